This design comes from an exercise in tuning for small area, a short achievable clock period and few clock cycles per item on the open sky130 flow, not from production work. At most, simulation tests tie the RTL to the original design; equivalence was not proved. Order is by start time. A run may have started before the one above it ended, and the first run may already hold edits. Some runs may be left out. An edit can pass the tests and still lose a function that they never use. Only the layout flow was run in runs 4, 11, 12, 14 to 22, 25, 27, 30, 31, 37, 39 and 40; the RTL was not checked for function there. Power figures rest on the tool's default switching activity, not on a simulated workload.

`flow/config.mk`:
```
export PLATFORM = sky130hd
export DESIGN_NAME = vliwExecCore
export DESIGN_NICKNAME = vliwExecCore
export VERILOG_FILES = /design/flow/design.v
export SDC_FILE = /design/flow/constraint.sdc
export NUM_CORES = 4
export LEC_CHECK = 0
export CAP_MARGIN = 20
export CORE_MARGIN = 2
export CORE_UTILIZATION = 40
export SLEW_MARGIN = 20
```
`flow/constraint.sdc`:
```
create_clock -name core_clock -period 4.0 [get_ports {clock_i}]
set_input_delay 0.8000 -clock core_clock [delete_from_list [all_inputs] [get_ports {clock_i}]]
set_output_delay 0.8000 -clock core_clock [all_outputs]
set_load 0.01 [all_outputs]
```
`flow/design.v`:
```
`default_nettype none
package isaPkg;
	localparam int DATA_W = 16;
	localparam int REG_ADDR_W = 5;
	localparam int OPCODE_W = 7;
	typedef enum logic [OPCODE_W-1:0] {
		OP_ADD = 7'd1,
		OP_SUB = 7'd2,
		OP_AND = 7'd3,
		OP_OR  = 7'd4,
		OP_XOR = 7'd5,
		OP_SHL = 7'd6,
		OP_SHR = 7'd7,
		OP_MOV = 7'd8
	} opcode_e;
	typedef logic [DATA_W-1:0] data_t;
	typedef logic [REG_ADDR_W-1:0] regAddr_t;
	typedef struct packed {
		logic overflow;
		logic underflow;
	} status_t;
endpackage
`default_nettype wire
`default_nettype none
package busPkg;
	localparam int BUNDLE_W = 90;
	localparam int COMMIT_W = 48;
	typedef struct packed {
		logic isWb;
		logic [7-1:0] opcode;
		logic [4:0] wbAddr;
		logic [15:0] pOperand;
		logic [15:0] sOperand;
	} laneOp_t;
	typedef struct packed {
		laneOp_t laneA;
		laneOp_t laneB;
	} bundle_t;
	typedef struct packed {
		logic issued;
		logic wbValid;
		logic [4:0] wbAddr;
		logic [15:0] wbData;
		logic [1:0] status;
	} laneResult_t;
	typedef struct packed {
		logic wbValid;
		logic [4:0] wbAddr;
		logic [15:0] wbData;
		logic [1:0] status;
	} commitHalf_t;
	typedef struct packed {
		commitHalf_t laneA;
		commitHalf_t laneB;
	} commit_t;
endpackage
`default_nettype wire
`default_nettype none
module creditFifo #(
	parameter int DEPTH = 4,
	parameter int WIDTH = 1
) (
	input wire logic clock_i,
	input wire logic reset_i,
	input wire logic push_i,
	input wire logic [WIDTH-1:0] item_i,
	input wire logic ready_i,
	output logic outValid_o,
	output logic [WIDTH-1:0] item_o,
	output logic [$clog2(DEPTH+1)-1:0] count_o
);
	localparam int CNT_W = $clog2(DEPTH + 1);
	localparam int PTR_W = (DEPTH > 1) ? $clog2(DEPTH) : 1;
	logic [WIDTH-1:0] mem [DEPTH];
	logic [PTR_W-1:0] rdPtr;
	logic [PTR_W-1:0] wrPtr;
	logic doPop;
	logic doPush;
	assign doPop = ready_i && (count_o != '0);
	assign doPush = push_i && ((count_o != CNT_W'(DEPTH)) || doPop);
	always_ff @(posedge clock_i)
	begin
		if (doPush)
		begin
			mem[wrPtr] <= item_i;
		end
		if (doPop)
		begin
			item_o <= mem[rdPtr];
		end
	end
	always_ff @(posedge clock_i)
	begin
		if (reset_i)
		begin
			rdPtr <= '0;
			wrPtr <= '0;
			count_o <= '0;
			outValid_o <= 1'b0;
		end
		else
		begin
			outValid_o <= doPop;
			if (doPush)
			begin
				wrPtr <= (wrPtr == PTR_W'(DEPTH - 1)) ? '0 : wrPtr + 1'b1;
			end
			if (doPop)
			begin
				rdPtr <= (rdPtr == PTR_W'(DEPTH - 1)) ? '0 : rdPtr + 1'b1;
			end
			case ({doPush, doPop})
				2'b10: count_o <= count_o + 1'b1;
				2'b01: count_o <= count_o - 1'b1;
				default: count_o <= count_o;
			endcase
		end
	end
endmodule
`default_nettype wire
`default_nettype none
module arithLane (
	input wire logic clock_i,
	input wire logic reset_i,
	input wire logic issue_i,
	input wire busPkg::laneOp_t op_i,
	output busPkg::laneResult_t result_o
);
	logic [isaPkg::DATA_W:0] sumWide;
	isaPkg::data_t aluData;
	isaPkg::status_t aluStatus;
	logic legalOp;
	logic wbValid;
	assign sumWide = {1'b0, op_i.pOperand} + {1'b0, op_i.sOperand};
	always_comb
	begin
		aluData = '0;
		aluStatus = '0;
		legalOp = 1'b1;
		case (op_i.opcode)
			isaPkg::OP_ADD:
			begin
				aluData = sumWide[isaPkg::DATA_W-1:0];
				aluStatus.overflow = sumWide[isaPkg::DATA_W];
			end
			isaPkg::OP_SUB:
			begin
				aluData = op_i.pOperand - op_i.sOperand;
				aluStatus.underflow = op_i.pOperand < op_i.sOperand;
			end
			isaPkg::OP_AND: aluData = op_i.pOperand & op_i.sOperand;
			isaPkg::OP_OR: aluData = op_i.pOperand | op_i.sOperand;
			isaPkg::OP_XOR: aluData = op_i.pOperand ^ op_i.sOperand;
			isaPkg::OP_SHL: aluData = op_i.pOperand << op_i.sOperand[3:0];
			isaPkg::OP_SHR: aluData = op_i.pOperand >> op_i.sOperand[3:0];
			isaPkg::OP_MOV: aluData = op_i.sOperand;
			default: legalOp = 1'b0;
		endcase
	end
	assign wbValid = op_i.isWb && legalOp;
	always_ff @(posedge clock_i)
	begin
		if (reset_i)
		begin
			result_o <= '0;
		end
		else
		begin
			result_o.issued <= issue_i;
			if (issue_i)
			begin
				result_o.wbValid <= wbValid;
				result_o.wbAddr <= wbValid ? op_i.wbAddr : '0;
				result_o.wbData <= wbValid ? aluData : '0;
				result_o.status <= wbValid ? aluStatus : '0;
			end
		end
	end
endmodule
`default_nettype wire
`default_nettype none
module commitMerge #(
	parameter int COMMIT_DEPTH = 4,
	parameter int COMMIT_CREDITS = 2
) (
	input wire logic clock_i,
	input wire logic reset_i,
	input wire busPkg::laneResult_t resultA_i,
	input wire busPkg::laneResult_t resultB_i,
	input wire logic commitCredit_i,
	output logic issueReady_o,
	output logic commitValid_o,
	output busPkg::commit_t commit_o
);
	localparam int CNT_W = $clog2(COMMIT_DEPTH + 1);
	localparam int CREDIT_W = (COMMIT_CREDITS > 0) ? $clog2(COMMIT_CREDITS + 1) : 1;
	localparam int ISSUE_SLACK = 3;
	busPkg::commitHalf_t halfA;
	busPkg::commitHalf_t halfB;
	busPkg::commit_t mergedRecord;
	logic sameDest;
	logic bundleDone;
	logic [CNT_W-1:0] commitCount;
	logic [CREDIT_W-1:0] creditCount;
	logic creditAvail;
	logic commitPop;
	assign sameDest = resultA_i.wbValid && resultB_i.wbValid
		&& (resultA_i.wbAddr == resultB_i.wbAddr);
	always_comb
	begin
		halfA.wbValid = resultA_i.wbValid;
		halfA.wbAddr = resultA_i.wbAddr;
		halfA.wbData = resultA_i.wbData;
		halfA.status = resultA_i.status;
		if (sameDest)
		begin
			halfA = '0;
		end
	end
	assign halfB.wbValid = resultB_i.wbValid;
	assign halfB.wbAddr = resultB_i.wbAddr;
	assign halfB.wbData = resultB_i.wbData;
	assign halfB.status = resultB_i.status;
	assign mergedRecord.laneA = halfA;
	assign mergedRecord.laneB = halfB;
	assign bundleDone = resultA_i.issued && resultB_i.issued;
	assign creditAvail = creditCount != '0;
	assign commitPop = creditAvail && (commitCount != '0);
	creditFifo #(
		.DEPTH(COMMIT_DEPTH),
		.WIDTH(busPkg::COMMIT_W)
	) commitQueue (
		.clock_i(clock_i),
		.reset_i(reset_i),
		.push_i(bundleDone),
		.item_i(mergedRecord),
		.ready_i(creditAvail),
		.outValid_o(commitValid_o),
		.item_o(commit_o),
		.count_o(commitCount)
	);
	always_ff @(posedge clock_i)
	begin
		if (reset_i)
		begin
			creditCount <= CREDIT_W'(COMMIT_CREDITS);
		end
		else
		begin
			case ({commitPop, commitCredit_i})
				2'b10: creditCount <= creditCount - 1'b1;
				2'b01: creditCount <= creditCount + 1'b1;
				default: creditCount <= creditCount;
			endcase
		end
	end
	assign issueReady_o = (int'(commitCount) + ISSUE_SLACK) <= COMMIT_DEPTH;
endmodule
`default_nettype wire
`default_nettype none
module vliwExecCore #(
	parameter int BUNDLE_DEPTH = 4,
	parameter int COMMIT_DEPTH = 4,
	parameter int COMMIT_CREDITS = 2
) (
	input wire logic clock_i,
	input wire logic reset_i,
	input wire logic bundleValid_i,
	input wire busPkg::bundle_t bundle_i,
	output wire logic bundleCredit_o,
	input wire logic commitCredit_i,
	output wire logic commitValid_o,
	output wire busPkg::commit_t commit_o
);
	logic issueStrobe;
	busPkg::bundle_t issuedBundle;
	logic issueReady;
	busPkg::laneResult_t resultA;
	busPkg::laneResult_t resultB;
	creditFifo #(
		.DEPTH(BUNDLE_DEPTH),
		.WIDTH(busPkg::BUNDLE_W)
	) bundleQueue (
		.clock_i(clock_i),
		.reset_i(reset_i),
		.push_i(bundleValid_i),
		.item_i(bundle_i),
		.ready_i(issueReady),
		.outValid_o(issueStrobe),
		.item_o(issuedBundle),
		.count_o()
	);
	assign bundleCredit_o = issueStrobe;
	arithLane laneA (
		.clock_i(clock_i),
		.reset_i(reset_i),
		.issue_i(issueStrobe),
		.op_i(issuedBundle.laneA),
		.result_o(resultA)
	);
	arithLane laneB (
		.clock_i(clock_i),
		.reset_i(reset_i),
		.issue_i(issueStrobe),
		.op_i(issuedBundle.laneB),
		.result_o(resultB)
	);
	commitMerge #(
		.COMMIT_DEPTH(COMMIT_DEPTH),
		.COMMIT_CREDITS(COMMIT_CREDITS)
	) merger (
		.clock_i(clock_i),
		.reset_i(reset_i),
		.resultA_i(resultA),
		.resultB_i(resultB),
		.commitCredit_i(commitCredit_i),
		.issueReady_o(issueReady),
		.commitValid_o(commitValid_o),
		.commit_o(commit_o)
	);
endmodule
`default_nettype wire
```
`flow/run.sh`:
```
#!/bin/bash
# synth_recipe.tcl (not shown) runs the flow's synth.tcl, then flattens the netlist and writes it again
# the make line also repeats each setting of config.mk as NAME=value (left out here)
make -C /OpenROAD-flow-scripts/flow DESIGN_CONFIG=/design/flow/config.mk WORK_HOME=/design/flow/orfs CLKGATE_MAP_FILE= SYNTH_SCRIPT=/design/flow/synth_recipe.tcl finish
```
==> impl_metrics.csv, run 1 <==
group,metric,value,unit
outcome,outcome,"no timing/DRC/antenna violations",
yosys,synth.distinct_cells,88,
clocking,cts.sinks,757,
min_path,worstHoldEndpoint,"laneA.result_o[9]$_SDFFE_PP0P_",
die,num_io_pins,144,
yosys,synth_nets,2505,
flow_run,drv_cap,0,
detailed_routing,drtPass1Iterations,6,
detailed_routing,dr.first_iter.drc_count,2025,
clocking,cts_buffers,81,
critical_path,cp_cell_sequence,"ha_1 -> inv_1 -> fa_1 -> nor2b_1 -> o31ai_1 -> a21oi_1 -> a31oi_1 -> o41a_1 -> a221oi_1 -> a21oi_1 -> o31a_1",
timing,min_period,3.276,ns
die,chipHeight,297.5,um
min_path,hp-start,"laneA.result_o[9]$_SDFFE_PP0P_",
detailed_routing,ant_nets,0,
critical_path,reg2regPathDepth,11,
critical_path,cp_max_fo,7,
timing,hold_viol,0,
critical_path,slowest_delay,0.50,ns
critical_path,timing.critical_path.from_type,"flop",
timing,fmax,305.2,MHz
timing,skew,0.04124,ns
global_routing,grt_pass1_vias,21578,
yosys,syn_inst,2290,
timing,report.final.setup_viol,0,
global_routing,grt_overflow,0,
power_and_ir_drop,p_leak,13.67,nW
clocking,cts_root_buffer,"clkbuf_16",
yosys,synthesis.area,0.03445,mm^2
clocking,postCtsSetupBuffers,0,
yosys,synth-async-reset-ratio,0,%
yosys,synth_edf_count,690,
timing,rsz0062_at_grt,"false",
clocking,ctsResizeCount,0,
yosys,yosysWarningCount,4,
global_routing,grt_use_total,20.88,%
timing,slew_headroom,38.07,%
critical_path,reg2reg_to,"laneB.result_o[16]$_SDFFE_PP0P_",
clocking,cts_tree,"built",
min_path,hold_path_class,"flop to flop",
die,dieArea,0.08849,mm^2
global_routing,antenna_found_initial,0,
power_and_ir_drop,power_density,773.8,mW/mm^2
yosys,seq_area_frac_synth,64.03,%
clocking,cts_buffer_depth,3,
detailed_routing,vias_per_cell,5.691,
yosys,synth_seq_cells,757,
critical_path,worst-setup-path-type,"flop to flop",
critical_path,regToRegSetupSlack,0.72,ns
min_path,hold-path-cell-count,2,
yosys,avgSynthCellArea,15.04,um^2
timing,worst_slew_pin_slew,0.9289,ns
cells_and_area,drive_gt1_share,16.43,%
detailed_routing,num_vias,21069,
cells_and_area,post-route-util,47.26,%
die,dieWidth,297.5,um
critical_path,endpoint_kind,"flop",
timing,maxSlewViolCount,0,
clocking,clk_pin_slew_worst_paths,0.06,ns
place,globalplace.congestion,0.9599,
place,io_buffers,143,
timing,holdWs,0.4690,ns
die,start_util,40.40,%
detailed_routing,drt_wl_total,93060,um
global_routing,grt_pass1_wl,139300,um
place,place_hpwl,64030,um
critical_path,cp_data_arrival_time,3.79,ns
power_and_ir_drop,peakVddDrop,0.3587,mV
clocking,hold_buffers,0,
critical_path,r2r_start,"bundleQueue.item_o[16]$_DFFE_PP_",
clocking,htreeDepth,3,
clocking,insertion_delay,0.66,ns
timing,setup_tns,0,ns
cells_and_area,area_growth,17.00,%
place,preCtsSetupSlack,0.7919,ns
critical_path,required,4.51,ns
critical_path,crit_path_frequent_cell,"a21oi_1",
detailed_routing,wl_per_cell,25.14,um
die,core_area,0.08528,mm^2
yosys,synth-main-ff-cell,"edfxtp_1",
cells_and_area,fin_nets,2706,
critical_path,cp_slowest_cell,"edfxtp_1",
timing,setup_ws,0.7238,ns
timing,fin_crit_sh,81.90,%
global_routing,grt_start_max_net_pins,91,
detailed_routing,drc,0,
die,placementRows,107,
-- worst max-delay path by stage --
stage,startpoint,endpoint,slack [ns],cells past startpoint
2_1_floorplan,bundleValid_i,bundleQueue.mem[0][0]$_DFFE_PP_,0.48,2
3_3_place_gp,bundleQueue.item_o[45]$_DFFE_PP_,laneA.result_o[11]$_SDFFE_PP0P_,0.83,9
3_5_place_dp,bundleQueue.item_o[45]$_DFFE_PP_,laneA.result_o[14]$_SDFFE_PP0P_,0.79,11
4_1_cts,bundleQueue.item_o[45]$_DFFE_PP_,laneA.result_o[11]$_SDFFE_PP0P_,0.79,9
5_1_grt,bundleQueue.item_o[16]$_DFFE_PP_,laneB.result_o[16]$_SDFFE_PP0P_,0.51,11
6_report,bundleQueue.item_o[16]$_DFFE_PP_,laneB.result_o[16]$_SDFFE_PP0P_,0.72,11
-- placed cells by master, fill, tap and decap left out, types with 8 or more instances in the layout --
cell type        count
edfxtp_1           690
mux4_2             165
nor2_1             147
clkdlybuf4s50_1    142
nand2_1            126
ha_1               115
inv_1              103
a21oi_1             99
o21ai_0             86
buf_4               86
clkbuf_16           81
dfxtp_1             63
mux2i_1             44
nor3_1              39
a22oi_1             39
and2_1              34
nand3_1             26
a211oi_1            26
a21o_1              22
o211ai_1            21
nor2b_1             19
a221oi_1            19
o22ai_1             19
clkbuf_1            19
nand2b_1            18
clkinv_2            15
nand4_1             14
xnor2_1             13
a31oi_1             12
a22o_1              12
xor2_1              11
clkinv_1            10
o21bai_1            10
o21a_1               9
o2111ai_1            9
nor3b_1              8
a221o_1              8
-- layout make-up --
type / instances / area [um^2]
Sequential cell: 757 / 22070
Multi-Input combinational cell: 1309 / 11550
Timing Repair Buffer: 235 / 2192
Fill cell: 7330 / 44970
Tap cell: 1144 / 1431
Clock buffer: 105 / 2167
Antenna cell: 1 / 2.502
Clock inverter: 44 / 490.5
Inverter: 107 / 401.6
-- cells in the mapped netlist (7+ instances only) --
library cell	n	share of area, %
a2111oi_0	7	0.18
a211oi_1	26	0.57
a21o_1	22	0.48
a21oi_1	99	1.4
a221o_1	8	0.23
a221oi_1	19	0.48
a22o_1	12	0.31
a22oi_1	39	0.85
a31oi_1	12	0.22
and2_1	38	0.69
and3_1	8	0.15
buf_1	21	0.23
buf_2	15	0.22
clkbuf_1	79	0.86
dfxtp_1	67	3.9
edfxtp_1	690	60
ha_1	115	4.2
inv_1	104	1.1
mux2i_1	44	1.3
mux4_2	165	11
nand2_1	126	1.4
nand2b_1	18	0.33
nand3_1	26	0.38
nand4_1	14	0.25
nor2_1	147	1.6
nor2b_1	19	0.35
nor3_1	39	0.57
nor3b_1	8	0.17
nor4_1	9	0.16
o2111ai_1	9	0.23
o211ai_1	21	0.46
o21a_1	9	0.20
o21ai_0	86	1.2
o21bai_1	10	0.22
o22ai_1	19	0.35
or3_1	7	0.13
xnor2_1	13	0.33
xor2_1	11	0.28
-- cell families (layout without fill, tap and decap cells) --
| group | after synthesis | in the layout | share of synthesized area (%) |
|---|---|---|---|
| XOR/XNOR | 24 | 24 | 0.6101 |
| buffers and inverters | 224 | 491 | 2.528 |
| adder cells (fa/ha/maj) | 121 | 121 | 4.525 |
| AND/OR/NAND/NOR | 482 | 482 | 6.795 |
| multiplexers | 212 | 212 | 12.16 |
| AO/OA/AOI/OAI | 470 | 470 | 9.344 |
| other | 0 | 1 | 0 |
| flip-flops | 757 | 757 | 64.03 |
-- layer usage --
metal  up-vias  wire (um)  track usage [%]
met2       694      41790            32.32
li1       9433          -                -
met1     10801      43640            30.83
met4         0       2266            5.892
met5         -          0                0
met3       141       5372            2.892
-- report_power, final --
group	leakage, nW	total [mW]	internal, mW	switching, mW
Clock	1.29	7.38	4.22	3.16
Combinational	5.44	12.3	5.01	7.31
Sequential	6.94	11.5	10.2	1.24
-- per-stage QoR --
| step | instances | area [um^2] | power (mW) |
|---|---|---|---|
| after floorplan | 2290 | 34450 | 19.21 |
| after global placement | 3552 | 37650 | 23.86 |
| after detailed placement | 3552 | 37650 | 23.89 |
| after CTS | 3701 | 40300 | 31.35 |
| after global routing | 3701 | 40300 | 32.80 |
| final | 3702 | 40310 | 31.19 |
-- worst max-delay path: cells and delay by family (launching register included) --
family | cells | cell delay [ns]
adders and majority gates | 2 | 0.70
AOI/OAI and AO/OA | 7 | 1.68
DFF | 1 | 0.50
and+or+nand+nor | 1 | 0.18
buffers and inverters | 1 | 0.07
-- sequential cells by signal, summed over array words and instances (netlist names) --
| signal | flops |
|---|---|
| bundleQueue.mem | 360 |
| merger.commitQueue.mem | 192 |
| bundleQueue.item_o | 90 |
| merger.commitQueue.item_o | 48 |
| laneA.result_o | 25 |
| laneB.result_o | 24 |
| bundleQueue.count_o | 3 |
| merger.commitQueue.count_o | 3 |
| bundleQueue.rdPtr | 2 |
| bundleQueue.wrPtr | 2 |
| merger.commitQueue.rdPtr | 2 |
| merger.commitQueue.wrPtr | 2 |
| merger.creditCount | 2 |
| bundleQueue.outValid_o | 1 |
| merger.commitQueue.outValid_o | 1 |
Testbench counts, summed over its fixed seeds: cycles 4,714, items 3,200.
==> run 2, diff against run 1 <==
==> flow/design.v (replaced) <==
`default_nettype none
package isaPkg;
	localparam int DATA_W = 16;
	localparam int REG_ADDR_W = 5;
	localparam int OPCODE_W = 7;
	typedef enum logic [OPCODE_W-1:0] {
		OP_ADD = 7'd1,
		OP_SUB = 7'd2,
		OP_AND = 7'd3,
		OP_OR  = 7'd4,
		OP_XOR = 7'd5,
		OP_SHL = 7'd6,
		OP_SHR = 7'd7,
		OP_MOV = 7'd8
	} opcode_e;
	typedef logic [DATA_W-1:0] data_t;
	typedef logic [REG_ADDR_W-1:0] regAddr_t;
	typedef struct packed {
		logic overflow;
		logic underflow;
	} status_t;
endpackage
`default_nettype wire
`default_nettype none
package busPkg;
	localparam int BUNDLE_W = 90;
	localparam int COMMIT_W = 48;
	localparam int SLOT_W = 46;
	typedef struct packed {
		logic isWb;
		logic [7-1:0] opcode;
		logic [4:0] wbAddr;
		logic [15:0] pOperand;
		logic [15:0] sOperand;
	} laneOp_t;
	typedef struct packed {
		laneOp_t laneA;
		laneOp_t laneB;
	} bundle_t;
	typedef struct packed {
		logic [1:0] code;
		logic [4:0] wbAddr;
		logic [15:0] wbData;
	} slotHalf_t;
	typedef struct packed {
		slotHalf_t laneA;
		slotHalf_t laneB;
	} slot_t;
	typedef struct packed {
		logic wbValid;
		logic [4:0] wbAddr;
		logic [15:0] wbData;
		logic [1:0] status;
	} commitHalf_t;
	typedef struct packed {
		commitHalf_t laneA;
		commitHalf_t laneB;
	} commit_t;
endpackage
`default_nettype wire
`default_nettype none
module creditFifo #(
	parameter int DEPTH = 4,
	parameter int WIDTH = 1
) (
	input wire logic clock_i,
	input wire logic reset_i,
	input wire logic push_i,
	input wire logic [WIDTH-1:0] item_i,
	input wire logic pop_i,
	output logic [WIDTH-1:0] item_o
);
	localparam int PTR_W = (DEPTH > 1) ? $clog2(DEPTH) : 1;
	logic [WIDTH-1:0] mem [DEPTH];
	logic [PTR_W-1:0] rdPtr;
	logic [PTR_W-1:0] wrPtr;
	always_ff @(posedge clock_i)
	begin
		if (push_i)
		begin
			mem[wrPtr] <= item_i;
		end
	end
	assign item_o = mem[rdPtr];
	always_ff @(posedge clock_i)
	begin
		if (reset_i)
		begin
			rdPtr <= '0;
			wrPtr <= '0;
		end
		else
		begin
			if (push_i)
			begin
				wrPtr <= (wrPtr == PTR_W'(DEPTH - 1)) ? '0 : wrPtr + 1'b1;
			end
			if (pop_i)
			begin
				rdPtr <= (rdPtr == PTR_W'(DEPTH - 1)) ? '0 : rdPtr + 1'b1;
			end
		end
	end
endmodule
`default_nettype wire
`default_nettype none
module arithLane (
	input wire busPkg::laneOp_t op_i,
	input wire logic kill_i,
	output logic wbValid_o,
	output busPkg::slotHalf_t half_o
);
	logic [15:0] p;
	logic [15:0] s;
	logic isAdd, isSub, isAnd, isOr, isXor, isShl, isShr, isMov;
	logic legalOp;
	logic keep;
	logic [15:0] sx;
	logic [16:0] sumWide;
	logic [15:0] shIn;
	logic [15:0] shOut;
	logic [15:0] shRev;
	assign p = op_i.pOperand;
	assign s = op_i.sOperand;
	assign isAdd = op_i.opcode == 7'd1;
	assign isSub = op_i.opcode == 7'd2;
	assign isAnd = op_i.opcode == 7'd3;
	assign isOr = op_i.opcode == 7'd4;
	assign isXor = op_i.opcode == 7'd5;
	assign isShl = op_i.opcode == 7'd6;
	assign isShr = op_i.opcode == 7'd7;
	assign isMov = op_i.opcode == 7'd8;
	assign legalOp = (op_i.opcode != 7'd0) && (op_i.opcode <= 7'd8);
	assign wbValid_o = op_i.isWb && legalOp;
	assign keep = wbValid_o && !kill_i;
	assign sx = isSub ? ~s : s;
	assign sumWide = {1'b0, p} + {1'b0, sx} + {16'd0, isSub};
	always_comb
	begin
		for (int i = 0; i < 16; i++)
		begin
			shIn[i] = isShl ? p[15-i] : p[i];
		end
	end
	assign shOut = shIn >> s[3:0];
	always_comb
	begin
		for (int i = 0; i < 16; i++)
		begin
			shRev[i] = shOut[15-i];
		end
	end
	assign half_o.wbAddr = keep ? op_i.wbAddr : 5'd0;
	assign half_o.wbData = ({16{keep && (isAdd || isSub)}} & sumWide[15:0])
		| ({16{keep && isAnd}} & (p & s))
		| ({16{keep && isOr}} & (p | s))
		| ({16{keep && isXor}} & (p ^ s))
		| ({16{keep && isShl}} & shRev)
		| ({16{keep && isShr}} & shOut)
		| ({16{keep && isMov}} & s);
	assign half_o.code[1] = keep && ((isAdd && sumWide[16]) || (isSub && !sumWide[16]));
	assign half_o.code[0] = keep && !(isAdd && sumWide[16]);
endmodule
`default_nettype wire
`default_nettype none
module commitMerge (
	input wire busPkg::bundle_t bundle_i,
	output busPkg::slot_t slot_o
);
	logic wbA;
	logic wbB;
	logic sameDest;
	assign sameDest = wbA && wbB && (bundle_i.laneA.wbAddr == bundle_i.laneB.wbAddr);
	arithLane laneA (
		.op_i(bundle_i.laneA),
		.kill_i(sameDest),
		.wbValid_o(wbA),
		.half_o(slot_o.laneA)
	);
	arithLane laneB (
		.op_i(bundle_i.laneB),
		.kill_i(1'b0),
		.wbValid_o(wbB),
		.half_o(slot_o.laneB)
	);
endmodule
`default_nettype wire
`default_nettype none
module vliwExecCore #(
	parameter int BUNDLE_DEPTH = 4,
	parameter int COMMIT_CREDITS = 2
) (
	input wire logic clock_i,
	input wire logic reset_i,
	input wire logic bundleValid_i,
	input wire busPkg::bundle_t bundle_i,
	output wire logic bundleCredit_o,
	input wire logic commitCredit_i,
	output wire logic commitValid_o,
	output wire busPkg::commit_t commit_o
);
	localparam int CNT_W = $clog2(BUNDLE_DEPTH + 1);
	localparam int CREDIT_W = $clog2(COMMIT_CREDITS + 1);
	busPkg::slot_t newSlot;
	busPkg::slot_t headSlot;
	logic [CNT_W-1:0] count;
	logic [CNT_W-1:0] countNext;
	logic [CREDIT_W-1:0] credits;
	logic [CREDIT_W-1:0] creditsAvail;
	logic commitValid;
	logic commitNext;
	logic bundleCredit;
	commitMerge merger (
		.bundle_i(bundle_i),
		.slot_o(newSlot)
	);
	creditFifo #(
		.DEPTH(BUNDLE_DEPTH),
		.WIDTH(busPkg::SLOT_W)
	) recordQueue (
		.clock_i(clock_i),
		.reset_i(reset_i),
		.push_i(bundleValid_i),
		.item_i(newSlot),
		.pop_i(commitValid),
		.item_o(headSlot)
	);
	assign countNext = count - CNT_W'(commitValid) + CNT_W'(bundleValid_i);
	assign creditsAvail = credits + CREDIT_W'(commitCredit_i);
	assign commitNext = (creditsAvail != '0) && (countNext != '0);
	always_ff @(posedge clock_i)
	begin
		if (reset_i)
		begin
			count <= '0;
			credits <= CREDIT_W'(COMMIT_CREDITS);
			commitValid <= 1'b0;
			bundleCredit <= 1'b0;
		end
		else
		begin
			count <= countNext;
			credits <= creditsAvail - CREDIT_W'(commitNext);
			commitValid <= commitNext;
			bundleCredit <= commitNext;
		end
	end
	assign commitValid_o = commitValid;
	assign bundleCredit_o = bundleCredit;
	assign commit_o.laneA.wbValid = |headSlot.laneA.code;
	assign commit_o.laneA.wbAddr = headSlot.laneA.wbAddr;
	assign commit_o.laneA.wbData = headSlot.laneA.wbData;
	assign commit_o.laneA.status = {headSlot.laneA.code[1] & ~headSlot.laneA.code[0],
		headSlot.laneA.code[1] & headSlot.laneA.code[0]};
	assign commit_o.laneB.wbValid = |headSlot.laneB.code;
	assign commit_o.laneB.wbAddr = headSlot.laneB.wbAddr;
	assign commit_o.laneB.wbData = headSlot.laneB.wbData;
	assign commit_o.laneB.status = {headSlot.laneB.code[1] & ~headSlot.laneB.code[0],
		headSlot.laneB.code[1] & headSlot.laneB.code[0]};
endmodule
`default_nettype wire
==> run 2 against run 1 <==
  * Still clean on timing, DRC and antenna
  * Maximum frequency fell by 17%
  * Global-route usage rose by 2.4 points
  * Wire length fell by 55%
  * Sequential share of layout area fell by 23 points
  * Non-clock buffer count rose by 154
  * Clock skew fell by 0.034 ns
  * Register-to-register slack improved by 0.99 ns
  * Die area fell by 59%
  * First-iteration DRC count fell by 54%
  * Worst hold slack improved by 0.073 ns
  * Final area fell by 54%
  * Critical endpoint is now recordQueue.mem[1][45]$_DFFE_PP_
  * Highest routed layer unchanged
==> impl_metrics.csv, run 2 <==
group,metric,value,unit
timing,maxSlewViolCount,0,
critical_path,slowest_delay,0.56,ns
yosys,synthMostInstantiatedCell,"edfxtp_1",
yosys,yosysWarningCount,3,
critical_path,cp_slowest_cell,"or4_4",
outcome,outcome,"no timing/DRC/antenna violations",
global_routing,grt_pass1_vias,11270,
yosys,synth-main-ff-cell,"edfxtp_1",
timing,skew,0.007566,ns
global_routing,grt_overflow,0,
cells_and_area,post-route-util,53.35,%
critical_path,worst-setup-path-type,"input port to flop",
cells_and_area,fin_nets,1736,
place,io_buffers,143,
min_path,hold_path_class,"flop to flop",
place,globalplace.congestion,0.9703,
yosys,synth_seq_cells,196,
clocking,cts_buffer_depth,2,
global_routing,grt_start_max_net_pins,25,
detailed_routing,num_vias,11359,
yosys,synth_top_cell_area_share,39.53,%
detailed_routing,wl_per_cell,21.09,um
place,place_hpwl,32930,um
timing,rsz0062_at_grt,"true",
critical_path,timing.critical_path.from_type,"input port",
clocking,cts_root_buffer,"clkbuf_16",
detailed_routing,drtPass1Iterations,5,
yosys,avgSynthCellArea,11.78,um^2
die,dieArea,0.03645,mm^2
clocking,htreeDepth,4,
timing,report.final.setup_viol,0,
yosys,synth_common_cells,"edfxtp_1, ha_1, mux4_2, nand2_1, inv_1",
critical_path,cp_max_fo,6,
clocking,clk_pin_slew_worst_paths,0.08,ns
yosys,synth.distinct_cells,92,
power_and_ir_drop,power_density,343.1,mW/mm^2
die,dieWidth,190.9,um
clocking,cts_tree,"built",
critical_path,crit_family,"compound AO/OA/AOI/OAI gates",
yosys,synthesis.area,0.01398,mm^2
power_and_ir_drop,p_leak,7.228,nW
global_routing,grt_pass1_wl,65140,um
yosys,synth.area.top_cells,"edfxtp_1, mux4_2, ha_1",
detailed_routing,ant_nets,0,
cells_and_area,drive_gt1_share,27.93,%
critical_path,cp_cell_sequence,"buf_6 -> or4_4 -> nor2_4 -> and2_4 -> buf_6 -> xnor2_2 -> ha_1 -> a211oi_2 -> o211ai_1 -> buf_4 -> a2111oi_4 -> o31ai_4 -> a31o_2 -> mux2i_1 -> nor4_2 -> buf_4",
die,num_io_pins,144,
yosys,synth_comb_area_leader,"multiplexers",
global_routing,grt_use_total,23.28,%
cells_and_area,area_growth,31.54,%
yosys,synth_simple_gate_area_share,10.58,%
die,core_area,0.03446,mm^2
yosys,synth-async-reset-ratio,0,%
cells_and_area,mostFrequentLayoutCells,"buf_4, edfxtp_1, clkdlybuf4s50_1",
timing,min_period,3.939,ns
yosys,synthMuxAreaShare,15.65,%
timing,fin_crit_sh,98.47,%
yosys,seq_area_frac_synth,41.25,%
cells_and_area,largest_register_ffs,184,
cells_and_area,top_regs,"recordQueue.mem (184), count (3)",
detailed_routing,vias_per_cell,5.680,
yosys,syn_inst,1186,
timing,worst_slew_pin_slew,0.8334,ns
detailed_routing,drc,0,
clocking,cts_buffers,17,
die,chipHeight,190.9,um
flow_run,drv_cap,0,
timing,slew_headroom,44.23,%
power_and_ir_drop,peakVddDrop,0.2980,mV
clocking,cts.sinks,196,
die,start_util,40.56,%
cells_and_area,mostFrequentLayoutCell,"buf_4",
detailed_routing,dr.first_iter.drc_count,933,
critical_path,cp_data_arrival_time,4.24,ns
clocking,hold_buffers,0,
critical_path,required,4.31,ns
timing,fmax,253.9,MHz
timing,hold_viol,0,
yosys,synth_compound_area_share,13.78,%
yosys,synth_edf_count,184,
global_routing,antenna_found_initial,2,
critical_path,cp_num_buf_inv,4,
power_and_ir_drop,p_total,6.307,mW
yosys,synth_fa_ha_area_share,10.19,%
die,placementRows,68,
clocking,insertion_delay,0.43,ns
yosys,synth_largest_area_cell,"edfxtp_1",
critical_path,endpoint_kind,"flop",
cells_and_area,largest_register,"recordQueue.mem",
detailed_routing,drt_wl_total,42180,um
yosys,synth_nets,1392,
yosys,synthXorXnorAreaFrac,4.136,%
[run 2: final cells by class]
type / instances / area (um^2)
Antenna cell: 2 / 5.005
Clock inverter: 15 / 143.9
Timing Repair Buffer: 389 / 3339
Tap cell: 455 / 569.3
Multi-Input combinational cell: 848 / 7838
Inverter: 78 / 292.8
Fill cell: 3064 / 16070
Sequential cell: 196 / 5771
Clock buffer: 17 / 425.4
[run 2: final timing paths]
path	from	end	slack, ns	depth (start not counted)
worst min-delay path	recordQueue.rdPtr[1]$_SDFFE_PP0P_	flop	0.54	2
worst min register to register	recordQueue.rdPtr[1]$_SDFFE_PP0P_	flop	0.54	2
worst max register to register	bundleCredit$_SDFF_PP0_	credits[1]$_SDFF_PP1_	1.71	9
worst max-delay path	bundle_i[85]	recordQueue.mem[1][45]$_DFFE_PP_	0.06	16
[run 2: what timing repair did]
item | in CTS | in global routing
setup buffers | 8 | 7
pin swaps | 12 | 15
cloned | 0 | 0
endpoints found under the setup margin | 32 | 88
gates resized for setup | 18 | 30
[run 2: kinds of logic (layout without fill, tap and decap cells)]
| kind of cell | Yosys count | after routing |
|---|---|---|
| AOI/OAI and AO/OA | 266 | 266 |
| DFF | 196 | 196 |
| adders and majority gates | 112 | 112 |
| and+or+nand+nor | 287 | 287 |
| buffers and inverters | 142 | 499 |
| other | 0 | 2 |
| muxes | 117 | 117 |
| xor gates and xnor gates | 66 | 66 |
[run 2: per-layer routing]
metal / share of wire (%) / vias to the layer above / GRT usage, %
li1: - / 5307 / -
met1: 48 / 5542 / 34.90
met2: 44 / 451 / 34.77
met3: 6.9 / 59 / 3.855
met4: 1.9 / 0 / 6.291
met5: 0 / - / 0
[run 2: power by group]
part | switching (mW) | internal (mW) | leakage, nW
registers | 0.0993 | 2.33 | 1.95
clock network | 0.775 | 0.825 | 0.272
logic | 1.04 | 1.24 | 5.01
total | 1.91 | 4.40 | 7.23
[run 2: through the flow]
| stage | setup WS, ns | cell area [um^2] | hold WS (ns) | instances | setup TNS [ns] |
|---|---|---|---|---|---|
| final | 0.06113 | 18380 | 0.5417 | 2000 | 0 |
| after global routing | -0.07656 | 18380 | 0.5916 | 1998 | -0.3369 |
| after CTS | 0.03438 | 18230 | 0.5399 | 1992 | 0 |
| after detailed placement | -0.8192 | 17540 | 0.5207 | 1952 | -48.06 |
| after global placement | -0.7474 | 17540 | 0.5182 | 1952 | -40.99 |
| after floorplan | -0.2677 | 14100 | 0.4915 | 1186 | -2.331 |
[run 2: worst min-delay path, delay by kind of cell (launching register included)]
kind,cells,cell delay [ns]
flip-flops,1,0.32
multiplexers,1,0.12
AND/OR/NAND/NOR,1,0.07
Testbench counts for the RTL of run 2, summed over its fixed seeds: cycles 4,247, items 3,200.
==> run 3, diff against run 2 <==
--- a/flow/design.v
+++ b/flow/design.v
@@ -118,2 +118,3 @@
 	logic [15:0] sx;
+	logic [17:0] sumRaw;
 	logic [16:0] sumWide;
@@ -135,4 +136,5 @@
 	assign keep = wbValid_o && !kill_i;
-	assign sx = isSub ? ~s : s;
-	assign sumWide = {1'b0, p} + {1'b0, sx} + {16'd0, isSub};
+	assign sx = op_i.opcode[1] ? ~s : s;
+	assign sumRaw = {1'b0, p, 1'b1} + {1'b0, sx, op_i.opcode[1]};
+	assign sumWide = sumRaw[17:1];
 	always_comb
@@ -141,3 +143,3 @@
 		begin
-			shIn[i] = isShl ? p[15-i] : p[i];
+			shIn[i] = op_i.opcode[0] ? p[i] : p[15-i];
 		end
@@ -160,3 +162,3 @@
 		| ({16{keep && isMov}} & s);
-	assign half_o.code[1] = keep && ((isAdd && sumWide[16]) || (isSub && !sumWide[16]));
+	assign half_o.code[1] = keep && (isAdd || isSub) && (sumWide[16] ^ op_i.opcode[1]);
 	assign half_o.code[0] = keep && !(isAdd && sumWide[16]);
==> run 3 against run 2 <==
  * First-iteration DRC count up 7.7%
  * Maximum frequency up 5.6%
  * Wire length down 7.6%
  * Clock skew up 0.0012 ns
  * Count of clock-buffer cells in the layout unchanged
  * Critical endpoint is now recordQueue.mem[2][15]$_DFFE_PP_
  * Worst hold slack worse by 0.019 ns
  * Clock power up 14%
  * Still clean
  * Largest power group unchanged
  * Largest cell class unchanged
  * Utilization down 2.9 points
==> impl_metrics.csv, run 3 <==
group,metric,value,unit
cells_and_area,final_cell_area,0.01699,mm^2
yosys,synth_largest_area_cell,"edfxtp_1",
cells_and_area,fin_nets,1576,
place,placed_cell_area,0.01632,mm^2
critical_path,cp_data_arrival_time,3.88,ns
power_and_ir_drop,peakVddDrop,0.3364,mV
critical_path,cp_slowest_cell,"clkdlybuf4s50_1",
detailed_routing,drc,0,
yosys,avgSynthCellArea,11.84,um^2
timing,fin_crit_sh,93.22,%
detailed_routing,num_vias,10508,
place,place_hpwl,29840,um
clocking,insertion_delay,0.43,ns
cells_and_area,top_regs,"recordQueue.mem (184), count (3)",
clocking,cts.sinks,196,
yosys,synth.area.top_cells,"edfxtp_1, mux4_2, ha_1",
detailed_routing,ant_nets,0,
die,num_io_pins,144,
power_and_ir_drop,p_total,6.573,mW
critical_path,crit_family,"compound AO/OA/AOI/OAI gates",
clocking,cts_root_buffer,"clkbuf_16",
yosys,synthMostInstantiatedCell,"edfxtp_1",
yosys,synth-async-reset-ratio,0,%
cells_and_area,drive_gt1_share,19.00,%
critical_path,cp_cell_sequence,"clkdlybuf4s50_1 -> buf_12 -> xor2_1 -> ha_1 -> a21o_1 -> a21o_1 -> a221o_1 -> a31oi_1 -> buf_4 -> o21ai_1 -> o41ai_1 -> buf_4 -> mux2i_1 -> o21ai_1",
timing,worst_slew_pin_slew,0.7337,ns
detailed_routing,drtPass1Iterations,6,
detailed_routing,vias_per_cell,5.752,
global_routing,grt_pass1_vias,10067,
outcome,outcome,"no timing/DRC/antenna violations",
power_and_ir_drop,power_density,386.9,mW/mm^2
critical_path,endpoint_kind,"flop",
cells_and_area,n_fill_cell,2971,
global_routing,grt_pass1_wl,59810,um
yosys,synth-main-ff-cell,"edfxtp_1",
cells_and_area,largest_register,"recordQueue.mem",
clocking,ctsResizeCount,0,
clocking,cts_buffer_depth,2,
die,start_util,40.81,%
critical_path,timing.critical_path.from_type,"input port",
place,globalplace.congestion,0.9359,
critical_path,slowest_delay,0.50,ns
critical_path,worst-setup-path-type,"input port to flop",
critical_path,cp_max_fo,13,
clocking,cts_buffers,17,
cells_and_area,mostFrequentLayoutCell,"edfxtp_1",
global_routing,antenna_found_initial,0,
die,placementRows,67,
min_path,hold_path_class,"flop to flop",
clocking,postCtsSetupBuffers,0,
timing,report.final.setup_viol,0,
detailed_routing,wl_per_cell,21.33,um
cells_and_area,diodes,0,
global_routing,grt_overflow,0,
die,dieWidth,189.4,um
global_routing,grt_use_total,21.74,%
critical_path,required,4.15,ns
timing,setup_tns,0,ns
yosys,synthesis.area,0.01375,mm^2
cells_and_area,area_growth,23.53,%
timing,hold_viol,0,
yosys,seq_area_frac_synth,41.92,%
yosys,yosysWarningCount,3,
die,dieArea,0.03588,mm^2
timing,skew,0.008793,ns
detailed_routing,drt_wl_total,38970,um
yosys,synth_nets,1372,
yosys,synth_edf_count,184,
timing,min_period,3.729,ns
power_and_ir_drop,p_leak,6.677,nW
clocking,cts_tree,"built",
flow_run,drv_cap,0,
yosys,synth_top_cell_area_share,40.17,%
clocking,htreeDepth,4,
place,io_buffers,143,
yosys,synth.distinct_cells,78,
global_routing,grt_start_max_net_pins,47,
timing,slew_headroom,50.57,%
timing,rsz0062_at_grt,"false",
timing,maxSlewViolCount,0,
critical_path,cp_num_buf_inv,4,
cells_and_area,mostFrequentLayoutCells,"edfxtp_1, clkdlybuf4s50_1, ha_1",
yosys,syn_inst,1162,
timing,fmax,268.2,MHz
detailed_routing,dr.first_iter.drc_count,1005,
clocking,clk_pin_slew_worst_paths,0.08,ns
yosys,synth_seq_cells,196,
clocking,hold_buffers,0,
die,chipHeight,189.4,um
die,core_area,0.03370,mm^2
timing,holdWs,0.5222,ns
cells_and_area,largest_register_ffs,184,
yosys,synth_common_cells,"edfxtp_1, ha_1, inv_1, mux4_2, nor2_1",
## run 3: worst min-delay path, delay by kind of cell (launching register included)
kind	cells	cell delay, ns
XOR/XNOR	1	0.09
flip-flops	1	0.33
AND/OR/NAND/NOR	1	0.08
## run 3: through the flow
step,utilization [%],cells,setup slack (ns)
6_report,50.42,1827,0.2710
5_1_grt,50.42,1827,0.1369
4_1_cts,50.39,1826,0.2591
3_5_place_dp,48.41,1794,-0.1704
3_3_place_gp,48.38,1793,-0.1386
2_1_floorplan,-,1162,0.01716
## run 3: power breakdown
| part | internal [mW] | switching [mW] |
|---|---|---|
| clock | 0.906 | 0.915 |
| sequential | 2.34 | 0.106 |
| combinational | 1.22 | 1.09 |
## run 3: final timing paths
path,depth (start not counted),to,slack [ns],start
worst max-delay path,14,recordQueue.mem[2][15]$_DFFE_PP_,0.27,bundle_i[38]
worst min-delay path,2,count[2]$_SDFF_PP0_,0.52,count[2]$_SDFF_PP0_
worst max register to register,11,credits[1]$_SDFF_PP1_,1.64,bundleCredit$_SDFF_PP0_
worst min register to register,2,count[2]$_SDFF_PP0_,0.52,count[2]$_SDFF_PP0_
## run 3: routing by layer
metal | global-route usage [%] | part of all wire [%] | up-vias | wire (um)
li1 | - | - | 4895 | -
met1 | 31.80 | 46 | 5167 | 17980
met2 | 33.40 | 45 | 402 | 17650
met3 | 3.429 | 6.4 | 44 | 2488
met4 | 6.261 | 2.2 | 0 | 855
met5 | 0 | 0 | - | 0
## run 3: cells by family (layout without fill, tap and decap cells)
group                      Yosys count  count (layout)  share of synthesized area [%]
and+or+nand+nor                    256             256                          9.152
AOI/OAI and AO/OA                  244             244                          12.59
DFF                                196             196                          41.92
buffers and inverters              157             374                          4.603
muxes                              122             122                          16.60
adders and majority gates          116             116                          10.61
xor gates and xnor gates            71              71                          4.521
## run 3: final cells by class
cell class	instances	area, um^2	area share, %
clock buffer	17	425.4	2.504
clock inverter	15	241.5	1.421
inverter	91	341.6	2.010
multi-input combinational	809	7365	43.35
sequential	196	5771	33.96
tap	448	560.5	3.299
timing repair buffer	251	2286	13.45
Testbench counts for the RTL of run 3, summed over its fixed seeds: cycles 4,247, items 3,200.
==> run 4, diff against run 3 <==
--- a/flow/design.v
+++ b/flow/design.v
@@ -114,8 +114,13 @@
 	logic [15:0] s;
-	logic isAdd, isSub, isAnd, isOr, isXor, isShl, isShr, isMov;
+	logic [3:0] opLo;
 	logic legalOp;
 	logic keep;
-	logic [15:0] sx;
-	logic [17:0] sumRaw;
-	logic [16:0] sumWide;
+	logic selArith, selAnd, selOr, selXor, selShl, selShr, selMov;
+	logic sub;
+	logic [15:0] andPs;
+	logic [15:0] xorPs;
+	logic [15:0] gen;
+	logic [15:0] prop;
+	logic [16:0] carry;
+	logic [15:0] sum;
 	logic [15:0] shIn;
@@ -125,21 +130,44 @@
 	assign s = op_i.sOperand;
-	assign isAdd = op_i.opcode == 7'd1;
-	assign isSub = op_i.opcode == 7'd2;
-	assign isAnd = op_i.opcode == 7'd3;
-	assign isOr = op_i.opcode == 7'd4;
-	assign isXor = op_i.opcode == 7'd5;
-	assign isShl = op_i.opcode == 7'd6;
-	assign isShr = op_i.opcode == 7'd7;
-	assign isMov = op_i.opcode == 7'd8;
-	assign legalOp = (op_i.opcode != 7'd0) && (op_i.opcode <= 7'd8);
+	assign opLo = op_i.opcode[3:0];
+	assign legalOp = (op_i.opcode[6:4] == 3'd0) && (opLo != 4'd0)
+		&& (!opLo[3] || (opLo[2:0] == 3'd0));
 	assign wbValid_o = op_i.isWb && legalOp;
 	assign keep = wbValid_o && !kill_i;
-	assign sx = op_i.opcode[1] ? ~s : s;
-	assign sumRaw = {1'b0, p, 1'b1} + {1'b0, sx, op_i.opcode[1]};
-	assign sumWide = sumRaw[17:1];
+	assign selArith = keep && (opLo == 4'd1 || opLo == 4'd2);
+	assign selAnd = keep && (opLo == 4'd3);
+	assign selOr = keep && (opLo == 4'd4);
+	assign selXor = keep && (opLo == 4'd5);
+	assign selShl = keep && (opLo == 4'd6);
+	assign selShr = keep && (opLo == 4'd7);
+	assign selMov = keep && (opLo == 4'd8);
+	assign sub = opLo[1];
+	assign andPs = p & s;
+	assign xorPs = p ^ s;
+	assign gen = sub ? (p & ~s) : andPs;
+	assign prop = sub ? ~xorPs : xorPs;
 	always_comb
 	begin
+		logic [16:0] g;
+		logic [16:0] t;
+		g = {gen, sub};
+		t = {prop, 1'b0};
+		for (int l = 0; l < 5; l++)
+		begin
+			for (int i = 16; i >= 0; i--)
+			begin
+				if (((i >> l) & 1) == 1)
+				begin
+					g[i] = g[i] | (t[i] & g[((i >> l) << l) - 1]);
+					t[i] = t[i] & t[((i >> l) << l) - 1];
+				end
+			end
+		end
+		carry = g;
+	end
+	assign sum = prop ^ carry[15:0];
+	always_comb
+	begin
 		for (int i = 0; i < 16; i++)
 		begin
-			shIn[i] = op_i.opcode[0] ? p[i] : p[15-i];
+			shIn[i] = opLo[0] ? p[i] : p[15-i];
 		end
@@ -155,11 +183,11 @@
 	assign half_o.wbAddr = keep ? op_i.wbAddr : 5'd0;
-	assign half_o.wbData = ({16{keep && (isAdd || isSub)}} & sumWide[15:0])
-		| ({16{keep && isAnd}} & (p & s))
-		| ({16{keep && isOr}} & (p | s))
-		| ({16{keep && isXor}} & (p ^ s))
-		| ({16{keep && isShl}} & shRev)
-		| ({16{keep && isShr}} & shOut)
-		| ({16{keep && isMov}} & s);
-	assign half_o.code[1] = keep && (isAdd || isSub) && (sumWide[16] ^ op_i.opcode[1]);
-	assign half_o.code[0] = keep && !(isAdd && sumWide[16]);
+	assign half_o.wbData = ({16{selArith}} & sum)
+		| ({16{selAnd}} & andPs)
+		| ({16{selOr}} & (andPs | xorPs))
+		| ({16{selXor}} & xorPs)
+		| ({16{selShl}} & shRev)
+		| ({16{selShr}} & shOut)
+		| ({16{selMov}} & s);
+	assign half_o.code[1] = selArith && (carry[16] ^ sub);
+	assign half_o.code[0] = keep && !(selArith && !sub && carry[16]);
 endmodule
==> run 4 against run 3 <==
  * Still clean
  * Sequential cell count stayed put
  * Maximum frequency decreased by 4.1%
  * Worst hold slack barely moved
  * Critical path type unchanged
  * Critical endpoint is now recordQueue.mem[1][15]$_DFFE_PP_
  * Largest cell class unchanged
  * Highest routed layer unchanged
==> impl_metrics.csv, run 4 <==
group,metric,value,unit
detailed_routing,top_layer,"met4",
cells_and_area,largest_register_ffs,184,
place,place_hpwl,29080,um
detailed_routing,ant_nets,0,
detailed_routing,met3_length,1934,um
place,place_inst,1915,
clocking,cts.sinks,196,
timing,worst_slew_pin_slew,1.061,ns
timing,report.final.setup_viol,0,
cells_and_area,drive_gt1_share,25.83,%
critical_path,worst-setup-path-type,"input port to flop",
critical_path,endpoint_kind,"flop",
clocking,cts_buffer_depth,2,
yosys,synth_nets,1393,
critical_path,cp_slowest_cell,"clkdlybuf4s50_1",
detailed_routing,drc,0,
place,globalplace.congestion,0.9187,
yosys,synth-main-ff-cell,"edfxtp_1",
min_path,hold_path_class,"flop to flop",
cells_and_area,multi_input_area,0.007328,mm^2
power_and_ir_drop,peakVddDrop,0.3189,mV
yosys,synth_seq_cells,196,
cells_and_area,final_cell_area,0.01772,mm^2
critical_path,regToRegSetupSlack,1.62,ns
timing,min_period,3.889,ns
timing,skew,0.009663,ns
power_and_ir_drop,seqPwrFrac,38.8,%
global_routing,grt_use_total,21.43,%
critical_path,cp_num_buf_inv,2,
yosys,synth_largest_area_cell,"edfxtp_1",
die,chipHeight,188.8,um
yosys,seq_area_frac_synth,42.22,%
cells_and_area,n_fill_cell,2954,
timing,holdWs,0.5223,ns
timing,maxSlewViolCount,0,
yosys,avgSynthCellArea,11.51,um^2
timing,slew_headroom,28.40,%
critical_path,timing.critical_path.from_type,"input port",
detailed_routing,num_vias,10864,
global_routing,grt_pass1_wl,59730,um
global_routing,grt_start_max_net_pins,38,
global_routing,antenna_found_initial,2,
min_path,hp-start,"count[2]$_SDFF_PP0_",
yosys,synth_common_cells,"edfxtp_1, nor2_1, ha_1, inv_1, mux4_2",
cells_and_area,post-route-util,52.72,%
cells_and_area,top_regs,"recordQueue.mem (184), count (3)",
timing,hold_viol,0,
power_and_ir_drop,p_total,6.276,mW
clocking,htreeDepth,4,
flow_run,drv_cap,0,
cells_and_area,largest_register,"recordQueue.mem",
detailed_routing,vias_per_cell,5.566,
yosys,synth_edf_count,184,
detailed_routing,drt_wl_total,38160,um
timing,setup_tns,0,ns
cells_and_area,fin_nets,1695,
critical_path,reg2reg_to,"credits[1]$_SDFF_PP1_",
yosys,yosysWarningCount,3,
power_and_ir_drop,p_leak,7.038,nW
cells_and_area,mostFrequentLayoutCells,"buf_4, edfxtp_1, clkdlybuf4s50_1",
yosys,synth.distinct_cells,85,
detailed_routing,wl_per_cell,19.55,um
clocking,cts_tree,"built",
clocking,cts_buffers,17,
die,placementRows,67,
detailed_routing,dr.first_iter.drc_count,739,
yosys,synthesis.area,0.01366,mm^2
critical_path,crit_family,"compound AO/OA/AOI/OAI gates",
critical_path,cp_data_arrival_time,4.02,ns
yosys,synthMostInstantiatedCell,"edfxtp_1",
critical_path,slowest_delay,0.53,ns
clocking,hold_buffers,0,
place,preCtsSetupSlack,-0.5917,ns
global_routing,grt_overflow,0,
die,core_area,0.03362,mm^2
critical_path,cp_max_fo,4,
min_path,hold-path-cell-count,2,
power_and_ir_drop,p_sw,1.873,mW
critical_path,r2r_start,"bundleCredit$_SDFF_PP0_",
clocking,clk_pin_slew_worst_paths,0.07,ns
die,start_util,40.63,%
detailed_routing,drtPass1Iterations,5,
global_routing,grt_pass1_vias,10769,
critical_path,required,4.13,ns
cells_and_area,area_growth,29.78,%
power_and_ir_drop,intPower,4.403,mW
timing,fmax,257.1,MHz
yosys,syn_inst,1187,
power_and_ir_drop,clockPowerShare,25.3,%
yosys,synth_top_cell_area_share,40.46,%
yosys,synth.area.top_cells,"edfxtp_1, mux4_2, ha_1",
clocking,cts_root_buffer,"clkbuf_16",
clocking,insertion_delay,0.43,ns
cells_and_area,stdcell_count,1952,
timing,setup_ws,0.1110,ns
die,dieWidth,188.8,um
power_and_ir_drop,combPwrFrac,36.0,%
cells_and_area,mostFrequentLayoutCell,"buf_4",
die,num_io_pins,144,
place,io_buffers,143,
outcome,outcome,"no timing/DRC/antenna violations",
cells_and_area,regArea,0.005771,mm^2
critical_path,cp_cell_sequence,"clkdlybuf4s50_1 -> inv_1 -> ha_1 -> a2111o_1 -> and4_4 -> o31ai_4 -> a31o_4 -> and3_1 -> a2111oi_4 -> o21ai_1 -> ha_2 -> a222oi_1 -> o211ai_1",
min_path,worstHoldEndpoint,"count[2]$_SDFF_PP0_",
power_and_ir_drop,power_density,354.1,mW/mm^2
yosys,synth-async-reset-ratio,0,%
detailed_routing,wl_met2,17280,um
die,dieArea,0.03564,mm^2
detailed_routing,m1WireLength,18210,um
timing,fin_crit_sh,97.22,%
place,placed_cell_area,0.01703,mm^2
power_and_ir_drop,swShare,29.85,%
critical_path,reg2regPathDepth,11,
[run 4: area by class of cell]
cell class	count	share of cell area (%)
Antenna cell	2	0.02824
Tap cell	448	3.163
Sequential cell	196	32.56
Multi-Input combinational cell	823	41.35
Clock inverter	12	0.5930
Timing Repair Buffer	356	17.78
Inverter	95	2.012
Clock buffer	20	2.520
[run 4: power by group through the flow]
stage | clock network [mW] | logic (mW) | registers (mW)
6_report | 1.59 | 2.26 | 2.43
5_1_grt | 1.70 | 2.45 | 2.45
4_1_cts | 1.62 | 2.26 | 2.44
3_5_place_dp | 0 | 2.24 | 2.48
3_3_place_gp | 0 | 2.22 | 2.48
2_1_floorplan | 0 | 1.31 | 2.41
[run 4: worst max-delay path by stage]
| stage | start | endpoint | depth (start not counted) |
|---|---|---|---|
| 2_1_floorplan | bundle_i[46] | recordQueue.mem[0][44]$_DFFE_PP_ | 18 |
| 3_3_place_gp | bundle_i[3] | recordQueue.mem[0][15]$_DFFE_PP_ | 15 |
| 3_5_place_dp | bundle_i[3] | recordQueue.mem[2][15]$_DFFE_PP_ | 15 |
| 4_1_cts | bundle_i[3] | recordQueue.mem[1][15]$_DFFE_PP_ | 15 |
| 5_1_grt | bundle_i[17] | recordQueue.mem[3][15]$_DFFE_PP_ | 13 |
| 6_report | bundle_i[17] | recordQueue.mem[1][15]$_DFFE_PP_ | 13 |
[run 4: per-layer routing]
| layer | vias up | global-route usage (%) |
|---|---|---|
| li1 | 5140 | - |
| met1 | 5337 | 30.96 |
| met2 | 347 | 34.28 |
| met3 | 40 | 2.570 |
| met4 | 0 | 5.589 |
| met5 | - | 0 |
[run 4: cell families (layout without fill, tap and decap cells)]
family / after synthesis / after routing / synth area share (%)
AO/OA/AOI/OAI: 271 / 271 / 14.08
XOR/XNOR: 40 / 40 / 2.565
adder cells (fa/ha/maj): 112 / 112 / 10.32
buffers and inverters: 168 / 483 / 5.094
flip-flops: 196 / 196 / 42.22
multiplexers: 108 / 108 / 15.23
other: 0 / 2 / 0
AND/OR/NAND/NOR: 292 / 292 / 10.50
[run 4: what timing repair did]
action / CTS / global route
setup buffers: 0 / 3
pin swaps: 2 / 14
endpoints found under the setup margin: 8 / 28
gates cloned: 0 / 0
gates resized for setup: 4 / 22
[run 4: tightest hold or removal path: cells and delay by family, from the launching register on]
kind          cells  cell delay [ns]
flops             1             0.33
xor+xnor          1             0.09
simple gates      1             0.08
==> run 5, diff against run 4 <==
==> flow/design.v: back to that of run 3 <==
--- a/flow/config.mk
+++ b/flow/config.mk
@@ -10,2 +10,3 @@
 export CORE_UTILIZATION = 40
+export SETUP_SLACK_MARGIN = 1.2
 export SLEW_MARGIN = 20
==> run 5 against run 4 <==
  * Still clean
  * Cell count down 3.1%
  * Die area increased by 0.69%
  * Utilization grew 3.2 points
  * Sequential share of layout area is 1.9 points lower
  * Wire length rose by 8.1%
  * Area after synthesis grew 0.71%
  * Non-clock buffer count is 42 lower
  * Maximum frequency is 28% higher
  * Critical path type unchanged
  * Critical endpoint is now recordQueue.mem[0][38]$_DFFE_PP_
  * Highest routed layer is now met5
==> impl_metrics.csv, run 5 <==
group,metric,value,unit
clocking,cts_buffers,17,
cells_and_area,top_regs,"recordQueue.mem (184), count (3)",
power_and_ir_drop,power_density,362.9,mW/mm^2
cells_and_area,n_fill_cell,2843,
detailed_routing,drt_wl_total,41250,um
cells_and_area,drive_gt1_share,35.85,%
cells_and_area,post-route-util,55.92,%
detailed_routing,vias_per_cell,5.815,
die,dieWidth,189.4,um
detailed_routing,drtPass1Iterations,8,
clocking,htreeDepth,4,
min_path,hp-start,"recordQueue.rdPtr[1]$_SDFFE_PP0P_",
detailed_routing,num_vias,10997,
yosys,synth_top_cell_area_share,40.17,%
flow_run,drv_cap,0,
cells_and_area,final_cell_area,0.01884,mm^2
timing,hold_viol,0,
yosys,synth-main-ff-cell,"edfxtp_1",
power_and_ir_drop,p_leak,7.478,nW
yosys,synthMostInstantiatedCell,"edfxtp_1",
global_routing,antenna_found_initial,4,
yosys,syn_inst,1162,
place,place_hpwl,29320,um
yosys,synth_seq_cells,196,
critical_path,worst-setup-path-type,"input port to flop",
detailed_routing,drc,0,
cells_and_area,area_growth,37.02,%
timing,fin_crit_sh,75.82,%
global_routing,grt_pass1_vias,10608,
yosys,yosysWarningCount,3,
place,preCtsSetupSlack,-0.03679,ns
clocking,cts.sinks,196,
detailed_routing,ant_nets,0,
die,dieArea,0.03588,mm^2
clocking,cts_buffer_depth,2,
power_and_ir_drop,peakVddDrop,0.3013,mV
yosys,synth.distinct_cells,78,
clocking,cts_tree,"built",
yosys,avgSynthCellArea,11.84,um^2
die,chipHeight,189.4,um
cells_and_area,largest_register_ffs,184,
yosys,synth_nets,1372,
clocking,insertion_delay,0.42,ns
cells_and_area,mostFrequentLayoutCells,"edfxtp_1, buf_4, ha_1",
clocking,clk_pin_slew_worst_paths,0.07,ns
critical_path,endpoint_kind,"flop",
die,placementRows,67,
cells_and_area,mostFrequentLayoutCell,"edfxtp_1",
detailed_routing,dr.first_iter.drc_count,956,
yosys,synthesis.area,0.01375,mm^2
cells_and_area,largest_register,"recordQueue.mem",
min_path,hold_path_class,"flop to flop",
timing,slew_headroom,50.59,%
detailed_routing,wl_per_cell,21.81,um
yosys,synth_edf_count,184,
clocking,hold_buffers,0,
critical_path,timing.critical_path.from_type,"input port",
die,num_io_pins,144,
critical_path,startpoint,"bundle_i[83]",
critical_path,required,4.12,ns
timing,maxSlewViolCount,0,
yosys,synth-async-reset-ratio,0,%
critical_path,cp_max_fo,6,
critical_path,cp_data_arrival_time,3.15,ns
power_and_ir_drop,p_total,6.838,mW
timing,fmax,329.7,MHz
cells_and_area,fin_nets,1640,
critical_path,r2r_start,"bundleCredit$_SDFF_PP0_",
place,globalplace.congestion,0.9349,
global_routing,grt_use_total,22.50,%
timing,report.final.setup_viol,0,
yosys,seq_area_frac_synth,41.92,%
die,start_util,40.81,%
timing,skew,0.009621,ns
timing,setup_ws,0.9672,ns
timing,setup_tns,0,ns
global_routing,grt_overflow,0,
global_routing,grt_start_max_net_pins,47,
timing,worst_slew_pin_slew,0.7412,ns
place,io_buffers,143,
yosys,synth.area.top_cells,"edfxtp_1, mux4_2, ha_1",
outcome,outcome,"no timing/DRC/antenna violations",
die,core_area,0.03370,mm^2
clocking,cts_root_buffer,"clkbuf_16",
timing,rsz0062_at_grt,"true",
yosys,synth_common_cells,"edfxtp_1, ha_1, inv_1, mux4_2, nor2_1",
yosys,synth_largest_area_cell,"edfxtp_1",
place,placed_cell_area,0.01634,mm^2
timing,min_period,3.033,ns
global_routing,grt_pass1_wl,62080,um
run 5: cells by family after synthesis:
family,synth area share (%)
AND/OR/NAND/NOR,9.152
buffers and inverters,4.603
flip-flops,41.92
adder cells (fa/ha/maj),10.61
XOR/XNOR,4.521
multiplexers,16.60
AO/OA/AOI/OAI,12.59
run 5: final cells by class:
type / instances / area (um^2) / share of cell area, %
Antenna cell: 1 / 2.502 / 0.01328
Clock buffer: 18 / 429.2 / 2.277
Clock inverter: 13 / 157.7 / 0.8366
Inverter: 91 / 346.6 / 1.839
Multi-Input combinational cell: 810 / 8627 / 45.78
Sequential cell: 196 / 5773 / 30.64
Tap cell: 448 / 560.5 / 2.975
Timing Repair Buffer: 314 / 2948 / 15.64
run 5: stage by stage:
step / hold slack, ns / instances
3_3_place_gp: 0.5060 / 1779
2_1_floorplan: 0.4813 / 1162
5_1_grt: 0.5770 / 1890
3_5_place_dp: 0.5195 / 1779
4_1_cts: 0.5250 / 1863
6_report: 0.5264 / 1891
run 5: path summary, 6_finish.rpt:
path,slack (ns),cells after the start,to
worst max-delay path,0.97,13,recordQueue.mem[0][38]$_DFFE_PP_
worst min register to register,0.53,2,flop
worst min-delay path,0.53,2,flop
worst max register to register,1.64,11,credits[1]$_SDFF_PP1_
run 5: critical path: stages:
cell       delay, ns
buf_16          0.13
xor2_4          0.15
buf_6           0.12
ha_4            0.22
buf_4           0.15
nand3_4         0.09
o2111ai_4       0.15
a31oi_4         0.25
o21ai_4         0.10
a2111o_1        0.42
and3_4          0.19
o211ai_1        0.17
o211ai_1        0.20
run 5: report_power, final:
part / switching (mW) / internal [mW] / leakage (nW)
Clock: 0.699 / 0.979 / 0.278
Sequential: 0.0599 / 2.34 / 1.95
Combinational: 1.36 / 1.41 / 5.25
run 5: what timing repair did:
item | 4_1_cts | 5_1_grt
gates resized for setup | 346 | 139
hold endpoints to repair | 0 | 0
pin swaps | 88 | 83
cloned | 4 | 1
setup buffers | 49 | 26
endpoints found under the setup margin | 212 | 193
run 5: per-layer routing:
| metal | global-route usage [%] | part of all wire [%] | wire length (um) | vias to the layer above |
|---|---|---|---|---|
| met2 | 35.35 | 47 | 19580 | 415 |
| met4 | 4.681 | 1.3 | 519 | 6 |
| met3 | 3.559 | 6.2 | 2551 | 44 |
| met1 | 33.01 | 45 | 18570 | 5520 |
| li1 | - | - | - | 5012 |
| met5 | 0 | 0.078 | 32 | - |
Testbench counts for the RTL of run 5, summed over its fixed seeds: cycles 4,247, items 3,200.
==> run 6, diff against run 5 <==
==> flow/flow/run.sh (new file) <==
#!/bin/bash
# Standard ORFS layout, with plain buffers on the ports instead of the
# default delay-cell buffers. Each tool's full output goes to its own log
# here; ORFS's per-step logs are under orfs/logs/.
set -euo pipefail
export BUFFER_PORTS_ARGS="-buffer_cell sky130_fd_sc_hd__buf_1"
bash standard.sh synth > synth.log 2>&1
bash standard.sh finish > layout.log 2>&1
==> flow/standard.sh (new file) <==
#!/bin/bash
# synth_recipe.tcl (not shown) runs the flow's synth.tcl, then flattens the netlist and writes it again
# the make line also repeats each setting of config.mk as NAME=value (left out here)
make -C /OpenROAD-flow-scripts/flow DESIGN_CONFIG=/design/flow/config.mk WORK_HOME=/design/flow/orfs CLKGATE_MAP_FILE= SYNTH_SCRIPT=/design/flow/synth_recipe.tcl "${@:-finish}"
removed: flow/run.sh
==> run 6 against run 5 <==
  * Sequential share of layout area increased by 3.5 points
  * Critical path depth is 2 lower
  * Still clean
  * Register-to-register slack barely moved
  * Die area is the same
  * Area after synthesis did not move
  * Largest cell class unchanged
==> impl_metrics.csv, run 6 <==
group,metric,value,unit
outcome,outcome,"no timing/DRC/antenna violations",
timing,setup_ws,0.9970,ns
global_routing,grt_pass1_vias,10121,
place,place_hpwl,28660,um
critical_path,cp_max_fo,5,
timing,rsz0062_at_grt,"true",
timing,maxSlewViolCount,0,
cells_and_area,mostFrequentLayoutCells,"edfxtp_1, buf_1, ha_1",
critical_path,worst-setup-path-type,"input port to flop",
power_and_ir_drop,combPwrFrac,36.4,%
yosys,synth_nets,1372,
clocking,cts_tree,"built",
detailed_routing,ant_nets,0,
timing,slew_headroom,43.56,%
detailed_routing,dr.first_iter.drc_count,1075,
yosys,synthXorXnorAreaFrac,4.521,%
yosys,synthesis.area,0.01375,mm^2
place,io_buffers,143,
timing,hold_viol,0,
cells_and_area,top_regs,"recordQueue.mem (184), count (3)",
global_routing,grt_overflow,0,
place,place_inst,1741,
yosys,seq_area_frac_synth,41.92,%
yosys,synth_simple_gate_area_share,9.152,%
timing,min_period,3.003,ns
critical_path,endpoint_kind,"flop",
clocking,htreeDepth,4,
yosys,synth-async-reset-ratio,0,%
yosys,synth_edf_count,184,
clocking,cts_buffers,17,
yosys,synth_largest_area_cell,"edfxtp_1",
yosys,synth_comb_area_leader,"multiplexers",
clocking,cts.sinks,196,
yosys,synth.distinct_cells,78,
timing,fin_crit_sh,75.07,%
yosys,synth_seq_cells,196,
die,dieWidth,189.4,um
die,core_area,0.03370,mm^2
detailed_routing,wl_per_cell,21.94,um
cells_and_area,stdcell_count,1826,
cells_and_area,final_cell_area,0.01692,mm^2
clocking,hold_buffers,0,
yosys,synth_top_cell_area_share,40.17,%
yosys,syn_inst,1162,
die,dieArea,0.03588,mm^2
cells_and_area,mostFrequentLayoutCell,"edfxtp_1",
yosys,synth_compound_area_share,12.59,%
clocking,clk_pin_slew_worst_paths,0.07,ns
detailed_routing,drt_wl_total,40070,um
flow_run,drv_cap,0,
cells_and_area,fin_nets,1575,
timing,holdWs,0.5148,ns
clocking,insertion_delay,0.42,ns
timing,skew,0.009976,ns
min_path,hold_path_class,"flop to flop",
power_and_ir_drop,swShare,33.08,%
power_and_ir_drop,peakVddDrop,0.2423,mV
detailed_routing,vias_per_cell,5.899,
power_and_ir_drop,clockPowerShare,25.2,%
yosys,synth.area.top_cells,"edfxtp_1, mux4_2, ha_1",
die,placementRows,67,
yosys,yosysWarningCount,3,
timing,fmax,333.0,MHz
yosys,synthMostInstantiatedCell,"edfxtp_1",
critical_path,cp_data_arrival_time,3.23,ns
detailed_routing,drc,0,
global_routing,grt_use_total,21.63,%
clocking,cts_root_buffer,"clkbuf_16",
global_routing,grt_start_max_net_pins,47,
clocking,cts_buffer_depth,2,
global_routing,antenna_found_initial,3,
die,chipHeight,189.4,um
yosys,synth_common_cells,"edfxtp_1, ha_1, inv_1, mux4_2, nor2_1",
place,globalplace.congestion,0.9674,
critical_path,timing.critical_path.from_type,"input port",
place,placed_cell_area,0.01517,mm^2
power_and_ir_drop,intPower,4.178,mW
power_and_ir_drop,p_sw,2.065,mW
critical_path,required,4.23,ns
place,preCtsSetupSlack,0.1782,ns
yosys,synth-main-ff-cell,"edfxtp_1",
timing,report.final.setup_viol,0,
die,start_util,40.81,%
power_and_ir_drop,seqPwrFrac,38.4,%
yosys,avgSynthCellArea,11.84,um^2
yosys,synth_fa_ha_area_share,10.61,%
timing,setup_tns,0,ns
power_and_ir_drop,power_density,368.9,mW/mm^2
cells_and_area,area_growth,23.05,%
global_routing,grt_pass1_wl,59640,um
cells_and_area,drive_gt1_share,28.40,%
detailed_routing,num_vias,10771,
cells_and_area,post-route-util,50.22,%
power_and_ir_drop,p_leak,6.495,nW
cells_and_area,largest_register,"recordQueue.mem",
cells_and_area,largest_register_ffs,184,
timing,worst_slew_pin_slew,0.8466,ns
detailed_routing,drtPass1Iterations,6,
yosys,synthMuxAreaShare,16.60,%
die,num_io_pins,144,
power_and_ir_drop,p_total,6.243,mW
run 6: worst paths after layout:
kind / start / endpoint / slack, ns / depth (start not counted)
worst max-delay path: bundle_i[83] / recordQueue.mem[0][45]$_DFFE_PP_ / 1.0 / 11
worst min-delay path: count[2]$_SDFF_PP0_ / count[2]$_SDFF_PP0_ / 0.51 / 2
worst max register to register: bundleCredit$_SDFF_PP0_ / credits[1]$_SDFF_PP1_ / 1.64 / 11
worst min register to register: count[2]$_SDFF_PP0_ / count[2]$_SDFF_PP0_ / 0.51 / 2
run 6: per-layer routing:
metal  vias to the layer above  wire [um]  global-route usage, %
met5                         -         27                      0
met4                         4        900                  6.798
met2                       462      18120                  33.22
li1                       4880          -                      -
met3                        68       2578                  2.576
met1                      5357      18450                  32.02
run 6: final cells by class:
cell class / instances / area (um^2)
Antenna cell: 1 / 2.502
Clock buffer: 17 / 425.4
Clock inverter: 14 / 121.4
Fill cell: 2945 / 16780
Inverter: 91 / 345.3
Multi-Input combinational cell: 810 / 8129
Sequential cell: 196 / 5773
Tap cell: 448 / 560.5
Timing Repair Buffer: 249 / 1567
run 6: critical path, cell delays in order:
cell	delay, ns
clkbuf_16	0.15
xor2_1	0.14
ha_1	0.36
and3_4	0.21
a221oi_4	0.29
a21oi_2	0.08
o32a_1	0.38
a21oi_2	0.20
o311a_1	0.21
xnor2_1	0.09
nor3_2	0.29
run 6: logic make-up after synthesis:
family / after synthesis
flip-flops: 196
buffers and inverters: 157
multiplexers: 122
AND/OR/NAND/NOR: 256
AO/OA/AOI/OAI: 244
adder cells (fa/ha/maj): 116
XOR/XNOR: 71
run 6: power by group through the flow:
stage | registers [mW] | clock network, mW | logic (mW)
floorplan | 2.41 | 0 | 1.44
detailed placement | 2.51 | 0 | 1.97
CTS | 2.40 | 1.61 | 2.18
finish | 2.40 | 1.57 | 2.27
global placement | 2.50 | 0 | 1.96
global route | 2.41 | 1.69 | 2.45
run 6: what timing repair did:
item,in CTS,in global routing
setup buffers,30,19
endpoints found under the setup margin,181,124
gates resized for setup,72,103
gates cloned,2,2
pin swaps,40,50
==> run 7, diff against run 6 <==
--- a/flow/config.mk
+++ b/flow/config.mk
@@ -10,3 +10,2 @@
 export CORE_UTILIZATION = 40
-export SETUP_SLACK_MARGIN = 1.2
 export SLEW_MARGIN = 20
==> run 7 against run 6 <==
  * Utilization is 3.9 points lower
  * Maximum frequency down 13%
  * Sequential power up 2%
  * Critical path depth unchanged
  * Combinational power decreased by 16%
  * Worst setup slack got worse by 0.44 ns
  * Critical path type unchanged
==> impl_metrics.csv, run 7 <==
group,metric,value,unit
outcome,outcome,"no timing/DRC/antenna violations",
die,core_area,0.03370,mm^2
critical_path,r2r_start,"bundleCredit$_SDFF_PP0_",
yosys,synth_top_cell_area_share,40.17,%
yosys,synth_edf_count,184,
timing,setup_tns,0,ns
place,placed_cell_area,0.01501,mm^2
detailed_routing,drtPass1Iterations,5,
timing,fin_crit_sh,85.95,%
cells_and_area,fin_nets,1518,
detailed_routing,wl_per_cell,20.85,um
yosys,synth-main-ff-cell,"edfxtp_1",
critical_path,cp_data_arrival_time,3.64,ns
place,place_inst,1737,
global_routing,grt_pass1_vias,9882,
critical_path,cp_max_fo,12,
die,placementRows,67,
global_routing,grt_pass1_wl,57090,um
detailed_routing,drc,0,
power_and_ir_drop,power_density,388.0,mW/mm^2
place,globalplace.congestion,0.9195,
die,dieWidth,189.4,um
critical_path,endpoint_kind,"flop",
clocking,cts_root_buffer,"clkbuf_16",
timing,fmax,290.9,MHz
detailed_routing,dr.first_iter.drc_count,1081,
critical_path,timing.critical_path.from_type,"input port",
cells_and_area,stdcell_count,1771,
detailed_routing,drt_wl_total,36930,um
die,chipHeight,189.4,um
yosys,yosysWarningCount,3,
clocking,hold_buffers,0,
power_and_ir_drop,p_leak,5.991,nW
yosys,synth_nets,1372,
cells_and_area,mostFrequentLayoutCell,"edfxtp_1",
timing,hold_viol,0,
cells_and_area,mostFrequentLayoutCells,"edfxtp_1, buf_1, ha_1",
cells_and_area,drive_gt1_share,15.59,%
yosys,synth_seq_cells,196,
timing,min_period,3.438,ns
die,start_util,40.81,%
cells_and_area,area_growth,13.59,%
clocking,cts_buffer_depth,2,
cells_and_area,final_cell_area,0.01562,mm^2
min_path,hold-path-cell-count,2,
timing,slew_headroom,44.89,%
critical_path,reg2reg_to,"credits[1]$_SDFF_PP1_",
yosys,synth-async-reset-ratio,0,%
yosys,avgSynthCellArea,11.84,um^2
yosys,synth.distinct_cells,78,
clocking,cts_tree,"built",
min_path,hold_path_class,"flop to flop",
clocking,htreeDepth,4,
yosys,synthMostInstantiatedCell,"edfxtp_1",
flow_run,drv_cap,0,
yosys,synth_common_cells,"edfxtp_1, ha_1, inv_1, mux4_2, nor2_1",
global_routing,antenna_found_initial,2,
critical_path,reg2regPathDepth,11,
min_path,hp-start,"count[2]$_SDFF_PP0_",
clocking,insertion_delay,0.43,ns
detailed_routing,vias_per_cell,5.783,
yosys,synth.area.top_cells,"edfxtp_1, mux4_2, ha_1",
place,place_hpwl,27380,um
critical_path,required,4.20,ns
yosys,seq_area_frac_synth,41.92,%
yosys,syn_inst,1162,
timing,skew,0.007953,ns
clocking,cts_buffers,17,
clocking,ctsResizeCount,0,
yosys,synthesis.area,0.01375,mm^2
cells_and_area,largest_register_ffs,184,
global_routing,grt_use_total,20.64,%
global_routing,grt_overflow,0,
detailed_routing,ant_nets,0,
global_routing,grt_start_max_net_pins,47,
timing,rsz0062_at_grt,"false",
cells_and_area,top_regs,"recordQueue.mem (184), count (3)",
timing,worst_slew_pin_slew,0.8267,ns
clocking,cts.sinks,196,
power_and_ir_drop,peakVddDrop,0.3127,mV
min_path,worstHoldEndpoint,"count[2]$_SDFF_PP0_",
critical_path,worst-setup-path-type,"input port to flop",
yosys,synth_largest_area_cell,"edfxtp_1",
detailed_routing,num_vias,10241,
timing,maxSlewViolCount,0,
critical_path,regToRegSetupSlack,1.64,ns
power_and_ir_drop,p_total,6.061,mW
clocking,clk_pin_slew_worst_paths,0.07,ns
place,io_buffers,143,
die,dieArea,0.03588,mm^2
clocking,postCtsSetupBuffers,0,
timing,report.final.setup_viol,0,
die,num_io_pins,144,
cells_and_area,largest_register,"recordQueue.mem",
[run 7: cell counts after synthesis]
No cell type changed its count.
[run 7: power breakdown]
part           switching (mW)  internal, mW  leakage [nW]  total (mW)
Sequential              0.115          2.34          1.95        2.45
Combinational            1.05         0.858          3.75        1.91
Clock                   0.805         0.900         0.298        1.70
[run 7: final cells by class]
cell class | count | area, um^2
Inverter | 91 | 341.6
Antenna cell | 2 | 5.005
Timing Repair Buffer | 193 | 968.4
Tap cell | 448 | 560.5
Multi-Input combinational cell | 809 | 7365
Fill cell | 3105 | 18080
Clock buffer | 17 | 425.4
Clock inverter | 15 | 186.4
Sequential cell | 196 | 5771
[run 7: metal layers]
metal / routed length, um / vias to the layer above / GRT usage [%]
met2: 16690 / 397 / 31.81
li1: - / 4779 / -
met5: 0 / - / 0
met1: 16810 / 5011 / 29.90
met4: 767 / 0 / 5.784
met3: 2662 / 54 / 3.707
[run 7: kinds of logic (layout without fill, tap and decap cells)]
| logic type | after synthesis | in the layout | share of synthesized area, % |
|---|---|---|---|
| AOI/OAI and AO/OA | 244 | 244 | 12.59 |
| xor gates and xnor gates | 71 | 71 | 4.521 |
| adders and majority gates | 116 | 116 | 10.61 |
| buffers and inverters | 157 | 316 | 4.603 |
| DFF | 196 | 196 | 41.92 |
| muxes | 122 | 122 | 16.60 |
| other | 0 | 2 | 0 |
| and+or+nand+nor | 256 | 256 | 9.152 |
[run 7: worst max-delay path by stage]
stage,start,end,depth (start not counted)
floorplan,bundle_i[83],recordQueue.mem[0][45]$_DFFE_PP_,13
global placement,bundle_i[38],recordQueue.mem[0][15]$_DFFE_PP_,11
detailed placement,bundle_i[83],recordQueue.mem[1][45]$_DFFE_PP_,11
CTS,bundle_i[83],recordQueue.mem[2][45]$_DFFE_PP_,11
global route,bundle_i[83],recordQueue.mem[0][45]$_DFFE_PP_,11
finish,bundle_i[83],recordQueue.mem[0][45]$_DFFE_PP_,11
[run 7: worst max-delay path, stage by stage]
cell,delay [ns]
clkbuf_2,0.30
xor2_1,0.24
ha_1,0.29
a21o_1,0.22
a221oi_1,0.35
a21oi_1,0.14
o32a_1,0.44
a21oi_1,0.23
o311a_1,0.24
xnor2_1,0.07
nor3_1,0.30
[run 7: per-stage QoR]
stage | setup slack [ns] | util [%] | hold WS (ns)
global placement | 0.1890 | 44.53 | 0.4977
finish | 0.5619 | 46.36 | 0.5255
floorplan | 0.01716 | - | 0.4813
global route | 0.3221 | 46.34 | 0.5802
CTS | 0.5957 | 46.34 | 0.5335
detailed placement | 0.1597 | 44.53 | 0.5130
==> run 8, diff against run 7 <==
==> flow/flow/run.sh (replaced) <==
#!/bin/bash
# Standard ORFS layout (standard.sh, synthesis unchanged), with plain
# buffers on the ports instead of the default delay-cell buffers, plus the
# settings in flow/extra.env. Each tool's full output goes to its own log
# here; ORFS's per-step logs are under orfs/logs/.
set -euo pipefail
export BUFFER_PORTS_ARGS="-buffer_cell sky130_fd_sc_hd__buf_1"
if [[ -f flow/extra.env ]]; then
  set -a
  source flow/extra.env
  set +a
fi
bash standard.sh synth > synth.log 2>&1
bash standard.sh finish > layout.log 2>&1
==> flow/flow/extra.env (new file) <==
RECOVER_POWER=100
--- a/flow/config.mk
+++ b/flow/config.mk
@@ -10,2 +10,3 @@
 export CORE_UTILIZATION = 40
+export SETUP_SLACK_MARGIN = 1.2
 export SLEW_MARGIN = 20
==> run 8 against run 7 <==
  * The layout now fails its checks (capacitance limit, slew limit)
  * Area after synthesis did not move
  * Synthesized cell count did not move
  * Worst hold slack worse by 0.011 ns
  * Sequential cell count stayed put
  * Wire length grew 8.7%
  * Worst setup slack got worse by 0.035 ns
  * Power increased by 2.1%
  * Critical path type unchanged
==> impl_metrics.csv, run 8 <==
group,metric,value,unit
clocking,cts_root_buffer,"clkbuf_16",
yosys,synth_top_cell_area_share,40.17,%
place,placed_cell_area,0.01517,mm^2
timing,setup_tns,0,ns
outcome,outcome,"complete, but fails checks",
timing,slew_headroom,-55.22,%
timing,min_period,3.473,ns
critical_path,slowest_delay,0.64,ns
cells_and_area,largest_register_ffs,184,
cells_and_area,top_regs,"recordQueue.mem (184), count (3)",
clocking,cts_tree,"built",
die,start_util,40.81,%
clocking,htreeDepth,4,
power_and_ir_drop,power_density,372.4,mW/mm^2
min_path,hp-start,"count[2]$_SDFF_PP0_",
cells_and_area,regArea,0.005769,mm^2
cells_and_area,mostFrequentLayoutCells,"edfxtp_1, buf_1, ha_1",
clocking,insertion_delay,0.42,ns
detailed_routing,drtPass1Iterations,6,
die,chipHeight,189.4,um
global_routing,grt_pass1_vias,10121,
power_and_ir_drop,intPower,4.136,mW
critical_path,crit_path_frequent_cell,"clkbuf_1",
yosys,synth.area.top_cells,"edfxtp_1, mux4_2, ha_1",
detailed_routing,drt_wl_total,40130,um
yosys,seq_area_frac_synth,41.92,%
power_and_ir_drop,swShare,33.15,%
outcome,violations,"capacitance limit, slew limit",
die,dieWidth,189.4,um
critical_path,cp_cell_sequence,"clkbuf_1 -> clkbuf_1 -> or4_2 -> and3_1 -> a311o_4 -> or3_1 -> clkbuf_1 -> clkbuf_1 -> o221ai_4",
power_and_ir_drop,seqPwrFrac,38.7,%
yosys,synthMostInstantiatedCell,"edfxtp_1",
detailed_routing,wl_per_cell,21.98,um
cells_and_area,n_fill_cell,2997,
yosys,synth_seq_cells,196,
yosys,synth-main-ff-cell,"edfxtp_1",
power_and_ir_drop,p_leak,6.360,nW
yosys,syn_inst,1162,
flow_run,drv_cap,3,
critical_path,cp_max_fo,6,
cells_and_area,post-route-util,49.29,%
critical_path,cp_data_arrival_time,3.70,ns
global_routing,antenna_found_initial,3,
global_routing,grt_start_max_net_pins,47,
yosys,synth.distinct_cells,78,
critical_path,worst-setup-path-type,"input port to flop",
global_routing,grt_use_total,21.63,%
detailed_routing,ant_nets,0,
global_routing,grt_overflow,0,
critical_path,required,4.22,ns
yosys,synth_largest_area_cell,"edfxtp_1",
clocking,cts.sinks,196,
power_and_ir_drop,combPwrFrac,35.8,%
yosys,yosysWarningCount,3,
cells_and_area,drive_gt1_share,24.62,%
timing,maxSlewViolCount,77,
yosys,synth-async-reset-ratio,0,%
critical_path,endpoint_kind,"flop",
power_and_ir_drop,p_sw,2.051,mW
min_path,hold_path_class,"flop to flop",
yosys,synth_common_cells,"edfxtp_1, ha_1, inv_1, mux4_2, nor2_1",
power_and_ir_drop,peakVddDrop,0.2407,mV
timing,fmax,287.9,MHz
yosys,synth_edf_count,184,
clocking,clk_pin_slew_worst_paths,0.07,ns
die,num_io_pins,144,
cells_and_area,fin_nets,1575,
timing,rsz0062_at_grt,"true",
detailed_routing,num_vias,10843,
critical_path,startpoint,"bundle_i[38]",
timing,hold_viol,0,
timing,worst_slew_pin_slew,2.327,ns
detailed_routing,drc,0,
yosys,synth_nets,1372,
die,core_area,0.03370,mm^2
place,io_buffers,143,
timing,skew,0.008969,ns
yosys,synthesis.area,0.01375,mm^2
clocking,cts_buffers,17,
cells_and_area,area_growth,20.78,%
cells_and_area,multi_input_area,0.007945,mm^2
detailed_routing,dr.first_iter.drc_count,1135,
die,placementRows,67,
cells_and_area,final_cell_area,0.01661,mm^2
critical_path,r2r_start,"recordQueue.wrPtr[0]$_SDFFE_PP0P_",
die,dieArea,0.03588,mm^2
clocking,hold_buffers,0,
cells_and_area,mostFrequentLayoutCell,"edfxtp_1",
detailed_routing,vias_per_cell,5.938,
cells_and_area,largest_register,"recordQueue.mem",
critical_path,cp_slowest_cell,"or4_2",
critical_path,timing.critical_path.from_type,"input port",
place,globalplace.congestion,0.9674,
clocking,cts_buffer_depth,2,
power_and_ir_drop,clockPowerShare,25.5,%
yosys,avgSynthCellArea,11.84,um^2
timing,fin_crit_sh,86.82,%
timing,report.final.setup_viol,0,
global_routing,grt_pass1_wl,59640,um
place,place_hpwl,28660,um
[run 8: cell counts after synthesis]
No cell type changed its count.
[run 8: layout make-up]
type / count / area share (%)
Antenna cell: 1 / 0.01506
Sequential cell: 196 / 34.73
Inverter: 91 / 2.079
Clock inverter: 14 / 0.7306
Multi-Input combinational cell: 810 / 47.83
Clock buffer: 17 / 2.561
Timing Repair Buffer: 249 / 8.677
Tap cell: 448 / 3.375
[run 8: power groups by stage]
stage	clock, mW	combinational (mW)	sequential (mW)
3_3_place_gp	0	1.96	2.50
5_1_grt	1.69	2.39	2.41
4_1_cts	1.61	2.18	2.40
6_report	1.58	2.21	2.40
2_1_floorplan	0	1.44	2.41
3_5_place_dp	0	1.97	2.51
[run 8: worst paths after layout]
kind,end,slack [ns],cells past startpoint
hold / removal,count[2]$_SDFF_PP0_,0.51,2
hold reg to reg,count[2]$_SDFF_PP0_,0.51,2
setup / recovery,recordQueue.mem[3][26]$_DFFE_PP_,0.53,9
setup reg to reg,recordQueue.mem[1][22]$_DFFE_PP_,0.89,3
[run 8: per-layer routing]
layer	track usage, %	part of all wire (%)	vias up
met4	6.798	2.3	4
met5	0	0.067	-
met3	2.576	6.2	70
li1	-	-	4881
met1	32.02	46	5416
met2	33.22	45	472
[run 8: what timing repair did]
item,4_1_cts,5_1_grt
setup buffers,30,19
cloned,2,2
pin swaps,40,50
resized for setup,72,103
endpoints found under the hold margin,0,0
endpoints found under the setup margin,181,124
[run 8: worst max-delay path, delay by kind of cell]
kind                   cells  cell delay, ns
buffers and inverters      4            0.83
AO/OA/AOI/OAI              2            0.71
AND/OR/NAND/NOR            3            1.34
[run 8: through the flow]
stage	total power [mW]	hold slack, ns	worst slack (ns)	instances
after floorplan	3.852	0.4813	0.3777	1162
after global placement	4.460	0.4955	0.2575	1741
after detailed placement	4.474	0.5012	0.1782	1741
after CTS	6.191	0.5221	0.9964	1804
after global routing	6.492	0.5689	0.4628	1825
final	6.187	0.5149	0.5271	1826
[run 8: cell families (layout without fill, tap and decap cells)]
family	Yosys count	count (layout)	synth area share (%)
AND/OR/NAND/NOR	256	257	9.152
multiplexers	122	122	16.60
adder cells (fa/ha/maj)	116	116	10.61
AO/OA/AOI/OAI	244	244	12.59
buffers and inverters	157	371	4.603
XOR/XNOR	71	71	4.521
flip-flops	196	196	41.92
other	0	1	0
==> run 9, diff against run 8 <==
--- a/flow/config.mk
+++ b/flow/config.mk
@@ -10,3 +10,3 @@
 export CORE_UTILIZATION = 40
-export SETUP_SLACK_MARGIN = 1.2
+export SETUP_SLACK_MARGIN = 2.0
 export SLEW_MARGIN = 20
removed: flow/flow/extra.env
==> run 9 against run 8 <==
  * The run now finishes clean
  * Die area is the same
  * Synthesized cell count stayed put
  * Sequential share of layout area decreased by 4.4 points
==> impl_metrics.csv, run 9 <==
group,metric,value,unit
outcome,outcome,"no timing/DRC/antenna violations",
global_routing,grt_start_max_net_pins,35,
timing,fin_crit_sh,75.52,%
die,dieArea,0.03588,mm^2
power_and_ir_drop,swShare,32.85,%
detailed_routing,dr.first_iter.drc_count,1247,
power_and_ir_drop,p_sw,2.320,mW
timing,slew_headroom,56.80,%
timing,min_period,3.021,ns
yosys,synth.area.top_cells,"edfxtp_1, mux4_2, ha_1",
cells_and_area,mostFrequentLayoutCell,"edfxtp_1",
yosys,synthMostInstantiatedCell,"edfxtp_1",
critical_path,required,4.16,ns
die,num_io_pins,144,
global_routing,grt_pass1_vias,10717,
yosys,synth_seq_cells,196,
flow_run,drv_cap,0,
yosys,synth_edf_count,184,
die,start_util,40.81,%
clocking,clk_pin_slew_worst_paths,0.07,ns
yosys,seq_area_frac_synth,41.92,%
timing,hold_viol,0,
yosys,synth-async-reset-ratio,0,%
cells_and_area,mostFrequentLayoutCells,"edfxtp_1, buf_4, ha_1",
power_and_ir_drop,peakVddDrop,0.3026,mV
global_routing,grt_pass1_wl,62490,um
place,globalplace.congestion,0.9273,
detailed_routing,drc,0,
clocking,cts_tree,"built",
detailed_routing,drtPass1Iterations,6,
detailed_routing,wl_per_cell,22.27,um
min_path,hold_path_class,"flop to flop",
clocking,cts.sinks,196,
place,place_hpwl,27630,um
timing,rsz0062_at_grt,"true",
die,chipHeight,189.4,um
critical_path,cp_data_arrival_time,3.18,ns
detailed_routing,num_vias,11274,
detailed_routing,ant_nets,0,
power_and_ir_drop,intPower,4.743,mW
power_and_ir_drop,clockPowerShare,22.5,%
clocking,htreeDepth,4,
clocking,cts_root_buffer,"clkbuf_16",
yosys,avgSynthCellArea,11.84,um^2
power_and_ir_drop,power_density,370.9,mW/mm^2
die,core_area,0.03370,mm^2
timing,worst_slew_pin_slew,0.6481,ns
cells_and_area,drive_gt1_share,42.91,%
clocking,hold_buffers,0,
place,io_buffers,143,
yosys,synth-main-ff-cell,"edfxtp_1",
clocking,cts_buffer_depth,2,
yosys,synth_nets,1372,
cells_and_area,area_growth,38.46,%
timing,setup_tns,0,ns
yosys,synth_largest_area_cell,"edfxtp_1",
critical_path,endpoint_kind,"flop",
timing,report.final.setup_viol,0,
power_and_ir_drop,seqPwrFrac,34.1,%
timing,skew,0.007574,ns
power_and_ir_drop,combPwrFrac,43.4,%
cells_and_area,largest_register_ffs,184,
die,placementRows,67,
yosys,synthesis.area,0.01375,mm^2
timing,fmax,331.0,MHz
cells_and_area,fin_nets,1642,
yosys,synth_common_cells,"edfxtp_1, ha_1, inv_1, mux4_2, nor2_1",
detailed_routing,drt_wl_total,42190,um
timing,maxSlewViolCount,0,
die,dieWidth,189.4,um
detailed_routing,vias_per_cell,5.952,
global_routing,antenna_found_initial,3,
clocking,insertion_delay,0.43,ns
cells_and_area,top_regs,"recordQueue.mem (184), count (3)",
cells_and_area,largest_register,"recordQueue.mem",
critical_path,worst-setup-path-type,"input port to flop",
power_and_ir_drop,p_leak,7.377,nW
critical_path,cp_max_fo,17,
clocking,cts_buffers,17,
yosys,syn_inst,1162,
cells_and_area,post-route-util,56.50,%
yosys,synth_top_cell_area_share,40.17,%
global_routing,grt_use_total,22.58,%
critical_path,timing.critical_path.from_type,"input port",
global_routing,grt_overflow,0,
yosys,yosysWarningCount,3,
yosys,synth.distinct_cells,78,
## run 9: cell counts after synthesis
No cell type changed its count.
## run 9: stage by stage
stage	cell area, um^2	power, mW	instances	hold slack (ns)	setup WS [ns]
5_1_grt	19040	7.400	1893	0.5793	0.9013
3_3_place_gp	15210	4.487	1726	0.4889	0.2054
6_report	19040	7.063	1894	0.5375	0.9791
3_5_place_dp	15210	4.503	1726	0.5004	0.2091
4_1_cts	17910	6.779	1840	0.5380	1.107
2_1_floorplan	14340	3.936	1162	0.4717	0.3777
## run 9: cell families (layout without fill, tap and decap cells)
kind of cell,Yosys count,count (layout),synth area share (%)
adders and majority gates,116,116,10.61
and+or+nand+nor,256,261,9.152
buffers and inverters,157,435,4.603
DFF,196,196,41.92
other,0,1,0
xor gates and xnor gates,71,71,4.521
AOI/OAI and AO/OA,244,244,12.59
muxes,122,122,16.60
## run 9: final cells by class
cell class | instances | area (um^2)
Antenna cell | 1 | 2.502
Clock buffer | 17 | 425.4
Clock inverter | 15 | 137.6
Fill cell | 2757 | 14660
Inverter | 91 | 360.3
Multi-Input combinational cell | 814 | 9091
Sequential cell | 196 | 5778
Tap cell | 448 | 560.5
Timing Repair Buffer | 312 | 2686
## run 9: worst max-delay path: stages
cell,delay [ns]
clkbuf_2,0.35
buf_4,0.32
mux4_2,0.40
nand2_1,0.10
nor2_1,0.05
nand2_1,0.06
o31ai_1,0.13
a222oi_1,0.45
o211ai_1,0.16
a211o_1,0.35
## run 9: layer usage
layer / vias up / share of wire (%) / GRT usage, % / wire length (um)
li1: 5023 / - / - / -
met1: 5622 / 43 / 31.66 / 17950
met2: 526 / 47 / 36.00 / 20030
met3: 99 / 7.4 / 4.171 / 3107
met4: 4 / 2.5 / 6.261 / 1073
met5: - / 0.062 / 0 / 26
## run 9: path summary, 6_finish.rpt
kind,slack [ns],cells past startpoint,startpoint,endpoint
min reg2reg,0.54,2,recordQueue.rdPtr[1]$_SDFFE_PP0P_,flop
max,0.98,10,bundle_i[82],recordQueue.mem[2][37]$_DFFE_PP_
max reg2reg,1.87,12,count[0]$_SDFF_PP0_,credits[1]$_SDFF_PP1_
min,0.54,2,recordQueue.rdPtr[1]$_SDFFE_PP0P_,flop
## run 9: power groups by stage
| stage | Clock, mW | Sequential (mW) | Combinational (mW) |
|---|---|---|---|
| floorplan | 0 | 2.41 | 1.52 |
| global placement | 0 | 2.51 | 1.98 |
| detailed placement | 0 | 2.52 | 1.99 |
| CTS | 1.63 | 2.40 | 2.75 |
| global route | 1.71 | 2.41 | 3.28 |
| finish | 1.59 | 2.41 | 3.07 |
## run 9: timing repair
item	CTS	global route
setup endpoints to repair	249	242
resized for setup	282	162
cloned	11	2
pin swaps	72	92
setup buffers	71	51
==> run 10, diff against run 9 <==
--- a/flow/config.mk
+++ b/flow/config.mk
@@ -9,4 +9,4 @@
 export CORE_MARGIN = 2
-export CORE_UTILIZATION = 40
-export SETUP_SLACK_MARGIN = 2.0
+export CORE_UTILIZATION = 70
+export SETUP_SLACK_MARGIN = 1.2
 export SLEW_MARGIN = 20
==> run 10 against run 9 <==
  * Sequential power up 2%
  * Via count up 13%
  * Largest power group unchanged
  * Still clean
  * Sequential cell count unchanged
==> impl_metrics.csv, run 10 <==
group,metric,value,unit
place,place_hpwl,28060,um
detailed_routing,drtPass1Iterations,12,
cells_and_area,post-route-util,89.52,%
yosys,synthMostInstantiatedCell,"edfxtp_1",
power_and_ir_drop,clockPowerShare,25.1,%
critical_path,cp_slowest_cell,"o32a_1",
cells_and_area,n_fill_cell,737,
cells_and_area,drive_gt1_share,31.80,%
critical_path,worst-setup-path-type,"input port to flop",
detailed_routing,vias_per_cell,7.702,
detailed_routing,ant_nets,0,
cells_and_area,mostFrequentLayoutCells,"edfxtp_1, buf_1, ha_1",
cells_and_area,largest_register_ffs,184,
place,place_inst,1556,
timing,fin_crit_sh,81.93,%
timing,rsz0062_at_grt,"true",
timing,holdWs,0.6413,ns
timing,skew,0.007731,ns
global_routing,grt_start_max_net_pins,47,
power_and_ir_drop,peakVddDrop,0.3304,mV
critical_path,timing.critical_path.from_type,"input port",
clocking,hold_buffers,0,
clocking,cts.sinks,196,
timing,hold_viol,0,
detailed_routing,num_vias,12793,
die,num_io_pins,144,
detailed_routing,dr.first_iter.drc_count,2369,
flow_run,drv_cap,0,
yosys,synth.distinct_cells,78,
timing,maxSlewViolCount,0,
critical_path,cp_max_fo,4,
clocking,insertion_delay,0.44,ns
yosys,synth_top_cell_area_share,40.17,%
place,globalplace.congestion,0.9584,
timing,worst_slew_pin_slew,0.8296,ns
yosys,synth_nets,1372,
clocking,clk_pin_slew_worst_paths,0.07,ns
detailed_routing,wl_per_cell,31.89,um
global_routing,grt_pass1_vias,11209,
critical_path,required,4.19,ns
timing,setup_tns,0,ns
yosys,synth-main-ff-cell,"edfxtp_1",
yosys,synth-async-reset-ratio,0,%
cells_and_area,fin_nets,1587,
timing,setup_ws,0.7228,ns
clocking,cts_root_buffer,"clkbuf_16",
clocking,cts_tree,"built",
min_path,hold_path_class,"flop to flop",
yosys,synth_edf_count,184,
global_routing,grt_pass1_wl,67230,um
yosys,avgSynthCellArea,11.84,um^2
yosys,synth_seq_cells,196,
yosys,synth_common_cells,"edfxtp_1, ha_1, inv_1, mux4_2, nor2_1",
clocking,htreeDepth,4,
yosys,synthesis.area,0.01375,mm^2
timing,min_period,3.277,ns
cells_and_area,stdcell_count,1661,
global_routing,grt_use_total,44.10,%
cells_and_area,final_cell_area,0.01737,mm^2
power_and_ir_drop,power_density,402.2,mW/mm^2
timing,fmax,305.1,MHz
cells_and_area,top_regs,"recordQueue.mem (184), count (3)",
detailed_routing,drc,0,
die,chipHeight,144.2,um
die,dieWidth,144.2,um
power_and_ir_drop,swShare,36.03,%
cells_and_area,area_growth,26.26,%
clocking,cts_buffer_depth,2,
cells_and_area,largest_register,"recordQueue.mem",
die,dieArea,0.02079,mm^2
critical_path,cp_cell_sequence,"buf_1 -> xor2_2 -> ha_1 -> a21oi_1 -> o22ai_2 -> o32a_1 -> a21oi_2 -> o311a_1 -> xnor2_2 -> nor3_2 -> buf_4",
place,io_buffers,143,
timing,report.final.setup_viol,0,
die,core_area,0.01940,mm^2
yosys,seq_area_frac_synth,41.92,%
power_and_ir_drop,seqPwrFrac,35.1,%
critical_path,endpoint_kind,"flop",
power_and_ir_drop,intPower,4.468,mW
critical_path,cp_data_arrival_time,3.47,ns
power_and_ir_drop,p_leak,6.717,nW
outcome,outcome,"no timing/DRC/antenna violations",
yosys,syn_inst,1162,
power_and_ir_drop,combPwrFrac,39.8,%
global_routing,grt_overflow,0,
die,placementRows,51,
power_and_ir_drop,p_total,6.985,mW
power_and_ir_drop,p_sw,2.517,mW
timing,slew_headroom,44.51,%
yosys,synth.area.top_cells,"edfxtp_1, mux4_2, ha_1",
place,preCtsSetupSlack,0.1290,ns
clocking,cts_buffers,17,
detailed_routing,drt_wl_total,52970,um
yosys,yosysWarningCount,3,
place,placed_cell_area,0.01490,mm^2
cells_and_area,mostFrequentLayoutCell,"edfxtp_1",
critical_path,slowest_delay,0.41,ns
die,start_util,70.90,%
yosys,synth_largest_area_cell,"edfxtp_1",
global_routing,antenna_found_initial,12,
[run 10: cell count changes in the layout (fill, tap and decap cells not counted), moves of 9 or more]
cell,before,now
buf_1,66,123
buf_4,107,94
buf_12,21,6
and2_1,1,13
and2_4,15,3
clkbuf_2,36,4
buf_6,49,17
buf_2,13,4
[run 10: worst max-delay path, delay by kind of cell]
kind,cells,cell delay [ns]
buf+inv,2,0.48
compound gates,5,1.40
xor+xnor,2,0.41
fa+ha+maj,1,0.30
simple gates,1,0.05
[run 10: area by class of cell]
type                    count  area (um^2)  area share (%)
clock inverters            10        80.08          0.4611
repair buffers            262         1727           9.943
multi-input cells         809         8568           49.34
inverters                  91        341.6           1.967
well taps                 265        331.6           1.909
flip-flops and latches    196         5774           33.25
diodes                      6        15.01         0.08646
clock buffers              22        528.0           3.041
[run 10: routing by layer]
metal / vias to the layer above / share of wire, % / GRT usage (%)
li1: 4909 / - / -
met1: 5986 / 32 / 58.15
met2: 1439 / 44 / 69.37
met3: 443 / 16 / 11.72
met4: 16 / 8.4 / 19.67
met5: - / 0.42 / 1.003
[run 10: power groups by stage]
stage | Clock (mW) | Combinational [mW] | Sequential [mW]
finish | 1.75 | 2.78 | 2.45
global route | 1.80 | 2.91 | 2.46
CTS | 1.71 | 2.21 | 2.44
detailed placement | 0 | 1.94 | 2.51
global placement | 0 | 1.87 | 2.50
floorplan | 0 | 1.44 | 2.41
[run 10: kinds of logic (layout without fill, tap and decap cells)]
logic type	Yosys count	in the layout	synth area share [%]
multiplexers	122	122	16.60
adder cells (fa/ha/maj)	116	116	10.61
AND/OR/NAND/NOR	256	256	9.152
AO/OA/AOI/OAI	244	244	12.59
flip-flops	196	196	41.92
XOR/XNOR	71	71	4.521
buffers and inverters	157	385	4.603
other	0	6	0
[run 10: final timing paths]
kind	startpoint	to	slack, ns	cells past startpoint
worst max-delay path	bundle_i[54]	recordQueue.mem[3][45]$_DFFE_PP_	0.72	11
worst min-delay path	count[2]$_SDFF_PP0_	count[2]$_SDFF_PP0_	0.64	2
worst max register to register	count[0]$_SDFF_PP0_	credits[1]$_SDFF_PP1_	1.09	12
worst min register to register	count[2]$_SDFF_PP0_	count[2]$_SDFF_PP0_	0.64	2
[run 10: what timing repair did]
| action | 4_1_cts | 5_1_grt |
|---|---|---|
| gates cloned | 2 | 1 |
| endpoints found under the setup margin | 196 | 188 |
| pin swaps | 44 | 55 |
| setup buffers | 31 | 33 |
| resized for setup | 94 | 158 |
==> run 11, diff against run 10 <==
--- a/flow/design.v
+++ b/flow/design.v
@@ -114,7 +114,11 @@
 	logic [15:0] s;
-	logic isAdd, isSub, isAnd, isOr, isXor, isShl, isShr, isMov;
+	logic [3:0] opLo;
 	logic legalOp;
 	logic keep;
+	logic isArith;
+	logic isShift;
+	logic sub;
+	logic [3:0] table4;
+	logic [15:0] logicRes;
 	logic [15:0] sx;
-	logic [17:0] sumRaw;
 	logic [16:0] sumWide;
@@ -122,19 +126,28 @@
 	logic [15:0] shOut;
-	logic [15:0] shRev;
+	logic [15:0] shRes;
 	assign p = op_i.pOperand;
 	assign s = op_i.sOperand;
-	assign isAdd = op_i.opcode == 7'd1;
-	assign isSub = op_i.opcode == 7'd2;
-	assign isAnd = op_i.opcode == 7'd3;
-	assign isOr = op_i.opcode == 7'd4;
-	assign isXor = op_i.opcode == 7'd5;
-	assign isShl = op_i.opcode == 7'd6;
-	assign isShr = op_i.opcode == 7'd7;
-	assign isMov = op_i.opcode == 7'd8;
-	assign legalOp = (op_i.opcode != 7'd0) && (op_i.opcode <= 7'd8);
+	assign opLo = op_i.opcode[3:0];
+	assign legalOp = (op_i.opcode[6:4] == 3'd0) && (opLo != 4'd0)
+		&& (!opLo[3] || (opLo[2:0] == 3'd0));
 	assign wbValid_o = op_i.isWb && legalOp;
 	assign keep = wbValid_o && !kill_i;
-	assign sx = op_i.opcode[1] ? ~s : s;
-	assign sumRaw = {1'b0, p, 1'b1} + {1'b0, sx, op_i.opcode[1]};
-	assign sumWide = sumRaw[17:1];
+	assign isArith = keep && (opLo == 4'd1 || opLo == 4'd2);
+	assign isShift = keep && (opLo == 4'd6 || opLo == 4'd7);
+	always_comb
+	begin
+		case (opLo)
+			4'd1: table4 = 4'b0110;
+			4'd2: table4 = 4'b1001;
+			4'd3: table4 = 4'b1000;
+			4'd4: table4 = 4'b1110;
+			4'd5: table4 = 4'b0110;
+			4'd8: table4 = 4'b1010;
+			default: table4 = 4'b0000;
+		endcase
+		if (!keep)
+		begin
+			table4 = 4'b0000;
+		end
+	end
 	always_comb
@@ -143,3 +156,13 @@
 		begin
-			shIn[i] = op_i.opcode[0] ? p[i] : p[15-i];
+			logicRes[i] = table4[{p[i], s[i]}];
+		end
+	end
+	assign sub = opLo[1];
+	assign sx = sub ? ~s : s;
+	assign sumWide = ({1'b0, p, 1'b1} + {1'b0, sx, sub}) >> 1;
+	always_comb
+	begin
+		for (int i = 0; i < 16; i++)
+		begin
+			shIn[i] = opLo[0] ? p[i] : p[15-i];
 		end
@@ -151,15 +174,10 @@
 		begin
-			shRev[i] = shOut[15-i];
-		end
-	end
+			shRes[i] = opLo[0] ? shOut[i] : shOut[15-i];
+		end
+	end
+	assign half_o.wbData = isShift ? shRes
+		: (logicRes ^ ({16{isArith}} & (sumWide[15:0] ^ p ^ sx)));
 	assign half_o.wbAddr = keep ? op_i.wbAddr : 5'd0;
-	assign half_o.wbData = ({16{keep && (isAdd || isSub)}} & sumWide[15:0])
-		| ({16{keep && isAnd}} & (p & s))
-		| ({16{keep && isOr}} & (p | s))
-		| ({16{keep && isXor}} & (p ^ s))
-		| ({16{keep && isShl}} & shRev)
-		| ({16{keep && isShr}} & shOut)
-		| ({16{keep && isMov}} & s);
-	assign half_o.code[1] = keep && (isAdd || isSub) && (sumWide[16] ^ op_i.opcode[1]);
-	assign half_o.code[0] = keep && !(isAdd && sumWide[16]);
+	assign half_o.code[1] = isArith && (sumWide[16] ^ sub);
+	assign half_o.code[0] = keep && !(isArith && !sub && sumWide[16]);
 endmodule
--- a/flow/config.mk
+++ b/flow/config.mk
@@ -9,3 +9,4 @@
 export CORE_MARGIN = 2
-export CORE_UTILIZATION = 70
+export CORE_UTILIZATION = 40
+export CTS_BUF_LIST = sky130_fd_sc_hd__clkbuf_4 sky130_fd_sc_hd__clkbuf_8
 export SETUP_SLACK_MARGIN = 1.2
==> run 11 against run 10 <==
  * Register-to-register slack improved by 0.65 ns
  * Non-clock buffer count up 7
  * Highest routed layer unchanged
  * Still clean on timing, DRC and antenna
  * Synthesized cell count increased by 1.7%
==> impl_metrics.csv, run 11 <==
group,metric,value,unit
outcome,outcome,"no timing/DRC/antenna violations",
clocking,cts_buffers,17,
yosys,synth_edf_count,184,
die,start_util,40.64,%
global_routing,grt_overflow,0,
yosys,synth_seq_cells,196,
cells_and_area,regArea,0.005773,mm^2
clocking,cts.sinks,196,
yosys,synth_common_cells,"edfxtp_1, mux4_2, nor2_1, xnor2_1",
die,dieWidth,191.6,um
cells_and_area,largest_register,"recordQueue.mem",
clocking,htreeDepth,4,
clocking,cts_tree,"built",
clocking,insertion_delay,0.46,ns
global_routing,antenna_found_initial,1,
place,place_hpwl,27440,um
detailed_routing,dr.first_iter.drc_count,1040,
detailed_routing,met3_length,2510,um
timing,worst_slew_pin_slew,0.7369,ns
cells_and_area,area_growth,27.63,%
timing,maxSlewViolCount,0,
detailed_routing,drc,0,
detailed_routing,num_vias,10631,
timing,skew,0.01745,ns
yosys,synthesis.area,0.01407,mm^2
yosys,synth-async-reset-ratio,0,%
timing,min_period,3.109,ns
die,core_area,0.03463,mm^2
die,num_io_pins,144,
critical_path,regToRegSetupSlack,1.74,ns
timing,fin_crit_sh,77.72,%
critical_path,r2r_start,"bundleCredit$_SDFF_PP0_",
critical_path,reg2regPathDepth,10,
yosys,avgSynthCellArea,11.91,um^2
critical_path,endpoint_kind,"flop",
detailed_routing,wl_per_cell,21.25,um
critical_path,required,4.21,ns
place,globalplace.congestion,0.8965,
detailed_routing,m1WireLength,17590,um
yosys,synth.distinct_cells,74,
min_path,hold_path_class,"flop to flop",
min_path,hp-start,"recordQueue.rdPtr[1]$_SDFFE_PP0P_",
timing,hold_viol,0,
cells_and_area,fin_nets,1532,
detailed_routing,ant_nets,0,
flow_run,drv_cap,0,
cells_and_area,mostFrequentLayoutCells,"edfxtp_1, buf_1, mux4_2",
yosys,synth_top_cell_area_share,39.26,%
timing,fmax,321.7,MHz
yosys,yosysWarningCount,3,
cells_and_area,multi_input_area,0.009239,mm^2
detailed_routing,vias_per_cell,5.740,
critical_path,cp_data_arrival_time,3.32,ns
die,chipHeight,191.6,um
clocking,cts_root_buffer,"clkbuf_8",
detailed_routing,drt_wl_total,39350,um
yosys,synthMostInstantiatedCell,"edfxtp_1",
cells_and_area,diodes,0,
global_routing,grt_start_max_net_pins,51,
timing,setup_ws,0.8913,ns
cells_and_area,top_regs,"recordQueue.mem (184), count (3)",
yosys,synth-main-ff-cell,"edfxtp_1",
min_path,hold-path-cell-count,2,
place,io_buffers,143,
yosys,synth.area.top_cells,"edfxtp_1, mux4_2, xnor2_1",
timing,rsz0062_at_grt,"true",
timing,report.final.setup_viol,0,
detailed_routing,drtPass1Iterations,5,
power_and_ir_drop,peakVddDrop,0.3238,mV
yosys,seq_area_frac_synth,40.97,%
detailed_routing,top_layer,"met5",
critical_path,cp_max_fo,7,
cells_and_area,largest_register_ffs,184,
yosys,synth_nets,1330,
timing,setup_tns,0,ns
clocking,clk_pin_slew_worst_paths,0.11,ns
cells_and_area,mostFrequentLayoutCell,"edfxtp_1",
die,placementRows,68,
yosys,syn_inst,1182,
global_routing,grt_pass1_vias,10322,
detailed_routing,wl_met2,18770,um
place,preCtsSetupSlack,0.2487,ns
die,dieArea,0.03670,mm^2
critical_path,timing.critical_path.from_type,"input port",
power_and_ir_drop,p_leak,6.262,nW
timing,holdWs,0.5389,ns
yosys,synth_largest_area_cell,"edfxtp_1",
power_and_ir_drop,p_total,6.332,mW
critical_path,worst-setup-path-type,"input port to flop",
power_and_ir_drop,power_density,352.5,mW/mm^2
global_routing,grt_pass1_wl,59300,um
clocking,cts_buffer_depth,2,
global_routing,grt_use_total,21.35,%
cells_and_area,n_fill_cell,2986,
timing,slew_headroom,50.87,%
cells_and_area,drive_gt1_share,34.72,%
critical_path,reg2reg_to,"credits[1]$_SDFF_PP1_",
==> run 11: cells by family (layout without fill, tap and decap cells) <==
family,count (synthesis),count (layout),share of synthesized area [%]
compound gates,212,212,9.425
buf+inv,111,326,3.325
flops,196,196,40.97
fa+ha+maj,54,54,4.855
simple gates,292,292,10.27
xor+xnor,157,157,9.772
mux,160,160,21.38
==> run 11: layout make-up <==
cell class              instances  area share [%]
multi-input cells             875           51.44
flip-flops and latches        196           32.14
repair buffers                269           10.50
well taps                     455           3.170
clock buffers                  17           1.303
clock inverters                15          0.8708
inverters                      25          0.5782
==> run 11: routing by layer <==
layer / vias up / global-route usage, %
met2: 378 / 34.77
met5: - / 0
met3: 39 / 2.992
met4: 2 / 4.379
met1: 5314 / 30.49
li1: 4898 / -
==> run 11: through the flow <==
| stage | std cells | util [%] | instance area, um^2 |
|---|---|---|---|
| after CTS | 1835 | 50.08 | 17340 |
| after detailed placement | 1748 | 45.23 | 15660 |
| final | 1852 | 51.87 | 17960 |
| after global placement | 1748 | 45.23 | 15660 |
| after floorplan | 1182 | - | 14670 |
| after global routing | 1852 | 51.87 | 17960 |
==> run 11: worst max-delay path by stage <==
stage                  from                               end  slack [ns]  cells past startpoint
5_1_grt        bundle_i[38]  recordQueue.mem[1][15]$_DFFE_PP_        0.85                     13
3_3_place_gp   bundle_i[40]  recordQueue.mem[2][36]$_DFFE_PP_        0.29                     10
6_report       bundle_i[38]  recordQueue.mem[0][15]$_DFFE_PP_        0.89                     13
2_1_floorplan   bundle_i[1]  recordQueue.mem[0][15]$_DFFE_PP_        0.65                     13
4_1_cts        bundle_i[38]  recordQueue.mem[0][15]$_DFFE_PP_        0.90                     12
3_5_place_dp   bundle_i[38]  recordQueue.mem[0][36]$_DFFE_PP_        0.25                     11
==> run 11: worst max-delay path, cell delays in order <==
cell,delay (ns)
clkbuf_16,0.12
buf_12,0.14
buf_4,0.15
xor2_2,0.20
ha_4,0.32
nand2_2,0.07
nor2_2,0.10
and3_4,0.20
a221oi_4,0.07
o31a_1,0.29
a311o_1,0.31
a2111oi_4,0.41
o21ai_2,0.13
==> run 11: power by group <==
part	internal, mW	switching (mW)	leakage [nW]
sequential	2.34	0.0488	1.93
clock	0.467	0.749	0.195
combinational	1.30	1.42	4.13
total	4.11	2.22	6.26
==> run 11: timing repair <==
item | CTS | global route
pin swaps | 48 | 48
setup endpoints to repair | 163 | 151
resized for setup | 141 | 85
setup buffers | 52 | 16
hold buffers | 0 | 0
gates cloned | 3 | 1
==> run 12, diff against run 11 <==
--- a/flow/design.v
+++ b/flow/design.v
@@ -114,70 +114,38 @@
 	logic [15:0] s;
-	logic [3:0] opLo;
+	logic isAdd, isSub, isAnd, isOr, isXor, isShl, isShr, isMov;
 	logic legalOp;
 	logic keep;
-	logic isArith;
-	logic isShift;
-	logic sub;
-	logic [3:0] table4;
-	logic [15:0] logicRes;
 	logic [15:0] sx;
+	logic [17:0] sumRaw;
 	logic [16:0] sumWide;
-	logic [15:0] shIn;
 	logic [15:0] shOut;
-	logic [15:0] shRes;
+	logic [15:0] shRev;
 	assign p = op_i.pOperand;
 	assign s = op_i.sOperand;
-	assign opLo = op_i.opcode[3:0];
-	assign legalOp = (op_i.opcode[6:4] == 3'd0) && (opLo != 4'd0)
-		&& (!opLo[3] || (opLo[2:0] == 3'd0));
+	assign isAdd = op_i.opcode == 7'd1;
+	assign isSub = op_i.opcode == 7'd2;
+	assign isAnd = op_i.opcode == 7'd3;
+	assign isOr = op_i.opcode == 7'd4;
+	assign isXor = op_i.opcode == 7'd5;
+	assign isShl = op_i.opcode == 7'd6;
+	assign isShr = op_i.opcode == 7'd7;
+	assign isMov = op_i.opcode == 7'd8;
+	assign legalOp = (op_i.opcode != 7'd0) && (op_i.opcode <= 7'd8);
 	assign wbValid_o = op_i.isWb && legalOp;
 	assign keep = wbValid_o && !kill_i;
-	assign isArith = keep && (opLo == 4'd1 || opLo == 4'd2);
-	assign isShift = keep && (opLo == 4'd6 || opLo == 4'd7);
-	always_comb
-	begin
-		case (opLo)
-			4'd1: table4 = 4'b0110;
-			4'd2: table4 = 4'b1001;
-			4'd3: table4 = 4'b1000;
-			4'd4: table4 = 4'b1110;
-			4'd5: table4 = 4'b0110;
-			4'd8: table4 = 4'b1010;
-			default: table4 = 4'b0000;
-		endcase
-		if (!keep)
-		begin
-			table4 = 4'b0000;
-		end
-	end
-	always_comb
-	begin
-		for (int i = 0; i < 16; i++)
-		begin
-			logicRes[i] = table4[{p[i], s[i]}];
-		end
-	end
-	assign sub = opLo[1];
-	assign sx = sub ? ~s : s;
-	assign sumWide = ({1'b0, p, 1'b1} + {1'b0, sx, sub}) >> 1;
-	always_comb
-	begin
-		for (int i = 0; i < 16; i++)
-		begin
-			shIn[i] = opLo[0] ? p[i] : p[15-i];
-		end
-	end
-	assign shOut = shIn >> s[3:0];
-	always_comb
-	begin
-		for (int i = 0; i < 16; i++)
-		begin
-			shRes[i] = opLo[0] ? shOut[i] : shOut[15-i];
-		end
-	end
-	assign half_o.wbData = isShift ? shRes
-		: (logicRes ^ ({16{isArith}} & (sumWide[15:0] ^ p ^ sx)));
+	assign sx = op_i.opcode[1] ? ~s : s;
+	assign sumRaw = {1'b0, p, 1'b1} + {1'b0, sx, op_i.opcode[1]};
+	assign sumWide = sumRaw[17:1];
+	assign shRev = p << s[3:0];
+	assign shOut = p >> s[3:0];
 	assign half_o.wbAddr = keep ? op_i.wbAddr : 5'd0;
-	assign half_o.code[1] = isArith && (sumWide[16] ^ sub);
-	assign half_o.code[0] = keep && !(isArith && !sub && sumWide[16]);
+	assign half_o.wbData = ({16{keep && (isAdd || isSub)}} & sumWide[15:0])
+		| ({16{keep && isAnd}} & (p & s))
+		| ({16{keep && isOr}} & (p | s))
+		| ({16{keep && isXor}} & (p ^ s))
+		| ({16{keep && isShl}} & shRev)
+		| ({16{keep && isShr}} & shOut)
+		| ({16{keep && isMov}} & s);
+	assign half_o.code[1] = keep && (isAdd || isSub) && (sumWide[16] ^ op_i.opcode[1]);
+	assign half_o.code[0] = keep && !(isAdd && sumWide[16]);
 endmodule
==> run 12 against run 11 <==
  * Wire length up 6.3%
  * Power down 4.8%
  * First-iteration DRC count down 1.1%
  * Critical path depth down 3
  * Maximum frequency up 9.5%
  * Global-route usage up 0.60 points
  * Synthesized cell count up 6.3%
  * Cell count up 3.0%
  * Clock power up 3%
  * Sequential cell count unchanged
  * Worst hold slack worse by 0.0049 ns
  * Worst setup slack better by 0.27 ns
  * Largest cell class unchanged
==> impl_metrics.csv, run 12 <==
group,metric,value,unit
die,num_io_pins,144,
power_and_ir_drop,combPwrFrac,39.4,%
detailed_routing,wl_per_cell,21.93,um
yosys,synth.distinct_cells,77,
die,placementRows,69,
critical_path,r2r_start,"bundleCredit$_SDFF_PP0_",
yosys,synth.area.top_cells,"edfxtp_1, mux4_2, ha_1",
timing,fmax,352.1,MHz
min_path,hold-path-cell-count,2,
yosys,synthMostInstantiatedCell,"edfxtp_1",
yosys,synth_nets,1469,
power_and_ir_drop,swShare,34.83,%
clocking,cts_root_buffer,"clkbuf_8",
detailed_routing,drtPass1Iterations,8,
cells_and_area,drive_gt1_share,24.69,%
clocking,cts.sinks,196,
cells_and_area,top_regs,"recordQueue.mem (184), count (3)",
place,globalplace.congestion,0.9739,
die,core_area,0.03540,mm^2
power_and_ir_drop,peakVddDrop,0.3369,mV
power_and_ir_drop,intPower,3.927,mW
clocking,cts_buffers,17,
power_and_ir_drop,p_sw,2.099,mW
critical_path,startpoint,"bundle_i[38]",
clocking,insertion_delay,0.47,ns
cells_and_area,area_growth,18.86,%
yosys,synthXorXnorAreaFrac,4.165,%
cells_and_area,n_fill_cell,3264,
yosys,seq_area_frac_synth,40.32,%
place,io_buffers,143,
yosys,synth-main-ff-cell,"edfxtp_1",
die,dieArea,0.03728,mm^2
yosys,synth_top_cell_area_share,38.64,%
critical_path,regToRegSetupSlack,1.64,ns
cells_and_area,mostFrequentLayoutCells,"edfxtp_1, buf_1, ha_1",
yosys,avgSynthCellArea,11.38,um^2
detailed_routing,vias_per_cell,5.933,
critical_path,cp_max_fo,8,
timing,worst_slew_pin_slew,0.7098,ns
timing,slew_headroom,52.68,%
timing,report.final.setup_viol,0,
cells_and_area,mostFrequentLayoutCell,"edfxtp_1",
die,dieWidth,193.1,um
critical_path,reg2regPathDepth,11,
timing,min_period,2.840,ns
yosys,synth_largest_area_cell,"edfxtp_1",
critical_path,endpoint,"recordQueue.mem[0][22]$_DFFE_PP_",
timing,setup_ws,1.160,ns
place,preCtsSetupSlack,0.1979,ns
die,chipHeight,193.1,um
clocking,cts_tree,"built",
cells_and_area,fin_nets,1645,
critical_path,endpoint_kind,"flop",
power_and_ir_drop,p_leak,6.529,nW
timing,maxSlewViolCount,0,
yosys,synth_seq_cells,196,
min_path,hold_path_class,"flop to flop",
critical_path,timing.critical_path.from_type,"input port",
yosys,synthesis.area,0.01430,mm^2
critical_path,worst-setup-path-type,"input port to flop",
yosys,synth_compound_area_share,13.72,%
detailed_routing,drc,0,
critical_path,reg2reg_to,"credits[1]$_SDFF_PP1_",
clocking,htreeDepth,4,
clocking,hold_buffers,0,
detailed_routing,num_vias,11320,
outcome,outcome,"no timing/DRC/antenna violations",
global_routing,grt_overflow,0,
critical_path,required,4.21,ns
power_and_ir_drop,power_density,354.5,mW/mm^2
critical_path,cp_data_arrival_time,3.05,ns
clocking,clk_pin_slew_worst_paths,0.11,ns
timing,skew,0.02238,ns
global_routing,antenna_found_initial,1,
global_routing,grt_pass1_wl,62470,um
yosys,synth_fa_ha_area_share,10.38,%
yosys,yosysWarningCount,2,
detailed_routing,drt_wl_total,41850,um
yosys,synthMuxAreaShare,16.75,%
cells_and_area,largest_register_ffs,184,
die,start_util,40.40,%
timing,rsz0062_at_grt,"true",
timing,fin_crit_sh,71.00,%
timing,setup_tns,0,ns
detailed_routing,ant_nets,0,
global_routing,grt_pass1_vias,10808,
power_and_ir_drop,seqPwrFrac,39.7,%
timing,hold_viol,0,
place,place_hpwl,30120,um
yosys,synth_simple_gate_area_share,10.30,%
yosys,synth_edf_count,184,
flow_run,drv_cap,0,
detailed_routing,dr.first_iter.drc_count,1029,
yosys,synth-async-reset-ratio,0,%
cells_and_area,largest_register,"recordQueue.mem",
global_routing,grt_use_total,21.95,%
clocking,cts_buffer_depth,2,
yosys,synth_comb_area_leader,"multiplexers",
power_and_ir_drop,clockPowerShare,20.9,%
yosys,syn_inst,1257,
yosys,synth_common_cells,"edfxtp_1, ha_1, nor2_1, mux4_2, inv_1",
global_routing,grt_start_max_net_pins,47,
run 12: changes by cell type in the layout (fill, tap and decap cells not counted), moves of 20 or more:
cell	delta
xnor2_2	-21
ha_4	-20
o21ai_2	-22
o21ai_0	+23
inv_1	+59
ha_1	+83
mux4_2	-21
xnor2_1	-59
run 12: layout make-up:
type	count	area [um^2]	area share (%)
clock inverter	14	138.9	0.8171
multi-input combinational	903	8517	50.11
antenna	1	2.502	0.01472
tap	461	576.8	3.393
sequential	196	5773	33.96
clock buffer	18	241.5	1.421
timing repair buffer	230	1425	8.384
inverter	85	322.8	1.899
run 12: per-layer routing:
metal / GRT usage [%] / wire, um
met2: 34.85 / 19450
met1: 31.10 / 18580
met5: 0 / 0
met3: 3.638 / 2917
met4: 6.090 / 897
run 12: cells by family (layout without fill, tap and decap cells):
| logic type | after synthesis | after routing |
|---|---|---|
| AND/OR/NAND/NOR | 305 | 305 |
| XOR/XNOR | 68 | 68 |
| other | 0 | 1 |
| adder cells (fa/ha/maj) | 118 | 118 |
| flip-flops | 196 | 196 |
| buffers and inverters | 159 | 347 |
| AO/OA/AOI/OAI | 280 | 281 |
| multiplexers | 131 | 131 |
run 12: what timing repair did:
action	in CTS	in global routing
setup buffers	6	19
endpoints found under the setup margin	169	147
pin swaps	8	25
cloned	1	3
gates resized for setup	31	81
run 12: worst min-delay path by stage:
stage | start | end | slack [ns]
2_1_floorplan | count[2]$_SDFF_PP0_ | count[2]$_SDFF_PP0_ | 0.48
3_3_place_gp | count[2]$_SDFF_PP0_ | count[2]$_SDFF_PP0_ | 0.50
3_5_place_dp | count[2]$_SDFF_PP0_ | count[2]$_SDFF_PP0_ | 0.51
4_1_cts | count[2]$_SDFF_PP0_ | count[2]$_SDFF_PP0_ | 0.54
5_1_grt | recordQueue.rdPtr[0]$_SDFFE_PP0P_ | flop | 0.60
6_report | count[2]$_SDFF_PP0_ | count[2]$_SDFF_PP0_ | 0.53
run 12: critical path, cell delays in order:
cell and delay [ns]:
clkbuf_16 0.16, buf_6 0.14, xor2_2 0.18, ha_1 0.35, or2_2 0.31, a31oi_1 0.34
o31ai_4 0.13, a221o_1 0.38, xnor2_1 0.18, nor2_2 0.08
run 12: metrics by stage:
step	cell area (um^2)	utilization (%)	total power, mW	hold WS, ns	std cells
4_1_cts	16420	46.40	5.907	0.5381	1885
5_1_grt	17000	48.01	6.373	0.5977	1907
3_5_place_dp	15810	44.66	4.546	0.5087	1846
2_1_floorplan	14780	-	3.908	0.4813	1257
3_3_place_gp	15810	44.66	4.529	0.4962	1846
6_report	17000	48.02	6.025	0.5341	1908
run 12: power groups by stage:
stage                     Combinational [mW]  Clock, mW  Sequential, mW
after floorplan                         1.50          0            2.41
after global placement                  2.05          0            2.48
after detailed placement                2.06          0            2.49
after CTS                               2.20       1.30            2.41
after global routing                    2.59       1.38            2.41
final                                   2.37       1.26            2.39
==> run 13, diff against run 12 <==
--- a/flow/design.v
+++ b/flow/design.v
@@ -120,2 +120,3 @@
 	logic [16:0] sumWide;
+	logic [15:0] shIn;
 	logic [15:0] shOut;
@@ -138,4 +139,17 @@
 	assign sumWide = sumRaw[17:1];
-	assign shRev = p << s[3:0];
-	assign shOut = p >> s[3:0];
+	always_comb
+	begin
+		for (int i = 0; i < 16; i++)
+		begin
+			shIn[i] = op_i.opcode[0] ? p[i] : p[15-i];
+		end
+	end
+	assign shOut = shIn >> s[3:0];
+	always_comb
+	begin
+		for (int i = 0; i < 16; i++)
+		begin
+			shRev[i] = shOut[15-i];
+		end
+	end
 	assign half_o.wbAddr = keep ? op_i.wbAddr : 5'd0;
==> run 13 against run 12 <==
  * Via count is 5.4% lower
  * Global-route usage is 0.51 points lower
  * Wire length is 4.6% lower
  * Critical endpoint is now recordQueue.mem[0][37]$_DFFE_PP_
==> impl_metrics.csv, run 13 <==
group,metric,value,unit
critical_path,cp_cell_sequence,"clkbuf_16 -> xor2_1 -> ha_1 -> and3_4 -> a221oi_4 -> a21oi_2 -> o32a_1 -> buf_6 -> nand2_4 -> nor4b_4 -> a41o_1 -> a211o_1",
die,core_area,0.03370,mm^2
clocking,cts_buffers,17,
detailed_routing,drtPass1Iterations,6,
global_routing,grt_pass1_vias,10080,
detailed_routing,drt_wl_total,39910,um
clocking,cts_root_buffer,"clkbuf_8",
global_routing,grt_start_max_net_pins,47,
min_path,hold_path_class,"flop to flop",
cells_and_area,diodes,0,
place,io_buffers,143,
clocking,cts.sinks,196,
yosys,synth_largest_area_cell,"edfxtp_1",
clocking,clk_pin_slew_worst_paths,0.10,ns
cells_and_area,mostFrequentLayoutCell,"edfxtp_1",
cells_and_area,largest_register_ffs,184,
yosys,yosysWarningCount,3,
cells_and_area,top_regs,"recordQueue.mem (184), count (3)",
timing,fin_crit_sh,75.10,%
global_routing,grt_pass1_wl,59010,um
die,num_io_pins,144,
timing,min_period,3.004,ns
critical_path,cp_max_fo,5,
cells_and_area,n_fill_cell,2985,
yosys,synth_nets,1372,
global_routing,grt_use_total,21.44,%
detailed_routing,drc,0,
yosys,synth-async-reset-ratio,0,%
clocking,cts_buffer_depth,2,
global_routing,antenna_found_initial,3,
cells_and_area,area_growth,21.22,%
timing,skew,0.01423,ns
cells_and_area,mostFrequentLayoutCells,"edfxtp_1, buf_1, ha_1",
critical_path,cp_data_arrival_time,3.18,ns
timing,rsz0062_at_grt,"true",
clocking,insertion_delay,0.45,ns
yosys,synth_edf_count,184,
clocking,htreeDepth,4,
yosys,synth.area.top_cells,"edfxtp_1, mux4_2, ha_1",
timing,report.final.setup_viol,0,
die,dieWidth,189.4,um
yosys,seq_area_frac_synth,41.92,%
timing,slew_headroom,44.32,%
yosys,synth_common_cells,"edfxtp_1, ha_1, inv_1, mux4_2, nor2_1",
timing,worst_slew_pin_slew,0.8351,ns
critical_path,worst-setup-path-type,"input port to flop",
cells_and_area,drive_gt1_share,27.64,%
detailed_routing,wl_per_cell,21.94,um
critical_path,required,4.18,ns
flow_run,drv_cap,0,
cells_and_area,fin_nets,1569,
critical_path,reg2regPathDepth,11,
yosys,avgSynthCellArea,11.84,um^2
critical_path,endpoint_kind,"flop",
yosys,syn_inst,1162,
die,dieArea,0.03588,mm^2
detailed_routing,ant_nets,0,
timing,maxSlewViolCount,0,
die,start_util,40.81,%
cells_and_area,largest_register,"recordQueue.mem",
clocking,cts_tree,"built",
min_path,hold-path-cell-count,2,
outcome,outcome,"no timing/DRC/antenna violations",
critical_path,timing.critical_path.from_type,"input port",
timing,setup_tns,0,ns
detailed_routing,dr.first_iter.drc_count,1072,
yosys,synth-main-ff-cell,"edfxtp_1",
global_routing,grt_overflow,0,
timing,fmax,332.9,MHz
critical_path,slowest_delay,0.38,ns
critical_path,cp_slowest_cell,"o32a_1",
yosys,synth_top_cell_area_share,40.17,%
place,place_hpwl,28660,um
power_and_ir_drop,peakVddDrop,0.2151,mV
timing,holdWs,0.5219,ns
place,globalplace.congestion,0.9674,
yosys,synth_seq_cells,196,
detailed_routing,vias_per_cell,5.887,
power_and_ir_drop,p_leak,6.386,nW
die,chipHeight,189.4,um
power_and_ir_drop,power_density,353.9,mW/mm^2
yosys,synth.distinct_cells,78,
yosys,synthesis.area,0.01375,mm^2
yosys,synthMostInstantiatedCell,"edfxtp_1",
die,placementRows,67,
detailed_routing,num_vias,10708,
timing,hold_viol,0,
==> run 13: final timing paths <==
check / from / endpoint / slack [ns]
worst max-delay path: bundle_i[83] / recordQueue.mem[0][37]$_DFFE_PP_ / 1.0
worst min-delay path: count[2]$_SDFF_PP0_ / count[2]$_SDFF_PP0_ / 0.52
worst max register to register: bundleCredit$_SDFF_PP0_ / credits[1]$_SDFF_PP1_ / 1.64
worst min register to register: count[2]$_SDFF_PP0_ / count[2]$_SDFF_PP0_ / 0.52
==> run 13: kinds of logic (layout without fill, tap and decap cells) <==
logic type,count (synthesis),in the layout,share of synthesized area (%)
AOI/OAI and AO/OA,244,244,12.59
xor gates and xnor gates,71,71,4.521
muxes,122,122,16.60
DFF,196,196,41.92
buffers and inverters,157,366,4.603
and+or+nand+nor,256,256,9.152
adders and majority gates,116,116,10.61
==> run 13: power breakdown <==
part           switching (mW)  leakage (nW)  internal [mW]  total, mW
combinational            1.28          4.26           1.09       2.37
clock                   0.703         0.182          0.447       1.15
sequential             0.0458          1.95           2.34       2.38
==> run 13: cell type report <==
class                      instances  area [um^2]  share of cell area (%)
clock buffer                      17        234.0                   1.403
clock inverter                    14        121.4                  0.7280
inverter                          91        345.3                   2.071
multi-input combinational        809         8089                   48.52
sequential                       196         5773                   34.63
tap                              448        560.5                   3.362
timing repair buffer             244         1549                   9.291
==> run 13: repair_timing <==
item,4_1_cts,5_1_grt
gates resized for setup,59,108
pin swaps,26,48
setup buffers,23,20
cloned,2,2
hold buffers,0,0
endpoints found under the setup margin,192,140
==> run 13: per-layer routing <==
layer,GRT usage (%),vias up,wire (um)
met5,0,-,41
met4,7.245,6,1078
met3,3.151,82,2566
met2,32.22,411,17830
met1,31.73,5341,18390
li1,-,4868,-
==> run 13: critical path: cells and delay by family <==
| kind | cells | cell delay (ns) |
|---|---|---|
| AO/OA/AOI/OAI | 5 | 1.26 |
| adder cells (fa/ha/maj) | 1 | 0.35 |
| AND/OR/NAND/NOR | 3 | 0.33 |
| buffers and inverters | 2 | 0.31 |
| XOR/XNOR | 1 | 0.14 |
==> run 13: stage by stage <==
stage / utilization, % / area (um^2) / cells / setup slack (ns) / total power [mW]
after floorplan: - / 14110 / 1162 / 0.3777 / 3.852
after global placement: 45.00 / 15170 / 1741 / 0.2575 / 4.460
after detailed placement: 45.00 / 15170 / 1741 / 0.1782 / 4.474
after CTS: 47.41 / 15980 / 1797 / 1.044 / 5.780
after global routing: 49.47 / 16670 / 1819 / 0.9510 / 6.212
final: 49.47 / 16670 / 1819 / 0.9958 / 5.900
Testbench counts for the RTL of run 13, summed over its fixed seeds: cycles 4,247, items 3,200.
==> run 14, diff against run 13 <==
--- a/flow/design.v
+++ b/flow/design.v
@@ -118,5 +118,3 @@
 	logic [15:0] sx;
-	logic [17:0] sumRaw;
 	logic [16:0] sumWide;
-	logic [15:0] shIn;
 	logic [15:0] shOut;
@@ -137,27 +135,45 @@
 	assign sx = op_i.opcode[1] ? ~s : s;
-	assign sumRaw = {1'b0, p, 1'b1} + {1'b0, sx, op_i.opcode[1]};
-	assign sumWide = sumRaw[17:1];
 	always_comb
 	begin
-		for (int i = 0; i < 16; i++)
-		begin
-			shIn[i] = op_i.opcode[0] ? p[i] : p[15-i];
-		end
-	end
-	assign shOut = shIn >> s[3:0];
+		logic [16:0] g;
+		logic [16:0] t;
+		g = {p & sx & {16{!op_i.opcode[2]}}, op_i.opcode[1] & !op_i.opcode[2]};
+		t = {p ^ sx, 1'b0};
+		for (int l = 0; l < 5; l++)
+		begin
+			for (int i = 16; i >= 0; i--)
+			begin
+				if (((i >> l) & 1) == 1)
+				begin
+					g[i] = g[i] | (t[i] & g[((i >> l) << l) - 1]);
+					t[i] = t[i] & t[((i >> l) << l) - 1];
+				end
+			end
+		end
+		sumWide = {g[16], p ^ sx ^ g[15:0]};
+	end
 	always_comb
 	begin
-		for (int i = 0; i < 16; i++)
-		begin
-			shRev[i] = shOut[15-i];
-		end
+		logic [15:0] l;
+		logic [15:0] r;
+		l = p;
+		r = p;
+		l = s[3] ? {l[7:0], 8'd0} : l;
+		r = s[3] ? {8'd0, r[15:8]} : r;
+		l = s[2] ? {l[11:0], 4'd0} : l;
+		r = s[2] ? {4'd0, r[15:4]} : r;
+		l = s[1] ? {l[13:0], 2'd0} : l;
+		r = s[1] ? {2'd0, r[15:2]} : r;
+		l = s[0] ? {l[14:0], 1'd0} : l;
+		r = s[0] ? {1'd0, r[15:1]} : r;
+		shRev = l;
+		shOut = r;
 	end
 	assign half_o.wbAddr = keep ? op_i.wbAddr : 5'd0;
-	assign half_o.wbData = ({16{keep && (isAdd || isSub)}} & sumWide[15:0])
+	assign half_o.wbData = ({16{keep && (isAdd || isSub || isXor)}} & sumWide[15:0])
 		| ({16{keep && isAnd}} & (p & s))
 		| ({16{keep && isOr}} & (p | s))
-		| ({16{keep && isXor}} & (p ^ s))
+		| ({16{keep && isMov}} & s)
 		| ({16{keep && isShl}} & shRev)
-		| ({16{keep && isShr}} & shOut)
-		| ({16{keep && isMov}} & s);
+		| ({16{keep && isShr}} & shOut);
 	assign half_o.code[1] = keep && (isAdd || isSub) && (sumWide[16] ^ op_i.opcode[1]);
==> run 14 against run 13 <==
  * Sequential power barely moved
  * Highest routed layer is now met4
  * Sequential share of layout area is 0.25 points higher
  * Sequential cell count stayed put
  * Area after synthesis decreased by 4.5%
  * First-iteration DRC count fell by 1.2%
==> impl_metrics.csv, run 14 <==
group,metric,value,unit
timing,fin_crit_sh,78.50,%
yosys,seq_area_frac_synth,43.88,%
clocking,cts_buffers,17,
yosys,synth-async-reset-ratio,0,%
cells_and_area,mostFrequentLayoutCells,"edfxtp_1, buf_1, buf_4",
yosys,synth-main-ff-cell,"edfxtp_1",
critical_path,cp_num_buf_inv,4,
yosys,synth.distinct_cells,76,
global_routing,grt_use_total,23.08,%
timing,setup_tns,0,ns
critical_path,endpoint_kind,"flop",
power_and_ir_drop,power_density,349.2,mW/mm^2
place,place_hpwl,28050,um
timing,skew,0.01247,ns
cells_and_area,largest_register_ffs,184,
clocking,cts_buffer_depth,2,
clocking,insertion_delay,0.46,ns
cells_and_area,n_fill_cell,2921,
place,place_inst,1711,
timing,report.final.setup_viol,0,
timing,setup_ws,0.8599,ns
yosys,synth.area.top_cells,"edfxtp_1, mux4_2, mux2i_1",
detailed_routing,drt_wl_total,40110,um
detailed_routing,dr.first_iter.drc_count,1059,
clocking,cts.sinks,196,
clocking,hold_buffers,0,
cells_and_area,diodes,0,
power_and_ir_drop,p_leak,6.043,nW
cells_and_area,fin_nets,1519,
place,io_buffers,143,
die,core_area,0.03245,mm^2
cells_and_area,multi_input_area,0.007661,mm^2
cells_and_area,area_growth,25.96,%
die,num_io_pins,144,
min_path,hold-path-cell-count,2,
timing,min_period,3.140,ns
timing,hold_viol,0,
power_and_ir_drop,peakVddDrop,0.1850,mV
timing,slew_headroom,32.18,%
clocking,htreeDepth,4,
yosys,avgSynthCellArea,11.56,um^2
outcome,outcome,"no timing/DRC/antenna violations",
critical_path,crit_family,"compound AO/OA/AOI/OAI gates",
yosys,synthesis.area,0.01314,mm^2
place,placed_cell_area,0.01466,mm^2
critical_path,reg2reg_to,"credits[1]$_SDFF_PP1_",
timing,fmax,318.5,MHz
critical_path,crit_path_frequent_cell,"buf_12",
critical_path,reg2regPathDepth,11,
yosys,synth_common_cells,"edfxtp_1, nor2_1, mux2i_1, mux4_2, nand2_1",
cells_and_area,top_regs,"recordQueue.mem (184), count (3)",
yosys,synth_seq_cells,196,
yosys,synth_nets,1283,
critical_path,regToRegSetupSlack,1.66,ns
yosys,synth_edf_count,184,
critical_path,worst-setup-path-type,"input port to flop",
critical_path,r2r_start,"bundleCredit$_SDFF_PP0_",
place,preCtsSetupSlack,0.1629,ns
global_routing,grt_overflow,0,
die,start_util,40.49,%
cells_and_area,stdcell_count,1828,
yosys,synth_largest_area_cell,"edfxtp_1",
critical_path,required,4.17,ns
die,dieWidth,185.2,um
min_path,hp-start,"count[2]$_SDFF_PP0_",
die,chipHeight,185.2,um
place,globalplace.congestion,0.9237,
yosys,syn_inst,1137,
cells_and_area,largest_register,"recordQueue.mem",
yosys,synth_fa_ha_area_share,5.009,%
clocking,cts_root_buffer,"clkbuf_8",
critical_path,cp_cell_sequence,"buf_12 -> buf_12 -> buf_16 -> xor2_1 -> ha_1 -> a21oi_2 -> nor2_4 -> o211ai_1 -> buf_4 -> a31oi_4 -> o21ai_2 -> o22ai_2 -> ha_2 -> a222oi_1 -> o21ai_1",
detailed_routing,drc,0,
timing,holdWs,0.5263,ns
clocking,clk_pin_slew_worst_paths,0.10,ns
yosys,synth_compound_area_share,14.71,%
global_routing,grt_pass1_wl,60110,um
min_path,hold_path_class,"flop to flop",
detailed_routing,drtPass1Iterations,6,
flow_run,drv_cap,0,
detailed_routing,num_vias,10732,
detailed_routing,vias_per_cell,5.871,
die,dieArea,0.03432,mm^2
detailed_routing,ant_nets,0,
global_routing,grt_start_max_net_pins,52,
yosys,yosysWarningCount,3,
global_routing,grt_pass1_vias,10305,
yosys,synth_top_cell_area_share,42.05,%
critical_path,timing.critical_path.from_type,"input port",
detailed_routing,wl_per_cell,21.94,um
cells_and_area,mostFrequentLayoutCell,"edfxtp_1",
cells_and_area,final_cell_area,0.01655,mm^2
critical_path,cp_slowest_cell,"ha_1",
critical_path,slowest_delay,0.36,ns
yosys,synthMuxAreaShare,17.42,%
cells_and_area,regArea,0.005773,mm^2
yosys,synth_comb_area_leader,"multiplexers",
critical_path,cp_max_fo,6,
critical_path,cp_data_arrival_time,3.31,ns
min_path,worstHoldEndpoint,"count[2]$_SDFF_PP0_",
timing,maxSlewViolCount,0,
cells_and_area,drive_gt1_share,29.29,%
timing,rsz0062_at_grt,"true",
global_routing,antenna_found_initial,0,
clocking,cts_tree,"built",
yosys,synthXorXnorAreaFrac,3.666,%
yosys,synth_simple_gate_area_share,11.62,%
yosys,synthMostInstantiatedCell,"edfxtp_1",
die,placementRows,66,
timing,worst_slew_pin_slew,1.013,ns
[run 14: cell types whose count changed after synthesis, sizes merged, moves of 10 or more]
| cell | previous run | this run |
|---|---|---|
| nor2b | 6 | 23 |
| buf | 26 | 40 |
| mux2i | 29 | 70 |
| mux4 | 84 | 64 |
| ha | 115 | 51 |
| o22ai | 2 | 12 |
| o2bb2ai | 1 | 11 |
| inv | 89 | 40 |
| xor2 | 54 | 36 |
[run 14: power by group]
group          internal, mW  total [mW]  switching [mW]
registers              2.34        2.40          0.0575
clock network         0.446        1.14           0.694
logic                  1.06        2.24            1.19
[run 14: worst max-delay path by stage]
stage                       from                                to  slack [ns]  cells after the start
global placement    bundle_i[38]  recordQueue.mem[0][22]$_DFFE_PP_        0.29                     16
CTS                 bundle_i[38]  recordQueue.mem[0][22]$_DFFE_PP_        0.83                     18
global route        bundle_i[38]  recordQueue.mem[1][15]$_DFFE_PP_        0.73                     15
detailed placement  bundle_i[38]  recordQueue.mem[0][22]$_DFFE_PP_        0.16                     16
floorplan           bundle_i[38]  recordQueue.mem[0][15]$_DFFE_PP_        0.40                     14
finish              bundle_i[38]  recordQueue.mem[1][15]$_DFFE_PP_        0.86                     15
[run 14: layout make-up]
cell class                 instances  share of cell area, %
multi-input combinational        824                  46.29
timing repair buffer             294                  12.41
clock buffer                      17                  1.414
tap                              442                  3.341
sequential                       196                  34.88
clock inverter                    15                 0.7560
inverter                          40                 0.9072
[run 14: timing repair]
action                     4_1_cts  5_1_grt
gates cloned                     3        3
pin swaps                       52       54
setup buffers                   52       27
resized for setup               98       68
setup endpoints to repair      177      157
[run 14: layer usage]
| metal | global-route usage (%) | share of wire [%] |
|---|---|---|
| met5 | 0 | 0 |
| met4 | 6.794 | 2.2 |
| met2 | 35.85 | 46 |
| met1 | 33.54 | 46 |
| met3 | 3.244 | 6.6 |
[run 14: per-stage QoR]
| stage | utilization, % | power, mW |
|---|---|---|
| 6_report | 51.00 | 5.780 |
| 5_1_grt | 51.00 | 6.088 |
| 4_1_cts | 49.26 | 5.675 |
| 3_5_place_dp | 45.18 | 4.323 |
| 3_3_place_gp | 45.18 | 4.301 |
| 2_1_floorplan | - | 3.759 |
[run 14: cell families (layout without fill, tap and decap cells)]
family | after synthesis | in the layout
muxes | 147 | 147
xor gates and xnor gates | 55 | 55
adders and majority gates | 52 | 52
and+or+nand+nor | 298 | 298
buffers and inverters | 117 | 366
DFF | 196 | 196
AOI/OAI and AO/OA | 272 | 272
[run 14: worst min-delay path, delay by kind of cell, from the launching register on]
kind,cells,cell delay [ns]
AND/OR/NAND/NOR,1,0.07
XOR/XNOR,1,0.08
flip-flops,1,0.34
==> run 15, diff against run 14 <==
--- a/flow/design.v
+++ b/flow/design.v
@@ -156,16 +156,16 @@
 	begin
-		logic [15:0] l;
 		logic [15:0] r;
-		l = p;
-		r = p;
-		l = s[3] ? {l[7:0], 8'd0} : l;
+		for (int i = 0; i < 16; i++)
+		begin
+			r[i] = op_i.opcode[0] ? p[i] : p[15-i];
+		end
 		r = s[3] ? {8'd0, r[15:8]} : r;
-		l = s[2] ? {l[11:0], 4'd0} : l;
 		r = s[2] ? {4'd0, r[15:4]} : r;
-		l = s[1] ? {l[13:0], 2'd0} : l;
 		r = s[1] ? {2'd0, r[15:2]} : r;
-		l = s[0] ? {l[14:0], 1'd0} : l;
 		r = s[0] ? {1'd0, r[15:1]} : r;
-		shRev = l;
 		shOut = r;
+		for (int i = 0; i < 16; i++)
+		begin
+			shRev[i] = r[15-i];
+		end
 	end
==> run 15 against run 14 <==
  * Power hardly changed
  * Die area decreased by 6.1%
  * Clock power grew 13%
  * Still clean on timing, DRC and antenna
  * Register-to-register slack lost 0.02 ns
  * First-iteration DRC count decreased by 22%
  * Maximum frequency down 0.84%
  * Non-clock buffer count is 56 lower
  * Sequential power about the same
  * Clock skew rose by 0.0094 ns
  * Global-route usage decreased by 1.8 points
==> impl_metrics.csv, run 15 <==
group,metric,value,unit
outcome,outcome,"no timing/DRC/antenna violations",
cells_and_area,mostFrequentLayoutCells,"edfxtp_1, buf_1, nand2_1",
clocking,cts_root_buffer,"clkbuf_8",
critical_path,slowest_delay,0.31,ns
critical_path,worst-setup-path-type,"input port to flop",
detailed_routing,wl_per_cell,21.65,um
power_and_ir_drop,swShare,33.81,%
global_routing,grt_pass1_wl,53690,um
yosys,synth_common_cells,"edfxtp_1, nand2_1, mux4_2, nor2_1, ha_1",
power_and_ir_drop,p_sw,1.953,mW
power_and_ir_drop,p_total,5.776,mW
clocking,cts_tree,"built",
cells_and_area,final_cell_area,0.01495,mm^2
yosys,avgSynthCellArea,12.08,um^2
die,core_area,0.03043,mm^2
critical_path,cp_num_buf_inv,3,
timing,skew,0.02188,ns
detailed_routing,drt_wl_total,35170,um
timing,rsz0062_at_grt,"true",
yosys,syn_inst,1020,
yosys,synth_top_cell_area_share,44.84,%
power_and_ir_drop,combPwrFrac,36.0,%
power_and_ir_drop,seqPwrFrac,41.6,%
detailed_routing,drtPass1Iterations,6,
critical_path,endpoint_kind,"flop",
power_and_ir_drop,p_leak,5.553,nW
die,chipHeight,179.5,um
cells_and_area,area_growth,21.29,%
critical_path,cp_slowest_cell,"a221o_1",
critical_path,cp_max_fo,5,
yosys,synth-main-ff-cell,"edfxtp_1",
yosys,synth_nets,1166,
place,place_hpwl,25440,um
yosys,synth.area.top_cells,"edfxtp_1, mux4_2, ha_1",
critical_path,cp_cell_sequence,"buf_12 -> buf_12 -> xor2_1 -> ha_1 -> ha_2 -> inv_2 -> a211oi_4 -> nor2_4 -> o311ai_4 -> a41oi_2 -> o2bb2ai_2 -> ha_1 -> nand2_1 -> o211ai_1 -> a221o_1",
place,place_inst,1550,
yosys,synthMostInstantiatedCell,"edfxtp_1",
die,placementRows,64,
yosys,synthXorXnorAreaFrac,4.264,%
yosys,synth_largest_area_cell,"edfxtp_1",
timing,maxSlewViolCount,0,
yosys,synth_fa_ha_area_share,5.341,%
clocking,cts_buffer_depth,2,
yosys,synth_edf_count,184,
critical_path,crit_family,"compound AO/OA/AOI/OAI gates",
yosys,synth-async-reset-ratio,0,%
min_path,hold_path_class,"flop to flop",
global_routing,grt_start_max_net_pins,29,
yosys,synth_compound_area_share,12.84,%
critical_path,cp_data_arrival_time,3.37,ns
power_and_ir_drop,intPower,3.823,mW
cells_and_area,largest_register_ffs,184,
yosys,synthesis.area,0.01232,mm^2
detailed_routing,drc,0,
critical_path,r2r_start,"bundleCredit$_SDFF_PP0_",
critical_path,required,4.21,ns
clocking,htreeDepth,4,
place,preCtsSetupSlack,0.1613,ns
clocking,cts_buffers,17,
yosys,seq_area_frac_synth,46.79,%
detailed_routing,num_vias,9539,
timing,min_period,3.167,ns
global_routing,grt_overflow,0,
global_routing,grt_use_total,21.32,%
cells_and_area,largest_register,"recordQueue.mem",
timing,fmax,315.8,MHz
timing,setup_ws,0.8332,ns
timing,report.final.setup_viol,0,
place,globalplace.congestion,0.9653,
cells_and_area,mostFrequentLayoutCell,"edfxtp_1",
power_and_ir_drop,power_density,386.4,mW/mm^2
detailed_routing,dr.first_iter.drc_count,824,
timing,holdWs,0.5450,ns
yosys,synth_comb_area_leader,"multiplexers",
cells_and_area,post-route-util,49.12,%
clocking,hold_buffers,0,
place,placed_cell_area,0.01371,mm^2
critical_path,startpoint,"bundle_i[83]",
flow_run,drv_cap,0,
timing,hold_viol,0,
cells_and_area,drive_gt1_share,26.55,%
yosys,synthMuxAreaShare,16.26,%
timing,worst_slew_pin_slew,0.6996,ns
clocking,cts.sinks,196,
yosys,synth_seq_cells,196,
detailed_routing,vias_per_cell,5.874,
cells_and_area,fin_nets,1361,
cells_and_area,top_regs,"recordQueue.mem (184), count (3)",
power_and_ir_drop,peakVddDrop,0.2418,mV
timing,setup_tns,0,ns
die,num_io_pins,144,
global_routing,antenna_found_initial,0,
yosys,synth_simple_gate_area_share,11.25,%
critical_path,timing.critical_path.from_type,"input port",
cells_and_area,stdcell_count,1624,
cells_and_area,diodes,0,
timing,fin_crit_sh,79.17,%
place,io_buffers,143,
clocking,clk_pin_slew_worst_paths,0.12,ns
yosys,synth.distinct_cells,79,
power_and_ir_drop,clockPowerShare,22.4,%
clocking,insertion_delay,0.47,ns
min_path,hp-start,"recordQueue.rdPtr[1]$_SDFFE_PP0P_",
die,start_util,40.50,%
timing,slew_headroom,53.36,%
yosys,yosysWarningCount,3,
detailed_routing,ant_nets,0,
die,dieArea,0.03223,mm^2
global_routing,grt_pass1_vias,9203,
die,dieWidth,179.5,um
## run 15: cell types whose count changed after synthesis, sizes merged, moves of 12 or more
cell | before | now
mux2i | 70 | 28
a211oi | 19 | 3
o21ai | 52 | 38
nor2 | 81 | 64
a21o | 4 | 19
nand2 | 55 | 86
inv | 40 | 28
a22oi | 8 | 22
## run 15: power groups by stage
stage          Clock, mW  Combinational, mW  Sequential [mW]
2_1_floorplan          0               1.27             2.41
3_3_place_gp           0               1.78             2.48
3_5_place_dp           0               1.79             2.48
4_1_cts             1.33               2.01             2.40
5_1_grt             1.41               2.25             2.42
6_report            1.29               2.08             2.40
## run 15: cell families after synthesis
group / count (synthesis)
AOI/OAI and AO/OA: 226
buffers and inverters: 94
xor gates and xnor gates: 60
muxes: 115
and+or+nand+nor: 277
adders and majority gates: 52
DFF: 196
## run 15: timing repair
action | 4_1_cts | 5_1_grt
hold endpoints to repair | 0 | 0
setup buffers | 24 | 16
cloned | 1 | 1
resized for setup | 60 | 41
pin swaps | 41 | 38
endpoints found under the setup margin | 145 | 143
## run 15: per-layer routing
metal | global-route usage [%] | vias up | wire, um
li1 | - | 4367 | -
met1 | 31.13 | 4745 | 15800
met2 | 33.38 | 387 | 16550
met3 | 2.978 | 40 | 2108
met4 | 5.886 | 0 | 712
met5 | 0 | - | 0
## run 15: cell type report
| cell class | instances | area (um^2) |
|---|---|---|
| clock inverter | 15 | 196.4 |
| inverter | 32 | 120.1 |
| multi-input combinational | 730 | 6591 |
| tap | 396 | 495.5 |
| timing repair buffer | 238 | 1536 |
| clock buffer | 17 | 234.0 |
| sequential | 196 | 5773 |
| fill | 2744 | 15480 |
## run 15: final timing paths
check,slack [ns],endpoint,cells past startpoint
worst min register to register,0.54,flop,2
worst max-delay path,0.83,recordQueue.mem[0][38]$_DFFE_PP_,15
worst min-delay path,0.54,flop,2
worst max register to register,1.64,credits[1]$_SDFF_PP1_,11
## run 15: tightest hold or removal path, delay by kind of cell (launching register included)
family,cells,cell delay [ns]
flip-flops,1,0.33
multiplexers,1,0.12
AND/OR/NAND/NOR,1,0.06
==> run 16, diff against run 15 <==
--- a/flow/config.mk
+++ b/flow/config.mk
@@ -10,3 +10,3 @@
 export CORE_UTILIZATION = 40
-export CTS_BUF_LIST = sky130_fd_sc_hd__clkbuf_4 sky130_fd_sc_hd__clkbuf_8
+export CTS_BUF_LIST = sky130_fd_sc_hd__clkbuf_8 sky130_fd_sc_hd__clkbuf_16
 export SETUP_SLACK_MARGIN = 1.2
==> run 16 against run 15 <==
  * Still clean
  * Area after synthesis did not move
  * Global-route usage increased by 0.12 points
  * First-iteration DRC count down 1.5%
  * Largest power group unchanged
==> impl_metrics.csv, run 16 <==
group,metric,value,unit
global_routing,grt_start_max_net_pins,29,
detailed_routing,top_layer,"met4",
detailed_routing,drtPass1Iterations,6,
timing,setup_tns,0,ns
die,num_io_pins,144,
timing,slew_headroom,53.51,%
cells_and_area,largest_register,"recordQueue.mem",
critical_path,reg2regPathDepth,11,
die,core_area,0.03043,mm^2
critical_path,endpoint_kind,"flop",
critical_path,worst-setup-path-type,"input port to flop",
timing,report.final.setup_viol,0,
cells_and_area,mostFrequentLayoutCell,"edfxtp_1",
yosys,synth.distinct_cells,79,
die,dieArea,0.03223,mm^2
detailed_routing,drt_wl_total,35280,um
clocking,htreeDepth,4,
clocking,insertion_delay,0.44,ns
detailed_routing,ant_nets,0,
min_path,hold-path-cell-count,2,
place,place_hpwl,25440,um
critical_path,required,4.17,ns
place,preCtsSetupSlack,0.1613,ns
critical_path,cp_data_arrival_time,3.38,ns
clocking,cts_buffers,17,
cells_and_area,top_regs,"recordQueue.mem (184), count (3)",
cells_and_area,fin_nets,1367,
timing,min_period,3.211,ns
timing,worst_slew_pin_slew,0.6948,ns
yosys,synth_largest_area_cell,"edfxtp_1",
yosys,synth_common_cells,"edfxtp_1, nand2_1, mux4_2, nor2_1, ha_1",
yosys,synth_seq_cells,196,
clocking,cts_root_buffer,"clkbuf_16",
yosys,synth-async-reset-ratio,0,%
critical_path,startpoint,"bundle_i[83]",
clocking,clk_pin_slew_worst_paths,0.08,ns
timing,rsz0062_at_grt,"true",
die,chipHeight,179.5,um
clocking,cts_buffer_depth,2,
yosys,syn_inst,1020,
outcome,outcome,"no timing/DRC/antenna violations",
clocking,cts.sinks,196,
cells_and_area,drive_gt1_share,27.39,%
yosys,synth.area.top_cells,"edfxtp_1, mux4_2, ha_1",
global_routing,grt_pass1_vias,9204,
yosys,synthesis.area,0.01232,mm^2
timing,holdWs,0.5372,ns
critical_path,timing.critical_path.from_type,"input port",
yosys,synth_nets,1166,
flow_run,drv_cap,0,
detailed_routing,m1WireLength,15950,um
timing,setup_ws,0.7893,ns
die,start_util,40.50,%
detailed_routing,drc,0,
critical_path,r2r_start,"bundleCredit$_SDFF_PP0_",
detailed_routing,wl_met2,16400,um
min_path,hp-start,"count[2]$_SDFF_PP0_",
cells_and_area,post-route-util,49.90,%
detailed_routing,vias_per_cell,5.864,
power_and_ir_drop,peakVddDrop,0.3274,mV
global_routing,grt_overflow,0,
timing,hold_viol,0,
yosys,synthMostInstantiatedCell,"edfxtp_1",
place,io_buffers,143,
critical_path,cp_max_fo,5,
clocking,hold_buffers,0,
power_and_ir_drop,power_density,404.3,mW/mm^2
min_path,hold_path_class,"flop to flop",
power_and_ir_drop,p_leak,5.662,nW
timing,maxSlewViolCount,0,
detailed_routing,met3_length,2118,um
timing,fmax,311.5,MHz
cells_and_area,largest_register_ffs,184,
power_and_ir_drop,p_total,6.138,mW
timing,fin_crit_sh,80.27,%
global_routing,grt_use_total,21.44,%
die,dieWidth,179.5,um
detailed_routing,num_vias,9558,
detailed_routing,wl_per_cell,21.64,um
place,globalplace.congestion,0.9653,
yosys,synth_top_cell_area_share,44.84,%
cells_and_area,diodes,0,
detailed_routing,dr.first_iter.drc_count,812,
yosys,synth_edf_count,184,
yosys,synth-main-ff-cell,"edfxtp_1",
global_routing,grt_pass1_wl,53920,um
global_routing,antenna_found_initial,0,
cells_and_area,area_growth,23.21,%
cells_and_area,mostFrequentLayoutCells,"edfxtp_1, buf_1, nand2_1",
clocking,cts_tree,"built",
yosys,yosysWarningCount,3,
yosys,avgSynthCellArea,12.08,um^2
timing,skew,0.01726,ns
die,placementRows,64,
yosys,seq_area_frac_synth,46.79,%
[run 16: cell counts after synthesis]
Identical to the previous run, type by type.
[run 16: routing by layer]
layer | track usage [%] | up-vias
li1 | - | 4378
met1 | 31.33 | 4754
met2 | 33.26 | 373
met3 | 3.201 | 53
met4 | 6.179 | 0
met5 | 0 | -
[run 16: per-stage QoR]
step | cell area [um^2] | cells
2_1_floorplan | 12590 | 1020
3_3_place_gp | 13710 | 1550
3_5_place_dp | 13710 | 1550
4_1_cts | 14790 | 1606
5_1_grt | 15180 | 1630
6_report | 15180 | 1630
[run 16: worst paths after layout]
check                           slack [ns]                                to
worst min register to register        0.54               count[2]$_SDFF_PP0_
worst max register to register        1.65             credits[1]$_SDFF_PP1_
worst min-delay path                  0.54               count[2]$_SDFF_PP0_
worst max-delay path                  0.79  recordQueue.mem[0][38]$_DFFE_PP_
[run 16: cells by family after synthesis]
kind of cell | share of synthesized area (%)
and+or+nand+nor | 11.25
adders and majority gates | 5.341
xor gates and xnor gates | 4.264
DFF | 46.79
buffers and inverters | 3.259
AOI/OAI and AO/OA | 12.84
muxes | 16.26
[run 16: area by class of cell]
class	instances	area, um^2
clock buffers	17	425.4
clock inverters	15	196.4
fillers	2723	15250
inverters	32	123.9
multi-input cells	730	6614
flip-flops and latches	196	5773
well taps	396	495.5
repair buffers	244	1555
[run 16: report_power, final]
part	switching, mW	leakage [nW]	internal [mW]
logic	1.07	3.42	0.941
registers	0.0743	1.94	2.34
clock network	0.850	0.300	0.862
[run 16: what timing repair did]
action / 4_1_cts / 5_1_grt
resized for setup: 63 / 44
endpoints found under the setup margin: 157 / 146
setup buffers: 23 / 23
pin swaps: 46 / 44
cloned: 1 / 1
[run 16: worst max-delay path, stage by stage]
cell and delay (ns):
buf_12 0.11, buf_12 0.13, xor2_1 0.15, ha_1 0.28
ha_2 0.18, inv_2 0.04, a211oi_4 0.28, nor2_4 0.08
o311ai_4 0.24, a41oi_2 0.20, o2bb2ai_2 0.18, ha_1 0.24
nand2_1 0.07, o211ai_1 0.09, a221o_1 0.31
==> run 17, diff against run 16 <==
--- a/flow/config.mk
+++ b/flow/config.mk
@@ -10,4 +10,4 @@
 export CORE_UTILIZATION = 40
-export CTS_BUF_LIST = sky130_fd_sc_hd__clkbuf_8 sky130_fd_sc_hd__clkbuf_16
-export SETUP_SLACK_MARGIN = 1.2
+export CTS_BUF_LIST = sky130_fd_sc_hd__clkbuf_4 sky130_fd_sc_hd__clkbuf_8
+export SETUP_SLACK_MARGIN = 1.5
 export SLEW_MARGIN = 20
==> run 17 against run 16 <==
  * First-iteration DRC count fell by 1.1%
  * Worst setup slack improved by 0.054 ns
  * Register-to-register slack improved by 0.03 ns
  * Sequential cell count did not move
  * Critical path depth fell by 2
  * Wire length rose by 6.1%
  * Sequential share of layout area fell by 2.4 points
  * Highest routed layer unchanged
  * Clock power fell by 23%
  * Via count rose by 4.9%
  * Cell count rose by 3.8%
  * Critical path type unchanged
  * Largest cell class unchanged
  * Die area did not move
==> impl_metrics.csv, run 17 <==
group,metric,value,unit
timing,slew_headroom,44.49,%
clocking,insertion_delay,0.48,ns
min_path,hp-start,"count[2]$_SDFF_PP0_",
critical_path,crit_family,"compound AO/OA/AOI/OAI gates",
clocking,cts.sinks,196,
timing,holdWs,0.5416,ns
outcome,outcome,"no timing/DRC/antenna violations",
yosys,synth_seq_cells,196,
power_and_ir_drop,p_total,6.191,mW
cells_and_area,largest_register,"recordQueue.mem",
critical_path,required,4.20,ns
cells_and_area,largest_register_ffs,184,
cells_and_area,area_growth,31.63,%
global_routing,grt_pass1_vias,9674,
detailed_routing,wl_per_cell,22.12,um
clocking,cts_buffer_depth,2,
critical_path,worst-setup-path-type,"input port to flop",
detailed_routing,num_vias,10030,
min_path,hold-path-cell-count,2,
critical_path,crit_path_frequent_cell,"ha_1",
yosys,synth-main-ff-cell,"edfxtp_1",
die,dieArea,0.03223,mm^2
clocking,htreeDepth,4,
die,dieWidth,179.5,um
power_and_ir_drop,p_leak,6.201,nW
place,place_hpwl,25840,um
cells_and_area,top_regs,"recordQueue.mem (184), count (3)",
critical_path,reg2reg_to,"credits[1]$_SDFF_PP1_",
yosys,synth_top_cell_area_share,44.84,%
critical_path,reg2regPathDepth,11,
cells_and_area,drive_gt1_share,37.90,%
timing,report.final.setup_viol,0,
timing,maxSlewViolCount,0,
yosys,synth_edf_count,184,
yosys,synth_nets,1166,
global_routing,grt_start_max_net_pins,47,
global_routing,antenna_found_initial,3,
clocking,cts_buffers,17,
timing,skew,0.03347,ns
yosys,synthesis.area,0.01232,mm^2
critical_path,cp_cell_sequence,"buf_12 -> buf_8 -> buf_4 -> xor2_1 -> ha_1 -> nand4_1 -> o311ai_4 -> a41oi_2 -> o2bb2ai_2 -> ha_1 -> nand2_1 -> o211ai_1 -> a221o_1",
critical_path,cp_slowest_cell,"o311ai_4",
cells_and_area,post-route-util,53.31,%
timing,min_period,3.156,ns
critical_path,cp_num_buf_inv,3,
yosys,synth_largest_area_cell,"edfxtp_1",
timing,worst_slew_pin_slew,0.8326,ns
critical_path,timing.critical_path.from_type,"input port",
global_routing,grt_overflow,0,
timing,setup_ws,0.8436,ns
cells_and_area,mostFrequentLayoutCell,"edfxtp_1",
critical_path,path_depth,13,
place,io_buffers,143,
yosys,synth-async-reset-ratio,0,%
power_and_ir_drop,power_density,381.7,mW/mm^2
min_path,worstHoldEndpoint,"count[2]$_SDFF_PP0_",
critical_path,cp_data_arrival_time,3.36,ns
detailed_routing,ant_nets,0,
timing,setup_tns,0,ns
detailed_routing,drt_wl_total,37420,um
yosys,synth_common_cells,"edfxtp_1, nand2_1, mux4_2, nor2_1, ha_1",
yosys,synth.distinct_cells,79,
yosys,yosysWarningCount,3,
power_and_ir_drop,peakVddDrop,0.2305,mV
yosys,syn_inst,1020,
place,preCtsSetupSlack,0.04505,ns
timing,hold_viol,0,
cells_and_area,n_fill_cell,2652,
clocking,cts_root_buffer,"clkbuf_8",
detailed_routing,drc,0,
cells_and_area,mostFrequentLayoutCells,"edfxtp_1, buf_4, buf_1",
flow_run,drv_cap,0,
cells_and_area,fin_nets,1426,
global_routing,grt_use_total,22.63,%
die,chipHeight,179.5,um
clocking,cts_tree,"built",
detailed_routing,drtPass1Iterations,6,
timing,rsz0062_at_grt,"true",
yosys,seq_area_frac_synth,46.79,%
clocking,clk_pin_slew_worst_paths,0.12,ns
min_path,hold_path_class,"flop to flop",
yosys,synth.area.top_cells,"edfxtp_1, mux4_2, ha_1",
timing,fin_crit_sh,78.91,%
detailed_routing,dr.first_iter.drc_count,803,
critical_path,r2r_start,"bundleCredit$_SDFF_PP0_",
die,start_util,40.50,%
global_routing,grt_pass1_wl,56840,um
clocking,hold_buffers,0,
critical_path,endpoint_kind,"flop",
die,core_area,0.03043,mm^2
timing,fmax,316.8,MHz
place,globalplace.congestion,0.9625,
yosys,avgSynthCellArea,12.08,um^2
die,num_io_pins,144,
detailed_routing,vias_per_cell,5.928,
critical_path,slowest_delay,0.38,ns
die,placementRows,64,
yosys,synthMostInstantiatedCell,"edfxtp_1",
critical_path,cp_max_fo,5,
critical_path,regToRegSetupSlack,1.68,ns
==> run 17: cell counts after synthesis <==
Identical to the previous run, type by type.
==> run 17: worst min-delay path, cell delays in order, from the launching register on <==
cell	delay (ns)
dfxtp_1	0.35
xnor2_1	0.08
nor2_1	0.09
==> run 17: worst max-delay path by stage <==
stage / end / from / slack (ns)
global route: recordQueue.mem[0][38]$_DFFE_PP_ / bundle_i[83] / 0.75
finish: recordQueue.mem[2][38]$_DFFE_PP_ / bundle_i[83] / 0.84
global placement: recordQueue.mem[1][38]$_DFFE_PP_ / bundle_i[83] / 0.09
CTS: recordQueue.mem[3][38]$_DFFE_PP_ / bundle_i[83] / 0.87
detailed placement: recordQueue.mem[3][38]$_DFFE_PP_ / bundle_i[83] / 0.05
floorplan: recordQueue.mem[0][38]$_DFFE_PP_ / bundle_i[45] / 0.21
==> run 17: cells by family (layout without fill, tap and decap cells) <==
group	Yosys count	count (layout)	synth area share (%)
and+or+nand+nor	277	278	11.25
AOI/OAI and AO/OA	226	226	12.84
DFF	196	196	46.79
muxes	115	115	16.26
buffers and inverters	94	366	3.259
xor gates and xnor gates	60	60	4.264
adders and majority gates	52	52	5.341
other	0	3	0
==> run 17: timing repair <==
| item | 4_1_cts | 5_1_grt |
|---|---|---|
| cloned | 8 | 1 |
| resized for setup | 170 | 115 |
| pin swaps | 63 | 69 |
| setup buffers | 53 | 37 |
| endpoints found under the setup margin | 192 | 213 |
==> run 17: cell type report <==
cell class	instances	area [um^2]	share of cell area, %
repair buffers	302	2377	14.66
multi-input cells	731	7010	43.22
clock buffers	18	241.5	1.489
flip-flops and latches	196	5777	35.61
inverters	32	127.6	0.7868
diodes	3	7.507	0.04628
well taps	396	495.5	3.055
clock inverters	14	183.9	1.134
==> run 17: per-stage QoR <==
step	instance area [um^2]	cells
floorplan	12630	1020
global placement	13740	1558
detailed placement	13740	1558
CTS	15450	1651
global route	16220	1690
finish	16220	1692
==> run 17: report_power, final <==
group / total [mW] / switching, mW / internal, mW
combinational: 2.47 / 1.20 / 1.27
clock: 1.32 / 0.777 / 0.543
sequential: 2.40 / 0.0580 / 2.34
==> run 17: layer usage <==
| layer | vias to the layer above | GRT usage (%) | part of all wire [%] | wire, um |
|---|---|---|---|---|
| met5 | - | 0 | 0 | 0 |
| li1 | 4491 | - | - | - |
| met1 | 4996 | 30.94 | 42 | 15650 |
| met4 | 0 | 7.154 | 3.1 | 1149 |
| met3 | 86 | 3.971 | 7.3 | 2717 |
| met2 | 457 | 36.83 | 48 | 17910 |
==> run 18, diff against run 17 <==
--- a/flow/design.v
+++ b/flow/design.v
@@ -117,3 +117,2 @@
 	logic keep;
-	logic [15:0] sx;
 	logic [16:0] sumWide;
@@ -134,3 +133,51 @@
 	assign keep = wbValid_o && !kill_i;
-	assign sx = op_i.opcode[1] ? ~s : s;
+	logic [15:0] xps;
+	logic [16:0] carryAdd;
+	logic [16:0] carrySub;
+	logic [16:0] carry;
+	assign xps = p ^ s;
+	carryPrefix addCarries (
+		.g_i({p & s & {16{!op_i.opcode[2]}}, 1'b0}),
+		.t_i({xps, 1'b0}),
+		.c_o(carryAdd)
+	);
+	carryPrefix subCarries (
+		.g_i({p & ~s, 1'b1}),
+		.t_i({~xps, 1'b0}),
+		.c_o(carrySub)
+	);
+	assign carry = op_i.opcode[1] ? ~carrySub : carryAdd;
+	assign sumWide = {carry[16], xps ^ carry[15:0]};
+	always_comb
+	begin
+		logic [15:0] r;
+		for (int i = 0; i < 16; i++)
+		begin
+			r[i] = op_i.opcode[0] ? p[i] : p[15-i];
+		end
+		r = s[3] ? {8'd0, r[15:8]} : r;
+		r = s[2] ? {4'd0, r[15:4]} : r;
+		r = s[1] ? {2'd0, r[15:2]} : r;
+		r = s[0] ? {1'd0, r[15:1]} : r;
+		shOut = r;
+		for (int i = 0; i < 16; i++)
+		begin
+			shRev[i] = r[15-i];
+		end
+	end
+	assign half_o.wbAddr = keep ? op_i.wbAddr : 5'd0;
+	assign half_o.wbData = ({16{keep && (isAdd || isSub || isXor)}} & sumWide[15:0])
+		| ({16{keep && isAnd}} & (p & s))
+		| ({16{keep && isOr}} & (p | s))
+		| ({16{keep && isMov}} & s)
+		| ({16{keep && isShl}} & shRev)
+		| ({16{keep && isShr}} & shOut);
+	assign half_o.code[1] = keep && (isAdd || isSub) && sumWide[16];
+	assign half_o.code[0] = keep && !(isAdd && sumWide[16]);
+endmodule
+module carryPrefix (
+	input wire logic [16:0] g_i,
+	input wire logic [16:0] t_i,
+	output logic [16:0] c_o
+);
 	always_comb
@@ -139,4 +186,4 @@
 		logic [16:0] t;
-		g = {p & sx & {16{!op_i.opcode[2]}}, op_i.opcode[1] & !op_i.opcode[2]};
-		t = {p ^ sx, 1'b0};
+		g = g_i;
+		t = t_i;
 		for (int l = 0; l < 5; l++)
@@ -152,30 +199,4 @@
 		end
-		sumWide = {g[16], p ^ sx ^ g[15:0]};
-	end
-	always_comb
-	begin
-		logic [15:0] r;
-		for (int i = 0; i < 16; i++)
-		begin
-			r[i] = op_i.opcode[0] ? p[i] : p[15-i];
-		end
-		r = s[3] ? {8'd0, r[15:8]} : r;
-		r = s[2] ? {4'd0, r[15:4]} : r;
-		r = s[1] ? {2'd0, r[15:2]} : r;
-		r = s[0] ? {1'd0, r[15:1]} : r;
-		shOut = r;
-		for (int i = 0; i < 16; i++)
-		begin
-			shRev[i] = r[15-i];
-		end
-	end
-	assign half_o.wbAddr = keep ? op_i.wbAddr : 5'd0;
-	assign half_o.wbData = ({16{keep && (isAdd || isSub || isXor)}} & sumWide[15:0])
-		| ({16{keep && isAnd}} & (p & s))
-		| ({16{keep && isOr}} & (p | s))
-		| ({16{keep && isMov}} & s)
-		| ({16{keep && isShl}} & shRev)
-		| ({16{keep && isShr}} & shOut);
-	assign half_o.code[1] = keep && (isAdd || isSub) && (sumWide[16] ^ op_i.opcode[1]);
-	assign half_o.code[0] = keep && !(isAdd && sumWide[16]);
+		c_o = g;
+	end
 endmodule
--- a/flow/config.mk
+++ b/flow/config.mk
@@ -11,3 +11,3 @@
 export CTS_BUF_LIST = sky130_fd_sc_hd__clkbuf_4 sky130_fd_sc_hd__clkbuf_8
-export SETUP_SLACK_MARGIN = 1.5
+export SETUP_SLACK_MARGIN = 1.2
 export SLEW_MARGIN = 20
==> run 18 against run 17 <==
  * Synthesized cell count grew 19%
  * Critical endpoint is now recordQueue.mem[2][37]$_DFFE_PP_
  * Wire length is 12% higher
  * Clock power is 5% higher
  * Worst setup slack improved by 0.24 ns
  * Area after synthesis is 9.8% higher
  * Still clean
  * Clock skew is 0.015 ns lower
  * Global-route usage rose by 0.17 points
==> impl_metrics.csv, run 18 <==
group,metric,value,unit
detailed_routing,num_vias,11197,
timing,setup_tns,0,ns
yosys,synth-async-reset-ratio,0,%
clocking,hold_buffers,0,
clocking,cts_buffers,17,
power_and_ir_drop,power_density,349.6,mW/mm^2
power_and_ir_drop,p_leak,6.457,nW
clocking,cts_buffer_depth,2,
yosys,synth_common_cells,"edfxtp_1, ha_1, inv_1, nor2_1, a21oi_1",
timing,fin_crit_sh,72.80,%
cells_and_area,largest_register,"recordQueue.mem",
yosys,seq_area_frac_synth,42.61,%
timing,maxSlewViolCount,0,
clocking,clk_pin_slew_worst_paths,0.12,ns
place,placed_cell_area,0.01507,mm^2
clocking,insertion_delay,0.45,ns
timing,min_period,2.912,ns
cells_and_area,largest_register_ffs,184,
global_routing,met1_usage,32.48,%
timing,slew_headroom,41.80,%
die,dieWidth,187.9,um
yosys,synth.area.top_cells,"edfxtp_1, mux4_2, ha_1",
cells_and_area,mostFrequentLayoutCells,"edfxtp_1, buf_1, buf_4",
detailed_routing,ant_nets,0,
detailed_routing,wl_per_cell,22.20,um
outcome,outcome,"no timing/DRC/antenna violations",
min_path,hold_path_class,"flop to flop",
power_and_ir_drop,peakVddDrop,0.2976,mV
die,dieArea,0.03532,mm^2
critical_path,endpoint_kind,"flop",
critical_path,timing.critical_path.from_type,"input port",
global_routing,grt.busiest_layer,"met2",
cells_and_area,fin_nets,1627,
cells_and_area,mostFrequentLayoutCell,"edfxtp_1",
cells_and_area,regArea,0.005773,mm^2
yosys,synth_largest_area_cell,"edfxtp_1",
clocking,htreeDepth,4,
global_routing,grt_pass1_vias,10598,
cells_and_area,n_fill_cell,2944,
global_routing,grt_start_max_net_pins,43,
yosys,yosysWarningCount,4,
place,io_buffers,143,
yosys,syn_inst,1215,
flow_run,drv_cap,0,
yosys,synth_nets,1415,
critical_path,cp_max_fo,7,
critical_path,worst-setup-path-type,"input port to flop",
cells_and_area,top_regs,"recordQueue.mem (184), count (3)",
global_routing,grt_overflow,0,
global_routing,grt_use_total,22.80,%
timing,fmax,343.4,MHz
timing,worst_slew_pin_slew,0.8730,ns
cells_and_area,multi_input_area,0.007906,mm^2
cells_and_area,post-route-util,50.87,%
die,core_area,0.03345,mm^2
power_and_ir_drop,p_total,5.949,mW
timing,holdWs,0.5348,ns
yosys,synth_seq_cells,196,
cells_and_area,final_cell_area,0.01702,mm^2
clocking,cts_root_buffer,"clkbuf_8",
place,globalplace.congestion,0.9852,
critical_path,cp_data_arrival_time,3.22,ns
yosys,synth-main-ff-cell,"edfxtp_1",
detailed_routing,drtPass1Iterations,8,
yosys,synth_top_cell_area_share,40.83,%
timing,report.final.setup_viol,0,
die,start_util,40.46,%
detailed_routing,drc,0,
global_routing,met3_usage,3.781,%
cells_and_area,drive_gt1_share,30.76,%
yosys,avgSynthCellArea,11.14,um^2
detailed_routing,dr.first_iter.drc_count,1429,
timing,rsz0062_at_grt,"true",
yosys,synthesis.area,0.01353,mm^2
detailed_routing,vias_per_cell,5.927,
global_routing,grt_use_met2,35.88,%
timing,hold_viol,0,
die,num_io_pins,144,
critical_path,required,4.31,ns
yosys,synthMostInstantiatedCell,"edfxtp_1",
global_routing,grt_pass1_wl,62220,um
clocking,cts.sinks,196,
global_routing,antenna_found_initial,1,
die,placementRows,67,
timing,skew,0.01798,ns
place,place_hpwl,30000,um
detailed_routing,drt_wl_total,41940,um
die,chipHeight,187.9,um
clocking,cts_tree,"built",
cells_and_area,area_growth,25.75,%
yosys,synth_edf_count,184,
yosys,synth.distinct_cells,72,
run 18: layer usage:
layer | wire length (um) | up-vias | part of all wire [%]
met5 | 0 | - | 0
met4 | 1002 | 0 | 2.4
met3 | 3253 | 70 | 7.8
met2 | 19230 | 550 | 46
met1 | 18450 | 5497 | 44
li1 | - | 5080 | -
run 18: worst max-delay path, stage by stage:
cell and delay (ns):
buf_12 0.11, or4_4 0.49, and3_4 0.22, a41o_1 0.21, or3_4 0.42, or3_4 0.42
buf_8 0.17, nor2_4 0.08, a21oi_2 0.03, o211ai_1 0.09, buf_4 0.16
run 18: metrics by stage:
stage,worst slack [ns],instances
after floorplan,0.6660,1215
after global placement,0.1958,1794
after detailed placement,0.1507,1794
after CTS,1.068,1855
after global routing,1.046,1888
final,1.088,1889
run 18: area by class of cell:
class / count / area share [%]
clock inverters: 15 / 1.331
clock buffers: 17 / 1.375
multi-input cells: 852 / 46.46
diodes: 1 / 0.01471
inverters: 94 / 2.316
well taps: 448 / 3.294
flip-flops and latches: 196 / 33.93
repair buffers: 266 / 11.28
run 18: repair_timing:
action | 4_1_cts | 5_1_grt
endpoints found under the setup margin | 184 | 153
gates cloned | 1 | 6
pin swaps | 27 | 43
gates resized for setup | 125 | 134
setup buffers | 28 | 27
run 18: final timing paths:
kind / to / slack [ns] / depth (start not counted) / startpoint
hold / removal: flop / 0.53 / 2 / recordQueue.rdPtr[1]$_SDFFE_PP0P_
setup / recovery: recordQueue.mem[2][37]$_DFFE_PP_ / 1.09 / 11 / bundle_i[39]
hold reg to reg: flop / 0.53 / 2 / recordQueue.rdPtr[1]$_SDFFE_PP0P_
setup reg to reg: credits[1]$_SDFF_PP1_ / 1.66 / 11 / bundleCredit$_SDFF_PP0_
run 18: cells by family (layout without fill, tap and decap cells):
kind of cell    count (synthesis)  in the layout  synth area share [%]
compound gates                322            322                 16.07
simple gates                  280            280                 10.06
flops                         196            196                 42.61
buf+inv                       167            392                 4.854
mux                           108            108                 14.22
fa+ha+maj                     106            106                 9.857
xor+xnor                       36             36                 2.330
other cells                     0              1                     0
run 18: power breakdown:
part           internal, mW  switching [mW]  total, mW
sequential             2.34          0.0731       2.41
clock                 0.613           0.767       1.38
combinational          1.01            1.15       2.16
total                  3.96            1.99       5.95
==> run 19, diff against run 18 <==
--- a/flow/config.mk
+++ b/flow/config.mk
@@ -10,3 +10,3 @@
 export CORE_UTILIZATION = 40
-export CTS_BUF_LIST = sky130_fd_sc_hd__clkbuf_4 sky130_fd_sc_hd__clkbuf_8
+export CTS_BUF_LIST = sky130_fd_sc_hd__clkbuf_8 sky130_fd_sc_hd__clkbuf_16
 export SETUP_SLACK_MARGIN = 1.2
==> run 19 against run 18 <==
  * Combinational power shrank 4%
  * Synthesized cell count is the same
  * Clock power grew about 30%
  * Maximum frequency shrank 2.6%
  * Cell count shrank 0.16%
  * Non-clock buffer count shrank 3
  * Worst hold slack lost 0.0051 ns
  * Clock skew shrank 0.0055 ns
  * Critical path type unchanged
  * Highest routed layer unchanged
==> impl_metrics.csv, run 19 <==
group,metric,value,unit
global_routing,antenna_found_initial,1,
place,io_buffers,143,
cells_and_area,area_growth,27.11,%
detailed_routing,drt_wl_total,41820,um
clocking,hold_buffers,0,
clocking,cts_buffer_depth,2,
yosys,syn_inst,1215,
timing,report.final.setup_viol,0,
global_routing,grt_pass1_vias,10637,
flow_run,drv_cap,0,
timing,slew_headroom,50.61,%
power_and_ir_drop,power_density,366.3,mW/mm^2
global_routing,grt_overflow,0,
cells_and_area,drive_gt1_share,30.69,%
detailed_routing,top_layer,"met4",
detailed_routing,drc,0,
die,start_util,40.46,%
min_path,hold_path_class,"flop to flop",
timing,maxSlewViolCount,0,
detailed_routing,num_vias,11185,
cells_and_area,fin_nets,1624,
yosys,synth_comb_area_leader,"compound AO/OA/AOI/OAI gates",
cells_and_area,top_regs,"recordQueue.mem (184), count (3)",
detailed_routing,drtPass1Iterations,9,
yosys,synth_top_cell_area_share,40.83,%
yosys,seq_area_frac_synth,42.61,%
global_routing,grt_use_total,22.89,%
critical_path,required,4.15,ns
clocking,cts.sinks,196,
yosys,synthXorXnorAreaFrac,2.330,%
yosys,yosysWarningCount,4,
timing,setup_tns,0,ns
place,globalplace.congestion,0.9852,
detailed_routing,met3_length,2889,um
critical_path,cp_max_fo,6,
yosys,synthesis.area,0.01353,mm^2
timing,fin_crit_sh,74.75,%
yosys,synth_fa_ha_area_share,9.857,%
timing,min_period,2.990,ns
power_and_ir_drop,peakVddDrop,0.3648,mV
timing,rsz0062_at_grt,"true",
yosys,avgSynthCellArea,11.14,um^2
min_path,hold-path-cell-count,2,
yosys,synth_edf_count,184,
cells_and_area,mostFrequentLayoutCells,"edfxtp_1, buf_1, buf_4",
yosys,synth-main-ff-cell,"edfxtp_1",
global_routing,grt_pass1_wl,62560,um
detailed_routing,wl_met2,19220,um
cells_and_area,largest_register_ffs,184,
yosys,synth_largest_area_cell,"edfxtp_1",
timing,hold_viol,0,
cells_and_area,largest_register,"recordQueue.mem",
detailed_routing,wl_per_cell,22.18,um
die,num_io_pins,144,
outcome,outcome,"no timing/DRC/antenna violations",
timing,fmax,334.5,MHz
die,dieWidth,187.9,um
critical_path,cp_data_arrival_time,3.14,ns
die,chipHeight,187.9,um
yosys,synth_common_cells,"edfxtp_1, ha_1, inv_1, nor2_1, a21oi_1",
detailed_routing,dr.first_iter.drc_count,1303,
yosys,synth_nets,1415,
die,dieArea,0.03532,mm^2
power_and_ir_drop,p_leak,6.532,nW
global_routing,grt_start_max_net_pins,43,
die,core_area,0.03345,mm^2
yosys,synth_seq_cells,196,
clocking,cts_tree,"built",
timing,skew,0.01251,ns
timing,worst_slew_pin_slew,0.7331,ns
clocking,cts_buffers,17,
die,placementRows,67,
yosys,synth_compound_area_share,16.07,%
clocking,insertion_delay,0.42,ns
power_and_ir_drop,p_total,6.300,mW
detailed_routing,m1WireLength,18680,um
detailed_routing,vias_per_cell,5.931,
critical_path,reg2regPathDepth,11,
yosys,synth-async-reset-ratio,0,%
cells_and_area,mostFrequentLayoutCell,"edfxtp_1",
yosys,synth_simple_gate_area_share,10.06,%
clocking,clk_pin_slew_worst_paths,0.08,ns
yosys,synthMostInstantiatedCell,"edfxtp_1",
place,place_hpwl,30000,um
cells_and_area,n_fill_cell,2928,
yosys,synth.distinct_cells,72,
clocking,htreeDepth,4,
critical_path,worst-setup-path-type,"input port to flop",
critical_path,timing.critical_path.from_type,"input port",
critical_path,endpoint_kind,"flop",
yosys,synth.area.top_cells,"edfxtp_1, mux4_2, ha_1",
detailed_routing,ant_nets,0,
yosys,synthMuxAreaShare,14.22,%
clocking,cts_root_buffer,"clkbuf_16",
-- run 19: cells by family after synthesis --
family                     after synthesis
AOI/OAI and AO/OA                      322
and+or+nand+nor                        280
DFF                                    196
buffers and inverters                  167
muxes                                  108
adders and majority gates              106
xor gates and xnor gates                36
-- run 19: power by group --
group          internal, mW  switching, mW  leakage (nW)
Combinational         0.953           1.13          4.27
Sequential             2.34         0.0820          1.95
Clock                 0.980          0.821         0.318
-- run 19: critical path, stage by stage --
cell,delay [ns]
buf_1,0.22
mux4_2,0.56
a221oi_2,0.33
mux2i_1,0.11
a21o_1,0.24
a222oi_1,0.28
o221ai_1,0.16
or3_4,0.44
-- run 19: routing by layer --
layer  track usage [%]  vias to the layer above
li1                  -                     5084
met2             36.08                      529
met3             3.612                       79
met1             32.61                     5493
met5                 0                        -
met4             6.784                        0
-- run 19: path summary, 6_finish.rpt --
| path | startpoint | slack [ns] | to |
|---|---|---|---|
| max | bundle_i[61] | 1.01 | recordQueue.mem[0][38]$_DFFE_PP_ |
| min | recordQueue.rdPtr[1]$_SDFFE_PP0P_ | 0.53 | flop |
| max reg2reg | bundleCredit$_SDFF_PP0_ | 1.66 | credits[1]$_SDFF_PP1_ |
| min reg2reg | recordQueue.rdPtr[1]$_SDFFE_PP0P_ | 0.53 | flop |
-- run 19: layout make-up --
class | instances | area, um^2 | area share [%]
repair buffers | 263 | 1841 | 10.70
diodes | 1 | 2.502 | 0.01455
inverters | 94 | 386.6 | 2.248
multi-input cells | 852 | 7985 | 46.42
well taps | 448 | 560.5 | 3.259
clock inverters | 15 | 226.5 | 1.317
clock buffers | 17 | 425.4 | 2.473
flip-flops and latches | 196 | 5773 | 33.56
-- run 19: what timing repair did --
item | 4_1_cts | 5_1_grt
endpoints found under the setup margin | 177 | 128
pin swaps | 31 | 51
setup buffers | 26 | 30
cloned | 2 | 1
resized for setup | 135 | 122
-- run 19: metrics by stage --
| stage | cells | area (um^2) | utilization (%) | setup slack (ns) | hold slack, ns |
|---|---|---|---|---|---|
| 3_3_place_gp | 1794 | 15070 | 45.06 | 0.1958 | 0.4975 |
| 2_1_floorplan | 1215 | 13900 | - | 0.6660 | 0.4813 |
| 3_5_place_dp | 1794 | 15070 | 45.06 | 0.1507 | 0.5094 |
| 4_1_cts | 1854 | 16490 | 49.30 | 1.065 | 0.5337 |
| 6_report | 1886 | 17200 | 51.42 | 1.010 | 0.5297 |
| 5_1_grt | 1885 | 17200 | 51.42 | 1.003 | 0.5848 |
==> run 20, diff against run 19 <==
==> flow/design.v: back to that of run 15 <==
--- a/flow/config.mk
+++ b/flow/config.mk
@@ -9,4 +9,4 @@
 export CORE_MARGIN = 2
-export CORE_UTILIZATION = 40
-export CTS_BUF_LIST = sky130_fd_sc_hd__clkbuf_8 sky130_fd_sc_hd__clkbuf_16
+export CORE_UTILIZATION = 55
+export CTS_BUF_LIST = sky130_fd_sc_hd__clkbuf_4 sky130_fd_sc_hd__clkbuf_8
 export SETUP_SLACK_MARGIN = 1.2
==> run 20 against run 19 <==
  * Still clean
  * Sequential cell count is the same
  * Count of clock-buffer cells in the layout did not move
  * Wire length shrank 20%
  * Global-route usage up 5.1 points
  * Final area shrank 14%
  * Critical path depth is 7 higher
  * Maximum frequency decreased by 7.5%
  * Worst hold slack barely moved
  * First-iteration DRC count decreased by 21%
  * Die area down 33%
  * Non-clock buffer count fell by 23
  * Sequential share of layout area rose by 5.6 points
  * Largest cell class unchanged
  * Highest routed layer unchanged
==> impl_metrics.csv, run 20 <==
group,metric,value,unit
outcome,outcome,"no timing/DRC/antenna violations",
detailed_routing,ant_nets,0,
global_routing,grt_pass1_wl,51340,um
critical_path,regToRegSetupSlack,1.68,ns
critical_path,worst-setup-path-type,"input port to flop",
critical_path,reg2regPathDepth,11,
timing,setup_ws,0.7683,ns
power_and_ir_drop,p_leak,5.554,nW
critical_path,required,4.18,ns
place,globalplace.congestion,0.9877,
place,place_hpwl,23850,um
clocking,hold_buffers,0,
yosys,avgSynthCellArea,12.08,um^2
timing,fin_crit_sh,80.79,%
place,place_inst,1432,
min_path,hold-path-cell-count,2,
global_routing,grt_use_total,28.01,%
yosys,synth_top_cell_area_share,44.84,%
timing,hold_viol,0,
timing,setup_tns,0,ns
critical_path,r2r_start,"bundleCredit$_SDFF_PP0_",
cells_and_area,fin_nets,1364,
timing,report.final.setup_viol,0,
timing,maxSlewViolCount,0,
cells_and_area,largest_register,"recordQueue.mem",
detailed_routing,num_vias,9618,
detailed_routing,drc,0,
cells_and_area,mostFrequentLayoutCell,"edfxtp_1",
cells_and_area,top_regs,"recordQueue.mem (184), count (3)",
critical_path,crit_family,"compound AO/OA/AOI/OAI gates",
cells_and_area,diodes,0,
clocking,insertion_delay,0.45,ns
die,dieArea,0.02362,mm^2
global_routing,grt_pass1_vias,9126,
cells_and_area,mostFrequentLayoutCells,"edfxtp_1, buf_1, nand2_1",
timing,fmax,309.4,MHz
yosys,synth.distinct_cells,79,
clocking,cts_tree,"built",
yosys,synth-async-reset-ratio,0,%
timing,min_period,3.232,ns
die,placementRows,54,
clocking,clk_pin_slew_worst_paths,0.10,ns
yosys,synth_edf_count,184,
critical_path,cp_slowest_cell,"a221o_1",
critical_path,timing.critical_path.from_type,"input port",
place,preCtsSetupSlack,0.1153,ns
clocking,cts_buffer_depth,2,
cells_and_area,drive_gt1_share,26.81,%
yosys,syn_inst,1020,
power_and_ir_drop,p_total,5.539,mW
detailed_routing,drt_wl_total,33360,um
global_routing,grt_overflow,0,
critical_path,cp_cell_sequence,"buf_12 -> buf_12 -> xor2_1 -> ha_1 -> ha_4 -> inv_2 -> a211oi_4 -> nor2_4 -> o311ai_4 -> a41oi_2 -> o2bb2ai_1 -> ha_1 -> nand2_1 -> o211ai_1 -> a221o_1",
clocking,htreeDepth,4,
critical_path,endpoint_kind,"flop",
global_routing,antenna_found_initial,0,
detailed_routing,drtPass1Iterations,5,
yosys,synth_largest_area_cell,"edfxtp_1",
yosys,synth_common_cells,"edfxtp_1, nand2_1, mux4_2, nor2_1, ha_1",
flow_run,drv_cap,0,
clocking,cts_buffers,17,
timing,skew,0.01584,ns
yosys,synth_seq_cells,196,
yosys,synthMostInstantiatedCell,"edfxtp_1",
critical_path,reg2reg_to,"credits[1]$_SDFF_PP1_",
yosys,synth_nets,1166,
timing,rsz0062_at_grt,"true",
critical_path,cp_max_fo,6,
yosys,synthesis.area,0.01232,mm^2
timing,slew_headroom,46.65,%
die,dieWidth,153.7,um
power_and_ir_drop,peakVddDrop,0.2354,mV
yosys,yosysWarningCount,3,
critical_path,startpoint,"bundle_i[83]",
die,start_util,56.29,%
critical_path,slowest_delay,0.33,ns
yosys,seq_area_frac_synth,46.79,%
critical_path,cp_num_buf_inv,3,
min_path,hp-start,"count[2]$_SDFF_PP0_",
die,num_io_pins,144,
cells_and_area,stdcell_count,1511,
cells_and_area,area_growth,19.59,%
place,io_buffers,143,
clocking,cts_root_buffer,"clkbuf_8",
die,chipHeight,153.7,um
min_path,worstHoldEndpoint,"count[2]$_SDFF_PP0_",
timing,worst_slew_pin_slew,0.8003,ns
detailed_routing,vias_per_cell,6.365,
power_and_ir_drop,power_density,375.9,mW/mm^2
min_path,hold_path_class,"flop to flop",
clocking,cts.sinks,196,
global_routing,grt_start_max_net_pins,47,
critical_path,cp_data_arrival_time,3.41,ns
detailed_routing,wl_per_cell,22.08,um
cells_and_area,largest_register_ffs,184,
yosys,synth-main-ff-cell,"edfxtp_1",
yosys,synth.area.top_cells,"edfxtp_1, mux4_2, ha_1",
detailed_routing,dr.first_iter.drc_count,1034,
die,core_area,0.02189,mm^2
==> run 20: metrics by stage <==
step / hold slack, ns / instance area [um^2] / util [%]
after global routing: 0.5768 / 14740 / 67.32
final: 0.5298 / 14740 / 67.32
after CTS: 0.5397 / 14410 / 65.83
after detailed placement: 0.5137 / 13490 / 61.63
after global placement: 0.4984 / 13490 / 61.63
after floorplan: 0.4813 / 12590 / -
==> run 20: cell families (layout without fill, tap and decap cells) <==
group | Yosys count | in the layout | share of synthesized area (%)
fa+ha+maj | 52 | 52 | 5.341
xor+xnor | 60 | 60 | 4.264
mux | 115 | 115 | 16.26
compound gates | 226 | 226 | 12.84
simple gates | 277 | 278 | 11.25
flops | 196 | 196 | 46.79
buf+inv | 94 | 304 | 3.259
==> run 20: timing repair <==
item / CTS / global route
setup buffers: 31 / 13
setup endpoints to repair: 187 / 145
endpoints found under the hold margin: 0 / 0
cloned: 2 / 1
resized for setup: 60 / 52
pin swaps: 44 / 43
==> run 20: metal layers <==
layer	GRT usage (%)	wire, um	up-vias	share of wire (%)
met5	0	0	-	0
met4	6.903	685	0	2.1
met2	43.98	15530	430	47
met1	41.65	14960	4755	45
li1	-	-	4380	-
met3	4.030	2183	53	6.5
==> run 20: worst max path at each step <==
stage,to,slack (ns),depth (start not counted)
floorplan,recordQueue.mem[0][38]$_DFFE_PP_,0.21,16
global placement,recordQueue.mem[2][38]$_DFFE_PP_,0.15,15
detailed placement,recordQueue.mem[2][38]$_DFFE_PP_,0.12,15
CTS,recordQueue.mem[3][38]$_DFFE_PP_,0.82,15
global route,recordQueue.mem[0][38]$_DFFE_PP_,0.66,15
finish,recordQueue.mem[3][38]$_DFFE_PP_,0.77,15
==> run 20: cell type report <==
cell class / count / area [um^2]
repair buffers: 240 / 1486
multi-input cells: 731 / 6626
inverters: 32 / 123.9
well taps: 280 / 350.3
clock inverters: 15 / 142.6
clock buffers: 17 / 234.0
flip-flops and latches: 196 / 5773
fillers: 1670 / 7154
==> run 20: tightest hold or removal path, delay by kind of cell (launching register included) <==
family,cells,cell delay (ns)
flops,1,0.34
xor+xnor,1,0.09
simple gates,1,0.08
==> run 20: power breakdown <==
| part | total [mW] | switching (mW) | internal (mW) |
|---|---|---|---|
| sequential | 2.42 | 0.0761 | 2.34 |
| combinational | 1.96 | 1.03 | 0.930 |
| clock | 1.16 | 0.706 | 0.457 |
==> run 21, diff against run 20 <==
--- a/flow/config.mk
+++ b/flow/config.mk
@@ -9,5 +9,5 @@
 export CORE_MARGIN = 2
-export CORE_UTILIZATION = 55
+export CORE_UTILIZATION = 40
 export CTS_BUF_LIST = sky130_fd_sc_hd__clkbuf_4 sky130_fd_sc_hd__clkbuf_8
-export SETUP_SLACK_MARGIN = 1.2
+export SETUP_SLACK_MARGIN = 0.8
 export SLEW_MARGIN = 20
==> run 21 against run 20 <==
  * Cell count is 5.8% higher
  * Die area increased by 36%
  * Worst setup slack got worse by 0.019 ns
  * Largest cell class unchanged
  * Via count is 2.7% lower
  * Clock skew rose by 0.0051 ns
  * Maximum frequency fell by 0.58%
  * Non-clock buffer count decreased by 28
  * Sequential power barely moved
==> impl_metrics.csv, run 21 <==
group,metric,value,unit
cells_and_area,largest_register_ffs,184,
clocking,cts_buffers,17,
critical_path,crit_path_frequent_cell,"ha_1",
power_and_ir_drop,power_density,385.7,mW/mm^2
yosys,synth-main-ff-cell,"edfxtp_1",
yosys,synth_comb_area_leader,"multiplexers",
critical_path,slowest_delay,0.32,ns
power_and_ir_drop,combPwrFrac,32.5,%
clocking,clk_pin_slew_worst_paths,0.12,ns
cells_and_area,regArea,0.005773,mm^2
yosys,synthesis.area,0.01232,mm^2
clocking,insertion_delay,0.46,ns
clocking,hold_buffers,0,
die,start_util,40.50,%
power_and_ir_drop,swShare,34.00,%
timing,worst_slew_pin_slew,0.9001,ns
timing,skew,0.02092,ns
cells_and_area,top_regs,"recordQueue.mem (184), count (3)",
timing,holdWs,0.5404,ns
cells_and_area,mostFrequentLayoutCells,"edfxtp_1, buf_1, nand2_1",
yosys,synth_seq_cells,196,
yosys,synth_common_cells,"edfxtp_1, nand2_1, mux4_2, nor2_1, ha_1",
timing,slew_headroom,39.73,%
yosys,syn_inst,1020,
min_path,hold_path_class,"flop to flop",
die,chipHeight,179.5,um
yosys,synth_simple_gate_area_share,11.25,%
yosys,synthMuxAreaShare,16.26,%
timing,hold_viol,0,
clocking,cts_root_buffer,"clkbuf_8",
yosys,synth_compound_area_share,12.84,%
outcome,outcome,"no timing/DRC/antenna violations",
power_and_ir_drop,p_leak,5.289,nW
cells_and_area,n_fill_cell,2838,
critical_path,cp_cell_sequence,"buf_6 -> buf_12 -> xor2_1 -> ha_1 -> ha_2 -> inv_2 -> a211oi_4 -> nor2_4 -> o311ai_4 -> a41oi_2 -> o2bb2ai_2 -> ha_1 -> nand2_1 -> o211ai_1 -> a221o_1",
yosys,synthMostInstantiatedCell,"edfxtp_1",
timing,rsz0062_at_grt,"true",
critical_path,cp_max_fo,6,
global_routing,grt_pass1_vias,8988,
global_routing,grt_overflow,0,
timing,min_period,3.251,ns
critical_path,timing.critical_path.from_type,"input port",
cells_and_area,area_growth,16.33,%
die,placementRows,64,
critical_path,endpoint_kind,"flop",
detailed_routing,ant_nets,0,
yosys,yosysWarningCount,3,
detailed_routing,drc,0,
place,io_buffers,143,
critical_path,worst-setup-path-type,"input port to flop",
global_routing,antenna_found_initial,1,
clocking,cts.sinks,196,
power_and_ir_drop,seqPwrFrac,44.2,%
yosys,synth-async-reset-ratio,0,%
clocking,cts_tree,"built",
timing,report.final.setup_viol,0,
power_and_ir_drop,intPower,3.649,mW
global_routing,grt_pass1_wl,52590,um
yosys,synth_edf_count,184,
detailed_routing,vias_per_cell,5.854,
critical_path,cp_slowest_cell,"a211oi_4",
cells_and_area,multi_input_area,0.006357,mm^2
flow_run,drv_cap,0,
detailed_routing,dr.first_iter.drc_count,948,
die,core_area,0.03043,mm^2
power_and_ir_drop,clockPowerShare,23.3,%
yosys,synth_nets,1166,
critical_path,required,4.20,ns
power_and_ir_drop,p_sw,1.880,mW
die,num_io_pins,144,
timing,fmax,307.6,MHz
yosys,avgSynthCellArea,12.08,um^2
power_and_ir_drop,peakVddDrop,0.2041,mV
cells_and_area,drive_gt1_share,21.63,%
detailed_routing,num_vias,9360,
die,dieWidth,179.5,um
yosys,synth.area.top_cells,"edfxtp_1, mux4_2, ha_1",
yosys,synth_fa_ha_area_share,5.341,%
die,dieArea,0.03223,mm^2
timing,fin_crit_sh,81.27,%
global_routing,grt_use_total,20.92,%
clocking,cts_buffer_depth,2,
place,place_hpwl,24880,um
yosys,synth_largest_area_cell,"edfxtp_1",
place,place_inst,1545,
global_routing,grt_start_max_net_pins,29,
yosys,synthXorXnorAreaFrac,4.264,%
detailed_routing,drtPass1Iterations,5,
yosys,synth_top_cell_area_share,44.84,%
cells_and_area,stdcell_count,1599,
power_and_ir_drop,p_total,5.530,mW
yosys,seq_area_frac_synth,46.79,%
detailed_routing,wl_per_cell,21.41,um
cells_and_area,mostFrequentLayoutCell,"edfxtp_1",
cells_and_area,fin_nets,1335,
timing,maxSlewViolCount,0,
yosys,synth.distinct_cells,79,
critical_path,cp_data_arrival_time,3.45,ns
clocking,htreeDepth,4,
detailed_routing,drt_wl_total,34230,um
timing,setup_tns,0,ns
place,globalplace.congestion,0.9767,
cells_and_area,largest_register,"recordQueue.mem",
-- run 21: stage by stage --
| step | cell area, um^2 | setup slack, ns | utilization (%) |
|---|---|---|---|
| final | 14340 | 0.7494 | 47.11 |
| after global placement | 13590 | 0.1865 | 44.65 |
| after floorplan | 12530 | 0.2105 | - |
| after detailed placement | 13590 | 0.1009 | 44.65 |
| after CTS | 14070 | 0.8098 | 46.24 |
| after global routing | 14330 | 0.6420 | 47.10 |
-- run 21: critical path: cells and delay by family --
family                     cells  cell delay [ns]
AOI/OAI and AO/OA              6             1.37
adders and majority gates      3             0.70
buffers and inverters          3             0.27
xor gates and xnor gates       1             0.15
and+or+nand+nor                2             0.15
-- run 21: power groups by stage --
stage               clock network [mW]  logic (mW)  registers [mW]
finish                            1.29        1.80            2.44
global route                      1.41        1.97            2.47
CTS                               1.33        1.77            2.45
detailed placement                   0        1.71            2.53
global placement                     0        1.70            2.52
floorplan                            0        1.26            2.41
-- run 21: path summary, 6_finish.rpt --
kind / from / to / slack, ns / cells past startpoint
worst max-delay path: bundle_i[83] / recordQueue.mem[3][38]$_DFFE_PP_ / 0.75 / 15
worst min-delay path: recordQueue.rdPtr[1]$_SDFFE_PP0P_ / flop / 0.54 / 2
worst max register to register: bundleCredit$_SDFF_PP0_ / credits[1]$_SDFF_PP1_ / 1.68 / 11
worst min register to register: recordQueue.rdPtr[1]$_SDFFE_PP0P_ / flop / 0.54 / 2
-- run 21: layout make-up --
type / count / share of cell area (%)
multi-input combinational: 730 / 44.35
sequential: 196 / 40.27
timing repair buffer: 212 / 8.117
tap: 396 / 3.456
clock buffer: 17 / 1.632
clock inverter: 15 / 1.318
inverter: 32 / 0.8379
antenna: 1 / 0.01746
-- run 21: kinds of logic after synthesis --
family	after synthesis
simple gates	277
flops	196
buf+inv	94
mux	115
xor+xnor	60
compound gates	226
fa+ha+maj	52
-- run 21: routing by layer --
metal  up-vias  GRT usage, %  wire [um]
met5         -             0          0
met2       387         32.34      15540
li1       4317             -          -
met3        61         3.343       2378
met1      4595         30.10      15250
met4         0         7.024       1054
-- run 21: repair_timing --
item                                    CTS  global route
hold endpoints to repair                  0             0
setup buffers                             2            18
cloned                                    0             1
pin swaps                                 5            32
resized for setup                         7            34
endpoints found under the setup margin   35            61
==> run 22, diff against run 21 <==
--- a/flow/config.mk
+++ b/flow/config.mk
@@ -11,3 +11,3 @@
 export CTS_BUF_LIST = sky130_fd_sc_hd__clkbuf_4 sky130_fd_sc_hd__clkbuf_8
-export SETUP_SLACK_MARGIN = 0.8
+export SETUP_SLACK_MARGIN = 0.5
 export SLEW_MARGIN = 20
==> run 22 against run 21 <==
  * Count of clock-buffer cells in the layout is the same
  * Largest cell class unchanged
  * Final area is 2.3% lower
  * Highest routed layer is now met5
  * Via count shrank 1.6%
  * Global-route usage shrank 0.28 points
  * First-iteration DRC count is 11% higher
  * Clock skew down 0.0015 ns
  * Wire length down 2.2%
  * Sequential share of layout area increased by 0.92 points
  * Non-clock buffer count down 15
==> impl_metrics.csv, run 22 <==
group,metric,value,unit
power_and_ir_drop,peakVddDrop,0.1910,mV
power_and_ir_drop,swShare,33.93,%
detailed_routing,vias_per_cell,5.813,
detailed_routing,wl_per_cell,21.14,um
cells_and_area,top_regs,"recordQueue.mem (184), count (3)",
die,dieArea,0.03223,mm^2
critical_path,cp_num_buf_inv,2,
detailed_routing,drt_wl_total,33490,um
clocking,insertion_delay,0.47,ns
critical_path,timing.critical_path.from_type,"input port",
yosys,synth_nets,1166,
place,place_hpwl,24730,um
yosys,synth_common_cells,"edfxtp_1, nand2_1, mux4_2, nor2_1, ha_1",
clocking,cts.sinks,196,
yosys,synth_top_cell_area_share,44.84,%
critical_path,slowest_delay,0.52,ns
detailed_routing,dr.first_iter.drc_count,1048,
min_path,hold-path-cell-count,2,
die,start_util,40.50,%
clocking,htreeDepth,4,
place,placed_cell_area,0.01355,mm^2
timing,skew,0.01942,ns
yosys,synth-main-ff-cell,"edfxtp_1",
critical_path,endpoint_kind,"flop",
timing,report.final.setup_viol,0,
yosys,synth_seq_cells,196,
critical_path,worst-setup-path-type,"input port to flop",
power_and_ir_drop,intPower,3.610,mW
yosys,synthMostInstantiatedCell,"edfxtp_1",
global_routing,grt_pass1_wl,52050,um
cells_and_area,final_cell_area,0.01401,mm^2
clocking,clk_pin_slew_worst_paths,0.12,ns
critical_path,cp_slowest_cell,"a222oi_1",
die,core_area,0.03043,mm^2
power_and_ir_drop,power_density,390.1,mW/mm^2
timing,fin_crit_sh,82.92,%
cells_and_area,mostFrequentLayoutCells,"edfxtp_1, buf_1, nand2_1",
yosys,synth.area.top_cells,"edfxtp_1, mux4_2, ha_1",
power_and_ir_drop,clockPowerShare,23.9,%
critical_path,cp_data_arrival_time,3.48,ns
clocking,cts_buffer_depth,2,
timing,hold_viol,0,
global_routing,grt_overflow,0,
detailed_routing,ant_nets,0,
die,num_io_pins,144,
global_routing,grt_start_max_net_pins,47,
power_and_ir_drop,p_leak,5.139,nW
place,io_buffers,143,
yosys,seq_area_frac_synth,46.79,%
timing,fmax,301.5,MHz
yosys,synth.distinct_cells,79,
yosys,synth_edf_count,184,
critical_path,required,4.17,ns
cells_and_area,largest_register,"recordQueue.mem",
detailed_routing,num_vias,9207,
timing,maxSlewViolCount,0,
min_path,hold_path_class,"flop to flop",
timing,rsz0062_at_grt,"false",
clocking,hold_buffers,0,
critical_path,cp_max_fo,9,
global_routing,grt_pass1_vias,8868,
yosys,synth-async-reset-ratio,0,%
power_and_ir_drop,combPwrFrac,31.3,%
yosys,synth_largest_area_cell,"edfxtp_1",
place,globalplace.congestion,0.9675,
yosys,synthesis.area,0.01232,mm^2
power_and_ir_drop,seqPwrFrac,44.9,%
cells_and_area,fin_nets,1320,
timing,worst_slew_pin_slew,1.023,ns
cells_and_area,mostFrequentLayoutCell,"edfxtp_1",
critical_path,path_depth,12,
timing,setup_tns,0,ns
cells_and_area,n_fill_cell,2851,
cells_and_area,drive_gt1_share,18.70,%
outcome,outcome,"no timing/DRC/antenna violations",
critical_path,crit_family,"compound AO/OA/AOI/OAI gates",
die,dieWidth,179.5,um
clocking,cts_root_buffer,"clkbuf_8",
yosys,syn_inst,1020,
yosys,avgSynthCellArea,12.08,um^2
cells_and_area,largest_register_ffs,184,
timing,slew_headroom,31.57,%
detailed_routing,drc,0,
critical_path,reg2regPathDepth,11,
cells_and_area,area_growth,13.67,%
yosys,yosysWarningCount,3,
power_and_ir_drop,p_sw,1.854,mW
global_routing,grt_use_total,20.64,%
timing,min_period,3.317,ns
die,chipHeight,179.5,um
global_routing,antenna_found_initial,2,
die,placementRows,64,
critical_path,cp_cell_sequence,"buf_1 -> buf_4 -> xor2_1 -> ha_1 -> a21oi_1 -> o22ai_1 -> o21bai_1 -> ha_1 -> a21oi_1 -> xnor2_1 -> a222oi_1 -> o221ai_2",
clocking,cts_tree,"built",
detailed_routing,drtPass1Iterations,6,
clocking,cts_buffers,17,
flow_run,drv_cap,0,
## run 22: cell count changes in the layout (fill, tap and decap cells not counted), sizes merged
cell / previous run / this run
clkbuf: 21 / 18
clkinvlp: 2 / 1
buf: 208 / 196
clkinv: 8 / 9
## run 22: worst paths after layout
check | end | from | slack [ns]
max | recordQueue.mem[3][8]$_DFFE_PP_ | bundle_i[38] | 0.68
min | count[2]$_SDFF_PP0_ | count[2]$_SDFF_PP0_ | 0.55
max reg2reg | credits[1]$_SDFF_PP1_ | bundleCredit$_SDFF_PP0_ | 1.61
min reg2reg | count[2]$_SDFF_PP0_ | count[2]$_SDFF_PP0_ | 0.55
## run 22: timing repair
action / 4_1_cts / 5_1_grt
endpoints found under the setup margin: 0 / 12
resized for setup: 0 / 3
setup buffers: 0 / 1
## run 22: tightest hold or removal path, delay by kind of cell, from the launching register on
kind	cells	cell delay, ns
simple gates	1	0.08
xor+xnor	1	0.09
flops	1	0.35
## run 22: layout make-up
cell class / count / area, um^2 / area share, %
Clock inverter: 15 / 197.7 / 1.411
Antenna cell: 1 / 2.502 / 0.01787
Clock buffer: 17 / 234.0 / 1.670
Tap cell: 396 / 495.5 / 3.537
Inverter: 32 / 120.1 / 0.8575
Timing Repair Buffer: 197 / 959.7 / 6.851
Multi-Input combinational cell: 730 / 6227 / 44.46
Sequential cell: 196 / 5771 / 41.20
## run 22: metrics by stage
| step | cells | util, % | hold WS, ns | worst slack, ns | power [mW] |
|---|---|---|---|---|---|
| after global placement | 1550 | 44.53 | 0.5047 | 0.1536 | 4.203 |
| after detailed placement | 1550 | 44.53 | 0.5078 | 0.1346 | 4.225 |
| after global routing | 1583 | 46.02 | 0.5934 | 0.5048 | 5.775 |
| final | 1584 | 46.03 | 0.5453 | 0.6832 | 5.464 |
| after floorplan | 1020 | - | 0.4813 | 0.1456 | 3.659 |
| after CTS | 1582 | 45.95 | 0.5417 | 0.6362 | 5.523 |
## run 22: cells by family (layout without fill, tap and decap cells)
group	Yosys count	after routing	share of synthesized area, %
adder cells (fa/ha/maj)	52	52	5.341
other	0	1	0
flip-flops	196	196	46.79
multiplexers	115	115	16.26
AND/OR/NAND/NOR	277	277	11.25
AO/OA/AOI/OAI	226	226	12.84
buffers and inverters	94	261	3.259
XOR/XNOR	60	60	4.264
## run 22: power groups by stage
stage	registers (mW)	clock network, mW	logic [mW]
2_1_floorplan	2.41	0	1.24
3_3_place_gp	2.50	0	1.70
3_5_place_dp	2.51	0	1.72
4_1_cts	2.46	1.34	1.72
5_1_grt	2.48	1.42	1.88
6_report	2.45	1.30	1.71
## run 22: per-layer routing
| metal | share of wire [%] | up-vias | track usage [%] |
|---|---|---|---|
| li1 | - | 4281 | - |
| met1 | 45 | 4490 | 30.21 |
| met2 | 46 | 380 | 31.63 |
| met3 | 6.8 | 54 | 3.404 |
| met4 | 2.3 | 2 | 6.146 |
| met5 | 0.039 | - | 0 |
==> run 23, diff against run 22 <==
--- a/flow/design.v
+++ b/flow/design.v
@@ -74,4 +74,4 @@
 	logic [WIDTH-1:0] mem [DEPTH];
-	logic [PTR_W-1:0] rdPtr;
 	logic [PTR_W-1:0] wrPtr;
+	logic [DEPTH-1:0] rdHot;
 	always_ff @(posedge clock_i)
@@ -83,3 +83,10 @@
 	end
-	assign item_o = mem[rdPtr];
+	always_comb
+	begin
+		item_o = '0;
+		for (int k = 0; k < DEPTH; k++)
+		begin
+			item_o = item_o | (mem[k] & {WIDTH{rdHot[k]}});
+		end
+	end
 	always_ff @(posedge clock_i)
@@ -88,4 +95,4 @@
 		begin
-			rdPtr <= '0;
 			wrPtr <= '0;
+			rdHot <= DEPTH'(1);
 		end
@@ -99,3 +106,3 @@
 			begin
-				rdPtr <= (rdPtr == PTR_W'(DEPTH - 1)) ? '0 : rdPtr + 1'b1;
+				rdHot <= {rdHot[DEPTH-2:0], rdHot[DEPTH-1]};
 			end
--- a/flow/config.mk
+++ b/flow/config.mk
@@ -11,3 +11,3 @@
 export CTS_BUF_LIST = sky130_fd_sc_hd__clkbuf_4 sky130_fd_sc_hd__clkbuf_8
-export SETUP_SLACK_MARGIN = 0.5
+export SETUP_SLACK_MARGIN = 0.8
 export SLEW_MARGIN = 20
==> run 23 against run 22 <==
  * Non-clock buffer count increased by 13
  * Sequential power grew 2%
  * Worst hold slack worse by 0.0080 ns
  * Maximum frequency rose by 2.7%
  * Clock power down 4%
  * Sequential share of layout area down 0.41 points
  * Utilization rose by 1.6 points
  * Register-to-register slack worse by 0.12 ns
  * Power grew 0.32%
  * Critical endpoint is now recordQueue.mem[1][15]$_DFFE_PP_
==> impl_metrics.csv, run 23 <==
group,metric,value,unit
global_routing,grt_use_total,22.14,%
yosys,syn_inst,1106,
cells_and_area,mostFrequentLayoutCells,"edfxtp_1, buf_1, nand2_1",
yosys,yosysWarningCount,3,
detailed_routing,wl_per_cell,21.62,um
timing,setup_tns,0,ns
yosys,synth_common_cells,"edfxtp_1, nand2_1, a22oi_1, nor2_1, ha_1",
detailed_routing,dr.first_iter.drc_count,1030,
cells_and_area,final_cell_area,0.01415,mm^2
die,dieArea,0.03161,mm^2
detailed_routing,drc,0,
yosys,synth_largest_area_cell,"edfxtp_1",
yosys,synth_seq_cells,196,
cells_and_area,post-route-util,47.61,%
die,placementRows,63,
global_routing,grt_overflow,0,
global_routing,grt_pass1_wl,53170,um
yosys,avgSynthCellArea,10.92,um^2
critical_path,cp_max_fo,5,
critical_path,endpoint_kind,"flop",
cells_and_area,mostFrequentLayoutCell,"edfxtp_1",
timing,fin_crit_sh,80.77,%
timing,slew_headroom,39.63,%
clocking,clk_pin_slew_worst_paths,0.11,ns
place,placed_cell_area,0.01331,mm^2
flow_run,drv_cap,0,
timing,hold_viol,0,
power_and_ir_drop,power_density,387.4,mW/mm^2
clocking,cts_root_buffer,"clkbuf_8",
place,io_buffers,143,
clocking,cts_tree,"built",
detailed_routing,drt_wl_total,35950,um
die,dieWidth,177.8,um
clocking,hold_buffers,0,
global_routing,grt_start_max_net_pins,47,
cells_and_area,largest_register_ffs,184,
clocking,insertion_delay,0.46,ns
detailed_routing,drtPass1Iterations,6,
place,globalplace.congestion,0.9526,
timing,report.final.setup_viol,0,
clocking,htreeDepth,4,
clocking,cts.sinks,196,
outcome,outcome,"no timing/DRC/antenna violations",
detailed_routing,num_vias,9825,
power_and_ir_drop,peakVddDrop,0.1908,mV
yosys,synthesis.area,0.01208,mm^2
clocking,cts_buffer_depth,2,
detailed_routing,vias_per_cell,5.908,
timing,skew,0.01616,ns
place,place_hpwl,25080,um
cells_and_area,n_fill_cell,2765,
cells_and_area,fin_nets,1404,
yosys,synth-async-reset-ratio,0,%
yosys,synth_top_cell_area_share,45.73,%
yosys,synthMostInstantiatedCell,"edfxtp_1",
yosys,synth-main-ff-cell,"edfxtp_1",
cells_and_area,largest_register,"recordQueue.mem",
yosys,seq_area_frac_synth,47.72,%
yosys,synth_nets,1251,
clocking,cts_buffers,17,
critical_path,cp_data_arrival_time,3.41,ns
timing,min_period,3.231,ns
die,start_util,40.66,%
yosys,synth.area.top_cells,"edfxtp_1, a22oi_1, ha_1",
critical_path,worst-setup-path-type,"input port to flop",
global_routing,antenna_found_initial,1,
timing,worst_slew_pin_slew,0.9056,ns
cells_and_area,drive_gt1_share,16.27,%
yosys,synth.distinct_cells,69,
critical_path,required,4.18,ns
cells_and_area,area_growth,17.09,%
power_and_ir_drop,p_leak,5.079,nW
timing,holdWs,0.5373,ns
global_routing,grt_pass1_vias,9082,
timing,rsz0062_at_grt,"true",
critical_path,timing.critical_path.from_type,"input port",
die,num_io_pins,144,
cells_and_area,top_regs,"recordQueue.mem (184), recordQueue.rdHot (4), count (3)",
timing,maxSlewViolCount,0,
timing,fmax,309.5,MHz
die,chipHeight,177.8,um
yosys,synth_edf_count,184,
die,core_area,0.02972,mm^2
min_path,hold_path_class,"flop to flop",
detailed_routing,ant_nets,0,
-- run 23: logic make-up (layout without fill, tap and decap cells) --
group,count (synthesis),in the layout,share of synthesized area [%]
compound gates,309,309,18.65
simple gates,306,306,11.65
flops,196,196,47.72
buf+inv,108,274,3.541
mux,75,75,8.678
xor+xnor,61,61,4.422
fa+ha+maj,51,51,5.343
other cells,0,1,0
-- run 23: layout make-up --
cell class	instances	area, um^2	area share, %
tap	390	488.0	3.449
multi-input combinational	802	6166	43.58
sequential	196	5771	40.79
inverter	32	120.1	0.8490
antenna	1	2.502	0.01769
timing repair buffer	210	1205	8.517
clock buffer	17	234.0	1.654
clock inverter	15	161.4	1.141
-- run 23: repair_timing --
action | 4_1_cts | 5_1_grt
setup endpoints to repair | 33 | 57
gates cloned | 2 | 2
setup buffers | 5 | 11
pin swaps | 16 | 32
resized for setup | 11 | 31
-- run 23: stage by stage --
step                setup slack (ns)  cells  power, mW
floorplan                     0.2883   1106      3.605
global placement              0.1992   1610      4.187
detailed placement            0.1111   1610      4.201
CTS                           0.7900   1649      5.471
global route                  0.6722   1662      5.782
finish                        0.7693   1663      5.481
-- run 23: worst paths after layout --
kind,from,to,slack (ns),cells past startpoint
max,bundle_i[38],recordQueue.mem[1][15]$_DFFE_PP_,0.77,14
min,count[2]$_SDFF_PP0_,count[2]$_SDFF_PP0_,0.54,2
max reg2reg,bundleCredit$_SDFF_PP0_,credits[1]$_SDFF_PP1_,1.49,11
min reg2reg,count[2]$_SDFF_PP0_,count[2]$_SDFF_PP0_,0.54,2
-- run 23: metal layers --
layer | up-vias | track usage, % | wire length [um]
li1 | 4579 | - | -
met1 | 4762 | 32.53 | 16280
met2 | 412 | 33.07 | 16110
met3 | 72 | 3.535 | 2632
met4 | 0 | 7.616 | 925
met5 | - | 0 | 0
-- run 23: worst max-delay path: stages --
cell	delay [ns]
buf_12	0.11
buf_12	0.14
buf_12	0.13
xor2_1	0.16
ha_1	0.34
nand2_1	0.10
or3_4	0.40
a31oi_4	0.20
o2111ai_2	0.20
nand2_1	0.10
a22o_1	0.17
ha_4	0.21
a22oi_2	0.19
o311ai_4	0.14
-- run 23: where the power goes --
part	internal, mW	switching, mW	leakage, nW
Combinational	0.692	1.05	3.21
Sequential	2.36	0.132	1.67
Clock	0.522	0.732	0.197
Total	3.57	1.91	5.08
Testbench counts for the RTL of run 23, summed over its fixed seeds: cycles 4,247, items 3,200.
==> run 24, diff against run 23 <==
--- a/flow/config.mk
+++ b/flow/config.mk
@@ -9,5 +9,5 @@
 export CORE_MARGIN = 2
-export CORE_UTILIZATION = 40
-export CTS_BUF_LIST = sky130_fd_sc_hd__clkbuf_4 sky130_fd_sc_hd__clkbuf_8
-export SETUP_SLACK_MARGIN = 0.8
+export CORE_UTILIZATION = 50
+export CTS_BUF_LIST = sky130_fd_sc_hd__clkbuf_4 sky130_fd_sc_hd__clkbuf_8 sky130_fd_sc_hd__clkbuf_16
+export SETUP_SLACK_MARGIN = 0.6
 export SLEW_MARGIN = 20
==> run 24 against run 23 <==
  * Final area is 0.60% lower
  * Count of clock-buffer cells in the layout is 1 higher
  * Still clean on timing, DRC and antenna
  * Register-to-register slack better by 0.03 ns
  * Clock skew is 0.0038 ns lower
  * Clock power is 26% higher
  * Maximum frequency is 6.0% lower
  * Non-clock buffer count stayed put
  * Sequential cell count stayed put
==> impl_metrics.csv, run 24 <==
group,metric,value,unit
global_routing,grt_pass1_wl,52580,um
detailed_routing,num_vias,9875,
cells_and_area,top_regs,"recordQueue.mem (184), recordQueue.rdHot (4), count (3)",
timing,rsz0062_at_grt,"true",
yosys,synth_seq_cells,196,
timing,maxSlewViolCount,0,
clocking,hold_buffers,0,
clocking,htreeDepth,4,
power_and_ir_drop,swShare,32.89,%
detailed_routing,dr.first_iter.drc_count,987,
die,core_area,0.02361,mm^2
global_routing,antenna_found_initial,0,
yosys,synth_edf_count,184,
critical_path,reg2regPathDepth,11,
clocking,cts_buffers,17,
critical_path,cp_max_fo,5,
cells_and_area,mostFrequentLayoutCell,"edfxtp_1",
min_path,worstHoldEndpoint,"count[2]$_SDFF_PP0_",
yosys,synth.area.top_cells,"edfxtp_1, a22oi_1, ha_1",
timing,setup_ws,0.5646,ns
min_path,hold_path_class,"flop to flop",
power_and_ir_drop,p_leak,5.117,nW
clocking,insertion_delay,0.42,ns
critical_path,required,4.10,ns
critical_path,slowest_delay,0.29,ns
yosys,synth_common_cells,"edfxtp_1, nand2_1, a22oi_1, nor2_1, ha_1",
critical_path,cp_num_buf_inv,3,
die,dieWidth,159.5,um
clocking,cts.sinks,196,
detailed_routing,wl_per_cell,21.50,um
yosys,syn_inst,1106,
power_and_ir_drop,combPwrFrac,29.3,%
global_routing,grt_use_total,26.34,%
timing,fin_crit_sh,85.88,%
critical_path,endpoint_kind,"flop",
yosys,synthMostInstantiatedCell,"edfxtp_1",
die,start_util,51.17,%
power_and_ir_drop,seqPwrFrac,43.4,%
place,place_hpwl,24270,um
place,globalplace.congestion,0.9400,
cells_and_area,multi_input_area,0.006062,mm^2
global_routing,grt_overflow,0,
critical_path,r2r_start,"bundleCredit$_SDFF_PP0_",
cells_and_area,regArea,0.005771,mm^2
cells_and_area,stdcell_count,1591,
detailed_routing,vias_per_cell,6.207,
min_path,hold-path-cell-count,2,
global_routing,grt_pass1_vias,9300,
yosys,synth-async-reset-ratio,0,%
critical_path,cp_data_arrival_time,3.54,ns
yosys,synth.distinct_cells,69,
power_and_ir_drop,peakVddDrop,0.2701,mV
die,placementRows,56,
yosys,synth_top_cell_area_share,45.73,%
clocking,cts_buffer_depth,2,
detailed_routing,drc,0,
critical_path,worst-setup-path-type,"input port to flop",
detailed_routing,ant_nets,0,
timing,report.final.setup_viol,0,
timing,slew_headroom,48.81,%
critical_path,crit_family,"compound AO/OA/AOI/OAI gates",
critical_path,timing.critical_path.from_type,"input port",
die,chipHeight,159.5,um
timing,skew,0.01232,ns
place,placed_cell_area,0.01325,mm^2
yosys,synth_nets,1251,
yosys,avgSynthCellArea,10.92,um^2
timing,setup_tns,0,ns
power_and_ir_drop,intPower,3.847,mW
timing,hold_viol,0,
place,io_buffers,143,
detailed_routing,drt_wl_total,34210,um
die,dieArea,0.02543,mm^2
power_and_ir_drop,power_density,407.7,mW/mm^2
clocking,cts_root_buffer,"clkbuf_16",
global_routing,grt_start_max_net_pins,38,
yosys,synthesis.area,0.01208,mm^2
place,place_inst,1546,
critical_path,cp_cell_sequence,"buf_12 -> buf_12 -> xor2_2 -> ha_1 -> ha_2 -> inv_2 -> a211oi_2 -> o211ai_1 -> a21oi_2 -> a41oi_2 -> o21ai_1 -> a22o_1 -> ha_1 -> a221oi_2 -> o211ai_1",
detailed_routing,drtPass1Iterations,8,
timing,holdWs,0.5410,ns
clocking,cts_tree,"built",
yosys,synth-main-ff-cell,"edfxtp_1",
min_path,hp-start,"count[2]$_SDFF_PP0_",
clocking,clk_pin_slew_worst_paths,0.07,ns
cells_and_area,fin_nets,1404,
cells_and_area,area_growth,16.38,%
cells_and_area,post-route-util,59.55,%
yosys,yosysWarningCount,3,
critical_path,cp_slowest_cell,"ha_1",
cells_and_area,final_cell_area,0.01406,mm^2
yosys,synth_largest_area_cell,"edfxtp_1",
cells_and_area,n_fill_cell,2086,
cells_and_area,largest_register,"recordQueue.mem",
critical_path,regToRegSetupSlack,1.52,ns
power_and_ir_drop,p_sw,1.885,mW
power_and_ir_drop,p_total,5.733,mW
yosys,seq_area_frac_synth,47.72,%
timing,worst_slew_pin_slew,0.7679,ns
outcome,outcome,"no timing/DRC/antenna violations",
timing,min_period,3.435,ns
flow_run,drv_cap,0,
cells_and_area,mostFrequentLayoutCells,"edfxtp_1, buf_1, nand2_1",
cells_and_area,diodes,0,
cells_and_area,largest_register_ffs,184,
timing,fmax,291.1,MHz
die,num_io_pins,144,
power_and_ir_drop,clockPowerShare,27.3,%
cells_and_area,drive_gt1_share,15.25,%
place,preCtsSetupSlack,0.1494,ns
critical_path,reg2reg_to,"credits[1]$_SDFF_PP1_",
-- run 24: cell counts after synthesis --
No cell type changed its count.
-- run 24: timing repair --
action / in CTS / in global routing
resized for setup: 0 / 31
gates cloned: 0 / 4
setup endpoints to repair: 4 / 61
setup buffers: 1 / 8
pin swaps: 4 / 18
-- run 24: worst max-delay path by stage --
stage                       startpoint                                to  depth (start not counted)  slack, ns
after global routing      bundle_i[83]  recordQueue.mem[2][38]$_DFFE_PP_                         15       0.45
after floorplan           bundle_i[38]  recordQueue.mem[0][15]$_DFFE_PP_                         15       0.29
after CTS                 bundle_i[83]  recordQueue.mem[2][38]$_DFFE_PP_                         15       0.61
after global placement    bundle_i[83]  recordQueue.mem[0][38]$_DFFE_PP_                         14       0.20
final                     bundle_i[83]  recordQueue.mem[2][38]$_DFFE_PP_                         15       0.56
after detailed placement  bundle_i[83]  recordQueue.mem[2][38]$_DFFE_PP_                         14       0.15
-- run 24: worst min-delay path, stage by stage (launching register included) --
cell and delay (ns):
dfxtp_1 0.33, xnor2_1 0.09, nor2_1 0.09
-- run 24: cells by family after synthesis --
kind of cell | Yosys count | share of synthesized area [%]
AO/OA/AOI/OAI | 309 | 18.65
XOR/XNOR | 61 | 4.422
flip-flops | 196 | 47.72
buffers and inverters | 108 | 3.541
AND/OR/NAND/NOR | 306 | 11.65
adder cells (fa/ha/maj) | 51 | 5.343
multiplexers | 75 | 8.678
-- run 24: power groups by stage --
stage / combinational [mW] / clock [mW] / sequential, mW
final: 1.68 / 1.57 / 2.49
after global routing: 1.86 / 1.67 / 2.50
after CTS: 1.65 / 1.59 / 2.49
after detailed placement: 1.64 / 0 / 2.54
after global placement: 1.63 / 0 / 2.53
after floorplan: 1.16 / 0 / 2.44
-- run 24: routing by layer --
metal | routed length, um | global-route usage (%) | vias to the layer above
li1 | - | - | 4577
met5 | 0 | 0 | -
met2 | 15730 | 42.09 | 471
met1 | 15440 | 38.80 | 4783
met3 | 2388 | 2.970 | 44
met4 | 653 | 6.033 | 0
-- run 24: layout make-up --
type / count / share of cell area [%]
Multi-Input combinational cell: 802 / 43.11
Sequential cell: 196 / 41.04
Clock buffer: 18 / 3.079
Tap cell: 319 / 2.838
Inverter: 32 / 0.8542
Timing Repair Buffer: 210 / 8.275
Clock inverter: 14 / 0.8097
==> run 25, diff against run 24 <==
--- a/flow/design.v
+++ b/flow/design.v
@@ -141,3 +141,4 @@
 	assign keep = wbValid_o && !kill_i;
-	assign sx = op_i.opcode[1] ? ~s : s;
+	assign sx[7:0] = op_i.opcode[1] ? ~s[7:0] : s[7:0];
+	assign sx[15:8] = op_i.opcode[0] ? s[15:8] : ~s[15:8];
 	always_comb
--- a/flow/config.mk
+++ b/flow/config.mk
@@ -9,5 +9,5 @@
 export CORE_MARGIN = 2
-export CORE_UTILIZATION = 50
-export CTS_BUF_LIST = sky130_fd_sc_hd__clkbuf_4 sky130_fd_sc_hd__clkbuf_8 sky130_fd_sc_hd__clkbuf_16
-export SETUP_SLACK_MARGIN = 0.6
+export CORE_UTILIZATION = 40
+export CTS_BUF_LIST = sky130_fd_sc_hd__clkbuf_4 sky130_fd_sc_hd__clkbuf_8
+export SETUP_SLACK_MARGIN = 0.8
 export SLEW_MARGIN = 20
==> run 25 against run 24 <==
  * Sequential power is essentially flat
  * Synthesized cell count is the same
  * Largest power group unchanged
  * Worst hold slack worse by 0.0066 ns
  * Critical path type unchanged
  * Sequential cell count unchanged
  * Cell count is 4.9% higher
  * Count of clock-buffer cells in the layout decreased by 1
  * Clock power shrank 23%
  * Die area increased by 24%
  * Sequential share of layout area down 0.31 points
  * Power decreased by 5.2%
  * Critical path depth down 1
  * Largest cell class unchanged
==> impl_metrics.csv, run 25 <==
group,metric,value,unit
global_routing,grt_use_total,22.50,%
power_and_ir_drop,clockPowerShare,22.3,%
clocking,hold_buffers,0,
global_routing,grt_start_max_net_pins,37,
yosys,synth_fa_ha_area_share,5.344,%
timing,min_period,3.187,ns
critical_path,timing.critical_path.from_type,"input port",
power_and_ir_drop,power_density,383.6,mW/mm^2
die,num_io_pins,144,
yosys,synth_comb_area_leader,"compound AO/OA/AOI/OAI gates",
yosys,synth_nets,1251,
die,placementRows,63,
die,chipHeight,177.8,um
yosys,synth_top_cell_area_share,45.74,%
detailed_routing,drc,0,
place,globalplace.congestion,0.9780,
global_routing,grt_pass1_vias,9414,
timing,rsz0062_at_grt,"true",
detailed_routing,drt_wl_total,35890,um
die,core_area,0.02972,mm^2
critical_path,endpoint_kind,"flop",
clocking,insertion_delay,0.44,ns
yosys,seq_area_frac_synth,47.73,%
cells_and_area,diodes,0,
global_routing,antenna_found_initial,0,
yosys,syn_inst,1106,
place,io_buffers,143,
timing,hold_viol,0,
die,start_util,40.65,%
clocking,htreeDepth,4,
timing,fin_crit_sh,79.67,%
detailed_routing,num_vias,9868,
detailed_routing,wl_per_cell,21.50,um
critical_path,cp_max_fo,5,
cells_and_area,area_growth,17.29,%
yosys,avgSynthCellArea,10.92,um^2
yosys,synthXorXnorAreaFrac,4.423,%
timing,slew_headroom,41.65,%
cells_and_area,mostFrequentLayoutCell,"edfxtp_1",
global_routing,grt_pass1_wl,54120,um
place,preCtsSetupSlack,0.1447,ns
detailed_routing,drtPass1Iterations,5,
cells_and_area,largest_register_ffs,184,
yosys,synthMostInstantiatedCell,"edfxtp_1",
cells_and_area,mostFrequentLayoutCells,"edfxtp_1, buf_1, nand2_1",
timing,worst_slew_pin_slew,0.8616,ns
critical_path,required,4.18,ns
yosys,synth-main-ff-cell,"edfxtp_1",
yosys,synthesis.area,0.01208,mm^2
timing,maxSlewViolCount,0,
yosys,synth.area.top_cells,"edfxtp_1, a22oi_1, ha_1",
yosys,synth_seq_cells,196,
die,dieWidth,177.8,um
cells_and_area,fin_nets,1411,
yosys,synth_edf_count,184,
timing,report.final.setup_viol,0,
flow_run,drv_cap,0,
detailed_routing,vias_per_cell,5.913,
power_and_ir_drop,swShare,34.51,%
yosys,synth.distinct_cells,70,
yosys,yosysWarningCount,3,
yosys,synth_compound_area_share,18.65,%
timing,skew,0.008120,ns
clocking,cts_tree,"built",
power_and_ir_drop,p_sw,1.876,mW
clocking,cts_buffers,17,
power_and_ir_drop,p_leak,5.052,nW
yosys,synthMuxAreaShare,8.679,%
detailed_routing,dr.first_iter.drc_count,827,
clocking,cts_root_buffer,"clkbuf_8",
power_and_ir_drop,intPower,3.559,mW
yosys,synth_common_cells,"edfxtp_1, nand2_1, a22oi_1, nor2_1, ha_1",
clocking,clk_pin_slew_worst_paths,0.10,ns
die,dieArea,0.03161,mm^2
global_routing,grt_overflow,0,
yosys,synth_largest_area_cell,"edfxtp_1",
outcome,outcome,"no timing/DRC/antenna violations",
critical_path,worst-setup-path-type,"input port to flop",
power_and_ir_drop,combPwrFrac,31.9,%
critical_path,cp_data_arrival_time,3.36,ns
yosys,synth-async-reset-ratio,0,%
clocking,cts.sinks,196,
timing,fmax,313.8,MHz
cells_and_area,top_regs,"recordQueue.mem (184), recordQueue.rdHot (4), count (3)",
cells_and_area,largest_register,"recordQueue.mem",
cells_and_area,drive_gt1_share,17.28,%
place,place_hpwl,26250,um
yosys,synth_simple_gate_area_share,11.65,%
clocking,cts_buffer_depth,2,
timing,setup_ws,0.8130,ns
power_and_ir_drop,peakVddDrop,0.2382,mV
timing,setup_tns,0,ns
detailed_routing,ant_nets,0,
cells_and_area,final_cell_area,0.01417,mm^2
min_path,hold_path_class,"flop to flop",
power_and_ir_drop,seqPwrFrac,45.8,%
place,placed_cell_area,0.01342,mm^2
[run 25: changes by cell type in the layout (fill, tap and decap cells not counted), moves of 3 or more]
cell,change
ha_1,-3
nand2_2,+3
buf_4,+7
clkbuf_8,+17
clkinv_4,+5
ha_4,+4
inv_6,-4
clkbuf_16,-19
xor2_1,-15
nand2_1,-3
xnor2_1,+15
[run 25: cell families after synthesis]
| logic type | after synthesis |
|---|---|
| AOI/OAI and AO/OA | 309 |
| and+or+nand+nor | 306 |
| DFF | 196 |
| buffers and inverters | 108 |
| muxes | 75 |
| xor gates and xnor gates | 61 |
| adders and majority gates | 51 |
[run 25: final timing paths]
path / from / end / slack, ns / depth (start not counted)
hold reg to reg: count[2]$_SDFF_PP0_ / count[2]$_SDFF_PP0_ / 0.53 / 2
hold / removal: count[2]$_SDFF_PP0_ / count[2]$_SDFF_PP0_ / 0.53 / 2
setup / recovery: bundle_i[38] / recordQueue.mem[0][15]$_DFFE_PP_ / 0.81 / 14
setup reg to reg: bundleCredit$_SDFF_PP0_ / credits[1]$_SDFF_PP1_ / 1.51 / 11
[run 25: repair_timing]
item | 4_1_cts | 5_1_grt
setup buffers | 8 | 8
hold endpoints to repair | 0 | 0
cloned | 0 | 2
pin swaps | 9 | 43
setup endpoints to repair | 27 | 81
gates resized for setup | 5 | 52
[run 25: area by class of cell]
type | count | area, um^2
Fill cell | 2738 | 15550
Multi-Input combinational cell | 802 | 6197
Sequential cell | 196 | 5771
Inverter | 32 | 120.1
Clock buffer | 17 | 234.0
Timing Repair Buffer | 217 | 1210
Tap cell | 390 | 488.0
Clock inverter | 15 | 148.9
[run 25: power groups by stage]
stage	clock, mW	combinational (mW)	sequential (mW)
floorplan	0	1.18	2.44
global placement	0	1.65	2.53
detailed placement	0	1.67	2.54
CTS	1.24	1.70	2.49
global route	1.31	1.92	2.51
finish	1.21	1.73	2.49
[run 25: through the flow]
| stage | cells | hold WS (ns) | util (%) | power (mW) |
|---|---|---|---|---|
| 2_1_floorplan | 1106 | 0.4813 | - | 3.621 |
| 3_3_place_gp | 1619 | 0.5070 | 45.13 | 4.189 |
| 3_5_place_dp | 1619 | 0.5158 | 45.15 | 4.214 |
| 4_1_cts | 1659 | 0.5405 | 46.68 | 5.429 |
| 5_1_grt | 1669 | 0.5787 | 47.68 | 5.742 |
| 6_report | 1669 | 0.5344 | 47.68 | 5.435 |
[run 25: routing by layer]
| layer | wire, um | up-vias | track usage [%] |
|---|---|---|---|
| met2 | 16560 | 374 | 35.37 |
| met4 | 885 | 0 | 6.660 |
| met1 | 16350 | 4838 | 32.34 |
| met5 | 0 | - | 0 |
| met3 | 2092 | 62 | 3.063 |
| li1 | - | 4594 | - |
[run 25: worst max-delay path, stage by stage]
cell       delay [ns]
buf_12           0.12
buf_12           0.13
xor2_1           0.15
ha_1             0.33
a21oi_2          0.07
o21a_1           0.19
or3_4            0.34
a31oi_4          0.22
o2111ai_2        0.15
nand2_1          0.10
a22o_1           0.18
ha_4             0.22
a22oi_2          0.20
o311ai_4         0.14
==> run 26, diff against run 25 <==
--- a/flow/design.v
+++ b/flow/design.v
@@ -141,4 +141,3 @@
 	assign keep = wbValid_o && !kill_i;
-	assign sx[7:0] = op_i.opcode[1] ? ~s[7:0] : s[7:0];
-	assign sx[15:8] = op_i.opcode[0] ? s[15:8] : ~s[15:8];
+	assign sx = op_i.opcode[1] ? ~s : s;
 	always_comb
--- a/flow/config.mk
+++ b/flow/config.mk
@@ -11,2 +11,3 @@
 export CTS_BUF_LIST = sky130_fd_sc_hd__clkbuf_4 sky130_fd_sc_hd__clkbuf_8
+export PLACE_DENSITY = 0.75
 export SETUP_SLACK_MARGIN = 0.8
==> run 26 against run 25 <==
  * Worst setup slack lost 0.11 ns
  * Clock power grew 9%
  * Combinational power is essentially flat
  * First-iteration DRC count grew 34%
  * Critical path type unchanged
==> impl_metrics.csv, run 26 <==
group,metric,value,unit
cells_and_area,regArea,0.005771,mm^2
timing,holdWs,0.5404,ns
critical_path,worst-setup-path-type,"input port to flop",
yosys,synth-async-reset-ratio,0,%
critical_path,timing.critical_path.from_type,"input port",
power_and_ir_drop,seqPwrFrac,44.9,%
global_routing,grt_pass1_wl,53590,um
detailed_routing,ant_nets,0,
yosys,synthMostInstantiatedCell,"edfxtp_1",
global_routing,grt_overflow,0,
clocking,cts_tree,"built",
cells_and_area,top_regs,"recordQueue.mem (184), recordQueue.rdHot (4), count (3)",
yosys,synth.distinct_cells,69,
die,start_util,40.66,%
yosys,syn_inst,1106,
detailed_routing,drt_wl_total,35640,um
global_routing,antenna_found_initial,0,
power_and_ir_drop,combPwrFrac,31.4,%
global_routing,grt_pass1_vias,9429,
power_and_ir_drop,intPower,3.700,mW
clocking,cts.sinks,196,
power_and_ir_drop,p_total,5.579,mW
place,globalplace.congestion,1.010,
timing,worst_slew_pin_slew,0.8458,ns
detailed_routing,wl_per_cell,21.22,um
power_and_ir_drop,peakVddDrop,0.2199,mV
yosys,avgSynthCellArea,10.92,um^2
die,num_io_pins,144,
timing,fin_crit_sh,82.38,%
die,placementRows,63,
detailed_routing,drc,0,
yosys,synth_largest_area_cell,"edfxtp_1",
yosys,synth.area.top_cells,"edfxtp_1, a22oi_1, ha_1",
yosys,synth_common_cells,"edfxtp_1, nand2_1, a22oi_1, nor2_1, ha_1",
yosys,synth_nets,1251,
cells_and_area,post-route-util,48.33,%
timing,min_period,3.295,ns
power_and_ir_drop,power_density,388.5,mW/mm^2
clocking,cts_root_buffer,"clkbuf_8",
power_and_ir_drop,p_sw,1.879,mW
cells_and_area,diodes,0,
yosys,synth-main-ff-cell,"edfxtp_1",
timing,skew,0.008527,ns
critical_path,endpoint_kind,"flop",
yosys,synth_seq_cells,196,
place,place_hpwl,25290,um
timing,setup_tns,0,ns
detailed_routing,vias_per_cell,6.043,
place,io_buffers,143,
clocking,clk_pin_slew_worst_paths,0.09,ns
detailed_routing,num_vias,10153,
critical_path,required,4.17,ns
cells_and_area,largest_register,"recordQueue.mem",
timing,rsz0062_at_grt,"true",
power_and_ir_drop,swShare,33.68,%
power_and_ir_drop,p_leak,5.174,nW
die,chipHeight,177.8,um
clocking,insertion_delay,0.46,ns
global_routing,grt_start_max_net_pins,37,
clocking,cts_buffers,17,
critical_path,cp_data_arrival_time,3.46,ns
timing,fmax,303.5,MHz
timing,slew_headroom,42.72,%
critical_path,cp_max_fo,6,
clocking,htreeDepth,4,
yosys,seq_area_frac_synth,47.72,%
timing,maxSlewViolCount,0,
cells_and_area,fin_nets,1423,
cells_and_area,n_fill_cell,2657,
global_routing,grt_use_total,22.10,%
timing,hold_viol,0,
yosys,synthesis.area,0.01208,mm^2
flow_run,drv_cap,0,
yosys,synth_top_cell_area_share,45.73,%
cells_and_area,mostFrequentLayoutCells,"edfxtp_1, buf_1, nand2_1",
cells_and_area,mostFrequentLayoutCell,"edfxtp_1",
yosys,yosysWarningCount,3,
timing,report.final.setup_viol,0,
cells_and_area,area_growth,18.86,%
min_path,hold_path_class,"flop to flop",
detailed_routing,drtPass1Iterations,8,
clocking,cts_buffer_depth,2,
outcome,outcome,"no timing/DRC/antenna violations",
die,core_area,0.02972,mm^2
cells_and_area,largest_register_ffs,184,
cells_and_area,drive_gt1_share,18.06,%
power_and_ir_drop,clockPowerShare,23.7,%
die,dieWidth,177.8,um
die,dieArea,0.03161,mm^2
yosys,synth_edf_count,184,
detailed_routing,dr.first_iter.drc_count,1107,
cells_and_area,multi_input_area,0.006215,mm^2
==> run 26: power by group through the flow <==
stage          logic [mW]  clock network (mW)  registers (mW)
5_1_grt              1.92                1.41            2.52
2_1_floorplan        1.17                   0            2.44
3_3_place_gp         1.62                   0            2.55
4_1_cts              1.69                1.35            2.51
3_5_place_dp         1.65                   0            2.55
6_report             1.75                1.32            2.51
==> run 26: final timing paths <==
kind,startpoint,endpoint,slack (ns),cells past startpoint
worst max-delay path,bundle_i[83],recordQueue.mem[3][38]$_DFFE_PP_,0.70,15
worst min-delay path,count[2]$_SDFF_PP0_,count[2]$_SDFF_PP0_,0.54,2
worst max register to register,bundleCredit$_SDFF_PP0_,credits[1]$_SDFF_PP1_,1.46,11
worst min register to register,count[2]$_SDFF_PP0_,count[2]$_SDFF_PP0_,0.54,2
==> run 26: kinds of logic after synthesis <==
kind of cell,synth area share [%]
xor gates and xnor gates,4.422
muxes,8.678
DFF,47.72
and+or+nand+nor,11.65
adders and majority gates,5.343
AOI/OAI and AO/OA,18.65
buffers and inverters,3.541
==> run 26: area by class of cell <==
| class | count | area share (%) |
|---|---|---|
| tap | 390 | 3.398 |
| timing repair buffer | 229 | 9.427 |
| inverter | 32 | 0.8364 |
| sequential | 196 | 40.18 |
| multi-input combinational | 802 | 43.27 |
| clock inverter | 13 | 1.202 |
| clock buffer | 18 | 1.681 |
==> run 26: per-stage QoR <==
step / instance area, um^2 / instances / setup slack (ns)
global placement: 13390 / 1618 / 0.2252
global route: 14360 / 1680 / 0.5205
floorplan: 12330 / 1106 / 0.2883
detailed placement: 13390 / 1618 / 0.1657
CTS: 13980 / 1660 / 0.7905
finish: 14360 / 1680 / 0.7049
==> run 26: what timing repair did <==
action	CTS	global route
setup buffers	9	19
pin swaps	11	37
setup endpoints to repair	20	90
hold buffers	0	0
resized for setup	13	45
cloned	2	1
==> run 26: critical path, cell delays in order <==
cell	delay, ns
buf_8	0.10
buf_12	0.13
buf_8	0.13
xor2_1	0.16
ha_1	0.34
nand2_2	0.08
a211oi_2	0.22
o211ai_1	0.16
a21oi_2	0.20
a41oi_2	0.12
o21ai_1	0.17
a22o_1	0.18
ha_4	0.21
a221oi_2	0.26
o211ai_1	0.18
==> run 26: routing by layer <==
layer  part of all wire (%)  vias up  track usage (%)
met4                    2.9        0            7.514
met3                    8.3       80            3.449
met5                      0        -                0
met1                     42     4984            31.10
met2                     47      481            34.74
li1                       -     4608                -
Testbench counts for the RTL of run 26, summed over its fixed seeds: cycles 4,247, items 3,200.
==> run 27, diff against run 26 <==
--- a/flow/design.v
+++ b/flow/design.v
@@ -141,3 +141,4 @@
 	assign keep = wbValid_o && !kill_i;
-	assign sx = op_i.opcode[1] ? ~s : s;
+	assign sx[7:0] = op_i.opcode[1] ? ~s[7:0] : s[7:0];
+	assign sx[15:8] = op_i.opcode[0] ? s[15:8] : ~s[15:8];
 	always_comb
--- a/flow/config.mk
+++ b/flow/config.mk
@@ -11,4 +11,3 @@
 export CTS_BUF_LIST = sky130_fd_sc_hd__clkbuf_4 sky130_fd_sc_hd__clkbuf_8
-export PLACE_DENSITY = 0.75
-export SETUP_SLACK_MARGIN = 0.8
+export SETUP_SLACK_MARGIN = 1.0
 export SLEW_MARGIN = 20
==> run 27 against run 26 <==
  * Combinational power is essentially flat
  * Clock power is essentially flat
  * Synthesized cell count is the same
  * Wire length grew 0.62%
  * Worst setup slack gained 0.15 ns
  * Area after synthesis is essentially flat
  * Register-to-register slack gained 0.03 ns
  * First-iteration DRC count grew 0.63%
  * Highest routed layer unchanged
==> impl_metrics.csv, run 27 <==
group,metric,value,unit
outcome,outcome,"no timing/DRC/antenna violations",
cells_and_area,largest_register,"recordQueue.mem",
detailed_routing,wl_per_cell,21.32,um
die,dieWidth,177.8,um
power_and_ir_drop,power_density,384.5,mW/mm^2
cells_and_area,mostFrequentLayoutCell,"edfxtp_1",
critical_path,reg2reg_to,"credits[1]$_SDFF_PP1_",
die,dieArea,0.03161,mm^2
clocking,cts_buffer_depth,2,
yosys,synthesis.area,0.01208,mm^2
yosys,synthMuxAreaShare,8.679,%
clocking,htreeDepth,4,
timing,report.final.setup_viol,0,
place,preCtsSetupSlack,0.1356,ns
global_routing,antenna_found_initial,0,
critical_path,endpoint,"recordQueue.mem[1][38]$_DFFE_PP_",
cells_and_area,fin_nets,1424,
critical_path,cp_max_fo,4,
timing,skew,0.01566,ns
yosys,syn_inst,1106,
place,place_hpwl,25280,um
critical_path,cp_slowest_cell,"ha_1",
detailed_routing,dr.first_iter.drc_count,1114,
yosys,synth_top_cell_area_share,45.74,%
cells_and_area,mostFrequentLayoutCells,"edfxtp_1, buf_1, nand2_1",
yosys,synth_nets,1251,
timing,worst_slew_pin_slew,0.8033,ns
power_and_ir_drop,p_total,5.577,mW
critical_path,timing.critical_path.from_type,"input port",
yosys,synth-main-ff-cell,"edfxtp_1",
yosys,synth_seq_cells,196,
cells_and_area,post-route-util,48.81,%
die,placementRows,63,
clocking,clk_pin_slew_worst_paths,0.09,ns
clocking,cts_buffers,17,
critical_path,endpoint_kind,"flop",
cells_and_area,drive_gt1_share,20.43,%
die,chipHeight,177.8,um
critical_path,required,4.17,ns
timing,rsz0062_at_grt,"true",
yosys,synth.area.top_cells,"edfxtp_1, a22oi_1, ha_1",
timing,holdWs,0.5372,ns
global_routing,grt_start_max_net_pins,38,
critical_path,cp_data_arrival_time,3.31,ns
yosys,synth_simple_gate_area_share,11.65,%
yosys,synth_compound_area_share,18.65,%
cells_and_area,final_cell_area,0.01451,mm^2
critical_path,reg2regPathDepth,11,
detailed_routing,drt_wl_total,35870,um
detailed_routing,met3_length,2516,um
timing,maxSlewViolCount,0,
clocking,cts_root_buffer,"clkbuf_8",
place,globalplace.congestion,0.9714,
die,core_area,0.02972,mm^2
power_and_ir_drop,p_leak,5.191,nW
clocking,cts.sinks,196,
cells_and_area,multi_input_area,0.006370,mm^2
yosys,synthXorXnorAreaFrac,4.423,%
cells_and_area,regArea,0.005778,mm^2
place,place_inst,1619,
timing,fin_crit_sh,78.51,%
critical_path,cp_cell_sequence,"buf_8 -> xor2_1 -> ha_1 -> ha_4 -> inv_2 -> a211oi_2 -> o211ai_1 -> a21oi_2 -> a41oi_2 -> o21ai_1 -> a22o_1 -> ha_4 -> a221oi_2 -> o211ai_1",
yosys,synth.distinct_cells,70,
global_routing,grt_pass1_wl,54080,um
critical_path,slowest_delay,0.33,ns
yosys,synth_largest_area_cell,"edfxtp_1",
yosys,synthMostInstantiatedCell,"edfxtp_1",
yosys,yosysWarningCount,3,
yosys,synth_fa_ha_area_share,5.344,%
yosys,synth_common_cells,"edfxtp_1, nand2_1, a22oi_1, nor2_1, ha_1",
yosys,synth_edf_count,184,
detailed_routing,drc,0,
critical_path,regToRegSetupSlack,1.49,ns
cells_and_area,n_fill_cell,2763,
global_routing,grt_use_total,22.60,%
place,placed_cell_area,0.01346,mm^2
place,io_buffers,143,
critical_path,worst-setup-path-type,"input port to flop",
die,start_util,40.65,%
global_routing,grt_overflow,0,
detailed_routing,top_layer,"met4",
critical_path,startpoint,"bundle_i[83]",
timing,setup_tns,0,ns
yosys,synth-async-reset-ratio,0,%
clocking,cts_tree,"built",
detailed_routing,ant_nets,0,
clocking,hold_buffers,0,
critical_path,r2r_start,"bundleCredit$_SDFF_PP0_",
cells_and_area,stdcell_count,1682,
die,num_io_pins,144,
timing,setup_ws,0.8595,ns
cells_and_area,area_growth,20.08,%
detailed_routing,vias_per_cell,5.947,
min_path,hold_path_class,"flop to flop",
timing,min_period,3.141,ns
detailed_routing,num_vias,10003,
clocking,insertion_delay,0.46,ns
yosys,synth_comb_area_leader,"compound AO/OA/AOI/OAI gates",
timing,hold_viol,0,
yosys,seq_area_frac_synth,47.73,%
flow_run,drv_cap,0,
cells_and_area,diodes,0,
timing,fmax,318.4,MHz
cells_and_area,top_regs,"recordQueue.mem (184), recordQueue.rdHot (4), count (3)",
detailed_routing,m1WireLength,15960,um
yosys,avgSynthCellArea,10.92,um^2
global_routing,grt_pass1_vias,9440,
detailed_routing,wl_met2,16310,um
cells_and_area,largest_register_ffs,184,
timing,slew_headroom,45.60,%
power_and_ir_drop,peakVddDrop,0.2155,mV
detailed_routing,drtPass1Iterations,7,
run 27: worst max-delay path: cells and delay by family:
kind | cells | cell delay [ns]
xor+xnor | 1 | 0.16
compound gates | 8 | 1.52
fa+ha+maj | 3 | 0.68
buf+inv | 2 | 0.15
run 27: kinds of logic after synthesis:
kind of cell | after synthesis
multiplexers | 75
AND/OR/NAND/NOR | 306
XOR/XNOR | 61
AO/OA/AOI/OAI | 309
adder cells (fa/ha/maj) | 51
flip-flops | 196
buffers and inverters | 108
run 27: cell type report:
class | instances | share of cell area (%)
clock buffers | 19 | 1.716
clock inverters | 13 | 1.078
inverters | 32 | 0.8280
multi-input cells | 802 | 43.91
flip-flops and latches | 196 | 39.83
well taps | 390 | 3.364
repair buffers | 230 | 9.272
run 27: worst min-delay path by stage:
stage,startpoint,to,slack (ns),depth (start not counted)
6_report,count[2]$_SDFF_PP0_,count[2]$_SDFF_PP0_,0.54,2
5_1_grt,count[2]$_SDFF_PP0_,count[2]$_SDFF_PP0_,0.57,2
4_1_cts,count[2]$_SDFF_PP0_,count[2]$_SDFF_PP0_,0.54,2
3_5_place_dp,count[2]$_SDFF_PP0_,count[2]$_SDFF_PP0_,0.52,2
3_3_place_gp,count[2]$_SDFF_PP0_,count[2]$_SDFF_PP0_,0.51,2
2_1_floorplan,count[2]$_SDFF_PP0_,count[2]$_SDFF_PP0_,0.48,2
run 27: report_power, final:
part           total [mW]  internal, mW  switching, mW  leakage [nW]
Combinational        1.77         0.727           1.04          3.31
Sequential           2.52          2.36          0.157          1.67
Clock                1.29         0.631          0.664         0.208
Total                5.58          3.72           1.86          5.19
run 27: repair_timing:
item / 4_1_cts / 5_1_grt
resized for setup: 47 / 44
endpoints found under the hold margin: 0 / 0
setup buffers: 14 / 15
cloned: 2 / 0
pin swaps: 26 / 32
setup endpoints to repair: 114 / 92
run 27: layer usage:
| metal | vias to the layer above | global-route usage (%) |
|---|---|---|
| li1 | 4619 | - |
| met1 | 4876 | 32.28 |
| met2 | 437 | 34.95 |
| met3 | 71 | 3.213 |
| met4 | 0 | 8.128 |
| met5 | - | 0 |
==> run 28, diff against run 27 <==
--- a/flow/design.v
+++ b/flow/design.v
@@ -151,8 +151,12 @@
 		begin
-			for (int i = 16; i >= 0; i--)
+			logic [16:0] gPrev;
+			logic [16:0] tPrev;
+			gPrev = g;
+			tPrev = t;
+			for (int i = 0; i < 17; i++)
 			begin
-				if (((i >> l) & 1) == 1)
+				if (i >= (1 << l))
 				begin
-					g[i] = g[i] | (t[i] & g[((i >> l) << l) - 1]);
-					t[i] = t[i] & t[((i >> l) << l) - 1];
+					g[i] = gPrev[i] | (tPrev[i] & gPrev[i - (1 << l)]);
+					t[i] = tPrev[i] & tPrev[i - (1 << l)];
 				end
==> run 28 against run 27 <==
  * Still clean
  * Count of clock-buffer cells in the layout shrank 2
  * Sequential power is essentially flat
  * Sequential cell count is the same
  * Synthesized cell count grew 4.9%
  * Register-to-register slack gained 0.03 ns
  * Critical path depth shrank 4
  * Global-route usage shrank 0.31 points
  * Non-clock buffer count shrank 34
  * Clock skew grew 0.0015 ns
  * Via count grew 3.3%
  * Largest cell class unchanged
==> impl_metrics.csv, run 28 <==
group,metric,value,unit
outcome,outcome,"no timing/DRC/antenna violations",
critical_path,cp_max_fo,15,
detailed_routing,ant_nets,0,
yosys,synth-main-ff-cell,"edfxtp_1",
detailed_routing,drt_wl_total,37070,um
cells_and_area,mostFrequentLayoutCell,"edfxtp_1",
critical_path,timing.critical_path.from_type,"input port",
flow_run,drv_cap,0,
yosys,synth.area.top_cells,"edfxtp_1, a22oi_1, mux4_2",
yosys,synth.distinct_cells,74,
yosys,synth_nets,1299,
timing,maxSlewViolCount,0,
clocking,htreeDepth,4,
global_routing,grt_pass1_wl,57290,um
critical_path,required,4.19,ns
yosys,yosysWarningCount,3,
timing,setup_tns,0,ns
power_and_ir_drop,swShare,36.01,%
critical_path,endpoint_kind,"flop",
timing,holdWs,0.5325,ns
die,core_area,0.03075,mm^2
timing,rsz0062_at_grt,"false",
clocking,clk_pin_slew_worst_paths,0.11,ns
detailed_routing,num_vias,10338,
detailed_routing,vias_per_cell,6.049,
yosys,avgSynthCellArea,10.81,um^2
yosys,synth_edf_count,184,
yosys,synth_fa_ha_area_share,4.549,%
die,dieWidth,181.1,um
timing,skew,0.01717,ns
cells_and_area,fin_nets,1439,
yosys,synth_compound_area_share,19.31,%
yosys,synth_simple_gate_area_share,12.43,%
cells_and_area,stdcell_count,1709,
global_routing,grt_start_max_net_pins,37,
die,placementRows,64,
yosys,synth_seq_cells,196,
place,preCtsSetupSlack,0.3578,ns
yosys,synthesis.area,0.01254,mm^2
power_and_ir_drop,seqPwrFrac,45.3,%
detailed_routing,dr.first_iter.drc_count,1050,
clocking,cts_buffers,17,
global_routing,grt_overflow,0,
power_and_ir_drop,p_leak,5.038,nW
timing,slew_headroom,40.20,%
yosys,synth_largest_area_cell,"edfxtp_1",
place,place_hpwl,26660,um
global_routing,antenna_found_initial,0,
detailed_routing,wl_per_cell,21.69,um
power_and_ir_drop,clockPowerShare,21.7,%
yosys,synth-async-reset-ratio,0,%
critical_path,cp_data_arrival_time,3.16,ns
timing,hold_viol,0,
yosys,synthMostInstantiatedCell,"edfxtp_1",
die,dieArea,0.03279,mm^2
timing,report.final.setup_viol,0,
die,start_util,40.79,%
timing,min_period,2.967,ns
yosys,syn_inst,1160,
power_and_ir_drop,peakVddDrop,0.1911,mV
place,io_buffers,143,
cells_and_area,top_regs,"recordQueue.mem (184), recordQueue.rdHot (4), count (3)",
critical_path,worst-setup-path-type,"input port to flop",
die,chipHeight,181.1,um
cells_and_area,largest_register,"recordQueue.mem",
cells_and_area,mostFrequentLayoutCells,"edfxtp_1, buf_1, nand2_1",
place,place_inst,1666,
power_and_ir_drop,power_density,384.6,mW/mm^2
timing,fin_crit_sh,74.19,%
global_routing,grt_pass1_vias,9793,
timing,worst_slew_pin_slew,0.8830,ns
cells_and_area,largest_register_ffs,184,
yosys,synth_comb_area_leader,"compound AO/OA/AOI/OAI gates",
clocking,hold_buffers,0,
yosys,synth_common_cells,"edfxtp_1, nand2_1, a22oi_1, nor2_1, a21oi_1",
yosys,synthXorXnorAreaFrac,4.749,%
power_and_ir_drop,combPwrFrac,33.0,%
power_and_ir_drop,intPower,3.549,mW
power_and_ir_drop,p_sw,1.997,mW
clocking,insertion_delay,0.45,ns
detailed_routing,drc,0,
cells_and_area,diodes,0,
clocking,cts_buffer_depth,2,
yosys,seq_area_frac_synth,45.97,%
clocking,cts_root_buffer,"clkbuf_8",
die,num_io_pins,144,
cells_and_area,area_growth,14.96,%
cells_and_area,drive_gt1_share,14.85,%
detailed_routing,drtPass1Iterations,7,
global_routing,grt_use_total,22.29,%
timing,fmax,337.0,MHz
clocking,cts_tree,"built",
yosys,synth_top_cell_area_share,44.05,%
clocking,cts.sinks,196,
place,globalplace.congestion,0.9447,
min_path,hold_path_class,"flop to flop",
yosys,synthMuxAreaShare,9.467,%
timing,setup_ws,1.033,ns
## run 28: cell count changes in the layout (fill, tap and decap cells not counted), moves of 6 or more
cell and delta:
a222oi_1 -9, a31oi_1 +6, nand2_1 -18, mux2i_1 +6, buf_4 -29, nor2_1 +7
a21oi_1 +29, nand3_1 +17, a21oi_2 -10, a211o_1 +10
## run 28: logic make-up after synthesis
family	after synthesis
multiplexers	84
flip-flops	196
AND/OR/NAND/NOR	324
buffers and inverters	100
adder cells (fa/ha/maj)	45
XOR/XNOR	68
AO/OA/AOI/OAI	343
## run 28: critical path, stage by stage
cell and delay, ns:
buf_4 0.19, xnor2_2 0.16, ha_1 0.36, nor2b_4 0.17, and3b_2 0.21, a2111oi_4 0.37, o31ai_4 0.16, a21bo_2 0.26
mux2i_1 0.12, a221o_1 0.35
## run 28: cell type report
cell class | instances | area, um^2
well taps | 396 | 495.5
repair buffers | 196 | 1007
flip-flops and latches | 196 | 5778
multi-input cells | 864 | 6653
clock buffers | 17 | 234.0
clock inverters | 15 | 157.7
inverters | 25 | 93.84
fillers | 2883 | 16330
## run 28: layer usage
metal / vias to the layer above / track usage [%] / part of all wire (%)
met2: 452 / 34.97 / 45
met4: 0 / 5.463 / 1.7
li1: 4781 / - / -
met1: 5056 / 32.28 / 46
met3: 49 / 3.648 / 6.6
met5: - / 0 / 0
## run 28: path summary, 6_finish.rpt
| path | startpoint | endpoint | slack (ns) | cells after the start |
|---|---|---|---|---|
| hold reg to reg | count[2]$_SDFF_PP0_ | count[2]$_SDFF_PP0_ | 0.53 | 2 |
| setup reg to reg | bundleCredit$_SDFF_PP0_ | credits[1]$_SDFF_PP1_ | 1.52 | 11 |
| setup / recovery | bundle_i[82] | recordQueue.mem[3][36]$_DFFE_PP_ | 1.03 | 10 |
| hold / removal | count[2]$_SDFF_PP0_ | count[2]$_SDFF_PP0_ | 0.53 | 2 |
## run 28: stage by stage
stage	total power, mW	cell area [um^2]	utilization [%]
after CTS	5.546	14150	46.01
after global routing	5.869	14420	46.89
final	5.546	14420	46.89
after floorplan	3.713	12840	-
after global placement	4.317	13710	44.59
after detailed placement	4.333	13710	44.59
## run 28: repair_timing
item / CTS / global route
setup endpoints to repair: 52 / 127
setup buffers: 0 / 11
resized for setup: 10 / 38
pin swaps: 2 / 18
## run 28: power by group through the flow
stage               sequential (mW)  combinational (mW)  clock, mW
floorplan                      2.44                1.27          0
global placement               2.55                1.76          0
detailed placement             2.56                1.77          0
CTS                            2.51                1.79       1.24
global route                   2.53                2.03       1.31
finish                         2.51                1.83       1.20
Testbench counts for the RTL of run 28, summed over its fixed seeds: cycles 4,247, items 3,200.
==> run 29, diff against run 28 <==
--- a/flow/config.mk
+++ b/flow/config.mk
@@ -11,3 +11,3 @@
 export CTS_BUF_LIST = sky130_fd_sc_hd__clkbuf_4 sky130_fd_sc_hd__clkbuf_8
-export SETUP_SLACK_MARGIN = 1.0
+export SETUP_SLACK_MARGIN = 0.8
 export SLEW_MARGIN = 20
==> run 29 against run 28 <==
  * Still clean
  * Clock power hardly changed
  * Clock skew down 0.0011 ns
  * Count of clock-buffer cells in the layout stayed put
  * Sequential cell count unchanged
  * Register-to-register slack about the same
  * Sequential share of layout area grew 0.84 points
  * First-iteration DRC count up 5.1%
  * Synthesized cell count unchanged
==> impl_metrics.csv, run 29 <==
group,metric,value,unit
outcome,outcome,"no timing/DRC/antenna violations",
timing,report.final.setup_viol,0,
cells_and_area,largest_register,"recordQueue.mem",
cells_and_area,n_fill_cell,2925,
clocking,cts.sinks,196,
flow_run,drv_cap,0,
place,io_buffers,143,
timing,fin_crit_sh,77.66,%
critical_path,cp_cell_sequence,"buf_1 -> or4b_4 -> nor3_1 -> and3_1 -> or4_1 -> o2bb2ai_1 -> a221oi_1 -> o21ai_0",
clocking,cts_buffers,17,
yosys,seq_area_frac_synth,45.97,%
timing,fmax,321.9,MHz
critical_path,cp_data_arrival_time,3.23,ns
critical_path,cp_num_buf_inv,1,
power_and_ir_drop,p_leak,4.956,nW
die,core_area,0.03075,mm^2
detailed_routing,wl_per_cell,21.90,um
yosys,synthMostInstantiatedCell,"edfxtp_1",
clocking,insertion_delay,0.46,ns
cells_and_area,area_growth,12.51,%
cells_and_area,regArea,0.005773,mm^2
clocking,clk_pin_slew_worst_paths,0.11,ns
detailed_routing,dr.first_iter.drc_count,1104,
clocking,cts_tree,"built",
place,globalplace.congestion,0.9180,
cells_and_area,mostFrequentLayoutCells,"edfxtp_1, buf_1, nand2_1",
critical_path,slowest_delay,0.57,ns
timing,min_period,3.106,ns
timing,maxSlewViolCount,0,
clocking,hold_buffers,0,
critical_path,required,4.12,ns
detailed_routing,num_vias,10354,
detailed_routing,ant_nets,0,
global_routing,grt_start_max_net_pins,38,
power_and_ir_drop,peakVddDrop,0.2059,mV
yosys,synth_seq_cells,196,
critical_path,cp_slowest_cell,"or4b_4",
detailed_routing,drt_wl_total,37340,um
cells_and_area,mostFrequentLayoutCell,"edfxtp_1",
cells_and_area,multi_input_area,0.006436,mm^2
global_routing,grt_overflow,0,
detailed_routing,drtPass1Iterations,7,
die,chipHeight,181.1,um
timing,worst_slew_pin_slew,0.8312,ns
clocking,cts_buffer_depth,2,
place,preCtsSetupSlack,0.3052,ns
cells_and_area,fin_nets,1435,
die,dieArea,0.03279,mm^2
yosys,syn_inst,1160,
cells_and_area,top_regs,"recordQueue.mem (184), recordQueue.rdHot (4), count (3)",
yosys,synth_top_cell_area_share,44.05,%
yosys,yosysWarningCount,3,
critical_path,cp_max_fo,11,
clocking,htreeDepth,4,
yosys,synth_largest_area_cell,"edfxtp_1",
yosys,synth_nets,1299,
timing,setup_ws,0.8937,ns
die,start_util,40.79,%
die,num_io_pins,144,
yosys,synth-async-reset-ratio,0,%
global_routing,grt_pass1_vias,9794,
yosys,synth_edf_count,184,
clocking,cts_root_buffer,"clkbuf_8",
critical_path,crit_family,"simple AND/OR/NAND/NOR gates",
global_routing,grt_pass1_wl,57440,um
timing,setup_tns,0,ns
timing,slew_headroom,44.13,%
place,place_hpwl,27150,um
power_and_ir_drop,power_density,390.1,mW/mm^2
global_routing,antenna_found_initial,0,
yosys,synth-main-ff-cell,"edfxtp_1",
detailed_routing,vias_per_cell,6.073,
yosys,synthesis.area,0.01254,mm^2
min_path,hold_path_class,"flop to flop",
yosys,avgSynthCellArea,10.81,um^2
yosys,synth.area.top_cells,"edfxtp_1, a22oi_1, mux4_2",
cells_and_area,drive_gt1_share,12.68,%
timing,skew,0.01606,ns
critical_path,endpoint_kind,"flop",
cells_and_area,largest_register_ffs,184,
critical_path,timing.critical_path.from_type,"input port",
yosys,synth.distinct_cells,74,
critical_path,worst-setup-path-type,"input port to flop",
timing,rsz0062_at_grt,"true",
detailed_routing,drc,0,
global_routing,grt_use_total,22.45,%
die,placementRows,64,
yosys,synth_common_cells,"edfxtp_1, nand2_1, a22oi_1, nor2_1, a21oi_1",
timing,hold_viol,0,
die,dieWidth,181.1,um
cells_and_area,diodes,0,
[run 29: cell counts after synthesis]
Identical to the previous run, type by type.
[run 29: area by class of cell]
class / count / share of cell area, %
inverters: 25 / 0.6650
flip-flops and latches: 196 / 40.91
well taps: 396 / 3.511
repair buffers: 192 / 6.535
multi-input cells: 864 / 45.61
clock inverters: 15 / 1.108
clock buffers: 17 / 1.658
[run 29: per-layer routing]
layer | GRT usage (%) | part of all wire [%] | vias to the layer above
met2 | 34.38 | 45 | 480
met1 | 33.86 | 47 | 5037
met5 | 0 | 0 | -
met4 | 5.138 | 1.9 | 0
met3 | 2.943 | 6.6 | 55
li1 | - | - | 4782
[run 29: kinds of logic (layout without fill, tap and decap cells)]
logic type      Yosys count  in the layout  share of synthesized area [%]
buf+inv                 100            249                          3.522
mux                      84             84                          9.467
flops                   196            196                          45.97
xor+xnor                 68             68                          4.749
simple gates            324            324                          12.43
fa+ha+maj                45             45                          4.549
compound gates          343            343                          19.31
[run 29: path summary, 6_finish.rpt]
path | slack [ns] | endpoint | cells after the start | startpoint
worst max-delay path | 0.89 | recordQueue.mem[3][33]$_DFFE_PP_ | 8 | bundle_i[42]
worst min-delay path | 0.54 | count[2]$_SDFF_PP0_ | 2 | count[2]$_SDFF_PP0_
worst max register to register | 1.51 | credits[1]$_SDFF_PP1_ | 11 | bundleCredit$_SDFF_PP0_
worst min register to register | 0.54 | count[2]$_SDFF_PP0_ | 2 | count[2]$_SDFF_PP0_
[run 29: power by group]
part | switching (mW) | internal, mW | leakage, nW
combinational | 1.09 | 0.688 | 3.09
clock | 0.743 | 0.471 | 0.199
sequential | 0.160 | 2.36 | 1.67
[run 29: stage by stage]
step / cell area, um^2 / hold slack, ns / power (mW) / std cells / utilization, %
final: 14110 / 0.5434 / 5.505 / 1705 / 45.89
after global routing: 14110 / 0.5915 / 5.812 / 1705 / 45.89
after CTS: 14080 / 0.5486 / 5.523 / 1703 / 45.78
after detailed placement: 13680 / 0.5209 / 4.326 / 1671 / 44.49
after global placement: 13680 / 0.5087 / 4.313 / 1671 / 44.49
after floorplan: 12760 / 0.4813 / 3.698 / 1160 / -
[run 29: worst reg2reg max path, cell delays in order, from the launching register on]
cell and delay [ns]:
dfxtp_1 0.57, ha_1 0.31, inv_1 0.05, ha_1 0.12
inv_1 0.05, fa_1 0.38, xor2_1 0.16, xnor2_1 0.20
a31oi_1 0.13, ha_1 0.22, xnor2_1 0.15, nand2b_1 0.06
[run 29: repair_timing]
item / CTS / global route
setup endpoints to repair: 7 / 48
gates cloned: 0 / 0
resized for setup: 2 / 5
pin swaps: 0 / 3
hold endpoints to repair: 0 / 0
setup buffers: 0 / 2
==> run 30, diff against run 29 <==
--- a/flow/design.v
+++ b/flow/design.v
@@ -173,6 +173,14 @@
 		end
-		r = s[3] ? {8'd0, r[15:8]} : r;
-		r = s[2] ? {4'd0, r[15:4]} : r;
-		r = s[1] ? {2'd0, r[15:2]} : r;
-		r = s[0] ? {1'd0, r[15:1]} : r;
+		case (s[1:0])
+			2'd0: r = r;
+			2'd1: r = {1'd0, r[15:1]};
+			2'd2: r = {2'd0, r[15:2]};
+			default: r = {3'd0, r[15:3]};
+		endcase
+		case (s[3:2])
+			2'd0: r = r;
+			2'd1: r = {4'd0, r[15:4]};
+			2'd2: r = {8'd0, r[15:8]};
+			default: r = {12'd0, r[15:12]};
+		endcase
 		shOut = r;
==> run 30 against run 29 <==
  * Global-route usage decreased by 0.31 points
  * Synthesized cell count decreased by 2.8%
  * Sequential power about the same
  * Clock skew decreased by 0.0031 ns
  * Non-clock buffer count increased by 1
  * Via count decreased by 0.85%
  * Area after synthesis increased by 1.3%
  * Wire length decreased by 0.90%
  * Count of clock-buffer cells in the layout unchanged
  * Worst hold slack improved by 0.020 ns
==> impl_metrics.csv, run 30 <==
group,metric,value,unit
cells_and_area,top_regs,"recordQueue.mem (184), recordQueue.rdHot (4), count (3)",
critical_path,slowest_delay,0.50,ns
die,placementRows,65,
critical_path,cp_num_buf_inv,2,
timing,setup_tns,0,ns
clocking,cts.sinks,196,
timing,report.final.setup_viol,0,
cells_and_area,regArea,0.005771,mm^2
timing,maxSlewViolCount,0,
yosys,synthMostInstantiatedCell,"edfxtp_1",
die,num_io_pins,144,
die,start_util,40.46,%
clocking,cts_buffer_depth,2,
min_path,hp-start,"recordQueue.wrPtr[1]$_SDFFE_PP0P_",
detailed_routing,vias_per_cell,6.093,
timing,skew,0.01300,ns
cells_and_area,largest_register,"recordQueue.mem",
timing,setup_ws,0.8872,ns
critical_path,r2r_start,"bundleCredit$_SDFF_PP0_",
power_and_ir_drop,peakVddDrop,0.1947,mV
place,preCtsSetupSlack,0.2310,ns
power_and_ir_drop,p_leak,4.984,nW
clocking,htreeDepth,4,
yosys,synth_largest_area_cell,"edfxtp_1",
clocking,insertion_delay,0.45,ns
cells_and_area,final_cell_area,0.01437,mm^2
place,placed_cell_area,0.01392,mm^2
yosys,synth_top_cell_area_share,43.50,%
global_routing,grt_pass1_wl,56990,um
critical_path,required,4.16,ns
power_and_ir_drop,p_total,5.515,mW
global_routing,grt_start_max_net_pins,39,
cells_and_area,mostFrequentLayoutCells,"edfxtp_1, buf_1, a22oi_1",
cells_and_area,diodes,0,
cells_and_area,area_growth,13.15,%
detailed_routing,drc,0,
detailed_routing,wl_per_cell,21.96,um
yosys,synth-async-reset-ratio,0,%
timing,rsz0062_at_grt,"false",
outcome,outcome,"no timing/DRC/antenna violations",
global_routing,antenna_found_initial,1,
timing,fin_crit_sh,77.82,%
critical_path,cp_max_fo,13,
yosys,synth.distinct_cells,77,
global_routing,grt_pass1_vias,9719,
yosys,synth_common_cells,"edfxtp_1, a22oi_1, nand2_1, a21oi_1, nor2_1",
cells_and_area,drive_gt1_share,14.26,%
die,dieWidth,182.2,um
flow_run,drv_cap,0,
yosys,seq_area_frac_synth,45.39,%
detailed_routing,dr.first_iter.drc_count,943,
cells_and_area,n_fill_cell,2964,
cells_and_area,mostFrequentLayoutCell,"edfxtp_1",
timing,fmax,321.3,MHz
clocking,cts_tree,"built",
place,place_hpwl,27240,um
place,io_buffers,143,
yosys,syn_inst,1128,
timing,worst_slew_pin_slew,0.9805,ns
yosys,synth.area.top_cells,"edfxtp_1, mux4_2, a22oi_1",
clocking,hold_buffers,0,
critical_path,startpoint,"bundle_i[45]",
die,dieArea,0.03320,mm^2
critical_path,crit_family,"multiplexers",
yosys,synth_nets,1267,
detailed_routing,drt_wl_total,37000,um
cells_and_area,multi_input_area,0.006554,mm^2
clocking,cts_buffers,17,
detailed_routing,num_vias,10266,
die,core_area,0.03139,mm^2
clocking,clk_pin_slew_worst_paths,0.11,ns
critical_path,endpoint_kind,"flop",
yosys,synthesis.area,0.01270,mm^2
critical_path,crit_path_frequent_cell,"mux4_2",
die,chipHeight,182.2,um
yosys,synth-main-ff-cell,"edfxtp_1",
global_routing,grt_overflow,0,
cells_and_area,post-route-util,45.78,%
min_path,hold_path_class,"flop to flop",
timing,slew_headroom,34.35,%
critical_path,worst-setup-path-type,"input port to flop",
power_and_ir_drop,power_density,383.7,mW/mm^2
place,globalplace.congestion,0.9883,
global_routing,grt_use_total,22.14,%
critical_path,timing.critical_path.from_type,"input port",
detailed_routing,drtPass1Iterations,5,
timing,min_period,3.113,ns
cells_and_area,largest_register_ffs,184,
timing,hold_viol,0,
detailed_routing,ant_nets,0,
critical_path,cp_cell_sequence,"clkbuf_2 -> buf_12 -> mux2_2 -> mux4_2 -> mux4_2 -> a222oi_1 -> o221ai_2",
clocking,cts_root_buffer,"clkbuf_8",
critical_path,cp_data_arrival_time,3.27,ns
yosys,synth_seq_cells,196,
critical_path,cp_slowest_cell,"mux4_2",
yosys,synth_edf_count,184,
cells_and_area,fin_nets,1409,
yosys,yosysWarningCount,3,
yosys,avgSynthCellArea,11.26,um^2
==> run 30: cell count changes after synthesis, moves of 9 or more <==
cell	before	now
clkbuf_1	32	41
xnor2_1	29	41
o221ai_1	4	13
inv_1	24	40
nand3_1	26	11
nor2_1	72	51
mux4_2	26	36
nand2_1	114	90
mux2i_1	41	30
xor2_1	39	24
==> run 30: metrics by stage <==
| step | std cells | hold WS (ns) |
|---|---|---|
| 6_report | 1685 | 0.5631 |
| 5_1_grt | 1685 | 0.5901 |
| 4_1_cts | 1685 | 0.5746 |
| 3_5_place_dp | 1653 | 0.5605 |
| 3_3_place_gp | 1653 | 0.5484 |
| 2_1_floorplan | 1128 | 0.5136 |
==> run 30: layout make-up <==
| class | instances | area share (%) |
|---|---|---|
| Clock buffer | 17 | 1.628 |
| Tap cell | 402 | 3.500 |
| Timing Repair Buffer | 193 | 6.773 |
| Inverter | 41 | 1.071 |
| Clock inverter | 15 | 1.280 |
| Multi-Input combinational cell | 821 | 45.60 |
| Sequential cell | 196 | 40.15 |
==> run 30: logic make-up (layout without fill, tap and decap cells) <==
family	after synthesis	after routing	share of synthesized area [%]
simple gates	278	278	10.96
buf+inv	111	266	3.635
flops	196	196	45.39
mux	95	95	11.41
fa+ha+maj	45	45	4.492
xor+xnor	65	65	4.482
compound gates	338	338	19.63
==> run 30: worst reg2reg max path, delay by kind of cell, from the launching register on <==
kind	cells	cell delay, ns
AO/OA/AOI/OAI	1	0.14
flip-flops	1	0.52
buffers and inverters	2	0.10
adder cells (fa/ha/maj)	4	1.04
XOR/XNOR	2	0.37
AND/OR/NAND/NOR	1	0.06
==> run 30: repair_timing <==
action                                  4_1_cts  5_1_grt
pin swaps                                     0        1
resized for setup                             2        9
setup buffers                                 0        0
hold endpoints to repair                      0        0
endpoints found under the setup margin       44       33
cloned                                        0        0
==> run 30: final timing paths <==
| check | endpoint | depth (start not counted) | slack [ns] |
|---|---|---|---|
| hold reg to reg | recordQueue.wrPtr[1]$_SDFFE_PP0P_ | 2 | 0.56 |
| setup reg to reg | credits[1]$_SDFF_PP1_ | 10 | 1.69 |
| hold / removal | recordQueue.wrPtr[1]$_SDFFE_PP0P_ | 2 | 0.56 |
| setup / recovery | recordQueue.mem[2][37]$_DFFE_PP_ | 7 | 0.89 |
==> run 30: where the power goes <==
part	internal, mW	leakage, nW	switching (mW)
registers	2.36	1.67	0.140
clock network	0.481	0.206	0.758
logic	0.704	3.11	1.08
total	3.54	4.98	1.97
==> run 30: metal layers <==
metal / GRT usage (%) / wire (um) / vias to the layer above
met5: 0 / 0 / -
met4: 6.935 / 863 / 0
met3: 2.415 / 2274 / 60
met2: 34.60 / 16730 / 432
met1: 32.40 / 17130 / 5045
li1: - / - / 4729
==> run 31, diff against run 30 <==
--- a/flow/config.mk
+++ b/flow/config.mk
@@ -11,3 +11,3 @@
 export CTS_BUF_LIST = sky130_fd_sc_hd__clkbuf_4 sky130_fd_sc_hd__clkbuf_8
-export SETUP_SLACK_MARGIN = 0.8
+export SETUP_SLACK_MARGIN = 1.0
 export SLEW_MARGIN = 20
==> run 31 against run 30 <==
  * Wire length up 0.44%
  * Sequential cell count unchanged
  * Via count decreased by 0.19%
  * Cell count up 0.59%
  * Critical path depth rose by 2
  * Highest routed layer unchanged
  * Synthesized cell count did not move
==> impl_metrics.csv, run 31 <==
group,metric,value,unit
outcome,outcome,"no timing/DRC/antenna violations",
cells_and_area,largest_register_ffs,184,
timing,setup_ws,1.021,ns
yosys,synth_edf_count,184,
cells_and_area,area_growth,16.63,%
power_and_ir_drop,swShare,34.07,%
yosys,syn_inst,1128,
critical_path,required,4.15,ns
critical_path,endpoint_kind,"flop",
yosys,synthesis.area,0.01270,mm^2
die,dieWidth,182.2,um
power_and_ir_drop,power_density,384.0,mW/mm^2
yosys,avgSynthCellArea,11.26,um^2
flow_run,drv_cap,0,
cells_and_area,largest_register,"recordQueue.mem",
power_and_ir_drop,peakVddDrop,0.2142,mV
power_and_ir_drop,intPower,3.750,mW
yosys,synth_seq_cells,196,
place,place_inst,1645,
timing,hold_viol,0,
clocking,cts_buffer_depth,2,
timing,min_period,2.979,ns
min_path,hold_path_class,"flop to flop",
critical_path,cp_cell_sequence,"clkbuf_4 -> xor2_1 -> ha_1 -> and4_1 -> o21a_4 -> o311a_4 -> or3_4 -> a311oi_2 -> o211ai_1",
critical_path,r2r_start,"bundleCredit$_SDFF_PP0_",
timing,fin_crit_sh,74.47,%
power_and_ir_drop,combPwrFrac,33.0,%
detailed_routing,num_vias,10247,
yosys,synth.area.top_cells,"edfxtp_1, mux4_2, a22oi_1",
yosys,seq_area_frac_synth,45.39,%
global_routing,antenna_found_initial,0,
timing,skew,0.01603,ns
yosys,synth-main-ff-cell,"edfxtp_1",
clocking,cts.sinks,196,
yosys,synth_top_cell_area_share,43.50,%
timing,maxSlewViolCount,0,
cells_and_area,fin_nets,1418,
critical_path,timing.critical_path.from_type,"input port",
clocking,cts_buffers,17,
power_and_ir_drop,p_leak,5.097,nW
min_path,hp-start,"recordQueue.wrPtr[1]$_SDFFE_PP0P_",
timing,report.final.setup_viol,0,
timing,fmax,335.7,MHz
clocking,cts_root_buffer,"clkbuf_8",
critical_path,reg2reg_to,"credits[1]$_SDFF_PP1_",
die,placementRows,65,
cells_and_area,mostFrequentLayoutCells,"edfxtp_1, buf_1, a22oi_1",
critical_path,reg2regPathDepth,10,
timing,rsz0062_at_grt,"true",
die,core_area,0.03139,mm^2
place,preCtsSetupSlack,0.2412,ns
yosys,synth_largest_area_cell,"edfxtp_1",
cells_and_area,post-route-util,47.19,%
die,start_util,40.46,%
timing,slew_headroom,48.10,%
critical_path,worst-setup-path-type,"input port to flop",
detailed_routing,drtPass1Iterations,8,
die,num_io_pins,144,
power_and_ir_drop,p_total,5.688,mW
global_routing,grt_pass1_wl,57060,um
yosys,synthMostInstantiatedCell,"edfxtp_1",
cells_and_area,mostFrequentLayoutCell,"edfxtp_1",
global_routing,grt_pass1_vias,9777,
timing,worst_slew_pin_slew,0.7663,ns
yosys,yosysWarningCount,3,
timing,setup_tns,0,ns
clocking,htreeDepth,4,
yosys,synth.distinct_cells,77,
min_path,hold-path-cell-count,2,
critical_path,cp_slowest_cell,"o311a_4",
yosys,synth_nets,1267,
place,io_buffers,143,
power_and_ir_drop,clockPowerShare,23.3,%
detailed_routing,drc,0,
die,chipHeight,182.2,um
cells_and_area,drive_gt1_share,18.81,%
clocking,cts_tree,"built",
cells_and_area,top_regs,"recordQueue.mem (184), recordQueue.rdHot (4), count (3)",
critical_path,cp_data_arrival_time,3.13,ns
critical_path,cp_max_fo,10,
detailed_routing,vias_per_cell,6.045,
detailed_routing,ant_nets,0,
min_path,worstHoldEndpoint,"recordQueue.wrPtr[1]$_SDFFE_PP0P_",
yosys,synth-async-reset-ratio,0,%
clocking,clk_pin_slew_worst_paths,0.09,ns
power_and_ir_drop,seqPwrFrac,43.7,%
critical_path,regToRegSetupSlack,1.62,ns
global_routing,grt_use_total,22.08,%
critical_path,slowest_delay,0.40,ns
global_routing,grt_start_max_net_pins,47,
clocking,insertion_delay,0.45,ns
global_routing,grt_overflow,0,
power_and_ir_drop,p_sw,1.938,mW
die,dieArea,0.03320,mm^2
yosys,synth_common_cells,"edfxtp_1, a22oi_1, nand2_1, a21oi_1, nor2_1",
detailed_routing,drt_wl_total,37170,um
place,place_hpwl,27000,um
detailed_routing,wl_per_cell,21.93,um
cells_and_area,stdcell_count,1695,
place,globalplace.congestion,0.9737,
detailed_routing,dr.first_iter.drc_count,1111,
-- run 31: cell count changes in the layout (fill, tap and decap cells not counted), moves of 5 or more --
cell      change
buf_1         -5
buf_4         +9
clkinv_8      -7
ha_1          -6
o221ai_1      -8
o221ai_2      +7
-- run 31: what timing repair did --
item	CTS	global route
setup endpoints to repair	72	141
pin swaps	3	16
hold buffers	0	0
gates resized for setup	19	55
cloned	0	0
setup buffers	1	16
hold endpoints to repair	0	0
-- run 31: worst max-delay path by stage --
stage / slack (ns) / end / cells after the start / from
2_1_floorplan: 0.77 / recordQueue.mem[0][45]$_DFFE_PP_ / 11 / bundle_i[82]
3_3_place_gp: 0.35 / recordQueue.mem[2][32]$_DFFE_PP_ / 9 / bundle_i[47]
3_5_place_dp: 0.24 / recordQueue.mem[1][38]$_DFFE_PP_ / 9 / bundle_i[45]
4_1_cts: 0.99 / recordQueue.mem[1][30]$_DFFE_PP_ / 7 / bundle_i[42]
5_1_grt: 0.93 / recordQueue.mem[1][22]$_DFFE_PP_ / 10 / bundle_i[38]
6_report: 1.02 / recordQueue.mem[0][32]$_DFFE_PP_ / 9 / bundle_i[47]
-- run 31: power groups by stage --
stage,Sequential [mW],Clock (mW),Combinational [mW]
6_report,2.49,1.32,1.88
2_1_floorplan,2.44,0,1.28
3_5_place_dp,2.53,0,1.81
5_1_grt,2.50,1.43,2.06
4_1_cts,2.49,1.35,1.83
3_3_place_gp,2.53,0,1.79
-- run 31: cells by family after synthesis --
group	count (synthesis)	share of synthesized area (%)
compound gates	338	19.63
simple gates	278	10.96
flops	196	45.39
buf+inv	111	3.635
mux	95	11.41
xor+xnor	65	4.482
fa+ha+maj	45	4.492
-- run 31: routing by layer --
layer	up-vias	global-route usage, %	part of all wire (%)
li1	4741	-	-
met1	5019	32.30	45
met2	435	35.04	46
met3	52	2.175	6.7
met4	0	6.161	2.2
met5	-	0	0
-- run 31: per-stage QoR --
| step | hold slack, ns | instance area, um^2 |
|---|---|---|
| after global routing | 0.6139 | 14810 |
| final | 0.5733 | 14810 |
| after floorplan | 0.5136 | 12980 |
| after detailed placement | 0.5618 | 13920 |
| after global placement | 0.5458 | 13920 |
| after CTS | 0.5776 | 14420 |
-- run 31: worst max-delay path: cells and delay by family --
family                     cells  cell delay (ns)
and+or+nand+nor                2             0.62
xor gates and xnor gates       1             0.16
adders and majority gates      1             0.36
AOI/OAI and AO/OA              4             1.01
buffers and inverters          1             0.18
-- run 31: cell type report --
cell class	count	area, um^2
Inverter	41	157.7
Timing Repair Buffer	202	1055
Clock inverter	13	171.4
Antenna cell	1	2.502
Multi-Input combinational cell	821	6903
Sequential cell	196	5773
Clock buffer	19	249.0
Tap cell	402	503.0
Fill cell	2915	16580
==> run 32, diff against run 31 <==
--- a/flow/design.v
+++ b/flow/design.v
@@ -173,14 +173,6 @@
 		end
-		case (s[1:0])
-			2'd0: r = r;
-			2'd1: r = {1'd0, r[15:1]};
-			2'd2: r = {2'd0, r[15:2]};
-			default: r = {3'd0, r[15:3]};
-		endcase
-		case (s[3:2])
-			2'd0: r = r;
-			2'd1: r = {4'd0, r[15:4]};
-			2'd2: r = {8'd0, r[15:8]};
-			default: r = {12'd0, r[15:12]};
-		endcase
+		r = s[3] ? {8'd0, r[15:8]} : r;
+		r = s[2] ? {4'd0, r[15:4]} : r;
+		r = s[1] ? {2'd0, r[15:2]} : r;
+		r = s[0] ? {1'd0, r[15:1]} : r;
 		shOut = r;
--- a/flow/config.mk
+++ b/flow/config.mk
@@ -11,3 +11,3 @@
 export CTS_BUF_LIST = sky130_fd_sc_hd__clkbuf_4 sky130_fd_sc_hd__clkbuf_8
-export SETUP_SLACK_MARGIN = 1.0
+export SETUP_SLACK_MARGIN = 1.2
 export SLEW_MARGIN = 20
==> run 32 against run 31 <==
  * Sequential share of layout area is 0.35 points lower
  * Count of clock-buffer cells in the layout is 2 lower
  * Worst setup slack better by 0.14 ns
  * Combinational power is 6% higher
  * Clock power is 5% lower
  * Critical path type unchanged
  * Highest routed layer unchanged
==> impl_metrics.csv, run 32 <==
group,metric,value,unit
outcome,outcome,"no timing/DRC/antenna violations",
global_routing,grt_pass1_wl,58970,um
die,num_io_pins,144,
die,placementRows,64,
timing,setup_tns,0,ns
place,place_inst,1668,
cells_and_area,multi_input_area,0.006869,mm^2
power_and_ir_drop,power_density,384.1,mW/mm^2
timing,min_period,2.835,ns
global_routing,grt_overflow,0,
timing,report.final.setup_viol,0,
yosys,synth.distinct_cells,74,
power_and_ir_drop,p_leak,5.268,nW
global_routing,grt_start_max_net_pins,47,
cells_and_area,post-route-util,48.68,%
detailed_routing,dr.first_iter.drc_count,1135,
clocking,cts_tree,"built",
detailed_routing,drtPass1Iterations,6,
power_and_ir_drop,peakVddDrop,0.2061,mV
flow_run,drv_cap,0,
critical_path,worst-setup-path-type,"input port to flop",
yosys,synth.area.top_cells,"edfxtp_1, a22oi_1, mux4_2",
critical_path,timing.critical_path.from_type,"input port",
clocking,cts_buffer_depth,2,
critical_path,cp_max_fo,8,
critical_path,r2r_start,"bundleCredit$_SDFF_PP0_",
yosys,avgSynthCellArea,10.81,um^2
die,core_area,0.03075,mm^2
detailed_routing,num_vias,10579,
cells_and_area,mostFrequentLayoutCell,"edfxtp_1",
yosys,syn_inst,1160,
die,start_util,40.79,%
yosys,synthMostInstantiatedCell,"edfxtp_1",
clocking,insertion_delay,0.45,ns
cells_and_area,area_growth,19.34,%
min_path,worstHoldEndpoint,"count[2]$_SDFF_PP0_",
clocking,cts_buffers,17,
critical_path,endpoint_kind,"flop",
global_routing,grt_pass1_vias,9972,
clocking,cts.sinks,196,
cells_and_area,drive_gt1_share,19.94,%
yosys,seq_area_frac_synth,45.97,%
place,place_hpwl,27470,um
min_path,hold_path_class,"flop to flop",
critical_path,required,4.17,ns
timing,slew_headroom,46.38,%
timing,rsz0062_at_grt,"true",
cells_and_area,mostFrequentLayoutCells,"edfxtp_1, buf_1, nand2_1",
min_path,hold-path-cell-count,2,
detailed_routing,wl_per_cell,22.53,um
yosys,synthMuxAreaShare,9.467,%
yosys,synth_common_cells,"edfxtp_1, nand2_1, a22oi_1, nor2_1, a21oi_1",
critical_path,reg2regPathDepth,11,
die,dieWidth,181.1,um
timing,hold_viol,0,
yosys,synth-async-reset-ratio,0,%
yosys,yosysWarningCount,3,
yosys,synth_edf_count,184,
yosys,synthXorXnorAreaFrac,4.749,%
yosys,synthesis.area,0.01254,mm^2
place,globalplace.congestion,0.9658,
clocking,clk_pin_slew_worst_paths,0.09,ns
cells_and_area,stdcell_count,1735,
yosys,synth_nets,1299,
place,io_buffers,143,
timing,skew,0.01572,ns
yosys,synth_simple_gate_area_share,12.43,%
cells_and_area,fin_nets,1466,
cells_and_area,largest_register_ffs,184,
detailed_routing,drc,0,
critical_path,cp_data_arrival_time,3.00,ns
yosys,synth_compound_area_share,19.31,%
place,placed_cell_area,0.01380,mm^2
yosys,synth_top_cell_area_share,44.05,%
die,chipHeight,181.1,um
yosys,synth_seq_cells,196,
yosys,synth_fa_ha_area_share,4.549,%
cells_and_area,n_fill_cell,2878,
clocking,htreeDepth,4,
yosys,synth_largest_area_cell,"edfxtp_1",
global_routing,antenna_found_initial,0,
global_routing,grt_use_total,23.07,%
detailed_routing,drt_wl_total,39090,um
critical_path,regToRegSetupSlack,1.57,ns
die,dieArea,0.03279,mm^2
cells_and_area,diodes,0,
timing,fin_crit_sh,70.88,%
min_path,hp-start,"count[2]$_SDFF_PP0_",
timing,fmax,352.7,MHz
yosys,synth_comb_area_leader,"compound AO/OA/AOI/OAI gates",
yosys,synth-main-ff-cell,"edfxtp_1",
clocking,cts_root_buffer,"clkbuf_8",
cells_and_area,largest_register,"recordQueue.mem",
detailed_routing,vias_per_cell,6.097,
timing,maxSlewViolCount,0,
critical_path,reg2reg_to,"credits[1]$_SDFF_PP1_",
cells_and_area,final_cell_area,0.01497,mm^2
cells_and_area,regArea,0.005781,mm^2
cells_and_area,top_regs,"recordQueue.mem (184), recordQueue.rdHot (4), count (3)",
detailed_routing,ant_nets,0,
timing,worst_slew_pin_slew,0.7977,ns
## run 32: changes by cell type after synthesis, moves of 8 or more
cell      delta
mux4_2      -10
nand3_1     +15
nand2_1     +24
xor2_1      +15
clkbuf_1     -9
inv_1       -16
xnor2_1     -12
o22ai_1      +8
mux2i_1     +11
o221ai_1     -9
nor2_1      +21
buf_2        +8
## run 32: per-layer routing
layer / routed length (um) / global-route usage, % / up-vias
met5: 0 / 0 / -
met4: 897 / 5.463 / 0
met3: 3039 / 3.648 / 83
met2: 17790 / 36.20 / 527
met1: 17360 / 33.56 / 5125
li1: - / - / 4844
## run 32: power by group
group | leakage (nW) | switching (mW) | total, mW | internal (mW)
Sequential | 1.67 | 0.138 | 2.50 | 2.36
Clock | 0.201 | 0.692 | 1.26 | 0.572
Combinational | 3.40 | 1.19 | 1.99 | 0.794
## run 32: final cells by class
class                      instances  share of cell area [%]
multi-input combinational        864                   45.89
clock buffer                      17                   1.563
tap                              396                   3.310
inverter                          25                  0.6771
sequential                       196                   38.62
clock inverter                    14                   1.120
timing repair buffer             223                   8.819
## run 32: worst max-delay path by stage
stage / slack (ns) / to / startpoint
after floorplan: 0.52 / recordQueue.mem[0][36]$_DFFE_PP_ / bundle_i[82]
after global placement: 0.32 / recordQueue.mem[0][37]$_DFFE_PP_ / bundle_i[83]
after detailed placement: 0.20 / recordQueue.mem[0][37]$_DFFE_PP_ / bundle_i[83]
after CTS: 1.18 / recordQueue.mem[2][36]$_DFFE_PP_ / bundle_i[82]
after global routing: 1.11 / recordQueue.mem[2][36]$_DFFE_PP_ / bundle_i[50]
final: 1.16 / recordQueue.mem[2][36]$_DFFE_PP_ / bundle_i[83]
## run 32: logic make-up after synthesis
logic type,Yosys count
buffers and inverters,100
XOR/XNOR,68
AND/OR/NAND/NOR,324
flip-flops,196
AO/OA/AOI/OAI,343
adder cells (fa/ha/maj),45
multiplexers,84
## run 32: critical path, stage by stage
cell	delay [ns]
buf_12	0.12
xor2_1	0.15
ha_1	0.35
a21oi_2	0.22
nor3_2	0.08
a2111oi_4	0.32
o31ai_4	0.18
a21bo_2	0.28
mux2i_1	0.12
a221o_1	0.38
## run 32: stage by stage
step	hold slack, ns	setup slack [ns]	power [mW]
after floorplan	0.4813	0.5249	3.735
after global placement	0.4975	0.3215	4.363
after detailed placement	0.5057	0.1974	4.371
after CTS	0.5295	1.181	5.681
after global routing	0.5850	1.109	6.056
final	0.5292	1.165	5.749
## run 32: repair_timing
item | in CTS | in global routing
gates resized for setup | 49 | 64
endpoints found under the setup margin | 169 | 128
endpoints found under the hold margin | 0 | 0
pin swaps | 20 | 21
hold buffers | 0 | 0
setup buffers | 18 | 18
Testbench counts for the RTL of run 32, summed over its fixed seeds: cycles 4,247, items 3,200.
==> run 33, diff against run 32 <==
--- a/flow/config.mk
+++ b/flow/config.mk
@@ -11,3 +11,3 @@
 export CTS_BUF_LIST = sky130_fd_sc_hd__clkbuf_4 sky130_fd_sc_hd__clkbuf_8
-export SETUP_SLACK_MARGIN = 1.2
+export SETUP_SLACK_MARGIN = 1.4
 export SLEW_MARGIN = 20
==> run 33 against run 32 <==
  * Still clean on timing, DRC and antenna
  * Synthesized cell count did not move
  * Register-to-register slack improved by 0.11 ns
  * Critical path depth down 1
==> impl_metrics.csv, run 33 <==
group,metric,value,unit
outcome,outcome,"no timing/DRC/antenna violations",
yosys,synthesis.area,0.01254,mm^2
die,start_util,40.79,%
timing,rsz0062_at_grt,"true",
cells_and_area,largest_register_ffs,184,
critical_path,crit_path_frequent_cell,"nor2_1",
timing,fmax,355.6,MHz
power_and_ir_drop,combPwrFrac,37.7,%
clocking,hold_buffers,0,
critical_path,reg2reg_to,"credits[1]$_SDFF_PP1_",
global_routing,grt_start_max_net_pins,38,
global_routing,antenna_found_initial,0,
die,num_io_pins,144,
timing,setup_tns,0,ns
yosys,yosysWarningCount,3,
critical_path,required,4.22,ns
detailed_routing,wl_per_cell,22.33,um
cells_and_area,mostFrequentLayoutCell,"edfxtp_1",
yosys,syn_inst,1160,
critical_path,cp_max_fo,9,
cells_and_area,n_fill_cell,2720,
yosys,synth_nets,1299,
clocking,htreeDepth,4,
timing,slew_headroom,52.35,%
timing,hold_viol,0,
cells_and_area,mostFrequentLayoutCells,"edfxtp_1, buf_1, nand2_1",
yosys,seq_area_frac_synth,45.97,%
clocking,cts_root_buffer,"clkbuf_8",
die,dieWidth,181.1,um
timing,maxSlewViolCount,0,
yosys,synth_common_cells,"edfxtp_1, nand2_1, a22oi_1, nor2_1, a21oi_1",
yosys,synth.area.top_cells,"edfxtp_1, a22oi_1, mux4_2",
clocking,cts_buffers,17,
timing,report.final.setup_viol,0,
cells_and_area,regArea,0.005782,mm^2
yosys,synth_largest_area_cell,"edfxtp_1",
global_routing,grt_pass1_vias,10181,
critical_path,regToRegSetupSlack,1.68,ns
place,io_buffers,143,
clocking,cts_tree,"built",
detailed_routing,num_vias,11025,
detailed_routing,drc,0,
power_and_ir_drop,power_density,371.3,mW/mm^2
place,place_inst,1673,
yosys,synth_seq_cells,196,
critical_path,endpoint_kind,"flop",
flow_run,drv_cap,0,
yosys,synth.distinct_cells,74,
critical_path,cp_cell_sequence,"buf_1 -> mux4_2 -> mux2_2 -> nor2_1 -> nor2_1 -> a221oi_2 -> a2bb2oi_2 -> o211ai_1 -> buf_4",
place,place_hpwl,26870,um
cells_and_area,diodes,0,
power_and_ir_drop,intPower,3.861,mW
timing,worst_slew_pin_slew,0.7093,ns
min_path,hold-path-cell-count,2,
critical_path,startpoint,"bundle_i[75]",
cells_and_area,multi_input_area,0.007629,mm^2
critical_path,reg2regPathDepth,11,
timing,skew,0.01420,ns
global_routing,grt_pass1_wl,59220,um
clocking,cts_buffer_depth,2,
yosys,avgSynthCellArea,10.81,um^2
global_routing,grt_overflow,0,
cells_and_area,fin_nets,1523,
yosys,synth-async-reset-ratio,0,%
detailed_routing,drt_wl_total,40040,um
timing,fin_crit_sh,70.29,%
timing,min_period,2.812,ns
critical_path,endpoint,"recordQueue.mem[0][38]$_DFFE_PP_",
clocking,cts.sinks,196,
detailed_routing,dr.first_iter.drc_count,1166,
power_and_ir_drop,clockPowerShare,22.1,%
detailed_routing,drtPass1Iterations,8,
die,placementRows,64,
clocking,clk_pin_slew_worst_paths,0.11,ns
die,core_area,0.03075,mm^2
power_and_ir_drop,seqPwrFrac,40.2,%
cells_and_area,top_regs,"recordQueue.mem (184), recordQueue.rdHot (4), count (3)",
yosys,synth-main-ff-cell,"edfxtp_1",
yosys,synth_top_cell_area_share,44.05,%
die,dieArea,0.03279,mm^2
critical_path,timing.critical_path.from_type,"input port",
die,chipHeight,181.1,um
detailed_routing,vias_per_cell,6.149,
cells_and_area,drive_gt1_share,29.49,%
yosys,synth_edf_count,184,
critical_path,worst-setup-path-type,"input port to flop",
critical_path,r2r_start,"bundleCredit$_SDFF_PP0_",
power_and_ir_drop,swShare,36.41,%
critical_path,cp_slowest_cell,"mux4_2",
cells_and_area,largest_register,"recordQueue.mem",
global_routing,grt_use_total,23.13,%
timing,holdWs,0.5312,ns
detailed_routing,ant_nets,0,
cells_and_area,stdcell_count,1793,
power_and_ir_drop,p_sw,2.210,mW
power_and_ir_drop,peakVddDrop,0.2369,mV
power_and_ir_drop,p_leak,5.806,nW
critical_path,cp_data_arrival_time,3.03,ns
yosys,synthMostInstantiatedCell,"edfxtp_1",
min_path,hold_path_class,"flop to flop",
critical_path,slowest_delay,0.54,ns
cells_and_area,area_growth,30.38,%
place,globalplace.congestion,0.9991,
clocking,insertion_delay,0.47,ns
==> run 33: cell types whose count changed in the layout (fill, tap and decap cells not counted), sizes merged <==
cell      delta
clkbuf       +2
and4         +1
bufinv       -1
clkinvlp     -2
inv          +1
clkinv       +3
or4          +1
buf         +53
==> run 33: cell type report <==
cell class	instances	area share, %
clock buffer	17	1.431
inverter	25	0.5968
clock inverter	15	1.377
timing repair buffer	278	11.55
tap	396	3.030
sequential	196	35.36
multi-input combinational	866	46.65
==> run 33: layer usage <==
metal,GRT usage (%),vias up,wire length [um]
met5,0,-,0
met4,6.992,0,1172
met3,3.749,107,3077
met2,36.11,556,18430
met1,33.15,5404,17360
li1,-,4958,-
==> run 33: logic make-up (layout without fill, tap and decap cells) <==
family                     count (synthesis)  after routing  synth area share (%)
and+or+nand+nor                          324            326                 12.43
xor gates and xnor gates                  68             68                 4.749
buffers and inverters                    100            335                 3.522
AOI/OAI and AO/OA                        343            343                 19.31
adders and majority gates                 45             45                 4.549
muxes                                     84             84                 9.467
DFF                                      196            196                 45.97
==> run 33: what timing repair did <==
action,4_1_cts,5_1_grt
cloned,1,4
endpoints found under the setup margin,212,170
pin swaps,52,68
setup buffers,44,39
resized for setup,109,147
==> run 33: worst min-delay path by stage <==
stage / end / from / slack (ns)
final: count[2]$_SDFF_PP0_ / count[2]$_SDFF_PP0_ / 0.53
after detailed placement: count[2]$_SDFF_PP0_ / count[2]$_SDFF_PP0_ / 0.52
after floorplan: count[2]$_SDFF_PP0_ / count[2]$_SDFF_PP0_ / 0.48
after global placement: count[2]$_SDFF_PP0_ / count[2]$_SDFF_PP0_ / 0.51
after CTS: count[2]$_SDFF_PP0_ / count[2]$_SDFF_PP0_ / 0.54
after global routing: count[2]$_SDFF_PP0_ / count[2]$_SDFF_PP0_ / 0.58
==> run 33: worst max-delay path, delay by kind of cell <==
kind / cells / cell delay (ns)
simple gates: 2 / 0.16
mux: 2 / 0.83
compound gates: 3 / 0.79
buf+inv: 2 / 0.44
==> run 33: metrics by stage <==
stage | instance area, um^2 | worst slack (ns) | utilization [%] | power (mW)
2_1_floorplan | 13100 | 0.5249 | - | 3.744
3_3_place_gp | 13900 | 0.2875 | 45.22 | 4.329
3_5_place_dp | 13900 | 0.2420 | 45.22 | 4.350
4_1_cts | 15260 | 1.234 | 49.61 | 5.873
5_1_grt | 16350 | 1.156 | 53.18 | 6.378
6_report | 16350 | 1.188 | 53.18 | 6.071
==> run 33: power groups by stage <==
stage | Sequential, mW | Combinational (mW) | Clock [mW]
floorplan | 2.44 | 1.30 | 0
global route | 2.46 | 2.48 | 1.44
finish | 2.44 | 2.29 | 1.34
global placement | 2.56 | 1.77 | 0
detailed placement | 2.56 | 1.79 | 0
CTS | 2.45 | 2.05 | 1.38
==> run 34, diff against run 33 <==
--- a/flow/config.mk
+++ b/flow/config.mk
@@ -9,5 +9,5 @@
 export CORE_MARGIN = 2
-export CORE_UTILIZATION = 40
+export CORE_UTILIZATION = 50
 export CTS_BUF_LIST = sky130_fd_sc_hd__clkbuf_4 sky130_fd_sc_hd__clkbuf_8
-export SETUP_SLACK_MARGIN = 1.4
+export SETUP_SLACK_MARGIN = 1.2
 export SLEW_MARGIN = 20
==> run 34 against run 33 <==
  * Non-clock buffer count down 38
  * Wire length down 5.4%
  * Global-route usage up 4.9 points
  * Highest routed layer unchanged
  * Synthesized cell count unchanged
  * Worst hold slack better by 0.0022 ns
  * Largest cell class unchanged
  * Sequential share of layout area up 2.8 points
  * Register-to-register slack worse by 0.16 ns
  * Critical path depth up 1
  * Sequential power up 2%
  * Count of clock-buffer cells in the layout unchanged
  * Final area down 7.4%
  * Critical endpoint is now recordQueue.mem[0][36]$_DFFE_PP_
  * First-iteration DRC count down 3.6%
==> impl_metrics.csv, run 34 <==
group,metric,value,unit
detailed_routing,drc,0,
cells_and_area,stdcell_count,1682,
min_path,hold-path-cell-count,2,
die,start_util,51.27,%
global_routing,grt_pass1_vias,9901,
clocking,hold_buffers,0,
timing,setup_tns,0,ns
cells_and_area,diodes,0,
detailed_routing,top_layer,"met4",
power_and_ir_drop,power_density,384.4,mW/mm^2
cells_and_area,fin_nets,1484,
timing,fin_crit_sh,72.83,%
yosys,synth_top_cell_area_share,44.05,%
critical_path,endpoint_kind,"flop",
clocking,clk_pin_slew_worst_paths,0.09,ns
clocking,cts_root_buffer,"clkbuf_8",
yosys,synth_seq_cells,196,
detailed_routing,num_vias,10635,
yosys,synth.area.top_cells,"edfxtp_1, a22oi_1, mux4_2",
flow_run,drv_cap,0,
detailed_routing,drt_wl_total,37860,um
critical_path,cp_data_arrival_time,3.09,ns
clocking,htreeDepth,4,
place,globalplace.congestion,0.9400,
critical_path,reg2regPathDepth,11,
cells_and_area,largest_register,"recordQueue.mem",
critical_path,cp_max_fo,4,
critical_path,cp_cell_sequence,"clkbuf_4 -> xnor2_4 -> ha_4 -> nor2b_4 -> and3b_1 -> a2111oi_4 -> o31ai_4 -> a21bo_2 -> mux2i_1 -> a221o_1",
clocking,cts_buffer_depth,2,
timing,maxSlewViolCount,0,
detailed_routing,m1WireLength,16430,um
timing,skew,0.01122,ns
cells_and_area,post-route-util,61.92,%
critical_path,timing.critical_path.from_type,"input port",
clocking,insertion_delay,0.46,ns
detailed_routing,dr.first_iter.drc_count,1124,
yosys,synth_edf_count,184,
clocking,cts_tree,"built",
outcome,outcome,"no timing/DRC/antenna violations",
cells_and_area,mostFrequentLayoutCell,"edfxtp_1",
die,dieWidth,162.4,um
critical_path,cp_slowest_cell,"a221o_1",
place,place_hpwl,26330,um
critical_path,required,4.18,ns
place,preCtsSetupSlack,0.3459,ns
critical_path,worst-setup-path-type,"input port to flop",
yosys,synth-async-reset-ratio,0,%
power_and_ir_drop,peakVddDrop,0.3406,mV
die,num_io_pins,144,
yosys,synthMostInstantiatedCell,"edfxtp_1",
global_routing,grt_use_total,28.06,%
critical_path,slowest_delay,0.41,ns
detailed_routing,ant_nets,0,
place,place_inst,1594,
timing,rsz0062_at_grt,"true",
place,io_buffers,143,
cells_and_area,mostFrequentLayoutCells,"edfxtp_1, buf_1, nand2_1",
yosys,avgSynthCellArea,10.81,um^2
timing,slew_headroom,52.13,%
global_routing,grt_start_max_net_pins,47,
timing,setup_ws,1.087,ns
power_and_ir_drop,p_leak,5.380,nW
detailed_routing,wl_per_cell,22.51,um
die,core_area,0.02446,mm^2
yosys,synth_nets,1299,
yosys,synth.distinct_cells,74,
yosys,synth_largest_area_cell,"edfxtp_1",
yosys,syn_inst,1160,
clocking,cts_buffers,17,
global_routing,grt_overflow,0,
detailed_routing,met3_length,3088,um
yosys,synth-main-ff-cell,"edfxtp_1",
clocking,cts.sinks,196,
yosys,yosysWarningCount,3,
detailed_routing,drtPass1Iterations,8,
die,chipHeight,162.4,um
global_routing,grt_pass1_wl,56840,um
yosys,seq_area_frac_synth,45.97,%
cells_and_area,area_growth,20.76,%
timing,report.final.setup_viol,0,
timing,hold_viol,0,
detailed_routing,wl_met2,17580,um
yosys,synth_common_cells,"edfxtp_1, nand2_1, a22oi_1, nor2_1, a21oi_1",
min_path,hold_path_class,"flop to flop",
yosys,synthesis.area,0.01254,mm^2
detailed_routing,vias_per_cell,6.323,
cells_and_area,drive_gt1_share,21.35,%
timing,min_period,2.913,ns
cells_and_area,largest_register_ffs,184,
timing,worst_slew_pin_slew,0.7180,ns
die,dieArea,0.02637,mm^2
global_routing,antenna_found_initial,0,
cells_and_area,top_regs,"recordQueue.mem (184), recordQueue.rdHot (4), count (3)",
die,placementRows,57,
timing,fmax,343.3,MHz
## run 34: cell counts after synthesis
No cell type changed its count.
## run 34: routing by layer
layer  vias up  global-route usage (%)
met4         0                   6.637
met2       534                   44.37
met5         -                       0
met3        57                   4.584
met1      5172                   40.79
li1       4872                       -
## run 34: through the flow
| step | area [um^2] | hold slack [ns] | power (mW) |
|---|---|---|---|
| final | 15150 | 0.5334 | 5.822 |
| after global routing | 15150 | 0.5605 | 6.134 |
| after CTS | 14590 | 0.5372 | 5.713 |
| after detailed placement | 13690 | 0.5124 | 4.329 |
| after global placement | 13690 | 0.4990 | 4.319 |
| after floorplan | 13000 | 0.4813 | 3.735 |
## run 34: kinds of logic (layout without fill, tap and decap cells)
logic type	Yosys count	count (layout)	synth area share (%)
muxes	84	84	9.467
buffers and inverters	100	297	3.522
and+or+nand+nor	324	325	12.43
adders and majority gates	45	45	4.549
DFF	196	196	45.97
xor gates and xnor gates	68	68	4.749
AOI/OAI and AO/OA	343	343	19.31
## run 34: repair_timing
| item | 4_1_cts | 5_1_grt |
|---|---|---|
| pin swaps | 34 | 40 |
| endpoints found under the setup margin | 179 | 137 |
| gates cloned | 0 | 2 |
| setup buffers | 27 | 27 |
| resized for setup | 58 | 66 |
## run 34: layout make-up
| class | count | area [um^2] |
|---|---|---|
| inverter | 25 | 97.59 |
| fill | 2048 | 9316 |
| timing repair buffer | 240 | 1450 |
| multi-input combinational | 865 | 6997 |
| clock buffer | 17 | 234.0 |
| clock inverter | 15 | 181.4 |
| tap | 324 | 405.4 |
| sequential | 196 | 5781 |
## run 34: final timing paths
path,from,to,slack (ns)
setup / recovery,bundle_i[82],recordQueue.mem[0][36]$_DFFE_PP_,1.09
hold / removal,count[2]$_SDFF_PP0_,count[2]$_SDFF_PP0_,0.53
setup reg to reg,bundleCredit$_SDFF_PP0_,credits[1]$_SDFF_PP1_,1.52
hold reg to reg,count[2]$_SDFF_PP0_,count[2]$_SDFF_PP0_,0.53
## run 34: where the power goes
group | internal (mW) | total, mW | switching, mW
Sequential | 2.36 | 2.49 | 0.135
Clock | 0.583 | 1.29 | 0.707
Combinational | 0.844 | 2.04 | 1.19
Total | 3.79 | 5.82 | 2.04
## run 34: critical path: cells and delay by family
kind / cells / cell delay (ns)
AO/OA/AOI/OAI: 4 / 1.14
AND/OR/NAND/NOR: 2 / 0.34
XOR/XNOR: 1 / 0.24
adder cells (fa/ha/maj): 1 / 0.24
buffers and inverters: 1 / 0.18
multiplexers: 1 / 0.15
==> run 35, diff against run 34 <==
--- a/flow/config.mk
+++ b/flow/config.mk
@@ -9,4 +9,6 @@
 export CORE_MARGIN = 2
-export CORE_UTILIZATION = 50
+export CORE_UTILIZATION = 40
 export CTS_BUF_LIST = sky130_fd_sc_hd__clkbuf_4 sky130_fd_sc_hd__clkbuf_8
+export CTS_CLUSTER_DIAMETER = 100
+export CTS_CLUSTER_SIZE = 40
 export SETUP_SLACK_MARGIN = 1.2
==> run 35 against run 34 <==
  * Still clean on timing, DRC and antenna
  * Count of clock-buffer cells in the layout stayed put
  * Via count fell by 0.53%
  * Power is 1.3% lower
  * Sequential power barely moved
  * First-iteration DRC count is 0.98% higher
  * Clock skew rose by 0.0045 ns
  * Highest routed layer unchanged
==> impl_metrics.csv, run 35 <==
group,metric,value,unit
cells_and_area,final_cell_area,0.01497,mm^2
place,globalplace.congestion,0.9658,
timing,fmax,352.7,MHz
global_routing,grt_start_max_net_pins,47,
clocking,htreeDepth,4,
detailed_routing,drtPass1Iterations,6,
cells_and_area,fin_nets,1466,
yosys,synth_fa_ha_area_share,4.549,%
min_path,hold-path-cell-count,2,
clocking,cts_tree,"built",
yosys,synth_largest_area_cell,"edfxtp_1",
timing,slew_headroom,46.38,%
cells_and_area,largest_register,"recordQueue.mem",
cells_and_area,diodes,0,
critical_path,regToRegSetupSlack,1.57,ns
min_path,hp-start,"count[2]$_SDFF_PP0_",
critical_path,endpoint_kind,"flop",
cells_and_area,area_growth,19.34,%
critical_path,crit_family,"compound AO/OA/AOI/OAI gates",
yosys,synth_compound_area_share,19.31,%
clocking,clk_pin_slew_worst_paths,0.09,ns
die,chipHeight,181.1,um
critical_path,required,4.17,ns
timing,hold_viol,0,
timing,report.final.setup_viol,0,
yosys,synth_simple_gate_area_share,12.43,%
detailed_routing,dr.first_iter.drc_count,1135,
clocking,cts_buffers,17,
place,place_hpwl,27470,um
critical_path,cp_cell_sequence,"buf_12 -> xor2_1 -> ha_1 -> a21oi_2 -> nor3_2 -> a2111oi_4 -> o31ai_4 -> a21bo_2 -> mux2i_1 -> a221o_1",
die,placementRows,64,
clocking,insertion_delay,0.45,ns
critical_path,worst-setup-path-type,"input port to flop",
detailed_routing,drc,0,
yosys,synth-main-ff-cell,"edfxtp_1",
yosys,syn_inst,1160,
cells_and_area,top_regs,"recordQueue.mem (184), recordQueue.rdHot (4), count (3)",
critical_path,reg2regPathDepth,11,
yosys,synthXorXnorAreaFrac,4.749,%
die,start_util,40.79,%
die,dieWidth,181.1,um
cells_and_area,drive_gt1_share,19.94,%
yosys,synth_comb_area_leader,"compound AO/OA/AOI/OAI gates",
cells_and_area,largest_register_ffs,184,
clocking,cts_root_buffer,"clkbuf_8",
critical_path,timing.critical_path.from_type,"input port",
critical_path,cp_data_arrival_time,3.00,ns
timing,maxSlewViolCount,0,
yosys,synth_nets,1299,
power_and_ir_drop,p_leak,5.268,nW
power_and_ir_drop,power_density,384.1,mW/mm^2
detailed_routing,vias_per_cell,6.097,
timing,fin_crit_sh,70.88,%
die,core_area,0.03075,mm^2
detailed_routing,ant_nets,0,
timing,setup_tns,0,ns
global_routing,grt_use_total,23.07,%
min_path,hold_path_class,"flop to flop",
critical_path,cp_slowest_cell,"a221o_1",
yosys,synthMostInstantiatedCell,"edfxtp_1",
global_routing,grt_pass1_vias,9972,
critical_path,reg2reg_to,"credits[1]$_SDFF_PP1_",
timing,min_period,2.835,ns
yosys,synth.area.top_cells,"edfxtp_1, a22oi_1, mux4_2",
yosys,synth.distinct_cells,74,
global_routing,antenna_found_initial,0,
critical_path,cp_max_fo,8,
yosys,synth_top_cell_area_share,44.05,%
place,placed_cell_area,0.01380,mm^2
yosys,synthMuxAreaShare,9.467,%
global_routing,grt_overflow,0,
outcome,outcome,"no timing/DRC/antenna violations",
yosys,synth_edf_count,184,
cells_and_area,mostFrequentLayoutCell,"edfxtp_1",
power_and_ir_drop,peakVddDrop,0.2061,mV
yosys,yosysWarningCount,3,
yosys,synthesis.area,0.01254,mm^2
detailed_routing,num_vias,10579,
yosys,synth_common_cells,"edfxtp_1, nand2_1, a22oi_1, nor2_1, a21oi_1",
flow_run,drv_cap,0,
timing,rsz0062_at_grt,"true",
critical_path,r2r_start,"bundleCredit$_SDFF_PP0_",
yosys,synth-async-reset-ratio,0,%
place,io_buffers,143,
global_routing,grt_pass1_wl,58970,um
timing,skew,0.01572,ns
clocking,cts_buffer_depth,2,
timing,worst_slew_pin_slew,0.7977,ns
die,num_io_pins,144,
critical_path,slowest_delay,0.38,ns
critical_path,cp_num_buf_inv,1,
detailed_routing,wl_per_cell,22.53,um
yosys,avgSynthCellArea,10.81,um^2
yosys,seq_area_frac_synth,45.97,%
detailed_routing,drt_wl_total,39090,um
cells_and_area,mostFrequentLayoutCells,"edfxtp_1, buf_1, nand2_1",
min_path,worstHoldEndpoint,"count[2]$_SDFF_PP0_",
die,dieArea,0.03279,mm^2
clocking,cts.sinks,196,
yosys,synth_seq_cells,196,
-- run 35: changes by cell type in the layout (fill, tap and decap cells not counted), sizes merged --
cell	change
clkbuf	+2
inv	-4
clkinv	+3
and3	-1
buf	-19
-- run 35: final cells by class --
cell class | instances | area, um^2
Tap cell | 396 | 495.5
Sequential cell | 196 | 5781
Fill cell | 2878 | 15780
Clock inverter | 14 | 167.7
Multi-Input combinational cell | 864 | 6869
Clock buffer | 17 | 234.0
Timing Repair Buffer | 223 | 1320
Inverter | 25 | 101.3
-- run 35: metrics by stage --
| stage | instances | worst slack, ns | total power, mW | hold slack [ns] | utilization (%) |
|---|---|---|---|---|---|
| after global placement | 1668 | 0.3215 | 4.363 | 0.4975 | 44.87 |
| after detailed placement | 1668 | 0.1974 | 4.371 | 0.5057 | 44.87 |
| after CTS | 1717 | 1.181 | 5.681 | 0.5295 | 47.25 |
| after floorplan | 1160 | 0.5249 | 3.735 | 0.4813 | - |
| final | 1735 | 1.165 | 5.749 | 0.5292 | 48.68 |
| after global routing | 1735 | 1.109 | 6.056 | 0.5850 | 48.68 |
-- run 35: worst register-to-register path: cells and delay by family, from the launching register on --
family / cells / cell delay (ns)
buffers and inverters: 2 / 0.11
xor gates and xnor gates: 3 / 0.51
AOI/OAI and AO/OA: 1 / 0.13
adders and majority gates: 4 / 1.00
DFF: 1 / 0.52
and+or+nand+nor: 1 / 0.07
-- run 35: repair_timing --
action                                  CTS  global route
setup buffers                            18            18
gates resized for setup                  49            64
hold buffers                              0             0
pin swaps                                20            21
endpoints found under the setup margin  169           128
-- run 35: where the power goes --
group	internal [mW]	switching, mW	leakage [nW]
sequential	2.36	0.138	1.67
clock	0.572	0.692	0.201
combinational	0.794	1.19	3.40
total	3.73	2.02	5.27
-- run 35: how the worst max path moves through the flow --
| stage | startpoint | end | slack [ns] | cells after the start |
|---|---|---|---|---|
| floorplan | bundle_i[82] | recordQueue.mem[0][36]$_DFFE_PP_ | 0.52 | 13 |
| global placement | bundle_i[83] | recordQueue.mem[0][37]$_DFFE_PP_ | 0.32 | 11 |
| detailed placement | bundle_i[83] | recordQueue.mem[0][37]$_DFFE_PP_ | 0.20 | 11 |
| finish | bundle_i[83] | recordQueue.mem[2][36]$_DFFE_PP_ | 1.16 | 10 |
| CTS | bundle_i[82] | recordQueue.mem[2][36]$_DFFE_PP_ | 1.18 | 9 |
| global route | bundle_i[50] | recordQueue.mem[2][36]$_DFFE_PP_ | 1.11 | 10 |
-- run 35: kinds of logic (layout without fill, tap and decap cells) --
kind of cell | after synthesis | in the layout
multiplexers | 84 | 84
adder cells (fa/ha/maj) | 45 | 45
AND/OR/NAND/NOR | 324 | 324
flip-flops | 196 | 196
XOR/XNOR | 68 | 68
buffers and inverters | 100 | 279
AO/OA/AOI/OAI | 343 | 343
-- run 35: routing by layer --
| layer | share of wire [%] | wire, um | global-route usage [%] | up-vias |
|---|---|---|---|---|
| met3 | 7.8 | 3039 | 3.648 | 83 |
| met1 | 44 | 17360 | 33.56 | 5125 |
| met2 | 46 | 17790 | 36.20 | 527 |
| met5 | 0 | 0 | 0 | - |
| li1 | - | - | - | 4844 |
| met4 | 2.3 | 897 | 5.463 | 0 |
==> run 36, diff against run 35 <==
--- a/flow/config.mk
+++ b/flow/config.mk
@@ -11,4 +11,3 @@
 export CTS_BUF_LIST = sky130_fd_sc_hd__clkbuf_4 sky130_fd_sc_hd__clkbuf_8
-export CTS_CLUSTER_DIAMETER = 100
-export CTS_CLUSTER_SIZE = 40
+export GPL_ROUTABILITY_DRIVEN = 0
 export SETUP_SLACK_MARGIN = 1.2
==> run 36 against run 35 <==
  * Critical path depth rose by 3
  * Largest power group unchanged
  * Largest cell class unchanged
  * Register-to-register slack got worse by 0.05 ns
  * Clock skew rose by 0.0014 ns
==> impl_metrics.csv, run 36 <==
group,metric,value,unit
critical_path,reg2reg_to,"credits[1]$_SDFF_PP1_",
yosys,synth_nets,1299,
cells_and_area,mostFrequentLayoutCells,"edfxtp_1, buf_1, nand2_1",
power_and_ir_drop,peakVddDrop,0.2262,mV
cells_and_area,post-route-util,50.65,%
detailed_routing,dr.first_iter.drc_count,1225,
critical_path,reg2regPathDepth,11,
die,chipHeight,181.1,um
critical_path,required,4.19,ns
yosys,synth-async-reset-ratio,0,%
timing,fin_crit_sh,72.53,%
cells_and_area,drive_gt1_share,23.84,%
timing,min_period,2.901,ns
global_routing,grt_start_max_net_pins,47,
clocking,insertion_delay,0.45,ns
critical_path,regToRegSetupSlack,1.52,ns
timing,rsz0062_at_grt,"true",
min_path,worstHoldEndpoint,"count[2]$_SDFF_PP0_",
global_routing,grt_pass1_wl,59460,um
timing,hold_viol,0,
yosys,syn_inst,1160,
cells_and_area,largest_register,"recordQueue.mem",
die,core_area,0.03075,mm^2
clocking,cts.sinks,196,
outcome,outcome,"no timing/DRC/antenna violations",
timing,maxSlewViolCount,0,
die,placementRows,64,
cells_and_area,multi_input_area,0.007138,mm^2
yosys,synth_edf_count,184,
detailed_routing,drt_wl_total,40210,um
critical_path,cp_max_fo,5,
yosys,avgSynthCellArea,10.81,um^2
cells_and_area,fin_nets,1502,
power_and_ir_drop,p_total,5.810,mW
global_routing,grt_overflow,0,
critical_path,r2r_start,"bundleCredit$_SDFF_PP0_",
timing,skew,0.01712,ns
die,num_io_pins,144,
global_routing,grt_use_total,23.28,%
critical_path,startpoint,"bundle_i[38]",
cells_and_area,top_regs,"recordQueue.mem (184), recordQueue.rdHot (4), count (3)",
clocking,cts_root_buffer,"clkbuf_8",
detailed_routing,vias_per_cell,6.186,
critical_path,cp_data_arrival_time,3.09,ns
timing,report.final.setup_viol,0,
critical_path,worst-setup-path-type,"input port to flop",
global_routing,antenna_found_initial,0,
timing,setup_tns,0,ns
power_and_ir_drop,power_density,373.0,mW/mm^2
cells_and_area,diodes,0,
clocking,cts_buffer_depth,2,
place,io_buffers,143,
die,dieArea,0.03279,mm^2
place,placed_cell_area,0.01382,mm^2
detailed_routing,ant_nets,0,
detailed_routing,drc,0,
critical_path,endpoint_kind,"flop",
timing,slew_headroom,48.72,%
yosys,synth-main-ff-cell,"edfxtp_1",
clocking,hold_buffers,0,
global_routing,grt_pass1_vias,9964,
cells_and_area,n_fill_cell,2778,
detailed_routing,drtPass1Iterations,7,
timing,fmax,344.7,MHz
cells_and_area,mostFrequentLayoutCell,"edfxtp_1",
power_and_ir_drop,p_leak,5.516,nW
yosys,synth.distinct_cells,74,
die,dieWidth,181.1,um
min_path,hold-path-cell-count,2,
clocking,cts_tree,"built",
clocking,clk_pin_slew_worst_paths,0.10,ns
min_path,hp-start,"count[2]$_SDFF_PP0_",
die,start_util,40.79,%
cells_and_area,area_growth,24.17,%
detailed_routing,wl_per_cell,22.69,um
yosys,synth_largest_area_cell,"edfxtp_1",
detailed_routing,num_vias,10961,
clocking,cts_buffers,17,
min_path,hold_path_class,"flop to flop",
place,place_hpwl,27390,um
yosys,synth_common_cells,"edfxtp_1, nand2_1, a22oi_1, nor2_1, a21oi_1",
yosys,yosysWarningCount,3,
yosys,synthMostInstantiatedCell,"edfxtp_1",
yosys,synthesis.area,0.01254,mm^2
critical_path,timing.critical_path.from_type,"input port",
yosys,synth.area.top_cells,"edfxtp_1, a22oi_1, mux4_2",
cells_and_area,final_cell_area,0.01557,mm^2
clocking,htreeDepth,4,
yosys,seq_area_frac_synth,45.97,%
yosys,synth_top_cell_area_share,44.05,%
cells_and_area,largest_register_ffs,184,
timing,worst_slew_pin_slew,0.7692,ns
flow_run,drv_cap,0,
cells_and_area,regArea,0.005781,mm^2
yosys,synth_seq_cells,196,
==> run 36: kinds of logic (layout without fill, tap and decap cells) <==
kind of cell	after synthesis	after routing	synth area share [%]
compound gates	343	343	19.31
mux	84	84	9.467
flops	196	196	45.97
buf+inv	100	316	3.522
xor+xnor	68	68	4.749
simple gates	324	324	12.43
fa+ha+maj	45	45	4.549
==> run 36: repair_timing <==
item | 4_1_cts | 5_1_grt
setup buffers | 27 | 40
cloned | 2 | 2
endpoints found under the setup margin | 165 | 137
gates resized for setup | 58 | 93
endpoints found under the hold margin | 0 | 0
pin swaps | 29 | 59
==> run 36: worst max-delay path by stage <==
stage / cells past startpoint / slack (ns) / endpoint
after floorplan: 13 / 0.52 / recordQueue.mem[0][36]$_DFFE_PP_
after global placement: 11 / 0.42 / recordQueue.mem[0][36]$_DFFE_PP_
after detailed placement: 11 / 0.37 / recordQueue.mem[1][36]$_DFFE_PP_
after CTS: 12 / 1.12 / recordQueue.mem[0][13]$_DFFE_PP_
after global routing: 13 / 1.11 / recordQueue.mem[0][13]$_DFFE_PP_
final: 13 / 1.10 / recordQueue.mem[0][13]$_DFFE_PP_
==> run 36: where the power goes <==
group	leakage (nW)	internal, mW	switching [mW]
logic	3.66	0.870	1.27
registers	1.67	2.36	0.127
clock network	0.184	0.459	0.729
total	5.52	3.69	2.12
==> run 36: per-stage QoR <==
step | hold WS [ns] | instances | setup slack [ns]
after floorplan | 0.4813 | 1160 | 0.5249
after global placement | 0.4978 | 1669 | 0.4197
after detailed placement | 0.5105 | 1669 | 0.3686
after CTS | 0.5383 | 1730 | 1.123
after global routing | 0.5567 | 1772 | 1.105
final | 0.5405 | 1772 | 1.099
==> run 36: layer usage <==
layer	GRT usage [%]	wire, um	up-vias
met4	5.463	1035	0
li1	-	-	4910
met2	36.28	18240	613
met3	2.882	3217	77
met1	34.64	17720	5361
met5	0	0	-
==> run 36: worst max-delay path, cell delays in order <==
cell and delay (ns):
buf_8 0.11, buf_12 0.14, buf_8 0.12, xor2_1 0.15, ha_1 0.32, buf_4 0.12
nand2_2 0.12, o21ai_0 0.24, nand2_1 0.13, o31ai_4 0.11, a31oi_2 0.15, xnor2_1 0.18
a221o_1 0.38
==> run 36: area by class of cell <==
type                       count  area share (%)
tap                          396           3.181
clock inverter                15          0.9079
sequential                   196           37.12
multi-input combinational    864           45.83
inverter                      25          0.6026
timing repair buffer         259           10.85
clock buffer                  17           1.502
==> run 37, diff against run 36 <==
--- a/flow/design.v
+++ b/flow/design.v
@@ -74,4 +74,4 @@
 	logic [WIDTH-1:0] mem [DEPTH];
+	logic [PTR_W-1:0] rdPtr;
 	logic [PTR_W-1:0] wrPtr;
-	logic [DEPTH-1:0] rdHot;
 	always_ff @(posedge clock_i)
@@ -83,10 +83,3 @@
 	end
-	always_comb
-	begin
-		item_o = '0;
-		for (int k = 0; k < DEPTH; k++)
-		begin
-			item_o = item_o | (mem[k] & {WIDTH{rdHot[k]}});
-		end
-	end
+	assign item_o = mem[rdPtr];
 	always_ff @(posedge clock_i)
@@ -95,4 +88,4 @@
 		begin
+			rdPtr <= '0;
 			wrPtr <= '0;
-			rdHot <= DEPTH'(1);
 		end
@@ -106,3 +99,3 @@
 			begin
-				rdHot <= {rdHot[DEPTH-2:0], rdHot[DEPTH-1]};
+				rdPtr <= (rdPtr == PTR_W'(DEPTH - 1)) ? '0 : rdPtr + 1'b1;
 			end
--- a/flow/config.mk
+++ b/flow/config.mk
@@ -11,3 +11,2 @@
 export CTS_BUF_LIST = sky130_fd_sc_hd__clkbuf_4 sky130_fd_sc_hd__clkbuf_8
-export GPL_ROUTABILITY_DRIVEN = 0
 export SETUP_SLACK_MARGIN = 1.2
==> run 37 against run 36 <==
  * First-iteration DRC count fell by 14%
  * Power is essentially flat
  * Maximum frequency shrank 4.6%
  * Critical endpoint is now recordQueue.mem[2][15]$_DFFE_PP_
  * Sequential cell count unchanged
  * Highest routed layer unchanged
  * Global-route usage is 0.30 points lower
  * Worst setup slack got worse by 0.14 ns
  * Worst hold slack got worse by 0.0035 ns
  * Utilization decreased by 0.30 points
  * Final area rose by 2.0%
  * Still clean
  * Largest power group unchanged
  * Area after synthesis increased by 1.9%
  * Die area is 1.9% higher
  * Sequential power shrank 4%
==> impl_metrics.csv, run 37 <==
group,metric,value,unit
yosys,synth_nets,1227,
critical_path,path_depth,13,
die,start_util,40.52,%
cells_and_area,area_growth,24.25,%
die,dieWidth,182.8,um
yosys,synthMuxAreaShare,16.76,%
yosys,syn_inst,1087,
clocking,cts_buffers,17,
clocking,cts_buffer_depth,2,
power_and_ir_drop,peakVddDrop,0.2381,mV
place,placed_cell_area,0.01421,mm^2
critical_path,cp_slowest_cell,"ha_1",
timing,slew_headroom,53.49,%
power_and_ir_drop,clockPowerShare,20.6,%
global_routing,grt_use_met2,34.74,%
yosys,synth.distinct_cells,75,
die,chipHeight,182.8,um
detailed_routing,num_vias,10443,
detailed_routing,ant_nets,0,
place,place_inst,1618,
cells_and_area,drive_gt1_share,30.33,%
power_and_ir_drop,combPwrFrac,38.1,%
critical_path,cp_num_buf_inv,3,
power_and_ir_drop,p_sw,1.940,mW
yosys,synth_compound_area_share,13.84,%
yosys,synth_common_cells,"edfxtp_1, nand2_1, mux4_2, nor2_1, a21oi_1",
global_routing,grt_pass1_wl,58580,um
critical_path,slowest_delay,0.36,ns
clocking,cts_tree,"built",
yosys,synth_seq_cells,196,
power_and_ir_drop,swShare,33.36,%
place,globalplace.congestion,0.9172,
power_and_ir_drop,intPower,3.875,mW
timing,report.final.setup_viol,0,
yosys,avgSynthCellArea,11.76,um^2
critical_path,cp_cell_sequence,"buf_8 -> buf_12 -> xor2_2 -> ha_1 -> buf_4 -> ha_4 -> nand3_2 -> o311ai_4 -> a32o_2 -> a22oi_2 -> o22ai_2 -> xnor2_1 -> o221ai_2",
critical_path,timing.critical_path.from_type,"input port",
detailed_routing,drtPass1Iterations,7,
detailed_routing,wl_per_cell,23.15,um
die,placementRows,65,
global_routing,grt_overflow,0,
clocking,insertion_delay,0.45,ns
timing,fin_crit_sh,76.02,%
global_routing,grt_pass1_vias,9825,
power_and_ir_drop,p_leak,5.747,nW
timing,maxSlewViolCount,0,
global_routing,met1_usage,34.96,%
critical_path,crit_family,"compound AO/OA/AOI/OAI gates",
global_routing,grt_use_total,22.99,%
global_routing,antenna_found_initial,0,
timing,setup_tns,0,ns
critical_path,worst-setup-path-type,"input port to flop",
cells_and_area,fin_nets,1446,
timing,rsz0062_at_grt,"true",
yosys,synth_comb_area_leader,"multiplexers",
cells_and_area,mostFrequentLayoutCell,"edfxtp_1",
yosys,synth-main-ff-cell,"edfxtp_1",
clocking,cts_root_buffer,"clkbuf_8",
yosys,synthXorXnorAreaFrac,4.726,%
place,preCtsSetupSlack,0.2376,ns
power_and_ir_drop,power_density,366.0,mW/mm^2
min_path,hold_path_class,"flop to flop",
yosys,yosysWarningCount,3,
cells_and_area,diodes,0,
min_path,hold-path-cell-count,2,
detailed_routing,drc,0,
yosys,synthMostInstantiatedCell,"edfxtp_1",
cells_and_area,top_regs,"recordQueue.mem (184), count (3)",
timing,min_period,3.041,ns
place,io_buffers,143,
clocking,clk_pin_slew_worst_paths,0.10,ns
yosys,synth.area.top_cells,"edfxtp_1, mux4_2, ha_1",
timing,hold_viol,0,
cells_and_area,mostFrequentLayoutCells,"edfxtp_1, buf_1, buf_4",
outcome,outcome,"no timing/DRC/antenna violations",
yosys,synth_simple_gate_area_share,12.00,%
yosys,synth_top_cell_area_share,43.21,%
die,core_area,0.03156,mm^2
detailed_routing,drt_wl_total,39840,um
critical_path,cp_max_fo,5,
cells_and_area,largest_register_ffs,184,
clocking,htreeDepth,4,
yosys,synth_largest_area_cell,"edfxtp_1",
yosys,synthesis.area,0.01279,mm^2
flow_run,drv_cap,0,
cells_and_area,final_cell_area,0.01589,mm^2
timing,worst_slew_pin_slew,0.6976,ns
timing,fmax,328.9,MHz
yosys,synth-async-reset-ratio,0,%
power_and_ir_drop,seqPwrFrac,41.2,%
global_routing,grt.busiest_layer,"met1",
cells_and_area,stdcell_count,1721,
yosys,synth_edf_count,184,
cells_and_area,largest_register,"recordQueue.mem",
global_routing,grt_start_max_net_pins,27,
timing,skew,0.02049,ns
critical_path,endpoint_kind,"flop",
global_routing,met3_usage,3.058,%
die,num_io_pins,144,
critical_path,required,4.14,ns
detailed_routing,dr.first_iter.drc_count,1052,
critical_path,cp_data_arrival_time,3.18,ns
yosys,synth_fa_ha_area_share,4.560,%
place,place_hpwl,28140,um
clocking,cts.sinks,196,
detailed_routing,vias_per_cell,6.068,
critical_path,reg2regPathDepth,11,
die,dieArea,0.03341,mm^2
timing,setup_ws,0.9592,ns
yosys,seq_area_frac_synth,45.09,%
[run 37: repair_timing]
action | in CTS | in global routing
hold buffers | 0 | 0
setup endpoints to repair | 161 | 134
gates resized for setup | 47 | 124
gates cloned | 2 | 3
setup buffers | 26 | 40
pin swaps | 12 | 45
[run 37: area by class of cell]
cell class                      instances  area (um^2)
Tap cell                              402        503.0
Clock inverter                         12        121.4
Clock buffer                           20        256.5
Inverter                               26        108.9
Multi-Input combinational cell        799         7401
Fill cell                            2822        15670
Sequential cell                       196         5773
Timing Repair Buffer                  266         1723
[run 37: cell families (layout without fill, tap and decap cells)]
group                    count (synthesis)  in the layout
buffers and inverters                   93            324
multiplexers                           120            120
AND/OR/NAND/NOR                        302            303
flip-flops                             196            196
AO/OA/AOI/OAI                          261            261
adder cells (fa/ha/maj)                 46             46
XOR/XNOR                                69             69
[run 37: routing by layer]
layer,routed length [um],vias to the layer above
met5,0,-
met4,816,0
met3,2745,53
met2,17880,505
met1,18400,5183
li1,-,4702
[run 37: power groups by stage]
stage / clock (mW) / combinational [mW] / sequential, mW
after CTS: 1.23 / 2.10 / 2.40
after floorplan: 0 / 1.40 / 2.41
after global placement: 0 / 1.86 / 2.50
after global routing: 1.30 / 2.40 / 2.41
after detailed placement: 0 / 1.87 / 2.51
final: 1.20 / 2.22 / 2.40
[run 37: worst paths after layout]
check	start	endpoint	slack [ns]
worst max register to register	bundleCredit$_SDFF_PP0_	credits[1]$_SDFF_PP1_	1.71
worst max-delay path	bundle_i[38]	recordQueue.mem[2][15]$_DFFE_PP_	0.96
worst min-delay path	count[2]$_SDFF_PP0_	count[2]$_SDFF_PP0_	0.54
worst min register to register	count[2]$_SDFF_PP0_	count[2]$_SDFF_PP0_	0.54
[run 37: metrics by stage]
stage	total power, mW	utilization [%]	hold WS, ns
2_1_floorplan	3.816	-	0.4813
6_report	5.815	50.35	0.5370
3_3_place_gp	4.364	45.03	0.4964
3_5_place_dp	4.379	45.03	0.5154
5_1_grt	6.120	50.35	0.5861
4_1_cts	5.727	47.74	0.5433
[run 37: worst reg2reg max path: stages, from the launching register on]
cell      delay [ns]
dfxtp_1         0.42
ha_1            0.26
inv_1           0.05
ha_1            0.13
inv_1           0.05
fa_1            0.38
xor2_1          0.16
xnor2_1         0.19
a31oi_1         0.14
ha_1            0.22
xnor2_1         0.15
nand2b_1        0.06
==> run 38, diff against run 37 <==
--- a/flow/design.v
+++ b/flow/design.v
@@ -74,4 +74,4 @@
 	logic [WIDTH-1:0] mem [DEPTH];
-	logic [PTR_W-1:0] rdPtr;
 	logic [PTR_W-1:0] wrPtr;
+	logic [DEPTH-1:0] rdHot;
 	always_ff @(posedge clock_i)
@@ -83,3 +83,10 @@
 	end
-	assign item_o = mem[rdPtr];
+	always_comb
+	begin
+		item_o = '0;
+		for (int k = 0; k < DEPTH; k++)
+		begin
+			item_o = item_o | (mem[k] & {WIDTH{rdHot[k]}});
+		end
+	end
 	always_ff @(posedge clock_i)
@@ -88,4 +95,4 @@
 		begin
-			rdPtr <= '0;
 			wrPtr <= '0;
+			rdHot <= DEPTH'(1);
 		end
@@ -99,3 +106,3 @@
 			begin
-				rdPtr <= (rdPtr == PTR_W'(DEPTH - 1)) ? '0 : rdPtr + 1'b1;
+				rdHot <= {rdHot[DEPTH-2:0], rdHot[DEPTH-1]};
 			end
--- a/flow/config.mk
+++ b/flow/config.mk
@@ -7,3 +7,3 @@
 export LEC_CHECK = 0
-export CAP_MARGIN = 20
+export CAP_MARGIN = 10
 export CORE_MARGIN = 2
@@ -12,2 +12,2 @@
 export SETUP_SLACK_MARGIN = 1.2
-export SLEW_MARGIN = 20
+export SLEW_MARGIN = 10
==> run 38 against run 37 <==
  * Clock power is 5% higher
  * Highest routed layer unchanged
  * Final area is 5.8% lower
  * Count of clock-buffer cells in the layout is 3 lower
  * Combinational power is about 10% lower
  * Critical path depth is 3 lower
  * Sequential cell count stayed put
  * Die area is 1.9% lower
  * First-iteration DRC count is 7.9% higher
  * Utilization is 1.7 points lower
  * Register-to-register slack worse by 0.14 ns
==> impl_metrics.csv, run 38 <==
group,metric,value,unit
outcome,outcome,"no timing/DRC/antenna violations",
cells_and_area,area_growth,19.34,%
place,globalplace.congestion,0.9658,
cells_and_area,mostFrequentLayoutCell,"edfxtp_1",
clocking,clk_pin_slew_worst_paths,0.09,ns
timing,report.final.setup_viol,0,
critical_path,regToRegSetupSlack,1.57,ns
yosys,synth_top_cell_area_share,44.05,%
yosys,synthesis.area,0.01254,mm^2
yosys,synth_common_cells,"edfxtp_1, nand2_1, a22oi_1, nor2_1, a21oi_1",
place,place_hpwl,27470,um
yosys,synth_edf_count,184,
place,io_buffers,143,
cells_and_area,n_fill_cell,2878,
place,placed_cell_area,0.01380,mm^2
die,dieArea,0.03279,mm^2
detailed_routing,drt_wl_total,39090,um
clocking,insertion_delay,0.45,ns
cells_and_area,largest_register,"recordQueue.mem",
clocking,htreeDepth,4,
global_routing,grt_start_max_net_pins,47,
critical_path,r2r_start,"bundleCredit$_SDFF_PP0_",
clocking,cts_root_buffer,"clkbuf_8",
critical_path,timing.critical_path.from_type,"input port",
global_routing,antenna_found_initial,0,
timing,maxSlewViolCount,0,
cells_and_area,final_cell_area,0.01497,mm^2
detailed_routing,drtPass1Iterations,6,
clocking,hold_buffers,0,
yosys,synth-main-ff-cell,"edfxtp_1",
min_path,hold-path-cell-count,2,
timing,slew_headroom,46.38,%
global_routing,grt.busiest_layer,"met2",
die,core_area,0.03075,mm^2
min_path,hp-start,"count[2]$_SDFF_PP0_",
critical_path,reg2regPathDepth,11,
yosys,yosysWarningCount,3,
yosys,seq_area_frac_synth,45.97,%
critical_path,reg2reg_to,"credits[1]$_SDFF_PP1_",
global_routing,grt_pass1_vias,9972,
yosys,synth_seq_cells,196,
power_and_ir_drop,peakVddDrop,0.2061,mV
cells_and_area,drive_gt1_share,19.94,%
yosys,synth_largest_area_cell,"edfxtp_1",
timing,setup_tns,0,ns
timing,skew,0.01572,ns
detailed_routing,drc,0,
global_routing,grt_pass1_wl,58970,um
global_routing,grt_overflow,0,
detailed_routing,num_vias,10579,
cells_and_area,diodes,0,
cells_and_area,largest_register_ffs,184,
clocking,cts.sinks,196,
power_and_ir_drop,p_leak,5.268,nW
clocking,cts_buffers,17,
clocking,cts_buffer_depth,2,
global_routing,grt_use_met2,36.20,%
yosys,synth-async-reset-ratio,0,%
die,placementRows,64,
yosys,syn_inst,1160,
min_path,hold_path_class,"flop to flop",
power_and_ir_drop,power_density,384.1,mW/mm^2
global_routing,grt_use_total,23.07,%
global_routing,met3_usage,3.648,%
yosys,avgSynthCellArea,10.81,um^2
detailed_routing,dr.first_iter.drc_count,1135,
cells_and_area,top_regs,"recordQueue.mem (184), recordQueue.rdHot (4), count (3)",
critical_path,required,4.17,ns
timing,rsz0062_at_grt,"true",
die,num_io_pins,144,
critical_path,endpoint_kind,"flop",
cells_and_area,mostFrequentLayoutCells,"edfxtp_1, buf_1, nand2_1",
timing,fin_crit_sh,70.88,%
yosys,synth.distinct_cells,74,
detailed_routing,vias_per_cell,6.097,
yosys,synthMostInstantiatedCell,"edfxtp_1",
critical_path,cp_data_arrival_time,3.00,ns
cells_and_area,fin_nets,1466,
critical_path,cp_max_fo,8,
global_routing,met1_usage,33.56,%
flow_run,drv_cap,0,
detailed_routing,wl_per_cell,22.53,um
timing,worst_slew_pin_slew,0.7977,ns
clocking,cts_tree,"built",
die,dieWidth,181.1,um
critical_path,worst-setup-path-type,"input port to flop",
yosys,synth.area.top_cells,"edfxtp_1, a22oi_1, mux4_2",
min_path,worstHoldEndpoint,"count[2]$_SDFF_PP0_",
detailed_routing,ant_nets,0,
die,start_util,40.79,%
timing,min_period,2.835,ns
die,chipHeight,181.1,um
timing,hold_viol,0,
yosys,synth_nets,1299,
cells_and_area,post-route-util,48.68,%
timing,fmax,352.7,MHz
run 38: cell types whose count changed after synthesis, sizes merged, moves of 13 or more:
cell   before  now
a22oi       8   90
buf        25   43
mux4       74   26
nand2      84  114
o21ai      48   35
run 38: cells by family (layout without fill, tap and decap cells):
kind of cell             count (synthesis)  in the layout  share of synthesized area [%]
AND/OR/NAND/NOR                        324            324                          12.43
XOR/XNOR                                68             68                          4.749
multiplexers                            84             84                          9.467
AO/OA/AOI/OAI                          343            343                          19.31
flip-flops                             196            196                          45.97
buffers and inverters                  100            279                          3.522
adder cells (fa/ha/maj)                 45             45                          4.549
run 38: metrics by stage:
| step | power [mW] | cells | hold WS [ns] | worst slack [ns] |
|---|---|---|---|---|
| finish | 5.749 | 1735 | 0.5292 | 1.165 |
| global route | 6.056 | 1735 | 0.5850 | 1.109 |
| CTS | 5.681 | 1717 | 0.5295 | 1.181 |
| detailed placement | 4.371 | 1668 | 0.5057 | 0.1974 |
| global placement | 4.363 | 1668 | 0.4975 | 0.3215 |
| floorplan | 3.735 | 1160 | 0.4813 | 0.5249 |
run 38: critical path: stages:
cell and delay, ns:
buf_12 0.12, xor2_1 0.15, ha_1 0.35, a21oi_2 0.22, nor3_2 0.08, a2111oi_4 0.32, o31ai_4 0.18, a21bo_2 0.28
mux2i_1 0.12, a221o_1 0.38
run 38: what timing repair did:
item | in CTS | in global routing
setup buffers | 18 | 18
endpoints found under the setup margin | 169 | 128
pin swaps | 20 | 21
gates resized for setup | 49 | 64
run 38: per-layer routing:
metal	wire (um)	up-vias
met1	17360	5125
met2	17790	527
li1	-	4844
met3	3039	83
met4	897	0
met5	0	-
run 38: power breakdown:
group	internal (mW)	switching, mW
combinational	0.794	1.19
sequential	2.36	0.138
clock	0.572	0.692
total	3.73	2.02
run 38: worst max-delay path by stage:
stage                      start                               end  slack (ns)  depth (start not counted)
floorplan           bundle_i[82]  recordQueue.mem[0][36]$_DFFE_PP_        0.52                         13
global placement    bundle_i[83]  recordQueue.mem[0][37]$_DFFE_PP_        0.32                         11
detailed placement  bundle_i[83]  recordQueue.mem[0][37]$_DFFE_PP_        0.20                         11
CTS                 bundle_i[82]  recordQueue.mem[2][36]$_DFFE_PP_        1.18                          9
global route        bundle_i[50]  recordQueue.mem[2][36]$_DFFE_PP_        1.11                         10
finish              bundle_i[83]  recordQueue.mem[2][36]$_DFFE_PP_        1.16                         10
run 38: area by class of cell:
cell class                      count  area [um^2]  share of cell area (%)
Multi-Input combinational cell    864         6869                   45.89
Sequential cell                   196         5781                   38.62
Timing Repair Buffer              223         1320                   8.819
Tap cell                          396        495.5                   3.310
Clock buffer                       17        234.0                   1.563
Clock inverter                     14        167.7                   1.120
Inverter                           25        101.3                  0.6771
Testbench counts for the RTL of run 38, summed over its fixed seeds: cycles 4,247, items 3,200.
==> run 39, diff against run 38 <==
--- a/flow/design.v
+++ b/flow/design.v
@@ -145,13 +145,16 @@
 	begin
-		logic [16:0] g;
-		logic [16:0] t;
-		g = {p & sx & {16{!op_i.opcode[2]}}, op_i.opcode[1] & !op_i.opcode[2]};
-		t = {p ^ sx, 1'b0};
-		for (int l = 0; l < 5; l++)
-		begin
-			logic [16:0] gPrev;
-			logic [16:0] tPrev;
+		logic cin;
+		logic [15:0] g;
+		logic [15:0] t;
+		logic [15:0] gPrev;
+		logic [15:0] tPrev;
+		cin = op_i.opcode[1] && !op_i.opcode[2];
+		g = p & sx & {16{!op_i.opcode[2]}};
+		t = p ^ sx;
+		g[0] = g[0] | (t[0] & cin);
+		for (int l = 0; l < 4; l++)
+		begin
 			gPrev = g;
 			tPrev = t;
-			for (int i = 0; i < 17; i++)
+			for (int i = 0; i < 16; i++)
 			begin
@@ -164,3 +167,3 @@
 		end
-		sumWide = {g[16], p ^ sx ^ g[15:0]};
+		sumWide = {g[15], p ^ sx ^ {g[14:0], cin}};
 	end
--- a/flow/config.mk
+++ b/flow/config.mk
@@ -7,3 +7,3 @@
 export LEC_CHECK = 0
-export CAP_MARGIN = 10
+export CAP_MARGIN = 20
 export CORE_MARGIN = 2
@@ -11,3 +11,3 @@
 export CTS_BUF_LIST = sky130_fd_sc_hd__clkbuf_4 sky130_fd_sc_hd__clkbuf_8
-export SETUP_SLACK_MARGIN = 1.2
-export SLEW_MARGIN = 10
+export SETUP_SLACK_MARGIN = 1.0
+export SLEW_MARGIN = 20
==> run 39 against run 38 <==
  * Still clean
  * Sequential share of layout area up 1.0 points
  * Maximum frequency is 6.9% lower
  * Power down 2.0%
  * Worst setup slack got worse by 0.21 ns
  * First-iteration DRC count grew 16%
==> impl_metrics.csv, run 39 <==
group,metric,value,unit
min_path,hold_path_class,"flop to flop",
yosys,synth-async-reset-ratio,0,%
detailed_routing,drt_wl_total,38040,um
power_and_ir_drop,swShare,36.53,%
critical_path,regToRegSetupSlack,1.53,ns
timing,min_period,3.045,ns
detailed_routing,vias_per_cell,6.063,
power_and_ir_drop,seqPwrFrac,44.4,%
timing,hold_viol,0,
timing,fmax,328.4,MHz
yosys,synth_nets,1322,
yosys,yosysWarningCount,3,
critical_path,cp_data_arrival_time,3.23,ns
power_and_ir_drop,p_sw,2.058,mW
global_routing,grt_overflow,0,
timing,report.final.setup_viol,0,
clocking,clk_pin_slew_worst_paths,0.11,ns
die,num_io_pins,144,
yosys,synthesis.area,0.01250,mm^2
timing,rsz0062_at_grt,"true",
yosys,synth.distinct_cells,66,
power_and_ir_drop,intPower,3.575,mW
die,core_area,0.03067,mm^2
die,dieWidth,180.8,um
power_and_ir_drop,peakVddDrop,0.2846,mV
detailed_routing,dr.first_iter.drc_count,1318,
detailed_routing,ant_nets,0,
yosys,synth-main-ff-cell,"edfxtp_1",
flow_run,drv_cap,0,
clocking,htreeDepth,4,
power_and_ir_drop,p_total,5.633,mW
power_and_ir_drop,power_density,386.4,mW/mm^2
timing,fin_crit_sh,76.12,%
detailed_routing,num_vias,10549,
yosys,synth_edf_count,184,
global_routing,antenna_found_initial,2,
critical_path,required,4.18,ns
critical_path,startpoint,"bundle_i[0]",
critical_path,r2r_start,"bundleCredit$_SDFF_PP0_",
die,start_util,40.75,%
yosys,synth_seq_cells,196,
global_routing,grt_pass1_vias,9847,
yosys,synth_largest_area_cell,"edfxtp_1",
yosys,synth_common_cells,"edfxtp_1, nand2_1, a22oi_1, nor2_1, a21oi_1",
cells_and_area,stdcell_count,1740,
place,place_hpwl,27730,um
cells_and_area,post-route-util,47.54,%
place,globalplace.congestion,0.9598,
place,place_inst,1683,
timing,worst_slew_pin_slew,0.7450,ns
global_routing,grt_pass1_wl,58310,um
yosys,synth.area.top_cells,"edfxtp_1, a22oi_1, ha_1",
die,dieArea,0.03267,mm^2
clocking,cts_tree,"built",
yosys,syn_inst,1183,
yosys,synthMostInstantiatedCell,"edfxtp_1",
die,placementRows,64,
yosys,synth_top_cell_area_share,44.21,%
clocking,insertion_delay,0.45,ns
power_and_ir_drop,clockPowerShare,22.7,%
timing,maxSlewViolCount,0,
yosys,seq_area_frac_synth,46.14,%
cells_and_area,fin_nets,1468,
global_routing,grt_start_max_net_pins,38,
clocking,cts_buffer_depth,2,
timing,slew_headroom,50.00,%
clocking,hold_buffers,0,
cells_and_area,top_regs,"recordQueue.mem (184), recordQueue.rdHot (4), count (3)",
detailed_routing,drtPass1Iterations,8,
timing,setup_tns,0,ns
global_routing,grt_use_total,22.75,%
detailed_routing,drc,0,
min_path,hp-start,"count[2]$_SDFF_PP0_",
detailed_routing,wl_per_cell,21.86,um
cells_and_area,mostFrequentLayoutCells,"edfxtp_1, nand2_1, buf_1",
critical_path,endpoint_kind,"flop",
critical_path,worst-setup-path-type,"input port to flop",
die,chipHeight,180.8,um
outcome,outcome,"no timing/DRC/antenna violations",
cells_and_area,largest_register,"recordQueue.mem",
clocking,cts.sinks,196,
cells_and_area,area_growth,16.66,%
clocking,cts_root_buffer,"clkbuf_8",
timing,holdWs,0.5335,ns
yosys,avgSynthCellArea,10.56,um^2
cells_and_area,drive_gt1_share,16.69,%
place,io_buffers,143,
cells_and_area,largest_register_ffs,184,
clocking,cts_buffers,17,
power_and_ir_drop,combPwrFrac,32.8,%
power_and_ir_drop,p_leak,5.105,nW
timing,skew,0.01289,ns
critical_path,cp_max_fo,4,
cells_and_area,mostFrequentLayoutCell,"edfxtp_1",
critical_path,timing.critical_path.from_type,"input port",
run 39: changes by cell type after synthesis, sizes merged, moves of 7 or more:
cell / delta
buf: -15
o221ai: +9
nand3: -12
a222oi: +11
mux2i: -7
clkbuf: +23
nand2: +29
a21oi: -8
run 39: power groups by stage:
stage          logic (mW)  clock network [mW]  registers, mW
2_1_floorplan        1.28                   0           2.44
3_3_place_gp         1.79                   0           2.55
3_5_place_dp         1.80                   0           2.55
4_1_cts              1.82                1.30           2.51
5_1_grt              2.03                1.38           2.52
6_report             1.85                1.28           2.50
run 39: critical path: stages:
cell and delay (ns):
buf_8 0.11, xor2_1 0.15, ha_1 0.29, ha_2 0.18, or2_4 0.25, ha_4 0.15
o211ai_1 0.20, buf_4 0.17, o22ai_1 0.08, a32oi_1 0.24, xor2_1 0.11, o221ai_1 0.49
run 39: area by class of cell:
type	count	area, um^2
inverters	33	123.9
multi-input cells	871	6615
repair buffers	210	1131
clock buffers	17	234.0
well taps	396	495.5
diodes	2	5.005
clock inverters	15	196.4
fillers	2891	16090
flip-flops and latches	196	5778
run 39: path summary, 6_finish.rpt:
kind,endpoint,depth (start not counted)
worst max register to register,credits[1]$_SDFF_PP1_,11
worst min-delay path,count[2]$_SDFF_PP0_,2
worst max-delay path,recordQueue.mem[2][8]$_DFFE_PP_,12
worst min register to register,count[2]$_SDFF_PP0_,2
run 39: cell families after synthesis:
family          count (synthesis)  share of synthesized area (%)
compound gates                347                          19.99
xor+xnor                       65                          4.555
fa+ha+maj                      45                          4.566
buf+inv                       116                          3.664
flops                         196                          46.14
mux                            76                          8.670
simple gates                  338                          12.41
run 39: routing by layer:
metal	track usage, %	routed length, um	up-vias
li1	-	-	4871
met1	33.22	16860	5160
met2	35.27	17250	464
met3	3.165	3004	54
met4	6.613	924	0
met5	0	0	-
run 39: what timing repair did:
item,CTS,global route
resized for setup,16,47
setup endpoints to repair,90,130
setup buffers,1,22
pin swaps,7,30
run 39: metrics by stage:
step	setup WS [ns]	area (um^2)
after global placement	0.3912	13750
final	0.9553	14580
after detailed placement	0.3383	13750
after CTS	0.9777	14240
after global routing	0.8661	14580
after floorplan	0.4478	12910
==> run 40, diff against run 39 <==
--- a/flow/config.mk
+++ b/flow/config.mk
@@ -11,3 +11,3 @@
 export CTS_BUF_LIST = sky130_fd_sc_hd__clkbuf_4 sky130_fd_sc_hd__clkbuf_8
-export SETUP_SLACK_MARGIN = 1.0
+export SETUP_SLACK_MARGIN = 1.2
 export SLEW_MARGIN = 20
==> run 40 against run 39 <==
  * Sequential power about the same
  * Count of clock-buffer cells in the layout unchanged
  * Die area unchanged
  * Global-route usage up 0.057 points
  * Area after synthesis unchanged
  * Wire length up 0.76%
  * Critical endpoint is now recordQueue.mem[3][8]$_DFFE_PP_
  * Largest cell class unchanged
==> impl_metrics.csv, run 40 <==
group,metric,value,unit
yosys,synth_nets,1322,
global_routing,antenna_found_initial,1,
yosys,synth_common_cells,"edfxtp_1, nand2_1, a22oi_1, nor2_1, a21oi_1",
critical_path,worst-setup-path-type,"input port to flop",
cells_and_area,final_cell_area,0.01507,mm^2
yosys,synthMostInstantiatedCell,"edfxtp_1",
die,chipHeight,180.8,um
timing,slew_headroom,53.59,%
yosys,synth.area.top_cells,"edfxtp_1, a22oi_1, ha_1",
detailed_routing,ant_nets,0,
yosys,seq_area_frac_synth,46.14,%
flow_run,drv_cap,0,
min_path,hold_path_class,"flop to flop",
critical_path,crit_path_frequent_cell,"xor2_1",
timing,hold_viol,0,
cells_and_area,mostFrequentLayoutCells,"edfxtp_1, nand2_1, buf_1",
die,dieArea,0.03267,mm^2
critical_path,reg2regPathDepth,11,
cells_and_area,mostFrequentLayoutCell,"edfxtp_1",
min_path,worstHoldEndpoint,"count[2]$_SDFF_PP0_",
yosys,synth_seq_cells,196,
die,start_util,40.75,%
yosys,synth-async-reset-ratio,0,%
yosys,synth-main-ff-cell,"edfxtp_1",
detailed_routing,drtPass1Iterations,9,
cells_and_area,area_growth,20.63,%
clocking,cts_buffers,17,
critical_path,cp_num_buf_inv,2,
critical_path,slowest_delay,0.28,ns
die,dieWidth,180.8,um
yosys,synth_edf_count,184,
power_and_ir_drop,p_total,5.645,mW
place,globalplace.congestion,0.9563,
die,core_area,0.03067,mm^2
yosys,yosysWarningCount,3,
clocking,insertion_delay,0.43,ns
critical_path,cp_slowest_cell,"ha_1",
clocking,cts_tree,"built",
timing,report.final.setup_viol,0,
min_path,hold-path-cell-count,2,
cells_and_area,multi_input_area,0.006879,mm^2
timing,skew,0.009723,ns
place,placed_cell_area,0.01384,mm^2
timing,setup_ws,0.9748,ns
yosys,synthesis.area,0.01250,mm^2
cells_and_area,n_fill_cell,2825,
yosys,syn_inst,1183,
clocking,cts_buffer_depth,2,
cells_and_area,largest_register,"recordQueue.mem",
global_routing,grt_pass1_wl,58540,um
clocking,clk_pin_slew_worst_paths,0.10,ns
critical_path,timing.critical_path.from_type,"input port",
power_and_ir_drop,p_leak,5.336,nW
critical_path,regToRegSetupSlack,1.57,ns
timing,setup_tns,0,ns
detailed_routing,vias_per_cell,6.108,
detailed_routing,drc,0,
detailed_routing,wl_per_cell,21.69,um
detailed_routing,dr.first_iter.drc_count,1229,
timing,rsz0062_at_grt,"true",
place,preCtsSetupSlack,0.2855,ns
critical_path,cp_max_fo,4,
timing,fin_crit_sh,75.63,%
global_routing,grt_use_total,22.80,%
yosys,avgSynthCellArea,10.56,um^2
global_routing,grt_overflow,0,
critical_path,cp_data_arrival_time,3.16,ns
critical_path,r2r_start,"bundleCredit$_SDFF_PP0_",
place,io_buffers,143,
detailed_routing,drt_wl_total,38330,um
yosys,synth_top_cell_area_share,44.21,%
die,num_io_pins,144,
clocking,cts.sinks,196,
global_routing,grt_start_max_net_pins,47,
place,place_hpwl,27040,um
min_path,hp-start,"count[2]$_SDFF_PP0_",
critical_path,endpoint_kind,"flop",
critical_path,cp_cell_sequence,"buf_8 -> xor2_1 -> ha_1 -> ha_2 -> or2_4 -> ha_4 -> o211ai_1 -> buf_4 -> o22ai_1 -> a32oi_1 -> xor2_1 -> o221ai_2",
cells_and_area,regArea,0.005781,mm^2
critical_path,reg2reg_to,"credits[1]$_SDFF_PP1_",
power_and_ir_drop,peakVddDrop,0.2050,mV
global_routing,grt_pass1_vias,10012,
clocking,cts_root_buffer,"clkbuf_8",
cells_and_area,fin_nets,1496,
detailed_routing,num_vias,10793,
cells_and_area,top_regs,"recordQueue.mem (184), recordQueue.rdHot (4), count (3)",
clocking,htreeDepth,4,
timing,maxSlewViolCount,0,
yosys,synth_largest_area_cell,"edfxtp_1",
cells_and_area,drive_gt1_share,21.46,%
cells_and_area,largest_register_ffs,184,
die,placementRows,64,
critical_path,required,4.14,ns
timing,fmax,330.6,MHz
critical_path,crit_family,"compound AO/OA/AOI/OAI gates",
yosys,synth.distinct_cells,66,
timing,min_period,3.025,ns
timing,worst_slew_pin_slew,0.6962,ns
outcome,outcome,"no timing/DRC/antenna violations",
power_and_ir_drop,power_density,374.4,mW/mm^2
==> run 40: worst register-to-register path: cells and delay by family (launching register included) <==
family,cells,cell delay [ns]
buffers and inverters,2,0.10
adder cells (fa/ha/maj),4,1.00
flip-flops,1,0.54
XOR/XNOR,3,0.50
AND/OR/NAND/NOR,1,0.06
AO/OA/AOI/OAI,1,0.13
==> run 40: worst max path at each step <==
stage                       from                               end  cells past startpoint
floorplan            bundle_i[0]  recordQueue.mem[0][14]$_DFFE_PP_                     14
global placement    bundle_i[38]   recordQueue.mem[1][7]$_DFFE_PP_                     11
detailed placement  bundle_i[38]   recordQueue.mem[2][7]$_DFFE_PP_                     11
CTS                 bundle_i[38]  recordQueue.mem[3][14]$_DFFE_PP_                     12
global route         bundle_i[0]   recordQueue.mem[0][4]$_DFFE_PP_                     13
finish               bundle_i[0]   recordQueue.mem[3][8]$_DFFE_PP_                     12
==> run 40: kinds of logic (layout without fill, tap and decap cells) <==
logic type	count (synthesis)	count (layout)	share of synthesized area (%)
xor gates and xnor gates	65	65	4.555
adders and majority gates	45	45	4.566
other	0	1	0
and+or+nand+nor	338	340	12.41
DFF	196	196	46.14
buffers and inverters	116	301	3.664
muxes	76	76	8.670
AOI/OAI and AO/OA	347	347	19.99
==> run 40: layer usage <==
layer / vias up / routed length [um] / GRT usage [%]
met3: 58 / 3266 / 3.467
met1: 5235 / 16780 / 33.21
met4: 0 / 699 / 5.194
li1: 4939 / - / -
met2: 561 / 17580 / 35.91
met5: - / 0 / 0
==> run 40: metrics by stage <==
stage | util, % | std cells | hold slack [ns]
after global placement | 45.12 | 1688 | 0.5079
after CTS | 48.39 | 1756 | 0.5353
final | 49.15 | 1767 | 0.5286
after floorplan | - | 1183 | 0.4813
after global routing | 49.15 | 1767 | 0.5600
after detailed placement | 45.12 | 1688 | 0.5083
==> run 40: cell type report <==
| cell class | instances | share of cell area (%) |
|---|---|---|
| multi-input cells | 873 | 45.63 |
| flip-flops and latches | 196 | 38.35 |
| repair buffers | 236 | 9.188 |
| well taps | 396 | 3.287 |
| clock buffers | 17 | 1.552 |
| clock inverters | 15 | 1.129 |
| inverters | 33 | 0.8466 |
| diodes | 1 | 0.01660 |
==> run 40: repair_timing <==
action                     4_1_cts  5_1_grt
pin swaps                       48       48
resized for setup               75       37
hold buffers                     0        0
cloned                           2        0
setup buffers                   34       10
setup endpoints to repair      151      135
==> run 40: report_power, final <==
part / internal [mW] / switching [mW] / total, mW / leakage (nW)
clock: 0.575 / 0.677 / 1.25 / 0.202
combinational: 0.751 / 1.13 / 1.88 / 3.46
sequential: 2.36 / 0.149 / 2.51 / 1.67
total: 3.68 / 1.96 / 5.64 / 5.34

-- what the ideal ports hide --
In the flow no input, the clock included, has a driving cell. The finished layouts below were timed again as built, in two steps.
Step 1, drivers: a clkbuf_16 drives clock_i and a buf_2 each remaining input, both assumed.
Step 2, shift: input delay + t, output delay - t, t = (earliest + latest rising clock arrival at the registers) / 2. This alone moves slack from input paths to output paths.
a / b / c = ideal ports / drivers / drivers and shift; a / b = the first two.
| run | t, ns | setup WS [ns] | hold slack, ns | worst setup path at the end | worst register clock-pin slew, ns |
|---|---|---|---|---|---|
| run 1 | 0.704 | 0.724 / 0.724 / 0.724 | 0.469 / 0.469 / 0.469 | register to register | 0.08 / 0.08 |
| run 2 | 0.470 | 0.061 / 0.075 / -0.395 | 0.542 / 0.542 / 0.542 | input to register | 0.08 / 0.08 |
| run 3 | 0.474 | 0.271 / 0.296 / -0.177 | 0.522 / 0.522 / 0.522 | input to register | 0.09 / 0.09 |
| run 4 | 0.466 | 0.111 / 0.131 / -0.335 | 0.522 / 0.522 / 0.522 | input to register | 0.07 / 0.07 |
| run 5 | 0.463 | 0.967 / 0.854 / 0.391 | 0.526 / 0.526 / 0.526 | input to register | 0.07 / 0.07 |
| run 6 | 0.464 | 0.997 / 0.963 / 0.499 | 0.515 / 0.515 / 0.515 | input to register | 0.08 / 0.08 |
| run 7 | 0.471 | 0.562 / 0.551 / 0.080 | 0.525 / 0.525 / 0.525 | input to register | 0.08 / 0.08 |
| run 8 | 0.464 | 0.527 / 0.463 / -0.001 | 0.515 / 0.515 / 0.515 | input to register | 0.07 / 0.07 |
| run 9 | 0.469 | 0.979 / 0.982 / 0.513 | 0.538 / 0.538 / 0.538 | input to register | 0.07 / 0.07 |
| run 10 | 0.476 | 0.723 / 0.718 / 0.242 | 0.641 / 0.641 / 0.641 | input to register | 0.08 / 0.08 |
| run 11 | 0.492 | 0.891 / 0.890 / 0.398 | 0.539 / 0.539 / 0.539 | input to register | 0.11 / 0.11 |
| run 12 | 0.503 | 1.160 / 1.116 / 0.613 | 0.534 / 0.534 / 0.534 | input to register | 0.11 / 0.11 |
| run 13 | 0.480 | 0.996 / 0.932 / 0.452 | 0.522 / 0.522 / 0.522 | input to register | 0.10 / 0.10 |
| run 14 | 0.489 | 0.860 / 0.854 / 0.365 | 0.526 / 0.526 / 0.526 | input to register | 0.10 / 0.10 |
| run 15 | 0.506 | 0.833 / 0.823 / 0.317 | 0.545 / 0.545 / 0.545 | input to register | 0.13 / 0.13 |
| run 16 | 0.480 | 0.789 / 0.779 / 0.299 | 0.537 / 0.537 / 0.537 | input to register | 0.09 / 0.09 |
| run 17 | 0.508 | 0.844 / 0.834 / 0.326 | 0.542 / 0.542 / 0.542 | input to register | 0.12 / 0.12 |
| run 18 | 0.481 | 1.088 / 1.082 / 0.601 | 0.535 / 0.535 / 0.535 | input to register | 0.12 / 0.12 |
| run 19 | 0.462 | 1.010 / 1.031 / 0.569 | 0.530 / 0.530 / 0.530 | input to register | 0.08 / 0.08 |
| run 20 | 0.484 | 0.768 / 0.757 / 0.273 | 0.530 / 0.530 / 0.530 | input to register | 0.11 / 0.11 |
| run 21 | 0.499 | 0.749 / 0.764 / 0.265 | 0.540 / 0.540 / 0.540 | input to register | 0.12 / 0.12 |
| run 22 | 0.502 | 0.683 / 0.704 / 0.202 | 0.545 / 0.545 / 0.545 | input to register | 0.12 / 0.12 |
| run 23 | 0.493 | 0.769 / 0.763 / 0.270 | 0.537 / 0.537 / 0.537 | input to register | 0.11 / 0.11 |
| run 24 | 0.454 | 0.565 / 0.556 / 0.102 | 0.541 / 0.541 / 0.541 | input to register | 0.07 / 0.07 |
| run 25 | 0.481 | 0.813 / 0.800 / 0.319 | 0.534 / 0.534 / 0.534 | input to register | 0.10 / 0.10 |
| run 26 | 0.489 | 0.705 / 0.703 / 0.213 | 0.540 / 0.540 / 0.540 | input to register | 0.10 / 0.10 |
| run 27 | 0.493 | 0.859 / 0.860 / 0.367 | 0.537 / 0.537 / 0.537 | input to register | 0.10 / 0.10 |
| run 28 | 0.482 | 1.033 / 1.052 / 0.570 | 0.533 / 0.533 / 0.533 | input to register | 0.11 / 0.11 |
| run 29 | 0.488 | 0.894 / 0.899 / 0.426 | 0.543 / 0.543 / 0.543 | input to register | 0.11 / 0.11 |
| run 30 | 0.476 | 0.887 / 0.902 / 0.426 | 0.563 / 0.563 / 0.563 | input to register | 0.11 / 0.11 |
| run 31 | 0.482 | 1.021 / 1.030 / 0.548 | 0.573 / 0.573 / 0.573 | input to register | 0.11 / 0.11 |
| run 32 | 0.481 | 1.165 / 1.156 / 0.674 | 0.529 / 0.529 / 0.529 | input to register | 0.11 / 0.11 |
| run 33 | 0.502 | 1.188 / 1.194 / 0.692 | 0.531 / 0.531 / 0.531 | input to register | 0.12 / 0.12 |
| run 34 | 0.496 | 1.087 / 1.095 / 0.599 | 0.533 / 0.533 / 0.533 | input to register | 0.11 / 0.11 |
| run 35 | 0.481 | 1.165 / 1.156 / 0.674 | 0.529 / 0.529 / 0.529 | input to register | 0.11 / 0.11 |
| run 36 | 0.478 | 1.099 / 1.099 / 0.621 | 0.541 / 0.541 / 0.541 | input to register | 0.11 / 0.11 |
| run 37 | 0.476 | 0.959 / 0.959 / 0.483 | 0.537 / 0.537 / 0.537 | input to register | 0.10 / 0.10 |
| run 38 | 0.481 | 1.165 / 1.156 / 0.674 | 0.529 / 0.529 / 0.529 | input to register | 0.11 / 0.11 |
| run 39 | 0.484 | 0.955 / 0.942 / 0.457 | 0.534 / 0.534 / 0.534 | input to register | 0.12 / 0.12 |
| run 40 | 0.469 | 0.975 / 0.962 / 0.494 | 0.529 / 0.529 / 0.529 | input to register | 0.10 / 0.10 |
For run 5, which loses most, drivers alone change the setup slack by -0.113 ns; drivers and shift together by -0.576 ns.
